This design comes from an exercise in tuning for small area, a short achievable clock period and few clock cycles per item on the open sky130 flow, not from production work. At most, simulation tests tie the RTL to the original design; equivalence was not proved. Runs are listed by start time; runs that overlapped did not see each other's results, and the first one shown may already differ from the original design. Some runs may be left out. An edit can pass the tests and still lose a function that they never use. For runs 2 to 14, 25, 28, 29, 32, 33, 35 to 38, 46, 47, 52, 53, 58 to 60, 62, 66, 67, 72 and 73, only the layout was checked, not whether the RTL still works. Power and IR drop assume default switching activity.

### design/flow/constraint.sdc
create_clock -name core_clock -period 4.5 [get_ports {clk}]
set_input_delay 0.9000 -clock core_clock [delete_from_list [all_inputs] [get_ports {clk}]]
set_output_delay 0.9000 -clock core_clock [all_outputs]
set_load 0.01 [all_outputs]
### design/flow/run.sh
#!/bin/bash
# synth_recipe.tcl (not shown) runs the flow's synth.tcl, then flattens the netlist and writes it again
# the make line also repeats each setting of config.mk as NAME=value (left out here)
make -C /OpenROAD-flow-scripts/flow DESIGN_CONFIG=/design/flow/config.mk WORK_HOME=/design/flow/orfs CLKGATE_MAP_FILE= SYNTH_SCRIPT=/design/flow/synth_recipe.tcl finish
### design/flow/design.v
module pipe_prefix_adder #(
  parameter int WIDTH     = 68,
  parameter int REG_EVERY = 2,
  parameter int TAG_W     = 4
) (
  input  logic             clk,
  input  logic             rst,
  input  logic             in_valid,
  output logic             in_ready,
  input  logic [WIDTH-1:0] a,
  input  logic [WIDTH-1:0] b,
  input  logic             cin,
  input  logic             op,
  input  logic [TAG_W-1:0] tag,
  output logic             out_valid,
  input  logic             out_ready,
  output logic [WIDTH-1:0] sum,
  output logic             cout,
  output logic             ovf,
  output logic             zero,
  output logic [TAG_W-1:0] tag_o
);
  logic [WIDTH-1:0] bx, s_d;
  logic             c_d, v_d, z_d;
  logic             load;
  assign bx          = op ? ~b : b;
  assign {c_d, s_d}  = {1'b0, a} + {1'b0, bx} + {{WIDTH{1'b0}}, (op | cin)};
  assign v_d         = (a[WIDTH-1] == bx[WIDTH-1]) && (s_d[WIDTH-1] != a[WIDTH-1]);
  assign z_d         = ~|s_d;
  assign load     = ~out_valid | out_ready;
  assign in_ready = load;
  always_ff @(posedge clk or posedge rst) begin
    if (rst) out_valid <= 1'b0;
    else if (load) out_valid <= in_valid;
  end
  always_ff @(posedge clk) begin
    if (load) begin
      sum   <= s_d;
      cout  <= c_d;
      ovf   <= v_d;
      zero  <= z_d;
      tag_o <= tag;
    end
  end
endmodule
### design/flow/config.mk
export PLATFORM = sky130hd
export DESIGN_NAME = pipe_prefix_adder
export DESIGN_NICKNAME = pipe_prefix_adder
export VERILOG_FILES = /design/flow/design.v
export SDC_FILE = /design/flow/constraint.sdc
export NUM_CORES = 4
export LEC_CHECK = 0
export CAP_MARGIN = 20
export CORE_MARGIN = 2
export CORE_UTILIZATION = 40
export SLEW_MARGIN = 20
==> results of run 1 <==
## layout by cell type, fill, tap and decap left out, types with 6 or more instances in the layout
| master | netlist | layout |
|---|---|---|
| o211ai_1 | 6 | 6 |
| o21bai_1 | 20 | 19 |
| nand4_1 | 31 | 31 |
| o21a_1 | 11 | 11 |
| buf_4 | 2 | 357 |
| o21ai_0 | 48 | 44 |
| nand2_1 | 68 | 67 |
| clkbuf_16 | 0 | 9 |
| a21oi_2 | 2 | 9 |
| xnor2_1 | 37 | 34 |
| nor3_1 | 17 | 14 |
| xor2_1 | 95 | 90 |
| a21oi_1 | 85 | 77 |
| edfxtp_1 | 75 | 75 |
| ha_1 | 67 | 66 |
| nand3_1 | 13 | 11 |
| inv_1 | 17 | 17 |
| a211oi_1 | 7 | 7 |
| clkdlybuf4s50_1 | 0 | 214 |
| nor2b_1 | 7 | 7 |
| nor2_1 | 58 | 55 |
| a21o_1 | 32 | 32 |
| nand2b_1 | 11 | 9 |
## critical path: cells and delay by family
kind / cells / cell delay, ns
buffers and inverters: 2 / 0.26
adder cells (fa/ha/maj): 2 / 0.75
AND/OR/NAND/NOR: 8 / 2.05
XOR/XNOR: 2 / 0.19
AO/OA/AOI/OAI: 3 / 0.87
## state kept, by name, indices dropped and copies added, names as in the netlist
signal	count
out_valid	1
zero	1
tag_o	4
cout	1
sum	68
ovf	1
## synth_stat cells, types with 4 or more instances
master	instances	share of area, %
a2111oi_0	5	0.57
a211o_1	4	0.46
a211oi_1	7	0.69
a21boi_0	6	0.59
a21o_1	32	3.1
a21oi_1	85	5.6
a31oi_1	7	0.57
and3_1	5	0.41
and4_1	4	0.46
buf_2	5	0.33
clkbuf_1	29	1.4
edfxtp_1	75	30
ha_1	67	11
inv_1	17	0.84
nand2_1	68	3.3
nand2b_1	11	0.90
nand3_1	13	0.85
nand4_1	31	2.5
nor2_1	58	2.9
nor2b_1	7	0.57
nor3_1	17	1.1
o211ai_1	6	0.59
o21a_1	11	1.1
o21ai_0	48	3.1
o21bai_1	20	2.0
o31ai_1	7	0.69
or4_1	4	0.39
xnor2_1	37	4.2
xor2_1	95	11
## timing repair
action | in CTS | in global routing
setup buffers | 22 | 5
cloned | 0 | 0
setup endpoints to repair | 8 | 6
hold buffers | 0 | 0
pin swaps | 29 | 15
gates resized for setup | 38 | 28
hold endpoints to repair | 0 | 0
## worst paths after layout
| check | to | slack, ns | cells past startpoint |
|---|---|---|---|
| max | zero | -0.34 | 17 |
| min | out_valid | 0.70 | 2 |
| max reg2reg | sum[23] | 2.78 | 2 |
| min reg2reg | out_valid | 1.17 | 3 |
| max in group asynchronous | out_valid | 3.71 | 2 |
| min in group core_clock | tag_o[3] | 1.11 | 1 |
## metrics by stage
stage,instances,hold WS (ns),power (W),setup TNS (ns)
2_1_floorplan,855,0.629,0.00214,-0.734
3_3_place_gp,1601,1.05,0.00363,-6.15
3_5_place_dp,1601,1.05,0.00364,-7.08
4_1_cts,1639,0.693,0.00453,-0.315
5_1_grt,1643,0.732,0.00482,-0.525
6_report,1644,0.698,0.00458,-0.336
## cells by family after synthesis
family	synth area share, %
buffers and inverters	3.82
adder cells (fa/ha/maj)	11.5
AO/OA/AOI/OAI	22.6
XOR/XNOR	15.2
AND/OR/NAND/NOR	17.1
flip-flops	29.8
## routing by layer
layer  up-vias  wire, um  global-route usage [%]
met1      4036     12500                    36.4
li1       4258         -                       -
met4         0       576                    7.58
met5         -         0                       0
met2       286     13300                    46.7
met3        36      1750                    3.84
## power by group through the flow
stage	Clock [W]	Combinational (W)	Sequential [W]
after floorplan	0	0.000965	0.00118
after global placement	0	0.00254	0.00108
after detailed placement	0	0.00256	0.00109
after CTS	0.000795	0.00266	0.00107
after global routing	0.000817	0.00291	0.00109
final	0.000782	0.00273	0.00107
## cell type report
type	instances	area (um^2)	area share (%)
diodes	1	2.50	0.0188
clock buffers	13	270	2.03
clock inverters	3	43.8	0.329
inverters	17	63.8	0.480
multi-input cells	718	5400	40.6
flip-flops and latches	76	2280	17.1
well taps	234	293	2.20
repair buffers	582	4960	37.3
==> flow_summary.toml, run 1 <==
[yosys]
synth_cells = 855
avgSynthCellArea_um2 = 8.93
syn_area_um2 = 7630
ys_seq_area_share_pct = 29.8
syn_nets = 1070
yosysWarnings = 1
ys_seq_elements = 76
synthArstFlopShare_pct = 1.32
synth_cell_types = 77
synth_top_flop_cell = "edfxtp_1"
synth_edf_count = 75

[die]
die_y_um = 142
die_x_um = 142
rows = 50
dieArea_um2 = 20200
io_pins = 223
core_um2 = 18700
start_util_pct = 40.8

[pwr]
power_switching_w = 0.00159
p_int_w = 0.00299
power_frac_clock_pct = 17.1
seqPwrFrac_pct = 23.4
pwr_density_cell_nw_per_um2 = 344
p_sw_share_pct = 34.7
peakVddDrop_uv = 162
power_leakage_nw = 5.90
pwr-share-comb_pct = 59.5

[clock_network]
numCtsBuffers = 9
clk_pin_slew_worst_paths_ns = 0.06
cts.path.max_buffers = 2
h-tree-depth = 3
cts_root_buf = "clkbuf_16"
clk_latency_ns = 0.35
cts_num_sinks = 76
tritoncts = "built"

[sta]
drv_slew = 0
period_needed_ns = 4.84
clock.fmax_ghz = 0.207
grt_setup_unrepaired = "yes"
setup_ws_ns = -0.336
hold_viol = 0
finalCritPeriodShare_pct = 107
skew_ns = 0.0143
slew_headroom_pct = 31.1
worst_pin_slew_ns = 1.03
finalSetupViolCount = 1

[placed_design]
gp_congestion = 0.915
dpl.hpwl_um = 23300
placed_cell_area_um2 = 12500
io_buffers = 222
place_ws_ns = -1.14

[setup_path]
startpoint_type = "primary input"
required_ns = 4.71
worst_setup_path_end_kind = "flip-flop"
r2r-start = "out_valid"
critPathLaunch = "op"
crit_path_max_incr_delay_ns = 0.50
arrival_ns = 5.05
cp_cell_sequence = "buf_12 > xnor2_4 > fa_2 > fa_2 > nand2b_4 > a21o_4 > buf_12 > a2111oi_4 > or2b_4 > xor2_2 > a2111o_1 > or4_1 > or4b_4 > nor4b_2 > and4b_1 > and4_1 > and4bb_1"
crit_fanout = 9
slowest_stage = "or4b_4"
crit_type = "in -> reg"

[layout]
fin_nets = 1619
areaGrowthSynthToFinish_pct = 74.3
n_fill_cell = 1563
final_area_um2 = 13300
final_util_pct = 71.1
final_layout_size_suffix_gt1_share_pct = 31.9

[drt]
drt_iter0_drc = 483
wl_per_cell_um = 17.2
dr.pass1.iters = 5
ant_nets = 0
drt-vias-per-instance = 5.24
via_count = 8616
totalWireLength_um = 28200
drc = 0

[run]
maxCapViolations = 0

[global_routing]
grt_max_degree = 77
grt_pass1_vias = 8501
overflow = 0
antenna_found_initial = 1
grt_pass1_wl_um = 43300
track_usage_pct = 27.4

[run_status]
status = "complete, but fails checks"
violations = "setup timing"

[hold_path]
hold_class = "in -> async"
Testbench counts, summed over its fixed seeds: cycles 24,008, items 24,000.
==> run 2: changes to the inputs <==
--- a/design/flow/design.v
+++ b/design/flow/design.v
@@ -22,9 +22,12 @@
 );
-  logic [WIDTH-1:0] bx, s_d;
-  logic             c_d, v_d, z_d;
+  logic [WIDTH-1:0] bx, s_d, p, k;
+  logic             c0, c_d, v_d, z_d;
   logic             load;
   assign bx          = op ? ~b : b;
-  assign {c_d, s_d}  = {1'b0, a} + {1'b0, bx} + {{WIDTH{1'b0}}, (op | cin)};
+  assign c0          = op | cin;
+  assign {c_d, s_d}  = {1'b0, a} + {1'b0, bx} + {{WIDTH{1'b0}}, c0};
   assign v_d         = (a[WIDTH-1] == bx[WIDTH-1]) && (s_d[WIDTH-1] != a[WIDTH-1]);
-  assign z_d         = ~|s_d;
+  assign p   = a ^ bx;
+  assign k   = a | bx;
+  assign z_d = ~|(p ^ {k[WIDTH-2:0], c0});
   assign load     = ~out_valid | out_ready;
==> flow_summary.toml, run 2 <==
[yosys]
yosysMostFrequentCell = "inv_1"
synth_top_cells_by_count = "151 x inv_1, 134 x ha_1, 115 x xor2_1"
ys_seq_area_share_pct = 24.3
avgSynthCellArea_um2 = 8.59
synth_cell_types = 71
yosys-top-cells-area = "edfxtp_1 24%, ha_1 18%, xor2_1 11%, xnor2_1 6.9%, inv_1 6.1%"
synth_edf_count = 75
synth_cells = 1090
synthArstFlopShare_pct = 1.32
yosys.area.top_type = "edfxtp_1"
synth_top_flop_cell = "edfxtp_1"
yosysWarnings = 1
syn_nets = 1372

[global_routing]
grt_pass1_wl_um = 46100
antenna_found_initial = 2
track_usage_pct = 24.5
grt_max_degree = 48

[sta]
worst_pin_slew_ns = 0.684
setup_ws_ns = 0.289
clock.fmax_ghz = 0.237
drv_slew = 0
timing.hold.ws_ns = 0.673
period_needed_ns = 4.21
finalSetupViolCount = 0
setup-tns-final_ns = 0

[die]
rows = 55
io_pins = 223
die_y_um = 157

[pwr]
p_int_w = 0.00240
p_sw_share_pct = 39.0
finalPower_w = 0.00393
comb_cell_power_w = 0.00212
power_leakage_nw = 5.66

[clock_network]
cts.path.max_buffers = 2
clk_pin_slew_worst_paths_ns = 0.07
hold_buffers = 0
cts_num_sinks = 76
numCtsBuffers = 9
postCtsSetupRepairBufs = 0
clk_latency_ns = 0.35

[placed_design]
gp_congestion = 0.966
dp_cells = 1629
dpl.hpwl_um = 25000
placed_cell_area_um2 = 12200
io_buffers = 222
place_ws_ns = -0.0115

[run]
maxCapViolations = 0

[drt]
via_count = 8479
dr.pass1.iters = 5
ant_nets = 0
drt_iter0_drc = 664
drc = 0
totalWireLength_um = 30200
drt-vias-per-instance = 5.15

[setup_path]
crit_type = "in -> reg"
required_ns = 4.60
cp_cell_sequence = "clkdlybuf4s50_1 > xor2_1 > inv_1 > ha_1 > a21o_1 > a31oi_1 > o211ai_1 > a221oi_1 > nand3_2 > o21ai_2 > a21oi_2 > a21o_1 > nand2_1 > mux2_1"
rr_worst_depth = 2
slowest_stage = "clkdlybuf4s50_1"
startpoint_type = "primary input"

[layout]
layout_common_cells = "221 x clkdlybuf4s50_1, 151 x inv_1, 134 x ha_1"
n_fill_cell = 2134
fin_nets = 1609
regMostFlops = "sum"
final_common_cell = "clkdlybuf4s50_1"
biggestRegsByFlops = "sum x68, tag_o x4"
final_util_pct = 54.6
final_cells = 1647
ff_latch_area_um2 = 2280

[run_status]
status = "finished clean"

[hold_path]
hold_class = "in -> async"
-- run 2: changes by cell type in the layout (fill, tap and decap cells not counted), sizes merged, moves of 20 or more --
cell,previous run,this run
buf,362,72
ha,67,134
inv,17,153
nand2,68,48
xnor2,37,74
xor2,95,115
-- run 2: per-layer routing --
metal,track usage (%),up-vias,part of all wire [%],routed length [um]
met4,5.50,0,1.6,482
li1,-,4186,-,-
met1,34.8,3951,47,14300
met3,3.36,23,6.1,1830
met5,0,-,0,0
met2,39.6,319,45,13600
-- run 2: final timing paths --
kind                            startpoint         to
min in group core_clock          out_valid    sum[23]
worst max-delay path                 b[20]        ovf
max in group asynchronous              rst  out_valid
worst min register to register   out_valid    sum[23]
worst max register to register   out_valid    sum[34]
worst min-delay path                   rst  out_valid
-- run 2: cell families (layout without fill, tap and decap cells) --
kind of cell	Yosys count	count (layout)	share of synthesized area (%)
XOR/XNOR	189	189	17.7
flip-flops	76	76	24.3
multiplexers	1	1	0.120
AO/OA/AOI/OAI	250	250	17.5
buffers and inverters	218	460	10.1
adder cells (fa/ha/maj)	136	136	18.3
AND/OR/NAND/NOR	220	220	11.9
other	0	2	0
-- run 2: final cells by class --
cell class              count  area share [%]
diodes                      2          0.0403
clock buffers               9            1.81
clock inverters             7           0.413
inverters                 151            4.56
multi-input cells         796            49.4
flip-flops and latches     76            18.3
well taps                 313            3.15
repair buffers            293            22.3
-- run 2: worst max-delay path, delay by kind of cell --
kind | cells | cell delay (ns)
compound gates | 7 | 1.67
xor+xnor | 1 | 0.19
fa+ha+maj | 1 | 0.36
buf+inv | 2 | 0.53
mux | 1 | 0.34
simple gates | 2 | 0.33
==> run 3: changes to the inputs <==
--- a/design/flow/config.mk
+++ b/design/flow/config.mk
@@ -7,2 +7,3 @@
 export LEC_CHECK = 0
+export ABC_CLOCK_PERIOD_IN_PS = 1500
 export CAP_MARGIN = 20
==> flow_summary.toml, run 3 <==
[run_status]
status = "finished clean"

[clock_network]
cts_num_sinks = 76
cts_root_buf = "clkbuf_16"
clk_latency_ns = 0.35
cts.path.max_buffers = 2
h-tree-depth = 3
postCtsSetupRepairBufs = 0
numCtsBuffers = 9
tritoncts = "built"
hold_buffers = 0

[sta]
setup-tns-final_ns = 0
grt_setup_unrepaired = "no"
hold_viol = 0
timing.hold.ws_ns = 0.673
worst_pin_slew_ns = 0.684
setup_ws_ns = 0.289

[setup_path]
cp_cell_sequence = "clkdlybuf4s50_1 > xor2_1 > inv_1 > ha_1 > a21o_1 > a31oi_1 > o211ai_1 > a221oi_1 > nand3_2 > o21ai_2 > a21oi_2 > a21o_1 > nand2_1 > mux2_1"
worst_setup_path_end_kind = "flip-flop"
required_ns = 4.60
crit_fanout = 5
cp_top_family = "compound AO/OA/AOI/OAI gates"
arrival_ns = 4.31

[layout]
ff_latch_area_um2 = 2280
clk_share_pct = 2.22
multiInputGateArea_um2 = 6140
final_common_cell = "clkdlybuf4s50_1"
final_cells = 1647
n_fill_cell = 2134
biggestRegsByFlops = "sum x68, tag_o x4"
regMostFlops = "sum"
multi_input_area_share_pct = 49.4
top_area_cell_class = "multi-input combinational cells"
sh_seq_area_pct = 18.3
n_antenna_cell = 2
final_area_um2 = 12400
layout_common_cells = "221 x clkdlybuf4s50_1, 151 x inv_1, 134 x ha_1"
areaGrowthSynthToFinish_pct = 32.9

[die]
rows = 55
dieArea_um2 = 24600
io_pins = 223
die_x_um = 157
start_util_pct = 41.1
tap-cell-count = 313

[pwr]
p_int_w = 0.00240
seqPwrFrac_pct = 27.3
pwr_density_cell_nw_per_um2 = 316
power_frac_clock_pct = 18.6
power_leakage_nw = 5.66
finalPower_w = 0.00393

[yosys]
yosys-top-cells-area = "edfxtp_1 24%, ha_1 18%, xor2_1 11%, xnor2_1 6.9%, inv_1 6.1%"
avgSynthCellArea_um2 = 8.59
synth_cells = 1090
ys_seq_area_share_pct = 24.3
syn_nets = 1372
syn_area_um2 = 9360
synth_top_cells_by_count = "151 x inv_1, 134 x ha_1, 115 x xor2_1"
yosysWarnings = 1
synthArstFlopShare_pct = 1.32
yosysMostFrequentCell = "inv_1"
synth_top_area_share_pct = 24.1

[drt]
drt-vias-per-instance = 5.15
via_count = 8479
wl_per_cell_um = 18.3
drt_iter0_drc = 664
dr.pass1.iters = 5
ant_nets = 0

[placed_design]
dp_cells = 1629
io_buffers = 222
dpl.hpwl_um = 25000

[global_routing]
grt_pass1_vias = 8338
overflow = 0
run 3: final timing paths:
check                           startpoint        end  slack [ns]  depth (start not counted)
worst max-delay path                 b[20]        ovf        0.29                         14
worst min-delay path                   rst  out_valid        0.67                          2
worst max register to register   out_valid    sum[34]        2.91                          2
worst min register to register   out_valid    sum[23]        1.03                          2
max in group asynchronous              rst  out_valid        3.74                          2
min in group core_clock          out_valid    sum[23]        1.03                          2
run 3: metal layers:
| layer | share of wire [%] | vias up | routed length [um] | GRT usage [%] |
|---|---|---|---|---|
| met5 | 0 | - | 0 | 0 |
| met1 | 47 | 3951 | 14300 | 34.8 |
| li1 | - | 4186 | - | - |
| met4 | 1.6 | 0 | 482 | 5.50 |
| met2 | 45 | 319 | 13600 | 39.6 |
| met3 | 6.1 | 23 | 1830 | 3.36 |
run 3: power by group through the flow:
stage | clock network, W | registers, W | logic, W
after floorplan | 0 | 0.00118 | 0.00109
after global placement | 0 | 0.00109 | 0.00211
after detailed placement | 0 | 0.00109 | 0.00210
after CTS | 0.000739 | 0.00108 | 0.00212
after global routing | 0.000778 | 0.00109 | 0.00230
final | 0.000731 | 0.00107 | 0.00212
run 3: worst reg2reg max path, stage by stage, from the launching register on:
cell      delay, ns
dfrtp_1        0.41
nand2b_4       0.17
buf_4          0.59
run 3: cell families (layout without fill, tap and decap cells):
logic type,after synthesis,count (layout),share of synthesized area (%)
compound gates,250,250,17.5
simple gates,220,220,11.9
buf+inv,218,460,10.1
xor+xnor,189,189,17.7
fa+ha+maj,136,136,18.3
flops,76,76,24.3
mux,1,1,0.120
other cells,0,2,0
==> run 4: changes to the inputs <==
--- a/design/flow/design.v
+++ b/design/flow/design.v
@@ -3,3 +3,4 @@
   parameter int REG_EVERY = 2,
-  parameter int TAG_W     = 4
+  parameter int TAG_W     = 4,
+  parameter int BLK       = 8
 ) (
@@ -22,12 +23,24 @@
 );
-  logic [WIDTH-1:0] bx, s_d, p, k;
-  logic             c0, c_d, v_d, z_d;
+  localparam int NB = (WIDTH + BLK - 1) / BLK;
+  logic [WIDTH-1:0] bx, s0_d;
+  logic [NB-1:0]    g_d;
+  logic             c0;
+  assign bx = op ? ~b : b;
+  assign c0 = op | cin;
+  for (genvar j = 0; j < NB; j++) begin : g_add
+    localparam int LO = j * BLK;
+    localparam int HI = (LO + BLK < WIDTH) ? LO + BLK - 1 : WIDTH - 1;
+    localparam int N  = HI - LO + 1;
+    logic ci;
+    if (j == 0) begin : g_c0
+      assign ci = c0;
+    end else begin : g_cz
+      assign ci = 1'b0;
+    end
+    assign {g_d[j], s0_d[HI:LO]} = {1'b0, a[HI:LO]} + {1'b0, bx[HI:LO]} + {{N{1'b0}}, ci};
+  end
   logic             load;
-  assign bx          = op ? ~b : b;
-  assign c0          = op | cin;
-  assign {c_d, s_d}  = {1'b0, a} + {1'b0, bx} + {{WIDTH{1'b0}}, c0};
-  assign v_d         = (a[WIDTH-1] == bx[WIDTH-1]) && (s_d[WIDTH-1] != a[WIDTH-1]);
-  assign p   = a ^ bx;
-  assign k   = a | bx;
-  assign z_d = ~|(p ^ {k[WIDTH-2:0], c0});
+  logic [WIDTH-1:0] s0_q;
+  logic [NB-1:0]    g_q;
+  logic             p_top_q;
   assign load     = ~out_valid | out_ready;
@@ -40,9 +53,57 @@
     if (load) begin
-      sum   <= s_d;
-      cout  <= c_d;
-      ovf   <= v_d;
-      zero  <= z_d;
-      tag_o <= tag;
+      s0_q    <= s0_d;
+      g_q     <= g_d;
+      p_top_q <= a[WIDTH-1] ^ bx[WIDTH-1];
+      tag_o   <= tag;
     end
   end
+  logic [NB-1:0] bp, bz;
+  logic [NB:0]   c;       
+  for (genvar j = 0; j < NB; j++) begin : g_blk
+    localparam int LO = j * BLK;
+    localparam int HI = (LO + BLK < WIDTH) ? LO + BLK - 1 : WIDTH - 1;
+    assign bp[j] = &s0_q[HI:LO];
+    assign bz[j] = ~|s0_q[HI:LO];
+  end
+  localparam int LV = $clog2(NB);
+  logic [NB-1:0] pg [LV+1];
+  logic [NB-1:0] pp [LV+1];
+  assign pg[0] = g_q;
+  assign pp[0] = {bp[NB-1:1], 1'b0};
+  for (genvar l = 0; l < LV; l++) begin : g_pl
+    for (genvar j = 0; j < NB; j++) begin : g_pj
+      if (((j >> l) & 1) == 1) begin : g_cmb
+        localparam int S = ((j >> l) << l) - 1;
+        assign pg[l+1][j] = pg[l][j] | (pp[l][j] & pg[l][S]);
+        assign pp[l+1][j] = pp[l][j] & pp[l][S];
+      end else begin : g_pass
+        assign pg[l+1][j] = pg[l][j];
+        assign pp[l+1][j] = pp[l][j];
+      end
+    end
+  end
+  assign c = {pg[LV], 1'b0};
+  for (genvar j = 0; j < NB; j++) begin : g_sum
+    localparam int LO = j * BLK;
+    localparam int HI = (LO + BLK < WIDTH) ? LO + BLK - 1 : WIDTH - 1;
+    if (j == 0) begin : g_b0
+      assign sum[HI:LO] = s0_q[HI:LO];
+    end else begin : g_bj
+      for (genvar i = LO; i <= HI; i++) begin : g_bit
+        if (i == LO) begin : g_lo
+          assign sum[i] = s0_q[i] ^ c[j];
+        end else begin : g_hi
+          assign sum[i] = s0_q[i] ^ (c[j] & (&s0_q[i-1:LO]));
+        end
+      end
+    end
+  end
+  logic [NB-1:0] zb;
+  assign zb[0] = bz[0];
+  for (genvar j = 1; j < NB; j++) begin : g_zb
+    assign zb[j] = c[j] ? bp[j] : bz[j];
+  end
+  assign cout = c[NB];
+  assign ovf  = sum[WIDTH-1] ^ p_top_q ^ cout;
+  assign zero = &zb;
 endmodule
--- a/design/flow/config.mk
+++ b/design/flow/config.mk
@@ -7,3 +7,2 @@
 export LEC_CHECK = 0
-export ABC_CLOCK_PERIOD_IN_PS = 1500
 export CAP_MARGIN = 20
==> flow_summary.toml, run 4 <==
[run_status]
status = "finished clean"

[global_routing]
grt_pass1_wl_um = 27500
grtUsageMet1_pct = 22.2
track_usage_pct = 19.1
met3_usage_pct = 4.03
grt_max_degree = 84
antenna_found_initial = 0
grt_pass1_vias = 5605

[clock_network]
numCtsBuffers = 9
clk_latency_ns = 0.35
cts_root_buf = "clkbuf_16"
cts.path.max_buffers = 2
h-tree-depth = 3
tritoncts = "built"
hold_buffers = 0

[drt]
dr_wl_met3_um = 971
via_count = 5458
drt-vias-per-instance = 4.94
highest_layer = "met4"
wl_per_cell_um = 15.9
drc = 0
dr.pass1.iters = 5
drt_iter0_drc = 199
dr_wl_met2_um = 8930
drt-met1-wl_um = 7300

[sta]
slew_headroom_pct = 46.2
setup-tns-final_ns = 0
hold_viol = 0
clock.fmax_ghz = 0.232
worst_pin_slew_ns = 0.807
timing.hold.ws_ns = 0.702
finalCritPeriodShare_pct = 95.7
grt_setup_unrepaired = "no"
skew_ns = 0.00673
period_needed_ns = 4.31

[yosys]
yosys.area.top_type = "edfxtp_1"
yosysWarnings = 3
yosys-top-cells-area = "edfxtp_1 35%, ha_1 13%, xor2_1 13%, xnor2_1 8.6%, a21oi_1 3.0%"
synthMuxAreaShare_pct = 0
synth_top_flop_cell = "edfxtp_1"
synth_edf_count = 82
syn_nets = 882
ys_seq_area_share_pct = 35.5
avgSynthCellArea_um2 = 10.8
ys_seq_elements = 83
synthSimpleGateAreaFrac_pct = 12.6
synth_cells = 651
synth_top_cells_by_count = "101 x xor2_1, 82 x edfxtp_1, 75 x ha_1"
synth_comb_area_leader = "XOR/XNOR gates"

[setup_path]
crit_type = "reg -> out"
cp_cell_sequence = "and3_2 > nand4_2 > a2111oi_4 > o21ai_2 > a211oi_4 > o2111ai_2 > nand2_2 > o2bb2a_4 > and3b_1 > clkdlybuf4s50_1"
r2r_slack_ns = 2.98
r2r-start = "out_valid"
startpoint_type = "flip-flop"
cp_top_family = "compound AO/OA/AOI/OAI gates"
r2r-end = "s0_q[46]"

[pwr]
peakVddDrop_uv = 184
pwr_density_cell_nw_per_um2 = 352
power_leakage_nw = 4.00

[run]
maxCapViolations = 0

[layout]
final_layout_size_suffix_gt1_share_pct = 6.48
n_antenna_cell = 0
layout_common_cells = "220 x clkdlybuf4s50_1, 101 x xor2_1, 82 x edfxtp_1"
final_common_cell = "clkdlybuf4s50_1"

[die]
core_um2 = 17200
die_y_um = 136
rows = 48
die_x_um = 136

[hold_path]
hold_class = "in -> async"

[placed_design]
gp_congestion = 0.793
io_buffers = 222
run 4: cell type report:
class                      count  area, um^2
inverter                      34         128
multi-input combinational    513        4290
clock buffer                   9         225
sequential                    83        2490
fill                        1499        7450
timing repair buffer         234        2320
clock inverter                 7        58.8
tap                          225         282
run 4: stage by stage:
stage	power, W	instances	area (um^2)	worst slack (ns)
2_1_floorplan	0.00203	651	7010	0.613
3_3_place_gp	0.00270	1083	9430	0.479
3_5_place_dp	0.00273	1083	9430	0.404
4_1_cts	0.00347	1099	9730	0.0492
5_1_grt	0.00365	1105	9790	0.00907
6_report	0.00344	1105	9790	0.194
run 4: kinds of logic after synthesis:
kind of cell             after synthesis
AO/OA/AOI/OAI                        111
XOR/XNOR                             170
adder cells (fa/ha/maj)               85
buffers and inverters                 55
flip-flops                            83
AND/OR/NAND/NOR                      147
run 4: worst min path at each step:
stage | from | end | slack (ns) | depth (start not counted)
floorplan | rst | out_valid | 0.63 | 1
global placement | rst | out_valid | 1.06 | 2
detailed placement | rst | out_valid | 1.06 | 2
CTS | rst | out_valid | 0.69 | 2
finish | rst | out_valid | 0.70 | 2
global route | rst | out_valid | 0.70 | 2
run 4: report_power, final:
| part | switching, W | total, W | internal [W] |
|---|---|---|---|
| sequential | 0.000190 | 0.00127 | 0.00108 |
| clock | 0.000300 | 0.000723 | 0.000422 |
| combinational | 0.000635 | 0.00145 | 0.000813 |
run 4: repair_timing:
item                                    in CTS  in global routing
setup buffers                                0                  6
pin swaps                                    0                  2
resized for setup                            1                  5
endpoints found under the setup margin       1                 10
==> run 5: changes to the inputs <==
--- a/design/flow/design.v
+++ b/design/flow/design.v
@@ -4,3 +4,3 @@
   parameter int TAG_W     = 4,
-  parameter int BLK       = 8
+  parameter int BLK       = 12
 ) (
==> flow_summary.toml, run 5 <==
[run_status]
status = "finished clean"

[placed_design]
place_ws_ns = 0.525
dpl.hpwl_um = 14900
placed_cell_area_um2 = 9400
dp_cells = 1120

[sta]
skew_ns = 0.00394
timing.hold.ws_ns = 0.693
setup_ws_ns = 0.161
worst_pin_slew_ns = 0.645
setup-tns-final_ns = 0
slew_headroom_pct = 57.0
finalCritPeriodShare_pct = 96.4
hold_viol = 0

[clock_network]
cts.path.max_buffers = 2
cts_root_buf = "clkbuf_16"
hold_buffers = 0
cts_resized = 0
cts_num_sinks = 80
postCtsSetupRepairBufs = 0
h-tree-depth = 3

[setup_path]
worst_setup_path_end_kind = "output pin"
crit_fanout = 7
crit_path_max_incr_delay_ns = 0.59
startpoint_type = "flip-flop"
cp_top_family = "simple AND/OR/NAND/NOR gates"
worst-path-buf-inv = 1
arrival_ns = 3.44
slowest_stage = "clkdlybuf4s50_1"

[yosys]
synth_top_area_share_pct = 34.0
synth_top_cells_by_count = "97 x xor2_1, 79 x edfxtp_1, 75 x xnor2_1"
yosys.area.top_type = "edfxtp_1"
synth_cell_types = 51
yosysMostFrequentCell = "xor2_1"
ys_seq_area_share_pct = 34.4
ys_seq_elements = 80
yosysWarnings = 3
synthArstFlopShare_pct = 1.25

[hold_path]
hold_class = "in -> async"

[drt]
drt_iter0_drc = 236
ant_nets = 0
wl_per_cell_um = 15.5
drc = 0
drt-vias-per-instance = 5.02
dr.pass1.iters = 4

[global_routing]
met3_usage_pct = 4.74
met2_usage_pct = 32.6
grtUsageMet1_pct = 24.7
overflow = 0
grt_pass1_wl_um = 28100
track_usage_pct = 19.3
grt_pass1_vias = 5771

[die]
core_um2 = 17200
die_y_um = 136
rows = 48
io_pins = 223
start_util_pct = 40.6
die_x_um = 136

[layout]
fin_nets = 1131
areaGrowthSynthToFinish_pct = 38.8
largest_reg_flops = 68
n_fill_cell = 1542
ff_latch_area_um2 = 2400
final_common_cell = "clkdlybuf4s50_1"
regMostFlops = "s0_q"
multiInputGateArea_um2 = 4350
n_antenna_cell = 0
final_layout_size_suffix_gt1_share_pct = 4.06
final_util_pct = 56.4

[pwr]
finalPower_w = 0.00341
power_leakage_nw = 3.83
pwr_density_cell_nw_per_um2 = 352
## run 5: cell types whose count changed in the layout (fill, tap and decap cells not counted), sizes merged, moves of 9 or more
cell	change
nor2	+23
nor3	+17
a21oi	-12
nand3	+10
o21a	+10
a21o	-9
nand2b	-9
## run 5: kinds of logic after synthesis
kind of cell	count (synthesis)	share of synthesized area (%)
flip-flops	80	34.4
XOR/XNOR	172	21.6
AO/OA/AOI/OAI	112	10.9
buffers and inverters	50	3.44
adder cells (fa/ha/maj)	79	14.9
AND/OR/NAND/NOR	196	14.8
## run 5: path summary, 6_finish.rpt
check	from	to	slack, ns	depth (start not counted)
max	g_q[0]	sum[45]	0.16	9
min	rst	out_valid	0.69	2
max reg2reg	out_valid	s0_q[43]	2.73	2
min reg2reg	out_valid	out_valid	0.83	2
max in group asynchronous	rst	out_valid	3.72	2
min in group core_clock	out_valid	out_valid	0.83	2
## run 5: cell type report
class	instances	share of cell area, %
Clock buffer	10	2.36
Clock inverter	6	0.620
Inverter	28	1.09
Multi-Input combinational cell	559	44.9
Sequential cell	80	24.8
Tap cell	225	2.91
Timing Repair Buffer	228	23.4
## run 5: report_power, final
part / switching, W / internal (W)
Clock: 0.000289 / 0.000427
Sequential: 0.000189 / 0.00106
Combinational: 0.000642 / 0.000807
Total: 0.00112 / 0.00229
## run 5: per-layer routing
layer  share of wire [%]  up-vias  wire length (um)
met5                   0        -                 0
met4                 1.3        0               236
met3                 7.3       14              1290
met2                  47      172              8310
met1                  44     2605              7730
li1                    -     2913                 -
==> run 6: changes to the inputs <==
--- a/design/flow/design.v
+++ b/design/flow/design.v
@@ -4,3 +4,3 @@
   parameter int TAG_W     = 4,
-  parameter int BLK       = 12
+  parameter int BLK       = 8
 ) (
--- a/design/flow/config.mk
+++ b/design/flow/config.mk
@@ -10,2 +10,3 @@
 export CORE_UTILIZATION = 40
+export SETUP_SLACK_MARGIN = 1.5
 export SLEW_MARGIN = 20
==> flow_summary.toml, run 6 <==
[setup_path]
cp_top_family = "compound AO/OA/AOI/OAI gates"
rr_worst_depth = 3
r2r-end = "s0_q[24]"
r2r_slack_ns = 2.57
worst-path-buf-inv = 2
slowest_stage = "a2111oi_4"
crit_type = "reg -> out"
arrival_ns = 2.90
critPathLaunch = "s0_q[21]"
r2r-start = "out_valid"
cp_num_cells = 10
startpoint_type = "flip-flop"
worst_setup_path_end_kind = "output pin"

[pwr]
power_frac_clock_pct = 18.1
p_sw_share_pct = 34.4
power_switching_w = 0.00123
p_int_w = 0.00233
pwr_density_cell_nw_per_um2 = 332
seqPwrFrac_pct = 35.6

[clock_network]
numCtsBuffers = 9
cts_num_sinks = 83
clk_latency_ns = 0.34

[yosys]
synth_top_flop_cell = "edfxtp_1"
yosys.area.top_type = "edfxtp_1"
syn_nets = 882
yosysWarnings = 3
synthArstFlopShare_pct = 1.20
ys_seq_area_share_pct = 35.5
synth_edf_count = 82
yosys-top-cells-area = "edfxtp_1 35%, ha_1 13%, xor2_1 13%, xnor2_1 8.6%, a21oi_1 3.0%"
synth_cells = 651

[sta]
worst_pin_slew_ns = 0.596
finalCritPeriodShare_pct = 84.4
period_needed_ns = 3.80
clock.fmax_ghz = 0.263
skew_ns = 0.00622
finalSetupViolCount = 0
setup-tns-final_ns = 0
hold_viol = 0

[global_routing]
grtUsageMet1_pct = 22.6
grt_max_degree = 49
busiest_layer = "met2"
overflow = 0
grt_pass1_wl_um = 28300
track_usage_pct = 19.7
met3_usage_pct = 4.66
grt_pass1_vias = 5833

[die]
core_um2 = 17200
die_y_um = 136
io_pins = 223
start_util_pct = 40.7
dieArea_um2 = 18600

[drt]
drt_iter0_drc = 134
dr_wl_met2_um = 9600
wl_per_cell_um = 16.2
ant_nets = 0
totalWireLength_um = 18900
drc = 0
highest_layer = "met4"

[layout]
n_antenna_cell = 0
regMostFlops = "s0_q"
biggestRegsByFlops = "s0_q x68, g_q x9, tag_o x4"
layout_common_cells = "163 x clkdlybuf4s50_1, 86 x xor2_1, 82 x edfxtp_1"
areaGrowthSynthToFinish_pct = 52.8
n_fill_cell = 1377
final_layout_size_suffix_gt1_share_pct = 27.8
final_area_um2 = 10700

[hold_path]
hold_class = "in -> async"

[placed_design]
placed_cell_area_um2 = 9560
gp_congestion = 0.804

[run_status]
status = "finished clean"
## run 6: changes by cell type in the layout (fill, tap and decap cells not counted), sizes merged, moves of 7 or more
cell           delta
nor3             -17
nand2b            +9
nand3            -10
buf             +119
o21ai             -7
o21a             -10
nor2             -23
o21bai            +8
a21oi            +12
a21o              +9
clkdlybuf4s50    -58
## run 6: what timing repair did
item | 4_1_cts | 5_1_grt
endpoints found under the setup margin | 66 | 68
resized for setup | 280 | 76
pin swaps | 33 | 30
hold buffers | 0 | 0
setup buffers | 44 | 24
hold endpoints to repair | 0 | 0
## run 6: final cells by class
type                    instances  area (um^2)  area share (%)
multi-input cells             513         4920            45.9
repair buffers                297         2640            24.6
flip-flops and latches         83         2490            23.2
well taps                     225          282            2.63
clock buffers                  11          233            2.17
inverters                      34          130            1.21
clock inverters                 4         18.8           0.175
## run 6: kinds of logic after synthesis
logic type                 count (synthesis)  share of synthesized area [%]
AOI/OAI and AO/OA                        111                           10.7
DFF                                       83                           35.5
adders and majority gates                 85                           16.2
buffers and inverters                     55                           3.68
and+or+nand+nor                          147                           12.6
xor gates and xnor gates                 170                           21.2
## run 6: stage by stage
step                      std cells  total power (W)  hold WS [ns]  util [%]  worst slack, ns
after CTS                      1143          0.00345         0.685      59.4            0.683
after global placement         1084          0.00273         0.930      55.5            0.486
after detailed placement       1084          0.00275         0.956      55.5            0.385
after floorplan                 651          0.00206         0.629         -             1.34
after global routing           1167          0.00378         0.709      62.1            0.581
final                          1167          0.00356         0.695      62.1            0.700
==> run 7: changes to the inputs <==
--- a/design/flow/config.mk
+++ b/design/flow/config.mk
@@ -10,3 +10,3 @@
 export CORE_UTILIZATION = 40
-export SETUP_SLACK_MARGIN = 1.5
+export SETUP_SLACK_MARGIN = 2.2
 export SLEW_MARGIN = 20
==> flow_summary.toml, run 7 <==
[sta]
setup-tns-final_ns = 0
hold_viol = 0
grt_setup_unrepaired = "yes"
skew_ns = 0.00315
slew_headroom_pct = 67.7
clock.fmax_ghz = 0.258
worst_pin_slew_ns = 0.484
finalSetupViolCount = 0
finalCritPeriodShare_pct = 86.0
period_needed_ns = 3.87

[drt]
ant_nets = 0
drc = 0
drt-vias-per-instance = 4.91
dr.pass1.iters = 4
wl_per_cell_um = 17.0

[yosys]
synth_top_cells_by_count = "101 x xor2_1, 82 x edfxtp_1, 75 x ha_1"
syn_nets = 882
synth_top_flop_cell = "edfxtp_1"
synthMuxAreaShare_pct = 0
synth-xor-area-share_pct = 21.2
yosys-top-cells-area = "edfxtp_1 35%, ha_1 13%, xor2_1 13%, xnor2_1 8.6%, a21oi_1 3.0%"
synth_comb_area_leader = "XOR/XNOR gates"
yosysWarnings = 3
avgSynthCellArea_um2 = 10.8
ys_seq_area_share_pct = 35.5
ys_seq_elements = 83
synth_edf_count = 82
synthSimpleGateAreaFrac_pct = 12.6
synth_compound_area_share_pct = 10.7

[setup_path]
worst_setup_path_end_kind = "output pin"
r2r_slack_ns = 2.71
crit_type = "reg -> out"
required_ns = 3.60
slowest_stage = "edfxtp_1"
r2r-start = "out_valid"
cp_cell_sequence = "and4_4 > nand2_4 > a2111oi_4 > o21ai_2 > a211oi_4 > o2111ai_2 > nand2b_1 > buf_6 > buf_6 > ha_4 > xor2_2 > buf_2"
critPathLaunch = "s0_q[34]"

[placed_design]
gp_congestion = 0.808
place_ws_ns = 0.444
io_buffers = 222
dp_cells = 1086

[layout]
final_area_um2 = 12500
fin_nets = 1290
layout_common_cells = "127 x buf_4, 110 x clkdlybuf4s50_1, 82 x edfxtp_1"
final_cells = 1288
final_util_pct = 72.4
areaGrowthSynthToFinish_pct = 77.9

[global_routing]
track_usage_pct = 22.9
overflow = 0
grt_pass1_vias = 6535
grt_max_degree = 50
grt_pass1_wl_um = 32500

[run_status]
status = "finished clean"

[die]
die_x_um = 136
core_um2 = 17200
dieArea_um2 = 18600
io_pins = 223
start_util_pct = 40.7

[clock_network]
cts_num_sinks = 83
h-tree-depth = 3
numCtsBuffers = 9
cts.path.max_buffers = 2
clk_pin_slew_worst_paths_ns = 0.06
cts_root_buf = "clkbuf_16"
hold_buffers = 0
clk_latency_ns = 0.35
postCtsSetupRepairBufs = 139

[run]
maxCapViolations = 0

[hold_path]
hold_class = "in -> async"

[pwr]
power_leakage_nw = 5.46
finalPower_w = 0.00399
-- run 7: layout make-up --
| class | count | area (um^2) |
|---|---|---|
| fillers | 1178 | 4770 |
| clock inverters | 5 | 45.0 |
| flip-flops and latches | 83 | 2490 |
| inverters | 34 | 128 |
| well taps | 225 | 282 |
| multi-input cells | 513 | 5560 |
| clock buffers | 10 | 229 |
| repair buffers | 418 | 3740 |
-- run 7: report_power, final --
group	switching, W	total, W	internal, W	leakage, nW
logic	0.000875	0.00200	0.00112	4.49
clock network	0.000292	0.000711	0.000419	0.132
registers	0.000205	0.00129	0.00108	0.838
total	0.00137	0.00399	0.00262	5.46
-- run 7: routing by layer --
metal | up-vias | track usage [%] | part of all wire [%]
met5 | - | 0 | 0
met4 | 0 | 8.16 | 2.1
met3 | 29 | 4.81 | 4.9
met2 | 157 | 42.0 | 54
met1 | 3024 | 26.1 | 39
li1 | 3112 | - | -
-- run 7: final timing paths --
path / end / cells past startpoint
worst max register to register: s0_q[24] / 3
max in group asynchronous: out_valid / 2
worst min-delay path: out_valid / 2
min in group core_clock: out_valid / 3
worst min register to register: out_valid / 3
worst max-delay path: sum[65] / 12
-- run 7: worst max-delay path: cells and delay by family (launching register included) --
family	cells	cell delay [ns]
buffers and inverters	3	0.35
XOR/XNOR	1	0.12
flip-flops	1	0.44
adder cells (fa/ha/maj)	1	0.12
AND/OR/NAND/NOR	3	0.51
AO/OA/AOI/OAI	4	1.08
-- run 7: cells by family after synthesis --
kind of cell    Yosys count
xor+xnor                170
buf+inv                  55
compound gates          111
simple gates            147
fa+ha+maj                85
flops                    83
==> run 8: changes to the inputs <==
==> design/flow/design.v (replaced) <==
module pipe_prefix_adder #(
  parameter int WIDTH     = 68,
  parameter int REG_EVERY = 2,
  parameter int TAG_W     = 4
) (
  input  logic             clk,
  input  logic             rst,
  input  logic             in_valid,
  output logic             in_ready,
  input  logic [WIDTH-1:0] a,
  input  logic [WIDTH-1:0] b,
  input  logic             cin,
  input  logic             op,
  input  logic [TAG_W-1:0] tag,
  output logic             out_valid,
  input  logic             out_ready,
  output logic [WIDTH-1:0] sum,
  output logic             cout,
  output logic             ovf,
  output logic             zero,
  output logic [TAG_W-1:0] tag_o
);
  logic [WIDTH-1:0] bx, s_d, p, k;
  logic             c0, c_d, v_d, z_d;
  logic             load;
  assign bx          = op ? ~b : b;
  assign c0          = op | cin;
  assign {c_d, s_d}  = {1'b0, a} + {1'b0, bx} + {{WIDTH{1'b0}}, c0};
  assign v_d         = (a[WIDTH-1] == bx[WIDTH-1]) && (s_d[WIDTH-1] != a[WIDTH-1]);
  assign p   = a ^ bx;
  assign k   = a | bx;
  assign z_d = ~|(p ^ {k[WIDTH-2:0], c0});
  assign load     = ~out_valid | out_ready;
  assign in_ready = load;
  always_ff @(posedge clk or posedge rst) begin
    if (rst) out_valid <= 1'b0;
    else if (load) out_valid <= in_valid;
  end
  always_ff @(posedge clk) begin
    if (load) begin
      sum   <= s_d;
      cout  <= c_d;
      ovf   <= v_d;
      zero  <= z_d;
      tag_o <= tag;
    end
  end
endmodule
--- a/design/flow/config.mk
+++ b/design/flow/config.mk
@@ -10,3 +10,3 @@
 export CORE_UTILIZATION = 40
-export SETUP_SLACK_MARGIN = 2.2
+export SETUP_SLACK_MARGIN = 1.5
 export SLEW_MARGIN = 20
==> flow_summary.toml, run 8 <==
[global_routing]
overflow = 0
antenna_found_initial = 2
grt_pass1_vias = 9297
grt_max_degree = 46
grt_pass1_wl_um = 52300

[layout]
largest_reg_flops = 68
final_util_pct = 68.7
n_fill_cell = 1797
final_common_cell = "clkdlybuf4s50_1"
biggestRegsByFlops = "sum x68, tag_o x4"
fin_nets = 1744
regMostFlops = "sum"

[setup_path]
crit_path_max_incr_delay_ns = 0.39
crit_fanout = 8
cp_cell_sequence = "buf_16 > buf_4 > buf_16 > xor2_4 > buf_4 > ha_1 > a21o_1 > a21o_1 > a211oi_2 > o211ai_1 > or3_4 > nand4_1 > buf_4 > buf_6 > nand2b_4 > a221oi_4 > xnor2_1"
cp_top_family = "compound AO/OA/AOI/OAI gates"
crit_type = "in -> reg"
worst-path-buf-inv = 6

[drt]
ant_nets = 0
wl_per_cell_um = 19.9
dr.pass1.iters = 5
drt-vias-per-instance = 5.19
via_count = 9246

[die]
rows = 55
dieArea_um2 = 24600
die_x_um = 157

[sta]
hold_viol = 0
timing.hold.ws_ns = 0.668
slew_headroom_pct = 56.5
skew_ns = 0.00604
period_needed_ns = 3.77
grt_setup_unrepaired = "yes"
setup_ws_ns = 0.726
drv_slew = 0
worst_pin_slew_ns = 0.653
finalSetupViolCount = 0
finalCritPeriodShare_pct = 83.9

[pwr]
pwr_density_cell_nw_per_um2 = 298
p_int_w = 0.00282
pwr-share-comb_pct = 60.9
seqPwrFrac_pct = 23.1
p_sw_share_pct = 39.4
finalPower_w = 0.00466
p_seq_w = 0.00107

[hold_path]
hold_class = "in -> async"

[yosys]
syn_nets = 1372
ys_seq_area_share_pct = 24.3
synth_top_area_share_pct = 24.1
yosys.area.top_type = "edfxtp_1"
synth_cell_types = 71
synth_top_flop_cell = "edfxtp_1"
synthSimpleGateAreaFrac_pct = 11.9
synth_cells = 1090
synth_fa_ha_area_share_pct = 18.3
yosysMostFrequentCell = "inv_1"
yosys-top-cells-area = "edfxtp_1 24%, ha_1 18%, xor2_1 11%, xnor2_1 6.9%, inv_1 6.1%"
synthArstFlopShare_pct = 1.32
synth-xor-area-share_pct = 17.7
ys_seq_elements = 76
syn_area_um2 = 9360
avgSynthCellArea_um2 = 8.59
synth_top_cells_by_count = "151 x inv_1, 134 x ha_1, 115 x xor2_1"

[placed_design]
io_buffers = 222
gp_congestion = 0.950
dpl.hpwl_um = 26500
dp_cells = 1661
placed_cell_area_um2 = 12500

[clock_network]
h-tree-depth = 3
clk_latency_ns = 0.36

[run_status]
status = "finished clean"

[run]
maxCapViolations = 0
run 8: cell types whose count changed in the layout (fill, tap and decap cells not counted), moves of 36 or more:
| cell | before | now |
|---|---|---|
| a21oi_1 | 6 | 48 |
| buf_2 | 66 | 1 |
| buf_4 | 127 | 165 |
| buf_6 | 65 | 29 |
| clkdlybuf4s50_1 | 110 | 196 |
| inv_1 | 30 | 136 |
run 8: layer usage:
layer,GRT usage (%),share of wire (%),up-vias
met1,37.7,45,4452
met5,0,0.076,-
met4,8.04,2.5,4
met2,47.6,48,318
li1,-,-,4417
met3,3.19,5.0,55
run 8: final cells by class:
| class | count | area (um^2) | area share (%) |
|---|---|---|---|
| Inverter | 151 | 567 | 3.62 |
| Multi-Input combinational cell | 796 | 8070 | 51.6 |
| Clock buffer | 9 | 225 | 1.44 |
| Sequential cell | 76 | 2280 | 14.6 |
| Clock inverter | 7 | 52.6 | 0.336 |
| Tap cell | 313 | 392 | 2.50 |
| Timing Repair Buffer | 428 | 4060 | 26.0 |
run 8: final timing paths:
| path | startpoint | endpoint | slack [ns] | cells after the start |
|---|---|---|---|---|
| max | op | sum[58] | 0.73 | 17 |
| min | rst | out_valid | 0.67 | 2 |
| max reg2reg | out_valid | sum[30] | 2.95 | 2 |
| min reg2reg | out_valid | sum[8] | 1.04 | 2 |
| max in group asynchronous | rst | out_valid | 3.74 | 2 |
| min in group core_clock | out_valid | sum[8] | 1.04 | 2 |
run 8: timing repair:
item | CTS | global route
setup buffers | 66 | 32
cloned | 4 | 1
endpoints found under the setup margin | 63 | 59
pin swaps | 99 | 88
resized for setup | 256 | 130
==> run 9: changes to the inputs <==
--- a/design/flow/config.mk
+++ b/design/flow/config.mk
@@ -10,3 +10,3 @@
 export CORE_UTILIZATION = 40
-export SETUP_SLACK_MARGIN = 1.5
+export SETUP_SLACK_MARGIN = 2.2
 export SLEW_MARGIN = 20
==> flow_summary.toml, run 9 <==
[setup_path]
startpoint_type = "primary input"
r2r-end = "sum[61]"
r2r-start = "out_valid"
cp_cell_sequence = "buf_16 > buf_12 > buf_12 > buf_8 > xor2_2 > inv_2 > ha_4 > nand4_1 > buf_4 > nor4_4 > and3_1 > o211ai_1 > nand3_2 > o21ai_4 > a21oi_4 > a21o_1 > nand2_2 > mux2_4"
arrival_ns = 3.94
cp_top_family = "simple AND/OR/NAND/NOR gates"
crit_path_max_incr_delay_ns = 0.30
r2r_slack_ns = 3.04
required_ns = 4.61

[yosys]
yosys.area.top_type = "edfxtp_1"
yosysWarnings = 1
synthSimpleGateAreaFrac_pct = 11.9
synthMuxAreaShare_pct = 0.120
synth-xor-area-share_pct = 17.7
synth_comb_area_leader = "adder cells"
synth_compound_area_share_pct = 17.5
syn_area_um2 = 9360
synth_top_area_share_pct = 24.1
synth_cell_types = 71
syn_nets = 1372
yosysMostFrequentCell = "inv_1"
synth_top_flop_cell = "edfxtp_1"

[layout]
clkbuf_count = 10
sh_seq_area_pct = 14.4
final_layout_size_suffix_gt1_share_pct = 33.9
final_common_cell = "clkdlybuf4s50_1"
seq_cells = 76
n_fill_cell = 1695
clk_share_pct = 1.64
layout_common_cells = "190 x clkdlybuf4s50_1, 137 x inv_1, 117 x buf_4"
final_area_um2 = 15800
n_antenna_cell = 1
regMostFlops = "sum"
areaGrowthSynthToFinish_pct = 68.6
fin_nets = 1716
biggestRegsByFlops = "sum x68, tag_o x4"
bufAreaShareNonClock_pct = 24.5

[placed_design]
io_buffers = 222
gp_congestion = 0.988
place_ws_ns = -0.0147
placed_cell_area_um2 = 12200

[drt]
drt-vias-per-instance = 5.31
dr.pass1.iters = 5
via_count = 9296
drc = 0
drt_iter0_drc = 636
wl_per_cell_um = 20.3

[sta]
slew_headroom_pct = 63.8
hold_viol = 0
finalSetupViolCount = 0
worst_pin_slew_ns = 0.541
skew_ns = 0.00728
drv_slew = 0
finalCritPeriodShare_pct = 85.1

[clock_network]
clk_latency_ns = 0.35
numCtsBuffers = 9
clk_pin_slew_worst_paths_ns = 0.07
cts_num_sinks = 76
cts.path.max_buffers = 2
hold_buffers = 0
h-tree-depth = 3
cts_resized = 242
tritoncts = "built"

[pwr]
peakVddDrop_uv = 166

[die]
tap-cell-count = 313
core_um2 = 22800
rows = 55

[global_routing]
grt_pass1_vias = 9030
track_usage_pct = 27.0

[hold_path]
hold_class = "in -> async"

[run_status]
status = "finished clean"
-- run 9: cell counts after synthesis --
Identical to the previous run, type by type.
-- run 9: where the power goes --
group          switching, W  leakage [nW]  internal (W)  total, W
Combinational       0.00148          5.87       0.00147   0.00295
Clock              0.000328         0.126      0.000369  0.000697
Sequential        0.0000517         0.767       0.00102   0.00107
Total               0.00186          6.76       0.00285   0.00471
-- run 9: cells by family (layout without fill, tap and decap cells) --
kind of cell / Yosys count / count (layout)
buffers and inverters: 218 / 566
DFF: 76 / 76
muxes: 1 / 1
AOI/OAI and AO/OA: 250 / 250
other: 0 / 1
and+or+nand+nor: 220 / 220
adders and majority gates: 136 / 136
xor gates and xnor gates: 189 / 189
-- run 9: stage by stage --
step / utilization [%] / hold WS, ns / std cells
floorplan: - / 0.629 / 1090
global placement: 53.5 / 0.968 / 1615
detailed placement: 53.5 / 0.972 / 1615
CTS: 62.1 / 0.679 / 1695
global route: 69.3 / 0.699 / 1751
finish: 69.3 / 0.676 / 1752
-- run 9: worst max-delay path by stage --
stage	end	from	depth (start not counted)	slack (ns)
CTS	ovf	op	18	0.74
global route	sum[54]	cin	17	0.56
detailed placement	sum[65]	b[1]	14	-0.01
floorplan	sum[54]	op	17	0.48
finish	ovf	op	18	0.67
global placement	sum[65]	b[1]	14	0.05
-- run 9: per-layer routing --
metal / global-route usage [%] / share of wire [%] / vias to the layer above
met4: 7.78 / 2.5 / 0
met1: 35.5 / 42 / 4475
met3: 5.89 / 8.2 / 60
li1: - / - / 4350
met5: 0 / 0 / -
met2: 44.4 / 48 / 411
==> run 10: changes to the inputs <==
--- a/design/flow/design.v
+++ b/design/flow/design.v
@@ -3,3 +3,4 @@
   parameter int REG_EVERY = 2,
-  parameter int TAG_W     = 4
+  parameter int TAG_W     = 4,
+  parameter int BLK       = 4
 ) (
@@ -22,12 +23,60 @@
 );
-  logic [WIDTH-1:0] bx, s_d, p, k;
-  logic             c0, c_d, v_d, z_d;
+  localparam int NB = (WIDTH + BLK - 1) / BLK;
+  logic [WIDTH-1:0] bx, p, g, k, s0_d;
+  logic             c0;
+  assign bx = op ? ~b : b;
+  assign c0 = op | cin;
+  assign p  = a ^ bx;
+  assign g  = a & bx;
+  assign k  = a | bx;
+  logic [NB:0] eg, ep;
+  assign eg[0] = 1'b0;
+  assign ep[0] = 1'b0;
+  for (genvar j = 0; j < NB; j++) begin : g_blk
+    localparam int LO = j * BLK;
+    localparam int HI = (LO + BLK < WIDTH) ? LO + BLK - 1 : WIDTH - 1;
+    localparam int N  = HI - LO + 1;
+    logic [N:0] lc;    
+    if (j == 0) begin : g_ci
+      assign lc[0] = c0;
+    end else begin : g_cz
+      assign lc[0] = 1'b0;
+    end
+    for (genvar i = 0; i < N; i++) begin : g_bit
+      assign lc[i+1] = g[LO+i] | (p[LO+i] & lc[i]);
+    end
+    assign s0_d[HI:LO] = p[HI:LO] ^ lc[N-1:0];
+    assign eg[j+1] = lc[N];
+    assign ep[j+1] = &p[HI:LO];
+  end
+  localparam int LV = $clog2(NB + 1);
+  logic [NB:0] pg [LV+1];
+  logic [NB:0] pp [LV+1];
+  assign pg[0] = eg;
+  assign pp[0] = ep;
+  for (genvar l = 0; l < LV; l++) begin : g_pl
+    for (genvar j = 0; j <= NB; j++) begin : g_pj
+      if (j >= (1 << l)) begin : g_cmb
+        assign pg[l+1][j] = pg[l][j] | (pp[l][j] & pg[l][j-(1<<l)]);
+        assign pp[l+1][j] = pp[l][j] & pp[l][j-(1<<l)];
+      end else begin : g_pass
+        assign pg[l+1][j] = pg[l][j];
+        assign pp[l+1][j] = pp[l][j];
+      end
+    end
+  end
+  logic [NB:0] bc_d;
+  assign bc_d = pg[LV];
+  localparam int TLO = (NB - 1) * BLK;
+  logic [WIDTH-TLO:0] tc;
+  assign tc[0] = bc_d[NB-1];
+  for (genvar i = 0; i < WIDTH - TLO; i++) begin : g_top
+    assign tc[i+1] = g[TLO+i] | (p[TLO+i] & tc[i]);
+  end
+  logic z_d, v_d;
+  assign z_d = ~|(p ^ {k[WIDTH-2:0], c0});
+  assign v_d = tc[WIDTH-TLO] ^ tc[WIDTH-TLO-1];
   logic             load;
-  assign bx          = op ? ~b : b;
-  assign c0          = op | cin;
-  assign {c_d, s_d}  = {1'b0, a} + {1'b0, bx} + {{WIDTH{1'b0}}, c0};
-  assign v_d         = (a[WIDTH-1] == bx[WIDTH-1]) && (s_d[WIDTH-1] != a[WIDTH-1]);
-  assign p   = a ^ bx;
-  assign k   = a | bx;
-  assign z_d = ~|(p ^ {k[WIDTH-2:0], c0});
+  logic [WIDTH-1:0] s0_q;
+  logic [NB-1:1]    bc_q;
   assign load     = ~out_valid | out_ready;
@@ -40,4 +89,5 @@
     if (load) begin
-      sum   <= s_d;
-      cout  <= c_d;
+      s0_q  <= s0_d;
+      bc_q  <= bc_d[NB-1:1];
+      cout  <= bc_d[NB];
       ovf   <= v_d;
@@ -47,2 +97,17 @@
   end
+  for (genvar j = 0; j < NB; j++) begin : g_sum
+    localparam int LO = j * BLK;
+    localparam int HI = (LO + BLK < WIDTH) ? LO + BLK - 1 : WIDTH - 1;
+    if (j == 0) begin : g_b0
+      assign sum[HI:LO] = s0_q[HI:LO];
+    end else begin : g_bj
+      for (genvar i = LO; i <= HI; i++) begin : g_bit
+        if (i == LO) begin : g_lo
+          assign sum[i] = s0_q[i] ^ bc_q[j];
+        end else begin : g_hi
+          assign sum[i] = s0_q[i] ^ (bc_q[j] & (&s0_q[i-1:LO]));
+        end
+      end
+    end
+  end
 endmodule
--- a/design/flow/config.mk
+++ b/design/flow/config.mk
@@ -10,3 +10,3 @@
 export CORE_UTILIZATION = 40
-export SETUP_SLACK_MARGIN = 2.2
+export SETUP_SLACK_MARGIN = 1.5
 export SLEW_MARGIN = 20
==> flow_summary.toml, run 10 <==
[run_status]
status = "finished clean"

[yosys]
synth_top_flop_cell = "edfxtp_1"
synth_cells = 755
yosysWarnings = 3
yosys-top-cells-area = "edfxtp_1 34%, ha_1 16%, fa_1 13%, xnor2_1 11%, inv_1 8.0%"
yosys.area.top_type = "edfxtp_1"
synth_cell_types = 38
synthArstFlopShare_pct = 1.09
syn_nets = 1055
syn_area_um2 = 8140

[setup_path]
cp_cell_sequence = "buf_16 > or2_4 > fa_2 > inv_2 > fa_2 > fa_2 > inv_2 > fa_2 > nand2_2 > o21ai_2 > nand3_2 > nand2_4 > a31oi_4 > o21a_1 > o211ai_1"
crit_type = "in -> reg"
required_ns = 4.59
arrival_ns = 3.48
rr_worst_depth = 3

[global_routing]
track_usage_pct = 21.1
grt_pass1_vias = 6329
overflow = 0
antenna_found_initial = 0
busiest_layer = "met2"
grt_pass1_wl_um = 34300

[run]
maxCapViolations = 0

[clock_network]
h-tree-depth = 3
tritoncts = "built"
cts.path.max_buffers = 2
clk_pin_slew_worst_paths_ns = 0.07
cts_num_sinks = 92
cts_root_buf = "clkbuf_16"
numCtsBuffers = 9
clk_latency_ns = 0.35

[sta]
grt_setup_unrepaired = "yes"
skew_ns = 0.00632
clock.fmax_ghz = 0.295
period_needed_ns = 3.38
finalCritPeriodShare_pct = 75.2
finalSetupViolCount = 0
slew_headroom_pct = 39.7
worst_pin_slew_ns = 0.905
drv_slew = 0
setup_ws_ns = 1.12

[layout]
areaGrowthSynthToFinish_pct = 46.7
final_common_cell = "clkdlybuf4s50_1"
final_util_pct = 59.4
n_antenna_cell = 0
largest_reg_flops = 68
fin_nets = 1318
regMostFlops = "s0_q"

[drt]
via_count = 6157
wl_per_cell_um = 17.3
ant_nets = 0
dr_wl_met3_um = 1130
drt-met1-wl_um = 9970
dr_wl_met2_um = 11000
drt-vias-per-instance = 4.76
drc = 0

[pwr]
p_int_w = 0.00253
pwr-share-comb_pct = 46.7
pwr_density_cell_nw_per_um2 = 317
p_seq_w = 0.00126
power_leader = "combinational logic"

[die]
start_util_pct = 40.5
die_x_um = 147
core_um2 = 20100
io_pins = 223
die_y_um = 147
rows = 52

[placed_design]
gp_congestion = 0.816
dp_cells = 1244
placed_cell_area_um2 = 10900
place_ws_ns = 0.215

[hold_path]
hold_class = "in -> async"
[run 10: changes by cell type after synthesis, sizes merged, moves of 16 or more]
cell,change
a21oi,-75
clkbuf,-40
xnor2,+26
fa,+50
o21ai,-34
edfxtp,+16
inv,+23
ha,-32
nor2,-31
xor2,-57
nand2,-37
a21o,-37
[run 10: kinds of logic (layout without fill, tap and decap cells)]
family | count (synthesis) | in the layout | synth area share (%)
compound gates | 53 | 53 | 4.26
xor+xnor | 158 | 158 | 17.0
fa+ha+maj | 154 | 154 | 28.5
buf+inv | 186 | 454 | 8.83
flops | 92 | 92 | 33.9
mux | 1 | 1 | 0.138
simple gates | 111 | 111 | 7.41
[run 10: path summary, 6_finish.rpt]
kind                           start   endpoint  slack, ns
hold / removal                   rst  out_valid       0.69
max in group asynchronous        rst  out_valid       3.72
setup reg to reg           out_valid   s0_q[16]       2.45
hold reg to reg            out_valid  out_valid       0.87
setup / recovery                  op        ovf       1.12
min in group core_clock    out_valid  out_valid       0.87
[run 10: worst register-to-register path, stage by stage (launching register included)]
cell      delay [ns]
dfrtp_1         0.40
nand2b_4        0.11
buf_4           0.34
buf_4           0.76
[run 10: timing repair]
item,CTS,global route
pin swaps,57,53
hold buffers,0,0
endpoints found under the setup margin,30,18
resized for setup,106,41
cloned,2,0
setup buffers,18,13
[run 10: cell type report]
cell class | count | area, um^2 | share of cell area, %
flip-flops and latches | 92 | 2760 | 23.1
repair buffers | 264 | 2630 | 22.0
inverters | 174 | 656 | 5.49
well taps | 270 | 338 | 2.83
multi-input cells | 477 | 5270 | 44.1
clock inverters | 7 | 67.6 | 0.566
clock buffers | 9 | 225 | 1.89
==> run 11: changes to the inputs <==
--- a/design/flow/config.mk
+++ b/design/flow/config.mk
@@ -10,3 +10,2 @@
 export CORE_UTILIZATION = 40
-export SETUP_SLACK_MARGIN = 1.5
 export SLEW_MARGIN = 20
==> flow_summary.toml, run 11 <==
[setup_path]
crit_path_max_incr_delay_ns = 0.44
arrival_ns = 4.16
cp_cell_sequence = "clkdlybuf4s50_1 > or2_2 > fa_1 > inv_1 > fa_1 > fa_1 > inv_1 > fa_1 > nand2_1 > o21ai_0 > nand3_1 > nand2_1 > a31oi_1 > o21ai_0 > a21bo_2"
slowest_stage = "fa_1"
crit_fanout = 5
worst_setup_path_end_kind = "flip-flop"
required_ns = 4.61
worst-path-buf-inv = 3
startpoint_type = "primary input"
crit_type = "in -> reg"

[global_routing]
overflow = 0
antenna_found_initial = 0
grt_pass1_vias = 6289

[clock_network]
h-tree-depth = 3
cts.path.max_buffers = 2
clk_latency_ns = 0.35
cts_num_sinks = 92
postCtsSetupRepairBufs = 0
cts_root_buf = "clkbuf_16"
tritoncts = "built"

[pwr]
finalPower_w = 0.00366
power_leakage_nw = 4.75
pwr_density_cell_nw_per_um2 = 332

[sta]
drv_slew = 0
skew_ns = 0.00464
grt_setup_unrepaired = "no"
period_needed_ns = 4.05
clock.fmax_ghz = 0.247
slew_headroom_pct = 51.3
setup_ws_ns = 0.452
finalSetupViolCount = 0
timing.hold.ws_ns = 0.593

[yosys]
syn_area_um2 = 8140
ys_seq_area_share_pct = 33.9
ys_seq_elements = 92
yosys-top-cells-area = "edfxtp_1 34%, ha_1 16%, fa_1 13%, xnor2_1 11%, inv_1 8.0%"
synth_edf_count = 91
synth_top_cells_by_count = "174 x inv_1, 102 x ha_1, 100 x xnor2_1"
avgSynthCellArea_um2 = 10.8
synth_top_area_share_pct = 33.6
yosys.area.top_type = "edfxtp_1"
synthArstFlopShare_pct = 1.09
synth_top_flop_cell = "edfxtp_1"
syn_nets = 1055

[run]
maxCapViolations = 0

[die]
die_x_um = 147
dieArea_um2 = 21500
die_y_um = 147
rows = 52
core_um2 = 20100
start_util_pct = 40.5

[drt]
ant_nets = 0
drt_iter0_drc = 331
drc = 0
drt-vias-per-instance = 4.71
wl_per_cell_um = 17.4
via_count = 5935

[placed_design]
placed_cell_area_um2 = 10700
dpl.hpwl_um = 18800
dp_cells = 1245
place_ws_ns = 0.0353
io_buffers = 222

[layout]
multiInputGateArea_um2 = 4670
final_area_um2 = 11000
n_antenna_cell = 0
n_fill_cell = 1795
final_layout_size_suffix_gt1_share_pct = 3.13
fin_nets = 1286
largest_reg_flops = 68

[run_status]
status = "finished clean"

[hold_path]
hold_class = "reg -> reg"
-- run 11: cell counts after synthesis --
Identical to the previous run, type by type.
-- run 11: final timing paths --
kind | startpoint | end | slack (ns) | depth (start not counted)
min in group asynchronous | rst | out_valid | 0.67 | 2
max in group asynchronous | rst | out_valid | 3.74 | 2
setup reg to reg | out_valid | bc_q[12] | 2.98 | 2
hold reg to reg | out_valid | out_valid | 0.59 | 2
setup / recovery | cin | bc_q[14] | 0.45 | 15
hold / removal | out_valid | out_valid | 0.59 | 2
-- run 11: cell families after synthesis --
family | Yosys count | share of synthesized area, %
AND/OR/NAND/NOR | 111 | 7.41
flip-flops | 92 | 33.9
multiplexers | 1 | 0.138
adder cells (fa/ha/maj) | 154 | 28.5
XOR/XNOR | 158 | 17.0
buffers and inverters | 186 | 8.83
AO/OA/AOI/OAI | 53 | 4.26
-- run 11: area by class of cell --
cell class / instances / area share, %
Multi-Input combinational cell: 477 / 42.4
Clock buffer: 11 / 2.11
Clock inverter: 5 / 0.556
Inverter: 174 / 5.93
Tap cell: 270 / 3.07
Timing Repair Buffer: 232 / 20.9
Sequential cell: 92 / 25.0
-- run 11: per-layer routing --
| layer | routed length (um) | track usage (%) |
|---|---|---|
| met1 | 9850 | 28.2 |
| met5 | 0 | 0 |
| met3 | 1030 | 3.28 |
| met4 | 421 | 6.50 |
| met2 | 10600 | 35.3 |
-- run 11: report_power, final --
group	switching [W]	internal, W
Sequential	0.000104	0.00116
Clock	0.000351	0.000434
Combinational	0.000758	0.000851
==> run 12: changes to the inputs <==
--- a/design/flow/config.mk
+++ b/design/flow/config.mk
@@ -7,2 +7,4 @@
 export LEC_CHECK = 0
+export ABC_AREA = 1
+export ABC_CLOCK_PERIOD_IN_PS = 1500
 export CAP_MARGIN = 20
@@ -10,2 +12,3 @@
 export CORE_UTILIZATION = 40
+export SETUP_SLACK_MARGIN = 1.5
 export SLEW_MARGIN = 20
==> flow_summary.toml, run 12 <==
[sta]
grt_setup_unrepaired = "yes"
finalCritPeriodShare_pct = 73.5
worst_pin_slew_ns = 0.827
finalSetupViolCount = 0
setup_ws_ns = 1.19
clock.fmax_ghz = 0.302
period_needed_ns = 3.31
hold_viol = 0
drv_slew = 0
skew_ns = 0.00622

[yosys]
synth_top_flop_cell = "edfxtp_1"
ys_seq_area_share_pct = 32.3
yosys-top-cells-area = "edfxtp_1 32%, ha_1 15%, fa_1 12%, xnor2_1 11%, inv_1 9.2%"
yosysMostFrequentCell = "inv_1"
syn_area_um2 = 8540
avgSynthCellArea_um2 = 9.83
synth_edf_count = 91
synth_top_cells_by_count = "210 x inv_1, 105 x xnor2_1, 102 x ha_1"
yosysWarnings = 3
synth_cell_types = 41

[drt]
drt_iter0_drc = 408
totalWireLength_um = 25300
via_count = 6735
wl_per_cell_um = 18.0
dr_wl_met2_um = 12300
dr_wl_met3_um = 1460
dr.pass1.iters = 5
drt-vias-per-instance = 4.79
ant_nets = 0

[global_routing]
grtUsageMet1_pct = 30.2
grt_pass1_wl_um = 38000
grt_pass1_vias = 6977
met3_usage_pct = 3.18
track_usage_pct = 22.9
met2_usage_pct = 39.2
grt_max_degree = 60
antenna_found_initial = 0

[clock_network]
clk_latency_ns = 0.36
clk_pin_slew_worst_paths_ns = 0.07
hold_buffers = 0
cts_num_sinks = 92
cts.path.max_buffers = 2
cts_root_buf = "clkbuf_16"
h-tree-depth = 3

[placed_design]
dpl.hpwl_um = 20700

[layout]
fin_nets = 1424
largest_reg_flops = 68
regMostFlops = "s0_q"
layout_common_cells = "190 x clkdlybuf4s50_1, 187 x inv_1, 93 x ha_1"

[run_status]
status = "finished clean"

[die]
die_y_um = 150
die_x_um = 150
io_pins = 223
core_um2 = 21000
rows = 53
dieArea_um2 = 22500

[pwr]
power_leakage_nw = 5.43
pwr-share-comb_pct = 45.2
power_frac_clock_pct = 22.9
pwr.group.clock_w = 0.000910
power_leader = "combinational logic"
comb_cell_power_w = 0.00180
p_int_w = 0.00266
power_switching_w = 0.00132

[setup_path]
r2r-end = "bc_q[6]"
r2r_slack_ns = 2.86
r2r-start = "out_valid"
startpoint_type = "primary input"
crit_fanout = 3
worst_setup_path_end_kind = "flip-flop"

[hold_path]
hold_class = "in -> async"
## run 12: area by class of cell
cell class / instances / area [um^2] / area share [%]
Multi-Input combinational cell: 548 / 5370 / 44.1
Sequential cell: 92 / 2760 / 22.7
Timing Repair Buffer: 256 / 2530 / 20.8
Inverter: 217 / 815 / 6.70
Tap cell: 275 / 344 / 2.83
Clock buffer: 12 / 246 / 2.03
Clock inverter: 4 / 97.6 / 0.803
Antenna cell: 1 / 2.50 / 0.0206
## run 12: worst max path at each step
stage / to / slack [ns] / start / cells past startpoint
floorplan: bc_q[13] / 0.80 / op / 21
global placement: ovf / 0.46 / b[0] / 22
detailed placement: ovf / 0.39 / b[0] / 22
CTS: ovf / 1.17 / op / 22
global route: ovf / 1.08 / op / 22
finish: ovf / 1.19 / a[16] / 18
## run 12: critical path: stages
cell and delay, ns:
clkdlybuf4s50_1 0.51, ha_1 0.16, inv_1 0.05, fa_2 0.36, fa_1 0.38, inv_1 0.08
fa_2 0.22, nand2_1 0.07, nand2_2 0.11, a21oi_2 0.07, nand2_4 0.11, nand2_4 0.06
nand2_4 0.07, nand2_2 0.05, nand2_1 0.05, nand2_1 0.06, nand3_1 0.07, nand2_1 0.05
## run 12: logic make-up after synthesis
group	count (synthesis)	synth area share [%]
compound gates	63	5.07
xor+xnor	134	13.7
fa+ha+maj	154	27.1
buf+inv	229	10.3
flops	92	32.3
simple gates	197	11.4
## run 12: stage by stage
step,utilization (%),hold slack (ns),area [um^2]
CTS,57.3,0.681,12000
floorplan,-,0.629,8630
global route,58.0,0.690,12200
finish,58.0,0.683,12200
detailed placement,53.3,1.05,11200
global placement,53.3,1.04,11200
==> run 13: changes to the inputs <==
--- a/design/flow/config.mk
+++ b/design/flow/config.mk
@@ -8,3 +8,2 @@
 export ABC_AREA = 1
-export ABC_CLOCK_PERIOD_IN_PS = 1500
 export CAP_MARGIN = 20
==> flow_summary.toml, run 13 <==
[die]
dieArea_um2 = 22500
rows = 53
io_pins = 223
core_um2 = 21000
die_y_um = 150

[pwr]
p_sw_share_pct = 33.2
peakVddDrop_uv = 225
pwr_density_cell_nw_per_um2 = 327
power_leakage_nw = 5.43
power_frac_clock_pct = 22.9

[sta]
setup-tns-final_ns = 0
setup_ws_ns = 1.19
period_needed_ns = 3.31
worst_pin_slew_ns = 0.827
slew_headroom_pct = 44.9

[clock_network]
cts_num_sinks = 92
cts_resized = 131
clk_latency_ns = 0.36
hold_buffers = 0
h-tree-depth = 3
tritoncts = "built"
cts_root_buf = "clkbuf_16"

[layout]
final_layout_size_suffix_gt1_share_pct = 18.7
final_util_pct = 58.0
final_common_cell = "clkdlybuf4s50_1"
layout_common_cells = "190 x clkdlybuf4s50_1, 187 x inv_1, 93 x ha_1"
ff_latch_area_um2 = 2760
biggestRegsByFlops = "s0_q x68, bc_q x16, tag_o x4"
n_fill_cell = 1869
areaGrowthSynthToFinish_pct = 42.4
largest_reg_flops = 68

[setup_path]
required_ns = 4.62
r2r-start = "out_valid"
worst_setup_path_end_kind = "flip-flop"
slowest_stage = "clkdlybuf4s50_1"
crit_path_max_incr_delay_ns = 0.51
critPathMostFrequentCell = "nand2_1"
worst-path-buf-inv = 3
r2r_slack_ns = 2.86
crit_type = "in -> reg"
crit_fanout = 3
cp_top_family = "adder cells"
r2r-end = "bc_q[6]"
cp_num_cells = 18
cp_cell_sequence = "clkdlybuf4s50_1 > ha_1 > inv_1 > fa_2 > fa_1 > inv_1 > fa_2 > nand2_1 > nand2_2 > a21oi_2 > nand2_4 > nand2_4 > nand2_4 > nand2_2 > nand2_1 > nand2_1 > nand3_1 > nand2_1"

[drt]
wl_per_cell_um = 18.0
drt_iter0_drc = 408
drt-vias-per-instance = 4.79
drc = 0
via_count = 6735
totalWireLength_um = 25300
ant_nets = 0

[yosys]
yosys-top-cells-area = "edfxtp_1 32%, ha_1 15%, fa_1 12%, xnor2_1 11%, inv_1 9.2%"
synth_compound_area_share_pct = 5.07
ys_seq_elements = 92
synth_top_area_share_pct = 32.0
yosysMostFrequentCell = "inv_1"
synth_top_flop_cell = "edfxtp_1"
synthMuxAreaShare_pct = 0
synthSimpleGateAreaFrac_pct = 11.4
syn_area_um2 = 8540
ys_seq_area_share_pct = 32.3
avgSynthCellArea_um2 = 9.83
synthArstFlopShare_pct = 1.09

[run_status]
status = "finished clean"

[global_routing]
track_usage_pct = 22.9
antenna_found_initial = 0
grt_max_degree = 60
overflow = 0

[run]
maxCapViolations = 0

[placed_design]
place_ws_ns = 0.393
run 13: cell counts in the layout (fill, tap and decap cells not counted):
Identical to the previous run, type by type.
run 13: cells by family (layout without fill, tap and decap cells):
logic type | after synthesis | count (layout)
fa+ha+maj | 154 | 154
buf+inv | 229 | 489
flops | 92 | 92
xor+xnor | 134 | 134
compound gates | 63 | 63
simple gates | 197 | 197
other cells | 0 | 1
run 13: routing by layer:
metal	GRT usage (%)	routed length (um)
met1	30.2	11000
met5	0	0
met2	39.2	12300
met4	6.93	622
met3	3.18	1460
run 13: worst max path at each step:
stage                     start        to
after floorplan              op  bc_q[13]
after global placement     b[0]       ovf
after detailed placement   b[0]       ovf
after CTS                    op       ovf
after global routing         op       ovf
final                     a[16]       ovf
run 13: layout make-up:
class | count | share of cell area (%)
multi-input cells | 548 | 44.1
flip-flops and latches | 92 | 22.7
repair buffers | 256 | 20.8
inverters | 217 | 6.70
well taps | 275 | 2.83
clock buffers | 12 | 2.03
clock inverters | 4 | 0.803
diodes | 1 | 0.0206
run 13: metrics by stage:
stage / instance area, um^2 / cells / total power, W
finish: 12200 / 1405 / 0.00398
global placement: 11200 / 1362 / 0.00296
detailed placement: 11200 / 1362 / 0.00297
global route: 12200 / 1404 / 0.00420
floorplan: 8630 / 869 / 0.00216
CTS: 12000 / 1397 / 0.00396
run 13: power by group through the flow:
stage               registers [W]  clock network [W]  logic [W]
finish                    0.00127           0.000910    0.00180
global route              0.00129           0.000945    0.00197
detailed placement        0.00129                  0    0.00168
global placement          0.00128                  0    0.00168
floorplan                 0.00126                  0   0.000900
CTS                       0.00127           0.000916    0.00178
==> run 14: changes to the inputs <==
--- a/design/flow/design.v
+++ b/design/flow/design.v
@@ -32,3 +32,3 @@
   logic [NB:0] eg, ep;
-  assign eg[0] = 1'b0;
+  assign eg[0] = c0;
   assign ep[0] = 1'b0;
@@ -48,3 +48,11 @@
     assign s0_d[HI:LO] = p[HI:LO] ^ lc[N-1:0];
-    assign eg[j+1] = lc[N];
+    logic [N-1:0] gt;
+    for (genvar i = 0; i < N; i++) begin : g_gt
+      if (i == N - 1) begin : g_last
+        assign gt[i] = g[LO+i];
+      end else begin : g_mid
+        assign gt[i] = g[LO+i] & (&p[HI:LO+i+1]);
+      end
+    end
+    assign eg[j+1] = |gt;
     assign ep[j+1] = &p[HI:LO];
@@ -70,10 +78,16 @@
   localparam int TLO = (NB - 1) * BLK;
-  logic [WIDTH-TLO:0] tc;
-  assign tc[0] = bc_d[NB-1];
-  for (genvar i = 0; i < WIDTH - TLO; i++) begin : g_top
-    assign tc[i+1] = g[TLO+i] | (p[TLO+i] & tc[i]);
+  localparam int TN  = WIDTH - TLO;
+  logic [TN-2:0] tg;
+  for (genvar i = 0; i < TN - 1; i++) begin : g_tg
+    if (i == TN - 2) begin : g_last
+      assign tg[i] = g[TLO+i];
+    end else begin : g_mid
+      assign tg[i] = g[TLO+i] & (&p[WIDTH-2:TLO+i+1]);
+    end
   end
+  logic c_top;
+  assign c_top = (|tg) | ((&p[WIDTH-2:TLO]) & bc_d[NB-1]);
   logic z_d, v_d;
   assign z_d = ~|(p ^ {k[WIDTH-2:0], c0});
-  assign v_d = tc[WIDTH-TLO] ^ tc[WIDTH-TLO-1];
+  assign v_d = c_top ^ bc_d[NB];
   logic             load;
==> design/flow/flow/run.sh (new file) <==
#!/bin/bash
# The standard layout (standard synthesis unchanged), except that each
# port gets a buf_2 as its port buffer instead of the resizer's default pick.
export BUFFER_PORTS_ARGS="-buffer_cell sky130_fd_sc_hd__buf_2"
bash standard.sh > standard.log 2>&1
==> design/flow/standard.sh (new file) <==
#!/bin/bash
# synth_recipe.tcl (not shown) runs the flow's synth.tcl, then flattens the netlist and writes it again
# the make line also repeats each setting of config.mk as NAME=value (left out here)
make -C /OpenROAD-flow-scripts/flow DESIGN_CONFIG=/design/flow/config.mk WORK_HOME=/design/flow/orfs CLKGATE_MAP_FILE= SYNTH_SCRIPT=/design/flow/synth_recipe.tcl "${@:-finish}"
--- a/design/flow/config.mk
+++ b/design/flow/config.mk
@@ -7,3 +7,2 @@
 export LEC_CHECK = 0
-export ABC_AREA = 1
 export CAP_MARGIN = 20
removed: design/flow/run.sh
==> flow_summary.toml, run 14 <==
[run_status]
status = "finished clean"

[clock_network]
cts_num_sinks = 92
tritoncts = "built"
h-tree-depth = 3
cts_root_buf = "clkbuf_16"
hold_buffers = 0
clk_pin_slew_worst_paths_ns = 0.07
numCtsBuffers = 9
clk_latency_ns = 0.35

[yosys]
synth_fa_ha_area_share_pct = 28.5
synth_top_cells_by_count = "179 x inv_1, 151 x ha_1, 116 x xor2_1"
synth_compound_area_share_pct = 6.85
yosys-top-cells-area = "edfxtp_1 30%, ha_1 21%, xor2_1 11%, fa_1 7.7%, inv_1 7.4%"
synth_cell_types = 49
ys_seq_area_share_pct = 30.4
yosysWarnings = 3
synthSimpleGateAreaFrac_pct = 7.88
synth-xor-area-share_pct = 18.2
synth_comb_area_leader = "adder cells"

[global_routing]
grt_pass1_vias = 7044
grt_pass1_wl_um = 38400
antenna_found_initial = 0
overflow = 0

[layout]
final_cells = 1429
final_util_pct = 56.4
n_fill_cell = 1941
largest_reg_flops = 68
n_antenna_cell = 0
layout_common_cells = "221 x buf_2, 168 x inv_1, 111 x ha_1"
final_layout_size_suffix_gt1_share_pct = 38.8
biggestRegsByFlops = "s0_q x68, bc_q x16, tag_o x4"
multiInputGateArea_um2 = 6820
ff_latch_area_um2 = 2760
final_common_cell = "buf_2"

[drt]
ant_nets = 0
highest_layer = "met4"
drt_iter0_drc = 381
dr_wl_met2_um = 12500
drt-vias-per-instance = 4.87
wl_per_cell_um = 17.6
drt-met1-wl_um = 10900
totalWireLength_um = 25100

[pwr]
comb_cell_power_w = 0.00176
p_int_w = 0.00252
pwr_density_cell_nw_per_um2 = 310
seqPwrFrac_pct = 32.6
power_leader = "combinational logic"
p_sw_share_pct = 35.8

[placed_design]
gp_congestion = 0.898
io_buffers = 222

[sta]
finalSetupViolCount = 0
hold_viol = 0
slew_headroom_pct = 52.4
setup-tns-final_ns = 0

[setup_path]
startpoint_type = "primary input"
r2r_slack_ns = 2.54
critPathMostFrequentCell = "buf_12"
worst-path-buf-inv = 5
cp_cell_sequence = "buf_16 > buf_12 > buf_12 > buf_12 > xor2_4 > inv_2 > ha_4 > nand4_1 > a21oi_1 > or3_1 > a21o_1 > a21oi_4 > o21ai_4 > a211oi_4 > o21bai_1"
r2r-start = "out_valid"
rr_worst_depth = 2
crit_type = "in -> reg"
arrival_ns = 3.35

[die]
die_y_um = 155
rows = 55
die_x_um = 155
core_um2 = 22400
start_util_pct = 40.5
io_pins = 223

[run]
maxCapViolations = 0

[hold_path]
hold_class = "in -> async"
run 14: cell count changes in the layout (fill, tap and decap cells not counted), moves of 32 or more:
| cell | before | now |
|---|---|---|
| nand2_1 | 81 | 20 |
| fa_2 | 41 | 1 |
| xor2_1 | 29 | 63 |
| xor2_2 | 0 | 33 |
| ha_4 | 0 | 32 |
| clkdlybuf4s50_1 | 190 | 0 |
| buf_2 | 3 | 221 |
run 14: final cells by class:
type	count	area share (%)
multi-input combinational	584	53.9
sequential	92	21.8
timing repair buffer	274	13.6
inverter	179	5.31
tap	285	2.82
clock buffer	11	1.84
clock inverter	4	0.781
run 14: worst max path at each step:
| stage | to | depth (start not counted) | from | slack, ns |
|---|---|---|---|---|
| 3_3_place_gp | ovf | 14 | op | 0.61 |
| 2_1_floorplan | bc_q[11] | 14 | op | 1.16 |
| 4_1_cts | ovf | 14 | op | 1.30 |
| 3_5_place_dp | ovf | 14 | op | 0.53 |
| 6_report | bc_q[10] | 15 | op | 1.25 |
| 5_1_grt | ovf | 13 | op | 1.17 |
run 14: through the flow:
| step | instance area (um^2) | power, W |
|---|---|---|
| after floorplan | 9430 | 0.00226 |
| after global placement | 10800 | 0.00279 |
| after detailed placement | 10800 | 0.00280 |
| after CTS | 12000 | 0.00383 |
| after global routing | 12700 | 0.00415 |
| final | 12700 | 0.00392 |
run 14: timing repair:
| action | CTS | global route |
|---|---|---|
| endpoints found under the setup margin | 16 | 14 |
| hold endpoints to repair | 0 | 0 |
| pin swaps | 18 | 18 |
| setup buffers | 29 | 11 |
| gates cloned | 4 | 0 |
| resized for setup | 98 | 82 |
==> run 15: changes to the inputs <==
--- a/design/flow/design.v
+++ b/design/flow/design.v
@@ -24,2 +24,8 @@
   localparam int NB = (WIDTH + BLK - 1) / BLK;
+  function automatic integer lg2(input integer v);
+    integer r;
+    r = 0;
+    while ((1 << r) < v) r = r + 1;
+    lg2 = r;
+  endfunction
   logic [WIDTH-1:0] bx, p, g, k, s0_d;
@@ -32,3 +38,3 @@
   logic [NB:0] eg, ep;
-  assign eg[0] = c0;
+  assign eg[0] = 1'b0;
   assign ep[0] = 1'b0;
@@ -48,14 +54,6 @@
     assign s0_d[HI:LO] = p[HI:LO] ^ lc[N-1:0];
-    logic [N-1:0] gt;
-    for (genvar i = 0; i < N; i++) begin : g_gt
-      if (i == N - 1) begin : g_last
-        assign gt[i] = g[LO+i];
-      end else begin : g_mid
-        assign gt[i] = g[LO+i] & (&p[HI:LO+i+1]);
-      end
-    end
-    assign eg[j+1] = |gt;
+    assign eg[j+1] = lc[N];
     assign ep[j+1] = &p[HI:LO];
   end
-  localparam int LV = $clog2(NB + 1);
+  localparam int LV = lg2(NB + 1);
   logic [NB:0] pg [LV+1];
@@ -78,16 +76,10 @@
   localparam int TLO = (NB - 1) * BLK;
-  localparam int TN  = WIDTH - TLO;
-  logic [TN-2:0] tg;
-  for (genvar i = 0; i < TN - 1; i++) begin : g_tg
-    if (i == TN - 2) begin : g_last
-      assign tg[i] = g[TLO+i];
-    end else begin : g_mid
-      assign tg[i] = g[TLO+i] & (&p[WIDTH-2:TLO+i+1]);
-    end
+  logic [WIDTH-TLO:0] tc;
+  assign tc[0] = bc_d[NB-1];
+  for (genvar i = 0; i < WIDTH - TLO; i++) begin : g_top
+    assign tc[i+1] = g[TLO+i] | (p[TLO+i] & tc[i]);
   end
-  logic c_top;
-  assign c_top = (|tg) | ((&p[WIDTH-2:TLO]) & bc_d[NB-1]);
   logic z_d, v_d;
   assign z_d = ~|(p ^ {k[WIDTH-2:0], c0});
-  assign v_d = c_top ^ bc_d[NB];
+  assign v_d = tc[WIDTH-TLO] ^ tc[WIDTH-TLO-1];
   logic             load;
==> flow_summary.toml, run 15 <==
[drt]
dr_wl_met2_um = 11000
totalWireLength_um = 22000
wl_per_cell_um = 17.2
dr.pass1.iters = 5
ant_nets = 0
via_count = 6095
drt-vias-per-instance = 4.77
highest_layer = "met4"

[layout]
final_layout_size_suffix_gt1_share_pct = 35.5
multiInputGateArea_um2 = 5140
biggestRegsByFlops = "s0_q x68, bc_q x16, tag_o x4"
final_area_um2 = 10600
ff_latch_area_um2 = 2760
final_common_cell = "buf_2"
fin_nets = 1303
largest_reg_flops = 68
regMostFlops = "s0_q"
areaGrowthSynthToFinish_pct = 30.7

[yosys]
synth_edf_count = 91
ys_seq_elements = 92
ys_seq_area_share_pct = 33.9
syn_area_um2 = 8140
syn_nets = 1055
synth_top_flop_cell = "edfxtp_1"
avgSynthCellArea_um2 = 10.8
yosys-top-cells-area = "edfxtp_1 34%, ha_1 16%, fa_1 13%, xnor2_1 11%, inv_1 8.0%"

[sta]
grt_setup_unrepaired = "yes"
period_needed_ns = 3.38
setup-tns-final_ns = 0
hold_viol = 0
clock.fmax_ghz = 0.296
finalCritPeriodShare_pct = 75.0
drv_slew = 0

[die]
io_pins = 223
core_um2 = 20100
die_y_um = 147
dieArea_um2 = 21500

[setup_path]
r2r_slack_ns = 2.56
critPathMostFrequentCell = "fa_2"
cp_top_family = "adder cells"
critPathCapture = "ovf"
r2r-end = "s0_q[21]"
worst-path-buf-inv = 3
arrival_ns = 3.47
r2r-start = "out_valid"
crit_type = "in -> reg"
rr_worst_depth = 2
crit_fanout = 5
cp_num_cells = 15
slowest_stage = "fa_2"
critPathLaunch = "cin"

[pwr]
power_leakage_nw = 4.96

[run]
maxCapViolations = 0

[global_routing]
overflow = 0
met2_usage_pct = 36.3
track_usage_pct = 21.0
antenna_found_initial = 1
busiest_layer = "met2"
grt_pass1_vias = 6309
grt_pass1_wl_um = 34000
grtUsageMet1_pct = 27.0

[clock_network]
tritoncts = "built"
cts_num_sinks = 92
cts.path.max_buffers = 2
cts_root_buf = "clkbuf_16"
h-tree-depth = 3
numCtsBuffers = 9

[placed_design]
placed_cell_area_um2 = 9800
dpl.hpwl_um = 18300
dp_cells = 1242

[run_status]
status = "finished clean"
run 15: cell types whose count changed in the layout (fill, tap and decap cells not counted), sizes merged, moves of 6 or more:
cell	delta
nand2	-11
nor2	+9
nand4	-6
fa	+17
xnor2	+27
ha	-49
buf	-25
a21oi	-23
a21o	-18
xor2	-58
run 15: cell type report:
class | count | area share, %
diodes | 1 | 0.0235
well taps | 270 | 3.18
repair buffers | 249 | 13.5
inverters | 174 | 6.14
multi-input cells | 477 | 48.3
clock inverters | 5 | 0.718
flip-flops and latches | 92 | 25.9
clock buffers | 11 | 2.19
run 15: cells by family (layout without fill, tap and decap cells):
logic type	Yosys count	count (layout)	synth area share, %
and+or+nand+nor	111	111	7.41
adders and majority gates	154	154	28.5
muxes	1	1	0.138
other	0	1	0
xor gates and xnor gates	158	158	17.0
buffers and inverters	186	439	8.83
AOI/OAI and AO/OA	53	53	4.26
DFF	92	92	33.9
run 15: through the flow:
step           utilization [%]  total power [W]  hold slack [ns]  setup WS [ns]
6_report                  52.9          0.00352            0.368           1.12
2_1_floorplan                -          0.00213            0.629          0.841
3_3_place_gp              48.8          0.00263            0.732          0.377
4_1_cts                   52.4          0.00354            0.355           1.16
5_1_grt                   52.9          0.00375            0.375           1.05
3_5_place_dp              48.8          0.00265            0.734          0.317
run 15: report_power, final:
group / internal [W] / switching, W / total [W] / leakage, nW
Clock: 0.000485 / 0.000334 / 0.000818 / 0.147
Sequential: 0.00116 / 0.000106 / 0.00126 / 0.928
Combinational: 0.000655 / 0.000783 / 0.00144 / 3.89
Testbench counts for the RTL of run 15, summed over its fixed seeds: cycles 24,008, items 24,000.
==> run 16: changes to the inputs <==
--- a/design/flow/design.v
+++ b/design/flow/design.v
@@ -30,3 +30,3 @@
   endfunction
-  logic [WIDTH-1:0] bx, p, g, k, s0_d;
+  logic [WIDTH-1:0] bx, p, g, s0_d;
   logic             c0;
@@ -36,5 +36,4 @@
   assign g  = a & bx;
-  assign k  = a | bx;
   logic [NB:0] eg, ep;
-  assign eg[0] = 1'b0;
+  assign eg[0] = c0;
   assign ep[0] = 1'b0;
@@ -54,3 +53,12 @@
     assign s0_d[HI:LO] = p[HI:LO] ^ lc[N-1:0];
-    assign eg[j+1] = lc[N];
+    if (j == 0) begin : g_g0
+      logic [N:0] gc;
+      assign gc[0] = 1'b0;
+      for (genvar i = 0; i < N; i++) begin : g_gb
+        assign gc[i+1] = g[LO+i] | (p[LO+i] & gc[i]);
+      end
+      assign eg[j+1] = gc[N];
+    end else begin : g_gj
+      assign eg[j+1] = lc[N];
+    end
     assign ep[j+1] = &p[HI:LO];
@@ -76,10 +84,15 @@
   localparam int TLO = (NB - 1) * BLK;
-  logic [WIDTH-TLO:0] tc;
-  assign tc[0] = bc_d[NB-1];
-  for (genvar i = 0; i < WIDTH - TLO; i++) begin : g_top
-    assign tc[i+1] = g[TLO+i] | (p[TLO+i] & tc[i]);
+  localparam int TN  = WIDTH - TLO;
+  logic [TN-2:0] tg;
+  for (genvar i = 0; i < TN - 1; i++) begin : g_tg
+    if (i == TN - 2) begin : g_last
+      assign tg[i] = g[TLO+i];
+    end else begin : g_mid
+      assign tg[i] = g[TLO+i] & (&p[WIDTH-2:TLO+i+1]);
+    end
   end
-  logic z_d, v_d;
-  assign z_d = ~|(p ^ {k[WIDTH-2:0], c0});
-  assign v_d = tc[WIDTH-TLO] ^ tc[WIDTH-TLO-1];
+  logic c_top;
+  assign c_top = (|tg) | ((&p[WIDTH-2:TLO]) & bc_d[NB-1]);
+  logic v_d;
+  assign v_d = c_top ^ bc_d[NB];
   logic             load;
@@ -99,3 +112,2 @@
       ovf   <= v_d;
-      zero  <= z_d;
       tag_o <= tag;
@@ -118,2 +130,13 @@
   end
+  logic [NB-1:0] zb;
+  for (genvar j = 0; j < NB; j++) begin : g_zero
+    localparam int LO = j * BLK;
+    localparam int HI = (LO + BLK < WIDTH) ? LO + BLK - 1 : WIDTH - 1;
+    if (j == 0) begin : g_z0
+      assign zb[j] = ~|s0_q[HI:LO];
+    end else begin : g_zj
+      assign zb[j] = bc_q[j] ? (&s0_q[HI:LO]) : ~|s0_q[HI:LO];
+    end
+  end
+  assign zero = &zb;
 endmodule
==> design/flow/flow/run.sh (replaced) <==
#!/bin/bash
# The standard layout, with two changes:
#  - synthesis skips the full/half-adder extraction (ADDER_MAP_FILE empty),
#    leaving all arithmetic to abc; it is otherwise the standard synthesis;
#  - each port gets a buf_2 as its port buffer.
set -e
export BUFFER_PORTS_ARGS="-buffer_cell sky130_fd_sc_hd__buf_2"
ADDER_MAP_FILE= bash standard.sh synth > synth.log 2>&1
bash standard.sh > standard.log 2>&1
--- a/design/flow/config.mk
+++ b/design/flow/config.mk
@@ -7,2 +7,3 @@
 export LEC_CHECK = 0
+export ABC_AREA = 1
 export CAP_MARGIN = 20
==> flow_summary.toml, run 16 <==
[die]
die_y_um = 142
rows = 50
dieArea_um2 = 20200
start_util_pct = 40.7

[sta]
worst_pin_slew_ns = 0.745
grt_setup_unrepaired = "yes"
period_needed_ns = 2.93
timing.hold.ws_ns = 0.369
finalSetupViolCount = 0
skew_ns = 0.00836
clock.fmax_ghz = 0.341
finalCritPeriodShare_pct = 65.1

[yosys]
synth_fa_ha_area_share_pct = 0
ys_seq_elements = 91
synth_compound_area_share_pct = 5.32
synth-xor-area-share_pct = 20.3
yosys-top-cells-area = "edfxtp_1 35%, nand2_1 15%, xor2_1 13%, inv_1 9.5%, nor2_1 6.7%"
syn_nets = 1197
synth_cells = 1051
synthSimpleGateAreaFrac_pct = 27.4
synth_cell_types = 38
synth_top_area_share_pct = 35.5
avgSynthCellArea_um2 = 7.24
yosysWarnings = 3
synthMuxAreaShare_pct = 0

[layout]
n_fill_cell = 1859
final_common_cell = "nand2_1"
final_util_pct = 50.9
final_cells = 1520
biggestRegsByFlops = "s0_q x68, bc_q x16, tag_o x4"
regMostFlops = "s0_q"
layout_common_cells = "289 x nand2_1, 221 x buf_2, 189 x inv_1"
fin_nets = 1427

[global_routing]
overflow = 0
grt_max_degree = 57
track_usage_pct = 18.7
antenna_found_initial = 1
grt_pass1_wl_um = 28900

[setup_path]
arrival_ns = 3.04
startpoint_type = "primary input"
worst-path-buf-inv = 3
cp_cell_sequence = "buf_16 > buf_12 > xnor2_1 > xor2_1 > nand4_1 > nor2_1 > nand2_1 > nor3_1 > nand3_1 > nand3_2 > inv_1 > nand2_1 > nand2_1"
slowest_stage = "xor2_1"
crit_path_max_incr_delay_ns = 0.28
worst_setup_path_end_kind = "flip-flop"

[drt]
ant_nets = 0
via_count = 6824
dr.pass1.iters = 9
drc = 0

[clock_network]
postCtsSetupRepairBufs = 2
hold_buffers = 0
cts.path.max_buffers = 2
clk_pin_slew_worst_paths_ns = 0.07
tritoncts = "built"

[pwr]
comb_cell_power_w = 0.00122
p_int_w = 0.00205
power_leakage_nw = 5.01
finalPower_w = 0.00322
power_frac_clock_pct = 23.4
p_seq_w = 0.00124
p_sw_share_pct = 36.4
pwr.group.clock_w = 0.000755
pwr_density_cell_nw_per_um2 = 339
power_switching_w = 0.00117
pwr-share-comb_pct = 38.0

[placed_design]
io_buffers = 222
dp_cells = 1497
dpl.hpwl_um = 15700

[hold_path]
hold_class = "in -> async"

[run]
maxCapViolations = 0

[run_status]
status = "finished clean"
-- run 16: cell types whose count changed after synthesis, sizes merged, moves of 8 or more --
| cell | delta |
|---|---|
| o21ai | +10 |
| xor2 | +63 |
| fa | -52 |
| a21oi | +11 |
| inv | +21 |
| a31oi | +10 |
| nor3 | +15 |
| nor2 | +121 |
| ha | -102 |
| or2 | +16 |
| nor4 | -8 |
| nand2 | +285 |
| nand4 | -25 |
| xnor2 | -48 |
-- run 16: layer usage --
metal,up-vias,track usage [%],wire [um]
met1,2960,24.3,9030
met4,2,4.42,186
li1,3689,-,-
met3,15,3.40,852
met2,158,32.3,9120
met5,-,0,7
-- run 16: final timing paths --
kind                       startpoint   endpoint  slack [ns]  depth (start not counted)
hold / removal                    rst  out_valid        0.37                          2
setup / recovery                   op        ovf        1.57                         13
setup reg to reg            out_valid   s0_q[49]        2.57                          2
min in group core_clock        tag[1]   tag_o[1]        0.72                          1
max in group asynchronous         rst  out_valid        4.04                          2
hold reg to reg             out_valid  out_valid        0.85                          2
-- run 16: cells by family (layout without fill, tap and decap cells) --
group                  after synthesis  after routing
buffers and inverters              208            443
XOR/XNOR                           173            173
AO/OA/AOI/OAI                       69             69
flip-flops                          91             91
AND/OR/NAND/NOR                    510            510
-- run 16: area by class of cell --
cell class	count	area (um^2)	share of cell area [%]
sequential	91	2730	28.7
clock inverter	7	67.6	0.710
multi-input combinational	752	4220	44.4
clock buffer	9	225	2.37
timing repair buffer	232	1250	13.1
inverter	195	736	7.73
tap	234	293	3.08
Testbench counts for the RTL of run 16, summed over its fixed seeds: cycles 24,008, items 24,000.
==> run 17: changes to the inputs <==
==> design/flow/flow/run.sh (replaced) <==
#!/bin/bash
# The standard layout (standard synthesis unchanged), except that each
# port gets a buf_2 as its port buffer instead of the resizer's default pick.
export BUFFER_PORTS_ARGS="-buffer_cell sky130_fd_sc_hd__buf_2"
bash standard.sh > standard.log 2>&1
--- a/design/flow/config.mk
+++ b/design/flow/config.mk
@@ -7,3 +7,2 @@
 export LEC_CHECK = 0
-export ABC_AREA = 1
 export CAP_MARGIN = 20
==> flow_summary.toml, run 17 <==
[placed_design]
place_ws_ns = 0.262
io_buffers = 222
dpl.hpwl_um = 14900

[drt]
drt_iter0_drc = 191
wl_per_cell_um = 15.9
drt-vias-per-instance = 4.67
dr.pass1.iters = 23
ant_nets = 0
drc = 0

[setup_path]
crit_path_max_incr_delay_ns = 0.45
worst-path-buf-inv = 2
rr_worst_depth = 2
cp_top_family = "simple AND/OR/NAND/NOR gates"
r2r-start = "out_valid"
crit_fanout = 7
slowest_stage = "or3_4"
required_ns = 4.69
cp_cell_sequence = "buf_16 > buf_6 > xor2_2 > ha_2 > nand4_1 > or3_4 > or4_4 > o2111ai_4 > nand2_2 > o31a_1 > o21a_2 > o221ai_2"
r2r_slack_ns = 2.60
crit_type = "in -> reg"
arrival_ns = 3.62

[sta]
setup_ws_ns = 1.07
hold_viol = 0
setup-tns-final_ns = 0
skew_ns = 0.00832
grt_setup_unrepaired = "yes"
period_needed_ns = 3.43
clock.fmax_ghz = 0.292
drv_slew = 0

[layout]
final_common_cell = "buf_2"
areaGrowthSynthToFinish_pct = 34.5
regMostFlops = "s0_q"
biggestRegsByFlops = "s0_q x68, bc_q x16, tag_o x4"
largest_reg_flops = 68
layout_common_cells = "221 x buf_2, 140 x inv_1, 90 x edfxtp_1"
final_layout_size_suffix_gt1_share_pct = 42.9

[yosys]
synth_edf_count = 90
yosysWarnings = 3
yosys.area.top_type = "edfxtp_1"
yosys-top-cells-area = "edfxtp_1 36%, ha_1 14%, fa_1 14%, xor2_1 10%, inv_1 8.1%"
synth_cells = 665
ys_seq_area_share_pct = 36.8
synth_top_cells_by_count = "160 x inv_1, 90 x edfxtp_1, 85 x xor2_1"
syn_area_um2 = 7410
synth_cell_types = 46
synth_top_area_share_pct = 36.5

[hold_path]
hold_class = "in -> async"

[clock_network]
cts_num_sinks = 91
clk_latency_ns = 0.35
cts_resized = 44
tritoncts = "built"
hold_buffers = 0
h-tree-depth = 3
cts.path.max_buffers = 2
numCtsBuffers = 9

[pwr]
finalPower_w = 0.00335
pwr-share-comb_pct = 37.9
p_sw_share_pct = 35.0
pwr_density_cell_nw_per_um2 = 336
power_leader = "sequential cells"
power_frac_clock_pct = 22.8

[die]
die_y_um = 140
start_util_pct = 41.0
core_um2 = 18100
rows = 49
die_x_um = 140
io_pins = 223

[run_status]
status = "finished clean"

[global_routing]
track_usage_pct = 18.9
overflow = 0
grt_pass1_wl_um = 28000
==> run 17: logic make-up (layout without fill, tap and decap cells) <==
group	count (synthesis)	after routing	share of synthesized area, %
AO/OA/AOI/OAI	46	46	4.34
XOR/XNOR	117	117	13.8
adder cells (fa/ha/maj)	135	135	28.0
buffers and inverters	172	441	8.92
flip-flops	91	91	36.8
other	0	5	0
AND/OR/NAND/NOR	104	104	8.14
==> run 17: stage by stage <==
step,instance area (um^2),instances,util [%],hold WS [ns]
final,9970,1168,55.1,0.364
after global placement,8980,1112,49.7,0.734
after global routing,9970,1167,55.1,0.349
after CTS,9750,1155,53.9,0.349
after detailed placement,8980,1112,49.7,0.736
after floorplan,7630,665,-,0.629
==> run 17: worst reg2reg max path: stages (launching register included) <==
cell and delay [ns]:
dfrtp_1 0.41, nand2b_4 0.31, buf_4 0.74
==> run 17: layer usage <==
metal	global-route usage [%]	part of all wire, %
met5	0	0.070
met4	6.49	1.5
met3	4.31	5.1
met2	32.8	50
met1	23.4	43
==> run 17: area by class of cell <==
class / instances / area [um^2]
tap: 229 / 287
antenna: 5 / 12.5
fill: 1632 / 8120
sequential: 91 / 2730
clock inverter: 3 / 20.0
multi-input combinational: 402 / 4480
timing repair buffer: 265 / 1560
clock buffer: 13 / 280
inverter: 160 / 601
==> run 17: worst max path at each step <==
stage,startpoint,to,slack [ns],cells after the start
2_1_floorplan,op,ovf,0.73,16
3_3_place_gp,op,bc_q[15],0.30,15
3_5_place_dp,op,bc_q[15],0.26,15
4_1_cts,op,ovf,1.06,15
5_1_grt,op,bc_q[15],0.96,17
6_report,op,bc_q[15],1.07,12
==> run 18: changes to the inputs <==
==> design/flow/flow/run.sh (replaced) <==
#!/bin/bash
# The standard layout, with two changes:
#  - synthesis skips the full/half-adder extraction (ADDER_MAP_FILE empty),
#    leaving all arithmetic to abc; it is otherwise the standard synthesis;
#  - each port gets a buf_2 as its port buffer.
set -e
export BUFFER_PORTS_ARGS="-buffer_cell sky130_fd_sc_hd__buf_2"
ADDER_MAP_FILE= bash standard.sh synth > synth.log 2>&1
bash standard.sh > standard.log 2>&1
--- a/design/flow/config.mk
+++ b/design/flow/config.mk
@@ -7,2 +7,3 @@
 export LEC_CHECK = 0
+export ABC_AREA = 1
 export CAP_MARGIN = 20
@@ -10,3 +11,3 @@
 export CORE_UTILIZATION = 40
-export SETUP_SLACK_MARGIN = 1.5
+export SETUP_SLACK_MARGIN = 2.2
 export SLEW_MARGIN = 20
==> flow_summary.toml, run 18 <==
[drt]
ant_nets = 0
via_count = 7632
drt-vias-per-instance = 4.74
wl_per_cell_um = 15.3
drc = 0
totalWireLength_um = 24700
drt_iter0_drc = 397
dr.pass1.iters = 5

[clock_network]
cts.path.max_buffers = 2
clk_pin_slew_worst_paths_ns = 0.07
cts_num_sinks = 91
clk_latency_ns = 0.35
hold_buffers = 0
h-tree-depth = 3
cts_root_buf = "clkbuf_16"
tritoncts = "built"
numCtsBuffers = 9

[hold_path]
hold_class = "in -> async"

[sta]
setup_ws_ns = 1.63
hold_viol = 0
finalCritPeriodShare_pct = 63.7
worst_pin_slew_ns = 0.571
timing.hold.ws_ns = 0.374
drv_slew = 0
setup-tns-final_ns = 0
finalSetupViolCount = 0
slew_headroom_pct = 61.9
grt_setup_unrepaired = "yes"
clock.fmax_ghz = 0.349
skew_ns = 0.00681
period_needed_ns = 2.87

[setup_path]
crit_fanout = 2
arrival_ns = 1.97
required_ns = 3.60
startpoint_type = "flip-flop"
crit_path_max_incr_delay_ns = 0.37
cp_top_family = "simple AND/OR/NAND/NOR gates"
cp_cell_sequence = "nand2_2 > nor2_2 > inv_1 > nor2_2 > inv_2 > a221oi_4 > nand4_1 > nor2_2 > buf_2"
critPathMostFrequentCell = "nor2_2"
slowest_stage = "edfxtp_1"
crit_type = "reg -> out"
worst_setup_path_end_kind = "output pin"
worst-path-buf-inv = 3

[global_routing]
met2_usage_pct = 40.0
met3_usage_pct = 2.49
grt_max_degree = 58
grt_pass1_vias = 7044
busiest_layer = "met2"
grtUsageMet1_pct = 30.5
track_usage_pct = 23.1
grt_pass1_wl_um = 35400
overflow = 0
antenna_found_initial = 2

[pwr]
finalPower_w = 0.00363
peakVddDrop_uv = 207
power_leakage_nw = 5.95
pwr_density_cell_nw_per_um2 = 305

[run]
maxCapViolations = 0

[placed_design]
dpl.hpwl_um = 15800
io_buffers = 222
placed_cell_area_um2 = 9180
place_ws_ns = 1.00
gp_congestion = 0.830
dp_cells = 1496

[die]
dieArea_um2 = 20200
io_pins = 223
die_x_um = 142
start_util_pct = 40.7
core_um2 = 18700
rows = 50
die_y_um = 142

[yosys]
yosys.area.top_type = "edfxtp_1"
yosys-top-cells-area = "edfxtp_1 35%, nand2_1 15%, xor2_1 13%, inv_1 9.5%, nor2_1 6.7%"
synth_cells = 1051
synth_top_area_share_pct = 35.5
synth_top_cells_by_count = "296 x nand2_1, 193 x inv_1, 135 x nor2_1"
synthArstFlopShare_pct = 1.10
syn_area_um2 = 7610
yosysMostFrequentCell = "nand2_1"
ys_seq_area_share_pct = 35.8
synth_cell_types = 38
synth_edf_count = 90
yosysWarnings = 3
syn_nets = 1197
ys_seq_elements = 91
avgSynthCellArea_um2 = 7.24
synth_top_flop_cell = "edfxtp_1"

[layout]
final_common_cell = "buf_2"
biggestRegsByFlops = "s0_q x68, bc_q x16, tag_o x4"
final_layout_size_suffix_gt1_share_pct = 46.3
largest_reg_flops = 68
layout_common_cells = "219 x buf_2, 206 x nand2_1, 173 x inv_1"
final_util_pct = 63.6
final_area_um2 = 11900
areaGrowthSynthToFinish_pct = 56.3
fin_nets = 1516
regMostFlops = "s0_q"
final_cells = 1611

[run_status]
status = "finished clean"
-- run 18: what timing repair did --
action,CTS,global route
gates cloned,9,2
setup endpoints to repair,39,101
pin swaps,53,101
setup buffers,54,32
resized for setup,130,206
-- run 18: report_power, final --
part	total (W)	switching, W	internal (W)
Clock	0.000729	0.000326	0.000403
Combinational	0.00165	0.000929	0.000719
Sequential	0.00126	0.000121	0.00113
Total	0.00363	0.00138	0.00226
-- run 18: final timing paths --
kind / from / to / slack [ns] / depth (start not counted)
setup reg to reg: out_valid / s0_q[15] / 2.67 / 3
max in group asynchronous: rst / out_valid / 4.04 / 2
setup / recovery: bc_q[6] / zero / 1.63 / 9
hold reg to reg: out_valid / ovf / 1.04 / 1
hold / removal: rst / out_valid / 0.37 / 2
min in group core_clock: tag[0] / tag_o[0] / 0.72 / 1
-- run 18: logic make-up after synthesis --
kind of cell | Yosys count | share of synthesized area (%)
AOI/OAI and AO/OA | 69 | 5.32
buffers and inverters | 208 | 11.2
xor gates and xnor gates | 173 | 20.3
and+or+nand+nor | 510 | 27.4
DFF | 91 | 35.8
-- run 18: layout make-up --
class | count | area, um^2
antenna | 2 | 5.00
clock buffer | 13 | 260
clock inverter | 3 | 15.0
fill | 1584 | 6800
inverter | 195 | 739
multi-input combinational | 753 | 5620
sequential | 91 | 2730
tap | 234 | 293
timing repair buffer | 320 | 2240
-- run 18: layer usage --
metal / vias up / wire length [um]
met2: 229 / 12100
met4: 0 / 710
met5: - / 0
met1: 3504 / 10500
li1: 3862 / -
met3: 37 / 1310
==> run 19: changes to the inputs <==
--- a/design/flow/config.mk
+++ b/design/flow/config.mk
@@ -11,3 +11,3 @@
 export CORE_UTILIZATION = 40
-export SETUP_SLACK_MARGIN = 2.2
+export SETUP_SLACK_MARGIN = 1.8
 export SLEW_MARGIN = 20
==> flow_summary.toml, run 19 <==
[sta]
grt_setup_unrepaired = "yes"
finalCritPeriodShare_pct = 63.6
finalSetupViolCount = 0
slew_headroom_pct = 62.4
clock.fmax_ghz = 0.349
hold_viol = 0
setup-tns-final_ns = 0
worst_pin_slew_ns = 0.564
drv_slew = 0
period_needed_ns = 2.86

[drt]
drt-vias-per-instance = 4.55
highest_layer = "met4"
dr_wl_met3_um = 862
ant_nets = 0
dr_wl_met2_um = 10500
drt_iter0_drc = 324
drc = 0
wl_per_cell_um = 13.4
drt-met1-wl_um = 9210
dr.pass1.iters = 5
via_count = 7083
totalWireLength_um = 20900

[die]
die_y_um = 142
core_um2 = 18700
dieArea_um2 = 20200
rows = 50
io_pins = 223
start_util_pct = 40.7
die_x_um = 142

[pwr]
power_switching_w = 0.00125
peakVddDrop_uv = 172
power_leader = "combinational logic"
p_seq_w = 0.00125
seqPwrFrac_pct = 36.5
finalPower_w = 0.00341
p_sw_share_pct = 36.7
power_frac_clock_pct = 22.3
pwr.group.clock_w = 0.000762
comb_cell_power_w = 0.00140
p_int_w = 0.00216
pwr-share-comb_pct = 41.1
pwr_density_cell_nw_per_um2 = 321

[clock_network]
hold_buffers = 0
numCtsBuffers = 9
clk_latency_ns = 0.35
cts_resized = 59
postCtsSetupRepairBufs = 7
cts_root_buf = "clkbuf_16"
cts_num_sinks = 91
cts.path.max_buffers = 2
h-tree-depth = 3
clk_pin_slew_worst_paths_ns = 0.07

[yosys]
avgSynthCellArea_um2 = 7.24
synth_cell_types = 38
yosys-top-cells-area = "edfxtp_1 35%, nand2_1 15%, xor2_1 13%, inv_1 9.5%, nor2_1 6.7%"
yosysMostFrequentCell = "nand2_1"
yosys.area.top_type = "edfxtp_1"
syn_nets = 1197
ys_seq_area_share_pct = 35.8
ys_seq_elements = 91
synth_edf_count = 90
synthArstFlopShare_pct = 1.10
syn_area_um2 = 7610
synth_top_area_share_pct = 35.5
synth_cells = 1051
yosysWarnings = 3
synth_top_cells_by_count = "296 x nand2_1, 193 x inv_1, 135 x nor2_1"
synth_top_flop_cell = "edfxtp_1"

[global_routing]
grtUsageMet1_pct = 25.9
grt_max_degree = 41
met2_usage_pct = 33.2
busiest_layer = "met2"
track_usage_pct = 19.7
grt_pass1_wl_um = 30600
grt_pass1_vias = 6262
met3_usage_pct = 3.03
overflow = 0
antenna_found_initial = 2

[layout]
final_common_cell = "nand2_1"
regMostFlops = "s0_q"
fin_nets = 1463
layout_common_cells = "239 x nand2_1, 221 x buf_2, 182 x inv_1"
final_layout_size_suffix_gt1_share_pct = 37.3
final_area_um2 = 10600
areaGrowthSynthToFinish_pct = 39.6
biggestRegsByFlops = "s0_q x68, bc_q x16, tag_o x4"

[setup_path]
r2r-start = "out_valid"
worst_setup_path_end_kind = "output pin"
crit_fanout = 2
r2r-end = "s0_q[42]"
startpoint_type = "flip-flop"
crit_type = "reg -> out"
r2r_slack_ns = 2.87
arrival_ns = 1.96
rr_worst_depth = 2
required_ns = 3.60

[placed_design]
dpl.hpwl_um = 16200
io_buffers = 222
gp_congestion = 0.826
placed_cell_area_um2 = 9090

[run_status]
status = "finished clean"

[run]
maxCapViolations = 0
## run 19: cell counts after synthesis
No cell type changed its count.
## run 19: cells by family after synthesis
family / after synthesis / share of synthesized area, %
compound gates: 69 / 5.32
xor+xnor: 173 / 20.3
flops: 91 / 35.8
simple gates: 510 / 27.4
buf+inv: 208 / 11.2
## run 19: area by class of cell
cell class | instances | area (um^2)
Timing Repair Buffer | 268 | 1610
Multi-Input combinational cell | 752 | 4970
Tap cell | 234 | 293
Fill cell | 1771 | 8080
Clock inverter | 3 | 40.0
Inverter | 195 | 736
Antenna cell | 2 | 5.00
Clock buffer | 13 | 250
Sequential cell | 91 | 2730
## run 19: stage by stage
stage               utilization, %  setup WS (ns)  hold slack, ns  std cells
CTS                           52.1           1.62           0.365       1524
finish                        56.8           1.64           0.371       1558
global placement              48.6          0.791           0.726       1499
floorplan                        -           1.78           0.629       1051
detailed placement            48.6          0.750           0.735       1499
global route                  56.8           1.48           0.377       1557
## run 19: worst max path at each step
stage / start / to / slack (ns)
2_1_floorplan: op / ovf / 1.78
3_3_place_gp: op / ovf / 0.79
3_5_place_dp: op / ovf / 0.75
4_1_cts: bc_q[6] / zero / 1.62
5_1_grt: bc_q[6] / zero / 1.48
6_report: bc_q[12] / zero / 1.64
## run 19: critical path, cell delays in order, from the launching register on
cell and delay [ns]:
edfxtp_1 0.40, nand2_2 0.10, nor2_4 0.12, inv_2 0.05
o21ai_2 0.16, o21ai_2 0.09, a2111oi_4 0.31, nand4_1 0.13
nor2_1 0.12, buf_2 0.14
==> run 20: changes to the inputs <==
--- a/design/flow/config.mk
+++ b/design/flow/config.mk
@@ -11,3 +11,3 @@
 export CORE_UTILIZATION = 40
-export SETUP_SLACK_MARGIN = 1.8
+export SETUP_SLACK_MARGIN = 1.2
 export SLEW_MARGIN = 20
==> flow_summary.toml, run 20 <==
[global_routing]
grt_pass1_wl_um = 28800
overflow = 0
antenna_found_initial = 1
grt_pass1_vias = 6059
track_usage_pct = 18.6
grt_max_degree = 57

[setup_path]
arrival_ns = 3.21
crit_fanout = 29
critPathLaunch = "op"
r2r-end = "s0_q[48]"
rr_worst_depth = 2
crit_type = "in -> reg"
startpoint_type = "primary input"
required_ns = 4.61
worst_setup_path_end_kind = "flip-flop"
critPathCapture = "ovf"
r2r-start = "out_valid"
r2r_slack_ns = 2.58

[hold_path]
hold_class = "in -> async"

[die]
die_x_um = 142
io_pins = 223
dieArea_um2 = 20200
start_util_pct = 40.7
die_y_um = 142
rows = 50
core_um2 = 18700

[pwr]
p_seq_w = 0.00124
power_switching_w = 0.00114
power_frac_clock_pct = 23.8
p_sw_share_pct = 36.0
pwr_density_cell_nw_per_um2 = 340
peakVddDrop_uv = 157
pwr.group.clock_w = 0.000755
pwr-share-comb_pct = 37.2
seqPwrFrac_pct = 39.0
p_int_w = 0.00203
comb_cell_power_w = 0.00118
power_leakage_nw = 4.95
power_leader = "sequential cells"
finalPower_w = 0.00317

[yosys]
synth_cells = 1051
synthArstFlopShare_pct = 1.10
yosys.area.top_type = "edfxtp_1"
synth_edf_count = 90
synth_cell_types = 38
synth_top_area_share_pct = 35.5
syn_area_um2 = 7610
synth_top_flop_cell = "edfxtp_1"
yosysMostFrequentCell = "nand2_1"
yosys-top-cells-area = "edfxtp_1 35%, nand2_1 15%, xor2_1 13%, inv_1 9.5%, nor2_1 6.7%"
yosysWarnings = 3
syn_nets = 1197
ys_seq_elements = 91
ys_seq_area_share_pct = 35.8
synth_top_cells_by_count = "296 x nand2_1, 193 x inv_1, 135 x nor2_1"
avgSynthCellArea_um2 = 7.24

[drt]
drt_iter0_drc = 344
wl_per_cell_um = 12.5
via_count = 6789
dr.pass1.iters = 7
totalWireLength_um = 18900
ant_nets = 0
drt-vias-per-instance = 4.48
drc = 0

[placed_design]
gp_congestion = 0.823
dpl.hpwl_um = 15700
dp_cells = 1497
placed_cell_area_um2 = 8930
io_buffers = 222

[sta]
setup-tns-final_ns = 0
hold_viol = 0
worst_pin_slew_ns = 0.737
skew_ns = 0.00840
clock.fmax_ghz = 0.322
period_needed_ns = 3.11
finalCritPeriodShare_pct = 69.0
drv_slew = 0
grt_setup_unrepaired = "no"
finalSetupViolCount = 0
slew_headroom_pct = 50.8

[layout]
fin_nets = 1421
final_cells = 1514
largest_reg_flops = 68
n_antenna_cell = 0
n_fill_cell = 1873
final_layout_size_suffix_gt1_share_pct = 22.0
biggestRegsByFlops = "s0_q x68, bc_q x16, tag_o x4"
regMostFlops = "s0_q"
final_common_cell = "nand2_1"
layout_common_cells = "295 x nand2_1, 221 x buf_2, 192 x inv_1"
final_area_um2 = 9320
areaGrowthSynthToFinish_pct = 22.4

[clock_network]
numCtsBuffers = 9
cts.path.max_buffers = 2
tritoncts = "built"
h-tree-depth = 3
clk_latency_ns = 0.35
clk_pin_slew_worst_paths_ns = 0.07
cts_root_buf = "clkbuf_16"
hold_buffers = 0
cts_num_sinks = 91

[run_status]
status = "finished clean"

[run]
maxCapViolations = 0
-- run 20: metal layers --
layer / part of all wire [%] / global-route usage (%)
met4: 0.97 / 4.42
met1: 47 / 24.3
met5: 0.037 / 0
met3: 4.7 / 3.40
met2: 47 / 32.0
-- run 20: timing repair --
action | in CTS | in global routing
gates resized for setup | 4 | 13
pin swaps | 0 | 2
endpoints found under the setup margin | 5 | 10
setup buffers | 1 | 0
gates cloned | 0 | 0
-- run 20: final cells by class --
cell class                 instances  area (um^2)  area share, %
multi-input combinational        752         4090           43.9
sequential                        91         2730           29.3
timing repair buffer             226         1180           12.6
inverter                         195          736           7.90
tap                              234          293           3.14
clock buffer                       9          225           2.42
clock inverter                     7         67.6          0.725
-- run 20: cell families after synthesis --
kind of cell	Yosys count	synth area share (%)
and+or+nand+nor	510	27.4
DFF	91	35.8
buffers and inverters	208	11.2
xor gates and xnor gates	173	20.3
AOI/OAI and AO/OA	69	5.32
-- run 20: worst max-delay path, cell delays in order --
cell and delay, ns:
buf_8 0.22, buf_8 0.29, xor2_1 0.30, xor2_1 0.24, nand2_1 0.09, nor3_2 0.31
nand2_1 0.14, nor3_1 0.28, nand3_1 0.13, nand3_2 0.11, inv_1 0.04, nand2_1 0.06
nand2_1 0.04
-- run 20: through the flow --
step | hold WS, ns | util, % | setup slack [ns]
global placement | 0.733 | 47.8 | 0.773
global route | 0.362 | 49.8 | 1.21
floorplan | 0.629 | - | 1.54
detailed placement | 0.735 | 47.8 | 0.710
finish | 0.369 | 49.8 | 1.39
CTS | 0.353 | 49.5 | 1.22
==> run 21: changes to the inputs <==
==> design/flow/flow/run.sh (replaced) <==
#!/bin/bash
# The standard layout, with these changes to synthesis and placement:
#  - synthesis skips the full/half-adder extraction (ADDER_MAP_FILE empty)
#    and maps with the abc script in flow/abc.script; it is otherwise the
#    standard synthesis (same script, same registers and names);
#  - each port gets a buf_2 as its port buffer.
# Each step's output goes to its own log in this folder.
set -e
export BUFFER_PORTS_ARGS="-buffer_cell sky130_fd_sc_hd__buf_2"
rm -rf scripts_abc
cp -r "$FLOW_HOME/scripts" scripts_abc
cp flow/abc.script scripts_abc/abc_area.script
cp flow/abc.script scripts_abc/abc_speed.script
bash standard.sh synth ADDER_MAP_FILE= SCRIPTS_DIR="$PWD/scripts_abc" > synth.log 2>&1
bash standard.sh > standard.log 2>&1
==> design/flow/flow/abc.script (new file) <==
strash
dch
map -D 1500 -B 0.9
topo
stime -c
buffer -c
upsize -c -D 1500
dnsize -c -D 1500
--- a/design/flow/config.mk
+++ b/design/flow/config.mk
@@ -11,3 +11,3 @@
 export CORE_UTILIZATION = 40
-export SETUP_SLACK_MARGIN = 1.2
+export SETUP_SLACK_MARGIN = 1.5
 export SLEW_MARGIN = 20
==> flow_summary.toml, run 21 <==
[clock_network]
clk_pin_slew_worst_paths_ns = 0.07
cts_root_buf = "clkbuf_16"
h-tree-depth = 3
hold_buffers = 0
postCtsSetupRepairBufs = 2
cts_resized = 26
numCtsBuffers = 9
clk_latency_ns = 0.35
tritoncts = "built"
cts.path.max_buffers = 2
cts_num_sinks = 91

[yosys]
yosysMostFrequentCell = "nand2_1"
synthArstFlopShare_pct = 1.10
synth_cell_types = 38
yosysWarnings = 3
syn_area_um2 = 7610
avgSynthCellArea_um2 = 7.24
synth_top_flop_cell = "edfxtp_1"
ys_seq_area_share_pct = 35.8
synth_cells = 1051
synth_top_cells_by_count = "296 x nand2_1, 193 x inv_1, 135 x nor2_1"
yosys.area.top_type = "edfxtp_1"
synth_edf_count = 90

[drt]
dr_wl_met3_um = 852
dr_wl_met2_um = 9120
drt-met1-wl_um = 9030
highest_layer = "met5"
wl_per_cell_um = 12.6
ant_nets = 0
dr.pass1.iters = 9
drt_iter0_drc = 311
totalWireLength_um = 19200
drt-vias-per-instance = 4.49
drc = 0

[layout]
final_common_cell = "nand2_1"
final_area_um2 = 9520
multiInputGateArea_um2 = 4220
final_cells = 1520
fin_nets = 1427
regMostFlops = "s0_q"
areaGrowthSynthToFinish_pct = 25.0
n_fill_cell = 1859
largest_reg_flops = 68
final_util_pct = 50.9
n_antenna_cell = 0
ff_latch_area_um2 = 2730

[sta]
setup_ws_ns = 1.57
finalCritPeriodShare_pct = 65.1
worst_pin_slew_ns = 0.745
hold_viol = 0
setup-tns-final_ns = 0
period_needed_ns = 2.93
grt_setup_unrepaired = "yes"
finalSetupViolCount = 0
drv_slew = 0
clock.fmax_ghz = 0.341
timing.hold.ws_ns = 0.369

[die]
core_um2 = 18700
die_x_um = 142
die_y_um = 142
rows = 50
io_pins = 223

[pwr]
power_leakage_nw = 5.01
pwr-share-comb_pct = 38.0
peakVddDrop_uv = 158
finalPower_w = 0.00322
p_sw_share_pct = 36.4
pwr_density_cell_nw_per_um2 = 339
seqPwrFrac_pct = 38.6
power_switching_w = 0.00117
p_int_w = 0.00205
power_frac_clock_pct = 23.4

[setup_path]
required_ns = 4.61
crit_fanout = 29
cp_cell_sequence = "buf_16 > buf_12 > xnor2_1 > xor2_1 > nand4_1 > nor2_1 > nand2_1 > nor3_1 > nand3_1 > nand3_2 > inv_1 > nand2_1 > nand2_1"
crit_type = "in -> reg"
critPathLaunch = "op"
startpoint_type = "primary input"
cp_top_family = "simple AND/OR/NAND/NOR gates"
slowest_stage = "xor2_1"
critPathMostFrequentCell = "nand2_1"
crit_path_max_incr_delay_ns = 0.28
worst_setup_path_end_kind = "flip-flop"
worst-path-buf-inv = 3
arrival_ns = 3.04

[placed_design]
gp_congestion = 0.823
dpl.hpwl_um = 15700
dp_cells = 1497
placed_cell_area_um2 = 8930
io_buffers = 222

[global_routing]
grtUsageMet1_pct = 24.3
grt_max_degree = 57
busiest_layer = "met2"
met3_usage_pct = 3.40
met2_usage_pct = 32.3
grt_pass1_vias = 6116
overflow = 0
antenna_found_initial = 1
grt_pass1_wl_um = 28900

[hold_path]
hold_class = "in -> async"

[run]
maxCapViolations = 0

[run_status]
status = "finished clean"
## run 21: cell counts after synthesis
Identical to the previous run, type by type.
## run 21: cell type report
class | count | area share (%)
Clock inverter | 7 | 0.710
Multi-Input combinational cell | 752 | 44.4
Tap cell | 234 | 3.08
Sequential cell | 91 | 28.7
Clock buffer | 9 | 2.37
Inverter | 195 | 7.73
Timing Repair Buffer | 232 | 13.1
## run 21: worst reg2reg max path: stages (launching register included)
cell and delay [ns]:
dfrtp_1 0.40, nand2_4 0.41, buf_4 0.71
## run 21: path summary, 6_finish.rpt
kind | to | slack, ns | cells past startpoint
hold reg to reg | out_valid | 0.85 | 2
setup / recovery | ovf | 1.57 | 13
setup reg to reg | s0_q[49] | 2.57 | 2
max in group asynchronous | out_valid | 4.04 | 2
hold / removal | out_valid | 0.37 | 2
min in group core_clock | tag_o[1] | 0.72 | 1
## run 21: logic make-up (layout without fill, tap and decap cells)
logic type / count (synthesis) / after routing / share of synthesized area [%]
AOI/OAI and AO/OA: 69 / 69 / 5.32
xor gates and xnor gates: 173 / 173 / 20.3
buffers and inverters: 208 / 443 / 11.2
DFF: 91 / 91 / 35.8
and+or+nand+nor: 510 / 510 / 27.4
## run 21: power by group through the flow
| stage | clock network (W) | logic [W] | registers [W] |
|---|---|---|---|
| CTS | 0.000780 | 0.00120 | 0.00124 |
| finish | 0.000755 | 0.00122 | 0.00124 |
| global placement | 0 | 0.00116 | 0.00125 |
| global route | 0.000806 | 0.00137 | 0.00126 |
| floorplan | 0 | 0.000776 | 0.00123 |
| detailed placement | 0 | 0.00117 | 0.00125 |
==> run 22: changes to the inputs <==
==> design/flow/flow/abc.script (replaced) <==
strash
&get -n
&fraig -x
&put
scorr
dc2
strash
&get -n
&dch -f
&nf -D 1500
&put
topo
buffer -c
upsize -c -D 1500
dnsize -c -D 1500
==> flow_summary.toml, run 22 <==
[setup_path]
r2r-start = "out_valid"
cp_top_family = "compound AO/OA/AOI/OAI gates"
crit_type = "in -> reg"
worst_setup_path_end_kind = "flip-flop"
worst-path-buf-inv = 1
cp_cell_sequence = "buf_6 > xnor3_2 > o21bai_4 > o211ai_1 > a21oi_2 > o211ai_2 > a31oi_2 > o211a_1 > o21a_1 > o21a_1 > o21a_1 > o21a_1 > o21ai_2 > a41oi_2 > o21ai_2 > nand3_1 > a31o_2 > o21ai_2 > xor2_1"
arrival_ns = 4.34
crit_path_max_incr_delay_ns = 0.41
startpoint_type = "primary input"
required_ns = 4.60
slowest_stage = "xnor3_2"

[pwr]
power_leader = "sequential cells"
pwr-share-comb_pct = 38.1
peakVddDrop_uv = 200
p_seq_w = 0.00134
power_switching_w = 0.00116
seqPwrFrac_pct = 40.0
power_frac_clock_pct = 21.9
p_int_w = 0.00220
comb_cell_power_w = 0.00128

[drt]
wl_per_cell_um = 14.6
via_count = 5504
dr.pass1.iters = 4
drc = 0
totalWireLength_um = 16700

[sta]
slew_headroom_pct = 55.8
worst_pin_slew_ns = 0.656
setup-tns-final_ns = 0
finalSetupViolCount = 0
grt_setup_unrepaired = "yes"
period_needed_ns = 4.24

[run]
maxCapViolations = 0

[run_status]
status = "finished clean"

[die]
die_y_um = 133
die_x_um = 133
start_util_pct = 40.4
dieArea_um2 = 17600
rows = 47
io_pins = 223

[layout]
layout_common_cells = "219 x buf_2, 117 x xor2_1, 99 x xnor2_1"
final_common_cell = "buf_2"
final_cells = 1146
fin_nets = 1067
areaGrowthSynthToFinish_pct = 35.8
regMostFlops = "s0_q"
biggestRegsByFlops = "s0_q x68, bc_q x16, tag_o x4"
n_fill_cell = 1501
n_antenna_cell = 0
final_area_um2 = 9000

[yosys]
synthArstFlopShare_pct = 1.10
yosysWarnings = 3
syn_nets = 797
ys_seq_elements = 91
synth_cells = 651
synth_cell_types = 49
yosys.area.top_type = "edfxtp_1"
avgSynthCellArea_um2 = 10.2

[clock_network]
cts_root_buf = "clkbuf_16"
clk_latency_ns = 0.34
numCtsBuffers = 9
hold_buffers = 0
cts_num_sinks = 91

[global_routing]
track_usage_pct = 18.8
grt_max_degree = 50
grt_pass1_vias = 5263
overflow = 0

[hold_path]
hold_class = "in -> async"

[placed_design]
dp_cells = 1120
place_ws_ns = -0.191
placed_cell_area_um2 = 8440
dpl.hpwl_um = 13800
==> run 22: cell count changes after synthesis, sizes merged, moves of 7 or more <==
| cell | change |
|---|---|
| a21oi | +13 |
| or2 | -12 |
| nor4 | +18 |
| nor2 | -104 |
| nand3 | +12 |
| inv | -179 |
| nor3 | -17 |
| and3 | +14 |
| nand4 | +7 |
| nand2 | -232 |
| a31oi | -11 |
| xor2 | +9 |
| o21ai | -8 |
| xnor2 | +54 |
==> run 22: kinds of logic (layout without fill, tap and decap cells) <==
logic type,count (synthesis),after routing,share of synthesized area [%]
flip-flops,91,91,41.1
buffers and inverters,28,303,2.32
AO/OA/AOI/OAI,85,85,8.49
AND/OR/NAND/NOR,202,202,14.9
adder cells (fa/ha/maj),6,6,0.906
XOR/XNOR,239,239,32.3
==> run 22: routing by layer <==
layer / part of all wire, % / track usage, % / vias up
li1: - / - / 2824
met1: 42 / 22.7 / 2537
met2: 50 / 32.8 / 125
met3: 5.9 / 4.18 / 18
met4: 2.0 / 6.99 / 0
met5: 0 / 0 / -
==> run 22: worst paths after layout <==
check	slack, ns	depth (start not counted)	to
max	0.26	19	ovf
min	0.38	2	out_valid
max reg2reg	2.59	2	s0_q[41]
min reg2reg	0.93	2	out_valid
max in group asynchronous	4.04	2	out_valid
min in group core_clock	0.73	1	tag_o[3]
==> run 22: cell type report <==
class / instances / share of cell area (%)
well taps: 220 / 3.06
clock inverters: 4 / 0.459
multi-input cells: 532 / 46.0
inverters: 16 / 0.695
repair buffers: 271 / 16.9
flip-flops and latches: 91 / 30.3
clock buffers: 12 / 2.63
==> run 23: changes to the inputs <==
==> design/flow/flow/abc.script (replaced) <==
strash
dc2
dch -f
map -a
topo
stime -c
buffer -c
upsize -c
dnsize -c
==> flow_summary.toml, run 23 <==
[yosys]
synthMuxAreaShare_pct = 0
ys_seq_area_share_pct = 39.5
synth_cell_types = 38
syn_area_um2 = 6900
syn_nets = 989
synth_compound_area_share_pct = 6.80
synth_edf_count = 90
yosysMostFrequentCell = "nor2_1"
yosysWarnings = 3
synth_fa_ha_area_share_pct = 0.435
ys_seq_elements = 91
avgSynthCellArea_um2 = 8.19
synthArstFlopShare_pct = 1.10
yosys.area.top_type = "edfxtp_1"
synth_cells = 843
synth_top_cells_by_count = "198 x nor2_1, 140 x xor2_1, 115 x inv_1"
synth_top_flop_cell = "edfxtp_1"
synth_comb_area_leader = "simple AND/OR/NAND/NOR gates"
synth-xor-area-share_pct = 19.8

[setup_path]
cp_top_family = "compound AO/OA/AOI/OAI gates"
rr_worst_depth = 2
critPathMostFrequentCell = "nand3_2"
crit_path_max_incr_delay_ns = 0.30
arrival_ns = 4.93
slowest_stage = "o311ai_4"
crit_type = "in -> reg"
r2r-start = "out_valid"
r2r_slack_ns = 2.60
cp_num_cells = 31
critPathCapture = "ovf"
crit_fanout = 7
critPathLaunch = "op"
startpoint_type = "primary input"

[layout]
final_layout_size_suffix_gt1_share_pct = 40.1
inverters = 115
multi_input_area_share_pct = 41.9
largest_reg_flops = 68
final_area_um2 = 9870
clkbuf_count = 10
seq_cells = 91
layout_common_cells = "221 x buf_2, 166 x nor2_1, 134 x xor2_1"
n_fill_cell = 1611
clk_share_pct = 2.89
buffers = 331
sh_seq_area_pct = 27.6
top_area_cell_class = "multi-input combinational cells"
bufAreaShareNonClock_pct = 20.3
ff_latch_area_um2 = 2730
biggestRegsByFlops = "s0_q x68, bc_q x16, tag_o x4"
regMostFlops = "s0_q"
fin_nets = 1319

[sta]
finalCritPeriodShare_pct = 108
slew_headroom_pct = 43.6
period_needed_ns = 4.85
finalSetupViolCount = 4
timing.hold.ws_ns = 0.384
hold_viol = 0
clock.fmax_ghz = 0.206
grt_setup_unrepaired = "yes"
skew_ns = 0.00639
setup_ws_ns = -0.351

[placed_design]
placed_cell_area_um2 = 8790
dpl.hpwl_um = 13700

[clock_network]
h-tree-depth = 3
cts_root_buf = "clkbuf_16"
clk_latency_ns = 0.34
clk_pin_slew_worst_paths_ns = 0.06
hold_buffers = 0

[die]
dieArea_um2 = 18300
rows = 48
start_util_pct = 40.5
die_x_um = 135
core_um2 = 17100
io_pins = 223

[drt]
drt_iter0_drc = 189
via_count = 6164
drt-met1-wl_um = 7540
wl_per_cell_um = 12.1
ant_nets = 0
drc = 0
highest_layer = "met4"
dr_wl_met3_um = 809
totalWireLength_um = 17000
drt-vias-per-instance = 4.38
dr.pass1.iters = 4
dr_wl_met2_um = 8360

[global_routing]
grtUsageMet1_pct = 23.5
busiest_layer = "met2"
antenna_found_initial = 3
grt_max_degree = 66
grt_pass1_wl_um = 26400
overflow = 0
grt_pass1_vias = 5746
met2_usage_pct = 32.2

[pwr]
pwr-share-comb_pct = 41.3
power_switching_w = 0.00116
p_int_w = 0.00218
power_leakage_nw = 4.80
pwr_density_cell_nw_per_um2 = 338

[run]
maxCapViolations = 0

[run_status]
violations = "setup timing"
status = "complete, but fails checks"
[run 23: changes by cell type after synthesis, moves of 13 or more]
cell	delta
nor2_1	+164
nor3_1	+13
xnor2_1	-94
nand3_1	-17
and3_1	-16
a21oi_1	-13
or2_2	+16
nor4_1	-20
inv_1	+99
and2_1	+35
nand2_1	+33
[run 23: metrics by stage]
stage | worst slack [ns] | std cells | total power [W] | utilization [%]
3_5_place_dp | -0.859 | 1347 | 0.00243 | 51.5
3_3_place_gp | -0.678 | 1347 | 0.00242 | 51.5
2_1_floorplan | -0.248 | 843 | 0.00195 | -
6_report | -0.351 | 1406 | 0.00334 | 57.9
4_1_cts | -0.357 | 1387 | 0.00329 | 56.1
5_1_grt | -0.727 | 1404 | 0.00355 | 57.8
[run 23: power groups by stage]
| stage | registers [W] | logic [W] | clock network, W |
|---|---|---|---|
| after floorplan | 0.00122 | 0.000738 | 0 |
| after global placement | 0.00123 | 0.00119 | 0 |
| after detailed placement | 0.00124 | 0.00120 | 0 |
| after CTS | 0.00122 | 0.00132 | 0.000750 |
| after global routing | 0.00124 | 0.00152 | 0.000782 |
| final | 0.00122 | 0.00138 | 0.000737 |
[run 23: kinds of logic after synthesis]
kind of cell,Yosys count
AND/OR/NAND/NOR,404
XOR/XNOR,154
AO/OA/AOI/OAI,64
buffers and inverters,127
adder cells (fa/ha/maj),3
flip-flops,91
[run 23: repair_timing]
item	in CTS	in global routing
endpoints found under the setup margin	13	13
gates resized for setup	78	44
setup buffers	24	16
pin swaps	17	20
cloned	0	0
==> run 24: changes to the inputs <==
==> design/flow/flow/run.sh (replaced) <==
#!/bin/bash
# The standard layout, with two changes:
#  - synthesis skips the full/half-adder extraction (ADDER_MAP_FILE empty),
#    leaving all arithmetic to abc; it is otherwise the standard synthesis;
#  - each port gets a buf_2 as its port buffer.
set -e
export BUFFER_PORTS_ARGS="-buffer_cell sky130_fd_sc_hd__buf_2"
ADDER_MAP_FILE= bash standard.sh synth > synth.log 2>&1
bash standard.sh > standard.log 2>&1
--- a/design/flow/config.mk
+++ b/design/flow/config.mk
@@ -7,3 +7,2 @@
 export LEC_CHECK = 0
-export ABC_AREA = 1
 export CAP_MARGIN = 20
removed: design/flow/flow/abc.script
==> flow_summary.toml, run 24 <==
[layout]
final_layout_size_suffix_gt1_share_pct = 30.4
final_util_pct = 52.9
biggestRegsByFlops = "s0_q x68, bc_q x16, tag_o x4"
areaGrowthSynthToFinish_pct = 29.8
layout_common_cells = "216 x buf_2, 147 x xnor2_1, 98 x xor2_1"
regMostFlops = "s0_q"
final_common_cell = "buf_2"

[yosys]
synth_edf_count = 90
avgSynthCellArea_um2 = 9.29
ys_seq_area_share_pct = 31.7
synth-xor-area-share_pct = 25.3
yosysMostFrequentCell = "xnor2_1"
synthArstFlopShare_pct = 1.10
synth_fa_ha_area_share_pct = 3.17
synthMuxAreaShare_pct = 2.56
synth_cell_types = 69
synth_top_flop_cell = "edfxtp_1"
synthSimpleGateAreaFrac_pct = 16.6
syn_nets = 1072
synth_top_cells_by_count = "147 x xnor2_1, 101 x xor2_1, 90 x edfxtp_1"
yosys.area.top_type = "edfxtp_1"

[sta]
period_needed_ns = 3.12
drv_slew = 0
finalCritPeriodShare_pct = 69.3
setup_ws_ns = 1.38
grt_setup_unrepaired = "yes"
setup-tns-final_ns = 0
worst_pin_slew_ns = 0.715
slew_headroom_pct = 52.3
hold_viol = 0

[placed_design]
dp_cells = 1397
placed_cell_area_um2 = 9930
io_buffers = 222
gp_congestion = 0.805

[clock_network]
cts_resized = 43
h-tree-depth = 3
cts.path.max_buffers = 2
tritoncts = "built"
numCtsBuffers = 9
hold_buffers = 0
clk_pin_slew_worst_paths_ns = 0.07
cts_num_sinks = 91

[pwr]
seqPwrFrac_pct = 36.9
power_frac_clock_pct = 23.3
peakVddDrop_uv = 202
pwr-share-comb_pct = 39.9
p_int_w = 0.00226

[setup_path]
crit_path_max_incr_delay_ns = 0.32
slowest_stage = "maj3_2"
required_ns = 4.59
critPathMostFrequentCell = "buf_16"
cp_top_family = "compound AO/OA/AOI/OAI gates"
worst-path-buf-inv = 2
crit_type = "in -> reg"
r2r-start = "out_valid"
r2r_slack_ns = 3.00

[drt]
dr.pass1.iters = 5
ant_nets = 0
drc = 0
wl_per_cell_um = 16.9
drt_iter0_drc = 389
via_count = 7847

[hold_path]
hold_class = "in -> async"

[global_routing]
antenna_found_initial = 3
overflow = 0
busiest_layer = "met2"
grt_pass1_wl_um = 36900
track_usage_pct = 21.0

[run_status]
status = "finished clean"

[run]
maxCapViolations = 0

[die]
rows = 53
-- run 24: routing by layer --
| layer | vias to the layer above | routed length [um] |
|---|---|---|
| li1 | 3915 | - |
| met1 | 3670 | 10600 |
| met2 | 238 | 12000 |
| met3 | 24 | 1780 |
| met4 | 0 | 359 |
| met5 | - | 0 |
-- run 24: cells by family (layout without fill, tap and decap cells) --
group / count (synthesis) / after routing
AND/OR/NAND/NOR: 262 / 262
flip-flops: 91 / 91
XOR/XNOR: 248 / 248
AO/OA/AOI/OAI: 212 / 212
multiplexers: 22 / 22
buffers and inverters: 64 / 322
adder cells (fa/ha/maj): 27 / 27
-- run 24: final cells by class --
cell class / instances / area (um^2)
Fill cell: 1969 / 9930
Multi-Input combinational cell: 771 / 5910
Sequential cell: 91 / 2730
Timing Repair Buffer: 276 / 1750
Tap cell: 275 / 344
Clock buffer: 9 / 225
Inverter: 31 / 116
Clock inverter: 6 / 81.3
-- run 24: power by group through the flow --
stage | registers, W | logic, W | clock network, W
after floorplan | 0.00126 | 0.000806 | 0
after global placement | 0.00130 | 0.00122 | 0
after detailed placement | 0.00130 | 0.00124 | 0
after CTS | 0.00128 | 0.00136 | 0.000827
after global routing | 0.00131 | 0.00152 | 0.000863
final | 0.00129 | 0.00139 | 0.000813
-- run 24: worst max path at each step --
stage	from	end	slack, ns	cells past startpoint
global route	a[37]	cout	1.28	11
detailed placement	op	cout	0.67	11
CTS	op	cout	1.37	12
floorplan	op	cout	1.28	12
global placement	op	cout	0.71	11
finish	op	cout	1.38	12
==> run 25: changes to the inputs <==
--- a/design/flow/design.v
+++ b/design/flow/design.v
@@ -39,2 +39,6 @@
   assign ep[0] = 1'b0;
+  logic [WIDTH-1:0] t, ga, gs;
+  assign t  = a ^ b;
+  assign ga = a & b;
+  assign gs = a & ~b;
   for (genvar j = 0; j < NB; j++) begin : g_blk
@@ -53,13 +57,11 @@
     assign s0_d[HI:LO] = p[HI:LO] ^ lc[N-1:0];
-    if (j == 0) begin : g_g0
-      logic [N:0] gc;
-      assign gc[0] = 1'b0;
-      for (genvar i = 0; i < N; i++) begin : g_gb
-        assign gc[i+1] = g[LO+i] | (p[LO+i] & gc[i]);
-      end
-      assign eg[j+1] = gc[N];
-    end else begin : g_gj
-      assign eg[j+1] = lc[N];
+    logic [N:0] ca, cs;
+    assign ca[0] = 1'b0;
+    assign cs[0] = 1'b0;
+    for (genvar i = 0; i < N; i++) begin : g_gb
+      assign ca[i+1] = ga[LO+i] | (t[LO+i] & ca[i]);
+      assign cs[i+1] = gs[LO+i] | (~t[LO+i] & cs[i]);
     end
-    assign ep[j+1] = &p[HI:LO];
+    assign eg[j+1] = op ? cs[N] : ca[N];
+    assign ep[j+1] = op ? ~|t[HI:LO] : &t[HI:LO];
   end
--- a/design/flow/config.mk
+++ b/design/flow/config.mk
@@ -7,2 +7,3 @@
 export LEC_CHECK = 0
+export ABC_AREA = 1
 export CAP_MARGIN = 20
==> flow_summary.toml, run 25 <==
[clock_network]
h-tree-depth = 3
cts_root_buf = "clkbuf_16"
cts_num_sinks = 91
clk_latency_ns = 0.35
tritoncts = "built"

[drt]
ant_nets = 0
via_count = 9491
wl_per_cell_um = 12.9
drt_iter0_drc = 421
drc = 0
dr.pass1.iters = 5
totalWireLength_um = 26300

[sta]
setup-tns-final_ns = 0
slew_headroom_pct = 57.0
finalSetupViolCount = 0
clock.fmax_ghz = 0.330
drv_slew = 0

[yosys]
avgSynthCellArea_um2 = 6.43
ys_seq_area_share_pct = 28.3
syn_area_um2 = 9620
ys_seq_elements = 91
synth_top_cells_by_count = "476 x nand2_1, 252 x inv_1, 198 x nor2_1"
synth_cells = 1497
yosysMostFrequentCell = "nand2_1"
synth_cell_types = 40
synth_top_flop_cell = "edfxtp_1"
yosysWarnings = 3
synthArstFlopShare_pct = 1.10
synth_top_area_share_pct = 28.1
syn_nets = 1643

[die]
core_um2 = 23500
rows = 56
die_y_um = 159
start_util_pct = 40.9
dieArea_um2 = 25300

[setup_path]
required_ns = 3.60
critPathMostFrequentCell = "nor4_4"
crit_fanout = 2
r2r-end = "s0_q[27]"
worst_setup_path_end_kind = "output pin"
arrival_ns = 2.13
slowest_stage = "edfxtp_1"
crit_path_max_incr_delay_ns = 0.36
cp_top_family = "simple AND/OR/NAND/NOR gates"
cp_cell_sequence = "inv_1 > nor2_2 > inv_2 > o21ai_4 > o2111ai_4 > nor4_4 > nand3_2 > nor4_4 > buf_2"
worst-path-buf-inv = 3
critPathCapture = "zero"

[pwr]
pwr-share-comb_pct = 40.3
comb_cell_power_w = 0.00135
peakVddDrop_uv = 151
power_frac_clock_pct = 23.2
pwr_density_cell_nw_per_um2 = 290
power_leader = "combinational logic"
p_sw_share_pct = 38.2
p_int_w = 0.00208

[layout]
final_common_cell = "nand2_1"
biggestRegsByFlops = "s0_q x68, bc_q x16, tag_o x4"
fin_nets = 1867
areaGrowthSynthToFinish_pct = 20.2
final_area_um2 = 11600
regMostFlops = "s0_q"
final_layout_size_suffix_gt1_share_pct = 19.1
largest_reg_flops = 68

[global_routing]
grt_max_degree = 92
grt_pass1_wl_um = 41800
overflow = 0
antenna_found_initial = 5
track_usage_pct = 20.3

[placed_design]
gp_congestion = 0.850
io_buffers = 222

[run_status]
status = "finished clean"
[run 25: through the flow]
step | total power [W] | util [%] | worst slack (ns) | hold WS (ns) | std cells
finish | 0.00336 | 49.1 | 1.47 | 0.364 | 2048
global route | 0.00359 | 49.1 | 1.33 | 0.353 | 2047
CTS | 0.00335 | 48.6 | 1.31 | 0.347 | 2042
detailed placement | 0.00254 | 46.9 | 1.21 | 0.735 | 2023
global placement | 0.00252 | 46.9 | 1.24 | 0.734 | 2023
floorplan | 0.00206 | - | 1.54 | 0.629 | 1497
[run 25: kinds of logic after synthesis]
family | Yosys count | share of synthesized area (%)
buf+inv | 275 | 11.7
fa+ha+maj | 14 | 1.46
simple gates | 823 | 35.3
compound gates | 120 | 7.45
xor+xnor | 174 | 15.8
flops | 91 | 28.3
[run 25: timing repair]
item	4_1_cts	5_1_grt
cloned	0	0
setup endpoints to repair	1	2
hold endpoints to repair	0	0
setup buffers	3	3
pin swaps	7	11
gates resized for setup	19	25
[run 25: routing by layer]
metal / vias up / wire (um) / track usage [%]
li1: 5097 / - / -
met1: 4135 / 12500 / 27.4
met2: 225 / 11900 / 33.4
met3: 30 / 1380 / 3.86
met4: 4 / 507 / 5.58
met5: - / 25 / 0
[run 25: layout make-up]
class | instances | area, um^2 | share of cell area (%)
antenna | 3 | 7.51 | 0.0649
clock buffer | 11 | 233 | 2.01
clock inverter | 5 | 62.6 | 0.541
inverter | 256 | 977 | 8.45
multi-input combinational | 1131 | 5950 | 51.5
sequential | 91 | 2730 | 23.6
tap | 319 | 399 | 3.45
timing repair buffer | 232 | 1210 | 10.4
==> run 26: changes to the inputs <==
--- a/design/flow/design.v
+++ b/design/flow/design.v
@@ -39,6 +39,2 @@
   assign ep[0] = 1'b0;
-  logic [WIDTH-1:0] t, ga, gs;
-  assign t  = a ^ b;
-  assign ga = a & b;
-  assign gs = a & ~b;
   for (genvar j = 0; j < NB; j++) begin : g_blk
@@ -57,11 +53,13 @@
     assign s0_d[HI:LO] = p[HI:LO] ^ lc[N-1:0];
-    logic [N:0] ca, cs;
-    assign ca[0] = 1'b0;
-    assign cs[0] = 1'b0;
-    for (genvar i = 0; i < N; i++) begin : g_gb
-      assign ca[i+1] = ga[LO+i] | (t[LO+i] & ca[i]);
-      assign cs[i+1] = gs[LO+i] | (~t[LO+i] & cs[i]);
+    if (j == 0) begin : g_g0
+      logic [N:0] gc;
+      assign gc[0] = 1'b0;
+      for (genvar i = 0; i < N; i++) begin : g_gb
+        assign gc[i+1] = g[LO+i] | (p[LO+i] & gc[i]);
+      end
+      assign eg[j+1] = gc[N];
+    end else begin : g_gj
+      assign eg[j+1] = lc[N];
     end
-    assign eg[j+1] = op ? cs[N] : ca[N];
-    assign ep[j+1] = op ? ~|t[HI:LO] : &t[HI:LO];
+    assign ep[j+1] = &p[HI:LO];
   end
==> design/flow/flow/run.sh (replaced) <==
#!/bin/bash
# The standard layout, with these changes to synthesis and placement:
#  - synthesis skips the full/half-adder extraction (ADDER_MAP_FILE empty)
#    and maps with the abc script in flow/abc.script; it is otherwise the
#    standard synthesis (same script, same registers and names);
#  - each port gets a buf_1 as its port buffer.
# Each step's output goes to its own log in this folder.
set -e
export BUFFER_PORTS_ARGS="-buffer_cell sky130_fd_sc_hd__buf_1"
rm -rf scripts_abc
cp -r "$FLOW_HOME/scripts" scripts_abc
cp flow/abc.script scripts_abc/abc_area.script
cp flow/abc.script scripts_abc/abc_speed.script
bash standard.sh synth ADDER_MAP_FILE= SCRIPTS_DIR="$PWD/scripts_abc" > synth.log 2>&1
bash standard.sh > standard.log 2>&1
==> design/flow/flow/abc.script (new file) <==
strash
dch
amap
topo
stime -c
buffer -c
upsize -c
dnsize -c
stime -c
==> flow_summary.toml, run 26 <==
[run_status]
status = "finished clean"

[yosys]
syn_area_um2 = 6850
avgSynthCellArea_um2 = 7.30
ys_seq_area_share_pct = 39.8
yosysMostFrequentCell = "nor2_1"
synth_top_flop_cell = "edfxtp_1"
synth_cells = 938
synth_top_cells_by_count = "227 x nor2_1, 203 x a21oi_1, 130 x inv_1"
synth_edf_count = 90
yosys-top-cells-area = "edfxtp_1 39%, a21oi_1 15%, nor2_1 12%, inv_1 7.1%, nand2_1 3.6%"
syn_nets = 1084
synth_cell_types = 42
synthArstFlopShare_pct = 1.10
synth_top_area_share_pct = 39.5

[layout]
n_antenna_cell = 0
layout_common_cells = "220 x buf_1, 212 x nor2_1, 164 x a21oi_1"
regMostFlops = "s0_q"
multiInputGateArea_um2 = 3840
final_area_um2 = 8810
final_cells = 1412
largest_reg_flops = 68
areaGrowthSynthToFinish_pct = 28.6
biggestRegsByFlops = "s0_q x68, bc_q x16, tag_o x4"
n_fill_cell = 1647

[setup_path]
worst-path-buf-inv = 3
crit_path_max_incr_delay_ns = 0.39
arrival_ns = 3.42

[pwr]
power_frac_clock_pct = 26.4
power_leakage_nw = 3.45
pwr.group.clock_w = 0.000748
p_int_w = 0.00184
p_seq_w = 0.00113
power_switching_w = 0.00100
finalPower_w = 0.00284
power_leader = "sequential cells"
pwr-share-comb_pct = 33.8

[sta]
skew_ns = 0.00583
worst_pin_slew_ns = 0.811
setup_ws_ns = 1.17
drv_slew = 0
finalCritPeriodShare_pct = 74.0
slew_headroom_pct = 45.9
grt_setup_unrepaired = "yes"
timing.hold.ws_ns = 0.345

[die]
io_pins = 223
die_x_um = 135
dieArea_um2 = 18200
start_util_pct = 41.2
rows = 47
core_um2 = 16600

[global_routing]
grt_pass1_wl_um = 31000
busiest_layer = "met2"
track_usage_pct = 22.1
overflow = 0
grt_pass1_vias = 6418
met2_usage_pct = 35.7

[clock_network]
h-tree-depth = 3
clk_latency_ns = 0.34
postCtsSetupRepairBufs = 20
cts_resized = 66
clk_pin_slew_worst_paths_ns = 0.07
hold_buffers = 0
cts.path.max_buffers = 2
tritoncts = "built"

[drt]
drt_iter0_drc = 368
wl_per_cell_um = 14.4
via_count = 7004
dr.pass1.iters = 5
totalWireLength_um = 20300

[placed_design]
place_ws_ns = 0.273
io_buffers = 222
[run 26: cell types whose count changed in the layout (fill, tap and decap cells not counted), moves of 52 or more]
cell | previous run | this run
a21oi_1 | 40 | 164
buf_2 | 221 | 1
xor2_1 | 122 | 0
nand3_1 | 62 | 4
buf_1 | 0 | 220
inv_1 | 249 | 129
nand2_1 | 470 | 64
xnor2_1 | 52 | 0
[run 26: final timing paths]
| kind | start | endpoint | slack, ns | depth (start not counted) |
|---|---|---|---|---|
| setup / recovery | op | ovf | 1.17 | 14 |
| hold / removal | rst | out_valid | 0.35 | 2 |
| setup reg to reg | out_valid | bc_q[7] | 2.76 | 3 |
| hold reg to reg | out_valid | out_valid | 0.77 | 2 |
| max in group asynchronous | rst | out_valid | 4.07 | 2 |
| min in group core_clock | tag[2] | tag_o[2] | 0.72 | 1 |
[run 26: cell type report]
| class | count | area share, % |
|---|---|---|
| timing repair inverter | 5 | 0.966 |
| sequential | 91 | 31.0 |
| inverter | 133 | 5.89 |
| tap | 220 | 3.12 |
| clock buffer | 10 | 2.60 |
| timing repair buffer | 251 | 12.3 |
| clock inverter | 6 | 0.639 |
| multi-input combinational | 696 | 43.6 |
[run 26: logic make-up (layout without fill, tap and decap cells)]
group	Yosys count	after routing	share of synthesized area [%]
simple gates	358	358	22.2
flops	91	91	39.8
buf+inv	151	405	10.1
compound gates	338	338	27.9
[run 26: routing by layer]
layer | vias to the layer above | wire length (um)
met5 | - | 0
met4 | 0 | 439
met3 | 28 | 1320
met2 | 195 | 9160
met1 | 3027 | 9350
li1 | 3754 | -
Testbench counts for the RTL of run 26, summed over its fixed seeds: cycles 24,008, items 24,000.
==> run 27: changes to the inputs <==
==> design/flow/flow/abc.script (replaced) <==
strash
&get -n
&dch -f
&nf -R 1000
&put
topo
stime -c
buffer -c
upsize -c
dnsize -c
stime -c
==> flow_summary.toml, run 27 <==
[run_status]
status = "finished clean"

[sta]
drv_slew = 0
period_needed_ns = 3.48
setup-tns-final_ns = 0
finalSetupViolCount = 0
skew_ns = 0.00561
timing.hold.ws_ns = 0.348
grt_setup_unrepaired = "yes"
finalCritPeriodShare_pct = 77.2
worst_pin_slew_ns = 0.728
hold_viol = 0

[clock_network]
numCtsBuffers = 9
h-tree-depth = 3
clk_pin_slew_worst_paths_ns = 0.07

[yosys]
synth_top_cells_by_count = "130 x xnor2_1, 110 x xor2_1, 90 x edfxtp_1"
synthMuxAreaShare_pct = 0
syn_area_um2 = 6790
synth_top_area_share_pct = 39.8
synth-xor-area-share_pct = 34.0
synthSimpleGateAreaFrac_pct = 12.1
synth_edf_count = 90
ys_seq_elements = 91
yosys.area.top_type = "edfxtp_1"
syn_nets = 797
synthArstFlopShare_pct = 1.10
yosysMostFrequentCell = "xnor2_1"
avgSynthCellArea_um2 = 10.4

[setup_path]
crit_type = "in -> reg"
worst_setup_path_end_kind = "flip-flop"
cp_cell_sequence = "clkbuf_16 > xor2_4 > xnor2_2 > nor2_1 > a21oi_2 > o21ai_2 > maj3_2 > a21oi_1 > o21ai_1 > and3_1 > a211oi_1 > inv_1 > a31oi_4 > o21ai_1 > a31oi_2 > xnor2_1"
critPathLaunch = "op"
critPathMostFrequentCell = "o21ai_1"
startpoint_type = "primary input"
arrival_ns = 3.57
worst-path-buf-inv = 2
r2r-start = "out_valid"
required_ns = 4.60
cp_top_family = "compound AO/OA/AOI/OAI gates"

[layout]
seq_cells = 91
n_fill_cell = 1577
num-multi-input-gates = 525
clkbuf_count = 9
final_common_cell = "buf_1"
final_layout_size_suffix_gt1_share_pct = 18.2
regMostFlops = "s0_q"
largest_reg_flops = 68
multiInputGateArea_um2 = 4400
multi_input_area_share_pct = 48.5

[drt]
dr.pass1.iters = 4
drt-met1-wl_um = 7430
drc = 0
ant_nets = 0

[global_routing]
grt_max_degree = 44
grt_pass1_wl_um = 28200
antenna_found_initial = 0
met3_usage_pct = 2.34
met2_usage_pct = 36.1
overflow = 0
track_usage_pct = 20.3
busiest_layer = "met2"

[pwr]
peakVddDrop_uv = 187
seqPwrFrac_pct = 38.4
power_frac_clock_pct = 24.6
pwr_density_cell_nw_per_um2 = 388

[placed_design]
io_buffers = 222
dpl.hpwl_um = 14100
place_ws_ns = 0.203

[die]
rows = 47
die_x_um = 134
core_um2 = 16600
io_pins = 223
==> run 27: changes by cell type in the layout (fill, tap and decap cells not counted), moves of 37 or more <==
cell and delta:
inv_1 -109, nor2_1 -186, xnor2_1 +120, a21oi_1 -151
a21oi_2 -37, xor2_1 +92
==> run 27: power groups by stage <==
stage	sequential, W	combinational [W]	clock (W)
2_1_floorplan	0.00130	0.000810	0
3_3_place_gp	0.00134	0.00117	0
3_5_place_dp	0.00135	0.00117	0
4_1_cts	0.00135	0.00129	0.000886
5_1_grt	0.00138	0.00143	0.000909
6_report	0.00135	0.00130	0.000866
==> run 27: final timing paths <==
kind,endpoint,slack [ns],cells after the start
max,ovf,1.02,16
min,out_valid,0.35,2
max reg2reg,s0_q[7],2.76,2
min reg2reg,out_valid,0.98,2
max in group asynchronous,out_valid,4.06,2
min in group core_clock,tag_o[1],0.72,1
==> run 27: kinds of logic after synthesis <==
family	after synthesis
compound gates	83
buf+inv	35
fa+ha+maj	19
simple gates	171
flops	91
xor+xnor	252
==> run 27: timing repair <==
item | CTS | global route
setup buffers | 21 | 9
pin swaps | 22 | 7
gates cloned | 2 | 0
setup endpoints to repair | 13 | 13
hold buffers | 0 | 0
resized for setup | 65 | 5
==> run 27: metrics by stage <==
stage / utilization, % / power [W] / area [um^2]
3_3_place_gp: 48.3 / 0.00251 / 8010
2_1_floorplan: - / 0.00211 / 6970
3_5_place_dp: 48.3 / 0.00252 / 8010
6_report: 54.8 / 0.00352 / 9080
5_1_grt: 54.8 / 0.00371 / 9080
4_1_cts: 54.1 / 0.00352 / 8970
==> run 28: changes to the inputs <==
==> design/flow/design.v (replaced) <==
module pipe_prefix_adder #(
  parameter int WIDTH     = 68,
  parameter int REG_EVERY = 2,
  parameter int TAG_W     = 4,
  parameter int BLK       = 8
) (
  input  logic             clk,
  input  logic             rst,
  input  logic             in_valid,
  output logic             in_ready,
  input  logic [WIDTH-1:0] a,
  input  logic [WIDTH-1:0] b,
  input  logic             cin,
  input  logic             op,
  input  logic [TAG_W-1:0] tag,
  output logic             out_valid,
  input  logic             out_ready,
  output logic [WIDTH-1:0] sum,
  output logic             cout,
  output logic             ovf,
  output logic             zero,
  output logic [TAG_W-1:0] tag_o
);
  localparam int NB = (WIDTH + BLK - 1) / BLK;
  function automatic integer lg2(input integer v);
    integer r;
    r = 0;
    while ((1 << r) < v) r = r + 1;
    lg2 = r;
  endfunction
  logic [WIDTH-1:0] bx, s0_d;
  logic [NB-1:0]    g_d;
  logic             c0;
  assign bx = op ? ~b : b;
  assign c0 = op | cin;
  for (genvar j = 0; j < NB; j++) begin : g_add
    localparam int LO = j * BLK;
    localparam int HI = (LO + BLK < WIDTH) ? LO + BLK - 1 : WIDTH - 1;
    localparam int N  = HI - LO + 1;
    logic ci;
    if (j == 0) begin : g_c0
      assign ci = c0;
    end else begin : g_cz
      assign ci = 1'b0;
    end
    assign {g_d[j], s0_d[HI:LO]} = {1'b0, a[HI:LO]} + {1'b0, bx[HI:LO]} + {{N{1'b0}}, ci};
  end
  logic             load;
  logic [WIDTH-1:0] s0_q;
  logic [NB-1:0]    g_q;
  logic             p_top_q;
  assign load     = ~out_valid | out_ready;
  assign in_ready = load;
  always_ff @(posedge clk or posedge rst) begin
    if (rst) out_valid <= 1'b0;
    else if (load) out_valid <= in_valid;
  end
  always_ff @(posedge clk) begin
    if (load) begin
      s0_q    <= s0_d;
      g_q     <= g_d;
      p_top_q <= a[WIDTH-1] ^ bx[WIDTH-1];
      tag_o   <= tag;
    end
  end
  logic [NB-1:0] bp, bz;
  logic [NB:0]   c;       
  for (genvar j = 0; j < NB; j++) begin : g_blk
    localparam int LO = j * BLK;
    localparam int HI = (LO + BLK < WIDTH) ? LO + BLK - 1 : WIDTH - 1;
    assign bp[j] = &s0_q[HI:LO];
    assign bz[j] = ~|s0_q[HI:LO];
  end
  localparam int LV = lg2(NB);
  logic [NB-1:0] pg [LV+1];
  logic [NB-1:0] pp [LV+1];
  assign pg[0] = g_q;
  assign pp[0] = {bp[NB-1:1], 1'b0};
  for (genvar l = 0; l < LV; l++) begin : g_pl
    for (genvar j = 0; j < NB; j++) begin : g_pj
      if (((j >> l) & 1) == 1) begin : g_cmb
        localparam int S = ((j >> l) << l) - 1;
        assign pg[l+1][j] = pg[l][j] | (pp[l][j] & pg[l][S]);
        assign pp[l+1][j] = pp[l][j] & pp[l][S];
      end else begin : g_pass
        assign pg[l+1][j] = pg[l][j];
        assign pp[l+1][j] = pp[l][j];
      end
    end
  end
  assign c = {pg[LV], 1'b0};
  for (genvar j = 0; j < NB; j++) begin : g_sum
    localparam int LO = j * BLK;
    localparam int HI = (LO + BLK < WIDTH) ? LO + BLK - 1 : WIDTH - 1;
    if (j == 0) begin : g_b0
      assign sum[HI:LO] = s0_q[HI:LO];
    end else begin : g_bj
      for (genvar i = LO; i <= HI; i++) begin : g_bit
        if (i == LO) begin : g_lo
          assign sum[i] = s0_q[i] ^ c[j];
        end else begin : g_hi
          assign sum[i] = s0_q[i] ^ (c[j] & (&s0_q[i-1:LO]));
        end
      end
    end
  end
  logic [NB-1:0] zb;
  assign zb[0] = bz[0];
  for (genvar j = 1; j < NB; j++) begin : g_zb
    assign zb[j] = c[j] ? bp[j] : bz[j];
  end
  assign cout = c[NB];
  assign ovf  = sum[WIDTH-1] ^ p_top_q ^ cout;
  assign zero = &zb;
endmodule
==> design/flow/flow/run.sh (replaced) <==
#!/bin/bash
# The standard layout, with two changes:
#  - synthesis skips the full/half-adder extraction (ADDER_MAP_FILE empty),
#    leaving all arithmetic to abc; it is otherwise the standard synthesis;
#  - each port gets a buf_1 as its port buffer.
set -e
export BUFFER_PORTS_ARGS="-buffer_cell sky130_fd_sc_hd__buf_1"
ADDER_MAP_FILE= bash standard.sh synth > synth.log 2>&1
bash standard.sh > standard.log 2>&1
removed: design/flow/flow/abc.script
==> flow_summary.toml, run 28 <==
[run_status]
status = "finished clean"

[layout]
clk_share_pct = 2.97
n_fill_cell = 1881
areaGrowthSynthToFinish_pct = 27.8
sh_seq_area_pct = 25.2
clkbuf_count = 9
bufAreaShareNonClock_pct = 14.5
ff_latch_area_um2 = 2490
inverters = 152
layout_common_cells = "238 x nand2_1, 196 x buf_1, 141 x inv_1"
final_util_pct = 52.4
top_area_cell_class = "multi-input combinational cells"
multiInputGateArea_um2 = 4760
num-multi-input-gates = 809

[drt]
dr.pass1.iters = 4
drt_iter0_drc = 189
wl_per_cell_um = 11.3
drt-vias-per-instance = 4.44
ant_nets = 0
totalWireLength_um = 18100
via_count = 7165

[clock_network]
clk_pin_slew_worst_paths_ns = 0.07
h-tree-depth = 3
postCtsSetupRepairBufs = 50
cts_num_sinks = 83
numCtsBuffers = 9

[yosys]
syn_area_um2 = 7720
yosys-top-cells-area = "edfxtp_1 32%, nand2_1 13%, xnor2_1 9.6%, xor2_1 9.1%, inv_1 7.0%"
yosys.area.top_type = "edfxtp_1"
yosysMostFrequentCell = "nand2_1"
synth-xor-area-share_pct = 19.6
synth_edf_count = 82
synth_top_area_share_pct = 31.9
syn_nets = 1206
synthSimpleGateAreaFrac_pct = 31.2
synth_top_flop_cell = "edfxtp_1"
synthArstFlopShare_pct = 1.20
synthMuxAreaShare_pct = 0

[sta]
period_needed_ns = 3.02
clock.fmax_ghz = 0.331
setup-tns-final_ns = 0
worst_pin_slew_ns = 0.773
slew_headroom_pct = 48.4
skew_ns = 0.00583
timing.hold.ws_ns = 0.359
setup_ws_ns = 1.48
hold_viol = 0
finalSetupViolCount = 0

[die]
tap-cell-count = 260
die_x_um = 143
die_y_um = 143
dieArea_um2 = 20400

[placed_design]
gp_congestion = 0.876
place_ws_ns = 1.28
io_buffers = 222
dpl.hpwl_um = 14000

[setup_path]
crit_fanout = 5
cp_cell_sequence = "nand2_2 > nor2_4 > nand2_2 > nor2_4 > nand2_8 > nand2_8 > nand2_8 > nand2_8 > inv_4 > nand2_4 > nand2_1 > nor2_2 > nand2_1 > nor2_1 > buf_2"
slowest_stage = "edfxtp_1"
critPathLaunch = "s0_q[16]"
worst_setup_path_end_kind = "output pin"
crit_type = "reg -> out"
critPathMostFrequentCell = "nand2_8"

[pwr]
pwr.group.clock_w = 0.000741
p_seq_w = 0.00116
p_sw_share_pct = 37.1
pwr_density_cell_nw_per_um2 = 333

[global_routing]
antenna_found_initial = 0
grt_max_degree = 51
grt_pass1_vias = 6622

[run]
maxCapViolations = 0
[run 28: cell count changes in the layout (fill, tap and decap cells not counted), moves of 14 or more]
| cell | before | now |
|---|---|---|
| o21ai_0 | 4 | 24 |
| buf_1 | 220 | 196 |
| buf_2 | 1 | 15 |
| xor2_2 | 22 | 1 |
| or2_2 | 0 | 20 |
| buf_4 | 37 | 66 |
| xnor2_1 | 120 | 85 |
| nand2_1 | 67 | 238 |
| inv_1 | 20 | 141 |
| nand2_2 | 2 | 40 |
| a21oi_1 | 13 | 41 |
| nor2_1 | 26 | 123 |
[run 28: routing by layer]
metal  global-route usage [%]  routed length, um  up-vias
met1                     22.6               8180     3084
li1                         -                  -     3902
met4                     5.47                295        0
met5                        0                  0        -
met2                     30.5               8780      155
met3                     2.45                880       24
[run 28: stage by stage]
stage | instance area, um^2 | power [W] | cells
after global routing | 9870 | 0.00352 | 1612
after detailed placement | 8720 | 0.00233 | 1528
after global placement | 8720 | 0.00232 | 1528
after floorplan | 7720 | 0.00202 | 1060
final | 9870 | 0.00329 | 1612
after CTS | 9580 | 0.00321 | 1595
[run 28: path summary, 6_finish.rpt]
check | to | slack [ns] | depth (start not counted)
setup / recovery | zero | 1.48 | 15
hold / removal | out_valid | 0.36 | 2
setup reg to reg | s0_q[56] | 2.70 | 2
hold reg to reg | out_valid | 0.83 | 2
max in group asynchronous | out_valid | 4.05 | 2
min in group core_clock | tag_o[1] | 0.73 | 1
[run 28: cells by family (layout without fill, tap and decap cells)]
family | count (synthesis) | in the layout
compound gates | 98 | 98
flops | 83 | 83
simple gates | 541 | 542
xor+xnor | 169 | 169
buf+inv | 169 | 460
==> run 29: changes to the inputs <==
--- a/design/flow/design.v
+++ b/design/flow/design.v
@@ -4,3 +4,3 @@
   parameter int TAG_W     = 4,
-  parameter int BLK       = 8
+  parameter int BLK       = 12
 ) (
==> flow_summary.toml, run 29 <==
[setup_path]
required_ns = 3.60
crit_fanout = 7
critPathMostFrequentCell = "nand2_4"
worst_setup_path_end_kind = "output pin"
rr_worst_depth = 2
cp_cell_sequence = "nand2_1 > nor2_1 > nand3_2 > nand2_4 > nand2_4 > nand2_8 > buf_6 > nand2_4 > nor2_4 > nor2_1 > a21oi_1 > buf_2"
arrival_ns = 2.15
cp_num_cells = 12
critPathLaunch = "g_q[0]"
worst-path-buf-inv = 2
crit_type = "reg -> out"
r2r-start = "out_valid"
crit_path_max_incr_delay_ns = 0.47
r2r-end = "s0_q[60]"
slowest_stage = "edfxtp_1"

[yosys]
yosys-top-cells-area = "edfxtp_1 27%, nand2_1 14%, xor2_1 8.9%, inv_1 7.2%, xnor2_1 5.7%"
synth_top_area_share_pct = 27.0
synth_top_flop_cell = "edfxtp_1"
yosys.area.top_type = "edfxtp_1"
yosysWarnings = 3
synth_edf_count = 79
synth_top_cells_by_count = "318 x nand2_1, 169 x inv_1, 128 x nor2_1"
yosysMostFrequentCell = "nand2_1"
syn_nets = 1402

[drt]
dr.pass1.iters = 4
drt_iter0_drc = 307
wl_per_cell_um = 11.6
via_count = 8148
totalWireLength_um = 20700

[layout]
regMostFlops = "s0_q"
fin_nets = 1645
clkbuf_count = 9
largest_reg_flops = 68
inverters = 197
final_layout_size_suffix_gt1_share_pct = 19.7
bufAreaShareNonClock_pct = 11.2
biggestRegsByFlops = "s0_q x68, g_q x6, tag_o x4"
buffers = 257
num-multi-input-gates = 954
final_common_cell = "nand2_1"
clk_share_pct = 2.71

[placed_design]
io_buffers = 222
dpl.hpwl_um = 17000
place_ws_ns = 1.15

[clock_network]
tritoncts = "built"
h-tree-depth = 3
cts_num_sinks = 80
clk_latency_ns = 0.34
cts.path.max_buffers = 2

[sta]
setup_ws_ns = 1.45
clock.fmax_ghz = 0.328
finalSetupViolCount = 0
setup-tns-final_ns = 0
hold_viol = 0
grt_setup_unrepaired = "yes"
skew_ns = 0.00670

[die]
rows = 54
start_util_pct = 40.6
tap-cell-count = 280

[global_routing]
grt_pass1_wl_um = 33700
antenna_found_initial = 0
overflow = 0
grt_pass1_vias = 7529
track_usage_pct = 17.4

[pwr]
p_seq_w = 0.00115
power_leader = "combinational logic"
seqPwrFrac_pct = 35.1
peakVddDrop_uv = 158
power_frac_clock_pct = 21.3
p_sw_share_pct = 38.8

[run_status]
status = "finished clean"
## run 29: kinds of logic after synthesis
| kind of cell | share of synthesized area (%) |
|---|---|
| and+or+nand+nor | 35.9 |
| buffers and inverters | 11.7 |
| xor gates and xnor gates | 17.9 |
| AOI/OAI and AO/OA | 7.23 |
| DFF | 27.3 |
## run 29: repair_timing
item	4_1_cts	5_1_grt
pin swaps	15	27
resized for setup	59	56
setup buffers	17	14
hold buffers	0	0
hold endpoints to repair	0	0
setup endpoints to repair	40	64
## run 29: how the worst min path moves through the flow
stage          slack, ns        end  cells past startpoint  from
4_1_cts             0.34  out_valid                      2   rst
2_1_floorplan       0.63  out_valid                      1   rst
6_report            0.35  out_valid                      2   rst
5_1_grt             0.36  out_valid                      2   rst
3_5_place_dp        0.71  out_valid                      2   rst
3_3_place_gp        0.71  out_valid                      2   rst
## run 29: per-stage QoR
stage	instances	util (%)	instance area, um^2	total power (W)	hold slack, ns
after global placement	1737	44.9	9740	0.00243	0.707
after floorplan	1256	-	8800	0.00211	0.629
after CTS	1770	47.6	10300	0.00321	0.338
after detailed placement	1737	44.9	9740	0.00244	0.709
final	1784	49.0	10600	0.00326	0.352
after global routing	1784	49.0	10600	0.00351	0.361
## run 29: per-layer routing
layer	routed length, um	GRT usage, %	up-vias	share of wire (%)
met4	512	6.54	0	2.5
met1	9840	23.1	3536	47
met5	0	0	-	0
met2	9550	29.4	162	46
met3	812	1.93	26	3.9
li1	-	-	4424	-
## run 29: worst reg2reg max path, stage by stage, from the launching register on
cell and delay (ns):
dfrtp_1 0.40, nand2_4 0.46, buf_4 0.52
==> run 30: changes to the inputs <==
==> design/flow/design.v: back to that of run 16 <==
--- a/design/flow/config.mk
+++ b/design/flow/config.mk
@@ -11,2 +11,3 @@
 export CORE_UTILIZATION = 40
+export CTS_BUF_LIST = sky130_fd_sc_hd__clkbuf_4 sky130_fd_sc_hd__clkbuf_8
 export SETUP_SLACK_MARGIN = 1.5
==> flow_summary.toml, run 30 <==
[yosys]
synth_edf_count = 90
synth_cell_types = 38
yosysWarnings = 3
synth_top_area_share_pct = 35.5
syn_nets = 1197
ys_seq_elements = 91
synth_cells = 1051
synth_top_cells_by_count = "296 x nand2_1, 193 x inv_1, 135 x nor2_1"
ys_seq_area_share_pct = 35.8
yosys.area.top_type = "edfxtp_1"

[setup_path]
startpoint_type = "flip-flop"
worst_setup_path_end_kind = "output pin"
rr_worst_depth = 2
r2r_slack_ns = 2.54
r2r-start = "out_valid"
crit_fanout = 3
cp_top_family = "simple AND/OR/NAND/NOR gates"
cp_cell_sequence = "nand2_1 > nor3_2 > o22ai_1 > a221oi_4 > nand4_1 > nor2_1 > buf_2"
r2r-end = "s0_q[5]"
required_ns = 3.60
slowest_stage = "edfxtp_1"

[pwr]
comb_cell_power_w = 0.00120
power_switching_w = 0.00118
power_leakage_nw = 4.42
power_frac_clock_pct = 19.1
p_sw_share_pct = 39.2
p_seq_w = 0.00124
pwr.group.clock_w = 0.000577
p_int_w = 0.00183

[layout]
final_common_cell = "nand2_1"
areaGrowthSynthToFinish_pct = 21.9
regMostFlops = "s0_q"
final_area_um2 = 9280
biggestRegsByFlops = "s0_q x68, bc_q x16, tag_o x4"
fin_nets = 1434
final_layout_size_suffix_gt1_share_pct = 8.35
layout_common_cells = "289 x nand2_1, 220 x buf_1, 190 x inv_1"

[sta]
period_needed_ns = 3.01
skew_ns = 0.0134
hold_viol = 0
finalCritPeriodShare_pct = 66.9
drv_slew = 0
setup-tns-final_ns = 0

[die]
io_pins = 223
die_x_um = 142
dieArea_um2 = 20200
start_util_pct = 40.7
core_um2 = 18700

[placed_design]
io_buffers = 222
dpl.hpwl_um = 15300
placed_cell_area_um2 = 8660

[clock_network]
clk_latency_ns = 0.37
cts_resized = 26
numCtsBuffers = 9
postCtsSetupRepairBufs = 3
clk_pin_slew_worst_paths_ns = 0.10
cts_num_sinks = 91
cts_root_buf = "clkbuf_8"

[run]
maxCapViolations = 0

[drt]
ant_nets = 0
drc = 0
drt_iter0_drc = 322
dr.pass1.iters = 5
via_count = 6962
wl_per_cell_um = 13.3
totalWireLength_um = 20300

[run_status]
status = "finished clean"

[global_routing]
grt_max_degree = 60
track_usage_pct = 19.2
grt_pass1_wl_um = 29800
overflow = 0
run 30: worst max-delay path by stage:
stage / endpoint / slack [ns] / depth (start not counted)
detailed placement: ovf / 0.90 / 21
global route: zero / 1.41 / 9
finish: zero / 1.49 / 7
floorplan: in_ready / 1.54 / 2
global placement: ovf / 0.97 / 14
CTS: zero / 1.48 / 9
run 30: metal layers:
layer	vias to the layer above	GRT usage, %	wire (um)
li1	3705	-	-
met1	3052	25.4	9360
met2	182	32.7	9640
met3	21	2.25	942
met4	2	6.53	301
met5	-	0	13
run 30: per-stage QoR:
stage | worst slack [ns] | utilization, % | cells | hold WS [ns] | power [W]
final | 1.49 | 49.6 | 1528 | 0.308 | 0.00302
after global routing | 1.41 | 49.6 | 1528 | 0.306 | 0.00322
after CTS | 1.48 | 48.2 | 1516 | 0.290 | 0.00298
after detailed placement | 0.904 | 46.3 | 1496 | 0.711 | 0.00236
after global placement | 0.972 | 46.3 | 1496 | 0.707 | 0.00235
after floorplan | 1.54 | - | 1051 | 0.629 | 0.00200
run 30: layout make-up:
cell class | instances | area [um^2]
fillers | 1882 | 9430
multi-input cells | 752 | 4270
flip-flops and latches | 91 | 2730
repair buffers | 239 | 1050
inverters | 195 | 736
well taps | 234 | 293
clock buffers | 10 | 131
clock inverters | 6 | 65.1
diodes | 1 | 2.50
run 30: cell families (layout without fill, tap and decap cells):
logic type | after synthesis | count (layout) | share of synthesized area, %
compound gates | 69 | 69 | 5.32
xor+xnor | 173 | 173 | 20.3
buf+inv | 208 | 450 | 11.2
flops | 91 | 91 | 35.8
other cells | 0 | 1 | 0
simple gates | 510 | 510 | 27.4
Testbench counts for the RTL of run 30, summed over its fixed seeds: cycles 24,008, items 24,000.
==> run 31: changes to the inputs <==
--- a/design/flow/config.mk
+++ b/design/flow/config.mk
@@ -10,4 +10,3 @@
 export CORE_MARGIN = 2
-export CORE_UTILIZATION = 40
-export CTS_BUF_LIST = sky130_fd_sc_hd__clkbuf_4 sky130_fd_sc_hd__clkbuf_8
+export CORE_UTILIZATION = 65
 export SETUP_SLACK_MARGIN = 1.5
==> flow_summary.toml, run 31 <==
[run_status]
status = "finished clean"

[setup_path]
r2r_slack_ns = 2.63
r2r-end = "s0_q[41]"
required_ns = 3.60
startpoint_type = "flip-flop"
crit_fanout = 2
crit_path_max_incr_delay_ns = 0.42
crit_type = "reg -> out"

[yosys]
synth_fa_ha_area_share_pct = 0
synthMuxAreaShare_pct = 0
synth-xor-area-share_pct = 20.3
synth_comb_area_leader = "simple AND/OR/NAND/NOR gates"
ys_seq_elements = 91
yosys.area.top_type = "edfxtp_1"
synth_top_area_share_pct = 35.5
synth_top_flop_cell = "edfxtp_1"
synthArstFlopShare_pct = 1.10
yosys-top-cells-area = "edfxtp_1 35%, nand2_1 15%, xor2_1 13%, inv_1 9.5%, nor2_1 6.7%"
synth_cells = 1051
synth_cell_types = 38
synthSimpleGateAreaFrac_pct = 27.4
syn_nets = 1197
avgSynthCellArea_um2 = 7.24

[placed_design]
io_buffers = 222
place_ws_ns = 0.875
gp_congestion = 0.975
dpl.hpwl_um = 14200

[sta]
grt_setup_unrepaired = "yes"
hold_viol = 0
worst_pin_slew_ns = 0.773
period_needed_ns = 2.99
setup_ws_ns = 1.51
skew_ns = 0.00403
setup-tns-final_ns = 0

[layout]
layout_common_cells = "292 x nand2_1, 220 x buf_1, 189 x inv_1"
n_fill_cell = 840
n_antenna_cell = 0
final_common_cell = "nand2_1"
areaGrowthSynthToFinish_pct = 20.6

[global_routing]
met3_usage_pct = 3.08
grt_pass1_wl_um = 28600
track_usage_pct = 28.5
grtUsageMet1_pct = 37.4

[drt]
totalWireLength_um = 18300
drt_iter0_drc = 413
dr_wl_met2_um = 8680
dr_wl_met3_um = 1140
drt-vias-per-instance = 4.97
via_count = 7131
highest_layer = "met4"
dr.pass1.iters = 7
drt-met1-wl_um = 7960
ant_nets = 0

[pwr]
p_int_w = 0.00195
p_sw_share_pct = 37.7
seqPwrFrac_pct = 39.6
pwr_density_cell_nw_per_um2 = 341
peakVddDrop_uv = 258
pwr.group.clock_w = 0.000717
comb_cell_power_w = 0.00117

[run]
maxCapViolations = 0

[clock_network]
numCtsBuffers = 9
tritoncts = "built"
cts.path.max_buffers = 2
clk_latency_ns = 0.35
hold_buffers = 0

[die]
dieArea_um2 = 12600
die_x_um = 112
die_y_um = 112
core_um2 = 11400
start_util_pct = 66.7
==> run 31: cell types whose count changed in the layout (fill, tap and decap cells not counted), sizes merged <==
cell / delta
buf: +1
diode: -1
clkbuf: -1
clkinv: -1
bufinv: -1
inv: -1
clkinvlp: +3
==> run 31: metrics by stage <==
stage	power [W]	hold slack (ns)	util [%]	instance area (um^2)
4_1_cts	0.00307	0.332	78.3	8940
5_1_grt	0.00332	0.356	80.4	9180
6_report	0.00313	0.339	80.4	9180
2_1_floorplan	0.00200	0.629	-	7620
3_3_place_gp	0.00231	0.706	74.8	8540
3_5_place_dp	0.00234	0.711	74.8	8540
==> run 31: what timing repair did <==
item | CTS | global route
endpoints found under the setup margin | 11 | 10
pin swaps | 4 | 17
setup buffers | 3 | 10
gates resized for setup | 21 | 41
cloned | 0 | 1
==> run 31: worst max-delay path by stage <==
stage / to / slack, ns / depth (start not counted)
after global routing: zero / 1.40 / 9
after floorplan: in_ready / 1.54 / 2
after detailed placement: ovf / 0.88 / 16
after global placement: ovf / 0.96 / 18
final: zero / 1.51 / 6
after CTS: zero / 1.50 / 6
==> run 31: final cells by class <==
type / count / area, um^2 / area share (%)
timing repair buffer: 239 / 1040 / 11.3
clock inverter: 6 / 41.3 / 0.450
tap: 143 / 179 / 1.95
clock buffer: 10 / 239 / 2.60
inverter: 195 / 736 / 8.01
sequential: 91 / 2730 / 29.7
multi-input combinational: 752 / 4220 / 46.0
==> run 31: worst max-delay path, delay by kind of cell (launching register included) <==
family	cells	cell delay, ns
simple gates	4	1.00
flops	1	0.42
compound gates	1	0.16
buf+inv	1	0.14
==> run 32: changes to the inputs <==
--- a/design/flow/design.v
+++ b/design/flow/design.v
@@ -4,3 +4,3 @@
   parameter int TAG_W     = 4,
-  parameter int BLK       = 4
+  parameter int BLK       = 5
 ) (
--- a/design/flow/config.mk
+++ b/design/flow/config.mk
@@ -10,3 +10,3 @@
 export CORE_MARGIN = 2
-export CORE_UTILIZATION = 65
+export CORE_UTILIZATION = 40
 export SETUP_SLACK_MARGIN = 1.5
==> flow_summary.toml, run 32 <==
[yosys]
synth_top_flop_cell = "edfxtp_1"
synth_cells = 1013
synthMuxAreaShare_pct = 0
synth_top_cells_by_count = "311 x nand2_1, 158 x inv_1, 130 x xor2_1"
synth_comb_area_leader = "simple AND/OR/NAND/NOR gates"
yosysWarnings = 3
synth-xor-area-share_pct = 23.6
yosys-top-cells-area = "edfxtp_1 34%, nand2_1 15%, xor2_1 15%, inv_1 7.6%, xnor2_1 4.4%"
synthArstFlopShare_pct = 1.14
synth_cell_types = 40
syn_area_um2 = 7760
synth_edf_count = 87
yosys.area.top_type = "edfxtp_1"
avgSynthCellArea_um2 = 7.66
syn_nets = 1159
synth_top_area_share_pct = 33.7
yosysMostFrequentCell = "nand2_1"
synthSimpleGateAreaFrac_pct = 26.5
ys_seq_elements = 88
synth_fa_ha_area_share_pct = 0
synth_compound_area_share_pct = 5.58

[clock_network]
clk_latency_ns = 0.35
numCtsBuffers = 9
hold_buffers = 0
clk_pin_slew_worst_paths_ns = 0.07
cts_root_buf = "clkbuf_16"
tritoncts = "built"
cts.path.max_buffers = 2
h-tree-depth = 3
cts_num_sinks = 88

[sta]
clock.fmax_ghz = 0.332
finalCritPeriodShare_pct = 66.9
finalSetupViolCount = 0
slew_headroom_pct = 48.5
worst_pin_slew_ns = 0.772
setup_ws_ns = 1.49
hold_viol = 0
grt_setup_unrepaired = "yes"
period_needed_ns = 3.01
setup-tns-final_ns = 0
drv_slew = 0
skew_ns = 0.00744
timing.hold.ws_ns = 0.345

[pwr]
comb_cell_power_w = 0.00115
power_leader = "sequential cells"
p_sw_share_pct = 36.6
seqPwrFrac_pct = 39.1
pwr.group.clock_w = 0.000744
p_int_w = 0.00197
finalPower_w = 0.00311
power_leakage_nw = 4.39
pwr_density_cell_nw_per_um2 = 334
pwr-share-comb_pct = 37.0
peakVddDrop_uv = 169
power_switching_w = 0.00114
p_seq_w = 0.00121

[global_routing]
antenna_found_initial = 0
grt_pass1_wl_um = 28800
busiest_layer = "met2"
track_usage_pct = 18.2
grt_max_degree = 61
grtUsageMet1_pct = 24.5
met3_usage_pct = 2.11
grt_pass1_vias = 6075
met2_usage_pct = 30.1

[layout]
final_layout_size_suffix_gt1_share_pct = 8.01
largest_reg_flops = 68
areaGrowthSynthToFinish_pct = 19.7
layout_common_cells = "310 x nand2_1, 220 x buf_1, 158 x inv_1"
regMostFlops = "s0_q"
fin_nets = 1390
final_util_pct = 49.2
final_cells = 1509
final_common_cell = "nand2_1"
final_area_um2 = 9290

[drt]
drc = 0
via_count = 6650
ant_nets = 0
drt_iter0_drc = 201
drt-vias-per-instance = 4.41
wl_per_cell_um = 12.5
totalWireLength_um = 18900
dr.pass1.iters = 4

[die]
io_pins = 223
die_x_um = 143
core_um2 = 18900
dieArea_um2 = 20500
start_util_pct = 41.1
die_y_um = 143
rows = 50

[setup_path]
startpoint_type = "flip-flop"
crit_fanout = 3
r2r_slack_ns = 2.64
crit_type = "reg -> out"
required_ns = 3.60

[placed_design]
io_buffers = 222
dp_cells = 1482
dpl.hpwl_um = 14800
place_ws_ns = 1.02

[run]
maxCapViolations = 0

[hold_path]
hold_class = "in -> async"

[run_status]
status = "finished clean"
run 32: changes by cell type after synthesis, moves of 11 or more:
cell and change:
a31oi_1 -12, and2_1 +12, inv_1 -35, nand2_1 +15, nor2_1 -50, nor3_1 -14
o31ai_1 +11, xnor2_1 -13, xor2_1 +13
run 32: worst max-delay path, stage by stage (launching register included):
cell	delay (ns)
edfxtp_1	0.32
inv_1	0.08
a22o_1	0.27
a221oi_2	0.29
nand4_1	0.18
a21oi_2	0.18
nand3_2	0.09
nor4_1	0.17
buf_2	0.20
run 32: final timing paths:
kind / startpoint / to / cells past startpoint
max: s0_q[34] / zero / 8
min: rst / out_valid / 2
max reg2reg: out_valid / s0_q[62] / 2
min reg2reg: out_valid / out_valid / 2
max in group asynchronous: rst / out_valid / 2
min in group core_clock: tag[1] / tag_o[1] / 1
run 32: metal layers:
layer  vias up  share of wire (%)
li1       3584                  -
met1      2893                 46
met2       153                 47
met3        20                4.7
met4         0                1.7
met5         -                  0
run 32: cell type report:
class | instances | area, um^2
tap | 260 | 325
fill | 1924 | 9600
timing repair buffer | 236 | 1040
clock inverter | 5 | 47.5
multi-input combinational | 744 | 4380
clock buffer | 11 | 233
inverter | 165 | 624
sequential | 88 | 2640
run 32: repair_timing:
action | 4_1_cts | 5_1_grt
setup buffers | 7 | 1
setup endpoints to repair | 3 | 9
hold endpoints to repair | 0 | 0
gates resized for setup | 11 | 11
cloned | 1 | 2
pin swaps | 1 | 5
==> run 33: changes to the inputs <==
--- a/design/flow/design.v
+++ b/design/flow/design.v
@@ -4,3 +4,3 @@
   parameter int TAG_W     = 4,
-  parameter int BLK       = 5
+  parameter int BLK       = 8
 ) (
==> flow_summary.toml, run 33 <==
[layout]
buffers = 296
layout_common_cells = "217 x buf_1, 180 x nand2_1, 171 x inv_1"
clk_share_pct = 2.81
biggestRegsByFlops = "s0_q x68, bc_q x8, tag_o x4"
num-multi-input-gates = 688
bufAreaShareNonClock_pct = 15.8
multi_input_area_share_pct = 47.0
multiInputGateArea_um2 = 4760
final_cells = 1494
largest_reg_flops = 68
n_antenna_cell = 0

[clock_network]
cts.path.max_buffers = 2
h-tree-depth = 3
cts_root_buf = "clkbuf_16"
postCtsSetupRepairBufs = 29
cts_num_sinks = 83
clk_pin_slew_worst_paths_ns = 0.06
numCtsBuffers = 9
cts_resized = 62

[global_routing]
grt_pass1_wl_um = 28500
track_usage_pct = 18.8
grt_pass1_vias = 6215
grt_max_degree = 49
overflow = 0

[setup_path]
r2r_slack_ns = 2.69
arrival_ns = 2.30
crit_fanout = 4
cp_top_family = "simple AND/OR/NAND/NOR gates"
required_ns = 3.60
slowest_stage = "edfxtp_1"
cp_cell_sequence = "nand2_2 > nor2_4 > nand2_1 > nor2_2 > inv_2 > nor2_4 > and2_4 > nand2_1 > nand2_2 > nand2_2 > a2111oi_4 > buf_2"
worst-path-buf-inv = 2
worst_setup_path_end_kind = "output pin"
crit_type = "reg -> out"
startpoint_type = "flip-flop"

[pwr]
pwr_density_cell_nw_per_um2 = 322
power_switching_w = 0.00121
finalPower_w = 0.00325
power_leakage_nw = 4.71

[run]
maxCapViolations = 0

[hold_path]
hold_class = "in -> async"

[yosys]
synth_edf_count = 82
ys_seq_elements = 83
yosys-top-cells-area = "edfxtp_1 34%, xor2_1 16%, nand2_1 14%, inv_1 9.4%, xnor2_1 7.9%"
syn_nets = 1115
synthArstFlopShare_pct = 1.20
ys_seq_area_share_pct = 34.6
synth_top_flop_cell = "edfxtp_1"
yosysMostFrequentCell = "nand2_1"
syn_area_um2 = 7190
yosys.area.top_type = "edfxtp_1"

[sta]
slew_headroom_pct = 58.4
skew_ns = 0.00843
hold_viol = 0
clock.fmax_ghz = 0.312
setup-tns-final_ns = 0
period_needed_ns = 3.20
timing.hold.ws_ns = 0.366

[drt]
drc = 0
drt-vias-per-instance = 4.55
dr.pass1.iters = 4
drt_iter0_drc = 195

[die]
core_um2 = 17800
die_x_um = 138
dieArea_um2 = 19100
rows = 49

[placed_design]
gp_congestion = 0.837
dp_cells = 1411
place_ws_ns = 0.723
io_buffers = 222

[run_status]
status = "finished clean"
[run 33: cell count changes after synthesis, sizes merged, moves of 6 or more]
cell and change:
or2 -7, nand3 -18, xnor2 +14, a21o -6, nand2 -53, nor2 +11, and2 -6, o31ai -11
nor4 +19, inv +17
[run 33: path summary, 6_finish.rpt]
path,start,endpoint,cells after the start
worst max-delay path,s0_q[16],zero,12
worst min-delay path,rst,out_valid,2
worst max register to register,out_valid,s0_q[65],2
worst min register to register,out_valid,out_valid,2
max in group asynchronous,rst,out_valid,2
min in group core_clock,tag[1],tag_o[1],1
[run 33: per-layer routing]
metal	up-vias	GRT usage [%]	routed length, um
met5	-	0	0
met4	0	7.09	418
met3	26	4.57	1110
met2	161	34.2	10200
met1	3054	21.1	7720
li1	3552	-	-
[run 33: power by group through the flow]
stage / Clock (W) / Sequential [W] / Combinational [W]
2_1_floorplan: 0 / 0.00118 / 0.000764
3_3_place_gp: 0 / 0.00120 / 0.00106
3_5_place_dp: 0 / 0.00121 / 0.00107
4_1_cts: 0.000729 / 0.00119 / 0.00117
5_1_grt: 0.000753 / 0.00122 / 0.00148
6_report: 0.000714 / 0.00120 / 0.00134
[run 33: cells by family (layout without fill, tap and decap cells)]
kind of cell | after synthesis | after routing | synth area share [%]
AOI/OAI and AO/OA | 46 | 46 | 3.55
xor gates and xnor gates | 197 | 197 | 24.1
adders and majority gates | 1 | 1 | 0.139
buffers and inverters | 198 | 494 | 11.8
DFF | 83 | 83 | 34.6
and+or+nand+nor | 444 | 444 | 25.8
==> run 34: changes to the inputs <==
--- a/design/flow/design.v
+++ b/design/flow/design.v
@@ -4,3 +4,3 @@
   parameter int TAG_W     = 4,
-  parameter int BLK       = 8
+  parameter int BLK       = 4
 ) (
==> flow_summary.toml, run 34 <==
[layout]
regMostFlops = "s0_q"
final_util_pct = 50.2
largest_reg_flops = 68
biggestRegsByFlops = "s0_q x68, bc_q x16, tag_o x4"
fin_nets = 1434
final_common_cell = "nand2_1"
final_layout_size_suffix_gt1_share_pct = 8.51

[yosys]
synth_compound_area_share_pct = 5.32
yosysWarnings = 3
syn_nets = 1197
synth_comb_area_leader = "simple AND/OR/NAND/NOR gates"
yosysMostFrequentCell = "nand2_1"
synth-xor-area-share_pct = 20.3
ys_seq_area_share_pct = 35.8
yosys-top-cells-area = "edfxtp_1 35%, nand2_1 15%, xor2_1 13%, inv_1 9.5%, nor2_1 6.7%"
synthSimpleGateAreaFrac_pct = 27.4
synth_top_flop_cell = "edfxtp_1"
yosys.area.top_type = "edfxtp_1"
synth_top_area_share_pct = 35.5

[setup_path]
crit_fanout = 3
arrival_ns = 2.04
required_ns = 3.60
critPathLaunch = "bc_q[7]"
startpoint_type = "flip-flop"
crit_type = "reg -> out"
worst_setup_path_end_kind = "output pin"

[pwr]
p_int_w = 0.00200
power_frac_clock_pct = 23.9
p_seq_w = 0.00124
seqPwrFrac_pct = 38.7
finalPower_w = 0.00321
power_leader = "sequential cells"
pwr-share-comb_pct = 37.4

[clock_network]
cts_resized = 24
tritoncts = "built"
cts_root_buf = "clkbuf_16"
cts_num_sinks = 91
hold_buffers = 0
clk_latency_ns = 0.35

[run_status]
status = "finished clean"

[sta]
finalSetupViolCount = 0
finalCritPeriodShare_pct = 65.4
worst_pin_slew_ns = 0.782
setup-tns-final_ns = 0
skew_ns = 0.00823
grt_setup_unrepaired = "yes"
setup_ws_ns = 1.56
slew_headroom_pct = 47.9

[drt]
highest_layer = "met5"
dr.pass1.iters = 7
drt_iter0_drc = 324
dr_wl_met3_um = 958
drt-met1-wl_um = 9320
totalWireLength_um = 20300
ant_nets = 0
drt-vias-per-instance = 4.57

[placed_design]
placed_cell_area_um2 = 8660
gp_congestion = 0.846
dp_cells = 1496

[global_routing]
grtUsageMet1_pct = 25.3
met2_usage_pct = 32.6
antenna_found_initial = 2
overflow = 0
busiest_layer = "met2"
grt_pass1_wl_um = 29700
met3_usage_pct = 2.29
track_usage_pct = 19.2

[hold_path]
hold_class = "in -> async"

[die]
dieArea_um2 = 20200
io_pins = 223

[run]
maxCapViolations = 0
-- run 34: cell types whose count changed after synthesis, moves of 5 or more --
cell      previous run  this run
inv_1              180       193
and2_1               6         0
a21oi_1             28        20
nor3_1               6        16
a31oi_1              0        12
xnor2_1             65        52
nor4_1              21         3
xor2_1             131       117
nand2_1            261       296
nand3_1             15        21
edfxtp_1            82        90
nor2_1             102       135
o21ai_0              6        11
o21ai_1              4        12
-- run 34: layout make-up --
cell class	instances	area [um^2]	area share, %
multi-input combinational	752	4280	45.6
sequential	91	2730	29.0
timing repair buffer	239	1060	11.3
inverter	195	736	7.83
tap	234	293	3.12
clock buffer	10	229	2.44
clock inverter	6	65.1	0.693
antenna	1	2.50	0.0266
-- run 34: final timing paths --
| kind | to | slack, ns | depth (start not counted) |
|---|---|---|---|
| setup reg to reg | s0_q[5] | 2.56 | 2 |
| hold / removal | out_valid | 0.34 | 2 |
| setup / recovery | zero | 1.56 | 7 |
| min in group core_clock | tag_o[1] | 0.71 | 1 |
| hold reg to reg | out_valid | 0.84 | 2 |
| max in group asynchronous | out_valid | 4.07 | 2 |
-- run 34: critical path, cell delays in order, from the launching register on --
cell      delay, ns
edfxtp_1       0.39
nand2_1        0.11
nor3_2         0.25
o22ai_1        0.16
a221oi_4       0.28
nand4_1        0.21
nor2_1         0.15
buf_2          0.15
-- run 34: logic make-up (layout without fill, tap and decap cells) --
family          count (synthesis)  count (layout)
compound gates                 69              69
xor+xnor                      173             173
buf+inv                       208             450
flops                          91              91
other cells                     0               1
simple gates                  510             510
Testbench counts for the RTL of run 34, summed over its fixed seeds: cycles 24,008, items 24,000.
==> run 35: changes to the inputs <==
--- a/design/flow/design.v
+++ b/design/flow/design.v
@@ -4,3 +4,3 @@
   parameter int TAG_W     = 4,
-  parameter int BLK       = 4
+  parameter int BLK       = 5
 ) (
@@ -23,3 +23,4 @@
 );
-  localparam int NB = (WIDTH + BLK - 1) / BLK;
+  localparam int NB  = (WIDTH + BLK - 1) / BLK;    
+  localparam int TLO = (NB - 1) * BLK;             
   function automatic integer lg2(input integer v);
@@ -36,3 +37,4 @@
   assign g  = a & bx;
-  logic [NB:0] eg, ep;
+  logic [NB-1:0] eg, ep;
+  logic          g_top_d;
   assign eg[0] = c0;
@@ -44,2 +46,3 @@
     logic [N:0] lc;    
+    logic [N:0] gc;    
     if (j == 0) begin : g_ci
@@ -49,21 +52,18 @@
     end
+    assign gc[0] = 1'b0;
     for (genvar i = 0; i < N; i++) begin : g_bit
       assign lc[i+1] = g[LO+i] | (p[LO+i] & lc[i]);
+      assign gc[i+1] = g[LO+i] | (p[LO+i] & gc[i]);
     end
     assign s0_d[HI:LO] = p[HI:LO] ^ lc[N-1:0];
-    if (j == 0) begin : g_g0
-      logic [N:0] gc;
-      assign gc[0] = 1'b0;
-      for (genvar i = 0; i < N; i++) begin : g_gb
-        assign gc[i+1] = g[LO+i] | (p[LO+i] & gc[i]);
-      end
+    if (j < NB - 1) begin : g_el
       assign eg[j+1] = gc[N];
-    end else begin : g_gj
-      assign eg[j+1] = lc[N];
+      assign ep[j+1] = &p[HI:LO];
+    end else begin : g_top
+      assign g_top_d = gc[N];
     end
-    assign ep[j+1] = &p[HI:LO];
   end
-  localparam int LV = lg2(NB + 1);
-  logic [NB:0] pg [LV+1];
-  logic [NB:0] pp [LV+1];
+  localparam int LV = lg2(NB);
+  logic [NB-1:0] pg [LV+1];
+  logic [NB-1:0] pp [LV+1];
   assign pg[0] = eg;
@@ -71,3 +71,3 @@
   for (genvar l = 0; l < LV; l++) begin : g_pl
-    for (genvar j = 0; j <= NB; j++) begin : g_pj
+    for (genvar j = 0; j < NB; j++) begin : g_pj
       if (j >= (1 << l)) begin : g_cmb
@@ -81,18 +81,2 @@
   end
-  logic [NB:0] bc_d;
-  assign bc_d = pg[LV];
-  localparam int TLO = (NB - 1) * BLK;
-  localparam int TN  = WIDTH - TLO;
-  logic [TN-2:0] tg;
-  for (genvar i = 0; i < TN - 1; i++) begin : g_tg
-    if (i == TN - 2) begin : g_last
-      assign tg[i] = g[TLO+i];
-    end else begin : g_mid
-      assign tg[i] = g[TLO+i] & (&p[WIDTH-2:TLO+i+1]);
-    end
-  end
-  logic c_top;
-  assign c_top = (|tg) | ((&p[WIDTH-2:TLO]) & bc_d[NB-1]);
-  logic v_d;
-  assign v_d = c_top ^ bc_d[NB];
   logic             load;
@@ -100,2 +84,3 @@
   logic [NB-1:1]    bc_q;
+  logic             g_top_q, p_top_q;
   assign load     = ~out_valid | out_ready;
@@ -108,9 +93,10 @@
     if (load) begin
-      s0_q  <= s0_d;
-      bc_q  <= bc_d[NB-1:1];
-      cout  <= bc_d[NB];
-      ovf   <= v_d;
-      tag_o <= tag;
+      s0_q    <= s0_d;
+      bc_q    <= pg[LV][NB-1:1];
+      g_top_q <= g_top_d;
+      p_top_q <= p[WIDTH-1];
+      tag_o   <= tag;
     end
   end
+  logic [NB-1:0] ones, zs;
   for (genvar j = 0; j < NB; j++) begin : g_sum
@@ -118,2 +104,4 @@
     localparam int HI = (LO + BLK < WIDTH) ? LO + BLK - 1 : WIDTH - 1;
+    assign ones[j] = &s0_q[HI:LO];
+    assign zs[j]   = ~|s0_q[HI:LO];
     if (j == 0) begin : g_b0
@@ -130,11 +118,8 @@
   end
+  assign cout = g_top_q | (bc_q[NB-1] & ones[NB-1]);
+  assign ovf  = sum[WIDTH-1] ^ p_top_q ^ cout;
   logic [NB-1:0] zb;
-  for (genvar j = 0; j < NB; j++) begin : g_zero
-    localparam int LO = j * BLK;
-    localparam int HI = (LO + BLK < WIDTH) ? LO + BLK - 1 : WIDTH - 1;
-    if (j == 0) begin : g_z0
-      assign zb[j] = ~|s0_q[HI:LO];
-    end else begin : g_zj
-      assign zb[j] = bc_q[j] ? (&s0_q[HI:LO]) : ~|s0_q[HI:LO];
-    end
+  assign zb[0] = zs[0];
+  for (genvar j = 1; j < NB; j++) begin : g_zb
+    assign zb[j] = bc_q[j] ? ones[j] : zs[j];
   end
==> flow_summary.toml, run 35 <==
[yosys]
yosysMostFrequentCell = "nand2_1"
synth_top_cells_by_count = "307 x nand2_1, 163 x inv_1, 142 x xor2_1"
synth_compound_area_share_pct = 4.36
ys_seq_area_share_pct = 35.0
avgSynthCellArea_um2 = 7.50
synth_cell_types = 39
synth_edf_count = 87
yosys-top-cells-area = "edfxtp_1 35%, xor2_1 16%, nand2_1 15%, inv_1 8.1%, xnor2_1 6.3%"
synth_fa_ha_area_share_pct = 0.133
synthSimpleGateAreaFrac_pct = 26.5
synth_top_flop_cell = "edfxtp_1"
syn_area_um2 = 7540
syn_nets = 1152
ys_seq_elements = 88
yosysWarnings = 3
synth-xor-area-share_pct = 23.8
synth_top_area_share_pct = 34.6

[pwr]
power_leakage_nw = 4.35
finalPower_w = 0.00321
seqPwrFrac_pct = 37.9
pwr_density_cell_nw_per_um2 = 349
power_switching_w = 0.00116
pwr-share-comb_pct = 36.8
power_frac_clock_pct = 25.3
p_int_w = 0.00204

[clock_network]
h-tree-depth = 3
clk_pin_slew_worst_paths_ns = 0.06
cts.path.max_buffers = 2
cts_num_sinks = 88
clk_latency_ns = 0.34

[die]
die_y_um = 141
start_util_pct = 40.6
dieArea_um2 = 20000
die_x_um = 141
io_pins = 223

[drt]
wl_per_cell_um = 12.6
totalWireLength_um = 18800
drt-vias-per-instance = 4.44
ant_nets = 0

[layout]
largest_reg_flops = 68
final_layout_size_suffix_gt1_share_pct = 8.74
regMostFlops = "s0_q"
fin_nets = 1399
layout_common_cells = "301 x nand2_1, 220 x buf_1, 163 x inv_1"
areaGrowthSynthToFinish_pct = 21.8
n_fill_cell = 1878
final_cells = 1493
biggestRegsByFlops = "s0_q x68, bc_q x13, tag_o x4"
ff_latch_area_um2 = 2640

[setup_path]
r2r-start = "out_valid"
startpoint_type = "flip-flop"
critPathMostFrequentCell = "nand2_2"
r2r-end = "s0_q[52]"
rr_worst_depth = 2
crit_fanout = 4
worst_setup_path_end_kind = "output pin"
arrival_ns = 2.05

[sta]
finalSetupViolCount = 0
setup_ws_ns = 1.55
skew_ns = 0.00547
clock.fmax_ghz = 0.339
grt_setup_unrepaired = "yes"

[placed_design]
gp_congestion = 0.809
dpl.hpwl_um = 15300
placed_cell_area_um2 = 8570

[global_routing]
track_usage_pct = 18.6
grt_pass1_wl_um = 29000
grt_max_degree = 50

[run_status]
status = "finished clean"

[run]
maxCapViolations = 0

[hold_path]
hold_class = "in -> async"
[run 35: worst max-delay path by stage]
stage	start	endpoint	slack, ns	depth (start not counted)
6_report	bc_q[11]	zero	1.55	8
5_1_grt	bc_q[5]	zero	1.41	8
4_1_cts	bc_q[1]	zero	1.49	7
3_5_place_dp	op	bc_q[9]	1.13	18
3_3_place_gp	op	bc_q[9]	1.14	16
2_1_floorplan	out_ready	in_ready	1.58	2
[run 35: power by group through the flow]
stage,Clock [W],Combinational (W),Sequential [W]
global route,0.000862,0.00133,0.00124
CTS,0.000823,0.00114,0.00122
finish,0.000810,0.00118,0.00122
detailed placement,0,0.00111,0.00123
floorplan,0,0.000773,0.00121
global placement,0,0.00110,0.00123
[run 35: final cells by class]
class                           count  share of cell area [%]
Antenna cell                        1                  0.0272
Clock buffer                       10                    2.49
Clock inverter                      6                   0.912
Inverter                          167                    6.85
Multi-Input combinational cell    737                    46.3
Sequential cell                    88                    28.7
Tap cell                          234                    3.19
Timing Repair Buffer              250                    11.5
[run 35: metal layers]
metal	routed length, um	track usage (%)	up-vias
met5	0	0	-
met3	782	3.04	11
met4	211	5.53	0
li1	-	-	3564
met1	8340	23.1	2908
met2	9460	33.2	145
[run 35: critical path: cells and delay by family (launching register included)]
kind / cells / cell delay [ns]
and+or+nand+nor: 4 / 0.39
buffers and inverters: 2 / 0.35
DFF: 1 / 0.44
AOI/OAI and AO/OA: 2 / 0.53
[run 35: repair_timing]
item	4_1_cts	5_1_grt
gates resized for setup	13	22
setup buffers	5	19
endpoints found under the setup margin	2	10
pin swaps	6	7
gates cloned	0	0
hold buffers	0	0
==> run 36: changes to the inputs <==
--- a/design/flow/design.v
+++ b/design/flow/design.v
@@ -81,2 +81,4 @@
   end
+  logic z_d;
+  assign z_d = ~|(p ^ {a[WIDTH-2:0] | bx[WIDTH-2:0], c0});
   logic             load;
@@ -98,5 +100,6 @@
       tag_o   <= tag;
+      zero    <= z_d;
     end
   end
-  logic [NB-1:0] ones, zs;
+  logic [NB-1:0] ones;
   for (genvar j = 0; j < NB; j++) begin : g_sum
@@ -105,3 +108,2 @@
     assign ones[j] = &s0_q[HI:LO];
-    assign zs[j]   = ~|s0_q[HI:LO];
     if (j == 0) begin : g_b0
@@ -120,8 +122,2 @@
   assign ovf  = sum[WIDTH-1] ^ p_top_q ^ cout;
-  logic [NB-1:0] zb;
-  assign zb[0] = zs[0];
-  for (genvar j = 1; j < NB; j++) begin : g_zb
-    assign zb[j] = bc_q[j] ? ones[j] : zs[j];
-  end
-  assign zero = &zb;
 endmodule
==> flow_summary.toml, run 36 <==
[run_status]
status = "finished clean"

[yosys]
yosys.area.top_type = "edfxtp_1"
synth_top_cells_by_count = "374 x nand2_1, 191 x inv_1, 121 x xor2_1"
yosysMostFrequentCell = "nand2_1"
synth_cell_types = 34
yosys-top-cells-area = "edfxtp_1 32%, nand2_1 17%, xor2_1 13%, xnor2_1 10%, inv_1 8.7%"
syn_area_um2 = 8190
synth_top_flop_cell = "edfxtp_1"
syn_nets = 1301
avgSynthCellArea_um2 = 7.09
ys_seq_area_share_pct = 32.6
synth_top_area_share_pct = 32.2
synth_edf_count = 88
yosysWarnings = 3
synthArstFlopShare_pct = 1.12

[run]
maxCapViolations = 0

[drt]
drt_iter0_drc = 303
drc = 0
drt-vias-per-instance = 4.48
wl_per_cell_um = 13.5
ant_nets = 0
via_count = 7410
dr.pass1.iters = 4
totalWireLength_um = 22400

[clock_network]
numCtsBuffers = 9
cts.path.max_buffers = 2
cts_root_buf = "clkbuf_16"
cts_num_sinks = 89
clk_pin_slew_worst_paths_ns = 0.07
clk_latency_ns = 0.35
h-tree-depth = 3
tritoncts = "built"
postCtsSetupRepairBufs = 0

[layout]
final_layout_size_suffix_gt1_share_pct = 4.27
areaGrowthSynthToFinish_pct = 17.0
layout_common_cells = "373 x nand2_1, 221 x buf_1, 191 x inv_1"
fin_nets = 1524
biggestRegsByFlops = "s0_q x68, bc_q x13, tag_o x4"
final_area_um2 = 9580
final_util_pct = 47.5
regMostFlops = "s0_q"
final_common_cell = "nand2_1"
final_cells = 1654
largest_reg_flops = 68

[setup_path]
required_ns = 4.72
r2r-start = "out_valid"
worst_setup_path_end_kind = "flip-flop"
crit_type = "in -> reg"
critPathMostFrequentCell = "nand2_1"
cp_cell_sequence = "buf_6 > buf_4 > or2_0 > nand2_1 > nand2_1 > inv_1 > nor2_2 > nand2_1 > nor3_2 > nand2_1 > nor3_1 > nand3_1 > nand3_1"
crit_fanout = 23
critPathLaunch = "op"
crit_path_max_incr_delay_ns = 0.35
rr_worst_depth = 2
r2r-end = "s0_q[51]"
slowest_stage = "nor3_2"
startpoint_type = "primary input"
arrival_ns = 2.96
r2r_slack_ns = 2.73

[global_routing]
grt_pass1_wl_um = 34100
grt_max_degree = 44
antenna_found_initial = 2
grt_pass1_vias = 6909
overflow = 0
track_usage_pct = 20.4

[pwr]
power_switching_w = 0.00115
p_int_w = 0.00195
power_leakage_nw = 4.67
p_seq_w = 0.00117
peakVddDrop_uv = 155
p_sw_share_pct = 37.2
power_leader = "sequential cells"
pwr.group.clock_w = 0.000756
finalPower_w = 0.00310
comb_cell_power_w = 0.00117
power_frac_clock_pct = 24.4
seqPwrFrac_pct = 37.8
pwr-share-comb_pct = 37.8

[sta]
slew_headroom_pct = 64.1
drv_slew = 0
setup_ws_ns = 1.76
setup-tns-final_ns = 0
period_needed_ns = 2.74
worst_pin_slew_ns = 0.538
clock.fmax_ghz = 0.365
hold_viol = 0
skew_ns = 0.00434
finalSetupViolCount = 0
finalCritPeriodShare_pct = 60.9

[placed_design]
dpl.hpwl_um = 18500
dp_cells = 1636
gp_congestion = 0.910
placed_cell_area_um2 = 9260
place_ws_ns = 1.19
io_buffers = 222

[die]
io_pins = 223
dieArea_um2 = 21600
start_util_pct = 40.6
core_um2 = 20200
die_x_um = 147
rows = 52

[hold_path]
hold_class = "in -> async"
[run 36: layout make-up]
cell class / instances / area (um^2)
fill: 2131 / 10600
multi-input combinational: 854 / 4630
sequential: 89 / 2670
timing repair buffer: 228 / 923
inverter: 196 / 738
tap: 270 / 338
clock buffer: 9 / 225
clock inverter: 7 / 61.3
antenna: 1 / 2.50
[run 36: how the worst max path moves through the flow]
stage	endpoint	slack, ns	depth (start not counted)
final	bc_q[10]	1.76	13
after global placement	bc_q[6]	1.24	15
after detailed placement	bc_q[6]	1.19	15
after CTS	bc_q[6]	1.54	15
after floorplan	in_ready	1.57	2
after global routing	zero	1.51	12
[run 36: per-layer routing]
layer / GRT usage [%] / share of wire, % / wire length, um
met1: 27.4 / 46 / 10400
met2: 34.6 / 46 / 10200
met3: 3.35 / 7.1 / 1580
met4: 4.71 / 1.1 / 238
met5: 0 / 0.058 / 13
[run 36: critical path: cells and delay by family]
kind                   cells  cell delay [ns]
buffers and inverters      3             0.61
AND/OR/NAND/NOR           10             1.43
[run 36: kinds of logic (layout without fill, tap and decap cells)]
kind of cell              Yosys count  after routing  share of synthesized area, %
AOI/OAI and AO/OA                  26             26                          1.71
xor gates and xnor gates          217            217                          23.2
buffers and inverters             212            440                          11.1
DFF                                89             89                          32.6
other                               0              1                             0
and+or+nand+nor                   611            611                          31.5
[run 36: repair_timing]
action	in CTS	in global routing
resized for setup	0	7
hold buffers	0	0
setup endpoints to repair	0	10
==> run 37: changes to the inputs <==
--- a/design/flow/config.mk
+++ b/design/flow/config.mk
@@ -11,3 +11,3 @@
 export CORE_UTILIZATION = 40
-export SETUP_SLACK_MARGIN = 1.5
+export SETUP_SLACK_MARGIN = 1.8
 export SLEW_MARGIN = 20
==> flow_summary.toml, run 37 <==
[pwr]
seqPwrFrac_pct = 37.0
power_leakage_nw = 4.85
finalPower_w = 0.00318
pwr_density_cell_nw_per_um2 = 317
p_sw_share_pct = 37.3
pwr-share-comb_pct = 39.1
power_switching_w = 0.00118
power_frac_clock_pct = 24.0

[clock_network]
numCtsBuffers = 9
h-tree-depth = 3
hold_buffers = 0
clk_latency_ns = 0.35
clk_pin_slew_worst_paths_ns = 0.07
cts_num_sinks = 89
cts_root_buf = "clkbuf_16"

[layout]
top_area_cell_class = "multi-input combinational cells"
ff_latch_area_um2 = 2670
largest_reg_flops = 68
fin_nets = 1539
biggestRegsByFlops = "s0_q x68, bc_q x13, tag_o x4"
n_fill_cell = 2091
clk_share_pct = 2.88
buffers = 243
regMostFlops = "s0_q"
final_cells = 1668
seq_cells = 89
final_area_um2 = 10000
bufAreaShareNonClock_pct = 11.5
n_antenna_cell = 0
areaGrowthSynthToFinish_pct = 22.5
layout_common_cells = "362 x nand2_1, 220 x buf_1, 189 x inv_1"
final_common_cell = "nand2_1"

[placed_design]
io_buffers = 222
dp_cells = 1635
placed_cell_area_um2 = 9250
dpl.hpwl_um = 18500
place_ws_ns = 1.14

[sta]
clock.fmax_ghz = 0.381
grt_setup_unrepaired = "yes"
period_needed_ns = 2.62
setup-tns-final_ns = 0
worst_pin_slew_ns = 0.596
timing.hold.ws_ns = 0.348
skew_ns = 0.00856
drv_slew = 0
setup_ws_ns = 1.88
finalSetupViolCount = 0

[setup_path]
crit_fanout = 3
r2r-end = "bc_q[6]"
worst_setup_path_end_kind = "output pin"
arrival_ns = 1.72
slowest_stage = "edfxtp_1"
r2r_slack_ns = 2.74
required_ns = 3.60
startpoint_type = "flip-flop"
cp_top_family = "simple AND/OR/NAND/NOR gates"
cp_cell_sequence = "and3_4 > or2_2 > nand2_2 > xnor2_1 > xor2_1 > buf_2"
crit_type = "reg -> out"
crit_path_max_incr_delay_ns = 0.43
rr_worst_depth = 2

[die]
core_um2 = 20200
die_x_um = 147
io_pins = 223
die_y_um = 147
rows = 52
tap-cell-count = 270
dieArea_um2 = 21600

[yosys]
synth_cell_types = 34
synthMuxAreaShare_pct = 0
syn_area_um2 = 8190
synth_cells = 1155
synth_top_area_share_pct = 32.2
yosysWarnings = 3
yosys.area.top_type = "edfxtp_1"
ys_seq_elements = 89
synthSimpleGateAreaFrac_pct = 31.5
syn_nets = 1301
synthArstFlopShare_pct = 1.12
avgSynthCellArea_um2 = 7.09
ys_seq_area_share_pct = 32.6
synth_fa_ha_area_share_pct = 0
synth_top_flop_cell = "edfxtp_1"
yosysMostFrequentCell = "nand2_1"
synth_comb_area_leader = "simple AND/OR/NAND/NOR gates"
synth_top_cells_by_count = "374 x nand2_1, 191 x inv_1, 121 x xor2_1"
synth_edf_count = 88
yosys-top-cells-area = "edfxtp_1 32%, nand2_1 17%, xor2_1 13%, xnor2_1 10%, inv_1 8.7%"

[drt]
drt-vias-per-instance = 4.57
totalWireLength_um = 23800
via_count = 7620
ant_nets = 0
dr.pass1.iters = 7
drc = 0
drt_iter0_drc = 415
wl_per_cell_um = 14.3

[run_status]
status = "finished clean"

[global_routing]
track_usage_pct = 21.1
overflow = 0
grt_pass1_vias = 7020
grt_pass1_wl_um = 34700
grt_max_degree = 38

[run]
maxCapViolations = 0
[run 37: power groups by stage]
stage,clock [W],sequential (W),combinational [W]
3_3_place_gp,0,0.00119,0.00116
4_1_cts,0.000773,0.00118,0.00119
5_1_grt,0.000800,0.00119,0.00138
2_1_floorplan,0,0.00117,0.000820
6_report,0.000761,0.00117,0.00124
3_5_place_dp,0,0.00119,0.00117
[run 37: worst max path at each step]
stage,start,end,slack (ns),depth (start not counted)
6_report,s0_q[65],ovf,1.88,6
5_1_grt,op,bc_q[13],1.78,17
4_1_cts,s0_q[65],ovf,1.81,6
3_5_place_dp,op,bc_q[9],1.14,17
3_3_place_gp,op,bc_q[9],1.18,17
2_1_floorplan,op,bc_q[8],1.85,16
[run 37: timing repair]
| item | in CTS | in global routing |
|---|---|---|
| gates cloned | 2 | 6 |
| setup buffers | 1 | 8 |
| endpoints found under the setup margin | 12 | 12 |
| pin swaps | 0 | 8 |
| gates resized for setup | 7 | 70 |
[run 37: kinds of logic after synthesis]
kind of cell | count (synthesis)
and+or+nand+nor | 611
xor gates and xnor gates | 217
buffers and inverters | 212
DFF | 89
AOI/OAI and AO/OA | 26
[run 37: routing by layer]
| layer | share of wire, % | routed length (um) | GRT usage (%) |
|---|---|---|---|
| met1 | 45 | 10700 | 27.9 |
| met2 | 48 | 11300 | 36.1 |
| met3 | 6.1 | 1440 | 3.39 |
| met4 | 1.5 | 363 | 5.10 |
| met5 | 0 | 0 | 0 |
==> run 38: changes to the inputs <==
--- a/design/flow/config.mk
+++ b/design/flow/config.mk
@@ -11,3 +11,3 @@
 export CORE_UTILIZATION = 40
-export SETUP_SLACK_MARGIN = 1.8
+export SETUP_SLACK_MARGIN = 2.1
 export SLEW_MARGIN = 20
==> flow_summary.toml, run 38 <==
[clock_network]
hold_buffers = 0
tritoncts = "built"
h-tree-depth = 3
cts_root_buf = "clkbuf_16"

[run]
maxCapViolations = 0

[placed_design]
placed_cell_area_um2 = 9460
gp_congestion = 0.878
io_buffers = 222
dpl.hpwl_um = 18400
place_ws_ns = 1.14

[setup_path]
arrival_ns = 2.71
crit_path_max_incr_delay_ns = 0.17
rr_worst_depth = 2
required_ns = 4.60
cp_top_family = "simple AND/OR/NAND/NOR gates"
crit_type = "in -> reg"
cp_cell_sequence = "clkbuf_16 > buf_12 > buf_12 > buf_16 > xor2_1 > nand2_1 > and2_4 > nand2_2 > nand2_2 > nand2_2 > nand2_2 > nand2_2 > nand2_2 > nand2_1 > nand2_2 > nand2_2 > nand3_2 > nand2_1 > nand2_1"
startpoint_type = "primary input"

[layout]
largest_reg_flops = 68
areaGrowthSynthToFinish_pct = 39.2
layout_common_cells = "280 x nand2_1, 200 x buf_1, 170 x inv_1"
final_layout_size_suffix_gt1_share_pct = 26.1
biggestRegsByFlops = "s0_q x68, bc_q x13, tag_o x4"
final_common_cell = "nand2_1"
final_area_um2 = 11400

[die]
io_pins = 223
dieArea_um2 = 21600
die_x_um = 147
start_util_pct = 40.6
die_y_um = 147
rows = 52

[yosys]
synth_top_flop_cell = "edfxtp_1"
yosysMostFrequentCell = "nand2_1"
yosys.area.top_type = "edfxtp_1"
syn_area_um2 = 8190
yosys-top-cells-area = "edfxtp_1 32%, nand2_1 17%, xor2_1 13%, xnor2_1 10%, inv_1 8.7%"
ys_seq_elements = 89
synth_top_cells_by_count = "374 x nand2_1, 191 x inv_1, 121 x xor2_1"
synth_cells = 1155
synth_cell_types = 34
synth_edf_count = 88

[pwr]
pwr-share-comb_pct = 44.1
power_frac_clock_pct = 20.9
power_leakage_nw = 5.47
p_int_w = 0.00211
power_switching_w = 0.00131
pwr_density_cell_nw_per_um2 = 299
peakVddDrop_uv = 172
seqPwrFrac_pct = 35.0

[drt]
drt-met1-wl_um = 10800
dr.pass1.iters = 5
dr_wl_met2_um = 12200
drt_iter0_drc = 318
wl_per_cell_um = 14.6
drt-vias-per-instance = 4.60
via_count = 7924

[run_status]
status = "finished clean"

[sta]
slew_headroom_pct = 46.6
setup_ws_ns = 1.90
timing.hold.ws_ns = 0.345
finalCritPeriodShare_pct = 57.8
drv_slew = 0
setup-tns-final_ns = 0
skew_ns = 0.00527
grt_setup_unrepaired = "yes"
clock.fmax_ghz = 0.384

[global_routing]
grt_pass1_wl_um = 37400
antenna_found_initial = 3
overflow = 0
grt_pass1_vias = 7312

[hold_path]
hold_class = "in -> async"
==> run 38: worst paths after layout <==
| kind | start | end | slack (ns) |
|---|---|---|---|
| setup / recovery | op | bc_q[11] | 1.90 |
| hold / removal | rst | out_valid | 0.35 |
| setup reg to reg | out_valid | s0_q[5] | 2.72 |
| hold reg to reg | out_valid | s0_q[21] | 0.85 |
| max in group asynchronous | rst | out_valid | 4.07 |
| min in group core_clock | tag[3] | tag_o[3] | 0.72 |
==> run 38: power groups by stage <==
stage	Combinational, W	Clock (W)	Sequential (W)
floorplan	0.000853	0	0.00117
global placement	0.00119	0	0.00119
detailed placement	0.00120	0	0.00119
CTS	0.00139	0.000724	0.00118
global route	0.00164	0.000759	0.00121
finish	0.00151	0.000713	0.00119
==> run 38: logic make-up after synthesis <==
| group | after synthesis | synth area share (%) |
|---|---|---|
| compound gates | 26 | 1.71 |
| xor+xnor | 217 | 23.2 |
| buf+inv | 212 | 11.1 |
| flops | 89 | 32.6 |
| simple gates | 611 | 31.5 |
==> run 38: final cells by class <==
type | instances | area, um^2
Fill cell | 1952 | 8770
Sequential cell | 89 | 2670
Inverter | 196 | 751
Clock inverter | 4 | 20.0
Tap cell | 270 | 338
Antenna cell | 2 | 5.00
Clock buffer | 12 | 246
Timing Repair Buffer | 293 | 1680
Multi-Input combinational cell | 855 | 5700
==> run 38: metal layers <==
| layer | up-vias | global-route usage, % |
|---|---|---|
| met1 | 3561 | 29.6 |
| met3 | 38 | 3.29 |
| met5 | - | 0 |
| met4 | 2 | 7.98 |
| li1 | 4075 | - |
| met2 | 248 | 38.1 |
==> run 39: changes to the inputs <==
--- a/design/flow/design.v
+++ b/design/flow/design.v
@@ -4,3 +4,4 @@
   parameter int TAG_W     = 4,
-  parameter int BLK       = 5
+  parameter int BLK       = 5,
+  parameter int EB        = 4
 ) (
@@ -83,5 +84,21 @@
   assign z_d = ~|(p ^ {a[WIDTH-2:0] | bx[WIDTH-2:0], c0});
+  logic [WIDTH-1:0] r_d;
+  for (genvar j = 0; j < NB; j++) begin : g_early
+    localparam int LO = j * BLK;
+    localparam int HI = (LO + BLK < WIDTH) ? LO + BLK - 1 : WIDTH - 1;
+    if (j == 0 || j >= EB) begin : g_keep
+      assign r_d[HI:LO] = s0_d[HI:LO];
+    end else begin : g_fin
+      for (genvar i = LO; i <= HI; i++) begin : g_bit
+        if (i == LO) begin : g_lo
+          assign r_d[i] = s0_d[i] ^ pg[LV][j];
+        end else begin : g_hi
+          assign r_d[i] = s0_d[i] ^ (pg[LV][j] & (&s0_d[i-1:LO]));
+        end
+      end
+    end
+  end
   logic             load;
   logic [WIDTH-1:0] s0_q;
-  logic [NB-1:1]    bc_q;
+  logic [NB-1:EB]   bc_q;
   logic             g_top_q, p_top_q;
@@ -95,4 +112,4 @@
     if (load) begin
-      s0_q    <= s0_d;
-      bc_q    <= pg[LV][NB-1:1];
+      s0_q    <= r_d;
+      bc_q    <= pg[LV][NB-1:EB];
       g_top_q <= g_top_d;
@@ -108,3 +125,3 @@
     assign ones[j] = &s0_q[HI:LO];
-    if (j == 0) begin : g_b0
+    if (j < EB) begin : g_b0
       assign sum[HI:LO] = s0_q[HI:LO];
--- a/design/flow/config.mk
+++ b/design/flow/config.mk
@@ -11,3 +11,3 @@
 export CORE_UTILIZATION = 40
-export SETUP_SLACK_MARGIN = 2.1
+export SETUP_SLACK_MARGIN = 1.8
 export SLEW_MARGIN = 20
==> flow_summary.toml, run 39 <==
[sta]
slew_headroom_pct = 65.1
finalCritPeriodShare_pct = 57.3
skew_ns = 0.00412
grt_setup_unrepaired = "no"
setup_ws_ns = 1.92
worst_pin_slew_ns = 0.523
finalSetupViolCount = 0
drv_slew = 0
period_needed_ns = 2.58
hold_viol = 0
clock.fmax_ghz = 0.388
setup-tns-final_ns = 0

[clock_network]
cts_num_sinks = 86
numCtsBuffers = 9
clk_pin_slew_worst_paths_ns = 0.06
postCtsSetupRepairBufs = 0
h-tree-depth = 3
clk_latency_ns = 0.34
tritoncts = "built"
cts_resized = 9
cts_root_buf = "clkbuf_16"

[yosys]
synth_top_flop_cell = "edfxtp_1"
ys_seq_area_share_pct = 31.0
synth_cells = 1205
syn_area_um2 = 8320
syn_nets = 1351
synth_top_cells_by_count = "390 x nand2_1, 194 x inv_1, 114 x nor2_1"
synthArstFlopShare_pct = 1.16
yosys-top-cells-area = "edfxtp_1 31%, nand2_1 18%, xor2_1 12%, inv_1 8.7%, xnor2_1 8.0%"
yosysWarnings = 3
yosysMostFrequentCell = "nand2_1"
synth_cell_types = 41
avgSynthCellArea_um2 = 6.91
ys_seq_elements = 86
synth_top_area_share_pct = 30.7
yosys.area.top_type = "edfxtp_1"

[setup_path]
r2r-start = "out_valid"
crit_fanout = 10
crit_path_max_incr_delay_ns = 0.30
worst_setup_path_end_kind = "flip-flop"
crit_type = "in -> reg"
rr_worst_depth = 2
cp_num_cells = 13
cp_top_family = "simple AND/OR/NAND/NOR gates"
worst-path-buf-inv = 5
slowest_stage = "or2_2"
cp_cell_sequence = "clkbuf_16 > buf_16 > buf_12 > xnor2_1 > or2_2 > nand2_1 > inv_1 > nand3_1 > inv_1 > nand2_1 > nor3_2 > nand3_1 > nand3_1"
required_ns = 4.60
critPathMostFrequentCell = "nand3_1"
arrival_ns = 2.67
startpoint_type = "primary input"

[die]
dieArea_um2 = 22000
rows = 52
die_y_um = 148
die_x_um = 148
start_util_pct = 41.0
core_um2 = 20300
io_pins = 223

[pwr]
peakVddDrop_uv = 190
pwr-share-comb_pct = 39.8
seqPwrFrac_pct = 36.2
p_sw_share_pct = 37.7
power_leader = "combinational logic"
pwr.group.clock_w = 0.000749
comb_cell_power_w = 0.00125
power_leakage_nw = 4.91
finalPower_w = 0.00313
power_switching_w = 0.00118
power_frac_clock_pct = 23.9
p_int_w = 0.00195
pwr_density_cell_nw_per_um2 = 310

[drt]
drc = 0
dr.pass1.iters = 5
wl_per_cell_um = 14.5
via_count = 7785
ant_nets = 0
drt-vias-per-instance = 4.57
totalWireLength_um = 24600

[global_routing]
grt_max_degree = 35
grt_pass1_vias = 7091
overflow = 0
track_usage_pct = 21.8
grt_pass1_wl_um = 36200
antenna_found_initial = 0

[placed_design]
dpl.hpwl_um = 19100
gp_congestion = 0.864
place_ws_ns = 1.15
io_buffers = 222
dp_cells = 1669

[layout]
biggestRegsByFlops = "s0_q x68, bc_q x10, tag_o x4"
final_common_cell = "nand2_1"
final_layout_size_suffix_gt1_share_pct = 10.1
final_util_pct = 49.6
final_cells = 1702
largest_reg_flops = 68
layout_common_cells = "369 x nand2_1, 221 x buf_1, 194 x inv_1"
areaGrowthSynthToFinish_pct = 21.0
fin_nets = 1573
regMostFlops = "s0_q"

[run_status]
status = "finished clean"

[hold_path]
hold_class = "in -> async"

[run]
maxCapViolations = 0
## run 39: changes by cell type after synthesis, moves of 7 or more
cell	before	now
nand2_1	374	390
nor4_1	10	0
buf_4	8	21
a21o_1	3	10
xor2_1	121	113
nor3_1	5	13
xnor2_1	96	76
nand3_1	39	59
nand3b_1	7	0
## run 39: final cells by class
type | count | area [um^2]
inverter | 204 | 778
sequential | 86 | 2580
fill | 2094 | 10200
clock inverter | 5 | 50.0
tap | 270 | 338
multi-input combinational | 884 | 4950
clock buffer | 11 | 233
timing repair buffer | 242 | 1150
## run 39: final timing paths
check	end	slack, ns
max	bc_q[12]	1.92
min	out_valid	0.35
max reg2reg	s0_q[8]	2.78
min reg2reg	out_valid	0.84
max in group asynchronous	out_valid	4.06
min in group core_clock	tag_o[1]	0.72
## run 39: cell families (layout without fill, tap and decap cells)
logic type	after synthesis	after routing	synth area share [%]
simple gates	650	650	33.4
buf+inv	235	462	12.3
xor+xnor	190	190	20.1
flops	86	86	31.0
compound gates	44	44	3.26
## run 39: metal layers
metal,vias to the layer above,global-route usage [%],wire (um)
met3,29,3.25,1560
met2,230,36.1,11400
met5,-,0,0
met1,3427,28.9,11000
li1,4099,-,-
met4,0,8.05,624
## run 39: metrics by stage
stage	hold WS, ns	instance area (um^2)
2_1_floorplan	0.629	8330
3_3_place_gp	0.713	9280
3_5_place_dp	0.716	9280
4_1_cts	0.341	9690
5_1_grt	0.353	10100
6_report	0.349	10100
Testbench counts for the RTL of run 39, summed over its fixed seeds: cycles 24,008, items 24,000.
==> run 40: changes to the inputs <==
--- a/design/flow/config.mk
+++ b/design/flow/config.mk
@@ -13 +13,2 @@
 export SLEW_MARGIN = 20
+export TNS_END_PERCENT = 10
==> flow_summary.toml, run 40 <==
[pwr]
p_seq_w = 0.00113
power_frac_clock_pct = 24.0
pwr-share-comb_pct = 39.7
pwr.group.clock_w = 0.000750
p_sw_share_pct = 37.8
peakVddDrop_uv = 192
power_switching_w = 0.00118
power_leakage_nw = 4.90
pwr_density_cell_nw_per_um2 = 311
p_int_w = 0.00194
comb_cell_power_w = 0.00124
seqPwrFrac_pct = 36.3

[setup_path]
required_ns = 3.60
arrival_ns = 1.71
worst_setup_path_end_kind = "output pin"
crit_fanout = 3
r2r-start = "out_valid"
crit_type = "reg -> out"
r2r-end = "s0_q[8]"
startpoint_type = "flip-flop"
r2r_slack_ns = 2.77
critPathLaunch = "bc_q[13]"

[layout]
fin_nets = 1571
layout_common_cells = "370 x nand2_1, 221 x buf_1, 194 x inv_1"
largest_reg_flops = 68
regMostFlops = "s0_q"
areaGrowthSynthToFinish_pct = 20.7
n_antenna_cell = 0
final_common_cell = "nand2_1"
final_layout_size_suffix_gt1_share_pct = 9.79
final_area_um2 = 10000
biggestRegsByFlops = "s0_q x68, bc_q x10, tag_o x4"

[run]
maxCapViolations = 0

[clock_network]
postCtsSetupRepairBufs = 0
clk_pin_slew_worst_paths_ns = 0.07
h-tree-depth = 3
cts_resized = 9
cts_root_buf = "clkbuf_16"
cts_num_sinks = 86
tritoncts = "built"
numCtsBuffers = 9
cts.path.max_buffers = 2
hold_buffers = 0

[yosys]
syn_area_um2 = 8320
ys_seq_area_share_pct = 31.0
synth_cells = 1205
ys_seq_elements = 86
syn_nets = 1351
synth_edf_count = 85
yosysMostFrequentCell = "nand2_1"
synth_top_cells_by_count = "390 x nand2_1, 194 x inv_1, 114 x nor2_1"
yosys-top-cells-area = "edfxtp_1 31%, nand2_1 18%, xor2_1 12%, inv_1 8.7%, xnor2_1 8.0%"
avgSynthCellArea_um2 = 6.91
synth_top_flop_cell = "edfxtp_1"
synth_top_area_share_pct = 30.7
synth_cell_types = 41
synthArstFlopShare_pct = 1.16
yosysWarnings = 3

[sta]
finalSetupViolCount = 0
worst_pin_slew_ns = 0.530
period_needed_ns = 2.61
grt_setup_unrepaired = "yes"
skew_ns = 0.00420
slew_headroom_pct = 64.7
setup-tns-final_ns = 0
finalCritPeriodShare_pct = 58.0
clock.fmax_ghz = 0.383
drv_slew = 0

[global_routing]
track_usage_pct = 21.8
antenna_found_initial = 0
met3_usage_pct = 3.25
grt_pass1_wl_um = 36200
grt_max_degree = 35
overflow = 0
busiest_layer = "met2"
grtUsageMet1_pct = 28.9
grt_pass1_vias = 7091

[die]
io_pins = 223
rows = 52
die_x_um = 148
die_y_um = 148
start_util_pct = 41.0
core_um2 = 20300
dieArea_um2 = 22000

[drt]
highest_layer = "met4"
dr_wl_met3_um = 1520
drt_iter0_drc = 344
ant_nets = 0
totalWireLength_um = 24600
drt-vias-per-instance = 4.59
dr.pass1.iters = 5
drc = 0
via_count = 7799
drt-met1-wl_um = 11100
dr_wl_met2_um = 11300
wl_per_cell_um = 14.4

[placed_design]
placed_cell_area_um2 = 9280
io_buffers = 222
gp_congestion = 0.864
dpl.hpwl_um = 19100

[hold_path]
hold_class = "in -> async"

[run_status]
status = "finished clean"
-- run 40: worst max path at each step --
stage               end
2_1_floorplan  bc_q[13]
3_3_place_gp   bc_q[12]
3_5_place_dp    bc_q[9]
4_1_cts             ovf
5_1_grt        bc_q[11]
6_report            ovf
-- run 40: cell families (layout without fill, tap and decap cells) --
family	Yosys count	after routing	share of synthesized area, %
flip-flops	86	86	31.0
AND/OR/NAND/NOR	650	650	33.4
XOR/XNOR	190	190	20.1
AO/OA/AOI/OAI	44	44	3.26
buffers and inverters	235	460	12.3
-- run 40: area by class of cell --
class | count | area (um^2)
clock inverters | 5 | 50.0
clock buffers | 11 | 233
repair buffers | 240 | 1130
well taps | 270 | 338
flip-flops and latches | 86 | 2580
inverters | 204 | 778
fillers | 2097 | 10300
multi-input cells | 884 | 4940
-- run 40: critical path, cell delays in order, from the launching register on --
cell	delay, ns
edfxtp_1	0.45
and3_1	0.24
or2_2	0.27
nand2_1	0.09
xor2_1	0.13
buf_1	0.17
-- run 40: through the flow --
| step | total power, W | instances | utilization (%) | hold WS, ns | setup slack, ns |
|---|---|---|---|---|---|
| floorplan | 0.00198 | 1205 | - | 0.629 | 1.90 |
| global placement | 0.00231 | 1669 | 45.7 | 0.713 | 1.18 |
| detailed placement | 0.00232 | 1669 | 45.7 | 0.716 | 1.15 |
| CTS | 0.00310 | 1688 | 47.7 | 0.341 | 1.86 |
| global route | 0.00333 | 1700 | 49.5 | 0.353 | 1.77 |
| finish | 0.00313 | 1700 | 49.5 | 0.349 | 1.89 |
==> run 41: changes to the inputs <==
--- a/design/flow/config.mk
+++ b/design/flow/config.mk
@@ -11,3 +11,3 @@
 export CORE_UTILIZATION = 40
-export SETUP_SLACK_MARGIN = 1.8
+export SETUP_SLACK_MARGIN = 2.1
 export SLEW_MARGIN = 20
==> flow_summary.toml, run 41 <==
[sta]
setup-tns-final_ns = 0
timing.hold.ws_ns = 0.343
skew_ns = 0.00926
grt_setup_unrepaired = "yes"
finalSetupViolCount = 0
hold_viol = 0
drv_slew = 0
finalCritPeriodShare_pct = 54.7
slew_headroom_pct = 64.6
worst_pin_slew_ns = 0.532
setup_ws_ns = 2.04
clock.fmax_ghz = 0.407
period_needed_ns = 2.46

[global_routing]
met3_usage_pct = 4.23
grt_max_degree = 40
grt_pass1_vias = 7487
track_usage_pct = 22.9
grtUsageMet1_pct = 29.7
met2_usage_pct = 38.1
overflow = 0
busiest_layer = "met2"
grt_pass1_wl_um = 37900
antenna_found_initial = 0

[drt]
dr_wl_met3_um = 1970
dr.pass1.iters = 5
highest_layer = "met4"
drc = 0
ant_nets = 0
drt_iter0_drc = 446
totalWireLength_um = 25900
drt-vias-per-instance = 4.69
drt-met1-wl_um = 10900
wl_per_cell_um = 15.0

[yosys]
yosys-top-cells-area = "edfxtp_1 31%, nand2_1 18%, xor2_1 12%, inv_1 8.7%, xnor2_1 8.0%"
avgSynthCellArea_um2 = 6.91
ys_seq_area_share_pct = 31.0
yosysMostFrequentCell = "nand2_1"
synth_top_cells_by_count = "390 x nand2_1, 194 x inv_1, 114 x nor2_1"
syn_area_um2 = 8320
synth_top_flop_cell = "edfxtp_1"
synth_edf_count = 85
synth_top_area_share_pct = 30.7
yosysWarnings = 3
synth_cell_types = 41
synthArstFlopShare_pct = 1.16
synth_cells = 1205
yosys.area.top_type = "edfxtp_1"

[layout]
layout_common_cells = "304 x nand2_1, 213 x buf_1, 189 x inv_1"
final_util_pct = 54.2
final_cells = 1732
regMostFlops = "s0_q"
fin_nets = 1603
final_layout_size_suffix_gt1_share_pct = 21.7
n_fill_cell = 1997
final_common_cell = "nand2_1"
biggestRegsByFlops = "s0_q x68, bc_q x10, tag_o x4"
areaGrowthSynthToFinish_pct = 32.2
n_antenna_cell = 0

[pwr]
comb_cell_power_w = 0.00142
power_frac_clock_pct = 22.1
finalPower_w = 0.00328
power_switching_w = 0.00129
pwr.group.clock_w = 0.000725
p_int_w = 0.00199
power_leader = "combinational logic"
p_sw_share_pct = 39.4
p_seq_w = 0.00113
power_leakage_nw = 5.26
peakVddDrop_uv = 153
pwr_density_cell_nw_per_um2 = 298
seqPwrFrac_pct = 34.6
pwr-share-comb_pct = 43.3

[die]
die_y_um = 148
start_util_pct = 41.0
die_x_um = 148
io_pins = 223
rows = 52
core_um2 = 20300

[setup_path]
crit_type = "reg -> out"
startpoint_type = "flip-flop"
r2r_slack_ns = 2.91
required_ns = 3.60
crit_fanout = 3
worst_setup_path_end_kind = "output pin"
rr_worst_depth = 2
r2r-start = "out_valid"

[placed_design]
dp_cells = 1669
dpl.hpwl_um = 19000
io_buffers = 222
placed_cell_area_um2 = 9320
place_ws_ns = 1.07

[clock_network]
hold_buffers = 0
tritoncts = "built"
clk_latency_ns = 0.36
clk_pin_slew_worst_paths_ns = 0.07
h-tree-depth = 3
cts.path.max_buffers = 2
cts_num_sinks = 86
cts_root_buf = "clkbuf_16"

[run]
maxCapViolations = 0

[run_status]
status = "finished clean"

[hold_path]
hold_class = "in -> async"
run 41: cells by family (layout without fill, tap and decap cells):
family	after synthesis	after routing	synth area share (%)
xor gates and xnor gates	190	190	20.1
buffers and inverters	235	492	12.3
and+or+nand+nor	650	650	33.4
DFF	86	86	31.0
AOI/OAI and AO/OA	44	44	3.26
run 41: worst max-delay path: stages, from the launching register on:
cell	delay [ns]
edfxtp_1	0.44
nand2_2	0.10
nor2_4	0.14
and2_4	0.16
nand2_2	0.06
xnor2_2	0.15
buf_2	0.15
run 41: cell type report:
type | count | area [um^2] | area share [%]
Clock buffer | 9 | 225 | 2.05
Inverter | 204 | 782 | 7.10
Sequential cell | 86 | 2580 | 23.4
Tap cell | 270 | 338 | 3.07
Multi-Input combinational cell | 884 | 5600 | 50.9
Timing Repair inverter | 1 | 11.3 | 0.102
Clock inverter | 7 | 50.0 | 0.455
Timing Repair Buffer | 271 | 1420 | 12.9
run 41: what timing repair did:
item,in CTS,in global routing
setup buffers,14,22
endpoints found under the setup margin,65,42
gates cloned,10,1
gates resized for setup,94,149
endpoints found under the hold margin,0,0
pin swaps,19,50
run 41: worst max path at each step:
stage / to / cells after the start / from / slack [ns]
finish: sum[34] / 6 / bc_q[6] / 2.04
global route: zero / 13 / op / 1.94
CTS: ovf / 6 / bc_q[13] / 2.04
detailed placement: bc_q[9] / 17 / op / 1.07
global placement: bc_q[13] / 17 / op / 1.12
floorplan: s0_q[18] / 13 / op / 1.95
==> run 42: changes to the inputs <==
--- a/design/flow/config.mk
+++ b/design/flow/config.mk
@@ -11,4 +11,3 @@
 export CORE_UTILIZATION = 40
-export SETUP_SLACK_MARGIN = 2.1
+export SETUP_SLACK_MARGIN = 1.65
 export SLEW_MARGIN = 20
-export TNS_END_PERCENT = 10
==> flow_summary.toml, run 42 <==
[setup_path]
startpoint_type = "primary input"
required_ns = 4.59
rr_worst_depth = 2
crit_type = "in -> reg"
worst_setup_path_end_kind = "flip-flop"
crit_fanout = 21

[global_routing]
overflow = 0
met3_usage_pct = 3.28
grtUsageMet1_pct = 28.1
met2_usage_pct = 35.4
grt_max_degree = 35
track_usage_pct = 21.3
antenna_found_initial = 0
grt_pass1_wl_um = 35600
busiest_layer = "met2"
grt_pass1_vias = 7061

[hold_path]
hold_class = "in -> async"

[clock_network]
clk_latency_ns = 0.35
clk_pin_slew_worst_paths_ns = 0.07
numCtsBuffers = 9
cts_root_buf = "clkbuf_16"
hold_buffers = 0
cts_num_sinks = 86
cts.path.max_buffers = 2
tritoncts = "built"
cts_resized = 4
h-tree-depth = 3

[layout]
multiInputGateArea_um2 = 4740
inverters = 204
largest_reg_flops = 68
ff_latch_area_um2 = 2580
layout_common_cells = "389 x nand2_1, 221 x buf_1, 194 x inv_1"
biggestRegsByFlops = "s0_q x68, bc_q x10, tag_o x4"
seq_cells = 86
final_layout_size_suffix_gt1_share_pct = 5.50
bufAreaShareNonClock_pct = 9.78
num-multi-input-gates = 884
n_fill_cell = 2132
fin_nets = 1558
final_common_cell = "nand2_1"
areaGrowthSynthToFinish_pct = 16.0
multi_input_area_share_pct = 49.1
regMostFlops = "s0_q"
clkbuf_count = 11
top_area_cell_class = "multi-input combinational cells"
clk_share_pct = 2.93
buffers = 227
sh_seq_area_pct = 26.7

[sta]
setup-tns-final_ns = 0
drv_slew = 0
grt_setup_unrepaired = "no"
clock.fmax_ghz = 0.375
timing.hold.ws_ns = 0.347
slew_headroom_pct = 65.1
period_needed_ns = 2.67
setup_ws_ns = 1.83
skew_ns = 0.00394
hold_viol = 0
finalSetupViolCount = 0

[drt]
drc = 0
ant_nets = 0
dr_wl_met3_um = 1460
via_count = 7681
totalWireLength_um = 23600
dr_wl_met2_um = 10900
drt-met1-wl_um = 10700
drt-vias-per-instance = 4.55
wl_per_cell_um = 14.0
drt_iter0_drc = 350
dr.pass1.iters = 4

[placed_design]
gp_congestion = 0.864
dpl.hpwl_um = 19100
io_buffers = 222
place_ws_ns = 1.15

[yosys]
yosysMostFrequentCell = "nand2_1"
synth_top_flop_cell = "edfxtp_1"
synth_edf_count = 85
avgSynthCellArea_um2 = 6.91
yosys.area.top_type = "edfxtp_1"
ys_seq_area_share_pct = 31.0
ys_seq_elements = 86
syn_area_um2 = 8320
synth_cells = 1205
synth_cell_types = 41
synthArstFlopShare_pct = 1.16
synth_top_area_share_pct = 30.7
synth_top_cells_by_count = "390 x nand2_1, 194 x inv_1, 114 x nor2_1"
yosysWarnings = 3
syn_nets = 1351

[run_status]
status = "finished clean"

[die]
rows = 52
die_y_um = 148
die_x_um = 148
tap-cell-count = 270
core_um2 = 20300
io_pins = 223
start_util_pct = 41.0
dieArea_um2 = 22000

[run]
maxCapViolations = 0

[pwr]
power_leakage_nw = 4.75
peakVddDrop_uv = 191
pwr_density_cell_nw_per_um2 = 317
==> run 42: path summary, 6_finish.rpt <==
check                      startpoint         to  slack, ns
hold reg to reg             out_valid  out_valid       0.83
max in group asynchronous         rst  out_valid       4.07
min in group core_clock        tag[1]   tag_o[1]       0.72
setup reg to reg            out_valid    s0_q[8]       2.79
hold / removal                    rst  out_valid       0.35
setup / recovery                   op   bc_q[13]       1.83
==> run 42: cells by family (layout without fill, tap and decap cells) <==
group | Yosys count | in the layout | synth area share [%]
and+or+nand+nor | 650 | 650 | 33.4
buffers and inverters | 235 | 447 | 12.3
DFF | 86 | 86 | 31.0
AOI/OAI and AO/OA | 44 | 44 | 3.26
xor gates and xnor gates | 190 | 190 | 20.1
==> run 42: per-stage QoR <==
stage	power (W)	instances	cell area (um^2)	util (%)
3_3_place_gp	0.00231	1669	9280	45.7
3_5_place_dp	0.00232	1669	9280	45.7
5_1_grt	0.00327	1687	9660	47.6
6_report	0.00307	1687	9660	47.6
4_1_cts	0.00309	1686	9610	47.3
2_1_floorplan	0.00198	1205	8330	-
==> run 42: critical path, stage by stage <==
cell,delay (ns)
buf_12,0.15
clkbuf_16,0.21
or2_2,0.32
nand3_1,0.14
o21ai_0,0.16
nand2_1,0.09
nand2_1,0.07
nand2_1,0.06
nand2_1,0.09
a21boi_1,0.17
nand2_1,0.09
nand2_1,0.09
nand2_1,0.05
nand2_1,0.05
nand3_1,0.08
==> run 42: report_power, final <==
part           leakage, nW  switching (W)  internal (W)
Sequential           0.862      0.0000703       0.00106
Clock                0.143       0.000324      0.000427
Combinational         3.75       0.000757      0.000423
Total                 4.75        0.00115       0.00191
==> run 43: changes to the inputs <==
--- a/design/flow/config.mk
+++ b/design/flow/config.mk
@@ -11,2 +11,4 @@
 export CORE_UTILIZATION = 40
+export CTS_BUF_LIST = sky130_fd_sc_hd__clkbuf_8
+export CTS_CLUSTER_SIZE = 50
 export SETUP_SLACK_MARGIN = 1.65
==> flow_summary.toml, run 43 <==
[pwr]
power_leader = "combinational logic"
peakVddDrop_uv = 185
finalPower_w = 0.00287
p_seq_w = 0.00113
power_switching_w = 0.00113
pwr-share-comb_pct = 41.1
power_frac_clock_pct = 19.4
pwr.group.clock_w = 0.000556
seqPwrFrac_pct = 39.5

[clock_network]
h-tree-depth = 3
numCtsBuffers = 9
cts_root_buf = "clkbuf_8"
postCtsSetupRepairBufs = 0
clk_latency_ns = 0.38
cts.path.max_buffers = 2
tritoncts = "built"

[drt]
wl_per_cell_um = 14.0
ant_nets = 0
dr_wl_met2_um = 10800
drt-met1-wl_um = 10700
drc = 0
dr_wl_met3_um = 1510

[global_routing]
track_usage_pct = 21.2
met3_usage_pct = 3.01
grt_pass1_wl_um = 35500
grt_max_degree = 35
busiest_layer = "met2"
grtUsageMet1_pct = 28.4
antenna_found_initial = 0
grt_pass1_vias = 7049

[die]
rows = 52
io_pins = 223
start_util_pct = 41.0

[setup_path]
worst_setup_path_end_kind = "output pin"
crit_type = "reg -> out"
startpoint_type = "flip-flop"
crit_fanout = 3
arrival_ns = 1.76
rr_worst_depth = 2
slowest_stage = "edfxtp_1"
cp_top_family = "simple AND/OR/NAND/NOR gates"
r2r-start = "out_valid"
r2r_slack_ns = 2.78
cp_cell_sequence = "and3_1 > or2_2 > nand2_1 > xor2_1 > buf_1"

[yosys]
synth_top_area_share_pct = 30.7
synth_edf_count = 85
syn_nets = 1351
ys_seq_area_share_pct = 31.0
ys_seq_elements = 86
synth-xor-area-share_pct = 20.1
synth_comb_area_leader = "simple AND/OR/NAND/NOR gates"
yosysWarnings = 3
synth_top_flop_cell = "edfxtp_1"
syn_area_um2 = 8320

[layout]
biggestRegsByFlops = "s0_q x68, bc_q x10, tag_o x4"
final_area_um2 = 9550
ff_latch_area_um2 = 2580
largest_reg_flops = 68
n_fill_cell = 2140
layout_common_cells = "389 x nand2_1, 221 x buf_1, 196 x inv_1"
regMostFlops = "s0_q"
multiInputGateArea_um2 = 4740

[sta]
period_needed_ns = 2.66
drv_slew = 0
worst_pin_slew_ns = 0.524
finalSetupViolCount = 0
slew_headroom_pct = 65.1
grt_setup_unrepaired = "no"
clock.fmax_ghz = 0.376

[run_status]
status = "finished clean"

[hold_path]
hold_class = "in -> async"
==> run 43: cell counts after synthesis <==
No cell type changed its count.
==> run 43: through the flow <==
stage                     util (%)  setup WS [ns]  std cells
final                         47.1           1.84       1687
after detailed placement      45.7           1.15       1669
after CTS                     46.8           1.66       1686
after floorplan                  -           1.90       1205
after global placement        45.7           1.18       1669
after global routing          47.1           1.67       1687
==> run 43: cell type report <==
type                       count  area share [%]
multi-input combinational    884            49.6
sequential                    86            27.0
timing repair buffer         227            9.89
inverter                     204            8.09
tap                          270            3.54
clock buffer                   9            1.30
clock inverter                 7           0.602
==> run 43: worst reg2reg max path, delay by kind of cell, from the launching register on <==
kind	cells	cell delay [ns]
AND/OR/NAND/NOR	1	0.38
flip-flops	1	0.41
buffers and inverters	1	0.56
==> run 43: how the worst max path moves through the flow <==
stage,start,end,slack (ns),depth (start not counted)
3_3_place_gp,op,bc_q[12],1.18,12
4_1_cts,op,bc_q[9],1.66,14
2_1_floorplan,op,bc_q[13],1.90,14
5_1_grt,op,bc_q[13],1.67,17
6_report,bc_q[13],ovf,1.84,5
3_5_place_dp,op,bc_q[9],1.15,17
==> run 43: kinds of logic (layout without fill, tap and decap cells) <==
| family | Yosys count | count (layout) |
|---|---|---|
| buffers and inverters | 235 | 447 |
| AND/OR/NAND/NOR | 650 | 650 |
| XOR/XNOR | 190 | 190 |
| flip-flops | 86 | 86 |
| AO/OA/AOI/OAI | 44 | 44 |
==> run 43: what timing repair did <==
item,in CTS,in global routing
gates resized for setup,2,8
hold buffers,0,0
pin swaps,0,0
cloned,1,1
endpoints found under the setup margin,10,21
==> run 44: changes to the inputs <==
--- a/design/flow/config.mk
+++ b/design/flow/config.mk
@@ -12,4 +12,4 @@
 export CTS_BUF_LIST = sky130_fd_sc_hd__clkbuf_8
-export CTS_CLUSTER_SIZE = 50
-export SETUP_SLACK_MARGIN = 1.65
+export CTS_CLUSTER_SIZE = 30
+export SETUP_SLACK_MARGIN = 1.8
 export SLEW_MARGIN = 20
==> flow_summary.toml, run 44 <==
[run_status]
status = "finished clean"

[layout]
layout_common_cells = "387 x nand2_1, 220 x buf_1, 196 x inv_1"
areaGrowthSynthToFinish_pct = 16.5
final_common_cell = "nand2_1"
final_layout_size_suffix_gt1_share_pct = 6.90
regMostFlops = "s0_q"
n_antenna_cell = 0

[setup_path]
worst_setup_path_end_kind = "output pin"
rr_worst_depth = 2
arrival_ns = 1.70
crit_type = "reg -> out"
required_ns = 3.60

[clock_network]
cts_root_buf = "clkbuf_8"
clk_pin_slew_worst_paths_ns = 0.09
h-tree-depth = 3
cts_num_sinks = 86
tritoncts = "built"
clk_latency_ns = 0.38
numCtsBuffers = 9

[yosys]
synth_fa_ha_area_share_pct = 0
synthSimpleGateAreaFrac_pct = 33.4
synthMuxAreaShare_pct = 0
yosys-top-cells-area = "edfxtp_1 31%, nand2_1 18%, xor2_1 12%, inv_1 8.7%, xnor2_1 8.0%"
synth_compound_area_share_pct = 3.26
yosys.area.top_type = "edfxtp_1"
synth_comb_area_leader = "simple AND/OR/NAND/NOR gates"
synth_edf_count = 85
synth_cell_types = 41
syn_area_um2 = 8320
yosysMostFrequentCell = "nand2_1"
syn_nets = 1351
synth-xor-area-share_pct = 20.1
ys_seq_area_share_pct = 31.0
synth_top_cells_by_count = "390 x nand2_1, 194 x inv_1, 114 x nor2_1"

[sta]
drv_slew = 0
setup-tns-final_ns = 0
skew_ns = 0.00595
finalCritPeriodShare_pct = 57.9
finalSetupViolCount = 0
slew_headroom_pct = 65.1
grt_setup_unrepaired = "yes"

[global_routing]
antenna_found_initial = 0
grt_max_degree = 35
grt_pass1_wl_um = 35500
grtUsageMet1_pct = 28.4
overflow = 0
grt_pass1_vias = 7049
busiest_layer = "met2"

[pwr]
p_seq_w = 0.00113
p_sw_share_pct = 39.7
finalPower_w = 0.00290
power_frac_clock_pct = 19.3
seqPwrFrac_pct = 39.1
p_int_w = 0.00175
comb_cell_power_w = 0.00120
power_leader = "combinational logic"
peakVddDrop_uv = 185
power_switching_w = 0.00115

[drt]
drc = 0
dr_wl_met3_um = 1470
ant_nets = 0
wl_per_cell_um = 14.3
drt-vias-per-instance = 4.56
dr_wl_met2_um = 11100
dr.pass1.iters = 4

[die]
dieArea_um2 = 22000
io_pins = 223

[placed_design]
dpl.hpwl_um = 19100
io_buffers = 222
gp_congestion = 0.864

[run]
maxCapViolations = 0
## run 44: cell counts after synthesis
No cell type changed its count.
## run 44: through the flow
stage	std cells	setup slack (ns)	util, %	area [um^2]
2_1_floorplan	1205	1.90	-	8330
3_3_place_gp	1669	1.18	45.7	9280
3_5_place_dp	1669	1.15	45.7	9280
4_1_cts	1686	1.80	46.9	9520
5_1_grt	1691	1.80	47.8	9700
6_report	1691	1.90	47.8	9700
## run 44: timing repair
item,4_1_cts,5_1_grt
hold endpoints to repair,0,0
setup buffers,0,1
gates resized for setup,4,30
gates cloned,1,4
hold buffers,0,0
pin swaps,0,1
endpoints found under the setup margin,21,23
## run 44: cell type report
type	count	area, um^2	share of cell area (%)
Inverter	204	778	8.03
Multi-Input combinational cell	884	4800	49.5
Clock inverter	7	57.6	0.594
Tap cell	270	338	3.48
Timing Repair Buffer	231	1020	10.5
Sequential cell	86	2580	26.6
Clock buffer	9	124	1.28
## run 44: cells by family after synthesis
logic type,count (synthesis)
DFF,86
AOI/OAI and AO/OA,44
and+or+nand+nor,650
buffers and inverters,235
xor gates and xnor gates,190
## run 44: worst max path at each step
stage | start | end | slack, ns | cells after the start
floorplan | op | bc_q[13] | 1.90 | 14
global placement | op | bc_q[12] | 1.18 | 12
detailed placement | op | bc_q[9] | 1.15 | 17
CTS | op | bc_q[9] | 1.80 | 14
global route | op | bc_q[13] | 1.80 | 18
finish | bc_q[13] | ovf | 1.90 | 5
## run 44: worst max-delay path, delay by kind of cell, from the launching register on
family | cells | cell delay (ns)
xor+xnor | 1 | 0.14
simple gates | 3 | 0.60
flops | 1 | 0.44
buf+inv | 1 | 0.15
==> run 45: changes to the inputs <==
--- a/design/flow/config.mk
+++ b/design/flow/config.mk
@@ -12,4 +12,5 @@
 export CTS_BUF_LIST = sky130_fd_sc_hd__clkbuf_8
-export CTS_CLUSTER_SIZE = 30
-export SETUP_SLACK_MARGIN = 1.8
+export CTS_CLUSTER_DIAMETER = 150
+export CTS_CLUSTER_SIZE = 50
+export SETUP_SLACK_MARGIN = 1.65
 export SLEW_MARGIN = 20
==> flow_summary.toml, run 45 <==
[yosys]
synth_comb_area_leader = "simple AND/OR/NAND/NOR gates"
yosys.area.top_type = "edfxtp_1"
avgSynthCellArea_um2 = 6.91
ys_seq_elements = 86
yosys-top-cells-area = "edfxtp_1 31%, nand2_1 18%, xor2_1 12%, inv_1 8.7%, xnor2_1 8.0%"
synth_top_cells_by_count = "390 x nand2_1, 194 x inv_1, 114 x nor2_1"
synth_cell_types = 41
synthSimpleGateAreaFrac_pct = 33.4
yosysWarnings = 3
synth-xor-area-share_pct = 20.1
syn_nets = 1351
syn_area_um2 = 8320
synth_compound_area_share_pct = 3.26
yosysMostFrequentCell = "nand2_1"

[sta]
worst_pin_slew_ns = 0.524
grt_setup_unrepaired = "no"
drv_slew = 0
finalCritPeriodShare_pct = 59.1
setup-tns-final_ns = 0
finalSetupViolCount = 0
period_needed_ns = 2.66
hold_viol = 0

[die]
die_x_um = 148
core_um2 = 20300
dieArea_um2 = 22000
die_y_um = 148

[clock_network]
cts_num_sinks = 86
h-tree-depth = 3
hold_buffers = 0
cts_resized = 2
clk_latency_ns = 0.38
clk_pin_slew_worst_paths_ns = 0.09
tritoncts = "built"
cts.path.max_buffers = 2

[drt]
drc = 0
drt_iter0_drc = 392
ant_nets = 0
via_count = 7674
drt-vias-per-instance = 4.55
dr.pass1.iters = 5

[global_routing]
overflow = 0
track_usage_pct = 21.2
grt_max_degree = 35

[setup_path]
critPathLaunch = "bc_q[13]"
critPathCapture = "ovf"
crit_fanout = 3
slowest_stage = "edfxtp_1"
crit_type = "reg -> out"
r2r-start = "out_valid"
cp_cell_sequence = "and3_1 > or2_2 > nand2_1 > xor2_1 > buf_1"
startpoint_type = "flip-flop"
rr_worst_depth = 2
r2r_slack_ns = 2.78
r2r-end = "s0_q[10]"

[pwr]
p_seq_w = 0.00113
finalPower_w = 0.00287
power_frac_clock_pct = 19.4
p_int_w = 0.00173
power_switching_w = 0.00113
pwr.group.clock_w = 0.000556
seqPwrFrac_pct = 39.5
power_leader = "combinational logic"

[run]
maxCapViolations = 0

[layout]
final_common_cell = "nand2_1"
areaGrowthSynthToFinish_pct = 14.8
biggestRegsByFlops = "s0_q x68, bc_q x10, tag_o x4"
n_fill_cell = 2140
final_layout_size_suffix_gt1_share_pct = 5.43

[placed_design]
gp_congestion = 0.864
io_buffers = 222

[run_status]
status = "finished clean"
-- run 45: cell counts after synthesis --
Identical to the previous run, type by type.
-- run 45: worst min path at each step --
stage,start,endpoint,slack [ns],cells past startpoint
2_1_floorplan,rst,out_valid,0.63,1
3_3_place_gp,rst,out_valid,0.71,2
3_5_place_dp,rst,out_valid,0.72,2
4_1_cts,rst,out_valid,0.30,2
5_1_grt,rst,out_valid,0.32,2
6_report,rst,out_valid,0.32,2
-- run 45: stage by stage --
| step | worst slack [ns] | std cells | hold slack [ns] | instance area [um^2] | util [%] |
|---|---|---|---|---|---|
| floorplan | 1.90 | 1205 | 0.629 | 8330 | - |
| global placement | 1.18 | 1669 | 0.713 | 9280 | 45.7 |
| detailed placement | 1.15 | 1669 | 0.716 | 9280 | 45.7 |
| CTS | 1.66 | 1686 | 0.298 | 9510 | 46.8 |
| global route | 1.67 | 1687 | 0.316 | 9550 | 47.1 |
| finish | 1.84 | 1687 | 0.316 | 9550 | 47.1 |
-- run 45: final cells by class --
type / count / area, um^2 / share of cell area [%]
multi-input cells: 884 / 4740 / 49.6
flip-flops and latches: 86 / 2580 / 27.0
repair buffers: 227 / 945 / 9.89
inverters: 204 / 773 / 8.09
well taps: 270 / 338 / 3.54
clock buffers: 9 / 124 / 1.30
clock inverters: 7 / 57.6 / 0.602
-- run 45: routing by layer --
metal | track usage, % | up-vias | share of wire [%]
met5 | 0 | - | 0
li1 | - | 4065 | -
met4 | 7.81 | 0 | 2.5
met3 | 3.01 | 31 | 6.4
met2 | 35.0 | 234 | 46
met1 | 28.4 | 3344 | 45
==> run 46: changes to the inputs <==
--- a/design/flow/design.v
+++ b/design/flow/design.v
@@ -82,4 +82,2 @@
   end
-  logic z_d;
-  assign z_d = ~|(p ^ {a[WIDTH-2:0] | bx[WIDTH-2:0], c0});
   logic [WIDTH-1:0] r_d;
@@ -117,6 +115,5 @@
       tag_o   <= tag;
-      zero    <= z_d;
     end
   end
-  logic [NB-1:0] ones;
+  logic [NB-1:0] ones, zs;
   for (genvar j = 0; j < NB; j++) begin : g_sum
@@ -125,2 +122,3 @@
     assign ones[j] = &s0_q[HI:LO];
+    assign zs[j]   = ~|s0_q[HI:LO];
     if (j < EB) begin : g_b0
@@ -139,2 +137,11 @@
   assign ovf  = sum[WIDTH-1] ^ p_top_q ^ cout;
+  logic [NB-1:0] zb;
+  for (genvar j = 0; j < NB; j++) begin : g_zb
+    if (j < EB) begin : g_fin
+      assign zb[j] = zs[j];
+    end else begin : g_inc
+      assign zb[j] = bc_q[j] ? ones[j] : zs[j];
+    end
+  end
+  assign zero = &zb;
 endmodule
--- a/design/flow/config.mk
+++ b/design/flow/config.mk
@@ -12,4 +12,3 @@
 export CTS_BUF_LIST = sky130_fd_sc_hd__clkbuf_8
-export CTS_CLUSTER_DIAMETER = 150
-export CTS_CLUSTER_SIZE = 50
+export CTS_CLUSTER_SIZE = 30
 export SETUP_SLACK_MARGIN = 1.65
==> flow_summary.toml, run 46 <==
[run_status]
status = "finished clean"

[clock_network]
cts_root_buf = "clkbuf_8"
clk_pin_slew_worst_paths_ns = 0.09
postCtsSetupRepairBufs = 6
numCtsBuffers = 9
cts_num_sinks = 85
tritoncts = "built"
cts.path.max_buffers = 2
h-tree-depth = 3

[sta]
timing.hold.ws_ns = 0.306
skew_ns = 0.0123
slew_headroom_pct = 49.6
worst_pin_slew_ns = 0.756
grt_setup_unrepaired = "yes"
hold_viol = 0
finalSetupViolCount = 0
finalCritPeriodShare_pct = 66.9
clock.fmax_ghz = 0.332
drv_slew = 0

[yosys]
yosysWarnings = 3
synth_edf_count = 84
yosys.area.top_type = "edfxtp_1"
avgSynthCellArea_um2 = 7.46
yosysMostFrequentCell = "nand2_1"
synthArstFlopShare_pct = 1.18
synth_top_flop_cell = "edfxtp_1"
ys_seq_area_share_pct = 32.4

[die]
dieArea_um2 = 20800
start_util_pct = 40.5
io_pins = 223

[drt]
ant_nets = 0
drc = 0
totalWireLength_um = 18500
drt_iter0_drc = 193
dr_wl_met2_um = 9070
drt-vias-per-instance = 4.35
dr.pass1.iters = 5
via_count = 6718

[placed_design]
io_buffers = 222
gp_congestion = 0.841

[setup_path]
critPathCapture = "zero"
r2r_slack_ns = 2.65
crit_path_max_incr_delay_ns = 0.42
crit_fanout = 3
r2r-end = "s0_q[4]"
critPathLaunch = "bc_q[4]"
required_ns = 3.60
arrival_ns = 2.11
r2r-start = "out_valid"

[global_routing]
busiest_layer = "met2"
grtUsageMet1_pct = 21.9
met2_usage_pct = 31.2
met3_usage_pct = 2.48
grt_pass1_wl_um = 28100
antenna_found_initial = 0
grt_pass1_vias = 6122

[pwr]
comb_cell_power_w = 0.00114
pwr.group.clock_w = 0.000623
p_seq_w = 0.00118
p_sw_share_pct = 37.6
power_switching_w = 0.00111
p_int_w = 0.00184
pwr_density_cell_nw_per_um2 = 319
power_leader = "sequential cells"
seqPwrFrac_pct = 40.2

[layout]
final_layout_size_suffix_gt1_share_pct = 9.15
n_fill_cell = 2030
final_common_cell = "nand2_1"
ff_latch_area_um2 = 2550

[hold_path]
hold_class = "in -> async"

[run]
maxCapViolations = 0
run 46: final cells by class:
type                    count  area share (%)
flip-flops and latches     85            27.6
inverters                 178            7.32
clock buffers              10            1.49
clock inverters             6           0.949
well taps                 265            3.59
repair buffers            239            11.1
multi-input cells         760            48.0
run 46: worst min-delay path by stage:
stage	cells past startpoint	endpoint	slack (ns)	from
after floorplan	1	out_valid	0.63	rst
after detailed placement	2	out_valid	0.71	rst
final	2	out_valid	0.31	rst
after global placement	2	out_valid	0.71	rst
after global routing	2	out_valid	0.28	rst
after CTS	2	out_valid	0.28	rst
run 46: through the flow:
step | instances | setup WS [ns] | util (%) | instance area (um^2)
3_3_place_gp | 1514 | 1.22 | 45.2 | 8770
5_1_grt | 1543 | 1.33 | 47.6 | 9230
3_5_place_dp | 1514 | 1.17 | 45.2 | 8770
2_1_floorplan | 1053 | 1.85 | - | 7870
6_report | 1543 | 1.49 | 47.6 | 9230
4_1_cts | 1536 | 1.45 | 46.9 | 9100
run 46: worst max-delay path: cells and delay by family, from the launching register on:
kind / cells / cell delay [ns]
and+or+nand+nor: 6 / 0.78
AOI/OAI and AO/OA: 1 / 0.14
buffers and inverters: 3 / 0.39
DFF: 1 / 0.42
run 46: cell families (layout without fill, tap and decap cells):
kind of cell / count (synthesis) / count (layout) / share of synthesized area (%)
adder cells (fa/ha/maj): 1 / 1 / 0.127
XOR/XNOR: 185 / 185 / 22.7
buffers and inverters: 208 / 433 / 12.4
AO/OA/AOI/OAI: 58 / 58 / 4.46
AND/OR/NAND/NOR: 516 / 516 / 27.9
flip-flops: 85 / 85 / 32.4
==> run 47: changes to the inputs <==
--- a/design/flow/config.mk
+++ b/design/flow/config.mk
@@ -13,3 +13,3 @@
 export CTS_CLUSTER_SIZE = 30
-export SETUP_SLACK_MARGIN = 1.65
+export SETUP_SLACK_MARGIN = 1.8
 export SLEW_MARGIN = 20
==> flow_summary.toml, run 47 <==
[run_status]
status = "finished clean"

[placed_design]
gp_congestion = 0.841
placed_cell_area_um2 = 8770
dpl.hpwl_um = 15100

[yosys]
synth_compound_area_share_pct = 4.46
ys_seq_elements = 85
synthMuxAreaShare_pct = 0
synth_comb_area_leader = "simple AND/OR/NAND/NOR gates"
yosysWarnings = 3
synth_top_cells_by_count = "339 x nand2_1, 169 x inv_1, 118 x xor2_1"
synth_cells = 1053
synthArstFlopShare_pct = 1.18
synth_top_area_share_pct = 32.1
syn_nets = 1199
synthSimpleGateAreaFrac_pct = 27.9
synth_top_flop_cell = "edfxtp_1"
yosys-top-cells-area = "edfxtp_1 32%, nand2_1 16%, xor2_1 13%, inv_1 8.1%, xnor2_1 5.3%"
ys_seq_area_share_pct = 32.4
avgSynthCellArea_um2 = 7.46
syn_area_um2 = 7860
yosys.area.top_type = "edfxtp_1"
synth_cell_types = 40
synth-xor-area-share_pct = 22.7

[die]
start_util_pct = 40.5
core_um2 = 19400
die_y_um = 144
io_pins = 223
tap-cell-count = 265
dieArea_um2 = 20800
die_x_um = 144

[layout]
n_antenna_cell = 0
layout_common_cells = "336 x nand2_1, 218 x buf_1, 170 x inv_1"
biggestRegsByFlops = "s0_q x68, bc_q x10, tag_o x4"
multi_input_area_share_pct = 48.3
inverters = 178
bufAreaShareNonClock_pct = 11.5
final_area_um2 = 9390
n_fill_cell = 2023
regMostFlops = "s0_q"
top_area_cell_class = "multi-input combinational cells"
num-multi-input-gates = 760
sh_seq_area_pct = 27.1
fin_nets = 1423
seq_cells = 85
final_layout_size_suffix_gt1_share_pct = 11.2
multiInputGateArea_um2 = 4530
final_util_pct = 48.4
buffers = 243
clk_share_pct = 2.40
clkbuf_count = 10
largest_reg_flops = 68
ff_latch_area_um2 = 2550
areaGrowthSynthToFinish_pct = 19.5

[setup_path]
r2r_slack_ns = 2.66
startpoint_type = "flip-flop"
critPathLaunch = "bc_q[11]"
r2r-end = "s0_q[47]"
r2r-start = "out_valid"
arrival_ns = 2.08
critPathCapture = "zero"
required_ns = 3.60
rr_worst_depth = 2
worst_setup_path_end_kind = "output pin"
crit_fanout = 3
crit_type = "reg -> out"

[clock_network]
cts_root_buf = "clkbuf_8"
hold_buffers = 0
postCtsSetupRepairBufs = 6
cts_num_sinks = 85
clk_latency_ns = 0.37
numCtsBuffers = 9
clk_pin_slew_worst_paths_ns = 0.09
h-tree-depth = 3
cts_resized = 16
cts.path.max_buffers = 2

[global_routing]
grt_max_degree = 59
overflow = 0
track_usage_pct = 17.8
grt_pass1_vias = 6132
antenna_found_initial = 0

[sta]
worst_pin_slew_ns = 0.760
slew_headroom_pct = 49.3
hold_viol = 0
finalSetupViolCount = 0
finalCritPeriodShare_pct = 66.3
clock.fmax_ghz = 0.335
setup-tns-final_ns = 0
drv_slew = 0
timing.hold.ws_ns = 0.312
grt_setup_unrepaired = "yes"
period_needed_ns = 2.98

[drt]
ant_nets = 0
dr.pass1.iters = 5
totalWireLength_um = 18800
drc = 0
drt_iter0_drc = 226
via_count = 6675
drt-vias-per-instance = 4.31
wl_per_cell_um = 12.1

[hold_path]
hold_class = "in -> async"

[run]
maxCapViolations = 0

[pwr]
peakVddDrop_uv = 117
run 47: cell counts after synthesis:
Identical to the previous run, type by type.
run 47: layer usage:
| metal | global-route usage (%) | up-vias | wire length [um] |
|---|---|---|---|
| li1 | - | 3641 | - |
| met1 | 22.1 | 2884 | 8210 |
| met2 | 31.7 | 138 | 9480 |
| met3 | 2.48 | 12 | 872 |
| met4 | 6.39 | 0 | 225 |
| met5 | 0 | - | 0 |
run 47: kinds of logic (layout without fill, tap and decap cells):
family | count (synthesis) | count (layout)
XOR/XNOR | 185 | 185
flip-flops | 85 | 85
AND/OR/NAND/NOR | 516 | 516
buffers and inverters | 208 | 437
adder cells (fa/ha/maj) | 1 | 1
AO/OA/AOI/OAI | 58 | 58
run 47: worst max-delay path: stages, from the launching register on:
cell and delay [ns]:
edfxtp_1 0.42, nand2_1 0.09, nor2_2 0.14, and2_4 0.17, nand2_1 0.07, o31ai_1 0.12, nand2_1 0.13, nor2_2 0.13
nand4_1 0.17, nor2_1 0.14, buf_2 0.15
run 47: per-stage QoR:
stage | power, W | setup WS, ns | cells
after floorplan | 0.00200 | 1.85 | 1053
after global placement | 0.00229 | 1.22 | 1514
after detailed placement | 0.00230 | 1.17 | 1514
after CTS | 0.00296 | 1.45 | 1537
after global routing | 0.00320 | 1.33 | 1547
final | 0.00298 | 1.52 | 1547
run 47: where the power goes:
part	total [W]	internal, W	leakage [nW]	switching (W)
Sequential	0.00118	0.00107	0.855	0.000112
Combinational	0.00117	0.000459	3.51	0.000715
Clock	0.000622	0.000327	0.110	0.000295
==> run 48: changes to the inputs <==
--- a/design/flow/design.v
+++ b/design/flow/design.v
@@ -82,2 +82,4 @@
   end
+  logic z_d;
+  assign z_d = ~|(p ^ {a[WIDTH-2:0] | bx[WIDTH-2:0], c0});
   logic [WIDTH-1:0] r_d;
@@ -115,5 +117,6 @@
       tag_o   <= tag;
+      zero    <= z_d;
     end
   end
-  logic [NB-1:0] ones, zs;
+  logic [NB-1:0] ones;
   for (genvar j = 0; j < NB; j++) begin : g_sum
@@ -122,3 +125,2 @@
     assign ones[j] = &s0_q[HI:LO];
-    assign zs[j]   = ~|s0_q[HI:LO];
     if (j < EB) begin : g_b0
@@ -137,11 +139,2 @@
   assign ovf  = sum[WIDTH-1] ^ p_top_q ^ cout;
-  logic [NB-1:0] zb;
-  for (genvar j = 0; j < NB; j++) begin : g_zb
-    if (j < EB) begin : g_fin
-      assign zb[j] = zs[j];
-    end else begin : g_inc
-      assign zb[j] = bc_q[j] ? ones[j] : zs[j];
-    end
-  end
-  assign zero = &zb;
 endmodule
--- a/design/flow/config.mk
+++ b/design/flow/config.mk
@@ -11,5 +11,4 @@
 export CORE_UTILIZATION = 40
-export CTS_BUF_LIST = sky130_fd_sc_hd__clkbuf_8
-export CTS_CLUSTER_SIZE = 30
-export SETUP_SLACK_MARGIN = 1.8
+export CTS_BUF_LIST = sky130_fd_sc_hd__clkbuf_4 sky130_fd_sc_hd__clkbuf_8
+export SETUP_SLACK_MARGIN = 1.65
 export SLEW_MARGIN = 20
==> flow_summary.toml, run 48 <==
[run_status]
status = "finished clean"

[setup_path]
crit_path_max_incr_delay_ns = 0.47
worst-path-buf-inv = 1
startpoint_type = "flip-flop"
cp_top_family = "simple AND/OR/NAND/NOR gates"
cp_cell_sequence = "and3_1 > or2_2 > nand2_1 > xor2_1 > buf_1"
worst_setup_path_end_kind = "output pin"
slowest_stage = "edfxtp_1"
crit_type = "reg -> out"
crit_fanout = 3
required_ns = 3.60

[placed_design]
gp_congestion = 0.864
io_buffers = 222
dpl.hpwl_um = 19100

[drt]
totalWireLength_um = 23600
via_count = 7677
ant_nets = 0
drt_iter0_drc = 393
dr.pass1.iters = 5
drt-vias-per-instance = 4.55

[global_routing]
overflow = 0
grt_pass1_vias = 7049
grt_max_degree = 35

[yosys]
synth_compound_area_share_pct = 3.26
synth_edf_count = 85
synth_cells = 1205
synth_top_cells_by_count = "390 x nand2_1, 194 x inv_1, 114 x nor2_1"
yosysWarnings = 3
synth_cell_types = 41
yosys-top-cells-area = "edfxtp_1 31%, nand2_1 18%, xor2_1 12%, inv_1 8.7%, xnor2_1 8.0%"
yosys.area.top_type = "edfxtp_1"
yosysMostFrequentCell = "nand2_1"
synth_fa_ha_area_share_pct = 0
synthMuxAreaShare_pct = 0
synthSimpleGateAreaFrac_pct = 33.4
synth-xor-area-share_pct = 20.1

[layout]
inverters = 204
multi_input_area_share_pct = 49.6
largest_reg_flops = 68
n_fill_cell = 2140
buffers = 227
areaGrowthSynthToFinish_pct = 14.9
n_antenna_cell = 0
biggestRegsByFlops = "s0_q x68, bc_q x10, tag_o x4"
num-multi-input-gates = 884
final_layout_size_suffix_gt1_share_pct = 5.58

[pwr]
power_frac_clock_pct = 19.9
finalPower_w = 0.00288
power_leader = "combinational logic"
pwr.group.clock_w = 0.000573
p_sw_share_pct = 39.3
power_leakage_nw = 4.71
p_seq_w = 0.00113

[die]
die_x_um = 148
die_y_um = 148
rows = 52

[clock_network]
clk_pin_slew_worst_paths_ns = 0.09
cts.path.max_buffers = 2
clk_latency_ns = 0.38
cts_num_sinks = 86
postCtsSetupRepairBufs = 0
numCtsBuffers = 9

[sta]
worst_pin_slew_ns = 0.524
period_needed_ns = 2.66
drv_slew = 0
finalSetupViolCount = 0
finalCritPeriodShare_pct = 59.1
skew_ns = 0.00727
slew_headroom_pct = 65.1
setup-tns-final_ns = 0

[hold_path]
hold_class = "in -> async"
## run 48: changes by cell type in the layout (fill, tap and decap cells not counted), sizes merged, moves of 11 or more
cell   before  now
a21oi      23   12
nand2     344  400
xnor2      62   76
or2        17   29
nand3      31   64
inv       178  203
nor2       91  120
buf       241  226
## run 48: through the flow
step / cell area (um^2) / hold slack, ns / cells / worst slack, ns
2_1_floorplan: 8330 / 0.629 / 1205 / 1.90
3_3_place_gp: 9280 / 0.713 / 1669 / 1.18
3_5_place_dp: 9280 / 0.716 / 1669 / 1.15
4_1_cts: 9520 / 0.298 / 1686 / 1.66
5_1_grt: 9560 / 0.316 / 1687 / 1.67
6_report: 9560 / 0.316 / 1687 / 1.84
## run 48: cells by family after synthesis
| group | count (synthesis) |
|---|---|
| xor gates and xnor gates | 190 |
| AOI/OAI and AO/OA | 44 |
| DFF | 86 |
| and+or+nand+nor | 650 |
| buffers and inverters | 235 |
## run 48: worst paths after layout
path / startpoint / end / cells after the start
worst min register to register: out_valid / out_valid / 2
min in group core_clock: tag[1] / tag_o[1] / 1
worst min-delay path: rst / out_valid / 2
worst max-delay path: bc_q[13] / ovf / 5
max in group asynchronous: rst / out_valid / 2
worst max register to register: out_valid / s0_q[10] / 2
## run 48: what timing repair did
action | CTS | global route
gates cloned | 1 | 1
endpoints found under the setup margin | 10 | 21
gates resized for setup | 2 | 8
## run 48: routing by layer
layer  global-route usage, %  wire, um  part of all wire [%]
met5                       0         0                     0
met4                    7.81       586                   2.5
met3                    3.01      1510                   6.4
met2                    35.0     10800                    46
met1                    28.4     10700                    45
Testbench counts for the RTL of run 48, summed over its fixed seeds: cycles 24,008, items 24,000.
==> run 49: changes to the inputs <==
--- a/design/flow/config.mk
+++ b/design/flow/config.mk
@@ -10,4 +10,4 @@
 export CORE_MARGIN = 2
-export CORE_UTILIZATION = 40
-export CTS_BUF_LIST = sky130_fd_sc_hd__clkbuf_4 sky130_fd_sc_hd__clkbuf_8
+export CORE_UTILIZATION = 55
+export CTS_BUF_LIST = sky130_fd_sc_hd__clkbuf_8
 export SETUP_SLACK_MARGIN = 1.65
==> flow_summary.toml, run 49 <==
[pwr]
peakVddDrop_uv = 159
seqPwrFrac_pct = 40.3
power_leakage_nw = 4.72
power_switching_w = 0.00112

[drt]
dr_wl_met2_um = 10100
ant_nets = 0
drt-vias-per-instance = 4.84
totalWireLength_um = 21900
drc = 0
drt_iter0_drc = 495
wl_per_cell_um = 13.7

[sta]
skew_ns = 0.00817
finalSetupViolCount = 0
setup-tns-final_ns = 0
finalCritPeriodShare_pct = 59.6

[setup_path]
worst-path-buf-inv = 3
startpoint_type = "primary input"
r2r-start = "out_valid"
crit_fanout = 25
required_ns = 4.62
critPathMostFrequentCell = "nand2_1"
slowest_stage = "or2_2"
r2r_slack_ns = 2.80
crit_type = "in -> reg"
arrival_ns = 2.81

[die]
die_x_um = 127
core_um2 = 14600
dieArea_um2 = 16100

[global_routing]
antenna_found_initial = 0
grt_max_degree = 51
met2_usage_pct = 45.3
grt_pass1_wl_um = 33500
grt_pass1_vias = 7084
busiest_layer = "met2"
grtUsageMet1_pct = 34.4
track_usage_pct = 26.6
met3_usage_pct = 3.94

[yosys]
ys_seq_elements = 86
synth_top_cells_by_count = "390 x nand2_1, 194 x inv_1, 114 x nor2_1"
synthMuxAreaShare_pct = 0
synth_fa_ha_area_share_pct = 0
yosysMostFrequentCell = "nand2_1"
syn_area_um2 = 8320
synth_top_area_share_pct = 30.7
avgSynthCellArea_um2 = 6.91
yosys.area.top_type = "edfxtp_1"
synth_cell_types = 41
synthArstFlopShare_pct = 1.16
syn_nets = 1351

[clock_network]
clk_latency_ns = 0.37
cts_num_sinks = 86
tritoncts = "built"
postCtsSetupRepairBufs = 0
cts.path.max_buffers = 2
h-tree-depth = 3

[layout]
final_cells = 1602
final_area_um2 = 9450
regMostFlops = "s0_q"
layout_common_cells = "389 x nand2_1, 221 x buf_1, 197 x inv_1"
multiInputGateArea_um2 = 4740
n_antenna_cell = 0
n_fill_cell = 1398
largest_reg_flops = 68
final_util_pct = 64.6
fin_nets = 1559
areaGrowthSynthToFinish_pct = 13.6
biggestRegsByFlops = "s0_q x68, bc_q x10, tag_o x4"

[placed_design]
io_buffers = 222
dp_cells = 1583

[hold_path]
hold_class = "in -> async"

[run_status]
status = "finished clean"
==> run 49: cell counts after synthesis <==
Identical to the previous run, type by type.
==> run 49: metrics by stage <==
stage / setup WS [ns] / hold slack, ns
4_1_cts: 1.65 / 0.306
6_report: 1.82 / 0.316
3_3_place_gp: 1.02 / 0.707
5_1_grt: 1.68 / 0.307
2_1_floorplan: 1.90 / 0.629
3_5_place_dp: 0.918 / 0.711
==> run 49: layout make-up <==
cell class / count / area share, %
Timing Repair Buffer: 228 / 10.3
Clock inverter: 7 / 0.371
Sequential cell: 86 / 27.3
Tap cell: 184 / 2.44
Clock buffer: 9 / 1.31
Multi-Input combinational cell: 884 / 50.1
Inverter: 204 / 8.18
==> run 49: power groups by stage <==
stage	clock (W)	sequential, W	combinational, W
2_1_floorplan	0	0.00113	0.000860
3_3_place_gp	0	0.00114	0.00115
3_5_place_dp	0	0.00114	0.00116
4_1_cts	0.000498	0.00113	0.00117
5_1_grt	0.000523	0.00114	0.00132
6_report	0.000490	0.00113	0.00118
==> run 49: timing repair <==
item                                    in CTS  in global routing
endpoints found under the setup margin      21                 21
hold buffers                                 0                  0
resized for setup                            2                  7
cloned                                       0                  3
==> run 49: worst max path at each step <==
stage | startpoint | endpoint | slack [ns] | cells after the start
global placement | op | bc_q[11] | 1.02 | 16
global route | op | bc_q[11] | 1.68 | 17
finish | op | bc_q[13] | 1.82 | 15
detailed placement | op | bc_q[11] | 0.92 | 16
CTS | op | bc_q[11] | 1.65 | 17
floorplan | op | bc_q[13] | 1.90 | 14
==> run 50: changes to the inputs <==
--- a/design/flow/config.mk
+++ b/design/flow/config.mk
@@ -10,4 +10,5 @@
 export CORE_MARGIN = 2
-export CORE_UTILIZATION = 55
+export CORE_UTILIZATION = 40
 export CTS_BUF_LIST = sky130_fd_sc_hd__clkbuf_8
+export CTS_CLUSTER_SIZE = 30
 export SETUP_SLACK_MARGIN = 1.65
==> flow_summary.toml, run 50 <==
[setup_path]
cp_cell_sequence = "and3_1 > or2_2 > nand2_1 > xor2_1 > buf_1"
r2r_slack_ns = 2.78
slowest_stage = "edfxtp_1"
cp_top_family = "simple AND/OR/NAND/NOR gates"
worst_setup_path_end_kind = "output pin"
arrival_ns = 1.76
worst-path-buf-inv = 1
crit_path_max_incr_delay_ns = 0.47
r2r-end = "s0_q[10]"
r2r-start = "out_valid"
crit_type = "reg -> out"
startpoint_type = "flip-flop"
rr_worst_depth = 2
crit_fanout = 3
required_ns = 3.60

[placed_design]
dpl.hpwl_um = 19100
gp_congestion = 0.864
io_buffers = 222
place_ws_ns = 1.15

[sta]
finalSetupViolCount = 0
timing.hold.ws_ns = 0.316
clock.fmax_ghz = 0.376
slew_headroom_pct = 65.1
worst_pin_slew_ns = 0.524
finalCritPeriodShare_pct = 59.1
skew_ns = 0.00727
setup-tns-final_ns = 0
drv_slew = 0
grt_setup_unrepaired = "no"
hold_viol = 0
setup_ws_ns = 1.84
period_needed_ns = 2.66

[yosys]
ys_seq_elements = 86
avgSynthCellArea_um2 = 6.91
syn_nets = 1351
synth_top_cells_by_count = "390 x nand2_1, 194 x inv_1, 114 x nor2_1"
yosysWarnings = 3
ys_seq_area_share_pct = 31.0
syn_area_um2 = 8320
yosys.area.top_type = "edfxtp_1"
synthArstFlopShare_pct = 1.16
yosys-top-cells-area = "edfxtp_1 31%, nand2_1 18%, xor2_1 12%, inv_1 8.7%, xnor2_1 8.0%"
synth_cell_types = 41
yosysMostFrequentCell = "nand2_1"
synth_edf_count = 85
synth_cells = 1205
synth_top_area_share_pct = 30.7
synth_top_flop_cell = "edfxtp_1"

[clock_network]
h-tree-depth = 3
clk_pin_slew_worst_paths_ns = 0.09
cts_root_buf = "clkbuf_8"
cts.path.max_buffers = 2
numCtsBuffers = 9
hold_buffers = 0
clk_latency_ns = 0.38
postCtsSetupRepairBufs = 0
tritoncts = "built"
cts_num_sinks = 86
cts_resized = 2

[die]
dieArea_um2 = 22000
die_x_um = 148
io_pins = 223
core_um2 = 20300
die_y_um = 148
rows = 52
start_util_pct = 41.0

[layout]
regMostFlops = "s0_q"
fin_nets = 1558
largest_reg_flops = 68
layout_common_cells = "389 x nand2_1, 221 x buf_1, 196 x inv_1"
n_fill_cell = 2140
ff_latch_area_um2 = 2580
biggestRegsByFlops = "s0_q x68, bc_q x10, tag_o x4"
n_antenna_cell = 0
areaGrowthSynthToFinish_pct = 14.8
multiInputGateArea_um2 = 4740
final_common_cell = "nand2_1"
final_util_pct = 47.1
final_layout_size_suffix_gt1_share_pct = 5.43

[drt]
via_count = 7674
drt-vias-per-instance = 4.55
wl_per_cell_um = 14.0
dr.pass1.iters = 5
drc = 0
ant_nets = 0
drt_iter0_drc = 392
totalWireLength_um = 23600

[global_routing]
antenna_found_initial = 0
grt_max_degree = 35
overflow = 0
grt_pass1_vias = 7049
grt_pass1_wl_um = 35500
track_usage_pct = 21.2

[pwr]
pwr_density_cell_nw_per_um2 = 300
finalPower_w = 0.00287
peakVddDrop_uv = 185
power_leakage_nw = 4.71

[run]
maxCapViolations = 0

[hold_path]
hold_class = "in -> async"

[run_status]
status = "finished clean"
run 50: cell counts after synthesis:
No cell type changed its count.
run 50: routing by layer:
layer	up-vias	routed length [um]	track usage, %
li1	4065	-	-
met1	3344	10700	28.4
met2	234	10800	35.0
met3	31	1510	3.01
met4	0	586	7.81
met5	-	0	0
run 50: stage by stage:
step,instance area [um^2],cells
floorplan,8330,1205
global route,9550,1687
global placement,9280,1669
CTS,9510,1686
finish,9550,1687
detailed placement,9280,1669
run 50: cell type report:
type	count	share of cell area, %
multi-input combinational	884	49.6
clock inverter	7	0.602
timing repair buffer	227	9.89
tap	270	3.54
inverter	204	8.09
sequential	86	27.0
clock buffer	9	1.30
run 50: logic make-up after synthesis:
group,after synthesis,synth area share (%)
AND/OR/NAND/NOR,650,33.4
buffers and inverters,235,12.3
AO/OA/AOI/OAI,44,3.26
XOR/XNOR,190,20.1
flip-flops,86,31.0
run 50: power breakdown:
part	total, W	switching, W	internal [W]	leakage [nW]
Combinational	0.00118	0.000757	0.000423	3.75
Sequential	0.00113	0.0000707	0.00106	0.862
Clock	0.000556	0.000307	0.000250	0.105
Total	0.00287	0.00113	0.00173	4.71
run 50: worst max path at each step:
stage / from / end / slack, ns / depth (start not counted)
2_1_floorplan: op / bc_q[13] / 1.90 / 14
3_3_place_gp: op / bc_q[12] / 1.18 / 12
3_5_place_dp: op / bc_q[9] / 1.15 / 17
4_1_cts: op / bc_q[9] / 1.66 / 14
5_1_grt: op / bc_q[13] / 1.67 / 17
6_report: bc_q[13] / ovf / 1.84 / 5
==> run 51: changes to the inputs <==
--- a/design/flow/flow/run.sh
+++ b/design/flow/flow/run.sh
@@ -8,2 +8,2 @@
 ADDER_MAP_FILE= bash standard.sh synth > synth.log 2>&1
-bash standard.sh > standard.log 2>&1
+bash standard.sh finish RECOVER_POWER=100 > standard.log 2>&1
==> flow_summary.toml, run 51 <==
[run_status]
status = "complete, but fails checks"
violations = "capacitance limit, slew limit"

[die]
die_y_um = 148
start_util_pct = 41.0

[pwr]
power_leader = "combinational logic"
seqPwrFrac_pct = 39.7
pwr.group.clock_w = 0.000555
power_switching_w = 0.00113
power_frac_clock_pct = 19.4
power_leakage_nw = 4.67
p_int_w = 0.00173

[sta]
skew_ns = 0.00799
finalSetupViolCount = 0
finalCritPeriodShare_pct = 78.0
drv_slew = 33
clock.fmax_ghz = 0.285
setup-tns-final_ns = 0
grt_setup_unrepaired = "no"

[clock_network]
clk_pin_slew_worst_paths_ns = 0.09
numCtsBuffers = 9
cts.path.max_buffers = 2
tritoncts = "built"
h-tree-depth = 3
postCtsSetupRepairBufs = 0
cts_resized = 2
clk_latency_ns = 0.38

[setup_path]
arrival_ns = 3.75
required_ns = 4.74
crit_fanout = 21
startpoint_type = "primary input"
crit_path_max_incr_delay_ns = 0.98
slowest_stage = "clkbuf_1"
crit_type = "in -> reg"
cp_cell_sequence = "buf_12 > clkbuf_1 > xnor2_1 > or2_0 > nand2_1 > xor2_1 > nand2_1 > nor3_1 > nand2_1 > nor2_1 > nand3_1 > nor2_1"
worst_setup_path_end_kind = "flip-flop"

[drt]
ant_nets = 0
dr_wl_met3_um = 1440
drt-met1-wl_um = 10700
highest_layer = "met4"
drt-vias-per-instance = 4.56
dr_wl_met2_um = 10800

[hold_path]
hold_class = "in -> async"

[yosys]
synth_cells = 1205
synth_top_cells_by_count = "390 x nand2_1, 194 x inv_1, 114 x nor2_1"
synth-xor-area-share_pct = 20.1
ys_seq_elements = 86
synthMuxAreaShare_pct = 0
yosysWarnings = 3
yosys-top-cells-area = "edfxtp_1 31%, nand2_1 18%, xor2_1 12%, inv_1 8.7%, xnor2_1 8.0%"
ys_seq_area_share_pct = 31.0
avgSynthCellArea_um2 = 6.91
syn_nets = 1351
synthSimpleGateAreaFrac_pct = 33.4

[global_routing]
antenna_found_initial = 0
met3_usage_pct = 3.01
grt_pass1_vias = 7049
overflow = 0
grtUsageMet1_pct = 28.4
track_usage_pct = 21.2
met2_usage_pct = 35.0
grt_max_degree = 35
grt_pass1_wl_um = 35500

[layout]
largest_reg_flops = 68
final_common_cell = "nand2_1"
multiInputGateArea_um2 = 4690
n_fill_cell = 2154
final_layout_size_suffix_gt1_share_pct = 4.73
areaGrowthSynthToFinish_pct = 13.8

[placed_design]
io_buffers = 222
dpl.hpwl_um = 19100

[run]
maxCapViolations = 1
==> run 51: cell types whose count changed in the layout (fill, tap and decap cells not counted), moves of 2 or more <==
| cell | before | now |
|---|---|---|
| nand3_4 | 2 | 0 |
| buf_4 | 2 | 0 |
| nand2_4 | 2 | 0 |
| nand2_2 | 9 | 7 |
| nand3_1 | 59 | 61 |
| and2_1 | 9 | 0 |
| clkbuf_1 | 0 | 2 |
| nand2_1 | 389 | 393 |
| and2_0 | 0 | 9 |
==> run 51: cell type report <==
class | instances | share of cell area [%]
inverters | 204 | 8.16
clock inverters | 7 | 0.607
clock buffers | 9 | 1.31
repair buffers | 227 | 9.68
well taps | 270 | 3.56
multi-input cells | 884 | 49.5
flip-flops and latches | 86 | 27.2
==> run 51: critical path, delay by kind of cell <==
kind / cells / cell delay (ns)
XOR/XNOR: 2 / 0.36
AND/OR/NAND/NOR: 8 / 1.32
buffers and inverters: 2 / 1.16
==> run 51: final timing paths <==
check	startpoint	slack [ns]	to
min	rst	0.32	out_valid
max in group asynchronous	rst	4.10	out_valid
max reg2reg	out_valid	1.55	s0_q[30]
max	op	0.99	zero
min in group core_clock	tag[1]	0.69	tag_o[1]
min reg2reg	out_valid	1.49	out_valid
==> run 51: through the flow <==
step           std cells  worst slack, ns  utilization, %  area, um^2  hold WS [ns]
2_1_floorplan       1205             1.90               -        8330         0.629
3_3_place_gp        1669             1.18            45.7        9280         0.713
3_5_place_dp        1669             1.15            45.7        9280         0.716
4_1_cts             1686             1.66            46.8        9510         0.298
5_1_grt             1687            0.864            46.7        9480         0.316
6_report            1687            0.989            46.7        9480         0.316
==> run 52: changes to the inputs <==
--- a/design/flow/design.v
+++ b/design/flow/design.v
@@ -26,2 +26,3 @@
   localparam int TLO = (NB - 1) * BLK;             
+  localparam int TN  = WIDTH - TLO;                
   function automatic integer lg2(input integer v);
@@ -100,2 +101,6 @@
   end
+  logic g_t2_d, ovf0_d, ovf1_d;
+  assign g_t2_d = g_blk[NB-1].gc[TN-1];
+  assign ovf0_d = g_t2_d ^ g_top_d;
+  assign ovf1_d = (g_t2_d | (&s0_d[WIDTH-2:TLO])) ^ (g_top_d | (&s0_d[WIDTH-1:TLO]));
   logic             load;
@@ -103,3 +108,3 @@
   logic [NB-1:EB]   bc_q;
-  logic             g_top_q, p_top_q;
+  logic             g_top_q, ovf0_q, ovf1_q;
   assign load     = ~out_valid | out_ready;
@@ -115,3 +120,4 @@
       g_top_q <= g_top_d;
-      p_top_q <= p[WIDTH-1];
+      ovf0_q  <= ovf0_d;
+      ovf1_q  <= ovf1_d;
       tag_o   <= tag;
@@ -138,3 +144,3 @@
   assign cout = g_top_q | (bc_q[NB-1] & ones[NB-1]);
-  assign ovf  = sum[WIDTH-1] ^ p_top_q ^ cout;
+  assign ovf  = bc_q[NB-1] ? ovf1_q : ovf0_q;
 endmodule
--- a/design/flow/flow/run.sh
+++ b/design/flow/flow/run.sh
@@ -8,2 +8,2 @@
 ADDER_MAP_FILE= bash standard.sh synth > synth.log 2>&1
-bash standard.sh finish RECOVER_POWER=100 > standard.log 2>&1
+bash standard.sh > standard.log 2>&1
==> flow_summary.toml, run 52 <==
[run_status]
status = "finished clean"

[sta]
slew_headroom_pct = 38.9
finalCritPeriodShare_pct = 59.6
finalSetupViolCount = 0
setup-tns-final_ns = 0
clock.fmax_ghz = 0.373
grt_setup_unrepaired = "no"
period_needed_ns = 2.68
skew_ns = 0.0113

[die]
die_x_um = 148
io_pins = 223
core_um2 = 20300
die_y_um = 148
start_util_pct = 40.9

[global_routing]
overflow = 0
grt_pass1_vias = 6837
track_usage_pct = 20.5
busiest_layer = "met2"
met2_usage_pct = 33.9
antenna_found_initial = 1

[yosys]
yosys-top-cells-area = "edfxtp_1 31%, nand2_1 18%, xor2_1 12%, inv_1 9.1%, xnor2_1 7.9%"
synth_top_flop_cell = "edfxtp_1"
synth_edf_count = 86
yosysMostFrequentCell = "nand2_1"
synth_top_area_share_pct = 31.1
ys_seq_elements = 87
synthArstFlopShare_pct = 1.15
ys_seq_area_share_pct = 31.4
synth_top_cells_by_count = "398 x nand2_1, 200 x inv_1, 116 x nor2_1"
syn_area_um2 = 8290
synth_cells = 1202

[setup_path]
rr_worst_depth = 2
required_ns = 4.64
crit_fanout = 13
r2r_slack_ns = 2.58
crit_path_max_incr_delay_ns = 0.31
critPathMostFrequentCell = "nand2_1"
critPathLaunch = "op"
r2r-start = "out_valid"
arrival_ns = 2.82
r2r-end = "s0_q[24]"
cp_cell_sequence = "buf_6 > buf_16 > or2_2 > nand3_1 > nand2_1 > nand3_2 > nand2_1 > nand2_1 > nand2_1 > a21boi_2 > nand3_4 > nand2_1 > nand3_1 > nand2_1 > nand2_1"
critPathCapture = "bc_q[11]"
slowest_stage = "or2_2"

[clock_network]
cts_num_sinks = 87
cts.path.max_buffers = 2
h-tree-depth = 3
clk_pin_slew_worst_paths_ns = 0.09
clk_latency_ns = 0.38
tritoncts = "built"

[drt]
drt-met1-wl_um = 11200
drt-vias-per-instance = 4.53
dr_wl_met2_um = 10700
totalWireLength_um = 23400
highest_layer = "met4"
drc = 0
dr.pass1.iters = 5
drt_iter0_drc = 407
via_count = 7635
dr_wl_met3_um = 1150

[placed_design]
dpl.hpwl_um = 18700
io_buffers = 222
gp_congestion = 0.883

[pwr]
pwr_density_cell_nw_per_um2 = 306
power_leakage_nw = 4.72
peakVddDrop_uv = 124

[layout]
biggestRegsByFlops = "s0_q x68, bc_q x10, tag_o x4"
final_common_cell = "nand2_1"
largest_reg_flops = 68
final_layout_size_suffix_gt1_share_pct = 4.17

[run]
maxCapViolations = 0
-- run 52: timing repair --
item,CTS,global route
resized for setup,1,13
setup endpoints to repair,3,13
pin swaps,0,2
cloned,0,3
-- run 52: final cells by class --
class                           instances  area (um^2)
Inverter                              201          759
Fill cell                            2150        10700
Antenna cell                            1         2.50
Sequential cell                        87         2610
Tap cell                              270          338
Clock buffer                            9          124
Multi-Input combinational cell        883         4690
Timing Repair Buffer                  228          971
Clock inverter                          7         90.1
-- run 52: per-stage QoR --
stage          worst slack (ns)  area [um^2]  instances  hold slack [ns]
2_1_floorplan              1.89         8300       1202            0.629
3_3_place_gp               1.28         9240       1666            0.705
3_5_place_dp               1.22         9240       1666            0.710
4_1_cts                    1.67         9450       1682            0.293
5_1_grt                    1.72         9580       1686            0.302
6_report                   1.82         9580       1686            0.317
-- run 52: cells by family (layout without fill, tap and decap cells) --
kind of cell | after synthesis | after routing | share of synthesized area (%)
other | 0 | 1 | 0
muxes | 1 | 1 | 0.136
AOI/OAI and AO/OA | 40 | 40 | 3.02
xor gates and xnor gates | 187 | 187 | 19.8
DFF | 87 | 87 | 31.4
and+or+nand+nor | 655 | 655 | 33.2
buffers and inverters | 232 | 445 | 12.4
-- run 52: critical path, delay by kind of cell --
kind	cells	cell delay [ns]
AOI/OAI and AO/OA	1	0.20
and+or+nand+nor	12	1.39
buffers and inverters	2	0.32
-- run 52: power breakdown --
group          internal, W  switching [W]  leakage (nW)
Sequential         0.00107      0.0000702         0.873
Clock             0.000310       0.000314         0.116
Combinational     0.000417       0.000744          3.73
==> run 53: changes to the inputs <==
--- a/design/flow/design.v
+++ b/design/flow/design.v
@@ -4,4 +4,4 @@
   parameter int TAG_W     = 4,
-  parameter int BLK       = 5,
-  parameter int EB        = 4
+  parameter int BLK       = 6,
+  parameter int EB        = 2
 ) (
@@ -26,3 +26,2 @@
   localparam int TLO = (NB - 1) * BLK;             
-  localparam int TN  = WIDTH - TLO;                
   function automatic integer lg2(input integer v);
@@ -101,6 +100,2 @@
   end
-  logic g_t2_d, ovf0_d, ovf1_d;
-  assign g_t2_d = g_blk[NB-1].gc[TN-1];
-  assign ovf0_d = g_t2_d ^ g_top_d;
-  assign ovf1_d = (g_t2_d | (&s0_d[WIDTH-2:TLO])) ^ (g_top_d | (&s0_d[WIDTH-1:TLO]));
   logic             load;
@@ -108,3 +103,3 @@
   logic [NB-1:EB]   bc_q;
-  logic             g_top_q, ovf0_q, ovf1_q;
+  logic             g_top_q, p_top_q;
   assign load     = ~out_valid | out_ready;
@@ -120,4 +115,3 @@
       g_top_q <= g_top_d;
-      ovf0_q  <= ovf0_d;
-      ovf1_q  <= ovf1_d;
+      p_top_q <= p[WIDTH-1];
       tag_o   <= tag;
@@ -144,3 +138,3 @@
   assign cout = g_top_q | (bc_q[NB-1] & ones[NB-1]);
-  assign ovf  = bc_q[NB-1] ? ovf1_q : ovf0_q;
+  assign ovf  = sum[WIDTH-1] ^ p_top_q ^ cout;
 endmodule
==> flow_summary.toml, run 53 <==
[yosys]
synth_edf_count = 85
ys_seq_elements = 86
yosys.area.top_type = "edfxtp_1"
yosysMostFrequentCell = "nand2_1"
synth_cell_types = 39
syn_area_um2 = 7940
yosysWarnings = 3
yosys-top-cells-area = "edfxtp_1 32%, nand2_1 17%, xor2_1 11%, inv_1 9.1%, xnor2_1 8.9%"

[layout]
areaGrowthSynthToFinish_pct = 17.2
largest_reg_flops = 68
multiInputGateArea_um2 = 4510
final_cells = 1631
final_area_um2 = 9310
layout_common_cells = "348 x nand2_1, 219 x buf_1, 194 x inv_1"
final_common_cell = "nand2_1"
final_layout_size_suffix_gt1_share_pct = 5.27
biggestRegsByFlops = "s0_q x68, bc_q x10, tag_o x4"
n_antenna_cell = 0

[sta]
setup_ws_ns = 1.80
worst_pin_slew_ns = 0.731
skew_ns = 0.0117
slew_headroom_pct = 51.2
setup-tns-final_ns = 0
finalCritPeriodShare_pct = 60.0
clock.fmax_ghz = 0.370
grt_setup_unrepaired = "no"

[global_routing]
busiest_layer = "met2"
met3_usage_pct = 3.33
grt_max_degree = 50
grt_pass1_wl_um = 35800
grt_pass1_vias = 7254
met2_usage_pct = 36.5
antenna_found_initial = 0
overflow = 0

[pwr]
finalPower_w = 0.00292
comb_cell_power_w = 0.00116
pwr-share-comb_pct = 39.8
seqPwrFrac_pct = 39.1
pwr.group.clock_w = 0.000615
p_seq_w = 0.00114
p_int_w = 0.00179

[setup_path]
cp_cell_sequence = "nand2_1 > nor2_1 > inv_1 > nor2_1 > and2_1 > nand2_1 > xnor2_1 > buf_1"
slowest_stage = "edfxtp_1"
startpoint_type = "flip-flop"
required_ns = 3.60
arrival_ns = 1.80
cp_top_family = "simple AND/OR/NAND/NOR gates"
worst-path-buf-inv = 2
crit_path_max_incr_delay_ns = 0.41

[die]
io_pins = 223
start_util_pct = 40.8
dieArea_um2 = 21000
core_um2 = 19500
die_y_um = 145

[drt]
drc = 0
via_count = 7448
drt_iter0_drc = 419
wl_per_cell_um = 14.1
ant_nets = 0
drt-vias-per-instance = 4.57
totalWireLength_um = 23000

[clock_network]
hold_buffers = 0
cts_num_sinks = 86
tritoncts = "built"
clk_pin_slew_worst_paths_ns = 0.09

[placed_design]
dp_cells = 1614
io_buffers = 222
dpl.hpwl_um = 18600
gp_congestion = 0.923

[run_status]
status = "finished clean"

[run]
maxCapViolations = 0
[run 53: cell count changes after synthesis, sizes merged, moves of 4 or more]
cell | before | now
xor2 | 112 | 96
o21ai | 13 | 19
nand2 | 403 | 356
inv | 201 | 197
nor3 | 15 | 9
nand3 | 64 | 36
a21o | 12 | 7
buf | 31 | 22
nor4 | 1 | 10
o22ai | 0 | 7
xnor2 | 75 | 81
nor2 | 120 | 148
[run 53: final timing paths]
path,from,end,slack (ns),depth (start not counted)
hold reg to reg,out_valid,tag_o[1],0.96,1
min in group core_clock,tag[1],tag_o[1],0.68,1
setup reg to reg,out_valid,s0_q[26],2.59,2
hold / removal,rst,out_valid,0.30,2
setup / recovery,bc_q[5],sum[35],1.80,8
max in group asynchronous,rst,out_valid,4.11,2
[run 53: area by class of cell]
| class | count | area share (%) |
|---|---|---|
| timing repair buffer | 227 | 10.1 |
| tap | 265 | 3.56 |
| clock inverter | 6 | 0.846 |
| multi-input combinational | 840 | 48.4 |
| inverter | 198 | 8.06 |
| clock buffer | 9 | 1.33 |
| sequential | 86 | 27.7 |
[run 53: per-layer routing]
metal,vias up,share of wire [%]
li1,3931,-
met1,3270,46
met2,217,46
met3,30,6.0
met4,0,2.4
met5,-,0
[run 53: cells by family after synthesis]
kind of cell / Yosys count / synth area share, %
AND/OR/NAND/NOR: 615 / 32.5
buffers and inverters: 220 / 11.9
flip-flops: 86 / 32.4
AO/OA/AOI/OAI: 48 / 3.72
XOR/XNOR: 177 / 19.5
[run 53: repair_timing]
item                                    CTS  global route
setup buffers                             0             0
endpoints found under the setup margin   16            16
cloned                                    0             2
resized for setup                         4            27
==> run 54: changes to the inputs <==
--- a/design/flow/design.v
+++ b/design/flow/design.v
@@ -4,4 +4,4 @@
   parameter int TAG_W     = 4,
-  parameter int BLK       = 6,
-  parameter int EB        = 2
+  parameter int BLK       = 5,
+  parameter int EB        = 4
 ) (
--- a/design/flow/config.mk
+++ b/design/flow/config.mk
@@ -13,2 +13,3 @@
 export CTS_CLUSTER_SIZE = 30
+export PLACE_DENSITY = 0.8
 export SETUP_SLACK_MARGIN = 1.65
==> flow_summary.toml, run 54 <==
[clock_network]
postCtsSetupRepairBufs = 0
cts_num_sinks = 86
cts_root_buf = "clkbuf_8"
hold_buffers = 0
tritoncts = "built"
h-tree-depth = 3
numCtsBuffers = 9
cts.path.max_buffers = 2
clk_latency_ns = 0.40
clk_pin_slew_worst_paths_ns = 0.09
cts_resized = 2

[layout]
regMostFlops = "s0_q"
final_layout_size_suffix_gt1_share_pct = 5.51
layout_common_cells = "389 x nand2_1, 221 x buf_1, 194 x inv_1"
areaGrowthSynthToFinish_pct = 14.9
largest_reg_flops = 68
biggestRegsByFlops = "s0_q x68, bc_q x10, tag_o x4"
final_common_cell = "nand2_1"
final_area_um2 = 9560
fin_nets = 1558

[placed_design]
place_ws_ns = 0.820
gp_congestion = 0.896
dpl.hpwl_um = 19500
io_buffers = 222
placed_cell_area_um2 = 9280

[yosys]
yosysWarnings = 3
synth_top_area_share_pct = 30.7
yosys.area.top_type = "edfxtp_1"
synth_edf_count = 85
syn_area_um2 = 8320
syn_nets = 1351
yosys-top-cells-area = "edfxtp_1 31%, nand2_1 18%, xor2_1 12%, inv_1 8.7%, xnor2_1 8.0%"
ys_seq_elements = 86
synthArstFlopShare_pct = 1.16
synth_top_flop_cell = "edfxtp_1"
synth_top_cells_by_count = "390 x nand2_1, 194 x inv_1, 114 x nor2_1"
synth_cells = 1205
yosysMostFrequentCell = "nand2_1"
avgSynthCellArea_um2 = 6.91
ys_seq_area_share_pct = 31.0

[sta]
grt_setup_unrepaired = "no"
drv_slew = 0
hold_viol = 0
finalSetupViolCount = 0
slew_headroom_pct = 60.4
skew_ns = 0.0200
setup-tns-final_ns = 0
finalCritPeriodShare_pct = 59.2
clock.fmax_ghz = 0.375
worst_pin_slew_ns = 0.594
setup_ws_ns = 1.84
period_needed_ns = 2.66

[setup_path]
r2r-start = "out_valid"
slowest_stage = "or2_2"
r2r-end = "bc_q[6]"
critPathLaunch = "op"
crit_fanout = 22
worst_setup_path_end_kind = "flip-flop"
rr_worst_depth = 2
arrival_ns = 2.92
required_ns = 4.75
cp_cell_sequence = "buf_16 > buf_16 > or2_2 > a21o_1 > nand2_1 > xor2_1 > o21ai_1 > nor3_1 > nand2_1 > nor2_1 > nand3_1 > nor2_1"
startpoint_type = "primary input"
r2r_slack_ns = 2.81
critPathCapture = "zero"
crit_path_max_incr_delay_ns = 0.32
crit_type = "in -> reg"

[die]
io_pins = 223
dieArea_um2 = 22000
die_x_um = 148
die_y_um = 148
core_um2 = 20300
rows = 52
start_util_pct = 41.0

[drt]
dr_wl_met3_um = 1980
drt-vias-per-instance = 4.70
drt-met1-wl_um = 10200
wl_per_cell_um = 14.3
dr_wl_met2_um = 11500
dr.pass1.iters = 5
drt_iter0_drc = 490
ant_nets = 0
totalWireLength_um = 24200
drc = 0
via_count = 7926
highest_layer = "met4"

[global_routing]
track_usage_pct = 21.9
grt_pass1_vias = 7712
grt_max_degree = 45
antenna_found_initial = 1
overflow = 0
grt_pass1_wl_um = 37300
busiest_layer = "met2"
met3_usage_pct = 4.51
met2_usage_pct = 38.1
grtUsageMet1_pct = 27.7

[pwr]
peakVddDrop_uv = 164
power_leakage_nw = 4.71
pwr_density_cell_nw_per_um2 = 304

[run]
maxCapViolations = 0

[run_status]
status = "finished clean"

[hold_path]
hold_class = "in -> async"
-- run 54: final cells by class --
type	count	area [um^2]
repair buffers	227	950
multi-input cells	884	4730
clock inverters	6	70.1
fillers	2067	10700
well taps	270	338
inverters	204	771
flip-flops and latches	86	2580
clock buffers	9	124
diodes	1	2.50
-- run 54: cells by family after synthesis --
logic type                count (synthesis)  share of synthesized area, %
and+or+nand+nor                         650                          33.4
DFF                                      86                          31.0
buffers and inverters                   235                          12.3
xor gates and xnor gates                190                          20.1
AOI/OAI and AO/OA                        44                          3.26
-- run 54: power breakdown --
part / leakage, nW / switching [W] / internal (W) / total [W]
Sequential: 0.862 / 0.0000705 / 0.00106 / 0.00113
Clock: 0.100 / 0.000328 / 0.000259 / 0.000587
Combinational: 3.75 / 0.000769 / 0.000422 / 0.00119
Total: 4.71 / 0.00117 / 0.00174 / 0.00291
-- run 54: metrics by stage --
step	std cells	hold WS (ns)	utilization (%)	power [W]
4_1_cts	1684	0.291	46.7	0.00292
6_report	1687	0.309	47.1	0.00291
3_5_place_dp	1669	0.710	45.7	0.00232
5_1_grt	1686	0.285	47.1	0.00311
3_3_place_gp	1669	0.709	45.7	0.00230
2_1_floorplan	1205	0.629	-	0.00198
-- run 54: critical path: cells and delay by family --
| family | cells | cell delay [ns] |
|---|---|---|
| buffers and inverters | 2 | 0.33 |
| xor gates and xnor gates | 1 | 0.24 |
| AOI/OAI and AO/OA | 2 | 0.35 |
| and+or+nand+nor | 7 | 1.07 |
Testbench counts for the RTL of run 54, summed over its fixed seeds: cycles 24,008, items 24,000.
==> run 55: changes to the inputs <==
--- a/design/flow/config.mk
+++ b/design/flow/config.mk
@@ -13,3 +13,3 @@
 export CTS_CLUSTER_SIZE = 30
-export PLACE_DENSITY = 0.8
+export PLACE_DENSITY = 0.45
 export SETUP_SLACK_MARGIN = 1.65
==> flow_summary.toml, run 55 <==
[yosys]
syn_nets = 1351
yosys.area.top_type = "edfxtp_1"
synth_cells = 1205
synthArstFlopShare_pct = 1.16
syn_area_um2 = 8320
ys_seq_elements = 86
synth_top_flop_cell = "edfxtp_1"
synth_top_cells_by_count = "390 x nand2_1, 194 x inv_1, 114 x nor2_1"
ys_seq_area_share_pct = 31.0
synth_edf_count = 85
synth_cell_types = 41
yosysMostFrequentCell = "nand2_1"
yosysWarnings = 3
synth_top_area_share_pct = 30.7
avgSynthCellArea_um2 = 6.91
yosys-top-cells-area = "edfxtp_1 31%, nand2_1 18%, xor2_1 12%, inv_1 8.7%, xnor2_1 8.0%"

[clock_network]
cts_num_sinks = 86
numCtsBuffers = 9
cts.path.max_buffers = 2
tritoncts = "built"
clk_latency_ns = 0.39
hold_buffers = 0
clk_pin_slew_worst_paths_ns = 0.09
h-tree-depth = 3

[layout]
regMostFlops = "s0_q"
layout_common_cells = "389 x nand2_1, 221 x buf_1, 195 x inv_1"
n_antenna_cell = 0
biggestRegsByFlops = "s0_q x68, bc_q x10, tag_o x4"
n_fill_cell = 2214
final_layout_size_suffix_gt1_share_pct = 5.92
final_area_um2 = 9600
ff_latch_area_um2 = 2580
final_common_cell = "nand2_1"
fin_nets = 1559
final_cells = 1688
areaGrowthSynthToFinish_pct = 15.3
multiInputGateArea_um2 = 4770
largest_reg_flops = 68

[die]
core_um2 = 20300
start_util_pct = 41.0
die_x_um = 148
io_pins = 223
die_y_um = 148
dieArea_um2 = 22000
rows = 52

[pwr]
pwr-share-comb_pct = 41.1
p_sw_share_pct = 39.8
pwr_density_cell_nw_per_um2 = 301
power_leader = "combinational logic"
p_int_w = 0.00174
seqPwrFrac_pct = 39.0
power_leakage_nw = 4.71
p_seq_w = 0.00113
peakVddDrop_uv = 126
finalPower_w = 0.00289
power_switching_w = 0.00115
comb_cell_power_w = 0.00119
pwr.group.clock_w = 0.000573
power_frac_clock_pct = 19.8

[global_routing]
grt_pass1_wl_um = 35500
track_usage_pct = 21.2
overflow = 0
grt_max_degree = 87
grt_pass1_vias = 6935
antenna_found_initial = 0

[sta]
clock.fmax_ghz = 0.369
grt_setup_unrepaired = "no"
slew_headroom_pct = 66.5
worst_pin_slew_ns = 0.503
setup-tns-final_ns = 0
finalCritPeriodShare_pct = 60.3
drv_slew = 0
finalSetupViolCount = 0
skew_ns = 0.0107
hold_viol = 0
timing.hold.ws_ns = 0.305

[drt]
totalWireLength_um = 23700
wl_per_cell_um = 14.0
drc = 0
dr.pass1.iters = 7
drt_iter0_drc = 348
ant_nets = 0
drt-vias-per-instance = 4.46
via_count = 7524

[setup_path]
worst_setup_path_end_kind = "flip-flop"
r2r-end = "s0_q[7]"
required_ns = 4.65
crit_type = "in -> reg"
rr_worst_depth = 2
crit_fanout = 23
arrival_ns = 2.86
critPathCapture = "s0_q[19]"
r2r-start = "out_valid"
r2r_slack_ns = 3.09
critPathLaunch = "op"

[placed_design]
gp_congestion = 0.836
dpl.hpwl_um = 19300
placed_cell_area_um2 = 9290
dp_cells = 1670

[run_status]
status = "finished clean"

[run]
maxCapViolations = 0

[hold_path]
hold_class = "in -> async"
-- run 55: cell counts after synthesis --
Identical to the previous run, type by type.
-- run 55: logic make-up (layout without fill, tap and decap cells) --
kind of cell / Yosys count / after routing / share of synthesized area (%)
simple gates: 650 / 650 / 33.4
buf+inv: 235 / 448 / 12.3
flops: 86 / 86 / 31.0
compound gates: 44 / 44 / 3.26
xor+xnor: 190 / 190 / 20.1
-- run 55: worst max-delay path: stages --
cell,delay (ns)
buf_8,0.16
buf_16,0.19
or2_2,0.32
nand3_2,0.08
nand2_1,0.12
inv_2,0.11
nand2_1,0.06
nor2_2,0.12
nand2_1,0.11
nor2_1,0.10
nand2_1,0.09
nand3_4,0.14
buf_4,0.13
nand2_1,0.05
xor2_1,0.13
-- run 55: area by class of cell --
cell class | count | share of cell area [%]
clock buffer | 9 | 1.29
clock inverter | 7 | 0.691
inverter | 204 | 8.03
multi-input combinational | 884 | 49.7
sequential | 86 | 26.8
tap | 270 | 3.52
timing repair buffer | 228 | 9.92
-- run 55: timing repair --
action                     CTS  global route
setup endpoints to repair   19            11
pin swaps                    0             2
resized for setup            9            13
setup buffers                0             1
cloned                       0             1
-- run 55: metrics by stage --
stage	util, %	setup slack, ns
floorplan	-	1.90
detailed placement	45.8	0.668
global route	47.3	1.67
finish	47.3	1.79
CTS	46.9	1.72
global placement	45.8	0.653
-- run 55: layer usage --
metal / track usage, % / vias up / part of all wire (%)
met5: 0 / - / 0
met4: 5.10 / 0 / 1.2
met3: 2.39 / 16 / 4.5
met2: 36.5 / 183 / 47
met1: 28.7 / 3263 / 47
li1: - / 4062 / -
==> run 56: changes to the inputs <==
--- a/design/flow/design.v
+++ b/design/flow/design.v
@@ -73,5 +73,5 @@
     for (genvar j = 0; j < NB; j++) begin : g_pj
-      if (j >= (1 << l)) begin : g_cmb
-        assign pg[l+1][j] = pg[l][j] | (pp[l][j] & pg[l][j-(1<<l)]);
-        assign pp[l+1][j] = pp[l][j] & pp[l][j-(1<<l)];
+      if (((j >> l) & 1) == 1) begin : g_cmb
+        assign pg[l+1][j] = pg[l][j] | (pp[l][j] & pg[l][((j >> l) << l) - 1]);
+        assign pp[l+1][j] = pp[l][j] & pp[l][((j >> l) << l) - 1];
       end else begin : g_pass
--- a/design/flow/config.mk
+++ b/design/flow/config.mk
@@ -13,3 +13,2 @@
 export CTS_CLUSTER_SIZE = 30
-export PLACE_DENSITY = 0.45
 export SETUP_SLACK_MARGIN = 1.65
==> flow_summary.toml, run 56 <==
[layout]
regMostFlops = "s0_q"
biggestRegsByFlops = "s0_q x68, bc_q x10, tag_o x4"
n_fill_cell = 2122
n_antenna_cell = 0
final_util_pct = 46.4
layout_common_cells = "358 x nand2_1, 220 x buf_1, 179 x inv_1"

[drt]
ant_nets = 0
drc = 0
highest_layer = "met4"
dr_wl_met2_um = 10400
wl_per_cell_um = 13.4
dr.pass1.iters = 5
drt_iter0_drc = 266
drt-met1-wl_um = 9830
drt-vias-per-instance = 4.49
via_count = 7257
dr_wl_met3_um = 1110

[pwr]
pwr_density_cell_nw_per_um2 = 306
power_leader = "combinational logic"
p_sw_share_pct = 39.2
pwr.group.clock_w = 0.000579
p_seq_w = 0.00113
power_frac_clock_pct = 20.2
peakVddDrop_uv = 148

[clock_network]
tritoncts = "built"
clk_latency_ns = 0.38
cts_root_buf = "clkbuf_8"

[global_routing]
busiest_layer = "met2"
met2_usage_pct = 35.2
grt_pass1_vias = 6983
grtUsageMet1_pct = 25.7
grt_pass1_wl_um = 33800
antenna_found_initial = 0
met3_usage_pct = 2.96

[sta]
setup-tns-final_ns = 0
worst_pin_slew_ns = 0.471
skew_ns = 0.0110
hold_viol = 0
clock.fmax_ghz = 0.368
finalCritPeriodShare_pct = 60.4
grt_setup_unrepaired = "no"
slew_headroom_pct = 68.3

[yosys]
yosys.area.top_type = "edfxtp_1"
synth_top_cells_by_count = "359 x nand2_1, 179 x inv_1, 117 x xor2_1"
ys_seq_elements = 86
yosys-top-cells-area = "edfxtp_1 31%, nand2_1 16%, xor2_1 12%, xnor2_1 8.6%, inv_1 8.1%"
avgSynthCellArea_um2 = 7.27
ys_seq_area_share_pct = 31.2
synth_top_flop_cell = "edfxtp_1"
synth_edf_count = 85
synthArstFlopShare_pct = 1.16

[die]
die_y_um = 148
dieArea_um2 = 21800
io_pins = 223
die_x_um = 148
rows = 52
core_um2 = 20200
start_util_pct = 40.8

[setup_path]
r2r-start = "out_valid"
cp_cell_sequence = "and3_4 > or2_2 > nand2_1 > xnor2_1 > xor2_1 > buf_2"
slowest_stage = "edfxtp_1"
required_ns = 3.60
crit_path_max_incr_delay_ns = 0.45
critPathLaunch = "bc_q[13]"
crit_type = "reg -> out"
critPathCapture = "ovf"
arrival_ns = 1.82

[run_status]
status = "finished clean"

[placed_design]
io_buffers = 222
gp_congestion = 0.857

[run]
maxCapViolations = 0
run 56: worst min path at each step:
stage               from        end  slack, ns  cells past startpoint
floorplan            rst  out_valid       0.63                      1
finish               rst  out_valid       0.32                      2
detailed placement   rst  out_valid       0.71                      2
CTS                  rst  out_valid       0.30                      2
global placement     rst  out_valid       0.71                      2
global route         rst  out_valid       0.30                      2
run 56: through the flow:
| stage | instances | hold WS (ns) | total power [W] | setup WS [ns] | cell area, um^2 |
|---|---|---|---|---|---|
| after global placement | 1601 | 0.707 | 0.00230 | 1.03 | 9150 |
| after CTS | 1617 | 0.304 | 0.00289 | 1.68 | 9360 |
| after floorplan | 1137 | 0.629 | 0.00199 | 1.85 | 8270 |
| final | 1617 | 0.315 | 0.00287 | 1.78 | 9390 |
| after detailed placement | 1601 | 0.708 | 0.00231 | 0.942 | 9150 |
| after global routing | 1617 | 0.300 | 0.00307 | 1.67 | 9390 |
run 56: final cells by class:
type	instances	area, um^2	share of cell area, %
Inverter	188	718	7.65
Clock buffer	9	124	1.32
Multi-Input combinational cell	831	4650	49.5
Sequential cell	86	2580	27.5
Clock inverter	7	72.6	0.773
Tap cell	270	338	3.60
Timing Repair Buffer	226	906	9.65
run 56: cells by family after synthesis:
family                 after synthesis  synth area share (%)
flip-flops                          86                  31.2
XOR/XNOR                           204                  22.2
AO/OA/AOI/OAI                       32                  2.54
AND/OR/NAND/NOR                    595                  31.4
buffers and inverters              220                  12.7
run 56: timing repair:
action,CTS,global route
setup endpoints to repair,22,17
resized for setup,4,9
hold endpoints to repair,0,0
Testbench counts for the RTL of run 56, summed over its fixed seeds: cycles 24,008, items 24,000.
==> run 57: changes to the inputs <==
--- a/design/flow/design.v
+++ b/design/flow/design.v
@@ -73,5 +73,5 @@
     for (genvar j = 0; j < NB; j++) begin : g_pj
-      if (((j >> l) & 1) == 1) begin : g_cmb
-        assign pg[l+1][j] = pg[l][j] | (pp[l][j] & pg[l][((j >> l) << l) - 1]);
-        assign pp[l+1][j] = pp[l][j] & pp[l][((j >> l) << l) - 1];
+      if (j >= (1 << l)) begin : g_cmb
+        assign pg[l+1][j] = pg[l][j] | (pp[l][j] & pg[l][j-(1<<l)]);
+        assign pp[l+1][j] = pp[l][j] & pp[l][j-(1<<l)];
       end else begin : g_pass
--- a/design/flow/config.mk
+++ b/design/flow/config.mk
@@ -13,3 +13,3 @@
 export CTS_CLUSTER_SIZE = 30
-export SETUP_SLACK_MARGIN = 1.65
+export SETUP_SLACK_MARGIN = 1.72
 export SLEW_MARGIN = 20
==> flow_summary.toml, run 57 <==
[setup_path]
cp_cell_sequence = "and3_1 > or2_2 > nand2_1 > xor2_1 > buf_1"
r2r_slack_ns = 2.78
required_ns = 3.60
crit_fanout = 3
slowest_stage = "edfxtp_1"
cp_top_family = "simple AND/OR/NAND/NOR gates"

[pwr]
peakVddDrop_uv = 185
power_leakage_nw = 4.72
finalPower_w = 0.00287
pwr_density_cell_nw_per_um2 = 300

[sta]
clock.fmax_ghz = 0.376
setup-tns-final_ns = 0
worst_pin_slew_ns = 0.522
skew_ns = 0.00790
drv_slew = 0
hold_viol = 0
slew_headroom_pct = 65.2
setup_ws_ns = 1.84

[yosys]
synth_cell_types = 41
avgSynthCellArea_um2 = 6.91
syn_area_um2 = 8320
synth_cells = 1205
yosysMostFrequentCell = "nand2_1"
ys_seq_area_share_pct = 31.0
yosys-top-cells-area = "edfxtp_1 31%, nand2_1 18%, xor2_1 12%, inv_1 8.7%, xnor2_1 8.0%"
yosys.area.top_type = "edfxtp_1"
syn_nets = 1351
synth_top_flop_cell = "edfxtp_1"
yosysWarnings = 3
synth_top_area_share_pct = 30.7
synth_edf_count = 85
synthMuxAreaShare_pct = 0
ys_seq_elements = 86
synthSimpleGateAreaFrac_pct = 33.4
synth_fa_ha_area_share_pct = 0

[layout]
n_antenna_cell = 0
n_fill_cell = 2137
areaGrowthSynthToFinish_pct = 14.8
final_common_cell = "nand2_1"
largest_reg_flops = 68
final_util_pct = 47.1
biggestRegsByFlops = "s0_q x68, bc_q x10, tag_o x4"
regMostFlops = "s0_q"
fin_nets = 1558

[placed_design]
gp_congestion = 0.864
place_ws_ns = 1.15
dpl.hpwl_um = 19100
dp_cells = 1669

[global_routing]
grt_max_degree = 35
grt_pass1_wl_um = 35500
antenna_found_initial = 0
overflow = 0
grt_pass1_vias = 7049
track_usage_pct = 21.2

[clock_network]
h-tree-depth = 3
hold_buffers = 0
clk_latency_ns = 0.38
cts_root_buf = "clkbuf_8"
tritoncts = "built"
cts.path.max_buffers = 2

[die]
die_x_um = 148
core_um2 = 20300
die_y_um = 148
rows = 52
start_util_pct = 41.0

[drt]
totalWireLength_um = 23600
drt_iter0_drc = 378
drt-vias-per-instance = 4.56

[hold_path]
hold_class = "in -> async"

[run]
maxCapViolations = 0

[run_status]
status = "finished clean"
[run 57: cell count changes after synthesis, moves of 8 or more]
| cell | change |
|---|---|
| nor2_1 | +21 |
| nand3_1 | +18 |
| or2_2 | +11 |
| inv_1 | +15 |
| o21ai_0 | +8 |
| nand2_1 | +31 |
| or2_1 | -8 |
[run 57: where the power goes]
group	switching, W	internal (W)
combinational	0.000757	0.000423
clock	0.000305	0.000250
sequential	0.0000708	0.00106
total	0.00113	0.00173
[run 57: routing by layer]
layer	vias up	GRT usage [%]	wire length [um]
li1	4067	-	-
met1	3373	28.4	10700
met2	224	35.0	10900
met3	28	3.01	1480
met4	0	7.81	554
met5	-	0	0
[run 57: worst paths after layout]
path | from | endpoint | cells after the start
hold reg to reg | out_valid | out_valid | 2
hold / removal | rst | out_valid | 2
min in group core_clock | tag[1] | tag_o[1] | 1
max in group asynchronous | rst | out_valid | 2
setup reg to reg | out_valid | s0_q[13] | 2
setup / recovery | bc_q[13] | ovf | 5
[run 57: cells by family after synthesis]
family	count (synthesis)
compound gates	44
flops	86
simple gates	650
buf+inv	235
xor+xnor	190
[run 57: area by class of cell]
type	instances	area, um^2	area share, %
multi-input cells	884	4740	49.6
flip-flops and latches	86	2580	27.0
repair buffers	227	945	9.88
inverters	204	773	8.09
well taps	270	338	3.53
clock buffers	9	124	1.30
clock inverters	7	57.6	0.602
[run 57: what timing repair did]
item | CTS | global route
gates resized for setup | 3 | 9
pin swaps | 0 | 1
setup endpoints to repair | 16 | 20
cloned | 1 | 1
Testbench counts for the RTL of run 57, summed over its fixed seeds: cycles 24,008, items 24,000.
==> run 58: changes to the inputs <==
--- a/design/flow/design.v
+++ b/design/flow/design.v
@@ -82,4 +82,2 @@
   end
-  logic z_d;
-  assign z_d = ~|(p ^ {a[WIDTH-2:0] | bx[WIDTH-2:0], c0});
   logic [WIDTH-1:0] r_d;
@@ -117,6 +115,5 @@
       tag_o   <= tag;
-      zero    <= z_d;
     end
   end
-  logic [NB-1:0] ones;
+  logic [NB-1:0] ones, zs;
   for (genvar j = 0; j < NB; j++) begin : g_sum
@@ -125,2 +122,3 @@
     assign ones[j] = &s0_q[HI:LO];
+    assign zs[j]   = ~|s0_q[HI:LO];
     if (j < EB) begin : g_b0
@@ -139,2 +137,8 @@
   assign ovf  = sum[WIDTH-1] ^ p_top_q ^ cout;
+  logic [NB-1:EB] k_ok, m;
+  for (genvar j = EB; j < NB; j++) begin : g_zb
+    assign k_ok[j] = ones[j] | zs[j];
+    assign m[j]    = ~(bc_q[j] ^ ones[j]);
+  end
+  assign zero = (&zs[EB-1:0]) & (&k_ok) & (&m);
 endmodule
--- a/design/flow/config.mk
+++ b/design/flow/config.mk
@@ -13,3 +13,3 @@
 export CTS_CLUSTER_SIZE = 30
-export SETUP_SLACK_MARGIN = 1.72
+export SETUP_SLACK_MARGIN = 1.65
 export SLEW_MARGIN = 20
==> flow_summary.toml, run 58 <==
[yosys]
avgSynthCellArea_um2 = 7.34
syn_area_um2 = 7990
synthArstFlopShare_pct = 1.18
yosys-top-cells-area = "edfxtp_1 32%, nand2_1 15%, xor2_1 11%, inv_1 8.6%, xnor2_1 6.5%"
yosysMostFrequentCell = "nand2_1"
synth_cell_types = 40
synth_top_area_share_pct = 31.6
ys_seq_elements = 85
yosysWarnings = 3
yosys.area.top_type = "edfxtp_1"
synth_cells = 1088
synth_top_cells_by_count = "315 x nand2_1, 182 x inv_1, 117 x nor2_1"
synth_edf_count = 84

[layout]
final_layout_size_suffix_gt1_share_pct = 8.54
regMostFlops = "s0_q"
layout_common_cells = "314 x nand2_1, 220 x buf_1, 183 x inv_1"
areaGrowthSynthToFinish_pct = 17.4
n_antenna_cell = 0
largest_reg_flops = 68
final_area_um2 = 9380
fin_nets = 1452

[run_status]
status = "finished clean"

[pwr]
power_leakage_nw = 4.40
comb_cell_power_w = 0.00116
power_leader = "sequential cells"
p_seq_w = 0.00122
pwr.group.clock_w = 0.000569
finalPower_w = 0.00295
power_frac_clock_pct = 19.3
pwr-share-comb_pct = 39.5
p_sw_share_pct = 39.2
peakVddDrop_uv = 125
seqPwrFrac_pct = 41.2
pwr_density_cell_nw_per_um2 = 314

[global_routing]
grtUsageMet1_pct = 22.4
overflow = 0
met2_usage_pct = 32.0
grt_pass1_vias = 6587
antenna_found_initial = 0
met3_usage_pct = 2.70
grt_max_degree = 47
grt_pass1_wl_um = 30500
busiest_layer = "met2"

[drt]
via_count = 7011
dr.pass1.iters = 5
wl_per_cell_um = 12.2
dr_wl_met2_um = 9540
drt-vias-per-instance = 4.45
dr_wl_met3_um = 915
totalWireLength_um = 19300
ant_nets = 0
highest_layer = "met4"
drt_iter0_drc = 222
drc = 0
drt-met1-wl_um = 8510

[sta]
hold_viol = 0
skew_ns = 0.00933
finalSetupViolCount = 0
slew_headroom_pct = 60.7
finalCritPeriodShare_pct = 65.6
worst_pin_slew_ns = 0.589
setup-tns-final_ns = 0
clock.fmax_ghz = 0.339
drv_slew = 0
period_needed_ns = 2.95
grt_setup_unrepaired = "yes"

[placed_design]
placed_cell_area_um2 = 8920
io_buffers = 222
gp_congestion = 0.848

[die]
die_x_um = 145
core_um2 = 19500
rows = 51
die_y_um = 145
start_util_pct = 40.9
dieArea_um2 = 21100

[setup_path]
slowest_stage = "edfxtp_1"
required_ns = 3.60
crit_type = "reg -> out"
cp_top_family = "simple AND/OR/NAND/NOR gates"
worst_setup_path_end_kind = "output pin"
r2r_slack_ns = 2.66
worst-path-buf-inv = 1
crit_path_max_incr_delay_ns = 0.40
r2r-start = "out_valid"
crit_fanout = 2
cp_num_cells = 6
arrival_ns = 2.05
rr_worst_depth = 2
r2r-end = "s0_q[47]"
cp_cell_sequence = "nor4_1 > nand2_1 > nor4_4 > nand3_1 > nor2_1 > buf_2"

[clock_network]
cts_num_sinks = 85
postCtsSetupRepairBufs = 2
hold_buffers = 0
cts_resized = 7
clk_pin_slew_worst_paths_ns = 0.09
cts_root_buf = "clkbuf_8"
cts.path.max_buffers = 2
numCtsBuffers = 9
tritoncts = "built"
clk_latency_ns = 0.38

[run]
maxCapViolations = 0

[hold_path]
hold_class = "in -> async"
## run 58: cell count changes in the layout (fill, tap and decap cells not counted), moves of 7 or more
cell     before  now
nand3_1      58   34
a21oi_1      10   29
nor3_2        1    8
xor2_2        1    8
buf_4         2   12
nand2_1     389  314
xnor2_1      76   58
inv_1       196  183
and2_1        9    1
xor2_1      113  104
## run 58: how the worst max path moves through the flow
stage,startpoint,end,slack [ns]
after floorplan,op,s0_q[17],1.87
after global placement,op,s0_q[17],1.03
after detailed placement,op,s0_q[19],0.97
after CTS,s0_q[37],zero,1.41
after global routing,s0_q[50],zero,1.41
final,s0_q[0],zero,1.55
## run 58: kinds of logic after synthesis
logic type | share of synthesized area, %
AOI/OAI and AO/OA | 4.26
xor gates and xnor gates | 22.4
adders and majority gates | 0.125
buffers and inverters | 12.5
DFF | 31.9
and+or+nand+nor | 28.9
## run 58: area by class of cell
cell class	instances	area, um^2
Clock inverter	6	63.8
Timing Repair Buffer	237	1010
Inverter	191	719
Fill cell	2061	10100
Clock buffer	10	138
Multi-Input combinational cell	782	4570
Sequential cell	85	2550
Tap cell	265	332
## run 58: per-stage QoR
stage / cells / hold WS (ns) / utilization, % / worst slack [ns]
3_3_place_gp: 1548 / 0.710 / 45.7 / 1.03
6_report: 1576 / 0.319 / 48.0 / 1.55
5_1_grt: 1576 / 0.310 / 48.0 / 1.41
2_1_floorplan: 1088 / 0.629 / - / 1.87
4_1_cts: 1566 / 0.299 / 47.0 / 1.41
3_5_place_dp: 1548 / 0.714 / 45.7 / 0.973
==> run 59: changes to the inputs <==
--- a/design/flow/design.v
+++ b/design/flow/design.v
@@ -73,5 +73,5 @@
     for (genvar j = 0; j < NB; j++) begin : g_pj
-      if (j >= (1 << l)) begin : g_cmb
-        assign pg[l+1][j] = pg[l][j] | (pp[l][j] & pg[l][j-(1<<l)]);
-        assign pp[l+1][j] = pp[l][j] & pp[l][j-(1<<l)];
+      if (((j >> l) & 1) == 1) begin : g_cmb
+        assign pg[l+1][j] = pg[l][j] | (pp[l][j] & pg[l][((j >> l) << l) - 1]);
+        assign pp[l+1][j] = pp[l][j] & pp[l][((j >> l) << l) - 1];
       end else begin : g_pass
@@ -82,2 +82,14 @@
   end
+  logic [NB-1:0] zb;
+  for (genvar j = 0; j < NB; j++) begin : g_zero
+    localparam int LO = j * BLK;
+    localparam int HI = (LO + BLK < WIDTH) ? LO + BLK - 1 : WIDTH - 1;
+    if (j == 0) begin : g_z0
+      assign zb[j] = ~|s0_d[HI:LO];
+    end else begin : g_zj
+      assign zb[j] = (a[LO-1] | bx[LO-1]) ? (&s0_d[HI:LO]) : ~|s0_d[HI:LO];
+    end
+  end
+  logic z_d;
+  assign z_d = &zb;
   logic [WIDTH-1:0] r_d;
@@ -115,5 +127,6 @@
       tag_o   <= tag;
+      zero    <= z_d;
     end
   end
-  logic [NB-1:0] ones, zs;
+  logic [NB-1:0] ones;
   for (genvar j = 0; j < NB; j++) begin : g_sum
@@ -122,3 +135,2 @@
     assign ones[j] = &s0_q[HI:LO];
-    assign zs[j]   = ~|s0_q[HI:LO];
     if (j < EB) begin : g_b0
@@ -137,8 +149,2 @@
   assign ovf  = sum[WIDTH-1] ^ p_top_q ^ cout;
-  logic [NB-1:EB] k_ok, m;
-  for (genvar j = EB; j < NB; j++) begin : g_zb
-    assign k_ok[j] = ones[j] | zs[j];
-    assign m[j]    = ~(bc_q[j] ^ ones[j]);
-  end
-  assign zero = (&zs[EB-1:0]) & (&k_ok) & (&m);
 endmodule
--- a/design/flow/config.mk
+++ b/design/flow/config.mk
@@ -13,3 +13,3 @@
 export CTS_CLUSTER_SIZE = 30
-export SETUP_SLACK_MARGIN = 1.65
+export SETUP_SLACK_MARGIN = 1.8
 export SLEW_MARGIN = 20
==> flow_summary.toml, run 59 <==
[global_routing]
overflow = 0
grtUsageMet1_pct = 24.2
met2_usage_pct = 32.3
grt_pass1_wl_um = 32500
track_usage_pct = 18.7
antenna_found_initial = 0
met3_usage_pct = 3.29
grt_max_degree = 45
grt_pass1_vias = 7033
busiest_layer = "met2"

[placed_design]
placed_cell_area_um2 = 9140
dp_cells = 1727
gp_congestion = 0.845
dpl.hpwl_um = 16100
io_buffers = 222
place_ws_ns = 0.688

[run_status]
status = "finished clean"

[clock_network]
clk_latency_ns = 0.37
cts_root_buf = "clkbuf_8"
cts_num_sinks = 86
cts.path.max_buffers = 2
clk_pin_slew_worst_paths_ns = 0.10
h-tree-depth = 3
numCtsBuffers = 9
tritoncts = "built"

[layout]
final_cells = 1763
final_layout_size_suffix_gt1_share_pct = 7.03
regMostFlops = "s0_q"
final_util_pct = 48.6
n_antenna_cell = 0
final_area_um2 = 9800
n_fill_cell = 2179
layout_common_cells = "456 x nand2_1, 224 x inv_1, 220 x buf_1"
areaGrowthSynthToFinish_pct = 19.4
largest_reg_flops = 68
biggestRegsByFlops = "s0_q x68, bc_q x10, tag_o x4"
fin_nets = 1634
final_common_cell = "nand2_1"

[sta]
clock.fmax_ghz = 0.379
slew_headroom_pct = 59.4
worst_pin_slew_ns = 0.610
grt_setup_unrepaired = "yes"
period_needed_ns = 2.64
hold_viol = 0
finalSetupViolCount = 0
setup_ws_ns = 1.86
drv_slew = 0
setup-tns-final_ns = 0
timing.hold.ws_ns = 0.312
skew_ns = 0.0104
finalCritPeriodShare_pct = 58.6

[yosys]
yosysWarnings = 3
avgSynthCellArea_um2 = 6.49
yosysMostFrequentCell = "nand2_1"
ys_seq_elements = 86
yosys.area.top_type = "edfxtp_1"
yosys-top-cells-area = "edfxtp_1 31%, nand2_1 21%, inv_1 10%, nand3_1 7.3%, xor2_1 7.0%"
ys_seq_area_share_pct = 31.4
synth_top_cells_by_count = "465 x nand2_1, 224 x inv_1, 134 x nor2_1"
synthArstFlopShare_pct = 1.16
synth_cells = 1264
syn_nets = 1410
synth_top_flop_cell = "edfxtp_1"
synth_cell_types = 35
synth_top_area_share_pct = 31.1
syn_area_um2 = 8210
synth_edf_count = 85

[die]
die_y_um = 147
die_x_um = 147
core_um2 = 20200
io_pins = 223
dieArea_um2 = 21700
rows = 52
start_util_pct = 40.7

[drt]
dr.pass1.iters = 5
highest_layer = "met4"
via_count = 7841
drt_iter0_drc = 351
ant_nets = 0
dr_wl_met3_um = 1100
drt-met1-wl_um = 9750
totalWireLength_um = 21100
wl_per_cell_um = 12.0
drt-vias-per-instance = 4.45
dr_wl_met2_um = 9970
drc = 0

[setup_path]
critPathLaunch = "bc_q[13]"
required_ns = 3.60
crit_type = "reg -> out"
r2r-start = "out_valid"
arrival_ns = 1.74
startpoint_type = "flip-flop"
crit_fanout = 3
worst_setup_path_end_kind = "output pin"

[pwr]
pwr_density_cell_nw_per_um2 = 297
finalPower_w = 0.00291
peakVddDrop_uv = 156
power_leakage_nw = 5.17

[hold_path]
hold_class = "in -> async"

[run]
maxCapViolations = 0
run 59: where the power goes:
group	total, W	switching, W	internal, W
clock	0.000654	0.000320	0.000333
combinational	0.00114	0.000719	0.000418
sequential	0.00112	0.0000657	0.00105
total	0.00291	0.00110	0.00180
run 59: area by class of cell:
type / instances / area [um^2] / share of cell area, %
flip-flops and latches: 86 / 2580 / 26.3
multi-input cells: 920 / 4660 / 47.5
well taps: 270 / 338 / 3.45
clock inverters: 6 / 91.3 / 0.932
repair buffers: 244 / 1130 / 11.5
inverters: 227 / 868 / 8.86
clock buffers: 10 / 138 / 1.40
run 59: path summary, 6_finish.rpt:
| check | endpoint | slack (ns) | cells after the start |
|---|---|---|---|
| worst max-delay path | ovf | 1.86 | 6 |
| worst min-delay path | out_valid | 0.31 | 2 |
| worst max register to register | s0_q[10] | 2.62 | 2 |
| worst min register to register | out_valid | 0.91 | 2 |
| max in group asynchronous | out_valid | 4.10 | 2 |
| min in group core_clock | tag_o[3] | 0.69 | 1 |
run 59: kinds of logic (layout without fill, tap and decap cells):
kind of cell | Yosys count | in the layout | share of synthesized area, %
compound gates | 32 | 32 | 2.27
simple gates | 774 | 774 | 39.1
flops | 86 | 86 | 31.4
xor+xnor | 114 | 114 | 13.5
buf+inv | 258 | 487 | 13.7
run 59: repair_timing:
action	in CTS	in global routing
hold buffers	0	0
pin swaps	4	9
setup endpoints to repair	35	20
resized for setup	15	30
setup buffers	1	12
cloned	3	4
run 59: critical path: stages (launching register included):
cell and delay (ns):
edfxtp_1 0.46, and3_4 0.19, or2_4 0.22, nand2_2 0.09, xnor2_2 0.12, xor2_1 0.14, buf_2 0.14
==> run 60: changes to the inputs <==
--- a/design/flow/design.v
+++ b/design/flow/design.v
@@ -82,14 +82,2 @@
   end
-  logic [NB-1:0] zb;
-  for (genvar j = 0; j < NB; j++) begin : g_zero
-    localparam int LO = j * BLK;
-    localparam int HI = (LO + BLK < WIDTH) ? LO + BLK - 1 : WIDTH - 1;
-    if (j == 0) begin : g_z0
-      assign zb[j] = ~|s0_d[HI:LO];
-    end else begin : g_zj
-      assign zb[j] = (a[LO-1] | bx[LO-1]) ? (&s0_d[HI:LO]) : ~|s0_d[HI:LO];
-    end
-  end
-  logic z_d;
-  assign z_d = &zb;
   logic [WIDTH-1:0] r_d;
@@ -110,2 +98,14 @@
   end
+  logic [NB-1:0] zpb;
+  for (genvar j = 0; j < NB; j++) begin : g_zp
+    localparam int LO = j * BLK;
+    localparam int HI = (LO + BLK < WIDTH) ? LO + BLK - 1 : WIDTH - 1;
+    if (j < EB) begin : g_fin
+      assign zpb[j] = ~|r_d[HI:LO];
+    end else begin : g_inc
+      assign zpb[j] = (~|r_d[HI:LO]) | (&r_d[HI:LO]);
+    end
+  end
+  logic z_d;
+  assign z_d = &zpb;
   logic             load;
@@ -113,3 +113,3 @@
   logic [NB-1:EB]   bc_q;
-  logic             g_top_q, p_top_q;
+  logic             g_top_q, p_top_q, zpre_q;
   assign load     = ~out_valid | out_ready;
@@ -127,3 +127,3 @@
       tag_o   <= tag;
-      zero    <= z_d;
+      zpre_q  <= z_d;
     end
@@ -149,2 +149,7 @@
   assign ovf  = sum[WIDTH-1] ^ p_top_q ^ cout;
+  logic [NB-1:EB] zm;
+  for (genvar j = EB; j < NB; j++) begin : g_zm
+    assign zm[j] = ~(bc_q[j] ^ ones[j]);
+  end
+  assign zero = zpre_q & (&zm);
 endmodule
==> flow_summary.toml, run 60 <==
[placed_design]
dpl.hpwl_um = 16300
dp_cells = 1634
placed_cell_area_um2 = 8930
io_buffers = 222
place_ws_ns = 0.972

[sta]
slew_headroom_pct = 53.4
finalCritPeriodShare_pct = 65.5
setup-tns-final_ns = 0
timing.hold.ws_ns = 0.308
skew_ns = 0.0140
worst_pin_slew_ns = 0.699
clock.fmax_ghz = 0.339
grt_setup_unrepaired = "yes"
period_needed_ns = 2.95
hold_viol = 0

[layout]
regMostFlops = "s0_q"
final_util_pct = 53.8
fin_nets = 1573
final_cells = 1698
biggestRegsByFlops = "s0_q x68, bc_q x10, tag_o x4"
final_area_um2 = 10500
largest_reg_flops = 68
n_fill_cell = 1938
final_layout_size_suffix_gt1_share_pct = 17.1
layout_common_cells = "331 x nand2_1, 219 x buf_1, 217 x inv_1"
areaGrowthSynthToFinish_pct = 31.6
final_common_cell = "nand2_1"

[yosys]
syn_nets = 1321
syn_area_um2 = 7980
yosysWarnings = 3
synth_cells = 1175
ys_seq_area_share_pct = 32.3
avgSynthCellArea_um2 = 6.79
yosys-top-cells-area = "edfxtp_1 32%, nand2_1 18%, inv_1 10%, xor2_1 8.1%, nand3_1 6.1%"
synth_top_flop_cell = "edfxtp_1"
synth_cell_types = 38
synthArstFlopShare_pct = 1.16
synth_top_area_share_pct = 32.0

[global_routing]
grt_pass1_vias = 7055
track_usage_pct = 19.9
grt_max_degree = 56
busiest_layer = "met2"
grtUsageMet1_pct = 24.1
overflow = 0
met3_usage_pct = 3.55
antenna_found_initial = 1
met2_usage_pct = 36.3
grt_pass1_wl_um = 33500

[clock_network]
hold_buffers = 0
tritoncts = "built"
cts_resized = 52
cts.path.max_buffers = 2
cts_root_buf = "clkbuf_8"
numCtsBuffers = 9
cts_num_sinks = 86
postCtsSetupRepairBufs = 9
h-tree-depth = 3
clk_latency_ns = 0.37

[setup_path]
worst-path-buf-inv = 1
crit_type = "reg -> out"
cp_cell_sequence = "nand2_1 > nor2_2 > and2_4 > nand2_4 > nand2_4 > a21oi_4 > nor4_4 > nor4b_2 > buf_2"
r2r_slack_ns = 2.65
crit_path_max_incr_delay_ns = 0.44
cp_top_family = "simple AND/OR/NAND/NOR gates"
critPathMostFrequentCell = "nand2_4"
rr_worst_depth = 2
slowest_stage = "edfxtp_1"
cp_num_cells = 9
arrival_ns = 2.05
r2r-start = "out_valid"
worst_setup_path_end_kind = "output pin"

[drt]
highest_layer = "met4"
drt-vias-per-instance = 4.62
drc = 0
drt_iter0_drc = 328
dr.pass1.iters = 4
ant_nets = 0
dr_wl_met2_um = 11400
totalWireLength_um = 22600
via_count = 7850
drt-met1-wl_um = 9500
dr_wl_met3_um = 1270
wl_per_cell_um = 13.3

[pwr]
seqPwrFrac_pct = 36.8
power_leader = "combinational logic"
p_int_w = 0.00189
power_leakage_nw = 5.30
finalPower_w = 0.00312
peakVddDrop_uv = 119
pwr-share-comb_pct = 43.5
pwr.group.clock_w = 0.000612
p_seq_w = 0.00115
comb_cell_power_w = 0.00136
power_frac_clock_pct = 19.6
p_sw_share_pct = 39.2

[hold_path]
hold_class = "in -> async"

[die]
rows = 51
io_pins = 223
dieArea_um2 = 21100
die_x_um = 145

[run_status]
status = "finished clean"

[run]
maxCapViolations = 0
run 60: cell types whose count changed after synthesis, moves of 8 or more:
cell and change:
nand3_1 -22, a21oi_1 +14, xor2_1 +8, xnor2_1 +9
nor3_1 -8, o21ai_1 +9, nand2_1 -79, and2_1 -9
nor2_1 -35, nand4_1 +18
run 60: worst register-to-register path: cells and delay by family (launching register included):
kind                   cells  cell delay [ns]
buffers and inverters      1             0.66
DFF                        1             0.41
and+or+nand+nor            1             0.38
run 60: area by class of cell:
class                   count  area [um^2]  share of cell area (%)
flip-flops and latches     86         2580                    24.5
repair buffers            271         1500                    14.3
repair inverters            1         11.3                   0.107
clock buffers               9          124                    1.18
clock inverters             7         96.3                   0.918
diodes                      1         2.50                  0.0238
well taps                 265          332                    3.16
inverters                 224          867                    8.26
multi-input cells         834         4990                    47.5
run 60: cells by family (layout without fill, tap and decap cells):
| group | after synthesis | after routing | share of synthesized area, % |
|---|---|---|---|
| AOI/OAI and AO/OA | 55 | 55 | 3.86 |
| xor gates and xnor gates | 127 | 127 | 14.8 |
| buffers and inverters | 255 | 512 | 14.0 |
| DFF | 86 | 86 | 32.3 |
| other | 0 | 1 | 0 |
| and+or+nand+nor | 652 | 652 | 35.0 |
run 60: worst max-delay path by stage:
stage | startpoint | endpoint | slack [ns]
CTS | bc_q[9] | zero | 1.51
finish | bc_q[9] | zero | 1.55
global route | bc_q[9] | zero | 1.42
floorplan | op | bc_q[12] | 1.75
detailed placement | op | zpre_q | 0.97
global placement | op | zpre_q | 1.02
==> run 61: changes to the inputs <==
--- a/design/flow/design.v
+++ b/design/flow/design.v
@@ -82,2 +82,4 @@
   end
+  logic z_d;
+  assign z_d = ~|(p ^ {a[WIDTH-2:0] | bx[WIDTH-2:0], c0});
   logic [WIDTH-1:0] r_d;
@@ -98,14 +100,2 @@
   end
-  logic [NB-1:0] zpb;
-  for (genvar j = 0; j < NB; j++) begin : g_zp
-    localparam int LO = j * BLK;
-    localparam int HI = (LO + BLK < WIDTH) ? LO + BLK - 1 : WIDTH - 1;
-    if (j < EB) begin : g_fin
-      assign zpb[j] = ~|r_d[HI:LO];
-    end else begin : g_inc
-      assign zpb[j] = (~|r_d[HI:LO]) | (&r_d[HI:LO]);
-    end
-  end
-  logic z_d;
-  assign z_d = &zpb;
   logic             load;
@@ -113,3 +103,3 @@
   logic [NB-1:EB]   bc_q;
-  logic             g_top_q, p_top_q, zpre_q;
+  logic             g_top_q, p_top_q;
   assign load     = ~out_valid | out_ready;
@@ -127,3 +117,3 @@
       tag_o   <= tag;
-      zpre_q  <= z_d;
+      zero    <= z_d;
     end
@@ -149,7 +139,2 @@
   assign ovf  = sum[WIDTH-1] ^ p_top_q ^ cout;
-  logic [NB-1:EB] zm;
-  for (genvar j = EB; j < NB; j++) begin : g_zm
-    assign zm[j] = ~(bc_q[j] ^ ones[j]);
-  end
-  assign zero = zpre_q & (&zm);
 endmodule
==> flow_summary.toml, run 61 <==
[setup_path]
startpoint_type = "flip-flop"
required_ns = 3.60
crit_fanout = 3
r2r-end = "zero"
critPathCapture = "ovf"
r2r_slack_ns = 2.84
worst_setup_path_end_kind = "output pin"
critPathLaunch = "bc_q[13]"
rr_worst_depth = 2
r2r-start = "out_valid"
crit_type = "reg -> out"
arrival_ns = 1.71

[global_routing]
busiest_layer = "met2"
grtUsageMet1_pct = 25.7
antenna_found_initial = 0
met3_usage_pct = 2.96
met2_usage_pct = 35.2
grt_pass1_wl_um = 33800
grt_pass1_vias = 6975
grt_max_degree = 37
track_usage_pct = 20.1
overflow = 0

[yosys]
yosysMostFrequentCell = "nand2_1"
synth_edf_count = 85
synth_top_area_share_pct = 30.9
synth_cells = 1137
syn_nets = 1283
synth_top_flop_cell = "edfxtp_1"
synth_top_cells_by_count = "359 x nand2_1, 179 x inv_1, 117 x xor2_1"
yosysWarnings = 3
synth_cell_types = 39
yosys.area.top_type = "edfxtp_1"
yosys-top-cells-area = "edfxtp_1 31%, nand2_1 16%, xor2_1 12%, xnor2_1 8.6%, inv_1 8.1%"
synthArstFlopShare_pct = 1.16
avgSynthCellArea_um2 = 7.27
syn_area_um2 = 8270
ys_seq_area_share_pct = 31.2
ys_seq_elements = 86

[layout]
final_common_cell = "nand2_1"
regMostFlops = "s0_q"
ff_latch_area_um2 = 2580
n_antenna_cell = 0
final_layout_size_suffix_gt1_share_pct = 7.63
largest_reg_flops = 68
areaGrowthSynthToFinish_pct = 14.9
n_fill_cell = 2106
final_util_pct = 46.9
layout_common_cells = "354 x nand2_1, 220 x buf_1, 179 x inv_1"
multiInputGateArea_um2 = 4720
biggestRegsByFlops = "s0_q x68, bc_q x10, tag_o x4"
final_cells = 1620
fin_nets = 1491

[die]
start_util_pct = 40.8
rows = 52
dieArea_um2 = 21800
die_y_um = 148
die_x_um = 148
io_pins = 223
core_um2 = 20200

[placed_design]
dpl.hpwl_um = 18200
io_buffers = 222
place_ws_ns = 0.942
gp_congestion = 0.857
dp_cells = 1601

[clock_network]
cts_root_buf = "clkbuf_8"
h-tree-depth = 3
tritoncts = "built"
clk_latency_ns = 0.38
cts_num_sinks = 86
cts.path.max_buffers = 2
hold_buffers = 0
numCtsBuffers = 9
clk_pin_slew_worst_paths_ns = 0.09

[pwr]
pwr_density_cell_nw_per_um2 = 305
peakVddDrop_uv = 150
power_leakage_nw = 4.62

[drt]
totalWireLength_um = 22000
wl_per_cell_um = 13.6
via_count = 7260
drc = 0
dr.pass1.iters = 7
drt-vias-per-instance = 4.48
ant_nets = 0
drt_iter0_drc = 289

[sta]
hold_viol = 0
drv_slew = 0
grt_setup_unrepaired = "yes"
setup-tns-final_ns = 0
finalSetupViolCount = 0
period_needed_ns = 2.61
finalCritPeriodShare_pct = 58.1
setup_ws_ns = 1.89
slew_headroom_pct = 68.3
skew_ns = 0.0138
timing.hold.ws_ns = 0.315
worst_pin_slew_ns = 0.476
clock.fmax_ghz = 0.383

[hold_path]
hold_class = "in -> async"

[run]
maxCapViolations = 0

[run_status]
status = "finished clean"
## run 61: layout make-up
class	count	share of cell area [%]
tap	270	3.56
timing repair buffer	229	9.94
clock buffer	9	1.30
sequential	86	27.1
clock inverter	7	0.764
multi-input combinational	831	49.7
inverter	188	7.56
## run 61: cells by family after synthesis
kind of cell           share of synthesized area (%)
AND/OR/NAND/NOR                                 31.4
buffers and inverters                           12.7
XOR/XNOR                                        22.2
flip-flops                                      31.2
AO/OA/AOI/OAI                                   2.54
## run 61: critical path: stages, from the launching register on
cell and delay, ns:
edfxtp_1 0.42, and3_4 0.21, or2_4 0.23, nand2_4 0.08, xnor2_2 0.11, xor2_1 0.14, buf_2 0.14
## run 61: timing repair
item / CTS / global route
gates resized for setup: 10 / 19
pin swaps: 0 / 4
endpoints found under the hold margin: 0 / 0
setup endpoints to repair: 27 / 18
setup buffers: 1 / 1
cloned: 0 / 1
## run 61: routing by layer
layer	wire, um	share of wire [%]	up-vias
li1	-	-	3872
met1	9950	45	3176
met2	10500	48	185
met3	1130	5.1	27
met4	432	2.0	0
met5	0	0	-
## run 61: per-stage QoR
step	power, W	area [um^2]
2_1_floorplan	0.00199	8270
3_3_place_gp	0.00230	9150
3_5_place_dp	0.00231	9150
4_1_cts	0.00290	9400
5_1_grt	0.00310	9500
6_report	0.00290	9500
## run 61: power by group
group | total (W) | leakage [nW] | switching, W | internal (W)
combinational | 0.00119 | 3.66 | 0.000749 | 0.000439
sequential | 0.00113 | 0.863 | 0.0000653 | 0.00106
clock | 0.000579 | 0.0976 | 0.000320 | 0.000259
total | 0.00290 | 4.62 | 0.00113 | 0.00176
Testbench counts for the RTL of run 61, summed over its fixed seeds: cycles 24,008, items 24,000.
==> run 62: changes to the inputs <==
--- a/design/flow/design.v
+++ b/design/flow/design.v
@@ -5,3 +5,3 @@
   parameter int BLK       = 5,
-  parameter int EB        = 4
+  parameter int EB        = 8
 ) (
==> flow_summary.toml, run 62 <==
[yosys]
syn_area_um2 = 8330
yosysWarnings = 3
synth_top_flop_cell = "edfxtp_1"
syn_nets = 1347
synthArstFlopShare_pct = 1.22
synth_fa_ha_area_share_pct = 0
ys_seq_area_share_pct = 29.5
synth_cells = 1201
synth_edf_count = 81
avgSynthCellArea_um2 = 6.94
synth-xor-area-share_pct = 19.7
ys_seq_elements = 82
synthSimpleGateAreaFrac_pct = 33.9
yosys.area.top_type = "edfxtp_1"
synth_compound_area_share_pct = 2.66
synth_top_cells_by_count = "402 x nand2_1, 183 x inv_1, 97 x xor2_1"
synth_top_area_share_pct = 29.2
synth_comb_area_leader = "simple AND/OR/NAND/NOR gates"
yosys-top-cells-area = "edfxtp_1 29%, nand2_1 18%, xor2_1 10%, xnor2_1 8.7%, inv_1 8.2%"
synth_cell_types = 43

[layout]
fin_nets = 1554
regMostFlops = "s0_q"
largest_reg_flops = 68
final_layout_size_suffix_gt1_share_pct = 10.9
n_antenna_cell = 0
final_util_pct = 48.3
areaGrowthSynthToFinish_pct = 18.0
final_common_cell = "nand2_1"
n_fill_cell = 2099

[pwr]
pwr-share-comb_pct = 43.2
power_leakage_nw = 4.80
pwr_density_cell_nw_per_um2 = 302
p_sw_share_pct = 39.4
power_frac_clock_pct = 20.5
peakVddDrop_uv = 126
seqPwrFrac_pct = 36.3
finalPower_w = 0.00297

[clock_network]
cts.path.max_buffers = 2
cts_num_sinks = 82
tritoncts = "built"
numCtsBuffers = 9
hold_buffers = 0
postCtsSetupRepairBufs = 1
clk_pin_slew_worst_paths_ns = 0.10
cts_resized = 14
clk_latency_ns = 0.37
h-tree-depth = 3

[die]
rows = 52
io_pins = 223
die_y_um = 148
dieArea_um2 = 22000
core_um2 = 20400
start_util_pct = 40.9
die_x_um = 148

[drt]
dr_wl_met2_um = 11000
drt_iter0_drc = 375
drt-vias-per-instance = 4.54
wl_per_cell_um = 14.1
dr.pass1.iters = 5
drc = 0
totalWireLength_um = 23700
ant_nets = 0
dr_wl_met3_um = 1620
highest_layer = "met4"
drt-met1-wl_um = 10500

[global_routing]
grt_max_degree = 55
grt_pass1_vias = 6985
antenna_found_initial = 0
grt_pass1_wl_um = 34600

[sta]
skew_ns = 0.00941
drv_slew = 0
grt_setup_unrepaired = "yes"
timing.hold.ws_ns = 0.316
slew_headroom_pct = 51.5
hold_viol = 0
clock.fmax_ghz = 0.383
period_needed_ns = 2.61
finalSetupViolCount = 0
setup_ws_ns = 1.89
worst_pin_slew_ns = 0.728
finalCritPeriodShare_pct = 58.0
setup-tns-final_ns = 0

[setup_path]
critPathCapture = "ovf"
critPathLaunch = "bc_q[13]"
crit_fanout = 2
r2r-end = "s0_q[1]"
crit_path_max_incr_delay_ns = 0.44
arrival_ns = 1.71
r2r_slack_ns = 2.63
required_ns = 3.60
startpoint_type = "flip-flop"
rr_worst_depth = 2
r2r-start = "out_valid"
crit_type = "reg -> out"

[hold_path]
hold_class = "in -> async"

[placed_design]
gp_congestion = 0.843
place_ws_ns = 0.791
dp_cells = 1644
dpl.hpwl_um = 18500
placed_cell_area_um2 = 9160

[run]
maxCapViolations = 0

[run_status]
status = "finished clean"
[run 62: cell types whose count changed after synthesis, sizes merged, moves of 7 or more]
cell	delta
nand4	-7
nand2	+38
xor2	-18
buf	+20
nand3	+29
[run 62: worst max-delay path, delay by kind of cell (launching register included)]
family                    cells  cell delay, ns
and+or+nand+nor               3            0.49
DFF                           1            0.44
xor gates and xnor gates      2            0.25
buffers and inverters         1            0.14
[run 62: layout make-up]
type / count / area, um^2 / share of cell area (%)
multi-input cells: 875 / 4980 / 50.6
flip-flops and latches: 82 / 2460 / 25.0
repair buffers: 247 / 1110 / 11.3
inverters: 193 / 741 / 7.53
well taps: 270 / 338 / 3.43
clock buffers: 9 / 124 / 1.26
clock inverters: 7 / 86.3 / 0.878
[run 62: worst min-delay path by stage]
stage	slack, ns	end
final	0.32	out_valid
after global routing	0.30	out_valid
after CTS	0.29	out_valid
after detailed placement	0.71	out_valid
after global placement	0.71	out_valid
after floorplan	0.63	out_valid
[run 62: power by group through the flow]
stage	clock [W]	sequential, W	combinational (W)
finish	0.000609	0.00108	0.00128
global route	0.000649	0.00110	0.00143
CTS	0.000630	0.00108	0.00122
detailed placement	0	0.00110	0.00120
global placement	0	0.00109	0.00119
floorplan	0	0.00108	0.000946
[run 62: routing by layer]
| layer | track usage [%] | up-vias |
|---|---|---|
| met5 | 0 | - |
| met1 | 25.8 | 3324 |
| met2 | 34.6 | 213 |
| met3 | 4.42 | 39 |
| li1 | - | 4058 |
| met4 | 7.62 | 0 |
==> run 63: changes to the inputs <==
--- a/design/flow/design.v
+++ b/design/flow/design.v
@@ -5,3 +5,3 @@
   parameter int BLK       = 5,
-  parameter int EB        = 8
+  parameter int EB        = 4
 ) (
==> design/flow/flow/run.sh (replaced) <==
#!/bin/bash
# The standard layout, with these changes:
#  - synthesis skips the full/half-adder extraction (ADDER_MAP_FILE empty),
#    leaving all arithmetic to abc; it is otherwise the standard synthesis;
#  - each port gets a buf_1 as its port buffer;
#  - clock tree synthesis adds no dummy loads.
# Each step's output goes to its own log in this folder.
set -e
export BUFFER_PORTS_ARGS="-buffer_cell sky130_fd_sc_hd__buf_1"
ADDER_MAP_FILE= bash standard.sh synth > synth.log 2>&1
bash standard.sh finish "CTS_ARGS=-sink_clustering_enable -repair_clock_nets -buf_list sky130_fd_sc_hd__clkbuf_8 -dont_use_dummy_load -sink_clustering_size 30 -sink_clustering_max_diameter 200 -sink_clustering_levels 1" > standard.log 2>&1
==> flow_summary.toml, run 63 <==
[run_status]
status = "finished clean"

[sta]
drv_slew = 0
skew_ns = 0.0246
period_needed_ns = 2.60
finalSetupViolCount = 0
setup-tns-final_ns = 0
grt_setup_unrepaired = "no"
worst_pin_slew_ns = 0.484
timing.hold.ws_ns = 0.337
hold_viol = 0
slew_headroom_pct = 67.7

[drt]
dr.pass1.iters = 5
via_count = 7291
drc = 0
wl_per_cell_um = 13.8
drt-vias-per-instance = 4.51
drt_iter0_drc = 279
totalWireLength_um = 22400

[yosys]
synth_edf_count = 85
synth_cell_types = 39
syn_nets = 1283
avgSynthCellArea_um2 = 7.27
synth_top_flop_cell = "edfxtp_1"
synth_top_area_share_pct = 30.9
syn_area_um2 = 8270
synth_top_cells_by_count = "359 x nand2_1, 179 x inv_1, 117 x xor2_1"
yosysMostFrequentCell = "nand2_1"
synthArstFlopShare_pct = 1.16
ys_seq_area_share_pct = 31.2
synth_cells = 1137
yosys-top-cells-area = "edfxtp_1 31%, nand2_1 16%, xor2_1 12%, xnor2_1 8.6%, inv_1 8.1%"
yosys.area.top_type = "edfxtp_1"
ys_seq_elements = 86

[pwr]
comb_cell_power_w = 0.00120
pwr-share-comb_pct = 43.1
p_int_w = 0.00169
p_seq_w = 0.00113
peakVddDrop_uv = 133
seqPwrFrac_pct = 40.5
power_leakage_nw = 4.62
p_sw_share_pct = 39.3
power_leader = "combinational logic"
power_switching_w = 0.00109
pwr_density_cell_nw_per_um2 = 293

[clock_network]
numCtsBuffers = 9
tritoncts = "built"
clk_pin_slew_worst_paths_ns = 0.08
hold_buffers = 0
h-tree-depth = 3
cts.path.max_buffers = 2
cts_root_buf = "clkbuf_8"
cts_num_sinks = 86
clk_latency_ns = 0.38

[die]
io_pins = 223
rows = 52
start_util_pct = 40.8
die_x_um = 148
core_um2 = 20200
dieArea_um2 = 21800
die_y_um = 148

[setup_path]
critPathLaunch = "bc_q[13]"
crit_type = "reg -> out"
critPathCapture = "ovf"
r2r_slack_ns = 2.85
crit_fanout = 3
rr_worst_depth = 2
slowest_stage = "edfxtp_1"
arrival_ns = 1.70
r2r-end = "s0_q[31]"
required_ns = 3.60
cp_num_cells = 6
cp_top_family = "simple AND/OR/NAND/NOR gates"
worst-path-buf-inv = 1
startpoint_type = "flip-flop"
cp_cell_sequence = "and3_4 > or2_4 > nand2_2 > xnor2_2 > xor2_1 > buf_2"
r2r-start = "out_valid"

[layout]
layout_common_cells = "350 x nand2_1, 220 x buf_1, 179 x inv_1"
areaGrowthSynthToFinish_pct = 15.0
n_fill_cell = 2099
n_antenna_cell = 0
final_layout_size_suffix_gt1_share_pct = 7.80
largest_reg_flops = 68
final_area_um2 = 9510
final_common_cell = "nand2_1"
fin_nets = 1495
biggestRegsByFlops = "s0_q x68, bc_q x10, tag_o x4"
regMostFlops = "s0_q"

[global_routing]
met2_usage_pct = 35.2
grt_pass1_vias = 6961
grt_pass1_wl_um = 33700
grt_max_degree = 37
track_usage_pct = 20.1
grtUsageMet1_pct = 25.6
antenna_found_initial = 0
overflow = 0
met3_usage_pct = 2.96
busiest_layer = "met2"

[placed_design]
gp_congestion = 0.857
placed_cell_area_um2 = 9150
io_buffers = 222
dpl.hpwl_um = 18200

[run]
maxCapViolations = 0
[run 63: cell types whose count changed after synthesis, moves of 5 or more]
cell,previous run,this run
nand2_1,402,359
nand3_1,73,41
buf_4,40,20
xor2_1,97,117
nor2_1,84,93
nand4_1,9,16
nand3b_1,6,0
nor3_1,2,8
nor4_1,11,6
[run 63: kinds of logic after synthesis]
logic type | after synthesis | synth area share, %
XOR/XNOR | 204 | 22.2
buffers and inverters | 220 | 12.7
AND/OR/NAND/NOR | 595 | 31.4
AO/OA/AOI/OAI | 32 | 2.54
flip-flops | 86 | 31.2
[run 63: area by class of cell]
type / count / area (um^2) / share of cell area, %
multi-input combinational: 831 / 4730 / 49.7
clock buffer: 9 / 124 / 1.30
inverter: 188 / 722 / 7.59
timing repair buffer: 233 / 1020 / 10.7
sequential: 86 / 2580 / 27.1
tap: 270 / 338 / 3.55
[run 63: per-stage QoR]
step,setup slack (ns),total power (W),std cells,util [%]
after global placement,1.03,0.00230,1601,45.2
final,1.90,0.00278,1617,47.0
after floorplan,1.85,0.00199,1137,-
after CTS,1.80,0.00277,1612,46.1
after detailed placement,0.942,0.00231,1601,45.2
after global routing,1.80,0.00298,1617,47.0
[run 63: metal layers]
layer / vias to the layer above / share of wire, %
li1: 3870 / -
met1: 3187 / 44
met3: 25 / 6.2
met2: 209 / 48
met5: - / 0
met4: 0 / 1.8
[run 63: what timing repair did]
action / CTS / global route
setup endpoints to repair: 27 / 18
pin swaps: 0 / 4
setup buffers: 2 / 2
gates resized for setup: 9 / 25
cloned: 0 / 3
Testbench counts for the RTL of run 63, summed over its fixed seeds: cycles 24,008, items 24,000.
==> run 64: changes to the inputs <==
--- a/design/flow/flow/run.sh
+++ b/design/flow/flow/run.sh
@@ -10,2 +10,2 @@
 ADDER_MAP_FILE= bash standard.sh synth > synth.log 2>&1
-bash standard.sh finish "CTS_ARGS=-sink_clustering_enable -repair_clock_nets -buf_list sky130_fd_sc_hd__clkbuf_8 -dont_use_dummy_load -sink_clustering_size 30 -sink_clustering_max_diameter 200 -sink_clustering_levels 1" > standard.log 2>&1
+bash standard.sh finish "CTS_ARGS=-sink_clustering_enable -repair_clock_nets -buf_list sky130_fd_sc_hd__clkbuf_8 -dont_use_dummy_load" > standard.log 2>&1
==> flow_summary.toml, run 64 <==
[sta]
worst_pin_slew_ns = 0.484
period_needed_ns = 2.60
skew_ns = 0.0246
hold_viol = 0
clock.fmax_ghz = 0.385
drv_slew = 0
setup-tns-final_ns = 0
slew_headroom_pct = 67.7
finalCritPeriodShare_pct = 57.7
finalSetupViolCount = 0
grt_setup_unrepaired = "no"

[layout]
num-multi-input-gates = 831
areaGrowthSynthToFinish_pct = 15.0
multi_input_area_share_pct = 49.7
final_common_cell = "nand2_1"
n_antenna_cell = 0
fin_nets = 1495
biggestRegsByFlops = "s0_q x68, bc_q x10, tag_o x4"
top_area_cell_class = "multi-input combinational cells"
multiInputGateArea_um2 = 4730
bufAreaShareNonClock_pct = 10.7
final_layout_size_suffix_gt1_share_pct = 7.80
ff_latch_area_um2 = 2580
seq_cells = 86
n_fill_cell = 2099
clkbuf_count = 9
clk_share_pct = 1.30
final_util_pct = 47.0
inverters = 188
regMostFlops = "s0_q"
buffers = 233
layout_common_cells = "350 x nand2_1, 220 x buf_1, 179 x inv_1"
sh_seq_area_pct = 27.1

[pwr]
power_switching_w = 0.00109
seqPwrFrac_pct = 40.5
power_leakage_nw = 4.62
peakVddDrop_uv = 133
power_frac_clock_pct = 16.4
finalPower_w = 0.00278
pwr-share-comb_pct = 43.1
p_seq_w = 0.00113
pwr.group.clock_w = 0.000457
pwr_density_cell_nw_per_um2 = 293
comb_cell_power_w = 0.00120
p_int_w = 0.00169

[placed_design]
gp_congestion = 0.857
dpl.hpwl_um = 18200

[global_routing]
grt_max_degree = 37
grt_pass1_vias = 6961
grt_pass1_wl_um = 33700
overflow = 0
track_usage_pct = 20.1
antenna_found_initial = 0

[yosys]
synth_cell_types = 39
yosysMostFrequentCell = "nand2_1"
yosysWarnings = 3
syn_nets = 1283
ys_seq_elements = 86
syn_area_um2 = 8270
synth_top_flop_cell = "edfxtp_1"
synthArstFlopShare_pct = 1.16
synth_top_cells_by_count = "359 x nand2_1, 179 x inv_1, 117 x xor2_1"
synth_edf_count = 85
ys_seq_area_share_pct = 31.2
yosys.area.top_type = "edfxtp_1"
synth_cells = 1137
avgSynthCellArea_um2 = 7.27
synth_top_area_share_pct = 30.9
yosys-top-cells-area = "edfxtp_1 31%, nand2_1 16%, xor2_1 12%, xnor2_1 8.6%, inv_1 8.1%"

[run_status]
status = "finished clean"

[clock_network]
clk_pin_slew_worst_paths_ns = 0.08
cts.path.max_buffers = 2
cts_num_sinks = 86
hold_buffers = 0
tritoncts = "built"
clk_latency_ns = 0.38
cts_root_buf = "clkbuf_8"
h-tree-depth = 3
numCtsBuffers = 9

[drt]
drt-vias-per-instance = 4.51
via_count = 7291
drc = 0
dr.pass1.iters = 5
drt_iter0_drc = 279
ant_nets = 0
totalWireLength_um = 22400
wl_per_cell_um = 13.8

[setup_path]
crit_path_max_incr_delay_ns = 0.42
slowest_stage = "edfxtp_1"
required_ns = 3.60
worst-path-buf-inv = 1
arrival_ns = 1.70
crit_type = "reg -> out"
startpoint_type = "flip-flop"

[hold_path]
hold_class = "in -> async"

[die]
io_pins = 223
rows = 52
die_y_um = 148
core_um2 = 20200
tap-cell-count = 270
die_x_um = 148

[run]
maxCapViolations = 0
run 64: cell counts in the layout (fill, tap and decap cells not counted):
No cell type changed its count.
run 64: kinds of logic (layout without fill, tap and decap cells):
logic type / after synthesis / in the layout / share of synthesized area (%)
buffers and inverters: 220 / 430 / 12.7
DFF: 86 / 86 / 31.2
and+or+nand+nor: 595 / 595 / 31.4
xor gates and xnor gates: 204 / 204 / 22.2
AOI/OAI and AO/OA: 32 / 32 / 2.54
run 64: path summary, 6_finish.rpt:
path | to | slack, ns | cells past startpoint | startpoint
min in group core_clock | tag_o[0] | 0.68 | 1 | tag[0]
max | ovf | 1.90 | 6 | bc_q[13]
max in group asynchronous | out_valid | 4.08 | 2 | rst
min | out_valid | 0.34 | 2 | rst
max reg2reg | s0_q[31] | 2.85 | 2 | out_valid
min reg2reg | out_valid | 0.82 | 2 | out_valid
run 64: timing repair:
item	in CTS	in global routing
resized for setup	9	25
cloned	0	3
pin swaps	0	4
endpoints found under the hold margin	0	0
setup buffers	2	2
setup endpoints to repair	27	18
run 64: per-layer routing:
layer	global-route usage [%]	wire [um]	up-vias
li1	-	-	3870
met1	25.6	9860	3187
met2	35.2	10700	209
met3	2.96	1390	25
met4	5.87	395	0
met5	0	0	-
run 64: stage by stage:
step	cell area [um^2]	setup WS [ns]	instances	hold slack (ns)
CTS	9330	1.80	1612	0.328
floorplan	8270	1.85	1137	0.629
global route	9510	1.80	1617	0.327
detailed placement	9150	0.942	1601	0.708
finish	9510	1.90	1617	0.337
global placement	9150	1.03	1601	0.707
==> run 65: changes to the inputs <==
--- a/design/flow/config.mk
+++ b/design/flow/config.mk
@@ -13,3 +13,3 @@
 export CTS_CLUSTER_SIZE = 30
-export SETUP_SLACK_MARGIN = 1.8
+export SETUP_SLACK_MARGIN = 2.0
 export SLEW_MARGIN = 20
==> flow_summary.toml, run 65 <==
[layout]
regMostFlops = "s0_q"
layout_common_cells = "280 x nand2_1, 211 x buf_1, 172 x inv_1"
biggestRegsByFlops = "s0_q x68, bc_q x10, tag_o x4"
areaGrowthSynthToFinish_pct = 28.9
final_cells = 1687
final_util_pct = 52.6
final_common_cell = "nand2_1"

[setup_path]
cp_cell_sequence = "clkbuf_16 > buf_16 > buf_4 > xnor2_4 > nand2_1 > nand2_2 > inv_1 > nand2_2 > nand2_2 > a21boi_2 > nand3_4 > nand2_4 > nand3_4 > nand2_1 > nand3_1"
crit_type = "in -> reg"
critPathMostFrequentCell = "nand2_2"
crit_fanout = 8
slowest_stage = "a21boi_2"
required_ns = 4.62
rr_worst_depth = 2
r2r-start = "out_valid"
worst_setup_path_end_kind = "flip-flop"

[yosys]
syn_area_um2 = 8270
syn_nets = 1283
synth_cells = 1137
synth_top_cells_by_count = "359 x nand2_1, 179 x inv_1, 117 x xor2_1"
synth_edf_count = 85
synth_top_flop_cell = "edfxtp_1"
yosysMostFrequentCell = "nand2_1"
ys_seq_area_share_pct = 31.2
yosys-top-cells-area = "edfxtp_1 31%, nand2_1 16%, xor2_1 12%, xnor2_1 8.6%, inv_1 8.1%"

[sta]
worst_pin_slew_ns = 0.517
finalCritPeriodShare_pct = 58.0
grt_setup_unrepaired = "yes"
hold_viol = 0
setup-tns-final_ns = 0
timing.hold.ws_ns = 0.326
skew_ns = 0.0125
clock.fmax_ghz = 0.383

[clock_network]
postCtsSetupRepairBufs = 54
cts.path.max_buffers = 2
cts_root_buf = "clkbuf_8"
h-tree-depth = 3
numCtsBuffers = 9
cts_num_sinks = 86
clk_latency_ns = 0.38
hold_buffers = 0

[placed_design]
gp_congestion = 0.851
io_buffers = 222
dpl.hpwl_um = 18300
placed_cell_area_um2 = 9280
dp_cells = 1600

[drt]
highest_layer = "met5"
ant_nets = 0
drt-vias-per-instance = 4.64
drt-met1-wl_um = 10500
totalWireLength_um = 24700
dr.pass1.iters = 7
dr_wl_met2_um = 12100
dr_wl_met3_um = 1590
wl_per_cell_um = 14.6
drc = 0

[die]
start_util_pct = 40.8
core_um2 = 20200
rows = 52
dieArea_um2 = 21800
io_pins = 223

[global_routing]
grt_max_degree = 33
grtUsageMet1_pct = 27.7
met2_usage_pct = 37.5
grt_pass1_vias = 7265
grt_pass1_wl_um = 36400

[pwr]
finalPower_w = 0.00300
power_leakage_nw = 5.15
peakVddDrop_uv = 151

[run]
maxCapViolations = 0

[run_status]
status = "finished clean"
[run 65: cell counts after synthesis]
No cell type changed its count.
[run 65: cells by family (layout without fill, tap and decap cells)]
kind of cell | count (synthesis) | after routing | share of synthesized area (%)
simple gates | 595 | 595 | 31.4
buf+inv | 220 | 498 | 12.7
xor+xnor | 204 | 204 | 22.2
flops | 86 | 86 | 31.2
compound gates | 32 | 32 | 2.54
other cells | 0 | 2 | 0
[run 65: power breakdown]
| part | internal (W) | total, W | leakage (nW) | switching (W) |
|---|---|---|---|---|
| Combinational | 0.000566 | 0.00141 | 4.22 | 0.000848 |
| Clock | 0.000180 | 0.000455 | 0.0647 | 0.000275 |
| Sequential | 0.00106 | 0.00113 | 0.863 | 0.0000683 |
| Total | 0.00181 | 0.00300 | 5.15 | 0.00119 |
[run 65: worst max-delay path by stage]
stage | from | endpoint | slack, ns | depth (start not counted)
after CTS | s0_q[66] | ovf | 1.90 | 6
final | op | bc_q[9] | 1.89 | 15
after global routing | op | bc_q[9] | 1.77 | 17
after floorplan | op | bc_q[12] | 1.89 | 15
after detailed placement | op | bc_q[9] | 0.99 | 14
after global placement | op | bc_q[13] | 1.05 | 16
[run 65: final cells by class]
type	instances	area, um^2	share of cell area [%]
multi-input cells	831	5280	49.5
repair buffers	301	1620	15.2
inverters	188	718	6.74
clock buffers	9	124	1.16
well taps	270	338	3.17
diodes	2	5.00	0.0470
flip-flops and latches	86	2580	24.2
[run 65: critical path: cells and delay by family]
kind	cells	cell delay, ns
simple gates	9	0.93
buf+inv	4	0.56
compound gates	1	0.19
xor+xnor	1	0.16
==> run 66: changes to the inputs <==
--- a/design/flow/design.v
+++ b/design/flow/design.v
@@ -40,4 +40,4 @@
   logic          g_top_d;
-  assign eg[0] = c0;
-  assign ep[0] = 1'b0;
+  assign eg[0] = 1'b0;
+  assign ep[0] = 1'b1;
   for (genvar j = 0; j < NB; j++) begin : g_blk
@@ -82,2 +82,4 @@
   end
+  logic [NB-1:0] bc;
+  assign bc = pg[LV] | (pp[LV] & {NB{c0}});
   logic z_d;
@@ -93,5 +95,5 @@
         if (i == LO) begin : g_lo
-          assign r_d[i] = s0_d[i] ^ pg[LV][j];
+          assign r_d[i] = s0_d[i] ^ bc[j];
         end else begin : g_hi
-          assign r_d[i] = s0_d[i] ^ (pg[LV][j] & (&s0_d[i-1:LO]));
+          assign r_d[i] = s0_d[i] ^ (bc[j] & (&s0_d[i-1:LO]));
         end
@@ -113,3 +115,3 @@
       s0_q    <= r_d;
-      bc_q    <= pg[LV][NB-1:EB];
+      bc_q    <= bc[NB-1:EB];
       g_top_q <= g_top_d;
--- a/design/flow/config.mk
+++ b/design/flow/config.mk
@@ -13,3 +13,3 @@
 export CTS_CLUSTER_SIZE = 30
-export SETUP_SLACK_MARGIN = 2.0
+export SETUP_SLACK_MARGIN = 1.8
 export SLEW_MARGIN = 20
==> flow_summary.toml, run 66 <==
[run_status]
status = "finished clean"

[pwr]
pwr.group.clock_w = 0.000455
p_int_w = 0.00171
p_sw_share_pct = 39.1
power_leader = "combinational logic"
p_seq_w = 0.00113
power_frac_clock_pct = 16.2
comb_cell_power_w = 0.00122
power_switching_w = 0.00110
seqPwrFrac_pct = 40.3

[drt]
ant_nets = 0
dr_wl_met2_um = 10700
totalWireLength_um = 22500
wl_per_cell_um = 13.7
via_count = 7416
highest_layer = "met4"
dr.pass1.iters = 7

[setup_path]
worst_setup_path_end_kind = "output pin"
startpoint_type = "flip-flop"
crit_fanout = 3
arrival_ns = 1.75
cp_cell_sequence = "and3_4 > or2_4 > nand2_4 > xnor2_2 > xor2_1 > buf_2"
worst-path-buf-inv = 1
r2r-start = "out_valid"
crit_path_max_incr_delay_ns = 0.44
required_ns = 3.60
critPathLaunch = "bc_q[13]"

[global_routing]
overflow = 0
grtUsageMet1_pct = 26.2
antenna_found_initial = 0
busiest_layer = "met2"
met2_usage_pct = 34.3
grt_max_degree = 43

[yosys]
synth_edf_count = 85
synth_top_cells_by_count = "367 x nand2_1, 184 x inv_1, 97 x xnor2_1"
yosys.area.top_type = "edfxtp_1"
syn_area_um2 = 8300
yosysMostFrequentCell = "nand2_1"
yosysWarnings = 3
synth_top_area_share_pct = 30.7
synth_top_flop_cell = "edfxtp_1"
syn_nets = 1300
yosys-top-cells-area = "edfxtp_1 31%, nand2_1 17%, xnor2_1 10%, xor2_1 9.7%, inv_1 8.3%"
avgSynthCellArea_um2 = 7.19
synth_cell_types = 48
synth_cells = 1154

[clock_network]
cts_num_sinks = 86
tritoncts = "built"
numCtsBuffers = 9
clk_pin_slew_worst_paths_ns = 0.09
h-tree-depth = 3

[sta]
hold_viol = 0
finalSetupViolCount = 0
clock.fmax_ghz = 0.377
slew_headroom_pct = 60.0
worst_pin_slew_ns = 0.599

[hold_path]
hold_class = "in -> async"

[die]
start_util_pct = 40.9
rows = 52
core_um2 = 20300
dieArea_um2 = 21900
die_x_um = 148

[placed_design]
dpl.hpwl_um = 18000
gp_congestion = 0.861

[layout]
final_area_um2 = 9730
final_cells = 1643
largest_reg_flops = 68
biggestRegsByFlops = "s0_q x68, bc_q x10, tag_o x4"
final_layout_size_suffix_gt1_share_pct = 9.83
n_fill_cell = 2128
layout_common_cells = "355 x nand2_1, 220 x buf_1, 184 x inv_1"
run 66: changes by cell type after synthesis, sizes merged, moves of 3 or more:
cell	change
nor4	+3
nor2	+11
xnor2	+13
nand2	+14
nor3	-3
nand4	-6
nand3	-3
xor2	-25
nand3b	+6
run 66: cells by family (layout without fill, tap and decap cells):
kind of cell           count (synthesis)  in the layout  synth area share [%]
buffers and inverters                221            440                  12.3
XOR/XNOR                             192            192                  20.5
flip-flops                            86             86                  31.0
AO/OA/AOI/OAI                         36             36                  2.91
AND/OR/NAND/NOR                      619            619                  33.2
run 66: per-stage QoR:
step                util, %  total power, W  setup slack, ns  hold WS [ns]
CTS                    46.6         0.00278             1.81         0.301
floorplan                 -         0.00198             1.82         0.629
global route           47.9         0.00300             1.75         0.322
global placement       45.4         0.00229            0.970         0.687
detailed placement     45.4         0.00230            0.927         0.693
finish                 47.9         0.00280             1.85         0.322
run 66: worst paths after layout:
check	slack, ns	to	depth (start not counted)
worst max-delay path	1.85	ovf	6
worst min-delay path	0.32	out_valid	2
worst max register to register	2.89	s0_q[7]	2
worst min register to register	0.69	out_valid	2
max in group asynchronous	4.09	out_valid	2
min in group core_clock	0.69	out_valid	2
run 66: area by class of cell:
cell class | instances | area (um^2) | area share, %
Multi-Input combinational cell | 847 | 4850 | 49.9
Sequential cell | 86 | 2580 | 26.5
Timing Repair Buffer | 242 | 1110 | 11.4
Inverter | 189 | 726 | 7.46
Tap cell | 270 | 338 | 3.47
Clock buffer | 9 | 124 | 1.27
run 66: timing repair:
item	CTS	global route
setup endpoints to repair	29	18
setup buffers	2	10
gates resized for setup	13	36
cloned	2	2
pin swaps	1	10
==> run 67: changes to the inputs <==
--- a/design/flow/design.v
+++ b/design/flow/design.v
@@ -37,2 +37,4 @@
   assign p  = a ^ bx;
+  logic [WIDTH-1:0] t;
+  assign t = a ^ b;
   assign g  = a & bx;
@@ -40,4 +42,4 @@
   logic          g_top_d;
-  assign eg[0] = 1'b0;
-  assign ep[0] = 1'b1;
+  assign eg[0] = c0;
+  assign ep[0] = 1'b0;
   for (genvar j = 0; j < NB; j++) begin : g_blk
@@ -60,4 +62,11 @@
     if (j < NB - 1) begin : g_el
-      assign eg[j+1] = gc[N];
-      assign ep[j+1] = &p[HI:LO];
+      logic [N:0] ca, cs;
+      assign ca[0] = 1'b0;
+      assign cs[0] = 1'b0;
+      for (genvar i = 0; i < N; i++) begin : g_gb
+        assign ca[i+1] = (a[LO+i] & b[LO+i]) | (t[LO+i] & ca[i]);
+        assign cs[i+1] = (a[LO+i] & ~b[LO+i]) | (~t[LO+i] & cs[i]);
+      end
+      assign eg[j+1] = op ? cs[N] : ca[N];
+      assign ep[j+1] = op ? ~|t[HI:LO] : &t[HI:LO];
     end else begin : g_top
@@ -82,4 +91,2 @@
   end
-  logic [NB-1:0] bc;
-  assign bc = pg[LV] | (pp[LV] & {NB{c0}});
   logic z_d;
@@ -95,5 +102,5 @@
         if (i == LO) begin : g_lo
-          assign r_d[i] = s0_d[i] ^ bc[j];
+          assign r_d[i] = s0_d[i] ^ pg[LV][j];
         end else begin : g_hi
-          assign r_d[i] = s0_d[i] ^ (bc[j] & (&s0_d[i-1:LO]));
+          assign r_d[i] = s0_d[i] ^ (pg[LV][j] & (&s0_d[i-1:LO]));
         end
@@ -115,3 +122,3 @@
       s0_q    <= r_d;
-      bc_q    <= bc[NB-1:EB];
+      bc_q    <= pg[LV][NB-1:EB];
       g_top_q <= g_top_d;
==> flow_summary.toml, run 67 <==
[die]
dieArea_um2 = 26200
die_y_um = 162
rows = 57
core_um2 = 24400
start_util_pct = 40.9
io_pins = 223

[clock_network]
clk_latency_ns = 0.37
cts_num_sinks = 86
tritoncts = "built"
cts_root_buf = "clkbuf_8"
hold_buffers = 0
cts.path.max_buffers = 2

[yosys]
yosysMostFrequentCell = "nand2_1"
synth_top_area_share_pct = 25.6
synthMuxAreaShare_pct = 0
synth_top_flop_cell = "edfxtp_1"
syn_nets = 1700
synthSimpleGateAreaFrac_pct = 37.7
synth_fa_ha_area_share_pct = 0
synth_compound_area_share_pct = 6.03
yosys-top-cells-area = "edfxtp_1 26%, nand2_1 21%, xor2_1 9.9%, xnor2_1 9.0%, inv_1 8.2%"
synth_comb_area_leader = "simple AND/OR/NAND/NOR gates"
synth_top_cells_by_count = "567 x nand2_1, 217 x inv_1, 124 x nor2_1"
yosys.area.top_type = "edfxtp_1"
synthArstFlopShare_pct = 1.16
synth-xor-area-share_pct = 19.0

[pwr]
p_int_w = 0.00174
comb_cell_power_w = 0.00135
seqPwrFrac_pct = 38.5
pwr_density_cell_nw_per_um2 = 263
peakVddDrop_uv = 134
p_seq_w = 0.00113
power_frac_clock_pct = 15.5
finalPower_w = 0.00294
p_sw_share_pct = 41.0

[setup_path]
r2r_slack_ns = 2.51
crit_type = "reg -> out"
worst_setup_path_end_kind = "output pin"
r2r-end = "s0_q[45]"
r2r-start = "out_valid"
startpoint_type = "flip-flop"
rr_worst_depth = 2

[drt]
totalWireLength_um = 28100
dr.pass1.iters = 6
drc = 0
via_count = 9702
ant_nets = 0
wl_per_cell_um = 13.5

[sta]
drv_slew = 0
slew_headroom_pct = 44.4
grt_setup_unrepaired = "no"
worst_pin_slew_ns = 0.834
finalSetupViolCount = 0
hold_viol = 0
period_needed_ns = 2.57

[hold_path]
hold_class = "in -> async"

[layout]
biggestRegsByFlops = "s0_q x68, bc_q x10, tag_o x4"
layout_common_cells = "566 x nand2_1, 220 x buf_1, 217 x inv_1"
final_layout_size_suffix_gt1_share_pct = 4.55
regMostFlops = "s0_q"
largest_reg_flops = 68
fin_nets = 1905

[global_routing]
grt_max_degree = 57
grt_pass1_vias = 8794
antenna_found_initial = 4
overflow = 0

[placed_design]
io_buffers = 222
gp_congestion = 0.891
placed_cell_area_um2 = 11000

[run]
maxCapViolations = 0

[run_status]
status = "finished clean"
run 67: worst max-delay path, cell delays in order, from the launching register on:
cell and delay, ns:
edfxtp_1 0.47, and3_4 0.23, or2_2 0.26, nand2_1 0.09, xor2_1 0.13, buf_2 0.14
run 67: cell families after synthesis:
logic type | Yosys count
buffers and inverters | 254
AND/OR/NAND/NOR | 892
flip-flops | 86
XOR/XNOR | 216
AO/OA/AOI/OAI | 106
run 67: metrics by stage:
| stage | util [%] | instances |
|---|---|---|
| after global routing | 45.8 | 2082 |
| after detailed placement | 44.9 | 2071 |
| after global placement | 44.9 | 2071 |
| after floorplan | - | 1554 |
| after CTS | 45.6 | 2080 |
| final | 45.9 | 2083 |
run 67: area by class of cell:
class                           count  area [um^2]
Tap cell                          324          405
Multi-Input combinational cell   1214         6310
Timing Repair Buffer              229          935
Sequential cell                    86         2580
Antenna cell                        2         5.00
Clock buffer                        9          124
Fill cell                        2643        13200
Inverter                          219          827
run 67: repair_timing:
action / 4_1_cts / 5_1_grt
gates resized for setup: 8 / 14
pin swaps: 0 / 1
endpoints found under the setup margin: 27 / 13
setup buffers: 0 / 1
run 67: layer usage:
layer,GRT usage [%],part of all wire [%]
met5,0,0.046
met4,6.52,2.2
met3,4.24,6.3
met2,34.5,45
met1,27.8,46
run 67: how the worst max path moves through the flow:
stage / endpoint / slack [ns] / cells after the start
final: ovf / 1.93 / 5
after global routing: ovf / 1.81 / 5
after CTS: zero / 1.82 / 12
after detailed placement: bc_q[11] / 1.02 / 11
after global placement: bc_q[13] / 1.13 / 11
after floorplan: s0_q[19] / 1.94 / 13
==> run 68: changes to the inputs <==
--- a/design/flow/design.v
+++ b/design/flow/design.v
@@ -37,4 +37,2 @@
   assign p  = a ^ bx;
-  logic [WIDTH-1:0] t;
-  assign t = a ^ b;
   assign g  = a & bx;
@@ -62,11 +60,4 @@
     if (j < NB - 1) begin : g_el
-      logic [N:0] ca, cs;
-      assign ca[0] = 1'b0;
-      assign cs[0] = 1'b0;
-      for (genvar i = 0; i < N; i++) begin : g_gb
-        assign ca[i+1] = (a[LO+i] & b[LO+i]) | (t[LO+i] & ca[i]);
-        assign cs[i+1] = (a[LO+i] & ~b[LO+i]) | (~t[LO+i] & cs[i]);
-      end
-      assign eg[j+1] = op ? cs[N] : ca[N];
-      assign ep[j+1] = op ? ~|t[HI:LO] : &t[HI:LO];
+      assign eg[j+1] = gc[N];
+      assign ep[j+1] = &p[HI:LO];
     end else begin : g_top
--- a/design/flow/config.mk
+++ b/design/flow/config.mk
@@ -13,3 +13,3 @@
 export CTS_CLUSTER_SIZE = 30
-export SETUP_SLACK_MARGIN = 1.8
+export SETUP_SLACK_MARGIN = 1.7
 export SLEW_MARGIN = 20
==> flow_summary.toml, run 68 <==
[sta]
setup_ws_ns = 1.81
slew_headroom_pct = 67.9
clock.fmax_ghz = 0.371
worst_pin_slew_ns = 0.481
period_needed_ns = 2.69
drv_slew = 0
grt_setup_unrepaired = "no"
skew_ns = 0.0243

[run]
maxCapViolations = 0

[setup_path]
r2r_slack_ns = 2.85
startpoint_type = "flip-flop"
crit_fanout = 3
critPathLaunch = "bc_q[13]"

[clock_network]
clk_pin_slew_worst_paths_ns = 0.07
cts.path.max_buffers = 2
cts_num_sinks = 86

[yosys]
synthMuxAreaShare_pct = 0
yosys-top-cells-area = "edfxtp_1 31%, nand2_1 16%, xor2_1 12%, xnor2_1 8.6%, inv_1 8.1%"
synth_edf_count = 85
synth_top_flop_cell = "edfxtp_1"
yosysMostFrequentCell = "nand2_1"
yosysWarnings = 3
avgSynthCellArea_um2 = 7.27
synth_cell_types = 39
synth_comb_area_leader = "simple AND/OR/NAND/NOR gates"
ys_seq_area_share_pct = 31.2
synth_top_cells_by_count = "359 x nand2_1, 179 x inv_1, 117 x xor2_1"
synth-xor-area-share_pct = 22.2
synth_compound_area_share_pct = 2.54
syn_nets = 1283

[pwr]
power_frac_clock_pct = 16.6
p_sw_share_pct = 39.4
p_int_w = 0.00167
pwr_density_cell_nw_per_um2 = 295
peakVddDrop_uv = 128
pwr-share-comb_pct = 42.5
power_switching_w = 0.00109
finalPower_w = 0.00276

[layout]
fin_nets = 1489
regMostFlops = "s0_q"
final_common_cell = "nand2_1"
layout_common_cells = "356 x nand2_1, 220 x buf_1, 179 x inv_1"
final_cells = 1611
final_layout_size_suffix_gt1_share_pct = 6.34
n_fill_cell = 2125
final_area_um2 = 9360

[global_routing]
antenna_found_initial = 0
grt_pass1_vias = 6954
grt_pass1_wl_um = 33700
grt_max_degree = 37
track_usage_pct = 20.1

[drt]
drt_iter0_drc = 303
drc = 0
wl_per_cell_um = 13.7
drt-met1-wl_um = 9930
via_count = 7242
drt-vias-per-instance = 4.50
dr.pass1.iters = 5
dr_wl_met2_um = 10400
totalWireLength_um = 22000
ant_nets = 0

[die]
core_um2 = 20200
io_pins = 223
start_util_pct = 40.8

[run_status]
status = "finished clean"

[placed_design]
io_buffers = 222
gp_congestion = 0.857
place_ws_ns = 0.942
dp_cells = 1601
dpl.hpwl_um = 18200

[hold_path]
hold_class = "in -> async"
[run 68: cell types whose count changed after synthesis, sizes merged, moves of 7 or more]
cell   change
nor2      -26
inv       -31
nor4       +7
nand2    -199
a21oi     -18
xnor2     -15
nor3      -11
o21ai     -41
or2       -35
nand3     -27
[run 68: layer usage]
metal | GRT usage [%] | vias to the layer above
met3 | 2.96 | 27
met4 | 5.87 | 0
met5 | 0 | -
li1 | - | 3861
met2 | 35.2 | 180
met1 | 25.6 | 3174
[run 68: power groups by stage]
stage	combinational [W]	sequential, W	clock (W)
floorplan	0.000864	0.00113	0
global placement	0.00115	0.00114	0
detailed placement	0.00116	0.00115	0
CTS	0.00117	0.00113	0.000463
global route	0.00131	0.00114	0.000490
finish	0.00117	0.00113	0.000457
[run 68: worst paths after layout]
check	endpoint	depth (start not counted)
hold reg to reg	out_valid	2
setup reg to reg	s0_q[31]	2
setup / recovery	ovf	6
hold / removal	out_valid	2
max in group asynchronous	out_valid	2
min in group core_clock	tag_o[0]	1
[run 68: cell type report]
type,instances,area (um^2),area share [%]
Timing Repair Buffer,227,922,9.86
Clock buffer,9,124,1.32
Tap cell,270,338,3.61
Sequential cell,86,2580,27.6
Inverter,188,718,7.68
Multi-Input combinational cell,831,4680,50.0
[run 68: critical path: stages, from the launching register on]
cell,delay (ns)
edfxtp_1,0.44
and3_4,0.22
or2_2,0.27
nand2_2,0.07
xnor2_1,0.13
xor2_1,0.15
buf_2,0.14
[run 68: what timing repair did]
action	4_1_cts	5_1_grt
pin swaps	0	1
gates cloned	0	1
hold buffers	0	0
setup buffers	0	0
setup endpoints to repair	24	15
resized for setup	5	12
Testbench counts for the RTL of run 68, summed over its fixed seeds: cycles 24,008, items 24,000.
==> run 69: changes to the inputs <==
--- a/design/flow/config.mk
+++ b/design/flow/config.mk
@@ -13,3 +13,3 @@
 export CTS_CLUSTER_SIZE = 30
-export SETUP_SLACK_MARGIN = 1.7
+export SETUP_SLACK_MARGIN = 1.9
 export SLEW_MARGIN = 20
==> flow_summary.toml, run 69 <==
[run_status]
status = "finished clean"

[clock_network]
clk_pin_slew_worst_paths_ns = 0.08
tritoncts = "built"
hold_buffers = 0
cts.path.max_buffers = 2
cts_root_buf = "clkbuf_8"
clk_latency_ns = 0.38
numCtsBuffers = 9
cts_num_sinks = 86

[yosys]
avgSynthCellArea_um2 = 7.27
syn_area_um2 = 8270
syn_nets = 1283
yosys-top-cells-area = "edfxtp_1 31%, nand2_1 16%, xor2_1 12%, xnor2_1 8.6%, inv_1 8.1%"
synth_top_cells_by_count = "359 x nand2_1, 179 x inv_1, 117 x xor2_1"
yosysWarnings = 3
synth_cell_types = 39
yosys.area.top_type = "edfxtp_1"
synth_top_area_share_pct = 30.9
synthArstFlopShare_pct = 1.16
yosysMostFrequentCell = "nand2_1"
synth_cells = 1137
synth_edf_count = 85

[layout]
final_common_cell = "nand2_1"
layout_common_cells = "343 x nand2_1, 219 x buf_1, 178 x inv_1"
largest_reg_flops = 68
biggestRegsByFlops = "s0_q x68, bc_q x10, tag_o x4"
areaGrowthSynthToFinish_pct = 17.8

[setup_path]
worst-path-buf-inv = 1
rr_worst_depth = 2
crit_fanout = 3
crit_type = "reg -> out"
cp_top_family = "simple AND/OR/NAND/NOR gates"
required_ns = 3.60
crit_path_max_incr_delay_ns = 0.44
startpoint_type = "flip-flop"

[die]
die_x_um = 148
core_um2 = 20200
dieArea_um2 = 21800
die_y_um = 148
rows = 52
start_util_pct = 40.8

[sta]
finalCritPeriodShare_pct = 57.9
timing.hold.ws_ns = 0.320
worst_pin_slew_ns = 0.548
hold_viol = 0
drv_slew = 0
grt_setup_unrepaired = "yes"
finalSetupViolCount = 0

[drt]
totalWireLength_um = 22700
drt-vias-per-instance = 4.58
ant_nets = 0
drt_iter0_drc = 366
drc = 0
dr_wl_met2_um = 10900
dr.pass1.iters = 5
highest_layer = "met4"

[run]
maxCapViolations = 0

[global_routing]
track_usage_pct = 19.9
busiest_layer = "met2"
grtUsageMet1_pct = 25.3
grt_pass1_vias = 6686
grt_pass1_wl_um = 33200
overflow = 0

[hold_path]
hold_class = "in -> async"

[pwr]
pwr-share-comb_pct = 43.8
power_switching_w = 0.00110
seqPwrFrac_pct = 40.3
power_leader = "combinational logic"
power_frac_clock_pct = 15.9
p_sw_share_pct = 39.2

[placed_design]
dpl.hpwl_um = 18300
[run 69: worst paths after layout]
check / start / end / slack (ns)
worst min register to register: out_valid / out_valid / 0.79
min in group core_clock: tag[2] / tag_o[2] / 0.70
worst min-delay path: rst / out_valid / 0.32
max in group asynchronous: rst / out_valid / 4.09
worst max register to register: out_valid / s0_q[34] / 2.83
worst max-delay path: bc_q[13] / ovf / 1.89
[run 69: per-stage QoR]
stage / instances / worst slack [ns] / instance area (um^2) / util (%)
after floorplan: 1137 / 1.89 / 8310 / -
after global placement: 1602 / 1.09 / 9170 / 45.3
after detailed placement: 1602 / 1.03 / 9170 / 45.3
after CTS: 1615 / 1.88 / 9440 / 46.7
after global routing: 1628 / 1.80 / 9730 / 48.1
final: 1629 / 1.89 / 9730 / 48.1
[run 69: cell families (layout without fill, tap and decap cells)]
| group | Yosys count | in the layout | synth area share, % |
|---|---|---|---|
| other cells | 0 | 2 | 0 |
| flops | 86 | 86 | 31.2 |
| simple gates | 595 | 595 | 31.4 |
| compound gates | 32 | 32 | 2.54 |
| buf+inv | 220 | 440 | 12.7 |
| xor+xnor | 204 | 204 | 22.2 |
[run 69: timing repair]
item | CTS | global route
setup buffers | 3 | 6
gates resized for setup | 19 | 41
cloned | 1 | 6
setup endpoints to repair | 26 | 28
pin swaps | 4 | 6
[run 69: final cells by class]
cell class / count / area [um^2]
diodes: 2 / 5.00
clock buffers: 9 / 124
fillers: 2118 / 10500
inverters: 188 / 732
multi-input cells: 831 / 4810
flip-flops and latches: 86 / 2580
well taps: 270 / 338
repair buffers: 242 / 1130
repair inverters: 1 / 11.3
==> run 70: changes to the inputs <==
--- a/design/flow/design.v
+++ b/design/flow/design.v
@@ -73,5 +73,5 @@
     for (genvar j = 0; j < NB; j++) begin : g_pj
-      if (((j >> l) & 1) == 1) begin : g_cmb
-        assign pg[l+1][j] = pg[l][j] | (pp[l][j] & pg[l][((j >> l) << l) - 1]);
-        assign pp[l+1][j] = pp[l][j] & pp[l][((j >> l) << l) - 1];
+      if (j >= (1 << l)) begin : g_cmb
+        assign pg[l+1][j] = pg[l][j] | (pp[l][j] & pg[l][j-(1<<l)]);
+        assign pp[l+1][j] = pp[l][j] & pp[l][j-(1<<l)];
       end else begin : g_pass
--- a/design/flow/config.mk
+++ b/design/flow/config.mk
@@ -13,3 +13,3 @@
 export CTS_CLUSTER_SIZE = 30
-export SETUP_SLACK_MARGIN = 1.9
+export SETUP_SLACK_MARGIN = 1.65
 export SLEW_MARGIN = 20
==> flow_summary.toml, run 70 <==
[sta]
grt_setup_unrepaired = "no"
drv_slew = 0
period_needed_ns = 2.65
clock.fmax_ghz = 0.377
hold_viol = 0
finalCritPeriodShare_pct = 58.9
setup-tns-final_ns = 0
slew_headroom_pct = 65.6
worst_pin_slew_ns = 0.516
finalSetupViolCount = 0

[setup_path]
cp_top_family = "simple AND/OR/NAND/NOR gates"
slowest_stage = "edfxtp_1"
worst_setup_path_end_kind = "output pin"
required_ns = 3.60
crit_fanout = 3
worst-path-buf-inv = 1
arrival_ns = 1.75
cp_cell_sequence = "and3_1 > or2_2 > nand2_1 > xor2_1 > buf_1"
crit_type = "reg -> out"

[global_routing]
track_usage_pct = 21.2
busiest_layer = "met2"
grtUsageMet1_pct = 28.0
overflow = 0
grt_pass1_vias = 7056
met3_usage_pct = 3.37
met2_usage_pct = 35.2

[yosys]
avgSynthCellArea_um2 = 6.91
yosysMostFrequentCell = "nand2_1"
synth_top_flop_cell = "edfxtp_1"
ys_seq_area_share_pct = 31.0
synth_top_area_share_pct = 30.7
yosysWarnings = 3
syn_nets = 1351
synth_top_cells_by_count = "390 x nand2_1, 194 x inv_1, 114 x nor2_1"
synth_edf_count = 85
synth_cells = 1205
ys_seq_elements = 86

[placed_design]
io_buffers = 222
dp_cells = 1669
dpl.hpwl_um = 19100

[die]
start_util_pct = 41.0
core_um2 = 20300
io_pins = 223
dieArea_um2 = 22000

[drt]
ant_nets = 0
wl_per_cell_um = 14.0
dr.pass1.iters = 4
drt_iter0_drc = 342
via_count = 7661
dr_wl_met2_um = 10800
dr_wl_met3_um = 1460
drt-met1-wl_um = 10600

[clock_network]
h-tree-depth = 3
cts_root_buf = "clkbuf_8"
cts.path.max_buffers = 2
numCtsBuffers = 9
clk_latency_ns = 0.38

[layout]
regMostFlops = "s0_q"
n_antenna_cell = 0
final_cells = 1680
biggestRegsByFlops = "s0_q x68, bc_q x10, tag_o x4"
final_common_cell = "nand2_1"
areaGrowthSynthToFinish_pct = 14.1
final_util_pct = 46.8

[pwr]
pwr_density_cell_nw_per_um2 = 291
pwr-share-comb_pct = 42.6
peakVddDrop_uv = 165
power_frac_clock_pct = 16.4
power_switching_w = 0.00110
seqPwrFrac_pct = 40.9

[run_status]
status = "finished clean"
-- run 70: timing repair --
item                                    CTS  global route
endpoints found under the setup margin   12            16
hold endpoints to repair                  0             0
hold buffers                              0             0
resized for setup                         4             5
setup buffers                             0             0
cloned                                    1             1
-- run 70: layout make-up --
class,instances,area [um^2]
Timing Repair Buffer,227,945
Clock buffer,9,124
Fill cell,2144,10800
Inverter,204,773
Tap cell,270,338
Multi-Input combinational cell,884,4740
Sequential cell,86,2580
-- run 70: through the flow --
stage / area [um^2] / total power, W
final: 9500 / 0.00277
after global routing: 9500 / 0.00297
after CTS: 9450 / 0.00279
after detailed placement: 9280 / 0.00232
after global placement: 9280 / 0.00231
after floorplan: 8330 / 0.00198
-- run 70: kinds of logic (layout without fill, tap and decap cells) --
family / count (synthesis) / in the layout / share of synthesized area, %
AOI/OAI and AO/OA: 44 / 44 / 3.26
xor gates and xnor gates: 190 / 190 / 20.1
buffers and inverters: 235 / 440 / 12.3
DFF: 86 / 86 / 31.0
and+or+nand+nor: 650 / 650 / 33.4
-- run 70: power by group through the flow --
stage,clock [W],sequential (W),combinational (W)
finish,0.000455,0.00113,0.00118
global route,0.000496,0.00115,0.00132
CTS,0.000472,0.00113,0.00118
detailed placement,0,0.00115,0.00117
global placement,0,0.00115,0.00116
floorplan,0,0.00113,0.000860
-- run 70: path summary, 6_finish.rpt --
check,from,endpoint,cells past startpoint
max in group asynchronous,rst,out_valid,2
hold reg to reg,out_valid,out_valid,2
min in group core_clock,tag[1],tag_o[1],1
setup reg to reg,out_valid,s0_q[13],2
hold / removal,rst,out_valid,2
setup / recovery,bc_q[13],ovf,5
Testbench counts for the RTL of run 70, summed over its fixed seeds: cycles 24,008, items 24,000.
==> run 71: changes to the inputs <==
--- a/design/flow/config.mk
+++ b/design/flow/config.mk
@@ -13,3 +13,3 @@
 export CTS_CLUSTER_SIZE = 30
-export SETUP_SLACK_MARGIN = 1.65
+export SETUP_SLACK_MARGIN = 1.8
 export SLEW_MARGIN = 20
==> flow_summary.toml, run 71 <==
[drt]
ant_nets = 0
drt-vias-per-instance = 4.58
drt_iter0_drc = 317
highest_layer = "met4"
wl_per_cell_um = 14.3
dr.pass1.iters = 4
dr_wl_met2_um = 11000
dr_wl_met3_um = 1470
drc = 0
totalWireLength_um = 24200
via_count = 7707

[clock_network]
clk_latency_ns = 0.38
clk_pin_slew_worst_paths_ns = 0.08
cts_num_sinks = 86
cts.path.max_buffers = 2
hold_buffers = 0

[layout]
final_layout_size_suffix_gt1_share_pct = 6.44
layout_common_cells = "388 x nand2_1, 221 x buf_1, 194 x inv_1"
biggestRegsByFlops = "s0_q x68, bc_q x10, tag_o x4"
n_antenna_cell = 0
largest_reg_flops = 68
ff_latch_area_um2 = 2580
fin_nets = 1562
regMostFlops = "s0_q"
areaGrowthSynthToFinish_pct = 15.9
final_cells = 1684
final_util_pct = 47.5
multiInputGateArea_um2 = 4790
final_area_um2 = 9640
final_common_cell = "nand2_1"
n_fill_cell = 2120

[placed_design]
placed_cell_area_um2 = 9280
dpl.hpwl_um = 19100
gp_congestion = 0.864
dp_cells = 1669
io_buffers = 222
place_ws_ns = 1.15

[yosys]
synth_top_area_share_pct = 30.7
avgSynthCellArea_um2 = 6.91
synth_comb_area_leader = "simple AND/OR/NAND/NOR gates"
yosysMostFrequentCell = "nand2_1"
synth_edf_count = 85
ys_seq_area_share_pct = 31.0
synthArstFlopShare_pct = 1.16
yosys.area.top_type = "edfxtp_1"
syn_nets = 1351
synth_compound_area_share_pct = 3.26
yosys-top-cells-area = "edfxtp_1 31%, nand2_1 18%, xor2_1 12%, inv_1 8.7%, xnor2_1 8.0%"
syn_area_um2 = 8320
synth-xor-area-share_pct = 20.1
yosysWarnings = 3
synth_cell_types = 41
ys_seq_elements = 86
synth_cells = 1205
synthSimpleGateAreaFrac_pct = 33.4

[sta]
finalSetupViolCount = 0
slew_headroom_pct = 64.8
drv_slew = 0
hold_viol = 0
setup_ws_ns = 1.89
period_needed_ns = 2.61
setup-tns-final_ns = 0
grt_setup_unrepaired = "yes"
worst_pin_slew_ns = 0.527
timing.hold.ws_ns = 0.326
skew_ns = 0.0112

[setup_path]
worst-path-buf-inv = 1
arrival_ns = 1.71
crit_fanout = 3
worst_setup_path_end_kind = "output pin"
required_ns = 3.60
cp_cell_sequence = "and3_1 > or2_2 > nand2_1 > xor2_1 > buf_1"
crit_type = "reg -> out"
crit_path_max_incr_delay_ns = 0.44
slowest_stage = "edfxtp_1"
startpoint_type = "flip-flop"
cp_top_family = "simple AND/OR/NAND/NOR gates"

[global_routing]
grt_pass1_wl_um = 35800
antenna_found_initial = 0
overflow = 0
grt_pass1_vias = 7077
grt_max_degree = 35
track_usage_pct = 21.5

[pwr]
p_int_w = 0.00168
finalPower_w = 0.00279
power_switching_w = 0.00111
power_leakage_nw = 4.73
p_sw_share_pct = 39.9
power_frac_clock_pct = 16.3
pwr-share-comb_pct = 43.2
seqPwrFrac_pct = 40.6
peakVddDrop_uv = 165

[die]
dieArea_um2 = 22000
start_util_pct = 41.0
rows = 52
io_pins = 223
core_um2 = 20300
die_y_um = 148
die_x_um = 148

[run_status]
status = "finished clean"

[hold_path]
hold_class = "in -> async"

[run]
maxCapViolations = 0
==> run 71: routing by layer <==
| layer | up-vias | track usage [%] |
|---|---|---|
| li1 | 4068 | - |
| met2 | 225 | 35.4 |
| met1 | 3382 | 28.3 |
| met3 | 32 | 3.28 |
| met5 | - | 0 |
| met4 | 0 | 8.43 |
==> run 71: area by class of cell <==
| type | count | area share (%) |
|---|---|---|
| clock buffer | 9 | 1.28 |
| inverter | 204 | 8.07 |
| multi-input combinational | 884 | 49.7 |
| sequential | 86 | 26.7 |
| tap | 270 | 3.50 |
| timing repair buffer | 231 | 10.7 |
==> run 71: worst paths after layout <==
check / startpoint / endpoint / slack, ns / depth (start not counted)
min: rst / out_valid / 0.33 / 2
min in group core_clock: tag[1] / tag_o[1] / 0.69 / 1
max: bc_q[13] / ovf / 1.89 / 5
min reg2reg: out_valid / out_valid / 0.84 / 2
max in group asynchronous: rst / out_valid / 4.09 / 2
max reg2reg: out_valid / s0_q[8] / 2.78 / 2
==> run 71: power by group through the flow <==
stage	combinational (W)	sequential [W]	clock, W
after detailed placement	0.00117	0.00115	0
after CTS	0.00119	0.00113	0.000472
after global placement	0.00116	0.00115	0
after floorplan	0.000860	0.00113	0
after global routing	0.00135	0.00115	0.000494
final	0.00120	0.00113	0.000454
==> run 71: repair_timing <==
action | in CTS | in global routing
setup buffers | 0 | 2
cloned | 2 | 2
gates resized for setup | 8 | 24
pin swaps | 0 | 1
endpoints found under the setup margin | 21 | 23
==> run 72: changes to the inputs <==
--- a/design/flow/design.v
+++ b/design/flow/design.v
@@ -4,3 +4,3 @@
   parameter int TAG_W     = 4,
-  parameter int BLK       = 5,
+  parameter int BLK       = 4,
   parameter int EB        = 4
@@ -73,5 +73,5 @@
     for (genvar j = 0; j < NB; j++) begin : g_pj
-      if (j >= (1 << l)) begin : g_cmb
-        assign pg[l+1][j] = pg[l][j] | (pp[l][j] & pg[l][j-(1<<l)]);
-        assign pp[l+1][j] = pp[l][j] & pp[l][j-(1<<l)];
+      if (((j >> l) & 1) == 1) begin : g_cmb
+        assign pg[l+1][j] = pg[l][j] | (pp[l][j] & pg[l][((j >> l) << l) - 1]);
+        assign pp[l+1][j] = pp[l][j] & pp[l][((j >> l) << l) - 1];
       end else begin : g_pass
==> flow_summary.toml, run 72 <==
[drt]
drt-vias-per-instance = 4.61
totalWireLength_um = 23500
drc = 0
dr.pass1.iters = 5
drt_iter0_drc = 435
via_count = 7516
wl_per_cell_um = 14.5

[clock_network]
clk_latency_ns = 0.39
cts.path.max_buffers = 2
h-tree-depth = 3
hold_buffers = 0
cts_root_buf = "clkbuf_8"
clk_pin_slew_worst_paths_ns = 0.10
cts_num_sinks = 89
numCtsBuffers = 9

[sta]
clock.fmax_ghz = 0.371
finalSetupViolCount = 0
finalCritPeriodShare_pct = 59.9
skew_ns = 0.0176
drv_slew = 0
hold_viol = 0
period_needed_ns = 2.69
worst_pin_slew_ns = 0.561
setup-tns-final_ns = 0
timing.hold.ws_ns = 0.301
slew_headroom_pct = 62.3

[layout]
biggestRegsByFlops = "s0_q x68, bc_q x13, tag_o x4"
areaGrowthSynthToFinish_pct = 19.3
final_util_pct = 49.1
final_cells = 1629
fin_nets = 1512
layout_common_cells = "347 x nand2_1, 220 x buf_1, 191 x inv_1"
final_layout_size_suffix_gt1_share_pct = 8.80

[placed_design]
gp_congestion = 0.893
io_buffers = 222
dpl.hpwl_um = 18600
placed_cell_area_um2 = 9020

[run]
maxCapViolations = 0

[global_routing]
overflow = 0
antenna_found_initial = 1
grt_pass1_wl_um = 34300
grt_max_degree = 37

[setup_path]
cp_cell_sequence = "nand2_2 > nor2_4 > and2_4 > nand2_4 > nand2_4 > xnor2_2 > xor2_1 > buf_2"
cp_top_family = "simple AND/OR/NAND/NOR gates"
arrival_ns = 1.79
crit_type = "reg -> out"
startpoint_type = "flip-flop"
slowest_stage = "edfxtp_1"
r2r_slack_ns = 2.78
required_ns = 3.60
worst-path-buf-inv = 1
crit_path_max_incr_delay_ns = 0.45

[die]
die_y_um = 146
io_pins = 223
die_x_um = 146
dieArea_um2 = 21300

[yosys]
synthMuxAreaShare_pct = 0
synth-xor-area-share_pct = 20.2
avgSynthCellArea_um2 = 7.09
synth_fa_ha_area_share_pct = 0
synthArstFlopShare_pct = 1.12
yosysMostFrequentCell = "nand2_1"
synth_compound_area_share_pct = 4.10
synth_top_area_share_pct = 32.8
syn_nets = 1284
yosysWarnings = 3
synth_cells = 1138
synth_comb_area_leader = "simple AND/OR/NAND/NOR gates"

[pwr]
peakVddDrop_uv = 132
finalPower_w = 0.00287

[run_status]
status = "finished clean"
## run 72: cell families (layout without fill, tap and decap cells)
kind of cell | Yosys count | count (layout)
AO/OA/AOI/OAI | 56 | 56
XOR/XNOR | 182 | 182
buffers and inverters | 223 | 449
flip-flops | 89 | 89
AND/OR/NAND/NOR | 588 | 588
## run 72: path summary, 6_finish.rpt
kind	to	start	depth (start not counted)
max in group asynchronous	out_valid	rst	2
worst max register to register	s0_q[11]	out_valid	2
worst min register to register	s0_q[49]	out_valid	1
worst max-delay path	ovf	bc_q[16]	8
worst min-delay path	out_valid	rst	2
min in group core_clock	tag_o[3]	tag[3]	1
## run 72: per-layer routing
layer  share of wire (%)  GRT usage (%)  routed length, um
met1                  44           27.4              10400
met5               0.055              0                 13
met2                  47           34.6              11000
met3                 6.4           4.64               1500
met4                 2.5           6.75                582
## run 72: report_power, final
group          internal (W)  switching [W]  leakage, nW  total [W]
sequential          0.00109      0.0000660        0.892    0.00116
combinational      0.000457       0.000789         3.72    0.00125
clock              0.000180       0.000288       0.0647   0.000467
## run 72: final cells by class
type                    count  area (um^2)
clock buffers               9          124
well taps                 265          332
flip-flops and latches     89         2670
fillers                  2039         9970
inverters                 197          743
repair buffers            243         1140
multi-input cells         826         4620
## run 72: what timing repair did
action / 4_1_cts / 5_1_grt
pin swaps: 1 / 14
setup endpoints to repair: 24 / 17
setup buffers: 4 / 9
resized for setup: 21 / 51
cloned: 2 / 2
==> run 73: changes to the inputs <==
--- a/design/flow/design.v
+++ b/design/flow/design.v
@@ -4,3 +4,3 @@
   parameter int TAG_W     = 4,
-  parameter int BLK       = 4,
+  parameter int BLK       = 6,
   parameter int EB        = 4
==> flow_summary.toml, run 73 <==
[setup_path]
crit_path_max_incr_delay_ns = 0.23
r2r-start = "out_valid"
critPathLaunch = "op"
critPathMostFrequentCell = "nand2_1"
startpoint_type = "primary input"
cp_cell_sequence = "clkbuf_16 > clkinvlp_4 > buf_6 > nand2_1 > nand2_1 > nand2_2 > nand2_4 > nor2_4 > nand3_1 > nor3_2 > nand2_4 > nand3_4 > nand2_8 > nand2_8 > nand2_1 > xor2_1"
arrival_ns = 2.73
crit_type = "in -> reg"
slowest_stage = "nor3_2"
crit_fanout = 6
worst_setup_path_end_kind = "flip-flop"
r2r_slack_ns = 2.60
rr_worst_depth = 2
worst-path-buf-inv = 3

[global_routing]
grt_pass1_vias = 6851
track_usage_pct = 21.9

[layout]
n_fill_cell = 1971
final_layout_size_suffix_gt1_share_pct = 14.9
areaGrowthSynthToFinish_pct = 25.5
largest_reg_flops = 68
fin_nets = 1504
final_common_cell = "nand2_1"
n_antenna_cell = 0
final_cells = 1621

[yosys]
ys_seq_area_share_pct = 32.0
syn_nets = 1269
synth_top_area_share_pct = 31.7
synth_top_flop_cell = "edfxtp_1"
ys_seq_elements = 84
synth_cells = 1123
synth_top_cells_by_count = "359 x nand2_1, 184 x inv_1, 111 x nor2_1"
yosys-top-cells-area = "edfxtp_1 32%, nand2_1 17%, xor2_1 11%, xnor2_1 9.2%, inv_1 8.8%"
yosysWarnings = 3
yosys.area.top_type = "edfxtp_1"
synthArstFlopShare_pct = 1.19
avgSynthCellArea_um2 = 7.00
synth_edf_count = 83

[placed_design]
io_buffers = 222
gp_congestion = 0.874
dpl.hpwl_um = 18100

[die]
die_x_um = 144
io_pins = 223
dieArea_um2 = 20800

[clock_network]
postCtsSetupRepairBufs = 5
clk_latency_ns = 0.37
cts_resized = 28
cts_root_buf = "clkbuf_8"
cts.path.max_buffers = 2
numCtsBuffers = 9
cts_num_sinks = 84

[sta]
skew_ns = 0.0124
grt_setup_unrepaired = "yes"
setup-tns-final_ns = 0
drv_slew = 0
setup_ws_ns = 1.89

[drt]
wl_per_cell_um = 14.8
ant_nets = 0
via_count = 7550
totalWireLength_um = 24000

[pwr]
pwr_density_cell_nw_per_um2 = 290
power_leader = "combinational logic"
pwr.group.clock_w = 0.000446
power_switching_w = 0.00114
comb_cell_power_w = 0.00129
power_frac_clock_pct = 15.6
p_int_w = 0.00171
p_seq_w = 0.00112
pwr-share-comb_pct = 45.3

[run]
maxCapViolations = 0

[run_status]
status = "finished clean"

[hold_path]
hold_class = "in -> async"
[run 73: cell count changes after synthesis, sizes merged, moves of 6 or more]
cell   change
buf        +8
and2       +7
nor2      -15
nor4       +6
or2       +15
inv       -11
nand3      +7
nand2     -13
[run 73: logic make-up after synthesis]
| logic type | share of synthesized area [%] |
|---|---|
| xor gates and xnor gates | 19.8 |
| DFF | 32.0 |
| buffers and inverters | 12.7 |
| and+or+nand+nor | 32.1 |
| AOI/OAI and AO/OA | 3.37 |
[run 73: routing by layer]
layer  vias to the layer above  track usage, %  share of wire, %
met1                      3384            27.8                43
met3                        38            3.01               5.8
met2                       244            37.1                48
li1                       3884               -                 -
met4                         0            10.1               3.2
met5                         -               0                 0
[run 73: per-stage QoR]
step | hold WS, ns | area [um^2] | util, % | power, W
5_1_grt | 0.336 | 9870 | 50.9 | 0.00304
2_1_floorplan | 0.629 | 7900 | - | 0.00195
4_1_cts | 0.304 | 9160 | 47.2 | 0.00275
3_3_place_gp | 0.706 | 8790 | 45.3 | 0.00226
3_5_place_dp | 0.711 | 8790 | 45.3 | 0.00226
6_report | 0.321 | 9870 | 50.9 | 0.00286
[run 73: final cells by class]
| type | count | area [um^2] | area share, % |
|---|---|---|---|
| inverter | 186 | 702 | 7.11 |
| sequential | 84 | 2520 | 25.5 |
| multi-input combinational | 820 | 4910 | 49.8 |
| timing repair inverter | 1 | 7.51 | 0.0761 |
| clock buffer | 9 | 124 | 1.26 |
| tap | 265 | 332 | 3.36 |
| timing repair buffer | 256 | 1270 | 12.9 |

-- static timing again, ports no longer ideal --
No port has a modelled driver above. Below, the same layouts with a new extraction and two added sets of constraints.
Step 1 sets driving cells, clkbuf_16 on the clock port and buf_2 on the other inputs (assumed; they add their load-dependent delay and slew).
Step 2 moves the port delays by t, midway between the first and last clock arrival at a register: inputs arrive t later, outputs are due t later. That takes back most of the time a late clock gives input paths.
Three values: ideal, step 1, step 2; two values: the first two.
run	t (ns)	slack for setup (ns)	worst register clock-pin slew, ns
run 1	0.388	-0.336 / -0.337 / -0.724	0.07 / 0.07
run 2	0.396	0.289 / 0.312 / -0.084	0.07 / 0.07
run 3	0.396	0.289 / 0.312 / -0.084	0.07 / 0.07
run 4	0.382	0.194 / 0.154 / 0.536	0.07 / 0.07
run 5	0.371	0.161 / 0.123 / 0.494	0.06 / 0.06
run 6	0.381	0.700 / 0.658 / 1.038	0.06 / 0.06
run 7	0.388	0.628 / 0.583 / 0.971	0.06 / 0.06
run 8	0.406	0.726 / 0.713 / 0.306	0.07 / 0.07
run 9	0.400	0.669 / 0.657 / 0.257	0.07 / 0.07
run 10	0.392	1.115 / 0.956 / 0.565	0.07 / 0.07
run 11	0.395	0.452 / 0.472 / 0.077	0.07 / 0.07
run 12	0.400	1.192 / 1.067 / 0.667	0.07 / 0.07
run 13	0.400	1.192 / 1.067 / 0.667	0.07 / 0.07
run 14	0.398	1.249 / 1.138 / 0.740	0.07 / 0.07
run 15	0.395	1.124 / 0.963 / 0.568	0.07 / 0.07
run 16	0.388	1.571 / 1.532 / 1.144	0.07 / 0.07
run 17	0.390	1.073 / 0.922 / 0.532	0.07 / 0.07
run 18	0.389	1.634 / 1.539 / 1.150	0.07 / 0.07
run 19	0.385	1.637 / 1.595 / 1.234	0.07 / 0.07
run 20	0.389	1.394 / 1.390 / 1.001	0.07 / 0.07
run 21	0.388	1.571 / 1.532 / 1.144	0.07 / 0.07
run 22	0.385	0.257 / 0.246 / -0.139	0.07 / 0.07
run 23	0.379	-0.351 / -0.359 / -0.738	0.07 / 0.07
run 24	0.387	1.382 / 1.261 / 0.874	0.07 / 0.07
run 25	0.393	1.473 / 1.428 / 1.356	0.07 / 0.07
run 26	0.387	1.171 / 1.153 / 0.766	0.07 / 0.07
run 27	0.383	1.024 / 1.000 / 0.617	0.07 / 0.07
run 28	0.372	1.483 / 1.443 / 1.344	0.07 / 0.07
run 29	0.379	1.454 / 1.413 / 1.429	0.06 / 0.06
run 30	0.407	1.488 / 1.448 / 1.207	0.10 / 0.10
run 31	0.391	1.515 / 1.475 / 1.282	0.07 / 0.07
run 32	0.386	1.490 / 1.449 / 1.303	0.07 / 0.07
run 33	0.377	1.295 / 1.254 / 1.116	0.06 / 0.06
run 34	0.387	1.557 / 1.514 / 1.265	0.07 / 0.07
run 35	0.383	1.549 / 1.506 / 1.444	0.07 / 0.07
run 36	0.385	1.759 / 1.724 / 1.377	0.07 / 0.07
run 37	0.391	1.877 / 1.834 / 1.462	0.07 / 0.07
run 38	0.388	1.897 / 1.850 / 1.462	0.07 / 0.07
run 39	0.392	1.921 / 1.885 / 1.502	0.06 / 0.06
run 40	0.391	1.892 / 1.845 / 1.507	0.07 / 0.07
run 41	0.403	2.040 / 1.876 / 1.473	0.07 / 0.07
run 42	0.394	1.835 / 1.825 / 1.443	0.07 / 0.07
run 43	0.414	1.841 / 1.799 / 1.476	0.09 / 0.09
run 44	0.417	1.896 / 1.853 / 1.479	0.09 / 0.09
run 45	0.414	1.841 / 1.799 / 1.476	0.09 / 0.09
run 46	0.406	1.489 / 1.453 / 1.506	0.09 / 0.09
run 47	0.400	1.517 / 1.482 / 1.553	0.09 / 0.09
run 48	0.414	1.841 / 1.799 / 1.476	0.09 / 0.09
run 49	0.405	1.816 / 1.735 / 1.330	0.10 / 0.10
run 50	0.414	1.841 / 1.799 / 1.476	0.09 / 0.09
run 51	0.414	0.989 / 0.971 / 0.556	0.09 / 0.09
run 52	0.415	1.818 / 1.778 / 1.415	0.10 / 0.10
run 53	0.428	1.799 / 1.707 / 1.279	0.10 / 0.10
run 54	0.425	1.837 / 1.765 / 1.339	0.11 / 0.11
run 55	0.422	1.787 / 1.793 / 1.371	0.10 / 0.10
run 56	0.417	1.780 / 1.737 / 1.403	0.10 / 0.10
run 57	0.414	1.839 / 1.797 / 1.477	0.09 / 0.09
run 58	0.408	1.548 / 1.509 / 1.460	0.10 / 0.10
run 59	0.403	1.862 / 1.817 / 1.414	0.10 / 0.10
run 60	0.407	1.551 / 1.511 / 1.307	0.09 / 0.09
run 61	0.419	1.888 / 1.796 / 1.377	0.10 / 0.10
run 62	0.411	1.891 / 1.738 / 1.327	0.10 / 0.10
run 63	0.409	1.905 / 1.861 / 1.471	0.09 / 0.09
run 64	0.409	1.905 / 1.861 / 1.471	0.09 / 0.09
run 65	0.409	1.888 / 1.832 / 1.423	0.09 / 0.09
run 66	0.409	1.846 / 1.806 / 1.420	0.09 / 0.09
run 67	0.401	1.928 / 1.885 / 1.540	0.10 / 0.10
run 68	0.408	1.807 / 1.764 / 1.406	0.09 / 0.09
run 69	0.409	1.893 / 1.853 / 1.465	0.09 / 0.09
run 70	0.413	1.849 / 1.804 / 1.452	0.09 / 0.09
run 71	0.414	1.888 / 1.841 / 1.478	0.09 / 0.09
run 72	0.421	1.806 / 1.766 / 1.435	0.10 / 0.10
run 73	0.401	1.885 / 1.806 / 1.405	0.09 / 0.09
Met with ideal ports but missed after step 2: setup timing in run 2, run 3 and run 22. For run 41, which loses most, drivers alone change the setup slack by -0.164 ns; drivers and shift together by -0.567 ns.
